Context: an optimization exercise on an open-source flow, tuned for small area, a short achievable clock period and few clock cycles per item. The choices shown serve that exercise and are no tape-out recipe. RTL that was checked went through simulation tests only; none was proved equivalent to the original. Order is by start time. A run may have started before the one above it ended, and the first run may already hold edits. Not every run is shown, and edits may drop behaviour that the tests do not exercise. For runs 8, 9, 11 to 13, 17, 18, 20, 22 and 26 to 28, only the layout was checked, not whether the RTL still works.

[flow/run.sh]
#!/bin/bash
# synth_recipe.tcl (not shown) runs the flow's synth.tcl, then flattens the netlist and writes it again
# the make line also repeats each setting of config.mk as NAME=value (left out here)
make -C /OpenROAD-flow-scripts/flow DESIGN_CONFIG=/design/flow/config.mk WORK_HOME=/design/flow/orfs CLKGATE_MAP_FILE= SYNTH_SCRIPT=/design/flow/synth_recipe.tcl finish
[flow/config.mk]
export PLATFORM = sky130hd
export DESIGN_NAME = broken_down_time_to_epoch
export DESIGN_NICKNAME = broken_down_time_to_epoch
export VERILOG_FILES = /design/flow/design.v
export SDC_FILE = /design/flow/constraint.sdc
export NUM_CORES = 4
export LEC_CHECK = 0
export CAP_MARGIN = 20
export CORE_MARGIN = 2
export CORE_UTILIZATION = 40
export SLEW_MARGIN = 20
[flow/constraint.sdc]
create_clock -name core_clock -period 9.0 [get_ports {clk_i}]
set_input_delay 1.8000 -clock core_clock [delete_from_list [all_inputs] [get_ports {clk_i}]]
set_output_delay 1.8000 -clock core_clock [all_outputs]
set_load 0.01 [all_outputs]
[flow/design.v]
package bdte_pkg;
  typedef enum logic [4:0] {
    OP_NONE,
    OP_LOAD,
    OP_SEC_Q,
    OP_SEC_R,
    OP_MIN_Q,
    OP_MIN_R,
    OP_HOUR_Q,
    OP_HOUR_R,
    OP_MON_Q,
    OP_MON_R,
    OP_FWD,
    OP_BACK,
    OP_YDAY,
    OP_T1,
    OP_T2,
    OP_T3,
    OP_Y1,
    OP_Y2
  } dp_op_e;
  typedef struct packed {
    logic day_over;
    logic day_under;
  } dp_sts_t;
  localparam logic [3:0] MONTH_LAST = 4'd11;
  localparam int unsigned DIV_SHIFT = 19;
  localparam logic [6:0]  DIV_SEC   = 7'd60;
  localparam logic [6:0]  DIV_HOUR  = 7'd24;
  localparam logic [6:0]  DIV_MON   = 7'd12;
  localparam logic [15:0] RECIP_SEC  = 16'd8739;
  localparam logic [15:0] RECIP_HOUR = 16'd21846;
  localparam logic [15:0] RECIP_MON  = 16'd43691;
  localparam logic [13:0] BIAS_SEC   = 14'd3840;
  localparam logic [13:0] BIAS_HOUR  = 14'd1536;
  localparam logic [13:0] BIAS_MON   = 14'd768;
  localparam logic [7:0]  BIAS_Q     = 8'd64;
  localparam logic [24:0] SECS_PER_MIN  = 25'd60;
  localparam logic [24:0] HOURS_PER_DAY = 25'd24;
  localparam logic signed [33:0] SECS_PER_YEAR = 34'sd31536000;
  localparam logic signed [33:0] SECS_PER_DAY  = 34'sd86400;
  localparam logic signed [10:0] EPOCH_YEAR    = 11'sd70;
  localparam logic signed [10:0] LEAP_BASE     = 11'sd69;
  function automatic logic [4:0] bdte_month_len(input logic [3:0] mon, input logic leap);
    logic [4:0] len;
    unique case (mon)
      4'd1:                      len = leap ? 5'd29 : 5'd28;
      4'd3, 4'd5, 4'd8, 4'd10:   len = 5'd30;
      default:                   len = 5'd31;
    endcase
    bdte_month_len = len;
  endfunction
  function automatic logic [8:0] bdte_days_before(input logic [3:0] mon);
    logic [8:0] days;
    unique case (mon)
      4'd0:    days = 9'd0;
      4'd1:    days = 9'd31;
      4'd2:    days = 9'd59;
      4'd3:    days = 9'd90;
      4'd4:    days = 9'd120;
      4'd5:    days = 9'd151;
      4'd6:    days = 9'd181;
      4'd7:    days = 9'd212;
      4'd8:    days = 9'd243;
      4'd9:    days = 9'd273;
      4'd10:   days = 9'd304;
      default: days = 9'd334;
    endcase
    bdte_days_before = days;
  endfunction
endpackage
import bdte_pkg::*;
module bdte_ctrl (
  input  logic              clk_i,
  input  logic              rst_ni,
  input  logic              start,
  output logic              busy,
  output logic              done_o,
  input  bdte_pkg::dp_sts_t sts_i,
  output bdte_pkg::dp_op_e  op_o
);
  localparam logic [4:0] ST_IDLE   = 5'd0;
  localparam logic [4:0] ST_SEC_Q  = 5'd1;
  localparam logic [4:0] ST_SEC_R  = 5'd2;
  localparam logic [4:0] ST_MIN_Q  = 5'd3;
  localparam logic [4:0] ST_MIN_R  = 5'd4;
  localparam logic [4:0] ST_HOUR_Q = 5'd5;
  localparam logic [4:0] ST_HOUR_R = 5'd6;
  localparam logic [4:0] ST_MON_Q  = 5'd7;
  localparam logic [4:0] ST_MON_R  = 5'd8;
  localparam logic [4:0] ST_FWD    = 5'd9;
  localparam logic [4:0] ST_BACK   = 5'd10;
  localparam logic [4:0] ST_YDAY   = 5'd11;
  localparam logic [4:0] ST_T1     = 5'd12;
  localparam logic [4:0] ST_T2     = 5'd13;
  localparam logic [4:0] ST_T3     = 5'd14;
  localparam logic [4:0] ST_Y1     = 5'd15;
  localparam logic [4:0] ST_Y2     = 5'd16;
  localparam logic [4:0] ST_DONE   = 5'd17;
  logic [4:0] state_q, state_d;
  always_ff @(posedge clk_i or negedge rst_ni) begin
    if (!rst_ni) begin
      state_q <= ST_IDLE;
    end else begin
      state_q <= state_d;
    end
  end
  always_comb begin
    state_d = state_q;
    op_o    = OP_NONE;
    unique case (state_q)
      ST_IDLE: begin
        if (start) begin
          op_o    = OP_LOAD;
          state_d = ST_SEC_Q;
        end
      end
      ST_SEC_Q:  begin op_o = OP_SEC_Q;  state_d = ST_SEC_R;  end
      ST_SEC_R:  begin op_o = OP_SEC_R;  state_d = ST_MIN_Q;  end
      ST_MIN_Q:  begin op_o = OP_MIN_Q;  state_d = ST_MIN_R;  end
      ST_MIN_R:  begin op_o = OP_MIN_R;  state_d = ST_HOUR_Q; end
      ST_HOUR_Q: begin op_o = OP_HOUR_Q; state_d = ST_HOUR_R; end
      ST_HOUR_R: begin op_o = OP_HOUR_R; state_d = ST_MON_Q;  end
      ST_MON_Q:  begin op_o = OP_MON_Q;  state_d = ST_MON_R;  end
      ST_MON_R:  begin op_o = OP_MON_R;  state_d = ST_FWD;    end
      ST_FWD: begin
        op_o = OP_FWD;
        if (!sts_i.day_over) begin
          state_d = ST_BACK;
        end
      end
      ST_BACK: begin
        op_o = OP_BACK;
        if (!sts_i.day_under) begin
          state_d = ST_YDAY;
        end
      end
      ST_YDAY:   begin op_o = OP_YDAY;   state_d = ST_T1;     end
      ST_T1:     begin op_o = OP_T1;     state_d = ST_T2;     end
      ST_T2:     begin op_o = OP_T2;     state_d = ST_T3;     end
      ST_T3:     begin op_o = OP_T3;     state_d = ST_Y1;     end
      ST_Y1:     begin op_o = OP_Y1;     state_d = ST_Y2;     end
      ST_Y2:     begin op_o = OP_Y2;     state_d = ST_DONE;   end
      ST_DONE:   begin                   state_d = ST_IDLE;   end
      default:   begin                   state_d = ST_IDLE;   end
    endcase
  end
  assign busy   = (state_q != ST_IDLE);
  assign done_o = (state_q == ST_DONE);
endmodule
import bdte_pkg::*;
module bdte_datapath (
  input  logic                     clk_i,
  input  bdte_pkg::dp_op_e         op_i,
  input  logic signed [10:0]       second_in_i,
  input  logic signed [10:0]       minute_in_i,
  input  logic signed [10:0]       hour_in_i,
  input  logic signed [10:0]       day_in_i,
  input  logic signed [7:0]        month_in_i,
  input  logic        [7:0]        year_in_i,
  output bdte_pkg::dp_sts_t        sts_o,
  output logic        [5:0]        second_out_o,
  output logic        [5:0]        minute_out_o,
  output logic        [4:0]        hour_out_o,
  output logic        [4:0]        day_out_o,
  output logic        [3:0]        month_out_o,
  output logic signed [9:0]        year_out_o,
  output logic        [8:0]        day_of_year_o,
  output logic signed [33:0]       epoch_seconds_o
);
  typedef enum logic [1:0] {
    SEL_SEC,
    SEL_MIN,
    SEL_HOUR,
    SEL_MON
  } div_sel_e;
  logic signed [12:0] sec_q, sec_d, min_q, min_d, hour_q, hour_d, mday_q, mday_d;
  logic signed [7:0]  mon_q, mon_d, q_q, q_d;
  logic signed [9:0]  year_q, year_d;
  logic        [8:0]  yday_q, yday_d;
  logic        [24:0] t_q, t_d;
  logic signed [33:0] acc_q, acc_d;
  div_sel_e           sel;
  logic signed [12:0] div_x;
  logic        [6:0]  div_k;
  logic        [15:0] recip;
  logic        [13:0] bias;
  logic        [13:0] x_biased;
  logic        [28:0] prod;
  logic signed [7:0]  q_div;
  logic signed [12:0] qk;
  logic signed [12:0] rem;
  logic               leap;
  logic        [4:0]  len_cur;
  logic        [3:0]  prev_mon;
  logic signed [9:0]  prev_year;
  logic        [4:0]  len_prev;
  logic signed [10:0] yr_rel70;
  logic signed [10:0] yr_rel69;
  logic signed [10:0] leap_days;
  always_comb begin
    unique case (op_i)
      OP_SEC_Q, OP_SEC_R:   sel = SEL_SEC;
      OP_MIN_Q, OP_MIN_R:   sel = SEL_MIN;
      OP_HOUR_Q, OP_HOUR_R: sel = SEL_HOUR;
      default:              sel = SEL_MON;
    endcase
    unique case (sel)
      SEL_SEC:  begin div_x = sec_q;  div_k = DIV_SEC;  recip = RECIP_SEC;  bias = BIAS_SEC;  end
      SEL_MIN:  begin div_x = min_q;  div_k = DIV_SEC;  recip = RECIP_SEC;  bias = BIAS_SEC;  end
      SEL_HOUR: begin div_x = hour_q; div_k = DIV_HOUR; recip = RECIP_HOUR; bias = BIAS_HOUR; end
      default:  begin
        div_x = {{5{mon_q[7]}}, mon_q};
        div_k = DIV_MON;
        recip = RECIP_MON;
        bias  = BIAS_MON;
      end
    endcase
  end
  assign x_biased = {div_x[12], div_x} + bias;
  assign prod     = x_biased[12:0] * recip;
  assign q_div    = {1'b0, prod[DIV_SHIFT+6:DIV_SHIFT]} - BIAS_Q;
  assign qk       = $signed({{5{q_q[7]}}, q_q}) * $signed({6'd0, div_k});
  assign rem      = div_x - qk;
  assign leap      = (year_q[1:0] == 2'b00);
  assign len_cur   = bdte_pkg::bdte_month_len(mon_q[3:0], leap);
  assign prev_mon  = (mon_q[3:0] == 4'd0) ? MONTH_LAST : (mon_q[3:0] - 4'd1);
  assign prev_year = (mon_q[3:0] == 4'd0) ? (year_q - 10'sd1) : year_q;
  assign len_prev  = bdte_pkg::bdte_month_len(prev_mon, prev_year[1:0] == 2'b00);
  assign sts_o.day_over  = (mday_q > $signed({8'd0, len_cur}));
  assign sts_o.day_under = mday_q[12] || (mday_q == 13'sd0);
  assign yr_rel70  = {year_q[9], year_q} - EPOCH_YEAR;
  assign yr_rel69  = {year_q[9], year_q} - LEAP_BASE;
  assign leap_days = yr_rel69[10] ? ((yr_rel69 + 11'sd3) >>> 2) : (yr_rel69 >>> 2);
  always_comb begin
    sec_d  = sec_q;
    min_d  = min_q;
    hour_d = hour_q;
    mday_d = mday_q;
    mon_d  = mon_q;
    year_d = year_q;
    q_d    = q_q;
    yday_d = yday_q;
    t_d    = t_q;
    acc_d  = acc_q;
    unique case (op_i)
      OP_LOAD: begin
        sec_d  = {{2{second_in_i[10]}}, second_in_i};
        min_d  = {{2{minute_in_i[10]}}, minute_in_i};
        hour_d = {{2{hour_in_i[10]}}, hour_in_i};
        mday_d = {{2{day_in_i[10]}}, day_in_i};
        mon_d  = month_in_i;
        year_d = {2'b00, year_in_i};
      end
      OP_SEC_Q, OP_MIN_Q, OP_HOUR_Q, OP_MON_Q: q_d = q_div;
      OP_SEC_R: begin
        sec_d = rem;
        min_d = min_q + {{5{q_q[7]}}, q_q};
      end
      OP_MIN_R: begin
        min_d  = rem;
        hour_d = hour_q + {{5{q_q[7]}}, q_q};
      end
      OP_HOUR_R: begin
        hour_d = rem;
        mday_d = mday_q + {{5{q_q[7]}}, q_q};
      end
      OP_MON_R: begin
        mon_d  = rem[7:0];
        year_d = year_q + {{2{q_q[7]}}, q_q};
      end
      OP_FWD: begin
        if (sts_o.day_over) begin
          mday_d = mday_q - $signed({8'd0, len_cur});
          if (mon_q[3:0] == MONTH_LAST) begin
            mon_d  = 8'sd0;
            year_d = year_q + 10'sd1;
          end else begin
            mon_d = mon_q + 8'sd1;
          end
        end
      end
      OP_BACK: begin
        if (sts_o.day_under) begin
          mon_d  = {4'd0, prev_mon};
          year_d = prev_year;
          mday_d = mday_q + $signed({8'd0, len_prev});
        end
      end
      OP_YDAY: begin
        yday_d = bdte_pkg::bdte_days_before(mon_q[3:0])
               + {8'd0, (leap && (mon_q[3:0] > 4'd1))}
               + mday_q[8:0] - 9'd1;
      end
      OP_T1: t_d = {20'd0, hour_q[4:0]} + {16'd0, yday_q} * HOURS_PER_DAY;
      OP_T2: t_d = t_q * SECS_PER_MIN + {19'd0, min_q[5:0]};
      OP_T3: t_d = t_q * SECS_PER_MIN + {19'd0, sec_q[5:0]};
      OP_Y1: acc_d = 34'(yr_rel70) * SECS_PER_YEAR + $signed({9'd0, t_q});
      OP_Y2: acc_d = acc_q + 34'(leap_days) * SECS_PER_DAY;
      default: ;
    endcase
  end
  always_ff @(posedge clk_i) begin
    sec_q  <= sec_d;
    min_q  <= min_d;
    hour_q <= hour_d;
    mday_q <= mday_d;
    mon_q  <= mon_d;
    year_q <= year_d;
    q_q    <= q_d;
    yday_q <= yday_d;
    t_q    <= t_d;
    acc_q  <= acc_d;
  end
  assign second_out_o    = sec_q[5:0];
  assign minute_out_o    = min_q[5:0];
  assign hour_out_o      = hour_q[4:0];
  assign day_out_o       = mday_q[4:0];
  assign month_out_o     = mon_q[3:0];
  assign year_out_o      = year_q;
  assign day_of_year_o   = yday_q;
  assign epoch_seconds_o = acc_q;
endmodule
import bdte_pkg::*;
module broken_down_time_to_epoch (
  input  logic               clk_i,
  input  logic               rst_ni,
  input  logic               start,
  output logic               busy,
  input  logic signed [10:0] second_in_i,
  input  logic signed [10:0] minute_in_i,
  input  logic signed [10:0] hour_in_i,
  input  logic signed [10:0] day_in_i,
  input  logic signed [7:0]  month_in_i,
  input  logic        [7:0]  year_in_i,
  output logic               done_o,
  output logic        [5:0]  second_out_o,
  output logic        [5:0]  minute_out_o,
  output logic        [4:0]  hour_out_o,
  output logic        [4:0]  day_out_o,
  output logic        [3:0]  month_out_o,
  output logic signed [9:0]  year_out_o,
  output logic        [8:0]  day_of_year_o,
  output logic signed [33:0] epoch_seconds_o
);
  bdte_pkg::dp_op_e  op;
  bdte_pkg::dp_sts_t sts;
  bdte_ctrl u_ctrl (
    .clk_i  (clk_i),
    .rst_ni (rst_ni),
    .start  (start),
    .busy   (busy),
    .done_o (done_o),
    .sts_i  (sts),
    .op_o   (op)
  );
  bdte_datapath u_datapath (
    .clk_i           (clk_i),
    .op_i            (op),
    .second_in_i     (second_in_i),
    .minute_in_i     (minute_in_i),
    .hour_in_i       (hour_in_i),
    .day_in_i        (day_in_i),
    .month_in_i      (month_in_i),
    .year_in_i       (year_in_i),
    .sts_o           (sts),
    .second_out_o    (second_out_o),
    .minute_out_o    (minute_out_o),
    .hour_out_o      (hour_out_o),
    .day_out_o       (day_out_o),
    .month_out_o     (month_out_o),
    .year_out_o      (year_out_o),
    .day_of_year_o   (day_of_year_o),
    .epoch_seconds_o (epoch_seconds_o)
  );
endmodule
==> summary.md, run 1 <==
| Metric | Value |
|---|---|
| Num CTS Buffers | `17` |
| Setup TNS | `0 ns` |
| Min cycle time layout | `8.31 ns` |
| R2R cell count | `33` |
| CP Buf/Inv Count | `7` |
| RR Endpoint | `u_datapath.q_q[3]` |
| Critical path's top delay family | `adder cells` |
| I/O pins | `144` |
| 1st-pass router iterations | `6` |
| CP Launch Type | `register` |
| Vias in the first global route | `21,500` |
| Slew @ Worst Pin | `1.09 ns` |
| Starting Density | `40.3%` |
| Via count | `21,500` |
| Fin. max-slew vios | `0` |
| Crit-path max FO | `10` |
| Status | `finished clean` |
| PortBufs | `143` |
| Clk pin slew, worst setup/hold paths | `0.08 ns` |
| WHS Path Cells | `1` |
| Final core occ | `44.8%` |
| Asr flop ratio synth | `3.14%` |
| Overflow after GRT | `0` |
| Crit Path Class | `register to register` |
| HP Class | `register to register` |
| Initial antenna violation count | `0` |
| Worst hold endpoint | `u_datapath.yday_q[0]` |
| Area growth, synth to finish | `11.2%` |
| Fmax | `120 MHz` |
| Antenna-violating nets left | `0` |
| Post-Route WL | `75.2 mm` |
| Initial DRC count | `1,312` |
| Netlist cell types | `95` |
| Site Rows | `95` |
| Clk buf depth | `2` |
| First-pass GRT wire length | `119 mm` |
| Post-Synthesis Cells | `2,997` |
| Layout cell share with drive strength beyond 1 | `4.29%` |
| Sequential fraction of the synthesis area | `17.2%` |
| Synth warn | `2` |
| Die H | `264 um` |
| Syn_nets | `3,705` |
| ANT cells | `0` |
| Global placement routability congestion | `0.918` |
| EDFF count, synth | `145` |
| CP Capture Type | `register` |
| CP arrival | `8.55 ns` |
| Core Box Area | `67,000 sq um` |
| Post-route insts no fill | `3,993` |
| Synth Cell Area | `27,000 sq um` |
| DR WL/cell | `18.8 um` |
| Die W | `264 um` |
| Hold_ws | `0.568 ns` |
| Layout Nets | `3,815` |
| Clk Latency, worst-skew pair | `0.50 ns` |
| Critical Path Source | `u_ctrl.state_q[0]` |
| Hold Vio Cnt, Final | `0` |
| R2r setup slk | `0.69 ns` |
| Post-CTS Setup Inserts | `0` |
| Worst Path Required | `9.25 ns` |
| WP depth | `33` |
| Synthesized area per cell | `9.02 sq um` |
| DP Wirelength | `62.9 mm` |
| DRC | `0` |
| Most used DFF post-synth | `edfxtp_1` |
| Critical path's slowest cell | `dfrtp_1` |
| Vias per inst | `5.38` |
| Max_cap viols | `0` |
| Critical R2R Launch | `u_ctrl.state_q[0]` |
| Largest net degree at the start of global routing | `56` |
| Placed Cells | `3,961` |
| Commonest non-fill, non-tap cell in the layout | `inv_1` |
| CTS tree | `built` |
| Critical Path Max Stage Delay | `0.58 ns` |
| Die area | `69,700 sq um` |
| Gr usage total | `21.8%` |
| Clk_skew | `0.0147 ns` |
| RSZ-0062 raised after global routing | `false` |
| Final setup viols | `0` |
| Root Buffer | `clkbuf_16` |
| Period utilization | `92.3%` |
| Fillers | `6,566` |
| CTS sink count | `159` |
| H-tree depth | `4` |
| #FFs+latches synth | `159` |
| Most frequent cells in the layout | `inv_1, ha_1, fa_1` |
| Relative max-transition margin | `27.3%` |
-- what timing repair did --
action	in CTS	in global routing
endpoints found under the setup margin	0	4
hold buffers	0	0
resized for setup	0	7
-- through the flow --
step | area (sq um) | worst slack [ns]
floorplan | 27000 | 0.900
global placement | 29400 | 0.546
detailed placement | 29400 | 0.422
CTS | 30000 | 0.402
global route | 30100 | 0.0699
finish | 30100 | 0.691
-- cells in the mapped netlist (23+ instances only) --
cell type / number / area share, %
a21o_1: 60 / 1.7
nor3_1: 57 / 1.1
o21bai_1: 27 / 0.75
o21a_1: 23 / 0.64
fa_1: 243 / 18
edfxtp_1: 145 / 16
nand3_1: 50 / 0.93
and2_1: 38 / 0.88
xor2_1: 93 / 3.0
inv_1: 494 / 6.9
nand2b_1: 24 / 0.56
and3_1: 32 / 0.74
xnor2_1: 163 / 5.3
nor2_1: 158 / 2.2
clkbuf_1: 55 / 0.76
o21ai_0: 129 / 2.4
a21oi_1: 181 / 3.4
buf_4: 26 / 0.72
nand2_1: 185 / 2.6
ha_1: 402 / 19
nor2b_1: 27 / 0.62
-- kinds of logic after synthesis --
group / after synthesis / share of synthesized area, %
multiplexers: 27 / 1.15
flip-flops: 159 / 17.2
XOR/XNOR: 259 / 8.48
AND/OR/NAND/NOR: 662 / 12.0
adder cells (fa/ha/maj): 645 / 36.6
buffers and inverters: 593 / 8.71
AO/OA/AOI/OAI: 652 / 15.8
-- registers in the layout, indices dropped and copies added (netlist names), named ones only --
register / count
u_ctrl.state_q: 5
u_datapath.acc_q: 34
u_datapath.hour_q: 13
u_datapath.mday_q: 13
u_datapath.min_q: 13
u_datapath.mon_q: 8
u_datapath.q_q: 7
u_datapath.sec_q: 13
u_datapath.t_q: 25
u_datapath.yday_q: 9
u_datapath.year_q: 10
-- how the worst max path moves through the flow --
stage / to / slack, ns
after global routing: u_datapath.q_q[3] / 0.07
after global placement: u_datapath.acc_q[32] / 0.55
after CTS: u_datapath.acc_q[32] / 0.40
after floorplan: u_datapath.acc_q[32] / 0.90
final: u_datapath.q_q[3] / 0.69
after detailed placement: u_datapath.acc_q[32] / 0.42
-- layout make-up --
cell class | instances | area, sq um | share of cell area [%]
Tap cell | 873 | 1090 | 3.63
Clock inverter | 15 | 169 | 0.562
Multi-Input combinational cell | 2245 | 20100 | 66.8
Sequential cell | 159 | 4660 | 15.5
Clock buffer | 17 | 425 | 1.42
Inverter | 495 | 1860 | 6.18
Timing Repair Buffer | 189 | 1780 | 5.91
-- worst reg2reg max path: cells and delay by family, from the launching register on --
family,cells,cell delay (ns)
adder cells (fa/ha/maj),8,3.08
AO/OA/AOI/OAI,9,1.72
AND/OR/NAND/NOR,6,1.03
buffers and inverters,7,0.84
XOR/XNOR,3,0.80
flip-flops,1,0.58
-- routing by layer --
layer  global-route usage [%]  vias up  share of wire (%)
li1                         -    10500                  -
met2                     38.7      502                 50
met5                        0        -                  0
met3                     2.54       99                4.3
met1                     27.7    10400                 43
met4                     6.34        0                2.5
Testbench counts, summed over its fixed seeds: cycles 94,039, items 4,800.
Power of run 1 is left out: the tool's default activity adds up to more than one toggle a clock period on the data nets, which glitch-free logic cannot reach.
==> inputs of run 2 (changes only) <==
==> flow/design.v (replaced) <==
package bdte_pkg;
  localparam logic [10:0] OFS_SEC  = 11'd1080;    
  localparam logic [10:0] OFS_HOUR = 11'd1032;    
  localparam logic [7:0]  OFS_MON  = 8'd132;      
  localparam logic [15:0] DAY_1970 = 16'd32813;
  localparam logic [15:0] DAY_1969 = 16'd32448;
  function automatic logic [8:0] bdte_march_start(input logic [3:0] mon);
    logic [8:0] days;
    case (mon)
      4'd0:    days = 9'd306;
      4'd1:    days = 9'd337;
      4'd2:    days = 9'd0;
      4'd3:    days = 9'd31;
      4'd4:    days = 9'd61;
      4'd5:    days = 9'd92;
      4'd6:    days = 9'd122;
      4'd7:    days = 9'd153;
      4'd8:    days = 9'd184;
      4'd9:    days = 9'd214;
      4'd10:   days = 9'd245;
      default: days = 9'd275;
    endcase
    bdte_march_start = days;
  endfunction
endpackage
module bdte_ctrl (
  input  logic clk_i,
  input  logic rst_ni,
  input  logic start,
  output logic accept_o,
  output logic busy,
  output logic done_o
);
  logic busy_q;
  assign accept_o = start & ~busy_q;
  always_ff @(posedge clk_i or negedge rst_ni) begin
    if (!rst_ni) begin
      busy_q <= 1'b0;
    end else begin
      busy_q <= accept_o;
    end
  end
  assign busy   = busy_q;
  assign done_o = busy_q;
endmodule
module bdte_datapath (
  input  logic               clk_i,
  input  logic               load_i,
  input  logic signed [10:0] second_in_i,
  input  logic signed [10:0] minute_in_i,
  input  logic signed [10:0] hour_in_i,
  input  logic signed [10:0] day_in_i,
  input  logic signed [7:0]  month_in_i,
  input  logic        [7:0]  year_in_i,
  output logic        [5:0]  second_out_o,
  output logic        [5:0]  minute_out_o,
  output logic        [4:0]  hour_out_o,
  output logic        [4:0]  day_out_o,
  output logic        [3:0]  month_out_o,
  output logic signed [9:0]  year_out_o,
  output logic        [8:0]  day_of_year_o,
  output logic signed [33:0] epoch_seconds_o
);
  logic [11:0] ns, nm, nh;
  logic [8:0]  nmo;
  logic [23:0] ps, pm;
  logic [25:0] ph;
  logic [16:0] pmo;
  logic [5:0]  qs, qm;       
  logic [6:0]  qh;           
  logic [4:0]  qmo;          
  logic [5:0]  rs, rm;
  logic [4:0]  rh;
  logic [3:0]  mon;
  assign ns  = {second_in_i[10], second_in_i} + 12'd1080;
  assign nm  = {minute_in_i[10], minute_in_i} + 12'd1080;
  assign nh  = {hour_in_i[10], hour_in_i} + 12'd1032;
  assign nmo = {month_in_i[7], month_in_i} + 9'd132;
  assign ps  = ns * 12'd2185;
  assign pm  = nm * 12'd2185;
  assign ph  = nh * 14'd683;
  assign pmo = nmo * 8'd171;
  assign qs  = ps[22:17];
  assign qm  = pm[22:17];
  assign qh  = ph[20:14];
  assign qmo = pmo[15:11];
  assign rs  = ns[5:0] + {qs[3:0], 2'b00};
  assign rm  = nm[5:0] + {qm[3:0], 2'b00};
  assign rh  = nh[4:0] + {qh[1:0], 3'b000};
  assign mon = nmo[3:0] + {qmo[1:0], 2'b00};
  logic [6:0] t;
  logic       t_lo, t_hi;
  logic [5:0] min_n;
  logic [5:0] q2;            
  assign t    = {1'b0, rm} + {1'b0, qs};
  assign t_lo = (t < 7'd18);
  assign t_hi = (t >= 7'd78);
  always_comb begin
    if (t_lo)      min_n = 6'(t + 7'd42);
    else if (t_hi) min_n = 6'(t - 7'd78);
    else           min_n = 6'(t - 7'd18);
  end
  assign q2 = qm + {5'd0, ~t_lo} + {5'd0, t_hi};
  logic [5:0] u;
  logic       u_lo, u_hi;
  logic [4:0] hour_n;
  assign u    = {1'b0, rh} + q2;
  assign u_lo = (u < 6'd19);
  assign u_hi = (u >= 6'd43);
  always_comb begin
    if (u_lo)      hour_n = 5'(u + 6'd5);
    else if (u_hi) hour_n = 5'(u - 6'd43);
    else           hour_n = 5'(u - 6'd19);
  end
  logic [8:0]         ya;
  logic [6:0]         a;
  logic [1:0]         b;
  logic [10:0]        ybase;
  logic signed [12:0] doc0;
  logic signed [17:0] eday;
  assign ya    = {1'b0, year_in_i} + {4'd0, qmo} + 9'd9 - {8'd0, (mon < 4'd2)};
  assign a     = ya[8:2];
  assign b     = ya[1:0];
  assign ybase = 11'(b * 9'd365) + {2'd0, bdte_pkg::bdte_march_start(mon)};
  assign doc0  = $signed({2'b00, ybase}) + $signed({{2{day_in_i[10]}}, day_in_i})
               + $signed({6'd0, qh}) - 13'sd44 - {12'd0, u_lo} + {12'd0, u_hi};
  assign eday  = $signed({1'b0, 17'(a * 11'd1461)}) + 18'(doc0) - 18'sd32813;
  logic [5:0]         sec_q, min_q;
  logic [4:0]         hour_q;
  logic signed [12:0] doc0_q;
  logic [6:0]         a_q;
  logic signed [17:0] eday_q;
  always_ff @(posedge clk_i) begin
    if (load_i) begin
      sec_q  <= rs;
      min_q  <= min_n;
      hour_q <= hour_n;
      doc0_q <= doc0;
      a_q    <= a;
      eday_q <= eday;
    end
  end
  logic        neg, big;
  logic [10:0] doc;
  logic [6:0]  c;
  assign neg = doc0_q[12];
  assign big = !neg && (doc0_q >= 13'sd1461);
  always_comb begin
    if (neg)      doc = 11'(doc0_q + 13'sd1461);
    else if (big) doc = 11'(doc0_q - 13'sd1461);
    else          doc = doc0_q[10:0];
  end
  assign c = a_q + {6'd0, big} - {6'd0, neg};
  logic [1:0] yoc;
  logic [8:0] doy;
  assign yoc = (doc >= 11'd1095) ? 2'd3 : (doc >= 11'd730) ? 2'd2 :
               (doc >= 11'd365) ? 2'd1 : 2'd0;
  assign doy = 9'(doc - 11'(yoc * 9'd365));
  logic [3:0] mp;
  logic [8:0] mstart;
  always_comb begin
    if      (doy >= 9'd337) begin mp = 4'd11; mstart = 9'd337; end
    else if (doy >= 9'd306) begin mp = 4'd10; mstart = 9'd306; end
    else if (doy >= 9'd275) begin mp = 4'd9;  mstart = 9'd275; end
    else if (doy >= 9'd245) begin mp = 4'd8;  mstart = 9'd245; end
    else if (doy >= 9'd214) begin mp = 4'd7;  mstart = 9'd214; end
    else if (doy >= 9'd184) begin mp = 4'd6;  mstart = 9'd184; end
    else if (doy >= 9'd153) begin mp = 4'd5;  mstart = 9'd153; end
    else if (doy >= 9'd122) begin mp = 4'd4;  mstart = 9'd122; end
    else if (doy >= 9'd92)  begin mp = 4'd3;  mstart = 9'd92;  end
    else if (doy >= 9'd61)  begin mp = 4'd2;  mstart = 9'd61;  end
    else if (doy >= 9'd31)  begin mp = 4'd1;  mstart = 9'd31;  end
    else                    begin mp = 4'd0;  mstart = 9'd0;   end
  end
  logic jf;    
  assign jf = (mp >= 4'd10);
  assign day_out_o     = 5'(doy - mstart + 9'd1);
  assign month_out_o   = jf ? (mp - 4'd10) : (mp + 4'd2);
  assign year_out_o    = $signed({1'b0, c, yoc}) - 10'sd20 + $signed({9'd0, jf});
  assign day_of_year_o = jf ? (doy - 9'd306) : (doy + 9'd59 + {8'd0, (yoc == 2'd0)});
  logic corr;
  assign corr = (eday_q < -18'sd365) && !((doc >= 11'd306) && (doc <= 11'd670));
  logic [16:0] tod;
  assign tod = 17'(hour_q * 12'd3600) + 17'(min_q * 6'd60) + {11'd0, sec_q};
  assign epoch_seconds_o = 34'(eday_q) * 34'sd86400
                         + $signed({16'd0, corr ? (18'(tod) + 18'd86400) : {1'b0, tod}});
  assign second_out_o = sec_q;
  assign minute_out_o = min_q;
  assign hour_out_o   = hour_q;
endmodule
module broken_down_time_to_epoch (
  input  logic               clk_i,
  input  logic               rst_ni,
  input  logic               start,
  output logic               busy,
  input  logic signed [10:0] second_in_i,
  input  logic signed [10:0] minute_in_i,
  input  logic signed [10:0] hour_in_i,
  input  logic signed [10:0] day_in_i,
  input  logic signed [7:0]  month_in_i,
  input  logic        [7:0]  year_in_i,
  output logic               done_o,
  output logic        [5:0]  second_out_o,
  output logic        [5:0]  minute_out_o,
  output logic        [4:0]  hour_out_o,
  output logic        [4:0]  day_out_o,
  output logic        [3:0]  month_out_o,
  output logic signed [9:0]  year_out_o,
  output logic        [8:0]  day_of_year_o,
  output logic signed [33:0] epoch_seconds_o
);
  logic accept;
  bdte_ctrl u_ctrl (
    .clk_i    (clk_i),
    .rst_ni   (rst_ni),
    .start    (start),
    .accept_o (accept),
    .busy     (busy),
    .done_o   (done_o)
  );
  bdte_datapath u_datapath (
    .clk_i           (clk_i),
    .load_i          (accept),
    .second_in_i     (second_in_i),
    .minute_in_i     (minute_in_i),
    .hour_in_i       (hour_in_i),
    .day_in_i        (day_in_i),
    .month_in_i      (month_in_i),
    .year_in_i       (year_in_i),
    .second_out_o    (second_out_o),
    .minute_out_o    (minute_out_o),
    .hour_out_o      (hour_out_o),
    .day_out_o       (day_out_o),
    .month_out_o     (month_out_o),
    .year_out_o      (year_out_o),
    .day_of_year_o   (day_of_year_o),
    .epoch_seconds_o (epoch_seconds_o)
  );
endmodule
==> run 2 against run 1 <==
Now fails the layout checks on setup timing. Register-to-register slack better by 6.7 ns. Utilization grew 11 points. Via count down 15%. Sequential share of layout area down 9.9 points. Hold slack improved by 0.39 ns. Clock skew fell by 0.0085 ns. Final cell count fell by 6.1%. Setup slack worse by 4.8 ns. Critical path depth is 27 higher. Flip-flop and latch count down 103. Critical endpoint is now u_datapath.eday_q[14]. Global-route usage fell by 3.2 points. Synthesized cell count is 20% lower.
==> summary.md, run 2 <==
| Metric | Value |
|---|---|
| Status | `finished with violations` |
| Fail Reasons | `setup timing` |
| #FFs+latches synth | `56` |
| Initial DRC count | `515` |
| Site Rows | `84` |
| CP Buf/Inv Count | `15` |
| Largest family of logic cells by synthesized area | `adder cells` |
| Layout cell share with drive strength beyond 1 | `29.4%` |
| Max_cap viols | `0` |
| CP Launch Type | `input pin` |
| Area growth, synth to finish | `38.5%` |
| Initial antenna violation count | `0` |
| HP Class | `register to register` |
| First-pass GRT wire length | `87.4 mm` |
| Starting Density | `40.6%` |
| Commonest non-fill, non-tap cell in the layout | `ha_1` |
| Synth Cell Area | `21,400 sq um` |
| PortBufs | `143` |
| EDFF count, synth | `55` |
| Num CTS Buffers | `5` |
| Hold Buf Count CTS | `0` |
| Overflow after GRT | `0` |
| I/O pins | `144` |
| Die H | `235 um` |
| Met2 layer usage reported by global route | `36.0%` |
| CTS sink count | `56` |
| Netlist cell types | `90` |
| Clk buf depth | `2` |
| Hold_ws | `0.955 ns` |
| Startpoint of the worst hold path | `u_ctrl.busy_q` |
| Crit Path Class | `input pin to register` |
| Core Box Area | `52,800 sq um` |
| DR WL/cell | `13.9 um` |
| Synthesized area per cell | `8.89 sq um` |
| Met1 GRT Util | `22.8%` |
| Fillers | `4,688` |
| Die W | `235 um` |
| Simple-Gate Fraction of Synth Area | `8.97%` |
| H-tree depth | `2` |
| Compound-gate portion of the synthesized area | `13.3%` |
| Synth warn | `2` |
| Via count | `18,300` |
| CP dominant cell by count | `ha_4` |
| ANT cells | `0` |
| Vias in the first global route | `19,100` |
| 1st-pass router iterations | `7` |
| Die area | `55,500 sq um` |
| Most common cell in the netlist | `ha_1` |
| Clk pin slew, worst setup/hold paths | `0.08 ns` |
| Mux share of post-synthesis cell area | `0.695%` |
| Synth area leaders | `ha_1, fa_1, inv_1, edfxtp_1, xnor2_1` |
| Antenna-violating nets left | `0` |
| CP arrival | `13.18 ns` |
| Critical path's slowest cell | `fa_1` |
| Xor and xnor area share after synthesis | `9.63%` |
| DP Wirelength | `44.7 mm` |
| Area leader, netlist | `ha_1` |
| Layout Nets | `3,874` |
| Critical Path Source | `minute_in_i[3]` |
| CTS tree | `built` |
| Hold Vio Cnt, Final | `0` |
| Worst Path Required | `9.08 ns` |
| Syn_nets | `3,224` |
| Critical path's top delay family | `adder cells` |
| Period utilization | `146%` |
| Global placement routability congestion | `0.873` |
| Most used DFF post-synth | `edfxtp_1` |
| Biggest register | `u_datapath.eday_q` |
| Clk Latency, worst-skew pair | `0.32 ns` |
| Post-Synthesis Cells | `2,410` |
| RSZ-0062 raised after global routing | `true` |
| Root Buffer | `clkbuf_16` |
| Top flop regs | `u_datapath.eday_q (18), u_datapath.doc0_q (13), u_datapath.a_q (7)` |
| Busiest metal layer after global routing | `met2` |
| Adder-Cell Fraction of Synth Area | `49.6%` |
| Largest net degree at the start of global routing | `57` |
| GR Util met3 | `1.15%` |
| DRC | `0` |
| Final setup viols | `34` |
| Critical Path Max Stage Delay | `0.60 ns` |
| Min cycle time layout | `13.10 ns` |
| Critical R2R Launch | `u_ctrl.busy_q` |
| Most frequent cells in the layout | `ha_1, buf_4, inv_1` |
| Fmax | `76.3 MHz` |
| Crit-path max FO | `3` |
| Post-route insts no fill | `3,749` |
| Clk_skew | `0.00627 ns` |
| Top cell type's share of synthesized area | `34.2%` |
| Synth cell count leaders | `ha_1, inv_1, fa_1` |
| Final WS setup | `-4.10 ns` |
| CP Capture Type | `register` |
| Post-Route WL | `52.2 mm` |
| Placed Cells | `3,671` |
| Slew @ Worst Pin | `1.09 ns` |
| Fin. max-slew vios | `0` |
| Sequential fraction of the synthesis area | `7.82%` |
| Asr flop ratio synth | `1.79%` |
| Gr usage total | `18.6%` |
| Vias per inst | `4.88` |
| Max FFs per register | `18` |
| Relative max-transition margin | `25.2%` |
## run 2: kinds of logic after synthesis
kind of cell	after synthesis
adder cells (fa/ha/maj)	751
buffers and inverters	550
AO/OA/AOI/OAI	433
AND/OR/NAND/NOR	373
XOR/XNOR	233
flip-flops	56
multiplexers	14
## run 2: layout make-up
class                   instances  area [sq um]  area share (%)
flip-flops and latches         56          1680            5.65
inverters                     525          2000            6.72
clock inverters                 2          35.0           0.118
well taps                     688           861            2.90
clock buffers                   6           129           0.434
repair buffers                668          5420            18.2
multi-input cells            1804         19600            65.9
## run 2: per-layer routing
layer / wire, um / vias to the layer above
li1: - / 9391
met1: 23400 / 8654
met2: 27300 / 192
met3: 883 / 44
met4: 638 / 0
met5: 0 / -
## run 2: final timing paths
path	end	slack [ns]	cells after the start
min reg2reg	u_ctrl.busy_q	0.95	2
min in group asynchronous	u_ctrl.busy_q	1.61	1
max in group asynchronous	u_ctrl.busy_q	7.29	1
min	u_ctrl.busy_q	0.95	2
max	u_datapath.eday_q[14]	-4.10	60
max reg2reg	u_datapath.min_q[3]	7.43	2
## run 2: worst min-delay path, stage by stage, from the launching register on
cell	delay, ns
dfrtp_1	0.42
nor2b_4	0.05
buf_4	0.32
## run 2: metrics by stage
| stage | util, % | instance area (sq um) | TNS [ns] | worst slack [ns] |
|---|---|---|---|---|
| 2_1_floorplan | - | 21800 | -70.69 | -3.65 |
| 3_3_place_gp | 51.8 | 27400 | -110.55 | -4.67 |
| 3_5_place_dp | 51.8 | 27400 | -120.66 | -4.95 |
| 4_1_cts | 54.3 | 28600 | -89.08 | -4.24 |
| 5_1_grt | 56.3 | 29700 | -95.02 | -4.59 |
| 6_report | 56.3 | 29700 | -80.41 | -4.10 |
## run 2: what timing repair did
| item | in CTS | in global routing |
|---|---|---|
| resized for setup | 211 | 250 |
| hold endpoints to repair | 0 | 0 |
| endpoints found under the setup margin | 61 | 73 |
| cloned | 1 | 0 |
| pin swaps | 165 | 194 |
| setup buffers | 64 | 28 |
Testbench counts for the RTL of run 2, summed over its fixed seeds: cycles 9,600, items 4,800.
Power of run 2 is left out for the same reason.
==> inputs of run 3 (changes only) <==
==> flow/design.v (replaced) <==
package bdte_pkg;
  function automatic logic [8:0] bdte_march_start(input logic [3:0] mon);
    logic [8:0] days;
    case (mon)
      4'd0:    days = 9'd306;
      4'd1:    days = 9'd337;
      4'd2:    days = 9'd0;
      4'd3:    days = 9'd31;
      4'd4:    days = 9'd61;
      4'd5:    days = 9'd92;
      4'd6:    days = 9'd122;
      4'd7:    days = 9'd153;
      4'd8:    days = 9'd184;
      4'd9:    days = 9'd214;
      4'd10:   days = 9'd245;
      default: days = 9'd275;
    endcase
    bdte_march_start = days;
  endfunction
  function automatic logic [8:0] bdte_month_split(input logic [7:0] m);
    logic [8:0] r;
    case (m)
      8'd0: r = {5'd19, 4'd0};
      8'd1: r = {5'd19, 4'd1};
      8'd2: r = {5'd20, 4'd2};
      8'd3: r = {5'd20, 4'd3};
      8'd4: r = {5'd20, 4'd4};
      8'd5: r = {5'd20, 4'd5};
      8'd6: r = {5'd20, 4'd6};
      8'd7: r = {5'd20, 4'd7};
      8'd8: r = {5'd20, 4'd8};
      8'd9: r = {5'd20, 4'd9};
      8'd10: r = {5'd20, 4'd10};
      8'd11: r = {5'd20, 4'd11};
      8'd12: r = {5'd20, 4'd0};
      8'd13: r = {5'd20, 4'd1};
      8'd14: r = {5'd21, 4'd2};
      8'd15: r = {5'd21, 4'd3};
      8'd16: r = {5'd21, 4'd4};
      8'd17: r = {5'd21, 4'd5};
      8'd18: r = {5'd21, 4'd6};
      8'd19: r = {5'd21, 4'd7};
      8'd20: r = {5'd21, 4'd8};
      8'd21: r = {5'd21, 4'd9};
      8'd22: r = {5'd21, 4'd10};
      8'd23: r = {5'd21, 4'd11};
      8'd24: r = {5'd21, 4'd0};
      8'd25: r = {5'd21, 4'd1};
      8'd26: r = {5'd22, 4'd2};
      8'd27: r = {5'd22, 4'd3};
      8'd28: r = {5'd22, 4'd4};
      8'd29: r = {5'd22, 4'd5};
      8'd30: r = {5'd22, 4'd6};
      8'd31: r = {5'd22, 4'd7};
      8'd32: r = {5'd22, 4'd8};
      8'd33: r = {5'd22, 4'd9};
      8'd34: r = {5'd22, 4'd10};
      8'd35: r = {5'd22, 4'd11};
      8'd36: r = {5'd22, 4'd0};
      8'd37: r = {5'd22, 4'd1};
      8'd38: r = {5'd23, 4'd2};
      8'd39: r = {5'd23, 4'd3};
      8'd40: r = {5'd23, 4'd4};
      8'd41: r = {5'd23, 4'd5};
      8'd42: r = {5'd23, 4'd6};
      8'd43: r = {5'd23, 4'd7};
      8'd44: r = {5'd23, 4'd8};
      8'd45: r = {5'd23, 4'd9};
      8'd46: r = {5'd23, 4'd10};
      8'd47: r = {5'd23, 4'd11};
      8'd48: r = {5'd23, 4'd0};
      8'd49: r = {5'd23, 4'd1};
      8'd50: r = {5'd24, 4'd2};
      8'd51: r = {5'd24, 4'd3};
      8'd52: r = {5'd24, 4'd4};
      8'd53: r = {5'd24, 4'd5};
      8'd54: r = {5'd24, 4'd6};
      8'd55: r = {5'd24, 4'd7};
      8'd56: r = {5'd24, 4'd8};
      8'd57: r = {5'd24, 4'd9};
      8'd58: r = {5'd24, 4'd10};
      8'd59: r = {5'd24, 4'd11};
      8'd60: r = {5'd24, 4'd0};
      8'd61: r = {5'd24, 4'd1};
      8'd62: r = {5'd25, 4'd2};
      8'd63: r = {5'd25, 4'd3};
      8'd64: r = {5'd25, 4'd4};
      8'd65: r = {5'd25, 4'd5};
      8'd66: r = {5'd25, 4'd6};
      8'd67: r = {5'd25, 4'd7};
      8'd68: r = {5'd25, 4'd8};
      8'd69: r = {5'd25, 4'd9};
      8'd70: r = {5'd25, 4'd10};
      8'd71: r = {5'd25, 4'd11};
      8'd72: r = {5'd25, 4'd0};
      8'd73: r = {5'd25, 4'd1};
      8'd74: r = {5'd26, 4'd2};
      8'd75: r = {5'd26, 4'd3};
      8'd76: r = {5'd26, 4'd4};
      8'd77: r = {5'd26, 4'd5};
      8'd78: r = {5'd26, 4'd6};
      8'd79: r = {5'd26, 4'd7};
      8'd80: r = {5'd26, 4'd8};
      8'd81: r = {5'd26, 4'd9};
      8'd82: r = {5'd26, 4'd10};
      8'd83: r = {5'd26, 4'd11};
      8'd84: r = {5'd26, 4'd0};
      8'd85: r = {5'd26, 4'd1};
      8'd86: r = {5'd27, 4'd2};
      8'd87: r = {5'd27, 4'd3};
      8'd88: r = {5'd27, 4'd4};
      8'd89: r = {5'd27, 4'd5};
      8'd90: r = {5'd27, 4'd6};
      8'd91: r = {5'd27, 4'd7};
      8'd92: r = {5'd27, 4'd8};
      8'd93: r = {5'd27, 4'd9};
      8'd94: r = {5'd27, 4'd10};
      8'd95: r = {5'd27, 4'd11};
      8'd96: r = {5'd27, 4'd0};
      8'd97: r = {5'd27, 4'd1};
      8'd98: r = {5'd28, 4'd2};
      8'd99: r = {5'd28, 4'd3};
      8'd100: r = {5'd28, 4'd4};
      8'd101: r = {5'd28, 4'd5};
      8'd102: r = {5'd28, 4'd6};
      8'd103: r = {5'd28, 4'd7};
      8'd104: r = {5'd28, 4'd8};
      8'd105: r = {5'd28, 4'd9};
      8'd106: r = {5'd28, 4'd10};
      8'd107: r = {5'd28, 4'd11};
      8'd108: r = {5'd28, 4'd0};
      8'd109: r = {5'd28, 4'd1};
      8'd110: r = {5'd29, 4'd2};
      8'd111: r = {5'd29, 4'd3};
      8'd112: r = {5'd29, 4'd4};
      8'd113: r = {5'd29, 4'd5};
      8'd114: r = {5'd29, 4'd6};
      8'd115: r = {5'd29, 4'd7};
      8'd116: r = {5'd29, 4'd8};
      8'd117: r = {5'd29, 4'd9};
      8'd118: r = {5'd29, 4'd10};
      8'd119: r = {5'd29, 4'd11};
      8'd120: r = {5'd29, 4'd0};
      8'd121: r = {5'd29, 4'd1};
      8'd122: r = {5'd30, 4'd2};
      8'd123: r = {5'd30, 4'd3};
      8'd124: r = {5'd30, 4'd4};
      8'd125: r = {5'd30, 4'd5};
      8'd126: r = {5'd30, 4'd6};
      8'd127: r = {5'd30, 4'd7};
      8'd128: r = {5'd9, 4'd4};
      8'd129: r = {5'd9, 4'd5};
      8'd130: r = {5'd9, 4'd6};
      8'd131: r = {5'd9, 4'd7};
      8'd132: r = {5'd9, 4'd8};
      8'd133: r = {5'd9, 4'd9};
      8'd134: r = {5'd9, 4'd10};
      8'd135: r = {5'd9, 4'd11};
      8'd136: r = {5'd9, 4'd0};
      8'd137: r = {5'd9, 4'd1};
      8'd138: r = {5'd10, 4'd2};
      8'd139: r = {5'd10, 4'd3};
      8'd140: r = {5'd10, 4'd4};
      8'd141: r = {5'd10, 4'd5};
      8'd142: r = {5'd10, 4'd6};
      8'd143: r = {5'd10, 4'd7};
      8'd144: r = {5'd10, 4'd8};
      8'd145: r = {5'd10, 4'd9};
      8'd146: r = {5'd10, 4'd10};
      8'd147: r = {5'd10, 4'd11};
      8'd148: r = {5'd10, 4'd0};
      8'd149: r = {5'd10, 4'd1};
      8'd150: r = {5'd11, 4'd2};
      8'd151: r = {5'd11, 4'd3};
      8'd152: r = {5'd11, 4'd4};
      8'd153: r = {5'd11, 4'd5};
      8'd154: r = {5'd11, 4'd6};
      8'd155: r = {5'd11, 4'd7};
      8'd156: r = {5'd11, 4'd8};
      8'd157: r = {5'd11, 4'd9};
      8'd158: r = {5'd11, 4'd10};
      8'd159: r = {5'd11, 4'd11};
      8'd160: r = {5'd11, 4'd0};
      8'd161: r = {5'd11, 4'd1};
      8'd162: r = {5'd12, 4'd2};
      8'd163: r = {5'd12, 4'd3};
      8'd164: r = {5'd12, 4'd4};
      8'd165: r = {5'd12, 4'd5};
      8'd166: r = {5'd12, 4'd6};
      8'd167: r = {5'd12, 4'd7};
      8'd168: r = {5'd12, 4'd8};
      8'd169: r = {5'd12, 4'd9};
      8'd170: r = {5'd12, 4'd10};
      8'd171: r = {5'd12, 4'd11};
      8'd172: r = {5'd12, 4'd0};
      8'd173: r = {5'd12, 4'd1};
      8'd174: r = {5'd13, 4'd2};
      8'd175: r = {5'd13, 4'd3};
      8'd176: r = {5'd13, 4'd4};
      8'd177: r = {5'd13, 4'd5};
      8'd178: r = {5'd13, 4'd6};
      8'd179: r = {5'd13, 4'd7};
      8'd180: r = {5'd13, 4'd8};
      8'd181: r = {5'd13, 4'd9};
      8'd182: r = {5'd13, 4'd10};
      8'd183: r = {5'd13, 4'd11};
      8'd184: r = {5'd13, 4'd0};
      8'd185: r = {5'd13, 4'd1};
      8'd186: r = {5'd14, 4'd2};
      8'd187: r = {5'd14, 4'd3};
      8'd188: r = {5'd14, 4'd4};
      8'd189: r = {5'd14, 4'd5};
      8'd190: r = {5'd14, 4'd6};
      8'd191: r = {5'd14, 4'd7};
      8'd192: r = {5'd14, 4'd8};
      8'd193: r = {5'd14, 4'd9};
      8'd194: r = {5'd14, 4'd10};
      8'd195: r = {5'd14, 4'd11};
      8'd196: r = {5'd14, 4'd0};
      8'd197: r = {5'd14, 4'd1};
      8'd198: r = {5'd15, 4'd2};
      8'd199: r = {5'd15, 4'd3};
      8'd200: r = {5'd15, 4'd4};
      8'd201: r = {5'd15, 4'd5};
      8'd202: r = {5'd15, 4'd6};
      8'd203: r = {5'd15, 4'd7};
      8'd204: r = {5'd15, 4'd8};
      8'd205: r = {5'd15, 4'd9};
      8'd206: r = {5'd15, 4'd10};
      8'd207: r = {5'd15, 4'd11};
      8'd208: r = {5'd15, 4'd0};
      8'd209: r = {5'd15, 4'd1};
      8'd210: r = {5'd16, 4'd2};
      8'd211: r = {5'd16, 4'd3};
      8'd212: r = {5'd16, 4'd4};
      8'd213: r = {5'd16, 4'd5};
      8'd214: r = {5'd16, 4'd6};
      8'd215: r = {5'd16, 4'd7};
      8'd216: r = {5'd16, 4'd8};
      8'd217: r = {5'd16, 4'd9};
      8'd218: r = {5'd16, 4'd10};
      8'd219: r = {5'd16, 4'd11};
      8'd220: r = {5'd16, 4'd0};
      8'd221: r = {5'd16, 4'd1};
      8'd222: r = {5'd17, 4'd2};
      8'd223: r = {5'd17, 4'd3};
      8'd224: r = {5'd17, 4'd4};
      8'd225: r = {5'd17, 4'd5};
      8'd226: r = {5'd17, 4'd6};
      8'd227: r = {5'd17, 4'd7};
      8'd228: r = {5'd17, 4'd8};
      8'd229: r = {5'd17, 4'd9};
      8'd230: r = {5'd17, 4'd10};
      8'd231: r = {5'd17, 4'd11};
      8'd232: r = {5'd17, 4'd0};
      8'd233: r = {5'd17, 4'd1};
      8'd234: r = {5'd18, 4'd2};
      8'd235: r = {5'd18, 4'd3};
      8'd236: r = {5'd18, 4'd4};
      8'd237: r = {5'd18, 4'd5};
      8'd238: r = {5'd18, 4'd6};
      8'd239: r = {5'd18, 4'd7};
      8'd240: r = {5'd18, 4'd8};
      8'd241: r = {5'd18, 4'd9};
      8'd242: r = {5'd18, 4'd10};
      8'd243: r = {5'd18, 4'd11};
      8'd244: r = {5'd18, 4'd0};
      8'd245: r = {5'd18, 4'd1};
      8'd246: r = {5'd19, 4'd2};
      8'd247: r = {5'd19, 4'd3};
      8'd248: r = {5'd19, 4'd4};
      8'd249: r = {5'd19, 4'd5};
      8'd250: r = {5'd19, 4'd6};
      8'd251: r = {5'd19, 4'd7};
      8'd252: r = {5'd19, 4'd8};
      8'd253: r = {5'd19, 4'd9};
      8'd254: r = {5'd19, 4'd10};
      8'd255: r = {5'd19, 4'd11};
      default: r = '0;
    endcase
    bdte_month_split = r;
  endfunction
  function automatic logic [10:0] bdte_kday(input logic [1:0] yb, input logic [3:0] mo);
    logic [10:0] r;
    case ({yb, mo})
      6'd0: r = 11'd306;
      6'd1: r = 11'd337;
      6'd2: r = 11'd0;
      6'd3: r = 11'd31;
      6'd4: r = 11'd61;
      6'd5: r = 11'd92;
      6'd6: r = 11'd122;
      6'd7: r = 11'd153;
      6'd8: r = 11'd184;
      6'd9: r = 11'd214;
      6'd10: r = 11'd245;
      6'd11: r = 11'd275;
      6'd12: r = 11'd0;
      6'd13: r = 11'd0;
      6'd14: r = 11'd0;
      6'd15: r = 11'd0;
      6'd16: r = 11'd671;
      6'd17: r = 11'd702;
      6'd18: r = 11'd365;
      6'd19: r = 11'd396;
      6'd20: r = 11'd426;
      6'd21: r = 11'd457;
      6'd22: r = 11'd487;
      6'd23: r = 11'd518;
      6'd24: r = 11'd549;
      6'd25: r = 11'd579;
      6'd26: r = 11'd610;
      6'd27: r = 11'd640;
      6'd28: r = 11'd0;
      6'd29: r = 11'd0;
      6'd30: r = 11'd0;
      6'd31: r = 11'd0;
      6'd32: r = 11'd1036;
      6'd33: r = 11'd1067;
      6'd34: r = 11'd730;
      6'd35: r = 11'd761;
      6'd36: r = 11'd791;
      6'd37: r = 11'd822;
      6'd38: r = 11'd852;
      6'd39: r = 11'd883;
      6'd40: r = 11'd914;
      6'd41: r = 11'd944;
      6'd42: r = 11'd975;
      6'd43: r = 11'd1005;
      6'd44: r = 11'd0;
      6'd45: r = 11'd0;
      6'd46: r = 11'd0;
      6'd47: r = 11'd0;
      6'd48: r = 11'd1401;
      6'd49: r = 11'd1432;
      6'd50: r = 11'd1095;
      6'd51: r = 11'd1126;
      6'd52: r = 11'd1156;
      6'd53: r = 11'd1187;
      6'd54: r = 11'd1217;
      6'd55: r = 11'd1248;
      6'd56: r = 11'd1279;
      6'd57: r = 11'd1309;
      6'd58: r = 11'd1340;
      6'd59: r = 11'd1370;
      6'd60: r = 11'd0;
      6'd61: r = 11'd0;
      6'd62: r = 11'd0;
      6'd63: r = 11'd0;
      default: r = '0;
    endcase
    bdte_kday = r;
  endfunction
  function automatic logic [8:0] bdte_divmod3_8(input logic [7:0] x);
    logic [8:0] r;
    case (x)
      8'd0: r = {7'd0, 2'd0};
      8'd1: r = {7'd0, 2'd1};
      8'd2: r = {7'd0, 2'd2};
      8'd3: r = {7'd1, 2'd0};
      8'd4: r = {7'd1, 2'd1};
      8'd5: r = {7'd1, 2'd2};
      8'd6: r = {7'd2, 2'd0};
      8'd7: r = {7'd2, 2'd1};
      8'd8: r = {7'd2, 2'd2};
      8'd9: r = {7'd3, 2'd0};
      8'd10: r = {7'd3, 2'd1};
      8'd11: r = {7'd3, 2'd2};
      8'd12: r = {7'd4, 2'd0};
      8'd13: r = {7'd4, 2'd1};
      8'd14: r = {7'd4, 2'd2};
      8'd15: r = {7'd5, 2'd0};
      8'd16: r = {7'd5, 2'd1};
      8'd17: r = {7'd5, 2'd2};
      8'd18: r = {7'd6, 2'd0};
      8'd19: r = {7'd6, 2'd1};
      8'd20: r = {7'd6, 2'd2};
      8'd21: r = {7'd7, 2'd0};
      8'd22: r = {7'd7, 2'd1};
      8'd23: r = {7'd7, 2'd2};
      8'd24: r = {7'd8, 2'd0};
      8'd25: r = {7'd8, 2'd1};
      8'd26: r = {7'd8, 2'd2};
      8'd27: r = {7'd9, 2'd0};
      8'd28: r = {7'd9, 2'd1};
      8'd29: r = {7'd9, 2'd2};
      8'd30: r = {7'd10, 2'd0};
      8'd31: r = {7'd10, 2'd1};
      8'd32: r = {7'd10, 2'd2};
      8'd33: r = {7'd11, 2'd0};
      8'd34: r = {7'd11, 2'd1};
      8'd35: r = {7'd11, 2'd2};
      8'd36: r = {7'd12, 2'd0};
      8'd37: r = {7'd12, 2'd1};
      8'd38: r = {7'd12, 2'd2};
      8'd39: r = {7'd13, 2'd0};
      8'd40: r = {7'd13, 2'd1};
      8'd41: r = {7'd13, 2'd2};
      8'd42: r = {7'd14, 2'd0};
      8'd43: r = {7'd14, 2'd1};
      8'd44: r = {7'd14, 2'd2};
      8'd45: r = {7'd15, 2'd0};
      8'd46: r = {7'd15, 2'd1};
      8'd47: r = {7'd15, 2'd2};
      8'd48: r = {7'd16, 2'd0};
      8'd49: r = {7'd16, 2'd1};
      8'd50: r = {7'd16, 2'd2};
      8'd51: r = {7'd17, 2'd0};
      8'd52: r = {7'd17, 2'd1};
      8'd53: r = {7'd17, 2'd2};
      8'd54: r = {7'd18, 2'd0};
      8'd55: r = {7'd18, 2'd1};
      8'd56: r = {7'd18, 2'd2};
      8'd57: r = {7'd19, 2'd0};
      8'd58: r = {7'd19, 2'd1};
      8'd59: r = {7'd19, 2'd2};
      8'd60: r = {7'd20, 2'd0};
      8'd61: r = {7'd20, 2'd1};
      8'd62: r = {7'd20, 2'd2};
      8'd63: r = {7'd21, 2'd0};
      8'd64: r = {7'd21, 2'd1};
      8'd65: r = {7'd21, 2'd2};
      8'd66: r = {7'd22, 2'd0};
      8'd67: r = {7'd22, 2'd1};
      8'd68: r = {7'd22, 2'd2};
      8'd69: r = {7'd23, 2'd0};
      8'd70: r = {7'd23, 2'd1};
      8'd71: r = {7'd23, 2'd2};
      8'd72: r = {7'd24, 2'd0};
      8'd73: r = {7'd24, 2'd1};
      8'd74: r = {7'd24, 2'd2};
      8'd75: r = {7'd25, 2'd0};
      8'd76: r = {7'd25, 2'd1};
      8'd77: r = {7'd25, 2'd2};
      8'd78: r = {7'd26, 2'd0};
      8'd79: r = {7'd26, 2'd1};
      8'd80: r = {7'd26, 2'd2};
      8'd81: r = {7'd27, 2'd0};
      8'd82: r = {7'd27, 2'd1};
      8'd83: r = {7'd27, 2'd2};
      8'd84: r = {7'd28, 2'd0};
      8'd85: r = {7'd28, 2'd1};
      8'd86: r = {7'd28, 2'd2};
      8'd87: r = {7'd29, 2'd0};
      8'd88: r = {7'd29, 2'd1};
      8'd89: r = {7'd29, 2'd2};
      8'd90: r = {7'd30, 2'd0};
      8'd91: r = {7'd30, 2'd1};
      8'd92: r = {7'd30, 2'd2};
      8'd93: r = {7'd31, 2'd0};
      8'd94: r = {7'd31, 2'd1};
      8'd95: r = {7'd31, 2'd2};
      8'd96: r = {7'd32, 2'd0};
      8'd97: r = {7'd32, 2'd1};
      8'd98: r = {7'd32, 2'd2};
      8'd99: r = {7'd33, 2'd0};
      8'd100: r = {7'd33, 2'd1};
      8'd101: r = {7'd33, 2'd2};
      8'd102: r = {7'd34, 2'd0};
      8'd103: r = {7'd34, 2'd1};
      8'd104: r = {7'd34, 2'd2};
      8'd105: r = {7'd35, 2'd0};
      8'd106: r = {7'd35, 2'd1};
      8'd107: r = {7'd35, 2'd2};
      8'd108: r = {7'd36, 2'd0};
      8'd109: r = {7'd36, 2'd1};
      8'd110: r = {7'd36, 2'd2};
      8'd111: r = {7'd37, 2'd0};
      8'd112: r = {7'd37, 2'd1};
      8'd113: r = {7'd37, 2'd2};
      8'd114: r = {7'd38, 2'd0};
      8'd115: r = {7'd38, 2'd1};
      8'd116: r = {7'd38, 2'd2};
      8'd117: r = {7'd39, 2'd0};
      8'd118: r = {7'd39, 2'd1};
      8'd119: r = {7'd39, 2'd2};
      8'd120: r = {7'd40, 2'd0};
      8'd121: r = {7'd40, 2'd1};
      8'd122: r = {7'd40, 2'd2};
      8'd123: r = {7'd41, 2'd0};
      8'd124: r = {7'd41, 2'd1};
      8'd125: r = {7'd41, 2'd2};
      8'd126: r = {7'd42, 2'd0};
      8'd127: r = {7'd42, 2'd1};
      8'd128: r = {7'd85, 2'd1};
      8'd129: r = {7'd85, 2'd2};
      8'd130: r = {7'd86, 2'd0};
      8'd131: r = {7'd86, 2'd1};
      8'd132: r = {7'd86, 2'd2};
      8'd133: r = {7'd87, 2'd0};
      8'd134: r = {7'd87, 2'd1};
      8'd135: r = {7'd87, 2'd2};
      8'd136: r = {7'd88, 2'd0};
      8'd137: r = {7'd88, 2'd1};
      8'd138: r = {7'd88, 2'd2};
      8'd139: r = {7'd89, 2'd0};
      8'd140: r = {7'd89, 2'd1};
      8'd141: r = {7'd89, 2'd2};
      8'd142: r = {7'd90, 2'd0};
      8'd143: r = {7'd90, 2'd1};
      8'd144: r = {7'd90, 2'd2};
      8'd145: r = {7'd91, 2'd0};
      8'd146: r = {7'd91, 2'd1};
      8'd147: r = {7'd91, 2'd2};
      8'd148: r = {7'd92, 2'd0};
      8'd149: r = {7'd92, 2'd1};
      8'd150: r = {7'd92, 2'd2};
      8'd151: r = {7'd93, 2'd0};
      8'd152: r = {7'd93, 2'd1};
      8'd153: r = {7'd93, 2'd2};
      8'd154: r = {7'd94, 2'd0};
      8'd155: r = {7'd94, 2'd1};
      8'd156: r = {7'd94, 2'd2};
      8'd157: r = {7'd95, 2'd0};
      8'd158: r = {7'd95, 2'd1};
      8'd159: r = {7'd95, 2'd2};
      8'd160: r = {7'd96, 2'd0};
      8'd161: r = {7'd96, 2'd1};
      8'd162: r = {7'd96, 2'd2};
      8'd163: r = {7'd97, 2'd0};
      8'd164: r = {7'd97, 2'd1};
      8'd165: r = {7'd97, 2'd2};
      8'd166: r = {7'd98, 2'd0};
      8'd167: r = {7'd98, 2'd1};
      8'd168: r = {7'd98, 2'd2};
      8'd169: r = {7'd99, 2'd0};
      8'd170: r = {7'd99, 2'd1};
      8'd171: r = {7'd99, 2'd2};
      8'd172: r = {7'd100, 2'd0};
      8'd173: r = {7'd100, 2'd1};
      8'd174: r = {7'd100, 2'd2};
      8'd175: r = {7'd101, 2'd0};
      8'd176: r = {7'd101, 2'd1};
      8'd177: r = {7'd101, 2'd2};
      8'd178: r = {7'd102, 2'd0};
      8'd179: r = {7'd102, 2'd1};
      8'd180: r = {7'd102, 2'd2};
      8'd181: r = {7'd103, 2'd0};
      8'd182: r = {7'd103, 2'd1};
      8'd183: r = {7'd103, 2'd2};
      8'd184: r = {7'd104, 2'd0};
      8'd185: r = {7'd104, 2'd1};
      8'd186: r = {7'd104, 2'd2};
      8'd187: r = {7'd105, 2'd0};
      8'd188: r = {7'd105, 2'd1};
      8'd189: r = {7'd105, 2'd2};
      8'd190: r = {7'd106, 2'd0};
      8'd191: r = {7'd106, 2'd1};
      8'd192: r = {7'd106, 2'd2};
      8'd193: r = {7'd107, 2'd0};
      8'd194: r = {7'd107, 2'd1};
      8'd195: r = {7'd107, 2'd2};
      8'd196: r = {7'd108, 2'd0};
      8'd197: r = {7'd108, 2'd1};
      8'd198: r = {7'd108, 2'd2};
      8'd199: r = {7'd109, 2'd0};
      8'd200: r = {7'd109, 2'd1};
      8'd201: r = {7'd109, 2'd2};
      8'd202: r = {7'd110, 2'd0};
      8'd203: r = {7'd110, 2'd1};
      8'd204: r = {7'd110, 2'd2};
      8'd205: r = {7'd111, 2'd0};
      8'd206: r = {7'd111, 2'd1};
      8'd207: r = {7'd111, 2'd2};
      8'd208: r = {7'd112, 2'd0};
      8'd209: r = {7'd112, 2'd1};
      8'd210: r = {7'd112, 2'd2};
      8'd211: r = {7'd113, 2'd0};
      8'd212: r = {7'd113, 2'd1};
      8'd213: r = {7'd113, 2'd2};
      8'd214: r = {7'd114, 2'd0};
      8'd215: r = {7'd114, 2'd1};
      8'd216: r = {7'd114, 2'd2};
      8'd217: r = {7'd115, 2'd0};
      8'd218: r = {7'd115, 2'd1};
      8'd219: r = {7'd115, 2'd2};
      8'd220: r = {7'd116, 2'd0};
      8'd221: r = {7'd116, 2'd1};
      8'd222: r = {7'd116, 2'd2};
      8'd223: r = {7'd117, 2'd0};
      8'd224: r = {7'd117, 2'd1};
      8'd225: r = {7'd117, 2'd2};
      8'd226: r = {7'd118, 2'd0};
      8'd227: r = {7'd118, 2'd1};
      8'd228: r = {7'd118, 2'd2};
      8'd229: r = {7'd119, 2'd0};
      8'd230: r = {7'd119, 2'd1};
      8'd231: r = {7'd119, 2'd2};
      8'd232: r = {7'd120, 2'd0};
      8'd233: r = {7'd120, 2'd1};
      8'd234: r = {7'd120, 2'd2};
      8'd235: r = {7'd121, 2'd0};
      8'd236: r = {7'd121, 2'd1};
      8'd237: r = {7'd121, 2'd2};
      8'd238: r = {7'd122, 2'd0};
      8'd239: r = {7'd122, 2'd1};
      8'd240: r = {7'd122, 2'd2};
      8'd241: r = {7'd123, 2'd0};
      8'd242: r = {7'd123, 2'd1};
      8'd243: r = {7'd123, 2'd2};
      8'd244: r = {7'd124, 2'd0};
      8'd245: r = {7'd124, 2'd1};
      8'd246: r = {7'd124, 2'd2};
      8'd247: r = {7'd125, 2'd0};
      8'd248: r = {7'd125, 2'd1};
      8'd249: r = {7'd125, 2'd2};
      8'd250: r = {7'd126, 2'd0};
      8'd251: r = {7'd126, 2'd1};
      8'd252: r = {7'd126, 2'd2};
      8'd253: r = {7'd127, 2'd0};
      8'd254: r = {7'd127, 2'd1};
      8'd255: r = {7'd127, 2'd2};
      default: r = '0;
    endcase
    bdte_divmod3_8 = r;
  endfunction
endpackage
module bdte_ctrl (
  input  logic clk_i,
  input  logic rst_ni,
  input  logic start,
  output logic accept_o,
  output logic busy,
  output logic done_o
);
  logic busy_q;
  assign accept_o = start & ~busy_q;
  always_ff @(posedge clk_i or negedge rst_ni) begin
    if (!rst_ni) begin
      busy_q <= 1'b0;
    end else begin
      busy_q <= accept_o;
    end
  end
  assign busy   = busy_q;
  assign done_o = busy_q;
endmodule
module bdte_datapath (
  input  logic               clk_i,
  input  logic               load_i,
  input  logic signed [10:0] second_in_i,
  input  logic signed [10:0] minute_in_i,
  input  logic signed [10:0] hour_in_i,
  input  logic signed [10:0] day_in_i,
  input  logic signed [7:0]  month_in_i,
  input  logic        [7:0]  year_in_i,
  output logic        [5:0]  second_out_o,
  output logic        [5:0]  minute_out_o,
  output logic        [4:0]  hour_out_o,
  output logic        [4:0]  day_out_o,
  output logic        [3:0]  month_out_o,
  output logic signed [9:0]  year_out_o,
  output logic        [8:0]  day_of_year_o,
  output logic signed [33:0] epoch_seconds_o
);
  logic signed [4:0] hs;
  logic signed [7:0] vs;
  logic signed [2:0] ks;
  logic        [5:0] sec_n;
  assign hs = second_in_i[10:6];
  assign vs = $signed({2'b00, second_in_i[5:0]}) + $signed({hs[4], hs, 2'b00});
  always_comb begin
    if      (vs >= 8'sd120) ks = 3'sd2;
    else if (vs >= 8'sd60)  ks = 3'sd1;
    else if (vs >= 8'sd0)   ks = 3'sd0;
    else if (vs >= -8'sd60) ks = -3'sd1;
    else                    ks = -3'sd2;
  end
  assign sec_n = 6'(vs[5:0] + {ks[2], ks[2], ks, 1'b0} + {ks[2], ks[2], ks, 1'b0});
  logic signed [4:0] hm;
  logic signed [8:0] bm;
  logic signed [2:0] km;
  logic signed [2:0] km_c [5];
  logic        [5:0] min_n;
  assign hm = minute_in_i[10:6];
  assign bm = $signed({3'b000, minute_in_i[5:0]}) + $signed({hm[4], hm[4], hm, 2'b00})
            + $signed({{4{hs[4]}}, hs});
  for (genvar i = 0; i < 5; i++) begin : g_km
    localparam int K = i - 2;
    always_comb begin
      if      (bm >= 9'sd120 - 9'(K)) km_c[i] = 3'sd2;
      else if (bm >= 9'sd60 - 9'(K))  km_c[i] = 3'sd1;
      else if (bm >= 9'sd0 - 9'(K))   km_c[i] = 3'sd0;
      else if (bm >= -9'sd60 - 9'(K)) km_c[i] = -3'sd1;
      else                            km_c[i] = -3'sd2;
    end
  end
  always_comb begin
    case (ks)
      -3'sd2:  km = km_c[0];
      -3'sd1:  km = km_c[1];
      3'sd0:   km = km_c[2];
      3'sd1:   km = km_c[3];
      default: km = km_c[4];
    endcase
  end
  assign min_n = 6'(bm[5:0] + {{3{ks[2]}}, ks} + {km[2], km, 2'b00});
  logic signed [6:0] qh;           
  logic        [1:0] mh;
  logic        [4:0] rh;
  assign {qh, mh} = bdte_pkg::bdte_divmod3_8(hour_in_i[10:3]);
  assign rh = {mh, hour_in_i[2:0]};
  logic signed [6:0] bu;
  logic signed [1:0] c3;
  logic signed [1:0] c3_c [5];
  logic        [4:0] hour_n;
  assign bu = $signed({2'b00, rh}) + $signed({{2{hm[4]}}, hm});
  for (genvar i = 0; i < 5; i++) begin : g_c3
    localparam int K = i - 2;
    always_comb begin
      if      (bu < 7'sd0 - 7'(K))   c3_c[i] = -2'sd1;
      else if (bu >= 7'sd24 - 7'(K)) c3_c[i] = 2'sd1;
      else                           c3_c[i] = 2'sd0;
    end
  end
  always_comb begin
    case (km)
      -3'sd2:  c3 = c3_c[0];
      -3'sd1:  c3 = c3_c[1];
      3'sd0:   c3 = c3_c[2];
      3'sd1:   c3 = c3_c[3];
      default: c3 = c3_c[4];
    endcase
  end
  assign hour_n = 5'(bu[4:0] + {{2{km[2]}}, km} + {c3, 3'b000});
  logic [4:0]  t;
  logic [3:0]  mo;
  logic [8:0]  ya;
  logic [6:0]  a;
  logic [1:0]  yb;
  assign {t, mo} = bdte_pkg::bdte_month_split(month_in_i);
  assign ya = {1'b0, year_in_i} + {4'd0, t};
  assign a  = ya[8:2];
  assign yb = year_in_i[1:0] + t[1:0];
  logic [11:0] dbase, du;
  assign dbase = 12'({2'b00, bdte_pkg::bdte_kday(yb, mo)} + 13'(day_in_i) + 13'(qh) + 13'd1095);
  always_comb begin
    case (c3)
      2'sd1:   du = dbase + 12'd1;
      -2'sd1:  du = dbase - 12'd1;
      default: du = dbase;
    endcase
  end
  logic [5:0]         sec_q, min_q;
  logic [4:0]         hour_q;
  logic        [11:0] du_q;
  logic [6:0]         a_q;
  always_ff @(posedge clk_i) begin
    if (load_i) begin
      sec_q  <= sec_n;
      min_q  <= min_n;
      hour_q <= hour_n;
      du_q   <= du;
      a_q    <= a;
    end
  end
  logic signed [12:0] doc0_q;
  assign doc0_q = $signed({1'b0, du_q}) - 13'sd1096;
  logic        ge_731n, ge_366n, ge_0, ge_365, ge_730, ge_1095, ge_1461, ge_1826, ge_2191;
  assign ge_731n = (doc0_q >= -13'sd731);
  assign ge_366n = (doc0_q >= -13'sd366);
  assign ge_0    = !doc0_q[12];
  assign ge_365  = (doc0_q >= 13'sd365);
  assign ge_730  = (doc0_q >= 13'sd730);
  assign ge_1095 = (doc0_q >= 13'sd1095);
  assign ge_1461 = (doc0_q >= 13'sd1461);
  assign ge_1826 = (doc0_q >= 13'sd1826);
  assign ge_2191 = (doc0_q >= 13'sd2191);
  logic [3:0]         j;
  logic signed [12:0] ystart;
  always_comb begin
    if      (ge_2191) begin j = 4'd9; ystart = 13'sd2191;  end
    else if (ge_1826) begin j = 4'd8; ystart = 13'sd1826;  end
    else if (ge_1461) begin j = 4'd7; ystart = 13'sd1461;  end
    else if (ge_1095) begin j = 4'd6; ystart = 13'sd1095;  end
    else if (ge_730)  begin j = 4'd5; ystart = 13'sd730;   end
    else if (ge_365)  begin j = 4'd4; ystart = 13'sd365;   end
    else if (ge_0)    begin j = 4'd3; ystart = 13'sd0;     end
    else if (ge_366n) begin j = 4'd2; ystart = -13'sd366;  end
    else if (ge_731n) begin j = 4'd1; ystart = -13'sd731;  end
    else              begin j = 4'd0; ystart = -13'sd1096; end
  end
  logic [8:0] doy;                 
  assign doy = 9'(doc0_q - ystart);
  logic [3:0] mp;
  logic [8:0] mstart;
  always_comb begin
    if      (doy >= 9'd337) begin mp = 4'd11; mstart = 9'd337; end
    else if (doy >= 9'd306) begin mp = 4'd10; mstart = 9'd306; end
    else if (doy >= 9'd275) begin mp = 4'd9;  mstart = 9'd275; end
    else if (doy >= 9'd245) begin mp = 4'd8;  mstart = 9'd245; end
    else if (doy >= 9'd214) begin mp = 4'd7;  mstart = 9'd214; end
    else if (doy >= 9'd184) begin mp = 4'd6;  mstart = 9'd184; end
    else if (doy >= 9'd153) begin mp = 4'd5;  mstart = 9'd153; end
    else if (doy >= 9'd122) begin mp = 4'd4;  mstart = 9'd122; end
    else if (doy >= 9'd92)  begin mp = 4'd3;  mstart = 9'd92;  end
    else if (doy >= 9'd61)  begin mp = 4'd2;  mstart = 9'd61;  end
    else if (doy >= 9'd31)  begin mp = 4'd1;  mstart = 9'd31;  end
    else                    begin mp = 4'd0;  mstart = 9'd0;   end
  end
  logic jf;                        
  assign jf = (mp >= 4'd10);
  assign day_out_o     = 5'(doy[4:0] - mstart[4:0] + 5'd1);
  assign month_out_o   = jf ? (mp - 4'd10) : (mp + 4'd2);
  assign year_out_o    = $signed({1'b0, a_q, 2'b00}) + $signed({6'd0, j}) - 10'sd23 + $signed({9'd0, jf});
  assign day_of_year_o = jf ? (doy - 9'd306)
                            : (doy + 9'd59 + {8'd0, ((j == 4'd3) || (j == 4'd7))});
  logic y1, before69, corr;
  assign y1 = ((doc0_q >= -13'sd1155) && (doc0_q < -13'sd790))
           || ((doc0_q >= 13'sd306) && (doc0_q < 13'sd671))
           || ((doc0_q >= 13'sd1767) && (doc0_q < 13'sd2132));
  assign before69 = (a_q < 7'd21) || ((a_q == 7'd21) && (doc0_q < 13'sd1767))
                 || ((a_q == 7'd22) && (doc0_q < 13'sd306));
  assign corr = before69 && !y1;
  localparam logic [33:0] EPOCH_C = 34'd13168115716;
  logic [6:0]  na;
  logic [5:0]  nm;
  assign na = ~a_q;
  assign nm = ~min_q;
  assign epoch_seconds_o = $signed(
        {a_q, 27'd0} + {4'd0, na, 23'd0} + {8'd0, a_q, 19'd0} + {10'd0, na, 17'd0}
      + {14'd0, a_q, 13'd0} + {20'd0, na, 7'd0}
      + {6'd0, du_q, 16'd0} + {8'd0, du_q, 14'd0} + {10'd0, du_q, 12'd0}
      + {14'd0, du_q, 8'd0} + {15'd0, du_q, 7'd0}
      + {17'd0, corr, 1'b0, corr, 1'b0, corr, 3'd0, corr, corr, 7'd0}
      + {18'd0, hour_q, 11'd0} + {19'd0, hour_q, 10'd0} + {20'd0, hour_q, 9'd0}
      + {25'd0, hour_q, 4'd0}
      + {22'd0, min_q, 6'd0} + {26'd0, nm, 2'd0} + {28'd0, sec_q}
      + EPOCH_C);
  assign second_out_o = sec_q;
  assign minute_out_o = min_q;
  assign hour_out_o   = hour_q;
endmodule
module broken_down_time_to_epoch (
  input  logic               clk_i,
  input  logic               rst_ni,
  input  logic               start,
  output logic               busy,
  input  logic signed [10:0] second_in_i,
  input  logic signed [10:0] minute_in_i,
  input  logic signed [10:0] hour_in_i,
  input  logic signed [10:0] day_in_i,
  input  logic signed [7:0]  month_in_i,
  input  logic        [7:0]  year_in_i,
  output logic               done_o,
  output logic        [5:0]  second_out_o,
  output logic        [5:0]  minute_out_o,
  output logic        [4:0]  hour_out_o,
  output logic        [4:0]  day_out_o,
  output logic        [3:0]  month_out_o,
  output logic signed [9:0]  year_out_o,
  output logic        [8:0]  day_of_year_o,
  output logic signed [33:0] epoch_seconds_o
);
  logic accept;
  bdte_ctrl u_ctrl (
    .clk_i    (clk_i),
    .rst_ni   (rst_ni),
    .start    (start),
    .accept_o (accept),
    .busy     (busy),
    .done_o   (done_o)
  );
  bdte_datapath u_datapath (
    .clk_i           (clk_i),
    .load_i          (accept),
    .second_in_i     (second_in_i),
    .minute_in_i     (minute_in_i),
    .hour_in_i       (hour_in_i),
    .day_in_i        (day_in_i),
    .month_in_i      (month_in_i),
    .year_in_i       (year_in_i),
    .second_out_o    (second_out_o),
    .minute_out_o    (minute_out_o),
    .hour_out_o      (hour_out_o),
    .day_out_o       (day_out_o),
    .month_out_o     (month_out_o),
    .year_out_o      (year_out_o),
    .day_of_year_o   (day_of_year_o),
    .epoch_seconds_o (epoch_seconds_o)
  );
endmodule
==> run 3 against run 2 <==
Flip-flop and latch count fell by 19. Largest cell class unchanged. Utilization fell by 2.5 points. Maximum frequency rose by 45%. Critical path type is now register to output port. Final cell count fell by 35%. Register-to-register slack improved by 0.02 ns. Routed wire length fell by 29%. Sequential share of layout area rose by 0.64 points. Critical endpoint is now epoch_seconds_o[30]. Still fails the layout checks on setup timing. Final area fell by 41%.
==> summary.md, run 3 <==
| Metric | Value |
|---|---|
| Syn_nets | `2,032` |
| First-pass GRT wire length | `61.4 mm` |
| Period utilization | `101%` |
| Final setup viols | `6` |
| Status | `finished with violations` |
| Top flop regs | `u_datapath.du_q (12), u_datapath.a_q (7)` |
| RSZ-0062 raised after global routing | `true` |
| Initial DRC count | `493` |
| Root Buffer | `clkbuf_16` |
| Area leader, netlist | `ha_1` |
| Synth warn | `4` |
| Num CTS Buffers | `5` |
| Starting Density | `40.7%` |
| Critical path's slowest cell | `fa_1` |
| ANT cells | `0` |
| Min cycle time layout | `9.06 ns` |
| Gr usage total | `21.1%` |
| HP Class | `register to register` |
| CP dominant cell by count | `fa_1` |
| Final WS setup | `-0.0563 ns` |
| Pre-CTS WS | `-0.691 ns` |
| #FFs+latches synth | `37` |
| Initial antenna violation count | `0` |
| Crit-path max FO | `5` |
| Clk buf depth | `2` |
| Via count | `12,800` |
| Slew @ Worst Pin | `0.796 ns` |
| Asr flop ratio synth | `2.70%` |
| CTS sink count | `37` |
| Top cell type's share of synthesized area | `20.5%` |
| Setup TNS | `-0.213 ns` |
| CP arrival | `7.26 ns` |
| Vias in the first global route | `12,700` |
| Most frequent cells in the layout | `buf_4, inv_1, ha_1` |
| DRC | `0` |
| Antenna-violating nets left | `0` |
| Core Box Area | `32,700 sq um` |
| Die area | `34,800 sq um` |
| Overflow after GRT | `0` |
| Compound-gate portion of the synthesized area | `22.4%` |
| Xor and xnor area share after synthesis | `8.31%` |
| Cell area after layout | `17,600 sq um` |
| EDFF count, synth | `36` |
| Clk Latency, worst-skew pair | `0.29 ns` |
| CP Launch Type | `register` |
| Layout Nets | `2,375` |
| Max FFs per register | `12` |
| H-tree depth | `2` |
| Synthesized area per cell | `8.13 sq um` |
| Most used DFF post-synth | `edfxtp_1` |
| Fin. max-slew vios | `0` |
| R2r setup slk | `7.45 ns` |
| Cell area after placement | `16,600 sq um` |
| DR WL/cell | `15.3 um` |
| Largest family of logic cells by synthesized area | `adder cells` |
| Die H | `187 um` |
| Synth cell count leaders | `ha_1, inv_1, a21oi_1` |
| Netlist cell types | `83` |
| Simple-Gate Fraction of Synth Area | `14.2%` |
| Crit Path Class | `register to output port` |
| Site Rows | `66` |
| Fail Reasons | `setup timing` |
| Synth Cell Area | `13,300 sq um` |
| Mux share of post-synthesis cell area | `1.38%` |
| Clk_skew | `0.00359 ns` |
| Most common cell in the netlist | `ha_1` |
| Sequential fraction of the synthesis area | `8.30%` |
| I/O pins | `144` |
| Max_cap viols | `0` |
| Final core occ | `53.8%` |
| Die W | `187 um` |
| Vias per inst | `5.28` |
| Area growth, synth to finish | `32.1%` |
| CTS tree | `built` |
| Critical Path Max Stage Delay | `0.57 ns` |
| Clk pin slew, worst setup/hold paths | `0.06 ns` |
| Layout cell share with drive strength beyond 1 | `19.0%` |
| Commonest non-fill, non-tap cell in the layout | `buf_4` |
| DP Wirelength | `31.0 mm` |
| PortBufs | `143` |
| Synth area leaders | `ha_1, fa_1, edfxtp_1, inv_1, xnor2_1` |
| Worst Path Required | `7.20 ns` |
| 1st-pass router iterations | `7` |
| Post-Route WL | `37.2 mm` |
| Global placement routability congestion | `0.902` |
| Fmax | `110 MHz` |
| CP Capture Type | `output port` |
| Adder-Cell Fraction of Synth Area | `37.5%` |
| Hold Vio Cnt, Final | `0` |
| Post-Synthesis Cells | `1,638` |
| Relative max-transition margin | `46.6%` |
| Largest net degree at the start of global routing | `38` |
| Biggest register | `u_datapath.du_q` |
==> run 3: cell types whose count changed after synthesis, sizes merged, moves of 18 or more <==
cell    delta
ha       -368
nor2      +18
a21o      -21
clkbuf    +30
xnor2     -70
fa        -52
inv      -309
nand2     +20
edfxtp    -19
xor2      -40
o21ai     +44
==> run 3: kinds of logic (layout without fill, tap and decap cells) <==
logic type	after synthesis	after routing
adder cells (fa/ha/maj)	331	331
buffers and inverters	274	618
AO/OA/AOI/OAI	465	465
AND/OR/NAND/NOR	390	390
XOR/XNOR	123	123
multiplexers	18	18
flip-flops	37	37
==> run 3: worst paths after layout <==
| check | startpoint | cells past startpoint | to |
|---|---|---|---|
| max in group asynchronous | rst_ni | 1 | u_ctrl.busy_q |
| min in group asynchronous | rst_ni | 1 | u_ctrl.busy_q |
| max | u_datapath.du_q[6] | 29 | epoch_seconds_o[30] |
| min reg2reg | u_ctrl.busy_q | 1 | u_ctrl.busy_q |
| min | u_ctrl.busy_q | 1 | u_ctrl.busy_q |
| max reg2reg | u_ctrl.busy_q | 2 | u_datapath.a_q[4] |
==> run 3: routing by layer <==
metal	GRT usage [%]	wire, um
met1	27.3	16600
met2	37.2	18000
met3	2.67	1780
met4	5.34	807
met5	0	0
==> run 3: repair_timing <==
action,CTS,global route
gates resized for setup,63,92
pin swaps,25,62
hold buffers,0,0
setup buffers,16,26
endpoints found under the setup margin,22,27
==> run 3: metrics by stage <==
stage	instances	hold WS, ns
2_1_floorplan	1638	1.05
3_3_place_gp	2375	0.722
3_5_place_dp	2375	0.746
4_1_cts	2399	0.755
5_1_grt	2424	0.674
6_report	2424	0.651
==> run 3: layout make-up <==
| cell class | instances | area (sq um) |
|---|---|---|
| Inverter | 221 | 832 |
| Timing Repair Buffer | 389 | 3290 |
| Clock inverter | 3 | 17.5 |
| Clock buffer | 5 | 125 |
| Tap cell | 442 | 553 |
| Multi-Input combinational cell | 1327 | 11700 |
| Sequential cell | 37 | 1110 |
| Fill cell | 3091 | 15100 |
==> run 3: worst max-delay path: cells and delay by family (launching register included) <==
kind            cells  cell delay, ns
fa+ha+maj           6            2.32
simple gates        5            1.23
compound gates     11            2.03
flops               1            0.45
xor+xnor            2            0.30
buf+inv             5            0.65
Testbench counts for the RTL of run 3, summed over its fixed seeds: cycles 9,600, items 4,800.
Power of run 3 is left out for the same reason.
==> inputs of run 4 (changes only) <==
--- a/flow/design.v
+++ b/flow/design.v
@@ -668,33 +668,27 @@
   end
   assign sec_n = 6'(vs[5:0] + {ks[2], ks[2], ks, 1'b0} + {ks[2], ks[2], ks, 1'b0});
   logic signed [4:0] hm;
-  logic signed [8:0] bm;
-  logic signed [2:0] km;
-  logic signed [2:0] km_c [5];
-  logic        [5:0] min_n;
-  assign hm = minute_in_i[10:6];
-  assign bm = $signed({3'b000, minute_in_i[5:0]}) + $signed({hm[4], hm[4], hm, 2'b00})
-            + $signed({{4{hs[4]}}, hs});
-  for (genvar i = 0; i < 5; i++) begin : g_km
-    localparam int K = i - 2;
-    always_comb begin
-      if      (bm >= 9'sd120 - 9'(K)) km_c[i] = 3'sd2;
-      else if (bm >= 9'sd60 - 9'(K))  km_c[i] = 3'sd1;
-      else if (bm >= 9'sd0 - 9'(K))   km_c[i] = 3'sd0;
-      else if (bm >= -9'sd60 - 9'(K)) km_c[i] = -3'sd1;
-      else                            km_c[i] = -3'sd2;
-    end
-  end
+  logic signed [7:0] vm0;
+  logic signed [2:0] km0;
+  logic        [5:0] rm0;
+  assign hm  = minute_in_i[10:6];
+  assign vm0 = $signed({2'b00, minute_in_i[5:0]}) + $signed({hm[4], hm, 2'b00});
   always_comb begin
-    case (ks)
-      -3'sd2:  km = km_c[0];
-      -3'sd1:  km = km_c[1];
-      3'sd0:   km = km_c[2];
-      3'sd1:   km = km_c[3];
-      default: km = km_c[4];
-    endcase
-  end
-  assign min_n = 6'(bm[5:0] + {{3{ks[2]}}, ks} + {km[2], km, 2'b00});
+    if      (vm0 >= 8'sd120) km0 = 3'sd2;
+    else if (vm0 >= 8'sd60)  km0 = 3'sd1;
+    else if (vm0 >= 8'sd0)   km0 = 3'sd0;
+    else if (vm0 >= -8'sd60) km0 = -3'sd1;
+    else                     km0 = -3'sd2;
+  end
+  assign rm0 = 6'(vm0[5:0] + {km0[2], km0, 2'b00});
+  logic signed [5:0] qs;
+  logic signed [7:0] w;
+  logic signed [1:0] c2;
+  logic        [5:0] min_n;
+  assign qs = 6'(hs) + 6'(ks);
+  assign w  = $signed({2'b00, rm0}) + $signed({{2{qs[5]}}, qs});
+  assign c2 = w[7] ? -2'sd1 : (w >= 8'sd60) ? 2'sd1 : 2'sd0;
+  assign min_n = 6'(w[5:0] + {c2[1], c2[1], c2, 2'b00});
   logic signed [6:0] qh;           
   logic        [1:0] mh;
   logic        [4:0] rh;
@@ -702,11 +696,11 @@
   assign rh = {mh, hour_in_i[2:0]};
   logic signed [6:0] bu;
   logic signed [1:0] c3;
-  logic signed [1:0] c3_c [5];
+  logic signed [1:0] c3_c [3];
   logic        [4:0] hour_n;
-  assign bu = $signed({2'b00, rh}) + $signed({{2{hm[4]}}, hm});
-  for (genvar i = 0; i < 5; i++) begin : g_c3
-    localparam int K = i - 2;
+  assign bu = $signed({2'b00, rh}) + $signed({{2{hm[4]}}, hm}) + $signed({{4{km0[2]}}, km0});
+  for (genvar i = 0; i < 3; i++) begin : g_c3
+    localparam int K = i - 1;
     always_comb begin
       if      (bu < 7'sd0 - 7'(K))   c3_c[i] = -2'sd1;
       else if (bu >= 7'sd24 - 7'(K)) c3_c[i] = 2'sd1;
@@ -714,15 +708,13 @@
     end
   end
   always_comb begin
-    case (km)
-      -3'sd2:  c3 = c3_c[0];
-      -3'sd1:  c3 = c3_c[1];
-      3'sd0:   c3 = c3_c[2];
-      3'sd1:   c3 = c3_c[3];
-      default: c3 = c3_c[4];
+    case (c2)
+      -2'sd1:  c3 = c3_c[0];
+      2'sd0:   c3 = c3_c[1];
+      default: c3 = c3_c[2];
     endcase
   end
-  assign hour_n = 5'(bu[4:0] + {{2{km[2]}}, km} + {c3, 3'b000});
+  assign hour_n = 5'(bu[4:0] + {{3{c2[1]}}, c2} + {c3, 3'b000});
   logic [4:0]  t;
   logic [3:0]  mo;
   logic [8:0]  ya;
@@ -732,25 +724,31 @@
   assign ya = {1'b0, year_in_i} + {4'd0, t};
   assign a  = ya[8:2];
   assign yb = year_in_i[1:0] + t[1:0];
-  logic [11:0] dbase, du;
-  assign dbase = 12'({2'b00, bdte_pkg::bdte_kday(yb, mo)} + 13'(day_in_i) + 13'(qh) + 13'd1095);
-  always_comb begin
-    case (c3)
-      2'sd1:   du = dbase + 12'd1;
-      -2'sd1:  du = dbase - 12'd1;
-      default: du = dbase;
-    endcase
-  end
+  logic [11:0] dq, dqm, kday, du_p, du_m, du;
+  assign dq   = 12'(13'(day_in_i) + 13'(qh) + 13'd1095);
+  assign dqm  = 12'(13'(day_in_i) + 13'(qh) + 13'd1094);
+  assign kday = {1'b0, bdte_pkg::bdte_kday(yb, mo)};
+  assign du_p = dq + kday + {11'd0, (c3 == 2'sd1)};
+  assign du_m = dqm + kday;
+  assign du   = (c3 == -2'sd1) ? du_m : du_p;
+  logic y1, before69, corr;
+  assign y1       = (du < 12'd305) || ((du >= 12'd1402) && (du < 12'd1767))
+                 || ((du >= 12'd2863) && (du < 12'd3228));
+  assign before69 = (a < 7'd21) || ((a == 7'd21) && (du < 12'd2863))
+                 || ((a == 7'd22) && (du < 12'd1402));
+  assign corr     = before69 && !y1;
   logic [5:0]         sec_q, min_q;
   logic [4:0]         hour_q;
   logic        [11:0] du_q;
   logic [6:0]         a_q;
+  logic               corr_q;
   always_ff @(posedge clk_i) begin
     if (load_i) begin
       sec_q  <= sec_n;
       min_q  <= min_n;
       hour_q <= hour_n;
       du_q   <= du;
+      corr_q <= corr;
       a_q    <= a;
     end
   end
@@ -805,13 +803,6 @@
   assign year_out_o    = $signed({1'b0, a_q, 2'b00}) + $signed({6'd0, j}) - 10'sd23 + $signed({9'd0, jf});
   assign day_of_year_o = jf ? (doy - 9'd306)
                             : (doy + 9'd59 + {8'd0, ((j == 4'd3) || (j == 4'd7))});
-  logic y1, before69, corr;
-  assign y1 = ((doc0_q >= -13'sd1155) && (doc0_q < -13'sd790))
-           || ((doc0_q >= 13'sd306) && (doc0_q < 13'sd671))
-           || ((doc0_q >= 13'sd1767) && (doc0_q < 13'sd2132));
-  assign before69 = (a_q < 7'd21) || ((a_q == 7'd21) && (doc0_q < 13'sd1767))
-                 || ((a_q == 7'd22) && (doc0_q < 13'sd306));
-  assign corr = before69 && !y1;
   localparam logic [33:0] EPOCH_C = 34'd13168115716;
   logic [6:0]  na;
   logic [5:0]  nm;
@@ -822,7 +813,7 @@
       + {14'd0, a_q, 13'd0} + {20'd0, na, 7'd0}
       + {6'd0, du_q, 16'd0} + {8'd0, du_q, 14'd0} + {10'd0, du_q, 12'd0}
       + {14'd0, du_q, 8'd0} + {15'd0, du_q, 7'd0}
-      + {17'd0, corr, 1'b0, corr, 1'b0, corr, 3'd0, corr, corr, 7'd0}
+      + {17'd0, corr_q, 1'b0, corr_q, 1'b0, corr_q, 3'd0, corr_q, corr_q, 7'd0}
       + {18'd0, hour_q, 11'd0} + {19'd0, hour_q, 10'd0} + {20'd0, hour_q, 9'd0}
       + {25'd0, hour_q, 4'd0}
       + {22'd0, min_q, 6'd0} + {26'd0, nm, 2'd0} + {28'd0, sec_q}
==> run 4 against run 3 <==
The run now finishes clean. Largest cell class unchanged. Synthesized cell count down 0.43%. Maximum frequency up 1.5%. Flip-flop and latch count up 1. Clock skew about the same. Sequential share of layout area up 0.57 points. Global-route usage down 0.99 points. Via count down 3.6%. Clock-buffer cell count unchanged. First-iteration DRC count up 9.9%. Final area down 5.8%. Hold slack better by 0.099 ns.
==> summary.md, run 4 <==
| Metric | Value |
|---|---|
| Status | `finished clean` |
| Most frequent cells in the layout | `inv_1, ha_1, clkdlybuf4s50_1` |
| Fmax | `112 MHz` |
| Crit Path Class | `input pin to register` |
| Synth warn | `3` |
| Post-Route WL | `34.8 mm` |
| Fin. max-slew vios | `0` |
| RSZ-0062 raised after global routing | `true` |
| RR Endpoint | `u_datapath.a_q[3]` |
| Top cell type's share of synthesized area | `20.5%` |
| DRC | `0` |
| CTS tree | `built` |
| Overflow after GRT | `0` |
| Clk buf depth | `2` |
| Commonest non-fill, non-tap cell in the layout | `inv_1` |
| Relative max-transition margin | `48.5%` |
| Crit-path max FO | `6` |
| Most common cell in the netlist | `inv_1` |
| Starting Density | `40.8%` |
| Fillers | `3,209` |
| Critical Path Max Stage Delay | `0.49 ns` |
| Period utilization | `99.1%` |
| CP arrival | `9.04 ns` |
| Cell area after placement | `16,000 sq um` |
| Layout cell share with drive strength beyond 1 | `12.1%` |
| Critical path's top delay family | `adder cells` |
| Asr flop ratio synth | `2.63%` |
| Synthesized area per cell | `8.17 sq um` |
| Max FFs per register | `12` |
| Critical R2R Launch | `u_ctrl.busy_q` |
| Area growth, synth to finish | `24.3%` |
| Synth Cell Area | `13,300 sq um` |
| First-pass GRT wire length | `59.7 mm` |
| Clk_skew | `0.00324 ns` |
| Die area | `34,800 sq um` |
| Die W | `187 um` |
| 1st-pass router iterations | `5` |
| Post-Synthesis Cells | `1,631` |
| Largest net degree at the start of global routing | `39` |
| Initial DRC count | `542` |
| Vias per inst | `5.36` |
| R2R cell count | `2` |
| Netlist cell types | `85` |
| Worst hold endpoint | `u_datapath.sec_q[0]` |
| Clk pin slew, worst setup/hold paths | `0.06 ns` |
| Sequential fraction of the synthesis area | `8.52%` |
| H-tree depth | `2` |
| Max_cap viols | `0` |
| Vias in the first global route | `12,300` |
| ANT cells | `0` |
| Initial antenna violation count | `0` |
| Hold Vio Cnt, Final | `0` |
| Most used DFF post-synth | `edfxtp_1` |
| CP Capture Type | `register` |
| Site Rows | `66` |
| Die H | `187 um` |
| Synth cell count leaders | `inv_1, ha_1, nor2_1` |
| Top flop regs | `u_datapath.du_q (12), u_datapath.a_q (7)` |
| #FFs+latches synth | `38` |
| CP Launch Type | `input pin` |
| Syn_nets | `2,024` |
| R2r setup slk | `7.53 ns` |
| Area leader, netlist | `ha_1` |
| Synth area leaders | `ha_1, fa_1, edfxtp_1, inv_1, xnor2_1` |
| EDFF count, synth | `37` |
| Clk Latency, worst-skew pair | `0.28 ns` |
| Cell area after layout | `16,600 sq um` |
| Startpoint of the worst hold path | `u_ctrl.busy_q` |
| DP Wirelength | `29.3 mm` |
| Via count | `12,300` |
| Num CTS Buffers | `5` |
| DR WL/cell | `15.1 um` |
| CP dominant cell by count | `ha_2` |
| Global placement routability congestion | `0.909` |
| Hold_ws | `0.751 ns` |
| WHS Path Cells | `1` |
| Root Buffer | `clkbuf_16` |
| Final setup viols | `0` |
| Min cycle time layout | `8.92 ns` |
| Gr usage total | `20.1%` |
| I/O pins | `144` |
| Layout Nets | `2,252` |
| Slew @ Worst Pin | `0.760 ns` |
| Biggest register | `u_datapath.du_q` |
| PortBufs | `143` |
| CTS sink count | `38` |
| Core Box Area | `32,700 sq um` |
| Worst Path Required | `9.12 ns` |
| CP Buf/Inv Count | `7` |
| Hold Buf Count CTS | `0` |
| Critical path's slowest cell | `clkdlybuf4s50_1` |
| HP Class | `register to register` |
| Antenna-violating nets left | `0` |
[run 4: what timing repair did]
action,4_1_cts,5_1_grt
setup endpoints to repair,6,13
setup buffers,2,10
endpoints found under the hold margin,0,0
gates resized for setup,18,70
pin swaps,4,24
[run 4: how the worst max path moves through the flow]
| stage | startpoint | to | slack [ns] | cells after the start |
|---|---|---|---|---|
| final | minute_in_i[6] | u_datapath.corr_q | 0.08 | 33 |
| after global placement | minute_in_i[6] | u_datapath.corr_q | -0.32 | 32 |
| after floorplan | minute_in_i[2] | u_datapath.corr_q | 0.25 | 31 |
| after detailed placement | minute_in_i[6] | u_datapath.corr_q | -0.54 | 32 |
| after CTS | u_datapath.du_q[5] | year_out_o[9] | 0.01 | 32 |
| after global routing | minute_in_i[6] | u_datapath.corr_q | -0.33 | 32 |
[run 4: logic make-up after synthesis]
kind of cell,synth area share (%)
AOI/OAI and AO/OA,23.3
xor gates and xnor gates,6.90
and+or+nand+nor,14.3
adders and majority gates,37.3
muxes,1.76
buffers and inverters,7.92
DFF,8.52
[run 4: per-stage QoR]
stage | worst slack (ns) | setup TNS (ns) | utilization, % | cells
after floorplan | 0.246 | 0 | - | 1631
after global placement | -0.324 | -0.324 | 48.9 | 2281
after detailed placement | -0.539 | -0.710 | 48.9 | 2281
after CTS | 0.00978 | 0 | 49.5 | 2291
after global routing | -0.325 | -0.325 | 50.7 | 2302
final | 0.0781 | 0 | 50.7 | 2302
[run 4: layout make-up]
class	count	area, sq um	share of cell area [%]
flip-flops and latches	38	1140	6.86
clock inverters	3	16.3	0.0982
multi-input cells	1315	11500	69.2
repair buffers	270	2420	14.6
inverters	229	860	5.19
clock buffers	5	125	0.755
well taps	442	553	3.34
[run 4: metal layers]
metal / up-vias / global-route usage [%] / wire length [um] / part of all wire (%)
met1: 5861 / 26.9 / 16200 / 47
met2: 238 / 36.5 / 17000 / 49
met5: - / 0 / 0 / 0
met4: 0 / 2.59 / 393 / 1.1
met3: 24 / 1.35 / 1190 / 3.4
li1: 6214 / - / - / -
Testbench counts for the RTL of run 4, summed over its fixed seeds: cycles 9,600, items 4,800.
Power of run 4 is left out for the same reason.
==> inputs of run 5 (changes only) <==
--- a/flow/design.v
+++ b/flow/design.v
@@ -615,6 +615,239 @@
     bdte_divmod3_8 = r;
   endfunction
 endpackage
+module bdte_epoch (
+  input  logic [6:0]  a_i,
+  input  logic [11:0] du_i,
+  input  logic        corr_i,
+  input  logic [4:0]  hour_i,
+  input  logic [5:0]  min_i,
+  input  logic [5:0]  sec_i,
+  output logic [33:0] epoch_o
+);
+  logic [6:0] na;
+  logic [5:0] nm;
+  assign na = ~a_i;
+  assign nm = ~min_i;
+  logic fs0, fc0, fs1, fc1, fs2, fc2, fs3, fc3, fs4, fc4, fs5, fc5, fs6, fc6, fs7, fc7, fs8, fc8, fs9, fc9, fs10, fc10, fs11, fc11, fs12, fc12, fs13, fc13, fs14, fc14, fs15, fc15, fs16, fc16, fs17, fc17, fs18, fc18, fs19, fc19, fs20, fc20, fs21, fc21, fs22, fc22, fs23, fc23, fs24, fc24, fs25, fc25, fs26, fc26, fs27, fc27, fs28, fc28, fs29, fc29, fs30, fc30, fs31, fc31, fs32, fc32, fs33, fc33, fs34, fc34, fs35, fc35, fs36, fc36, fs37, fc37, fs38, fc38, fs39, fc39, fs40, fc40, fs41, fc41, fs42, fc42, fs43, fc43, fs44, fc44, fs45, fc45, fs46, fc46, fs47, fc47, fs48, fc48, fs49, fc49, fs50, fc50, fs51, fc51, fs52, fc52, fs53, fc53, fs54, fc54, fs55, fc55, fs56, fc56, fs57, fc57, fs58, fc58, fs59, fc59, fs60, fc60, fs61, fc61, fs62, fc62, fs63, fc63, fs64, fc64, fs65, fc65, fs66, fc66, fs67, fc67, fs68, fc68, fs69, fc69, fs70, fc70, fs71, fc71, fs72, fc72, fs73, fc73, fs74, fc74, fs75, fc75, fs76, fc76, fs77, fc77, fs78, fc78, fs79, fc79, fs80, fc80, fs81, fc81, fs82, fc82, fs83, fc83, fs84, fc84, fs85, fc85, fs86, fc86, fs87, fc87, fs88, fc88, fs89, fc89, fs90, fc90, fs91, fc91, fs92, fc92, fs93, fc93, fs94, fc94, fs95, fc95, fs96, fc96, fs97, fc97, fs98, fc98, fs99, fc99, fs100, fc100, fs101, fc101, fs102, fc102, fs103, fc103, fs104, fc104, fs105, fc105, fs106, fc106;
+  assign fs0 = du_i[3] ^ du_i[4];
+  assign fc0 = du_i[3] & du_i[4];
+  assign fs1 = du_i[0] ^ du_i[4] ^ du_i[5];
+  assign fc1 = (du_i[0] & du_i[4]) | (du_i[0] & du_i[5]) | (du_i[4] & du_i[5]);
+  assign fs2 = hour_i[1] ^ hour_i[2];
+  assign fc2 = hour_i[1] & hour_i[2];
+  assign fs3 = a_i[0] ^ du_i[1] ^ du_i[5];
+  assign fc3 = (a_i[0] & du_i[1]) | (a_i[0] & du_i[5]) | (du_i[1] & du_i[5]);
+  assign fs4 = du_i[6] ^ hour_i[2] ^ hour_i[3];
+  assign fc4 = (du_i[6] & hour_i[2]) | (du_i[6] & hour_i[3]) | (hour_i[2] & hour_i[3]);
+  assign fs5 = a_i[1] ^ du_i[0] ^ du_i[2];
+  assign fc5 = (a_i[1] & du_i[0]) | (a_i[1] & du_i[2]) | (du_i[0] & du_i[2]);
+  assign fs6 = du_i[6] ^ du_i[7] ^ hour_i[3];
+  assign fc6 = (du_i[6] & du_i[7]) | (du_i[6] & hour_i[3]) | (du_i[7] & hour_i[3]);
+  assign fs7 = 1'b1 ^ a_i[2] ^ du_i[1];
+  assign fc7 = (1'b1 & a_i[2]) | (1'b1 & du_i[1]) | (a_i[2] & du_i[1]);
+  assign fs8 = du_i[3] ^ du_i[7];
+  assign fc8 = du_i[3] & du_i[7];
+  assign fs9 = 1'b1 ^ a_i[3] ^ du_i[0];
+  assign fc9 = (1'b1 & a_i[3]) | (1'b1 & du_i[0]) | (a_i[3] & du_i[0]);
+  assign fs10 = du_i[2] ^ du_i[4] ^ du_i[8];
+  assign fc10 = (du_i[2] & du_i[4]) | (du_i[2] & du_i[8]) | (du_i[4] & du_i[8]);
+  assign fs11 = a_i[4] ^ du_i[10] ^ du_i[1];
+  assign fc11 = (a_i[4] & du_i[10]) | (a_i[4] & du_i[1]) | (du_i[10] & du_i[1]);
+  assign fs12 = du_i[3] ^ du_i[5];
+  assign fc12 = du_i[3] & du_i[5];
+  assign fs13 = a_i[5] ^ du_i[10] ^ du_i[11];
+  assign fc13 = (a_i[5] & du_i[10]) | (a_i[5] & du_i[11]) | (du_i[10] & du_i[11]);
+  assign fs14 = du_i[2] ^ du_i[4];
+  assign fc14 = du_i[2] & du_i[4];
+  assign fs15 = a_i[0] ^ a_i[6] ^ du_i[11];
+  assign fc15 = (a_i[0] & a_i[6]) | (a_i[0] & du_i[11]) | (a_i[6] & du_i[11]);
+  assign fs16 = du_i[3] ^ du_i[5];
+  assign fc16 = du_i[3] & du_i[5];
+  assign fs17 = a_i[1] ^ du_i[4];
+  assign fc17 = a_i[1] & du_i[4];
+  assign fs18 = 1'b1 ^ a_i[2];
+  assign fc18 = 1'b1 & a_i[2];
+  assign fs19 = 1'b1 ^ a_i[3];
+  assign fc19 = 1'b1 & a_i[3];
+  assign fs20 = 1'b1 ^ a_i[4] ^ du_i[11];
+  assign fc20 = (1'b1 & a_i[4]) | (1'b1 & du_i[11]) | (a_i[4] & du_i[11]);
+  assign fs21 = du_i[0] ^ hour_i[3] ^ min_i[1];
+  assign fc21 = (du_i[0] & hour_i[3]) | (du_i[0] & min_i[1]) | (hour_i[3] & min_i[1]);
+  assign fs22 = du_i[0] ^ du_i[1] ^ hour_i[4];
+  assign fc22 = (du_i[0] & du_i[1]) | (du_i[0] & hour_i[4]) | (du_i[1] & hour_i[4]);
+  assign fs23 = min_i[2] ^ na[1];
+  assign fc23 = min_i[2] & na[1];
+  assign fs24 = du_i[1] ^ du_i[2] ^ hour_i[0];
+  assign fc24 = (du_i[1] & du_i[2]) | (du_i[1] & hour_i[0]) | (du_i[2] & hour_i[0]);
+  assign fs25 = min_i[3] ^ na[2];
+  assign fc25 = min_i[3] & na[2];
+  assign fs26 = du_i[2] ^ du_i[3] ^ hour_i[0];
+  assign fc26 = (du_i[2] & du_i[3]) | (du_i[2] & hour_i[0]) | (du_i[3] & hour_i[0]);
+  assign fs27 = hour_i[1] ^ min_i[4] ^ na[3];
+  assign fc27 = (hour_i[1] & min_i[4]) | (hour_i[1] & na[3]) | (min_i[4] & na[3]);
+  assign fs28 = hour_i[0] ^ hour_i[1] ^ hour_i[2];
+  assign fc28 = (hour_i[0] & hour_i[1]) | (hour_i[0] & hour_i[2]) | (hour_i[1] & hour_i[2]);
+  assign fs29 = min_i[5] ^ na[4] ^ fs0;
+  assign fc29 = (min_i[5] & na[4]) | (min_i[5] & fs0) | (na[4] & fs0);
+  assign fs30 = hour_i[3] ^ na[5] ^ fc0;
+  assign fc30 = (hour_i[3] & na[5]) | (hour_i[3] & fc0) | (na[5] & fc0);
+  assign fs31 = fs2 ^ fc28 ^ fs1;
+  assign fc31 = (fs2 & fc28) | (fs2 & fs1) | (fc28 & fs1);
+  assign fs32 = hour_i[4] ^ na[6] ^ fc2;
+  assign fc32 = (hour_i[4] & na[6]) | (hour_i[4] & fc2) | (na[6] & fc2);
+  assign fs33 = fc1 ^ fs3 ^ fs4;
+  assign fc33 = (fc1 & fs3) | (fc1 & fs4) | (fs3 & fs4);
+  assign fs34 = hour_i[4] ^ fc3 ^ fc4;
+  assign fc34 = (hour_i[4] & fc3) | (hour_i[4] & fc4) | (fc3 & fc4);
+  assign fs35 = fs5 ^ fs6 ^ fc32;
+  assign fc35 = (fs5 & fs6) | (fs5 & fc32) | (fs6 & fc32);
+  assign fs36 = du_i[8] ^ hour_i[4] ^ fs8;
+  assign fc36 = (du_i[8] & hour_i[4]) | (du_i[8] & fs8) | (hour_i[4] & fs8);
+  assign fs37 = fc5 ^ fc6 ^ fs7;
+  assign fc37 = (fc5 & fc6) | (fc5 & fs7) | (fc6 & fs7);
+  assign fs38 = du_i[9] ^ fc8 ^ fc7;
+  assign fc38 = (du_i[9] & fc8) | (du_i[9] & fc7) | (fc8 & fc7);
+  assign fs39 = fs10 ^ fs9 ^ fc36;
+  assign fc39 = (fs10 & fs9) | (fs10 & fc36) | (fs9 & fc36);
+  assign fs40 = du_i[9] ^ na[0] ^ fs12;
+  assign fc40 = (du_i[9] & na[0]) | (du_i[9] & fs12) | (na[0] & fs12);
+  assign fs41 = fc10 ^ fc9 ^ fs11;
+  assign fc41 = (fc10 & fc9) | (fc10 & fs11) | (fc9 & fs11);
+  assign fs42 = du_i[6] ^ na[1] ^ fc12;
+  assign fc42 = (du_i[6] & na[1]) | (du_i[6] & fc12) | (na[1] & fc12);
+  assign fs43 = fs14 ^ fc11 ^ fs13;
+  assign fc43 = (fs14 & fc11) | (fs14 & fs13) | (fc11 & fs13);
+  assign fs44 = du_i[7] ^ na[2] ^ fc14;
+  assign fc44 = (du_i[7] & na[2]) | (du_i[7] & fc14) | (na[2] & fc14);
+  assign fs45 = fs16 ^ fc13 ^ fs15;
+  assign fc45 = (fs16 & fc13) | (fs16 & fs15) | (fc13 & fs15);
+  assign fs46 = du_i[6] ^ du_i[8] ^ na[3];
+  assign fc46 = (du_i[6] & du_i[8]) | (du_i[6] & na[3]) | (du_i[8] & na[3]);
+  assign fs47 = fc16 ^ fs17 ^ fc15;
+  assign fc47 = (fc16 & fs17) | (fc16 & fc15) | (fs17 & fc15);
+  assign fs48 = du_i[5] ^ du_i[7] ^ du_i[9];
+  assign fc48 = (du_i[5] & du_i[7]) | (du_i[5] & du_i[9]) | (du_i[7] & du_i[9]);
+  assign fs49 = na[4] ^ fc17 ^ fs18;
+  assign fc49 = (na[4] & fc17) | (na[4] & fs18) | (fc17 & fs18);
+  assign fs50 = du_i[10] ^ du_i[6] ^ du_i[8];
+  assign fc50 = (du_i[10] & du_i[6]) | (du_i[10] & du_i[8]) | (du_i[6] & du_i[8]);
+  assign fs51 = na[5] ^ fc18 ^ fs19;
+  assign fc51 = (na[5] & fc18) | (na[5] & fs19) | (fc18 & fs19);
+  assign fs52 = du_i[7] ^ du_i[9] ^ na[0];
+  assign fc52 = (du_i[7] & du_i[9]) | (du_i[7] & na[0]) | (du_i[9] & na[0]);
+  assign fs53 = na[6] ^ fc19 ^ fc50;
+  assign fc53 = (na[6] & fc19) | (na[6] & fc50) | (fc19 & fc50);
+  assign fs54 = a_i[5] ^ du_i[10] ^ du_i[8];
+  assign fc54 = (a_i[5] & du_i[10]) | (a_i[5] & du_i[8]) | (du_i[10] & du_i[8]);
+  assign fs55 = na[1] ^ fc20;
+  assign fc55 = na[1] & fc20;
+  assign fs56 = a_i[6] ^ du_i[11] ^ du_i[9];
+  assign fc56 = (a_i[6] & du_i[11]) | (a_i[6] & du_i[9]) | (du_i[11] & du_i[9]);
+  assign fs57 = na[0] ^ nm[5];
+  assign fc57 = na[0] & nm[5];
+  assign fs58 = fc57 ^ fs23 ^ fc21;
+  assign fc58 = (fc57 & fs23) | (fc57 & fc21) | (fs23 & fc21);
+  assign fs59 = fc23 ^ fs25 ^ fc22;
+  assign fc59 = (fc23 & fs25) | (fc23 & fc22) | (fs25 & fc22);
+  assign fs60 = fc25 ^ fc24 ^ fs26;
+  assign fc60 = (fc25 & fc24) | (fc25 & fs26) | (fc24 & fs26);
+  assign fs61 = fc26 ^ fs28 ^ fc27;
+  assign fc61 = (fc26 & fs28) | (fc26 & fc27) | (fs28 & fc27);
+  assign fs62 = fc29 ^ fs30 ^ fc61;
+  assign fc62 = (fc29 & fs30) | (fc29 & fc61) | (fs30 & fc61);
+  assign fs63 = fc30 ^ fs32 ^ fc31;
+  assign fc63 = (fc30 & fs32) | (fc30 & fc31) | (fs32 & fc31);
+  assign fs64 = fc33 ^ fs34 ^ fs35;
+  assign fc64 = (fc33 & fs34) | (fc33 & fs35) | (fs34 & fs35);
+  assign fs65 = fs36 ^ fc34 ^ fs37;
+  assign fc65 = (fs36 & fc34) | (fs36 & fs37) | (fc34 & fs37);
+  assign fs66 = fc37 ^ fs38 ^ fs39;
+  assign fc66 = (fc37 & fs38) | (fc37 & fs39) | (fs38 & fs39);
+  assign fs67 = fs40 ^ fc38 ^ fs41;
+  assign fc67 = (fs40 & fc38) | (fs40 & fs41) | (fc38 & fs41);
+  assign fs68 = fc40 ^ fs42 ^ fc41;
+  assign fc68 = (fc40 & fs42) | (fc40 & fc41) | (fs42 & fc41);
+  assign fs69 = fc42 ^ fs44 ^ fc43;
+  assign fc69 = (fc42 & fs44) | (fc42 & fc43) | (fs44 & fc43);
+  assign fs70 = fs46 ^ fc44 ^ fc45;
+  assign fc70 = (fs46 & fc44) | (fs46 & fc45) | (fc44 & fc45);
+  assign fs71 = fs48 ^ fc46 ^ fs49;
+  assign fc71 = (fs48 & fc46) | (fs48 & fs49) | (fc46 & fs49);
+  assign fs72 = fc48 ^ fs50 ^ fc49;
+  assign fc72 = (fc48 & fs50) | (fc48 & fc49) | (fs50 & fc49);
+  assign fs73 = fs20 ^ fs52 ^ fc51;
+  assign fc73 = (fs20 & fs52) | (fs20 & fc51) | (fs52 & fc51);
+  assign fs74 = fs54 ^ fc52 ^ fs55;
+  assign fc74 = (fs54 & fc52) | (fs54 & fs55) | (fc52 & fs55);
+  assign fs75 = na[2] ^ fc54 ^ fs56;
+  assign fc75 = (na[2] & fc54) | (na[2] & fs56) | (fc54 & fs56);
+  assign fs76 = du_i[10] ^ na[3];
+  assign fc76 = du_i[10] & na[3];
+  assign fs77 = a_i[0] ^ du_i[11];
+  assign fc77 = a_i[0] & du_i[11];
+  assign fs78 = 1'b1 ^ a_i[1];
+  assign fc78 = 1'b1 & a_i[1];
+  assign fs79 = 1'b1 ^ sec_i[2];
+  assign fc79 = 1'b1 & sec_i[2];
+  assign fs80 = sec_i[3] ^ nm[1];
+  assign fc80 = sec_i[3] & nm[1];
+  assign fs81 = hour_i[0] ^ sec_i[4] ^ nm[2];
+  assign fc81 = (hour_i[0] & sec_i[4]) | (hour_i[0] & nm[2]) | (sec_i[4] & nm[2]);
+  assign fs82 = hour_i[1] ^ sec_i[5] ^ nm[3];
+  assign fc82 = (hour_i[1] & sec_i[5]) | (hour_i[1] & nm[3]) | (sec_i[5] & nm[3]);
+  assign fs83 = hour_i[2] ^ min_i[0] ^ nm[4];
+  assign fc83 = (hour_i[2] & min_i[0]) | (hour_i[2] & nm[4]) | (min_i[0] & nm[4]);
+  assign fs84 = fs57 ^ fs21 ^ fc83;
+  assign fc84 = (fs57 & fs21) | (fs57 & fc83) | (fs21 & fc83);
+  assign fs85 = fs22 ^ fs58 ^ fc84;
+  assign fc85 = (fs22 & fs58) | (fs22 & fc84) | (fs58 & fc84);
+  assign fs86 = fs24 ^ fc58 ^ fs59;
+  assign fc86 = (fs24 & fc58) | (fs24 & fs59) | (fc58 & fs59);
+  assign fs87 = fs27 ^ fc59 ^ fs60;
+  assign fc87 = (fs27 & fc59) | (fs27 & fs60) | (fc59 & fs60);
+  assign fs88 = fs29 ^ fc60 ^ fs61;
+  assign fc88 = (fs29 & fc60) | (fs29 & fs61) | (fc60 & fs61);
+  assign fs89 = fs31 ^ corr_i ^ fc88;
+  assign fc89 = (fs31 & corr_i) | (fs31 & fc88) | (corr_i & fc88);
+  assign fs90 = fs33 ^ fc62 ^ fs63;
+  assign fc90 = (fs33 & fc62) | (fs33 & fs63) | (fc62 & fs63);
+  assign fs91 = corr_i ^ fc63 ^ fs64;
+  assign fc91 = (corr_i & fc63) | (corr_i & fs64) | (fc63 & fs64);
+  assign fs92 = fc35 ^ fs65 ^ fc64;
+  assign fc92 = (fc35 & fs65) | (fc35 & fc64) | (fs65 & fc64);
+  assign fs93 = corr_i ^ fc65 ^ fs66;
+  assign fc93 = (corr_i & fc65) | (corr_i & fs66) | (fc65 & fs66);
+  assign fs94 = fc39 ^ fs67 ^ fc66;
+  assign fc94 = (fc39 & fs67) | (fc39 & fc66) | (fs67 & fc66);
+  assign fs95 = fs43 ^ fc67 ^ fs68;
+  assign fc95 = (fs43 & fc67) | (fs43 & fs68) | (fc67 & fs68);
+  assign fs96 = fs45 ^ fc68 ^ fs69;
+  assign fc96 = (fs45 & fc68) | (fs45 & fs69) | (fc68 & fs69);
+  assign fs97 = fs47 ^ fc69 ^ fs70;
+  assign fc97 = (fs47 & fc69) | (fs47 & fs70) | (fc69 & fs70);
+  assign fs98 = fc47 ^ fs71 ^ fc70;
+  assign fc98 = (fc47 & fs71) | (fc47 & fc70) | (fs71 & fc70);
+  assign fs99 = fs51 ^ fc71 ^ fs72;
+  assign fc99 = (fs51 & fc71) | (fs51 & fs72) | (fc71 & fs72);
+  assign fs100 = fs53 ^ fc72 ^ fs73;
+  assign fc100 = (fs53 & fc72) | (fs53 & fs73) | (fc72 & fs73);
+  assign fs101 = fc53 ^ fc73 ^ fs74;
+  assign fc101 = (fc53 & fc73) | (fc53 & fs74) | (fc73 & fs74);
+  assign fs102 = fc55 ^ fs75 ^ fc74;
+  assign fc102 = (fc55 & fs75) | (fc55 & fc74) | (fs75 & fc74);
+  assign fs103 = fs76 ^ fc56 ^ fc75;
+  assign fc103 = (fs76 & fc56) | (fs76 & fc75) | (fc56 & fc75);
+  assign fs104 = na[4] ^ fs77 ^ fc76;
+  assign fc104 = (na[4] & fs77) | (na[4] & fc76) | (fs77 & fc76);
+  assign fs105 = na[5] ^ fc77 ^ fs78;
+  assign fc105 = (na[5] & fc77) | (na[5] & fs78) | (fc77 & fs78);
+  assign fs106 = a_i[2] ^ na[6] ^ fc78;
+  assign fc106 = (a_i[2] & na[6]) | (a_i[2] & fc78) | (na[6] & fc78);
+  logic [33:0] row0, row1;
+  assign row0 = {1'b1, 1'b1, a_i[4], a_i[3], fc105, fc104, fs104, fs103, fc101, fc100, fc99, fs99, fc97, fc96, fc95, fs95, fs94, fc92, fc91, fc90, fc89, fs62, fc87, fc86, fc85, corr_i, fs84, fc82, fc81, fc80, fc79, nm[0], sec_i[1], sec_i[0]};
+  assign row1 = {a_i[6], a_i[5], 1'b0, fc106, fs106, fs105, fc103, fc102, fs102, fs101, fs100, fc98, fs98, fs97, fs96, fc94, fc93, fs93, fs92, fs91, fs90, fs89, fs88, fs87, fs86, fs85, corr_i, fs83, fs82, fs81, fs80, fs79, 1'b0, 1'b0};
+  assign epoch_o = row0 + row1;
+endmodule
 module bdte_ctrl (
   input  logic clk_i,
   input  logic rst_ni,
@@ -668,27 +901,33 @@
   end
   assign sec_n = 6'(vs[5:0] + {ks[2], ks[2], ks, 1'b0} + {ks[2], ks[2], ks, 1'b0});
   logic signed [4:0] hm;
-  logic signed [7:0] vm0;
-  logic signed [2:0] km0;
-  logic        [5:0] rm0;
-  assign hm  = minute_in_i[10:6];
-  assign vm0 = $signed({2'b00, minute_in_i[5:0]}) + $signed({hm[4], hm, 2'b00});
-  always_comb begin
-    if      (vm0 >= 8'sd120) km0 = 3'sd2;
-    else if (vm0 >= 8'sd60)  km0 = 3'sd1;
-    else if (vm0 >= 8'sd0)   km0 = 3'sd0;
-    else if (vm0 >= -8'sd60) km0 = -3'sd1;
-    else                     km0 = -3'sd2;
-  end
-  assign rm0 = 6'(vm0[5:0] + {km0[2], km0, 2'b00});
-  logic signed [5:0] qs;
-  logic signed [7:0] w;
-  logic signed [1:0] c2;
+  logic signed [8:0] bm;
+  logic signed [2:0] km;
+  logic signed [2:0] km_c [5];
   logic        [5:0] min_n;
-  assign qs = 6'(hs) + 6'(ks);
-  assign w  = $signed({2'b00, rm0}) + $signed({{2{qs[5]}}, qs});
-  assign c2 = w[7] ? -2'sd1 : (w >= 8'sd60) ? 2'sd1 : 2'sd0;
-  assign min_n = 6'(w[5:0] + {c2[1], c2[1], c2, 2'b00});
+  assign hm = minute_in_i[10:6];
+  assign bm = $signed({3'b000, minute_in_i[5:0]}) + $signed({hm[4], hm[4], hm, 2'b00})
+            + $signed({{4{hs[4]}}, hs});
+  for (genvar i = 0; i < 5; i++) begin : g_km
+    localparam int K = i - 2;
+    always_comb begin
+      if      (bm >= 9'sd120 - 9'(K)) km_c[i] = 3'sd2;
+      else if (bm >= 9'sd60 - 9'(K))  km_c[i] = 3'sd1;
+      else if (bm >= 9'sd0 - 9'(K))   km_c[i] = 3'sd0;
+      else if (bm >= -9'sd60 - 9'(K)) km_c[i] = -3'sd1;
+      else                            km_c[i] = -3'sd2;
+    end
+  end
+  always_comb begin
+    case (ks)
+      -3'sd2:  km = km_c[0];
+      -3'sd1:  km = km_c[1];
+      3'sd0:   km = km_c[2];
+      3'sd1:   km = km_c[3];
+      default: km = km_c[4];
+    endcase
+  end
+  assign min_n = 6'(bm[5:0] + {{3{ks[2]}}, ks} + {km[2], km, 2'b00});
   logic signed [6:0] qh;           
   logic        [1:0] mh;
   logic        [4:0] rh;
@@ -696,11 +935,11 @@
   assign rh = {mh, hour_in_i[2:0]};
   logic signed [6:0] bu;
   logic signed [1:0] c3;
-  logic signed [1:0] c3_c [3];
+  logic signed [1:0] c3_c [5];
   logic        [4:0] hour_n;
-  assign bu = $signed({2'b00, rh}) + $signed({{2{hm[4]}}, hm}) + $signed({{4{km0[2]}}, km0});
-  for (genvar i = 0; i < 3; i++) begin : g_c3
-    localparam int K = i - 1;
+  assign bu = $signed({2'b00, rh}) + $signed({{2{hm[4]}}, hm});
+  for (genvar i = 0; i < 5; i++) begin : g_c3
+    localparam int K = i - 2;
     always_comb begin
       if      (bu < 7'sd0 - 7'(K))   c3_c[i] = -2'sd1;
       else if (bu >= 7'sd24 - 7'(K)) c3_c[i] = 2'sd1;
@@ -708,13 +947,15 @@
     end
   end
   always_comb begin
-    case (c2)
-      -2'sd1:  c3 = c3_c[0];
-      2'sd0:   c3 = c3_c[1];
-      default: c3 = c3_c[2];
+    case (km)
+      -3'sd2:  c3 = c3_c[0];
+      -3'sd1:  c3 = c3_c[1];
+      3'sd0:   c3 = c3_c[2];
+      3'sd1:   c3 = c3_c[3];
+      default: c3 = c3_c[4];
     endcase
   end
-  assign hour_n = 5'(bu[4:0] + {{3{c2[1]}}, c2} + {c3, 3'b000});
+  assign hour_n = 5'(bu[4:0] + {{2{km[2]}}, km} + {c3, 3'b000});
   logic [4:0]  t;
   logic [3:0]  mo;
   logic [8:0]  ya;
@@ -724,62 +965,53 @@
   assign ya = {1'b0, year_in_i} + {4'd0, t};
   assign a  = ya[8:2];
   assign yb = year_in_i[1:0] + t[1:0];
-  logic [11:0] dq, dqm, kday, du_p, du_m, du;
+  logic [11:0] dq, dqm, kday, du_p, du_m;
   assign dq   = 12'(13'(day_in_i) + 13'(qh) + 13'd1095);
   assign dqm  = 12'(13'(day_in_i) + 13'(qh) + 13'd1094);
   assign kday = {1'b0, bdte_pkg::bdte_kday(yb, mo)};
   assign du_p = dq + kday + {11'd0, (c3 == 2'sd1)};
   assign du_m = dqm + kday;
-  assign du   = (c3 == -2'sd1) ? du_m : du_p;
-  logic y1, before69, corr;
-  assign y1       = (du < 12'd305) || ((du >= 12'd1402) && (du < 12'd1767))
-                 || ((du >= 12'd2863) && (du < 12'd3228));
-  assign before69 = (a < 7'd21) || ((a == 7'd21) && (du < 12'd2863))
-                 || ((a == 7'd22) && (du < 12'd1402));
-  assign corr     = before69 && !y1;
+  logic [11:0] du;
+  assign du = (c3 == -2'sd1) ? du_m : du_p;
   logic [5:0]         sec_q, min_q;
   logic [4:0]         hour_q;
   logic        [11:0] du_q;
   logic [6:0]         a_q;
-  logic               corr_q;
   always_ff @(posedge clk_i) begin
     if (load_i) begin
       sec_q  <= sec_n;
       min_q  <= min_n;
       hour_q <= hour_n;
       du_q   <= du;
-      corr_q <= corr;
       a_q    <= a;
     end
   end
-  logic signed [12:0] doc0_q;
-  assign doc0_q = $signed({1'b0, du_q}) - 13'sd1096;
-  logic        ge_731n, ge_366n, ge_0, ge_365, ge_730, ge_1095, ge_1461, ge_1826, ge_2191;
-  assign ge_731n = (doc0_q >= -13'sd731);
-  assign ge_366n = (doc0_q >= -13'sd366);
-  assign ge_0    = !doc0_q[12];
-  assign ge_365  = (doc0_q >= 13'sd365);
-  assign ge_730  = (doc0_q >= 13'sd730);
-  assign ge_1095 = (doc0_q >= 13'sd1095);
-  assign ge_1461 = (doc0_q >= 13'sd1461);
-  assign ge_1826 = (doc0_q >= 13'sd1826);
-  assign ge_2191 = (doc0_q >= 13'sd2191);
-  logic [3:0]         j;
-  logic signed [12:0] ystart;
-  always_comb begin
-    if      (ge_2191) begin j = 4'd9; ystart = 13'sd2191;  end
-    else if (ge_1826) begin j = 4'd8; ystart = 13'sd1826;  end
-    else if (ge_1461) begin j = 4'd7; ystart = 13'sd1461;  end
-    else if (ge_1095) begin j = 4'd6; ystart = 13'sd1095;  end
-    else if (ge_730)  begin j = 4'd5; ystart = 13'sd730;   end
-    else if (ge_365)  begin j = 4'd4; ystart = 13'sd365;   end
-    else if (ge_0)    begin j = 4'd3; ystart = 13'sd0;     end
-    else if (ge_366n) begin j = 4'd2; ystart = -13'sd366;  end
-    else if (ge_731n) begin j = 4'd1; ystart = -13'sd731;  end
-    else              begin j = 4'd0; ystart = -13'sd1096; end
+  logic [8:0] ge_y;
+  assign ge_y[0] = (du_q >= 12'd365);
+  assign ge_y[1] = (du_q >= 12'd730);
+  assign ge_y[2] = (du_q >= 12'd1096);
+  assign ge_y[3] = (du_q >= 12'd1461);
+  assign ge_y[4] = (du_q >= 12'd1826);
+  assign ge_y[5] = (du_q >= 12'd2191);
+  assign ge_y[6] = (du_q >= 12'd2557);
+  assign ge_y[7] = (du_q >= 12'd2922);
+  assign ge_y[8] = (du_q >= 12'd3287);
+  logic [3:0] j;
+  logic [8:0] ystart;              
+  always_comb begin
+    if      (ge_y[8]) begin j = 4'd9; ystart = 9'(12'd3287); end
+    else if (ge_y[7]) begin j = 4'd8; ystart = 9'(12'd2922); end
+    else if (ge_y[6]) begin j = 4'd7; ystart = 9'(12'd2557); end
+    else if (ge_y[5]) begin j = 4'd6; ystart = 9'(12'd2191); end
+    else if (ge_y[4]) begin j = 4'd5; ystart = 9'(12'd1826); end
+    else if (ge_y[3]) begin j = 4'd4; ystart = 9'(12'd1461); end
+    else if (ge_y[2]) begin j = 4'd3; ystart = 9'(12'd1096); end
+    else if (ge_y[1]) begin j = 4'd2; ystart = 9'(12'd730);  end
+    else if (ge_y[0]) begin j = 4'd1; ystart = 9'(12'd365);  end
+    else              begin j = 4'd0; ystart = 9'd0;         end
   end
   logic [8:0] doy;                 
-  assign doy = 9'(doc0_q - ystart);
+  assign doy = du_q[8:0] - ystart;
   logic [3:0] mp;
   logic [8:0] mstart;
   always_comb begin
@@ -798,26 +1030,43 @@
   end
   logic jf;                        
   assign jf = (mp >= 4'd10);
-  assign day_out_o     = 5'(doy[4:0] - mstart[4:0] + 5'd1);
+  assign day_out_o     = doy[4:0] - mstart[4:0] + 5'd1;
   assign month_out_o   = jf ? (mp - 4'd10) : (mp + 4'd2);
-  assign year_out_o    = $signed({1'b0, a_q, 2'b00}) + $signed({6'd0, j}) - 10'sd23 + $signed({9'd0, jf});
   assign day_of_year_o = jf ? (doy - 9'd306)
                             : (doy + 9'd59 + {8'd0, ((j == 4'd3) || (j == 4'd7))});
-  localparam logic [33:0] EPOCH_C = 34'd13168115716;
-  logic [6:0]  na;
-  logic [5:0]  nm;
-  assign na = ~a_q;
-  assign nm = ~min_q;
-  assign epoch_seconds_o = $signed(
-        {a_q, 27'd0} + {4'd0, na, 23'd0} + {8'd0, a_q, 19'd0} + {10'd0, na, 17'd0}
-      + {14'd0, a_q, 13'd0} + {20'd0, na, 7'd0}
-      + {6'd0, du_q, 16'd0} + {8'd0, du_q, 14'd0} + {10'd0, du_q, 12'd0}
-      + {14'd0, du_q, 8'd0} + {15'd0, du_q, 7'd0}
-      + {17'd0, corr_q, 1'b0, corr_q, 1'b0, corr_q, 3'd0, corr_q, corr_q, 7'd0}
-      + {18'd0, hour_q, 11'd0} + {19'd0, hour_q, 10'd0} + {20'd0, hour_q, 9'd0}
-      + {25'd0, hour_q, 4'd0}
-      + {22'd0, min_q, 6'd0} + {26'd0, nm, 2'd0} + {28'd0, sec_q}
-      + EPOCH_C);
+  logic [9:0] ge_j;
+  assign ge_j[0] = (du_q >= 12'd306);
+  assign ge_j[1] = (du_q >= 12'd671);
+  assign ge_j[2] = (du_q >= 12'd1036);
+  assign ge_j[3] = (du_q >= 12'd1402);
+  assign ge_j[4] = (du_q >= 12'd1767);
+  assign ge_j[5] = (du_q >= 12'd2132);
+  assign ge_j[6] = (du_q >= 12'd2497);
+  assign ge_j[7] = (du_q >= 12'd2863);
+  assign ge_j[8] = (du_q >= 12'd3228);
+  assign ge_j[9] = (du_q >= 12'd3593);
+  logic [3:0] g;
+  always_comb begin
+    g = 4'd0;
+    for (int i = 0; i < 10; i++) g = g + {3'd0, ge_j[i]};
+  end
+  assign year_out_o = $signed({1'b0, a_q, 2'b00}) + $signed({6'd0, g}) - 10'sd23;
+  logic y1, before69, corr;
+  assign y1       = !ge_j[0] || (ge_j[3] && !ge_j[4]) || (ge_j[7] && !ge_j[8]);
+  assign before69 = (a_q < 7'd21) || ((a_q == 7'd21) && !ge_j[7])
+                 || ((a_q == 7'd22) && !ge_j[3]);
+  assign corr     = before69 && !y1;
+  logic [33:0] epoch;
+  bdte_epoch u_epoch (
+    .a_i     (a_q),
+    .du_i    (du_q),
+    .corr_i  (corr),
+    .hour_i  (hour_q),
+    .min_i   (min_q),
+    .sec_i   (sec_q),
+    .epoch_o (epoch)
+  );
+  assign epoch_seconds_o = $signed(epoch);
   assign second_out_o = sec_q;
   assign minute_out_o = min_q;
   assign hour_out_o   = hour_q;
==> run 5 against run 4 <==
Still clean on timing, DRC and antenna. Sequential share of layout area up 0.29 points. Routed wire length up 2.0%. Synthesized cell count up 1.5%. Critical path depth down 2.
==> summary.md, run 5 <==
| Metric | Value |
|---|---|
| DRC | `0` |
| EDFF count, synth | `36` |
| CP Launch Type | `register` |
| Overflow after GRT | `0` |
| PortBufs | `143` |
| Met1 GRT Util | `29.1%` |
| CP Capture Type | `output port` |
| Starting Density | `40.6%` |
| Clk_skew | `0.00399 ns` |
| Netlist cell types | `85` |
| HP Class | `register to register` |
| RR Endpoint | `u_datapath.min_q[3]` |
| Period utilization | `95.0%` |
| Area growth, synth to finish | `17.6%` |
| Antenna-violating nets left | `0` |
| Clk Latency, worst-skew pair | `0.28 ns` |
| Final setup viols | `0` |
| Layout cell share with drive strength beyond 1 | `5.40%` |
| Worst Path Required | `7.20 ns` |
| Post-Route WL | `35.5 mm` |
| Largest net degree at the start of global routing | `38` |
| Die H | `185 um` |
| Clk buf depth | `2` |
| Most common cell in the netlist | `inv_1` |
| Setup TNS | `0 ns` |
| Worst hold endpoint | `u_ctrl.busy_q` |
| Critical path's top delay family | `compound AO/OA/AOI/OAI gates` |
| Most used DFF post-synth | `edfxtp_1` |
| Initial antenna violation count | `0` |
| H-tree depth | `2` |
| Min cycle time layout | `8.55 ns` |
| Most frequent cells in the layout | `inv_1, ha_1, clkdlybuf4s50_1` |
| Layout Nets | `2,166` |
| ANT cells | `0` |
| Synth cell count leaders | `inv_1, ha_1, a21oi_1` |
| Crit-path max FO | `5` |
| Clk pin slew, worst setup/hold paths | `0.05 ns` |
| CP arrival | `6.75 ns` |
| CTS sink count | `37` |
| Critical Path Max Stage Delay | `0.52 ns` |
| #FFs+latches synth | `37` |
| Post-Synthesis Cells | `1,655` |
| CP Buf/Inv Count | `7` |
| Final core occ | `47.7%` |
| Die area | `34,400 sq um` |
| Synth warn | `4` |
| Biggest register | `u_datapath.du_q` |
| Max FFs per register | `12` |
| Met2 layer usage reported by global route | `35.0%` |
| Num CTS Buffers | `5` |
| Synthesized area per cell | `7.95 sq um` |
| R2R cell count | `1` |
| Area leader, netlist | `ha_1` |
| Busiest metal layer after global routing | `met2` |
| R2r setup slk | `7.36 ns` |
| Fmax | `117 MHz` |
| Syn_nets | `2,025` |
| Vias per inst | `5.36` |
| Asr flop ratio synth | `2.70%` |
| Vias in the first global route | `11,600` |
| DP Wirelength | `30.0 mm` |
| Initial DRC count | `752` |
| Root Buffer | `clkbuf_16` |
| Critical path's slowest cell | `clkdlybuf4s50_1` |
| Die W | `185 um` |
| Startpoint of the worst hold path | `u_ctrl.busy_q` |
| Fin. max-slew vios | `0` |
| Core Box Area | `32,500 sq um` |
| Relative max-transition margin | `33.2%` |
| Top flop regs | `u_datapath.du_q (12), u_datapath.a_q (7)` |
| Sequential fraction of the synthesis area | `8.40%` |
| Via count | `12,000` |
| Max_cap viols | `0` |
| Site Rows | `66` |
| Gr usage total | `20.8%` |
| Status | `finished clean` |
| Crit Path Class | `register to output port` |
| Synth Cell Area | `13,200 sq um` |
| Hold Vio Cnt, Final | `0` |
| Critical R2R Launch | `u_ctrl.busy_q` |
| Synth area leaders | `ha_1, fa_1, edfxtp_1, inv_1, xnor2_1` |
| Global placement routability congestion | `0.939` |
| WHS Path Cells | `1` |
| Top cell type's share of synthesized area | `18.4%` |
| Pre-CTS WS | `-0.0328 ns` |
| I/O pins | `144` |
| 1st-pass router iterations | `5` |
| Commonest non-fill, non-tap cell in the layout | `inv_1` |
| CTS tree | `built` |
| Final WS setup | `0.447 ns` |
| DR WL/cell | `15.9 um` |
| Slew @ Worst Pin | `1.00 ns` |
| GR Util met3 | `0.570%` |
| First-pass GRT wire length | `58.2 mm` |
| Fillers | `3,183` |
run 5: cell count changes after synthesis, sizes merged, moves of 8 or more:
cell    previous run  this run
a21oi            117       129
nand2             97       112
ha               218       194
a211oi            15        23
inv              225       246
nor3              36        27
o21ai             87        96
o211ai            23        14
nand4              2        14
run 5: worst max-delay path by stage:
stage,from,to,slack [ns],cells past startpoint
after floorplan,u_datapath.du_q[7],day_out_o[4],0.87,31
after global placement,u_datapath.du_q[2],day_out_o[4],0.15,33
after detailed placement,u_datapath.du_q[2],day_out_o[4],-0.03,33
after CTS,u_datapath.du_q[2],day_out_o[4],0.006,34
after global routing,u_datapath.du_q[2],day_out_o[4],-0.03,34
final,u_datapath.du_q[2],day_out_o[2],0.45,31
run 5: cell families (layout without fill, tap and decap cells):
logic type | Yosys count | in the layout | synth area share [%]
compound gates | 467 | 467 | 23.2
xor+xnor | 110 | 110 | 7.42
fa+ha+maj | 307 | 307 | 35.6
buf+inv | 303 | 445 | 8.79
flops | 37 | 37 | 8.40
mux | 19 | 19 | 1.50
simple gates | 412 | 412 | 15.0
run 5: layer usage:
layer	routed length, um	part of all wire (%)
met1	16900	47
met2	16700	47
met3	1090	3.1
met4	888	2.5
met5	0	0
run 5: repair_timing:
item / 4_1_cts / 5_1_grt
hold endpoints to repair: 0 / 0
pin swaps: 1 / 4
setup endpoints to repair: 3 / 5
setup buffers: 1 / 2
gates resized for setup: 5 / 17
cloned: 0 / 0
hold buffers: 0 / 0
run 5: area by class of cell:
class / instances / area (sq um) / share of cell area, %
multi-input combinational: 1315 / 11000 / 70.9
inverter: 251 / 943 / 6.09
sequential: 37 / 1110 / 7.14
clock buffer: 6 / 129 / 0.832
clock inverter: 2 / 10.0 / 0.0646
tap: 442 / 553 / 3.57
timing repair buffer: 186 / 1760 / 11.4
run 5: through the flow:
step,instance area [sq um],std cells,hold WS (ns)
after floorplan,13200,1655,1.05
after global placement,15300,2228,0.775
after detailed placement,15300,2228,0.777
after CTS,15400,2237,0.797
after global routing,15500,2239,0.834
final,15500,2239,0.772
Testbench counts for the RTL of run 5, summed over its fixed seeds: cycles 9,600, items 4,800.
Power of run 5 is left out for the same reason.
==> inputs of run 6 (changes only) <==
--- a/flow/config.mk
+++ b/flow/config.mk
@@ -8,4 +8,5 @@
 export CAP_MARGIN = 20
 export CORE_MARGIN = 2
 export CORE_UTILIZATION = 40
+export SETUP_SLACK_MARGIN = 1.5
 export SLEW_MARGIN = 20
==> run 6 against run 5 <==
Critical endpoint is now day_out_o[4]. Still clean. Global-route usage is 0.75 points higher. Routed wire length is 5.7% higher. Setup slack gained 0.61 ns.
==> summary.md, run 6 <==
| Metric | Value |
|---|---|
| Met1 GRT Util | `29.0%` |
| Commonest non-fill, non-tap cell in the layout | `inv_1` |
| Clk_skew | `0.00257 ns` |
| Period utilization | `88.2%` |
| Critical Path Max Stage Delay | `0.40 ns` |
| Layout Nets | `2,230` |
| Crit Path Class | `register to output port` |
| DP Wirelength | `30.3 mm` |
| Vias per inst | `5.43` |
| Layout cell share with drive strength beyond 1 | `15.3%` |
| Max FFs per register | `12` |
| Area growth, synth to finish | `26.6%` |
| Synth Cell Area | `13,200 sq um` |
| Netlist cell types | `85` |
| Met2 layer usage reported by global route | `37.6%` |
| Most used DFF post-synth | `edfxtp_1` |
| Clk buf depth | `2` |
| Status | `finished clean` |
| Global placement routability congestion | `0.905` |
| Final setup viols | `0` |
| Initial antenna violation count | `0` |
| Gr usage total | `21.5%` |
| Min cycle time layout | `7.94 ns` |
| GR Util met3 | `0.727%` |
| Die H | `185 um` |
| Sequential fraction of the synthesis area | `8.40%` |
| Setup TNS | `0 ns` |
| Synth warn | `4` |
| CTS tree | `built` |
| DR WL/cell | `16.3 um` |
| Synth cell count leaders | `inv_1, ha_1, a21oi_1` |
| Max_cap viols | `0` |
| Die area | `34,400 sq um` |
| Asr flop ratio synth | `2.70%` |
| I/O pins | `144` |
| Post-Route WL | `37.6 mm` |
| CP Capture Type | `output port` |
| Overflow after GRT | `0` |
| Critical R2R Launch | `u_ctrl.busy_q` |
| Root Buffer | `clkbuf_16` |
| Top flop regs | `u_datapath.du_q (12), u_datapath.a_q (7)` |
| Starting Density | `40.6%` |
| Biggest register | `u_datapath.du_q` |
| CP Launch Type | `register` |
| Worst hold endpoint | `u_ctrl.busy_q` |
| Most frequent cells in the layout | `inv_1, ha_1, a21oi_1` |
| Antenna-violating nets left | `0` |
| Slew @ Worst Pin | `0.988 ns` |
| H-tree depth | `2` |
| Initial DRC count | `635` |
| RR Endpoint | `u_datapath.sec_q[4]` |
| CP arrival | `6.14 ns` |
| Synth area leaders | `ha_1, fa_1, edfxtp_1, inv_1, xnor2_1` |
| Fmax | `126 MHz` |
| Crit-path max FO | `8` |
| 1st-pass router iterations | `7` |
| Worst Path Required | `7.20 ns` |
| CTS sink count | `37` |
| #FFs+latches synth | `37` |
| First-pass GRT wire length | `60.3 mm` |
| Startpoint of the worst hold path | `u_ctrl.busy_q` |
| Num CTS Buffers | `5` |
| Core Box Area | `32,500 sq um` |
| Most common cell in the netlist | `inv_1` |
| Post-Synthesis Cells | `1,655` |
| EDFF count, synth | `36` |
| Die W | `185 um` |
| Syn_nets | `2,025` |
| Hold Vio Cnt, Final | `0` |
| HP Class | `register to register` |
| Synthesized area per cell | `7.95 sq um` |
| Busiest metal layer after global routing | `met2` |
| ANT cells | `0` |
| Top cell type's share of synthesized area | `18.4%` |
| Fin. max-slew vios | `0` |
| Area leader, netlist | `ha_1` |
| Relative max-transition margin | `34.0%` |
| R2r setup slk | `7.37 ns` |
| Critical path's slowest cell | `edfxtp_1` |
| Vias in the first global route | `12,100` |
| RSZ-0062 raised after global routing | `true` |
| Hold_ws | `0.772 ns` |
| Via count | `12,500` |
| PortBufs | `143` |
| Clk Latency, worst-skew pair | `0.28 ns` |
| R2R cell count | `1` |
| Site Rows | `66` |
| Clk pin slew, worst setup/hold paths | `0.06 ns` |
| Largest net degree at the start of global routing | `38` |
| WHS Path Cells | `1` |
| DRC | `0` |
[run 6: changes by cell type in the layout (fill, tap and decap cells not counted), sizes merged]
| cell | previous run | this run |
|---|---|---|
| clkdlybuf4s50 | 141 | 98 |
| buf | 43 | 116 |
| dlymetal6s2s | 2 | 22 |
| dlygate4sd2 | 0 | 6 |
| clkinv | 7 | 6 |
| clkbuf | 6 | 15 |
[run 6: worst max-delay path by stage]
stage                             from      endpoint  slack, ns
finish              u_datapath.du_q[0]  day_out_o[4]       1.06
global route        u_datapath.du_q[0]  day_out_o[4]       0.73
CTS                 u_datapath.du_q[3]  day_out_o[4]       1.01
detailed placement  u_datapath.du_q[3]  day_out_o[4]       0.29
global placement    u_datapath.du_q[3]  day_out_o[4]       0.51
floorplan           u_datapath.du_q[2]  day_out_o[4]       1.41
[run 6: area by class of cell]
cell class,instances,area [sq um]
Tap cell,442,553
Clock buffer,7,133
Fill cell,3104,15800
Timing Repair Buffer,250,2250
Clock inverter,1,5.00
Sequential cell,37,1110
Inverter,251,946
Multi-Input combinational cell,1315,11700
[run 6: critical path, delay by kind of cell (launching register included)]
kind	cells	cell delay, ns
XOR/XNOR	4	0.71
flip-flops	1	0.40
buffers and inverters	4	0.47
AND/OR/NAND/NOR	6	0.88
adder cells (fa/ha/maj)	4	0.83
AO/OA/AOI/OAI	14	2.57
[run 6: timing repair]
item                                   4_1_cts  5_1_grt
setup buffers                               50       26
resized for setup                          119      120
setup endpoints to repair                   54       45
hold buffers                                 0        0
gates cloned                                 0        0
pin swaps                                   59       64
endpoints found under the hold margin        0        0
[run 6: cell families after synthesis]
| family | Yosys count | synth area share (%) |
|---|---|---|
| AOI/OAI and AO/OA | 467 | 23.2 |
| and+or+nand+nor | 412 | 15.0 |
| adders and majority gates | 307 | 35.6 |
| buffers and inverters | 303 | 8.79 |
| xor gates and xnor gates | 110 | 7.42 |
| DFF | 37 | 8.40 |
| muxes | 19 | 1.50 |
[run 6: stage by stage]
step	cells	utilization (%)	cell area, sq um	worst slack, ns
after floorplan	1655	-	13300	1.41
after global placement	2219	47.1	15300	0.514
after detailed placement	2219	47.1	15300	0.295
after CTS	2277	49.7	16100	1.01
after global routing	2303	51.3	16700	0.735
final	2303	51.3	16700	1.06
[run 6: per-layer routing]
metal	vias up	wire length [um]
met5	-	0
met2	330	18300
met1	5932	17000
met4	0	928
met3	57	1350
li1	6186	-
Power of run 6 is left out for the same reason.
==> inputs of run 7 (changes only) <==
--- a/flow/config.mk
+++ b/flow/config.mk
@@ -8,5 +8,5 @@
 export CAP_MARGIN = 20
 export CORE_MARGIN = 2
 export CORE_UTILIZATION = 40
-export SETUP_SLACK_MARGIN = 1.5
+export SETUP_SLACK_MARGIN = 2.5
 export SLEW_MARGIN = 20
==> run 7 against run 6 <==
Still clean. Synthesized cell count unchanged. Global-route usage increased by 0.42 points. Clock skew increased by 0.0014 ns. Clock-buffer cell count decreased by 2. Non-clock buffer count increased by 38. Setup slack got worse by 0.040 ns. Synthesized area unchanged. Critical path type unchanged.
==> summary.md, run 7 <==
| Metric | Value |
|---|---|
| Critical R2R Launch | `u_ctrl.busy_q` |
| 1st-pass router iterations | `5` |
| Top flop regs | `u_datapath.du_q (12), u_datapath.a_q (7)` |
| Area growth, synth to finish | `32.1%` |
| Initial antenna violation count | `0` |
| CP arrival | `6.18 ns` |
| Die H | `185 um` |
| Met1 WL | `16.9 mm` |
| Crit Path Class | `register to output port` |
| Root Buffer | `clkbuf_16` |
| Clk_skew | `0.00401 ns` |
| Starting Density | `40.6%` |
| Slew @ Worst Pin | `1.03 ns` |
| DR top layer | `met4` |
| Die W | `185 um` |
| R2R cell count | `1` |
| Final setup viols | `0` |
| RR Endpoint | `u_datapath.sec_q[0]` |
| Overflow after GRT | `0` |
| Critical Path Source | `u_datapath.du_q[3]` |
| Final WS setup | `1.02 ns` |
| CTS tree | `built` |
| Crit-path max FO | `8` |
| Top cell type's share of synthesized area | `18.4%` |
| Synthesized area per cell | `7.95 sq um` |
| Syn_nets | `2,025` |
| CP Capture Point | `day_out_o[4]` |
| Vias per inst | `5.44` |
| Netlist cell types | `85` |
| Via count | `12,700` |
| Setup TNS | `0 ns` |
| Fmax | `125 MHz` |
| Clk pin slew, worst setup/hold paths | `0.06 ns` |
| Max FFs per register | `12` |
| Commonest non-fill, non-tap cell in the layout | `inv_1` |
| Asr flop ratio synth | `2.70%` |
| DRC | `0` |
| #FFs+latches synth | `37` |
| Post-Synthesis Cells | `1,655` |
| Most used DFF post-synth | `edfxtp_1` |
| Critical path's slowest cell | `edfxtp_1` |
| Max_cap viols | `0` |
| Die area | `34,400 sq um` |
| First-pass GRT wire length | `61.7 mm` |
| Synth area leaders | `ha_1, fa_1, edfxtp_1, inv_1, xnor2_1` |
| Fin. max-slew vios | `0` |
| ANT cells | `0` |
| CP Capture Type | `output port` |
| Layout cell share with drive strength beyond 1 | `22.9%` |
| Min cycle time layout | `7.98 ns` |
| R2r setup slk | `7.34 ns` |
| CP Launch Type | `register` |
| Vias in the first global route | `12,300` |
| Hold Vio Cnt, Final | `0` |
| Area leader, netlist | `ha_1` |
| Synth Cell Area | `13,200 sq um` |
| Clk Latency, worst-skew pair | `0.28 ns` |
| Period utilization | `88.7%` |
| WL met3 | `1.58 mm` |
| Hold Buf Count CTS | `0` |
| CTS sink count | `37` |
| I/O pins | `144` |
| Clk buf depth | `2` |
| Most common cell in the netlist | `inv_1` |
| Status | `finished clean` |
| Pre-CTS WS | `0.386 ns` |
| Global placement routability congestion | `0.969` |
| DR WL/cell | `16.5 um` |
| Synth cell count leaders | `inv_1, ha_1, a21oi_1` |
| Post-Route WL | `38.6 mm` |
| Worst Path Required | `7.20 ns` |
| Layout Nets | `2,270` |
| EDFF count, synth | `36` |
| Critical Path Max Stage Delay | `0.41 ns` |
| H-tree depth | `2` |
| Sequential fraction of the synthesis area | `8.40%` |
| Largest net degree at the start of global routing | `38` |
| Fillers | `3,054` |
| Initial DRC count | `759` |
| Num CTS Buffers | `5` |
| Site Rows | `66` |
| Gr usage total | `21.9%` |
| Core Box Area | `32,500 sq um` |
| WL met2 | `19.1 mm` |
| Biggest register | `u_datapath.du_q` |
| Relative max-transition margin | `31.4%` |
| RSZ-0062 raised after global routing | `true` |
| PortBufs | `143` |
| DP Wirelength | `30.0 mm` |
| Most frequent cells in the layout | `inv_1, ha_1, buf_4` |
| Synth warn | `4` |
| HP Class | `register to register` |
| Antenna-violating nets left | `0` |
## run 7: changes by cell type in the layout (fill, tap and decap cells not counted), moves of 13 or more
cell | before | now
a21oi_1 | 115 | 99
buf_6 | 10 | 25
a21oi_2 | 12 | 26
buf_2 | 8 | 21
clkdlybuf4s50_1 | 98 | 70
buf_4 | 96 | 125
## run 7: cell type report
cell class                 count  area (sq um)  share of cell area (%)
multi-input combinational   1317         12200                    69.9
timing repair buffer         288          2470                    14.2
sequential                    37          1110                    6.36
inverter                     251           952                    5.48
tap                          442           553                    3.18
clock buffer                   5           125                   0.720
clock inverter                 3          17.5                   0.101
## run 7: worst min path at each step
| stage | start | end | slack (ns) | cells past startpoint |
|---|---|---|---|---|
| floorplan | u_ctrl.busy_q | u_ctrl.busy_q | 1.05 | 1 |
| global placement | u_ctrl.busy_q | u_ctrl.busy_q | 0.78 | 1 |
| detailed placement | u_ctrl.busy_q | u_ctrl.busy_q | 0.76 | 1 |
| CTS | u_ctrl.busy_q | u_ctrl.busy_q | 0.78 | 1 |
| global route | u_ctrl.busy_q | u_ctrl.busy_q | 0.82 | 1 |
| finish | u_ctrl.busy_q | u_ctrl.busy_q | 0.77 | 1 |
## run 7: cell families after synthesis
logic type	share of synthesized area (%)
adders and majority gates	35.6
AOI/OAI and AO/OA	23.2
muxes	1.50
and+or+nand+nor	15.0
xor gates and xnor gates	7.42
DFF	8.40
buffers and inverters	8.79
## run 7: worst max-delay path, delay by kind of cell (launching register included)
family          cells  cell delay (ns)
compound gates     11             2.05
buf+inv             7             0.82
simple gates        5             0.78
fa+ha+maj           5             1.26
flops               1             0.41
xor+xnor            4             0.57
## run 7: what timing repair did
action / CTS / global route
setup buffers: 83 / 32
gates cloned: 1 / 2
pin swaps: 77 / 114
endpoints found under the setup margin: 69 / 65
resized for setup: 311 / 129
## run 7: per-stage QoR
stage | std cells | cell area (sq um) | hold slack (ns) | util [%]
after CTS | 2309 | 16800 | 0.783 | 51.9
final | 2343 | 17400 | 0.766 | 53.6
after global routing | 2343 | 17400 | 0.821 | 53.6
after floorplan | 1655 | 13500 | 1.05 | -
after detailed placement | 2217 | 15500 | 0.764 | 47.6
after global placement | 2217 | 15500 | 0.780 | 47.6
## run 7: per-layer routing
| layer | GRT usage [%] | vias up |
|---|---|---|
| met1 | 28.6 | 6074 |
| met4 | 6.86 | 0 |
| met5 | 0 | - |
| met2 | 38.9 | 365 |
| met3 | 1.14 | 51 |
| li1 | - | 6255 |
Power of run 7 is left out for the same reason.
==> inputs of run 8 (changes only) <==
--- a/flow/design.v
+++ b/flow/design.v
@@ -965,18 +965,39 @@
   assign ya = {1'b0, year_in_i} + {4'd0, t};
   assign a  = ya[8:2];
   assign yb = year_in_i[1:0] + t[1:0];
-  logic [11:0] dq, dqm, kday, du_p, du_m;
-  assign dq   = 12'(13'(day_in_i) + 13'(qh) + 13'd1095);
+  logic [11:0] dq0, dqm, dqp, kday, du_0, du_m, du_p, du;
+  assign dq0  = 12'(13'(day_in_i) + 13'(qh) + 13'd1095);
   assign dqm  = 12'(13'(day_in_i) + 13'(qh) + 13'd1094);
+  assign dqp  = 12'(13'(day_in_i) + 13'(qh) + 13'd1096);
   assign kday = {1'b0, bdte_pkg::bdte_kday(yb, mo)};
-  assign du_p = dq + kday + {11'd0, (c3 == 2'sd1)};
+  assign du_0 = dq0 + kday;
   assign du_m = dqm + kday;
-  logic [11:0] du;
-  assign du = (c3 == -2'sd1) ? du_m : du_p;
+  assign du_p = dqp + kday;
+  always_comb begin
+    case (c3)
+      2'sd1:   du = du_p;
+      -2'sd1:  du = du_m;
+      default: du = du_0;
+    endcase
+  end
+  logic [3:0] j0;
+  always_comb begin
+    j0 = 4'd0;
+    if (du_0 >= 12'd365)  j0 = 4'd1;
+    if (du_0 >= 12'd730)  j0 = 4'd2;
+    if (du_0 >= 12'd1096) j0 = 4'd3;
+    if (du_0 >= 12'd1461) j0 = 4'd4;
+    if (du_0 >= 12'd1826) j0 = 4'd5;
+    if (du_0 >= 12'd2191) j0 = 4'd6;
+    if (du_0 >= 12'd2557) j0 = 4'd7;
+    if (du_0 >= 12'd2922) j0 = 4'd8;
+    if (du_0 >= 12'd3287) j0 = 4'd9;
+  end
   logic [5:0]         sec_q, min_q;
   logic [4:0]         hour_q;
   logic        [11:0] du_q;
   logic [6:0]         a_q;
+  logic [3:0]         j0_q;
   always_ff @(posedge clk_i) begin
     if (load_i) begin
       sec_q  <= sec_n;
@@ -984,34 +1005,45 @@
       hour_q <= hour_n;
       du_q   <= du;
       a_q    <= a;
+      j0_q   <= j0;
     end
   end
-  logic [8:0] ge_y;
-  assign ge_y[0] = (du_q >= 12'd365);
-  assign ge_y[1] = (du_q >= 12'd730);
-  assign ge_y[2] = (du_q >= 12'd1096);
-  assign ge_y[3] = (du_q >= 12'd1461);
-  assign ge_y[4] = (du_q >= 12'd1826);
-  assign ge_y[5] = (du_q >= 12'd2191);
-  assign ge_y[6] = (du_q >= 12'd2557);
-  assign ge_y[7] = (du_q >= 12'd2922);
-  assign ge_y[8] = (du_q >= 12'd3287);
-  logic [3:0] j;
-  logic [8:0] ystart;              
+  logic [8:0] ys0;                 
   always_comb begin
-    if      (ge_y[8]) begin j = 4'd9; ystart = 9'(12'd3287); end
-    else if (ge_y[7]) begin j = 4'd8; ystart = 9'(12'd2922); end
-    else if (ge_y[6]) begin j = 4'd7; ystart = 9'(12'd2557); end
-    else if (ge_y[5]) begin j = 4'd6; ystart = 9'(12'd2191); end
-    else if (ge_y[4]) begin j = 4'd5; ystart = 9'(12'd1826); end
-    else if (ge_y[3]) begin j = 4'd4; ystart = 9'(12'd1461); end
-    else if (ge_y[2]) begin j = 4'd3; ystart = 9'(12'd1096); end
-    else if (ge_y[1]) begin j = 4'd2; ystart = 9'(12'd730);  end
-    else if (ge_y[0]) begin j = 4'd1; ystart = 9'(12'd365);  end
-    else              begin j = 4'd0; ystart = 9'd0;         end
+    case (j0_q)
+      4'd1:    ys0 = 9'(12'd365);
+      4'd2:    ys0 = 9'(12'd730);
+      4'd3:    ys0 = 9'(12'd1096);
+      4'd4:    ys0 = 9'(12'd1461);
+      4'd5:    ys0 = 9'(12'd1826);
+      4'd6:    ys0 = 9'(12'd2191);
+      4'd7:    ys0 = 9'(12'd2557);
+      4'd8:    ys0 = 9'(12'd2922);
+      4'd9:    ys0 = 9'(12'd3287);
+      default: ys0 = 9'd0;
+    endcase
   end
+  logic [8:0] t0;                  
+  logic       long0, longm, under, over;
+  assign t0    = du_q[8:0] - ys0;
+  assign long0 = (j0_q == 4'd2) || (j0_q == 4'd6);
+  assign longm = (j0_q == 4'd3) || (j0_q == 4'd7);
+  assign under = (t0 == 9'd511);
+  assign over  = long0 ? (t0 == 9'd366) : (t0 == 9'd365);
+  logic [3:0] j;
   logic [8:0] doy;                 
-  assign doy = du_q[8:0] - ystart;
+  always_comb begin
+    if (under) begin
+      j   = j0_q - 4'd1;
+      doy = longm ? 9'd365 : 9'd364;
+    end else if (over) begin
+      j   = j0_q + 4'd1;
+      doy = 9'd0;
+    end else begin
+      j   = j0_q;
+      doy = t0;
+    end
+  end
   logic [3:0] mp;
   logic [8:0] mstart;
   always_comb begin
@@ -1031,26 +1063,21 @@
   logic jf;                        
   assign jf = (mp >= 4'd10);
   assign day_out_o     = doy[4:0] - mstart[4:0] + 5'd1;
+  logic [9:0] ybase;
+  logic [1:0] yinc;
+  assign ybase      = {1'b0, a_q, 2'b00} + {6'd0, j0_q} - 10'd24;
+  assign yinc       = 2'({1'b0, ~under} + {1'b0, over} + {1'b0, jf});
+  assign year_out_o = $signed(ybase + {8'd0, yinc});
   assign month_out_o   = jf ? (mp - 4'd10) : (mp + 4'd2);
   assign day_of_year_o = jf ? (doy - 9'd306)
                             : (doy + 9'd59 + {8'd0, ((j == 4'd3) || (j == 4'd7))});
   logic [9:0] ge_j;
   assign ge_j[0] = (du_q >= 12'd306);
-  assign ge_j[1] = (du_q >= 12'd671);
-  assign ge_j[2] = (du_q >= 12'd1036);
   assign ge_j[3] = (du_q >= 12'd1402);
   assign ge_j[4] = (du_q >= 12'd1767);
-  assign ge_j[5] = (du_q >= 12'd2132);
-  assign ge_j[6] = (du_q >= 12'd2497);
   assign ge_j[7] = (du_q >= 12'd2863);
   assign ge_j[8] = (du_q >= 12'd3228);
-  assign ge_j[9] = (du_q >= 12'd3593);
-  logic [3:0] g;
-  always_comb begin
-    g = 4'd0;
-    for (int i = 0; i < 10; i++) g = g + {3'd0, ge_j[i]};
-  end
-  assign year_out_o = $signed({1'b0, a_q, 2'b00}) + $signed({6'd0, g}) - 10'sd23;
+  assign {ge_j[9], ge_j[6:5], ge_j[2:1]} = '0;
   logic y1, before69, corr;
   assign y1       = !ge_j[0] || (ge_j[3] && !ge_j[4]) || (ge_j[7] && !ge_j[8]);
   assign before69 = (a_q < 7'd21) || ((a_q == 7'd21) && !ge_j[7])
==> flow/flow/run.sh (new file) <==
#!/bin/bash
# The standard layout, with the port buffers made from sky130_fd_sc_hd__buf_2
# cells instead of the default delay buffers. make's output goes to
# flow_make.log in the work folder; each ORFS step keeps its own log under
# orfs/logs.
set -euo pipefail
export BUFFER_PORTS_ARGS="-buffer_cell sky130_fd_sc_hd__buf_2"
bash standard.sh > flow_make.log 2>&1
==> flow/standard.sh (new file) <==
#!/bin/bash
# synth_recipe.tcl (not shown) runs the flow's synth.tcl, then flattens the netlist and writes it again
# the make line also repeats each setting of config.mk as NAME=value (left out here)
make -C /OpenROAD-flow-scripts/flow DESIGN_CONFIG=/design/flow/config.mk WORK_HOME=/design/flow/orfs CLKGATE_MAP_FILE= SYNTH_SCRIPT=/design/flow/synth_recipe.tcl "${@:-finish}"
--- a/flow/config.mk
+++ b/flow/config.mk
@@ -8,5 +8,4 @@
 export CAP_MARGIN = 20
 export CORE_MARGIN = 2
 export CORE_UTILIZATION = 40
-export SETUP_SLACK_MARGIN = 2.5
 export SLEW_MARGIN = 20
removed: flow/run.sh
==> run 8 against run 7 <==
Routed wire length decreased by 2.3%. Clock-buffer cell count unchanged. Global-route usage decreased by 1.9 points. Critical endpoint is now year_out_o[8]. Register-to-register slack improved by 0.32 ns. Still clean on timing, DRC and antenna. Largest cell class unchanged. Critical path type unchanged. Maximum frequency decreased by 7.1%. Non-clock buffer count decreased by 100.
==> summary.md, run 8 <==
| Metric | Value |
|---|---|
| Status | `finished clean` |
| Synth cell count leaders | `inv_1, ha_1, nor2_1` |
| Area leader, netlist | `ha_1` |
| I/O pins | `144` |
| Num CTS Buffers | `5` |
| DR WL/cell | `15.7 um` |
| Sequential fraction of the synthesis area | `8.62%` |
| Setup TNS | `0 ns` |
| Initial DRC count | `774` |
| Placed Cells | `2,390` |
| Layout cell share with drive strength beyond 1 | `12.9%` |
| Antenna-violating nets left | `0` |
| CP dominant cell by count | `inv_1` |
| Final core occ | `45.1%` |
| Period utilization | `95.5%` |
| R2R cell count | `2` |
| Most frequent cells in the layout | `inv_1, ha_1, nor2_1` |
| Global placement routability congestion | `0.903` |
| H-tree depth | `2` |
| Post-route insts no fill | `2,406` |
| CP arrival | `6.79 ns` |
| Cell area after placement | `15,500 sq um` |
| Initial antenna violation count | `0` |
| Area growth, synth to finish | `11.9%` |
| Die area | `37,100 sq um` |
| R2r setup slk | `7.66 ns` |
| Synthesized area per cell | `7.86 sq um` |
| Clk buf depth | `2` |
| Synth area leaders | `ha_1, fa_1, edfxtp_1, inv_1, xnor2_1` |
| CP Launch Type | `register` |
| Top flop regs | `u_datapath.du_q (12), u_datapath.a_q (7)` |
| Die W | `193 um` |
| Top cell type's share of synthesized area | `17.2%` |
| Largest net degree at the start of global routing | `42` |
| Gr usage total | `20.0%` |
| Crit-path max FO | `4` |
| Site Rows | `69` |
| Max FFs per register | `12` |
| Synth warn | `4` |
| Most used DFF post-synth | `edfxtp_1` |
| Biggest register | `u_datapath.du_q` |
| Most common cell in the netlist | `inv_1` |
| Post-Route WL | `37.8 mm` |
| Netlist cell types | `88` |
| Crit Path Class | `register to output port` |
| Fin. max-slew vios | `0` |
| Critical R2R Launch | `u_ctrl.busy_q` |
| Final setup viols | `0` |
| Worst Path Required | `7.20 ns` |
| Post-Synthesis Cells | `1,810` |
| Layout Nets | `2,313` |
| Clk_skew | `0.00427 ns` |
| DRC | `0` |
| Relative max-transition margin | `32.1%` |
| CTS tree | `built` |
| Cell area after layout | `15,900 sq um` |
| PortBufs | `143` |
| CP Capture Type | `output port` |
| Root Buffer | `clkbuf_16` |
| Vias per inst | `5.50` |
| ANT cells | `0` |
| Hold Vio Cnt, Final | `0` |
| Starting Density | `40.3%` |
| Vias in the first global route | `12,500` |
| CP Capture Point | `year_out_o[8]` |
| Commonest non-fill, non-tap cell in the layout | `inv_1` |
| 1st-pass router iterations | `5` |
| Synth Cell Area | `14,200 sq um` |
| Fmax | `116 MHz` |
| Critical Path Max Stage Delay | `0.50 ns` |
| #FFs+latches synth | `41` |
| Min cycle time layout | `8.59 ns` |
| DP Wirelength | `31.3 mm` |
| Hold Buf Count CTS | `0` |
| Syn_nets | `2,179` |
| Max_cap viols | `0` |
| Core Box Area | `35,300 sq um` |
| First-pass GRT wire length | `61.6 mm` |
| Slew @ Worst Pin | `1.01 ns` |
| Die H | `193 um` |
| HP Class | `register to register` |
| EDFF count, synth | `40` |
| Asr flop ratio synth | `2.44%` |
| RR Endpoint | `u_datapath.a_q[5]` |
| Clk Latency, worst-skew pair | `0.28 ns` |
| CTS sink count | `41` |
| Critical path's slowest cell | `fa_1` |
| Clk pin slew, worst setup/hold paths | `0.06 ns` |
| Via count | `13,200` |
| Overflow after GRT | `0` |
| Critical Path Source | `u_datapath.j0_q[0]` |
run 8: through the flow:
stage	hold WS, ns	setup slack [ns]
detailed placement	0.714	0.249
floorplan	1.10	0.0235
CTS	0.722	0.0535
finish	0.570	0.408
global placement	0.694	0.332
global route	0.586	-0.0392
run 8: metal layers:
layer	track usage (%)	up-vias	share of wire [%]
li1	-	6658	-
met1	27.6	6209	47
met2	34.9	316	48
met3	0.727	42	3.2
met4	4.43	0	1.6
met5	0	-	0
run 8: critical path, delay by kind of cell (launching register included):
| family | cells | cell delay (ns) |
|---|---|---|
| compound gates | 12 | 2.10 |
| fa+ha+maj | 7 | 2.03 |
| simple gates | 6 | 1.08 |
| buf+inv | 6 | 0.51 |
| flops | 1 | 0.43 |
| mux | 1 | 0.21 |
| xor+xnor | 1 | 0.12 |
run 8: worst min path at each step:
| stage | from | end | slack, ns | cells after the start |
|---|---|---|---|---|
| 3_5_place_dp | u_ctrl.busy_q | u_ctrl.busy_q | 0.71 | 1 |
| 3_3_place_gp | u_ctrl.busy_q | u_ctrl.busy_q | 0.69 | 1 |
| 5_1_grt | u_ctrl.busy_q | u_ctrl.busy_q | 0.59 | 1 |
| 6_report | u_ctrl.busy_q | u_ctrl.busy_q | 0.57 | 1 |
| 4_1_cts | u_ctrl.busy_q | u_ctrl.busy_q | 0.72 | 1 |
| 2_1_floorplan | u_ctrl.busy_q | u_ctrl.busy_q | 1.10 | 1 |
run 8: timing repair:
action                                  CTS  global route
pin swaps                                 1            12
setup buffers                             2             5
gates cloned                              0             0
endpoints found under the setup margin    2             8
gates resized for setup                   0            27
run 8: final cells by class:
cell class	count	area (sq um)
repair buffers	188	1070
clock inverters	3	65.1
well taps	461	577
fillers	3536	19400
clock buffers	5	125
inverters	244	916
flip-flops and latches	41	1230
multi-input cells	1464	11900
run 8: logic make-up (layout without fill, tap and decap cells):
group | Yosys count | count (layout) | share of synthesized area [%]
AO/OA/AOI/OAI | 527 | 527 | 25.1
XOR/XNOR | 125 | 125 | 7.75
adder cells (fa/ha/maj) | 306 | 306 | 32.7
buffers and inverters | 305 | 440 | 8.27
flip-flops | 41 | 41 | 8.62
multiplexers | 12 | 12 | 0.880
AND/OR/NAND/NOR | 494 | 494 | 16.6
Power of run 8 is left out for the same reason.
==> inputs of run 9 (changes only) <==
--- a/flow/config.mk
+++ b/flow/config.mk
@@ -8,4 +8,5 @@
 export CAP_MARGIN = 20
 export CORE_MARGIN = 2
 export CORE_UTILIZATION = 40
+export SETUP_SLACK_MARGIN = 1.5
 export SLEW_MARGIN = 20
==> run 9 against run 8 <==
Clock-buffer cell count stayed put. Hold slack improved by 0.0054 ns. Die area stayed put. Non-clock buffer count is 97 higher. Clock skew up 0.00071 ns. Setup slack better by 0.27 ns. First-iteration DRC count rose by 7.2%. Utilization increased by 4.5 points. Maximum frequency rose by 3.2%. Routed wire length increased by 5.4%. Sequential share of layout area decreased by 0.69 points. Global-route usage up 0.63 points.
==> summary.md, run 9 <==
| Metric | Value |
|---|---|
| Crit-path max FO | `6` |
| CP Launch Type | `register` |
| EDFF count, synth | `40` |
| Biggest register | `u_datapath.du_q` |
| Initial DRC count | `830` |
| Num CTS Buffers | `5` |
| Clk buf depth | `2` |
| Post-Synthesis Cells | `1,810` |
| Starting Density | `40.3%` |
| DP Wirelength | `31.1 mm` |
| CTS tree | `built` |
| #FFs+latches synth | `41` |
| Cell area after placement | `15,700 sq um` |
| Antenna-violating nets left | `0` |
| Area growth, synth to finish | `23.0%` |
| R2R cell count | `2` |
| Vias in the first global route | `13,100` |
| Fmax | `120 MHz` |
| Busiest metal layer after global routing | `met2` |
| HP Class | `register to register` |
| Startpoint of the worst hold path | `u_ctrl.busy_q` |
| Largest net degree at the start of global routing | `42` |
| Gr usage total | `20.7%` |
| Vias per inst | `5.54` |
| Area leader, netlist | `ha_1` |
| Final setup viols | `0` |
| PortBufs | `143` |
| Core Box Area | `35,300 sq um` |
| Synth warn | `4` |
| Top flop regs | `u_datapath.du_q (12), u_datapath.a_q (7)` |
| Fin. max-slew vios | `0` |
| Placed Cells | `2,381` |
| Setup TNS | `0 ns` |
| CP Capture Type | `output port` |
| Period utilization | `92.5%` |
| WHS Path Cells | `1` |
| Die W | `193 um` |
| Synthesized area per cell | `7.86 sq um` |
| CP arrival | `6.53 ns` |
| Clk Latency, worst-skew pair | `0.29 ns` |
| Asr flop ratio synth | `2.44%` |
| RR Endpoint | `u_datapath.a_q[3]` |
| Synth area leaders | `ha_1, fa_1, edfxtp_1, inv_1, xnor2_1` |
| Most common cell in the netlist | `inv_1` |
| Max_cap viols | `0` |
| Root Buffer | `clkbuf_16` |
| I/O pins | `144` |
| Status | `finished clean` |
| Worst Path Required | `7.20 ns` |
| Hold Vio Cnt, Final | `0` |
| Synth Cell Area | `14,200 sq um` |
| Post-route insts no fill | `2,504` |
| Critical path's slowest cell | `fa_2` |
| H-tree depth | `2` |
| Layout cell share with drive strength beyond 1 | `22.6%` |
| Synth cell count leaders | `inv_1, ha_1, nor2_1` |
| Syn_nets | `2,179` |
| CP dominant cell by count | `inv_2` |
| Die H | `193 um` |
| First-pass GRT wire length | `63.7 mm` |
| Commonest non-fill, non-tap cell in the layout | `inv_1` |
| GR Util met3 | `1.07%` |
| Relative max-transition margin | `46.7%` |
| RSZ-0062 raised after global routing | `true` |
| Site Rows | `69` |
| Max FFs per register | `12` |
| Met1 GRT Util | `27.8%` |
| Crit Path Class | `register to output port` |
| Initial antenna violation count | `0` |
| Post-Route WL | `39.8 mm` |
| Cell area after layout | `17,500 sq um` |
| Most used DFF post-synth | `edfxtp_1` |
| 1st-pass router iterations | `5` |
| Die area | `37,100 sq um` |
| Via count | `13,900` |
| Global placement routability congestion | `0.902` |
| R2r setup slk | `7.66 ns` |
| Top cell type's share of synthesized area | `17.2%` |
| Sequential fraction of the synthesis area | `8.62%` |
| DRC | `0` |
| Netlist cell types | `88` |
| Critical Path Max Stage Delay | `0.55 ns` |
| CTS sink count | `41` |
| Critical R2R Launch | `u_ctrl.busy_q` |
| Clk pin slew, worst setup/hold paths | `0.06 ns` |
| Worst hold endpoint | `u_ctrl.busy_q` |
| Slew @ Worst Pin | `0.790 ns` |
| Fillers | `3,368` |
| Layout Nets | `2,410` |
| Clk_skew | `0.00497 ns` |
| DR WL/cell | `15.9 um` |
| Most frequent cells in the layout | `inv_1, ha_1, nor2_1` |
| Min cycle time layout | `8.33 ns` |
| Met2 layer usage reported by global route | `36.2%` |
| Overflow after GRT | `0` |
[run 9: cell counts after synthesis]
No cell type changed its count.
[run 9: worst max path at each step]
stage                            start             to  slack, ns  cells after the start
global route        u_datapath.j0_q[0]  year_out_o[8]       0.45                     39
global placement    u_datapath.j0_q[1]  year_out_o[8]       0.51                     34
finish              u_datapath.j0_q[0]  year_out_o[8]       0.67                     35
CTS                 u_datapath.j0_q[0]  year_out_o[8]       0.54                     37
floorplan           u_datapath.j0_q[1]  year_out_o[8]       0.75                     38
detailed placement  u_datapath.j0_q[1]  year_out_o[8]       0.39                     34
[run 9: repair_timing]
| action | in CTS | in global routing |
|---|---|---|
| setup endpoints to repair | 40 | 36 |
| hold buffers | 0 | 0 |
| gates resized for setup | 73 | 98 |
| setup buffers | 44 | 69 |
| pin swaps | 50 | 74 |
[run 9: cell families (layout without fill, tap and decap cells)]
kind of cell,Yosys count,after routing,share of synthesized area (%)
fa+ha+maj,306,306,32.7
buf+inv,305,537,8.27
simple gates,494,494,16.6
other cells,0,1,0
xor+xnor,125,125,7.75
flops,41,41,8.62
compound gates,527,527,25.1
mux,12,12,0.880
[run 9: critical path: cells and delay by family, from the launching register on]
kind / cells / cell delay (ns)
xor+xnor: 2 / 0.25
fa+ha+maj: 7 / 1.93
compound gates: 8 / 1.22
buf+inv: 10 / 1.01
simple gates: 7 / 1.19
flops: 1 / 0.45
mux: 1 / 0.19
[run 9: through the flow]
| stage | hold WS (ns) | worst slack (ns) | util, % |
|---|---|---|---|
| 2_1_floorplan | 1.10 | 0.750 | - |
| 3_3_place_gp | 0.697 | 0.508 | 44.4 |
| 3_5_place_dp | 0.725 | 0.391 | 44.4 |
| 4_1_cts | 0.735 | 0.536 | 46.8 |
| 5_1_grt | 0.599 | 0.449 | 49.5 |
| 6_report | 0.576 | 0.675 | 49.5 |
[run 9: cell type report]
type / count / area (sq um) / area share, %
timing repair buffer: 285 / 1880 / 10.8
inverter: 244 / 940 / 5.37
clock buffer: 5 / 125 / 0.715
antenna: 1 / 2.50 / 0.0143
multi-input combinational: 1464 / 12700 / 72.6
tap: 461 / 577 / 3.30
clock inverter: 3 / 41.3 / 0.236
sequential: 41 / 1230 / 7.01
[run 9: per-layer routing]
metal	vias up	part of all wire [%]
met5	-	0
met4	0	2.1
met3	57	3.6
met2	348	48
met1	6607	46
li1	6860	-
Power of run 9 is left out for the same reason.
==> inputs of run 10 (changes only) <==
==> flow/design.v: back to that of run 5 <==
--- a/flow/config.mk
+++ b/flow/config.mk
@@ -8,5 +8,4 @@
 export CAP_MARGIN = 20
 export CORE_MARGIN = 2
 export CORE_UTILIZATION = 40
-export SETUP_SLACK_MARGIN = 1.5
 export SLEW_MARGIN = 20
==> run 10 against run 9 <==
Still clean. Die area is 7.3% lower. Flip-flop and latch count is 4 lower. Critical path depth decreased by 1. Clock-buffer cell count unchanged. Setup slack worse by 0.15 ns. Largest cell class unchanged.
==> summary.md, run 10 <==
| Metric | Value |
|---|---|
| Status | `finished clean` |
| Biggest register | `u_datapath.du_q` |
| Synth area leaders | `ha_1, fa_1, edfxtp_1, inv_1, xnor2_1` |
| Most common cell in the netlist | `inv_1` |
| Placed Cells | `2,212` |
| Die area | `34,400 sq um` |
| Final core occ | `45.2%` |
| EDFF count, synth | `36` |
| Post-Synthesis Cells | `1,655` |
| Layout Nets | `2,156` |
| Gr usage total | `20.2%` |
| Final setup viols | `0` |
| CTS tree | `built` |
| CP Capture Type | `output port` |
| Clk_skew | `0.00615 ns` |
| Core Box Area | `32,500 sq um` |
| CP dominant cell by count | `a21oi_1` |
| Max FFs per register | `12` |
| Num CTS Buffers | `5` |
| Die W | `185 um` |
| 1st-pass router iterations | `5` |
| Initial DRC count | `661` |
| Global placement routability congestion | `0.938` |
| GR Util met3 | `0.963%` |
| Initial antenna violation count | `1` |
| Min cycle time layout | `8.47 ns` |
| CP Launch Type | `register` |
| Fin. max-slew vios | `0` |
| Max_cap viols | `0` |
| Clk Latency, worst-skew pair | `0.28 ns` |
| Root Buffer | `clkbuf_16` |
| Post-Route WL | `34.7 mm` |
| Clk buf depth | `2` |
| Overflow after GRT | `0` |
| Critical path's slowest cell | `edfxtp_1` |
| Netlist cell types | `85` |
| Antenna-violating nets left | `0` |
| Busiest metal layer after global routing | `met2` |
| Vias in the first global route | `11,300` |
| Hold Buf Count CTS | `0` |
| Synthesized area per cell | `7.95 sq um` |
| Sequential fraction of the synthesis area | `8.40%` |
| Met2 layer usage reported by global route | `33.8%` |
| Critical R2R Launch | `u_ctrl.busy_q` |
| Clk pin slew, worst setup/hold paths | `0.06 ns` |
| Worst Path Required | `7.20 ns` |
| Via count | `12,000` |
| First-pass GRT wire length | `56.5 mm` |
| Site Rows | `66` |
| Top flop regs | `u_datapath.du_q (12), u_datapath.a_q (7)` |
| DRC | `0` |
| Critical Path Source | `u_datapath.du_q[3]` |
| Fmax | `118 MHz` |
| Vias per inst | `5.39` |
| Area growth, synth to finish | `11.4%` |
| H-tree depth | `2` |
| Relative max-transition margin | `34.1%` |
| R2r setup slk | `7.35 ns` |
| Synth warn | `4` |
| Synth cell count leaders | `inv_1, ha_1, a21oi_1` |
| Syn_nets | `2,025` |
| Commonest non-fill, non-tap cell in the layout | `inv_1` |
| Met1 GRT Util | `27.9%` |
| Asr flop ratio synth | `2.70%` |
| Most used DFF post-synth | `edfxtp_1` |
| Post-route insts no fill | `2,230` |
| Starting Density | `40.6%` |
| Crit-path max FO | `7` |
| #FFs+latches synth | `37` |
| Slew @ Worst Pin | `0.987 ns` |
| Critical Path Max Stage Delay | `0.48 ns` |
| Period utilization | `94.1%` |
| Crit Path Class | `register to output port` |
| CP arrival | `6.67 ns` |
| Top cell type's share of synthesized area | `18.4%` |
| Most frequent cells in the layout | `inv_1, ha_1, buf_2` |
| Largest net degree at the start of global routing | `38` |
| HP Class | `register to register` |
| Hold Vio Cnt, Final | `0` |
| CTS sink count | `37` |
| Synth Cell Area | `13,200 sq um` |
| DP Wirelength | `29.3 mm` |
| Die H | `185 um` |
| I/O pins | `144` |
| Layout cell share with drive strength beyond 1 | `12.7%` |
| Startpoint of the worst hold path | `u_ctrl.busy_q` |
| Area leader, netlist | `ha_1` |
| DR WL/cell | `15.6 um` |
| PortBufs | `143` |
-- run 10: changes by cell type after synthesis, sizes merged, moves of 11 or more --
cell | previous run | this run
nor2 | 154 | 111
a21oi | 143 | 129
xnor2 | 94 | 81
a21o | 44 | 32
nand2 | 123 | 112
nor3 | 38 | 27
o21ai | 107 | 96
-- run 10: per-stage QoR --
stage / area [sq um] / TNS [ns] / hold slack, ns / setup slack, ns
final: 14700 / 0 / 0.790 / 0.527
after global routing: 14700 / -0.0218 / 0.822 / -0.0218
after CTS: 14600 / 0 / 0.791 / 0.0821
after detailed placement: 14400 / 0 / 0.768 / 0.446
after global placement: 14400 / 0 / 0.768 / 0.474
after floorplan: 13200 / 0 / 1.05 / 0.868
-- run 10: worst max-delay path, delay by kind of cell, from the launching register on --
kind	cells	cell delay, ns
adder cells (fa/ha/maj)	5	1.25
AND/OR/NAND/NOR	3	0.24
XOR/XNOR	4	0.71
AO/OA/AOI/OAI	17	3.15
buffers and inverters	5	0.58
flip-flops	1	0.48
-- run 10: timing repair --
action	in CTS	in global routing
resized for setup	0	13
setup endpoints to repair	0	3
setup buffers	0	9
-- run 10: final timing paths --
path                                           to  depth (start not counted)
worst max-delay path                 day_out_o[4]                         34
worst max register to register  u_datapath.a_q[3]                          1
worst min register to register      u_ctrl.busy_q                          1
min in group asynchronous           u_ctrl.busy_q                          1
worst min-delay path                u_ctrl.busy_q                          1
max in group asynchronous           u_ctrl.busy_q                          1
-- run 10: kinds of logic after synthesis --
family,Yosys count,synth area share (%)
compound gates,467,23.2
simple gates,412,15.0
fa+ha+maj,307,35.6
buf+inv,303,8.79
xor+xnor,110,7.42
flops,37,8.40
mux,19,1.50
-- run 10: area by class of cell --
| type | count | area, sq um |
|---|---|---|
| Fill cell | 3280 | 17800 |
| Multi-Input combinational cell | 1315 | 11000 |
| Sequential cell | 37 | 1110 |
| Timing Repair Buffer | 176 | 963 |
| Inverter | 251 | 947 |
| Tap cell | 442 | 553 |
| Clock buffer | 5 | 125 |
| Clock inverter | 3 | 12.5 |
| Antenna cell | 1 | 2.50 |
-- run 10: routing by layer --
| metal | routed length [um] | share of wire (%) |
|---|---|---|
| met1 | 16100 | 46 |
| met2 | 16200 | 47 |
| met3 | 1520 | 4.4 |
| met4 | 959 | 2.8 |
| met5 | 0 | 0 |
Testbench counts for the RTL of run 10, summed over its fixed seeds: cycles 9,600, items 4,800.
Power of run 10 is left out for the same reason.
==> inputs of run 11 (changes only) <==
--- a/flow/design.v
+++ b/flow/design.v
@@ -965,18 +965,39 @@
   assign ya = {1'b0, year_in_i} + {4'd0, t};
   assign a  = ya[8:2];
   assign yb = year_in_i[1:0] + t[1:0];
-  logic [11:0] dq, dqm, kday, du_p, du_m;
-  assign dq   = 12'(13'(day_in_i) + 13'(qh) + 13'd1095);
+  logic [11:0] dq0, dqm, dqp, kday, du_0, du_m, du_p, du;
+  assign dq0  = 12'(13'(day_in_i) + 13'(qh) + 13'd1095);
   assign dqm  = 12'(13'(day_in_i) + 13'(qh) + 13'd1094);
+  assign dqp  = 12'(13'(day_in_i) + 13'(qh) + 13'd1096);
   assign kday = {1'b0, bdte_pkg::bdte_kday(yb, mo)};
-  assign du_p = dq + kday + {11'd0, (c3 == 2'sd1)};
+  assign du_0 = dq0 + kday;
   assign du_m = dqm + kday;
-  logic [11:0] du;
-  assign du = (c3 == -2'sd1) ? du_m : du_p;
+  assign du_p = dqp + kday;
+  always_comb begin
+    case (c3)
+      2'sd1:   du = du_p;
+      -2'sd1:  du = du_m;
+      default: du = du_0;
+    endcase
+  end
+  logic [3:0] j0;
+  always_comb begin
+    j0 = 4'd0;
+    if (du_0 >= 12'd365)  j0 = 4'd1;
+    if (du_0 >= 12'd730)  j0 = 4'd2;
+    if (du_0 >= 12'd1096) j0 = 4'd3;
+    if (du_0 >= 12'd1461) j0 = 4'd4;
+    if (du_0 >= 12'd1826) j0 = 4'd5;
+    if (du_0 >= 12'd2191) j0 = 4'd6;
+    if (du_0 >= 12'd2557) j0 = 4'd7;
+    if (du_0 >= 12'd2922) j0 = 4'd8;
+    if (du_0 >= 12'd3287) j0 = 4'd9;
+  end
   logic [5:0]         sec_q, min_q;
   logic [4:0]         hour_q;
   logic        [11:0] du_q;
   logic [6:0]         a_q;
+  logic [3:0]         j0_q;
   always_ff @(posedge clk_i) begin
     if (load_i) begin
       sec_q  <= sec_n;
@@ -984,34 +1005,45 @@
       hour_q <= hour_n;
       du_q   <= du;
       a_q    <= a;
+      j0_q   <= j0;
     end
   end
-  logic [8:0] ge_y;
-  assign ge_y[0] = (du_q >= 12'd365);
-  assign ge_y[1] = (du_q >= 12'd730);
-  assign ge_y[2] = (du_q >= 12'd1096);
-  assign ge_y[3] = (du_q >= 12'd1461);
-  assign ge_y[4] = (du_q >= 12'd1826);
-  assign ge_y[5] = (du_q >= 12'd2191);
-  assign ge_y[6] = (du_q >= 12'd2557);
-  assign ge_y[7] = (du_q >= 12'd2922);
-  assign ge_y[8] = (du_q >= 12'd3287);
-  logic [3:0] j;
-  logic [8:0] ystart;              
+  logic [8:0] ys0;                 
   always_comb begin
-    if      (ge_y[8]) begin j = 4'd9; ystart = 9'(12'd3287); end
-    else if (ge_y[7]) begin j = 4'd8; ystart = 9'(12'd2922); end
-    else if (ge_y[6]) begin j = 4'd7; ystart = 9'(12'd2557); end
-    else if (ge_y[5]) begin j = 4'd6; ystart = 9'(12'd2191); end
-    else if (ge_y[4]) begin j = 4'd5; ystart = 9'(12'd1826); end
-    else if (ge_y[3]) begin j = 4'd4; ystart = 9'(12'd1461); end
-    else if (ge_y[2]) begin j = 4'd3; ystart = 9'(12'd1096); end
-    else if (ge_y[1]) begin j = 4'd2; ystart = 9'(12'd730);  end
-    else if (ge_y[0]) begin j = 4'd1; ystart = 9'(12'd365);  end
-    else              begin j = 4'd0; ystart = 9'd0;         end
+    case (j0_q)
+      4'd1:    ys0 = 9'(12'd365);
+      4'd2:    ys0 = 9'(12'd730);
+      4'd3:    ys0 = 9'(12'd1096);
+      4'd4:    ys0 = 9'(12'd1461);
+      4'd5:    ys0 = 9'(12'd1826);
+      4'd6:    ys0 = 9'(12'd2191);
+      4'd7:    ys0 = 9'(12'd2557);
+      4'd8:    ys0 = 9'(12'd2922);
+      4'd9:    ys0 = 9'(12'd3287);
+      default: ys0 = 9'd0;
+    endcase
   end
+  logic [8:0] t0;                  
+  logic       long0, longm, under, over;
+  assign t0    = du_q[8:0] - ys0;
+  assign long0 = (j0_q == 4'd2) || (j0_q == 4'd6);
+  assign longm = (j0_q == 4'd3) || (j0_q == 4'd7);
+  assign under = (t0 == 9'd511);
+  assign over  = long0 ? (t0 == 9'd366) : (t0 == 9'd365);
+  logic [3:0] j;
   logic [8:0] doy;                 
-  assign doy = du_q[8:0] - ystart;
+  always_comb begin
+    if (under) begin
+      j   = j0_q - 4'd1;
+      doy = longm ? 9'd365 : 9'd364;
+    end else if (over) begin
+      j   = j0_q + 4'd1;
+      doy = 9'd0;
+    end else begin
+      j   = j0_q;
+      doy = t0;
+    end
+  end
   logic [3:0] mp;
   logic [8:0] mstart;
   always_comb begin
@@ -1031,26 +1063,24 @@
   logic jf;                        
   assign jf = (mp >= 4'd10);
   assign day_out_o     = doy[4:0] - mstart[4:0] + 5'd1;
+  logic [9:0] yk0, yk1, yk2, yk3, ynf, yjf;
+  assign yk0 = {1'b0, a_q, 2'b00} + {6'd0, j0_q} - 10'd24;
+  assign yk1 = {1'b0, a_q, 2'b00} + {6'd0, j0_q} - 10'd23;
+  assign yk2 = {1'b0, a_q, 2'b00} + {6'd0, j0_q} - 10'd22;
+  assign yk3 = {1'b0, a_q, 2'b00} + {6'd0, j0_q} - 10'd21;
+  assign ynf = under ? yk0 : over ? yk2 : yk1;
+  assign yjf = under ? yk1 : over ? yk3 : yk2;
+  assign year_out_o = $signed(jf ? yjf : ynf);
   assign month_out_o   = jf ? (mp - 4'd10) : (mp + 4'd2);
   assign day_of_year_o = jf ? (doy - 9'd306)
                             : (doy + 9'd59 + {8'd0, ((j == 4'd3) || (j == 4'd7))});
   logic [9:0] ge_j;
   assign ge_j[0] = (du_q >= 12'd306);
-  assign ge_j[1] = (du_q >= 12'd671);
-  assign ge_j[2] = (du_q >= 12'd1036);
   assign ge_j[3] = (du_q >= 12'd1402);
   assign ge_j[4] = (du_q >= 12'd1767);
-  assign ge_j[5] = (du_q >= 12'd2132);
-  assign ge_j[6] = (du_q >= 12'd2497);
   assign ge_j[7] = (du_q >= 12'd2863);
   assign ge_j[8] = (du_q >= 12'd3228);
-  assign ge_j[9] = (du_q >= 12'd3593);
-  logic [3:0] g;
-  always_comb begin
-    g = 4'd0;
-    for (int i = 0; i < 10; i++) g = g + {3'd0, ge_j[i]};
-  end
-  assign year_out_o = $signed({1'b0, a_q, 2'b00}) + $signed({6'd0, g}) - 10'sd23;
+  assign {ge_j[9], ge_j[6:5], ge_j[2:1]} = '0;
   logic y1, before69, corr;
   assign y1       = !ge_j[0] || (ge_j[3] && !ge_j[4]) || (ge_j[7] && !ge_j[8]);
   assign before69 = (a_q < 7'd21) || ((a_q == 7'd21) && !ge_j[7])
--- a/flow/config.mk
+++ b/flow/config.mk
@@ -5,6 +5,7 @@
 export SDC_FILE = /design/flow/constraint.sdc
 export NUM_CORES = 4
 export LEC_CHECK = 0
+export ABC_AREA = 1
 export CAP_MARGIN = 20
 export CORE_MARGIN = 2
 export CORE_UTILIZATION = 40
==> run 11 against run 10 <==
Clock skew down 0.00085 ns. Die area grew 14%. Utilization fell by 1.0 points. Maximum frequency rose by 4.3%. Clock-buffer cell count did not move. Routed wire length grew 11%. Final cell count increased by 26%. Critical path depth rose by 1. Non-clock buffer count down 30. Still clean. Largest cell class unchanged. Setup slack improved by 0.35 ns. Flip-flop and latch count up 4.
==> summary.md, run 11 <==
| Metric | Value |
|---|---|
| Post-CTS Setup Inserts | `0` |
| CP Launch Type | `register` |
| Hold Vio Cnt, Final | `0` |
| Synth area leaders | `ha_1, fa_1, nand2_1, inv_1, edfxtp_1` |
| Top flop regs | `u_datapath.du_q (12), u_datapath.a_q (7)` |
| WHS Path Cells | `1` |
| Min cycle time layout | `8.13 ns` |
| Layout Nets | `2,701` |
| Overflow after GRT | `0` |
| Synth Cell Area | `15,000 sq um` |
| CTS sink count | `41` |
| Area leader, netlist | `ha_1` |
| Biggest register | `u_datapath.du_q` |
| Netlist cell types | `61` |
| Layout cell share with drive strength beyond 1 | `11.0%` |
| RSZ-0062 raised after global routing | `false` |
| Most common cell in the netlist | `nand2_1` |
| Vias in the first global route | `13,900` |
| Commonest non-fill, non-tap cell in the layout | `nand2_1` |
| Cell area after placement | `16,100 sq um` |
| Synthesized area per cell | `6.71 sq um` |
| CP dominant cell by count | `inv_1` |
| Most used DFF post-synth | `edfxtp_1` |
| HP Class | `register to register` |
| H-tree depth | `2` |
| Critical path's slowest cell | `edfxtp_1` |
| Die area | `39,100 sq um` |
| Crit-path max FO | `22` |
| Asr flop ratio synth | `2.44%` |
| Num CTS Buffers | `5` |
| Cell area after layout | `16,200 sq um` |
| Critical Path Max Stage Delay | `0.59 ns` |
| Most frequent cells in the layout | `nand2_1, inv_1, ha_1` |
| DRC | `0` |
| Largest net degree at the start of global routing | `42` |
| Sequential fraction of the synthesis area | `8.17%` |
| Post-route insts no fill | `2,813` |
| Via count | `14,300` |
| Relative max-transition margin | `52.4%` |
| Hold Buf Count CTS | `0` |
| Max_cap viols | `0` |
| #FFs+latches synth | `41` |
| Die H | `198 um` |
| 1st-pass router iterations | `5` |
| DP Wirelength | `33.2 mm` |
| I/O pins | `144` |
| PortBufs | `143` |
| First-pass GRT wire length | `65.2 mm` |
| Core Box Area | `36,800 sq um` |
| DR WL/cell | `13.8 um` |
| Initial DRC count | `688` |
| Crit Path Class | `register to output port` |
| Slew @ Worst Pin | `0.712 ns` |
| Clk Latency, worst-skew pair | `0.28 ns` |
| Fin. max-slew vios | `0` |
| Placed Cells | `2,804` |
| R2R cell count | `2` |
| CTS tree | `built` |
| CP arrival | `6.33 ns` |
| Clk_skew | `0.00530 ns` |
| Syn_nets | `2,592` |
| Synth warn | `4` |
| Global placement routability congestion | `0.942` |
| Max FFs per register | `12` |
| EDFF count, synth | `40` |
| Post-Synthesis Cells | `2,235` |
| Final setup viols | `0` |
| Synth cell count leaders | `nand2_1, inv_1, ha_1` |
| Fmax | `123 MHz` |
| Clk buf depth | `2` |
| Status | `finished clean` |
| Antenna-violating nets left | `0` |
| Area growth, synth to finish | `8.27%` |
| Site Rows | `70` |
| ANT cells | `0` |
| Clk pin slew, worst setup/hold paths | `0.06 ns` |
| Vias per inst | `5.09` |
| Worst Path Required | `7.20 ns` |
| CP Capture Type | `output port` |
| Period utilization | `90.3%` |
| Die W | `198 um` |
| Top cell type's share of synthesized area | `15.4%` |
| Post-Route WL | `38.7 mm` |
| Root Buffer | `clkbuf_16` |
| Gr usage total | `19.8%` |
| PostCTS Resize Cnt | `0` |
| Initial antenna violation count | `1` |
| Setup TNS | `0 ns` |
| Starting Density | `40.8%` |
-- run 11: cell types whose count changed after synthesis, sizes merged, moves of 16 or more --
cell    change
a211oi     -20
a21o       -26
a21oi      -16
clkbuf     -20
inv       +186
nand2     +406
nand2b     -25
nand3     +100
nand4      +18
nor2       +57
nor2b      -24
o21ai      +73
xnor2      -47
xor2       +69
-- run 11: worst paths after layout --
path	startpoint	slack (ns)	end
hold reg to reg	u_ctrl.busy_q	0.56	u_ctrl.busy_q
setup reg to reg	u_ctrl.busy_q	7.69	u_datapath.j0_q[0]
setup / recovery	u_datapath.j0_q[0]	0.87	day_out_o[4]
max in group asynchronous	rst_ni	7.64	u_ctrl.busy_q
min in group asynchronous	rst_ni	1.28	u_ctrl.busy_q
hold / removal	u_ctrl.busy_q	0.56	u_ctrl.busy_q
-- run 11: logic make-up (layout without fill, tap and decap cells) --
family          count (synthesis)  in the layout  share of synthesized area [%]
simple gates                  902            902                           26.6
xor+xnor                      131            131                           7.65
mux                             1              1                         0.0667
fa+ha+maj                     294            294                           30.0
flops                          41             41                           8.17
compound gates                387            387                           15.0
buf+inv                       479            589                           12.5
-- run 11: worst max-delay path: cells and delay by family (launching register included) --
kind / cells / cell delay [ns]
adders and majority gates: 5 / 1.55
xor gates and xnor gates: 3 / 0.49
DFF: 1 / 0.59
buffers and inverters: 11 / 1.02
AOI/OAI and AO/OA: 4 / 0.67
and+or+nand+nor: 12 / 1.73
-- run 11: routing by layer --
layer  up-vias  share of wire [%]  global-route usage [%]
met4         2                2.1                    5.26
met3        41                3.2                   0.802
li1       7434                  -                       -
met5         -              0.018                       0
met1      6538                 47                    26.5
met2       292                 48                    35.0
-- run 11: per-stage QoR --
step | hold slack [ns] | setup WS, ns | util (%)
6_report | 0.557 | 0.873 | 44.2
5_1_grt | 0.604 | 0.175 | 44.2
4_1_cts | 0.720 | 0.872 | 44.1
3_5_place_dp | 0.710 | 1.11 | 43.7
3_3_place_gp | 0.703 | 1.29 | 43.7
2_1_floorplan | 1.11 | 1.87 | -
-- run 11: area by class of cell --
cell class	count	area, sq um
clock buffers	5	125
multi-input cells	1715	11900
inverters	435	1630
well taps	468	586
clock inverters	3	17.5
repair buffers	146	751
fillers	3834	20500
flip-flops and latches	41	1230
Power of run 11 is left out for the same reason.
==> inputs of run 12 (changes only) <==
--- a/flow/design.v
+++ b/flow/design.v
@@ -899,7 +899,7 @@
     else if (vs >= -8'sd60) ks = -3'sd1;
     else                    ks = -3'sd2;
   end
-  assign sec_n = 6'(vs[5:0] + {ks[2], ks[2], ks, 1'b0} + {ks[2], ks[2], ks, 1'b0});
+  assign sec_n = {4'(vs[5:2] + {ks[2], ks}), vs[1:0]};
   logic signed [4:0] hm;
   logic signed [8:0] bm;
   logic signed [2:0] km;
@@ -927,7 +927,17 @@
       default: km = km_c[4];
     endcase
   end
-  assign min_n = 6'(bm[5:0] + {{3{ks[2]}}, ks} + {km[2], km, 2'b00});
+  logic [5:0] bks;
+  always_comb begin
+    case (ks)
+      -3'sd2:  bks = bm[5:0] - 6'd2;
+      -3'sd1:  bks = bm[5:0] - 6'd1;
+      3'sd0:   bks = bm[5:0];
+      3'sd1:   bks = bm[5:0] + 6'd1;
+      default: bks = bm[5:0] + 6'd2;
+    endcase
+  end
+  assign min_n = {4'(bks[5:2] + {km[2], km}), bks[1:0]};
   logic signed [6:0] qh;           
   logic        [1:0] mh;
   logic        [4:0] rh;
@@ -955,7 +965,17 @@
       default: c3 = c3_c[4];
     endcase
   end
-  assign hour_n = 5'(bu[4:0] + {{2{km[2]}}, km} + {c3, 3'b000});
+  logic [4:0] u5;
+  always_comb begin
+    case (km)
+      -3'sd2:  u5 = bu[4:0] - 5'd2;
+      -3'sd1:  u5 = bu[4:0] - 5'd1;
+      3'sd0:   u5 = bu[4:0];
+      3'sd1:   u5 = bu[4:0] + 5'd1;
+      default: u5 = bu[4:0] + 5'd2;
+    endcase
+  end
+  assign hour_n = {2'(u5[4:3] + c3), u5[2:0]};
   logic [4:0]  t;
   logic [3:0]  mo;
   logic [8:0]  ya;
--- a/flow/config.mk
+++ b/flow/config.mk
@@ -5,7 +5,6 @@
 export SDC_FILE = /design/flow/constraint.sdc
 export NUM_CORES = 4
 export LEC_CHECK = 0
-export ABC_AREA = 1
 export CAP_MARGIN = 20
 export CORE_MARGIN = 2
 export CORE_UTILIZATION = 40
==> run 12 against run 11 <==
Maximum frequency shrank 2.7%. Via count shrank 3.5%. Critical path depth shrank 4. Utilization grew 0.16 points. Highest routed layer is now met4.
==> summary.md, run 12 <==
| Metric | Value |
|---|---|
| Initial DRC count | `923` |
| #FFs+latches synth | `41` |
| R2R cell count | `2` |
| Area leader, netlist | `ha_1` |
| ANT cells | `0` |
| CTS tree | `built` |
| Clk Latency, worst-skew pair | `0.29 ns` |
| Global placement routability congestion | `0.918` |
| Largest net degree at the start of global routing | `42` |
| Met1 WL | `19.3 mm` |
| Crit Path Class | `register to output port` |
| Syn_nets | `2,275` |
| First-pass GRT wire length | `65.4 mm` |
| Post-Synthesis Cells | `1,915` |
| CP Capture Type | `output port` |
| Asr flop ratio synth | `2.44%` |
| PortBufs | `143` |
| Status | `finished clean` |
| Fin. max-slew vios | `0` |
| Core Box Area | `36,300 sq um` |
| Vias per inst | `5.54` |
| Sequential fraction of the synthesis area | `8.36%` |
| Die area | `38,200 sq um` |
| Commonest non-fill, non-tap cell in the layout | `inv_1` |
| Period utilization | `92.8%` |
| Die W | `195 um` |
| Clk buf depth | `2` |
| CP dominant cell by count | `ha_1` |
| DR WL/cell | `15.9 um` |
| EDFF count, synth | `40` |
| Clk_skew | `0.00421 ns` |
| DP Wirelength | `32.7 mm` |
| Final setup viols | `0` |
| Netlist cell types | `88` |
| Pre-CTS WS | `0.466 ns` |
| Antenna-violating nets left | `0` |
| Layout cell share with drive strength beyond 1 | `11.2%` |
| HP Class | `register to register` |
| Most common cell in the netlist | `inv_1` |
| Final WS setup | `0.645 ns` |
| Crit-path max FO | `8` |
| WL met3 | `1.39 mm` |
| Critical path's slowest cell | `edfxtp_1` |
| Max FFs per register | `12` |
| Overflow after GRT | `0` |
| Starting Density | `40.3%` |
| WL met2 | `18.5 mm` |
| Worst Path Required | `7.20 ns` |
| Site Rows | `70` |
| Gr usage total | `20.3%` |
| DRC | `0` |
| Fillers | `3,720` |
| CTS sink count | `41` |
| Min cycle time layout | `8.36 ns` |
| 1st-pass router iterations | `6` |
| Die H | `195 um` |
| Clk pin slew, worst setup/hold paths | `0.06 ns` |
| Slew @ Worst Pin | `0.903 ns` |
| Synthesized area per cell | `7.66 sq um` |
| Relative max-transition margin | `38.9%` |
| DR top layer | `met4` |
| WHS Path Cells | `1` |
| Root Buffer | `clkbuf_16` |
| Post-Route WL | `39.6 mm` |
| Synth cell count leaders | `inv_1, ha_1, a21oi_1` |
| Synth area leaders | `ha_1, fa_1, edfxtp_1, inv_1, a21oi_1` |
| Critical Path Max Stage Delay | `0.49 ns` |
| Top flop regs | `u_datapath.du_q (12), u_datapath.a_q (7)` |
| CP Launch Type | `register` |
| Max_cap viols | `0` |
| Via count | `13,800` |
| Hold Vio Cnt, Final | `0` |
| Top cell type's share of synthesized area | `16.1%` |
| Most used DFF post-synth | `edfxtp_1` |
| Most frequent cells in the layout | `inv_1, ha_1, a21oi_1` |
| Synth Cell Area | `14,700 sq um` |
| Num CTS Buffers | `5` |
| Layout Nets | `2,381` |
| Fmax | `120 MHz` |
| I/O pins | `144` |
| Final core occ | `44.3%` |
| CP arrival | `6.56 ns` |
| Setup TNS | `0 ns` |
| Area growth, synth to finish | `9.89%` |
| Synth warn | `4` |
| H-tree depth | `2` |
| Biggest register | `u_datapath.du_q` |
| Initial antenna violation count | `0` |
| Vias in the first global route | `13,100` |
## run 12: cell count changes after synthesis, sizes merged, moves of 46 or more
cell,previous run,this run
nand2,518,139
inv,432,259
nand3,134,36
a21oi,113,175
xnor2,34,92
xor2,97,51
## run 12: repair_timing
| item | CTS | global route |
|---|---|---|
| gates resized for setup | 0 | 13 |
| hold endpoints to repair | 0 | 0 |
| hold buffers | 0 | 0 |
| endpoints found under the setup margin | 0 | 3 |
| setup buffers | 0 | 4 |
## run 12: cell type report
| type | instances | area (sq um) | share of cell area (%) |
|---|---|---|---|
| Multi-Input combinational cell | 1547 | 12200 | 75.9 |
| Clock inverter | 3 | 65.1 | 0.404 |
| Clock buffer | 5 | 125 | 0.777 |
| Timing Repair Buffer | 166 | 901 | 5.59 |
| Tap cell | 468 | 586 | 3.63 |
| Inverter | 260 | 976 | 6.06 |
| Sequential cell | 41 | 1230 | 7.61 |
## run 12: metal layers
| metal | GRT usage [%] | vias to the layer above |
|---|---|---|
| li1 | - | 6952 |
| met5 | 0 | - |
| met3 | 0.915 | 32 |
| met4 | 4.01 | 0 |
| met2 | 34.4 | 318 |
| met1 | 28.8 | 6501 |
## run 12: metrics by stage
step           std cells  area, sq um  hold slack, ns
2_1_floorplan       1915        14700            1.10
4_1_cts             2485        16000           0.730
5_1_grt             2490        16100           0.600
6_report            2490        16100           0.571
3_3_place_gp        2477        15800           0.703
3_5_place_dp        2477        15800           0.722
## run 12: final timing paths
path / from / endpoint / slack (ns)
worst max register to register: u_ctrl.busy_q / u_datapath.du_q[1] / 7.64
worst min-delay path: u_ctrl.busy_q / u_ctrl.busy_q / 0.57
min in group asynchronous: rst_ni / u_ctrl.busy_q / 1.27
worst min register to register: u_ctrl.busy_q / u_ctrl.busy_q / 0.57
worst max-delay path: u_datapath.j0_q[1] / day_out_o[4] / 0.64
max in group asynchronous: rst_ni / u_ctrl.busy_q / 7.64
## run 12: worst max-delay path, delay by kind of cell, from the launching register on
| family | cells | cell delay [ns] |
|---|---|---|
| compound gates | 9 | 1.42 |
| xor+xnor | 3 | 0.43 |
| fa+ha+maj | 6 | 1.66 |
| buf+inv | 4 | 0.44 |
| flops | 1 | 0.49 |
| simple gates | 9 | 1.80 |
## run 12: kinds of logic after synthesis
group           share of synthesized area (%)
fa+ha+maj                                30.9
compound gates                           26.2
simple gates                             15.9
xor+xnor                                 8.59
flops                                    8.36
buf+inv                                  8.65
mux                                      1.35
Power of run 12 is left out for the same reason.
==> inputs of run 13 (changes only) <==
--- a/flow/config.mk
+++ b/flow/config.mk
@@ -5,6 +5,7 @@
 export SDC_FILE = /design/flow/constraint.sdc
 export NUM_CORES = 4
 export LEC_CHECK = 0
+export ABC_AREA = 1
 export CAP_MARGIN = 20
 export CORE_MARGIN = 2
 export CORE_UTILIZATION = 40
==> run 13 against run 12 <==
Final cell count rose by 17%. Utilization decreased by 0.28 points. Non-clock buffer count is 18 lower. Synthesized cell count rose by 20%. Synthesized area is 3.7% higher.
==> summary.md, run 13 <==
| Metric | Value |
|---|---|
| Status | `finished clean` |
| EDFF count, synth | `40` |
| Starting Density | `40.4%` |
| Max_cap viols | `0` |
| Core Box Area | `37,600 sq um` |
| CP arrival | `6.49 ns` |
| Area growth, synth to finish | `8.90%` |
| HP Class | `register to register` |
| Die H | `199 um` |
| Top cell type's share of synthesized area | `15.6%` |
| RSZ-0062 raised after global routing | `false` |
| Initial DRC count | `839` |
| Min cycle time layout | `8.29 ns` |
| 1st-pass router iterations | `6` |
| Crit Path Class | `register to output port` |
| Crit-path max FO | `26` |
| H-tree depth | `2` |
| Relative max-transition margin | `51.8%` |
| Worst Path Required | `7.20 ns` |
| CP dominant cell by count | `inv_1` |
| Biggest register | `u_datapath.du_q` |
| CP Buf/Inv Count | `10` |
| #FFs+latches synth | `41` |
| Layout Nets | `2,767` |
| Hold Vio Cnt, Final | `0` |
| CP Launch Type | `register` |
| Period utilization | `92.2%` |
| Max FFs per register | `12` |
| Site Rows | `71` |
| Vias per inst | `5.12` |
| Post-Route WL | `40.9 mm` |
| Clk pin slew, worst setup/hold paths | `0.06 ns` |
| Synth Cell Area | `15,200 sq um` |
| Sequential fraction of the synthesis area | `8.07%` |
| Synth area leaders | `ha_1, fa_1, nand2_1, inv_1, edfxtp_1` |
| Clk_skew | `0.00396 ns` |
| Fillers | `3,917` |
| Critical Path Source | `u_datapath.j0_q[1]` |
| Synth warn | `4` |
| Critical R2R Launch | `u_ctrl.busy_q` |
| Layout cell share with drive strength beyond 1 | `8.89%` |
| Critical path's top delay family | `simple AND/OR/NAND/NOR gates` |
| Overflow after GRT | `0` |
| Root Buffer | `clkbuf_16` |
| CTS tree | `built` |
| Netlist cell types | `59` |
| DRC | `0` |
| PortBufs | `143` |
| Asr flop ratio synth | `2.44%` |
| Antenna-violating nets left | `0` |
| Num CTS Buffers | `5` |
| Syn_nets | `2,659` |
| Area leader, netlist | `ha_1` |
| Global placement routability congestion | `0.891` |
| Commonest non-fill, non-tap cell in the layout | `nand2_1` |
| Fmax | `121 MHz` |
| Initial antenna violation count | `0` |
| DP Wirelength | `35.0 mm` |
| Critical path's slowest cell | `edfxtp_1` |
| Hold Buf Count CTS | `0` |
| CTS sink count | `41` |
| Die W | `199 um` |
| Clk buf depth | `2` |
| Final setup viols | `0` |
| Top flop regs | `u_datapath.du_q (12), u_datapath.a_q (7)` |
| Slew @ Worst Pin | `0.721 ns` |
| Critical Path Max Stage Delay | `0.53 ns` |
| Via count | `15,000` |
| CP Capture Type | `output port` |
| Startpoint of the worst hold path | `u_ctrl.busy_q` |
| DR WL/cell | `14.0 um` |
| Die area | `39,600 sq um` |
| Post-Synthesis Cells | `2,299` |
| Fin. max-slew vios | `0` |
| Synth cell count leaders | `nand2_1, inv_1, ha_1` |
| Setup TNS | `0 ns` |
| Synthesized area per cell | `6.61 sq um` |
| ANT cells | `0` |
| I/O pins | `144` |
| Largest net degree at the start of global routing | `42` |
| R2r setup slk | `7.70 ns` |
| Clk Latency, worst-skew pair | `0.29 ns` |
| First-pass GRT wire length | `67.5 mm` |
| Vias in the first global route | `14,200` |
| Most used DFF post-synth | `edfxtp_1` |
| Most common cell in the netlist | `nand2_1` |
| Gr usage total | `20.5%` |
| Most frequent cells in the layout | `nand2_1, inv_1, ha_1` |
==> run 13: kinds of logic after synthesis <==
kind of cell             after synthesis  share of synthesized area, %
AND/OR/NAND/NOR                      904                          25.4
buffers and inverters                485                          12.4
AO/OA/AOI/OAI                        435                          16.3
adder cells (fa/ha/maj)              297                          29.8
XOR/XNOR                             136                          7.89
flip-flops                            41                          8.07
multiplexers                           1                        0.0741
==> run 13: layout make-up <==
type	count	area, sq um	share of cell area, %
clock inverter	3	43.8	0.265
tap	511	639	3.86
timing repair buffer	148	766	4.63
multi-input combinational	1773	12100	73.1
sequential	41	1230	7.41
clock buffer	5	125	0.756
inverter	438	1640	9.93
==> run 13: metal layers <==
metal | part of all wire [%] | routed length [um] | GRT usage [%]
met1 | 46 | 18900 | 26.6
met2 | 48 | 19500 | 36.4
met3 | 3.2 | 1300 | 0.916
met4 | 2.8 | 1150 | 6.99
met5 | 0 | 0 | 0
==> run 13: metrics by stage <==
| stage | cell area [sq um] | setup slack [ns] | util [%] | instances | hold slack, ns |
|---|---|---|---|---|---|
| global route | 16500 | 0.0881 | 44.0 | 2919 | 0.585 |
| finish | 16500 | 0.705 | 44.0 | 2919 | 0.557 |
| global placement | 16300 | 1.10 | 43.5 | 2910 | 0.706 |
| CTS | 16500 | 0.599 | 44.0 | 2918 | 0.726 |
| detailed placement | 16300 | 0.928 | 43.5 | 2910 | 0.718 |
| floorplan | 15200 | 2.10 | - | 2299 | 1.11 |
==> run 13: timing repair <==
action,in CTS,in global routing
setup buffers,0,0
endpoints found under the setup margin,0,1
resized for setup,0,2
==> run 13: worst paths after layout <==
kind,to,cells after the start
worst min-delay path,u_ctrl.busy_q,1
worst min register to register,u_ctrl.busy_q,1
worst max-delay path,day_out_o[4],35
min in group asynchronous,u_ctrl.busy_q,1
worst max register to register,u_datapath.a_q[0],2
max in group asynchronous,u_ctrl.busy_q,1
Power of run 13 is left out for the same reason.
==> inputs of run 14 (changes only) <==
==> flow/design.v: back to that of run 5 <==
--- a/flow/config.mk
+++ b/flow/config.mk
@@ -5,8 +5,7 @@
 export SDC_FILE = /design/flow/constraint.sdc
 export NUM_CORES = 4
 export LEC_CHECK = 0
-export ABC_AREA = 1
 export CAP_MARGIN = 20
 export CORE_MARGIN = 2
-export CORE_UTILIZATION = 40
+export CORE_UTILIZATION = 75
 export SLEW_MARGIN = 20
==> run 14 against run 13 <==
Routed wire length fell by 14%. Clock-buffer cell count did not move. Still clean. Synthesized area fell by 13%. Hold slack improved by 0.15 ns. Die area fell by 53%. Clock skew rose by 0.0093 ns. Critical endpoint unchanged. Non-clock buffer count rose by 31. Flip-flop and latch count fell by 4. Global-route usage rose by 16 points. Final cell count fell by 31%. Largest cell class unchanged. Critical path depth fell by 1. Utilization rose by 40 points.
==> summary.md, run 14 <==
| Metric | Value |
|---|---|
| Synthesized area per cell | `7.95 sq um` |
| Post-Route WL | `35.2 mm` |
| Max FFs per register | `12` |
| Worst Path Required | `7.20 ns` |
| Min cycle time layout | `8.49 ns` |
| Synth cell count leaders | `inv_1, ha_1, a21oi_1` |
| Crit-path max FO | `5` |
| Clk_skew | `0.0132 ns` |
| Die H | `136 um` |
| Startpoint of the worst hold path | `u_ctrl.busy_q` |
| Clk pin slew, worst setup/hold paths | `0.07 ns` |
| CP arrival | `6.69 ns` |
| Critical Path Max Stage Delay | `0.43 ns` |
| Top cell type's share of synthesized area | `18.4%` |
| Max_cap viols | `0` |
| Worst hold endpoint | `u_ctrl.busy_q` |
| Hold Vio Cnt, Final | `0` |
| CP dominant cell by count | `a21oi_1` |
| Sequential fraction of the synthesis area | `8.40%` |
| Root Buffer | `clkbuf_16` |
| Fmax | `118 MHz` |
| Initial antenna violation count | `1` |
| Biggest register | `u_datapath.du_q` |
| I/O pins | `144` |
| Clk buf depth | `2` |
| Clk Latency, worst-skew pair | `0.29 ns` |
| Core Box Area | `17,200 sq um` |
| Post-Synthesis Cells | `1,655` |
| WHS Path Cells | `1` |
| Layout Nets | `2,159` |
| Synth warn | `4` |
| CTS sink count | `37` |
| Vias in the first global route | `12,300` |
| Area leader, netlist | `ha_1` |
| Starting Density | `76.4%` |
| Status | `finished clean` |
| Vias per inst | `6.39` |
| Die area | `18,600 sq um` |
| H-tree depth | `2` |
| CP Buf/Inv Count | `4` |
| DRC | `0` |
| Placed Cells | `1,993` |
| CP Launch Type | `register` |
| Setup TNS | `0 ns` |
| Fillers | `1,075` |
| DR WL/cell | `17.5 um` |
| EDFF count, synth | `36` |
| Post-route insts no fill | `2,018` |
| R2r setup slk | `7.37 ns` |
| Synth Cell Area | `13,200 sq um` |
| Num CTS Buffers | `5` |
| Most common cell in the netlist | `inv_1` |
| Critical Path Source | `u_datapath.du_q[3]` |
| Final core occ | `84.0%` |
| CTS tree | `built` |
| Crit Path Class | `register to output port` |
| Antenna-violating nets left | `0` |
| Asr flop ratio synth | `2.70%` |
| Relative max-transition margin | `31.7%` |
| Commonest non-fill, non-tap cell in the layout | `inv_1` |
| Critical path's top delay family | `compound AO/OA/AOI/OAI gates` |
| Most frequent cells in the layout | `inv_1, ha_1, buf_2` |
| Area growth, synth to finish | `9.96%` |
| RR Endpoint | `u_datapath.min_q[3]` |
| Initial DRC count | `1,151` |
| Layout cell share with drive strength beyond 1 | `13.0%` |
| Fin. max-slew vios | `0` |
| Critical R2R Launch | `u_ctrl.busy_q` |
| CP Capture Type | `output port` |
| Largest net degree at the start of global routing | `38` |
| #FFs+latches synth | `37` |
| Via count | `12,900` |
| Slew @ Worst Pin | `1.02 ns` |
| Final setup viols | `0` |
| Synth area leaders | `ha_1, fa_1, edfxtp_1, inv_1, xnor2_1` |
| Global placement routability congestion | `0.994` |
| Site Rows | `48` |
| Netlist cell types | `85` |
| DP Wirelength | `27.6 mm` |
| HP Class | `register to register` |
| Overflow after GRT | `0` |
| Period utilization | `94.4%` |
| Hold Buf Count CTS | `0` |
| Top flop regs | `u_datapath.du_q (12), u_datapath.a_q (7)` |
| R2R cell count | `1` |
| Syn_nets | `2,025` |
| First-pass GRT wire length | `56.3 mm` |
| 1st-pass router iterations | `5` |
| PortBufs | `143` |
| Gr usage total | `36.6%` |
| Die W | `136 um` |
| Most used DFF post-synth | `edfxtp_1` |
| Critical path's slowest cell | `fa_1` |
-- run 14: changes by cell type after synthesis, moves of 24 or more --
cell / previous run / this run
a21o_1: 5 / 32
inv_1: 425 / 245
nand2_1: 480 / 112
nand2b_1: 0 / 25
nand3_1: 133 / 34
nor2_1: 181 / 110
nor2b_1: 0 / 24
o21ai_0: 168 / 94
xnor2_1: 42 / 81
xor2_1: 93 / 28
-- run 14: what timing repair did --
item | CTS | global route
pin swaps | 0 | 5
gates resized for setup | 2 | 15
setup buffers | 2 | 12
setup endpoints to repair | 1 | 3
endpoints found under the hold margin | 0 | 0
-- run 14: layout make-up --
type / instances / area (sq um) / area share (%)
Antenna cell: 3 / 7.51 / 0.0519
Clock buffer: 5 / 125 / 0.864
Clock inverter: 3 / 46.3 / 0.320
Inverter: 251 / 947 / 6.54
Multi-Input combinational cell: 1315 / 11000 / 75.8
Sequential cell: 37 / 1110 / 7.64
Tap cell: 225 / 282 / 1.94
Timing Repair Buffer: 179 / 990 / 6.84
-- run 14: per-layer routing --
layer  track usage [%]  up-vias  wire, um
li1                  -     6033         -
met1              45.0     5996     13700
met2              63.5      674     17100
met4              16.9        0      1760
met5                 0        -         0
met3              5.04      182      2650
-- run 14: how the worst max path moves through the flow --
stage                        end  slack [ns]  cells after the start
floorplan           day_out_o[4]        0.87                     31
global placement    day_out_o[4]        0.52                     34
detailed placement  day_out_o[4]        0.22                     34
CTS                 day_out_o[4]        0.05                     34
global route        day_out_o[4]       -0.02                     34
finish              day_out_o[4]        0.51                     34
-- run 14: stage by stage --
| step | hold slack (ns) | setup WS [ns] | area (sq um) |
|---|---|---|---|
| global placement | 0.687 | 0.521 | 14100 |
| detailed placement | 0.697 | 0.225 | 14100 |
| floorplan | 1.05 | 0.868 | 13200 |
| finish | 0.704 | 0.508 | 14500 |
| global route | 0.748 | -0.0220 | 14500 |
| CTS | 0.709 | 0.0454 | 14300 |
-- run 14: cell families after synthesis --
kind of cell / share of synthesized area (%)
AOI/OAI and AO/OA: 23.2
and+or+nand+nor: 15.0
adders and majority gates: 35.6
buffers and inverters: 8.79
xor gates and xnor gates: 7.42
DFF: 8.40
muxes: 1.50
Testbench counts for the RTL of run 14, summed over its fixed seeds: cycles 9,600, items 4,800.
Power of run 14 is left out for the same reason.
==> inputs of run 15 (changes only) <==
--- a/flow/config.mk
+++ b/flow/config.mk
@@ -7,5 +7,5 @@
 export LEC_CHECK = 0
 export CAP_MARGIN = 20
 export CORE_MARGIN = 2
-export CORE_UTILIZATION = 75
+export CORE_UTILIZATION = 60
 export SLEW_MARGIN = 20
==> run 15 against run 14 <==
Critical endpoint unchanged. Clock skew is 0.0081 ns lower. Via count is 5.2% lower. Clock-buffer cell count is the same. Register-to-register slack barely moved. Hold slack better by 0.022 ns. Routed wire length decreased by 6.6%. Still clean. Non-clock buffer count is 2 higher.
==> summary.md, run 15 <==
| Metric | Value |
|---|---|
| Status | `finished clean` |
| I/O pins | `144` |
| Fmax | `114 MHz` |
| First-pass GRT wire length | `55.6 mm` |
| H-tree depth | `2` |
| Most used DFF post-synth | `edfxtp_1` |
| Busiest metal layer after global routing | `met2` |
| DP Wirelength | `27.1 mm` |
| 1st-pass router iterations | `5` |
| Synth area leaders | `ha_1, fa_1, edfxtp_1, inv_1, xnor2_1` |
| R2r setup slk | `7.37 ns` |
| Synth Cell Area | `13,200 sq um` |
| Cell area after placement | `14,200 sq um` |
| Syn_nets | `2,025` |
| Top cell type's share of synthesized area | `18.4%` |
| CP Capture Type | `output port` |
| Critical path's slowest cell | `edfxtp_1` |
| Initial antenna violation count | `3` |
| Startpoint of the worst hold path | `u_ctrl.busy_q` |
| Post-Route WL | `32.9 mm` |
| Relative max-transition margin | `31.7%` |
| PortBufs | `143` |
| Slew @ Worst Pin | `1.02 ns` |
| Commonest non-fill, non-tap cell in the layout | `inv_1` |
| Clk pin slew, worst setup/hold paths | `0.06 ns` |
| Asr flop ratio synth | `2.70%` |
| Die W | `152 um` |
| Max FFs per register | `12` |
| Fin. max-slew vios | `0` |
| Period utilization | `97.3%` |
| Most frequent cells in the layout | `inv_1, ha_1, buf_2` |
| Largest net degree at the start of global routing | `38` |
| Layout cell share with drive strength beyond 1 | `13.2%` |
| Crit-path max FO | `7` |
| Initial DRC count | `874` |
| Final core occ | `67.3%` |
| Netlist cell types | `85` |
| Most common cell in the netlist | `inv_1` |
| Hold Buf Count CTS | `0` |
| Root Buffer | `clkbuf_16` |
| Via count | `12,200` |
| Layout Nets | `2,161` |
| Top flop regs | `u_datapath.du_q (12), u_datapath.a_q (7)` |
| Sequential fraction of the synthesis area | `8.40%` |
| R2R cell count | `1` |
| CP Capture Point | `day_out_o[4]` |
| Num CTS Buffers | `5` |
| Critical R2R Launch | `u_ctrl.busy_q` |
| Post-route insts no fill | `2,075` |
| CTS sink count | `37` |
| Synth cell count leaders | `inv_1, ha_1, a21oi_1` |
| Clk Latency, worst-skew pair | `0.28 ns` |
| Placed Cells | `2,048` |
| Critical Path Source | `u_datapath.du_q[3]` |
| Starting Density | `60.7%` |
| EDFF count, synth | `36` |
| Global placement routability congestion | `0.947` |
| RR Endpoint | `u_datapath.a_q[1]` |
| Synthesized area per cell | `7.95 sq um` |
| #FFs+latches synth | `37` |
| Die H | `152 um` |
| Max_cap viols | `0` |
| Vias per inst | `5.89` |
| Core Box Area | `21,700 sq um` |
| HP Class | `register to register` |
| Critical Path Max Stage Delay | `0.50 ns` |
| Met1 GRT Util | `37.0%` |
| Min cycle time layout | `8.75 ns` |
| Final setup viols | `0` |
| Gr usage total | `27.9%` |
| Crit Path Class | `register to output port` |
| Die area | `23,100 sq um` |
| Area leader, netlist | `ha_1` |
| Final WS setup | `0.247 ns` |
| Synth warn | `4` |
| Met2 layer usage reported by global route | `50.5%` |
| Pre-CTS WS | `0.274 ns` |
| Overflow after GRT | `0` |
| Clk_skew | `0.00516 ns` |
| Clk buf depth | `2` |
| CP arrival | `6.95 ns` |
| Worst Path Required | `7.20 ns` |
| DRC | `0` |
| Post-Synthesis Cells | `1,655` |
| Hold Vio Cnt, Final | `0` |
| CP Launch Type | `register` |
| DR WL/cell | `15.9 um` |
| Cell area after layout | `14,600 sq um` |
| Site Rows | `54` |
| Vias in the first global route | `11,700` |
| Antenna-violating nets left | `0` |
| CTS tree | `built` |
| Biggest register | `u_datapath.du_q` |
| Area growth, synth to finish | `10.8%` |
| GR Util met3 | `2.11%` |
run 15: through the flow:
stage | setup TNS [ns] | hold WS (ns)
detailed placement | 0 | 0.719
global route | -0.206 | 0.765
finish | 0 | 0.726
floorplan | 0 | 1.05
CTS | 0 | 0.738
global placement | 0 | 0.709
run 15: worst min path at each step:
stage	end	depth (start not counted)
final	u_ctrl.busy_q	1
after CTS	u_ctrl.busy_q	1
after floorplan	u_ctrl.busy_q	1
after global routing	u_ctrl.busy_q	1
after detailed placement	u_ctrl.busy_q	1
after global placement	u_ctrl.busy_q	1
run 15: layout make-up:
type / instances / area (sq um)
Sequential cell: 37 / 1110
Timing Repair Buffer: 181 / 1000
Fill cell: 1848 / 7100
Inverter: 251 / 943
Antenna cell: 3 / 7.51
Clock inverter: 3 / 41.3
Tap cell: 280 / 350
Multi-Input combinational cell: 1315 / 11000
Clock buffer: 5 / 125
run 15: timing repair:
item                                    in CTS  in global routing
endpoints found under the setup margin       1                  3
gates resized for setup                      2                 17
pin swaps                                    0                  3
setup buffers                                2                 14
run 15: routing by layer:
layer	vias to the layer above	wire length, um
li1	6041	-
met1	5783	14300
met2	363	16600
met3	34	1580
met4	0	408
met5	-	0
run 15: kinds of logic after synthesis:
group / Yosys count / share of synthesized area, %
DFF: 37 / 8.40
adders and majority gates: 307 / 35.6
muxes: 19 / 1.50
buffers and inverters: 303 / 8.79
AOI/OAI and AO/OA: 467 / 23.2
xor gates and xnor gates: 110 / 7.42
and+or+nand+nor: 412 / 15.0
run 15: worst max-delay path, delay by kind of cell, from the launching register on:
family	cells	cell delay, ns
AOI/OAI and AO/OA	18	3.09
buffers and inverters	6	0.74
xor gates and xnor gates	4	0.73
and+or+nand+nor	3	0.29
DFF	1	0.50
adders and majority gates	5	1.30
Power of run 15 is left out for the same reason.
==> inputs of run 16 (changes only) <==
--- a/flow/config.mk
+++ b/flow/config.mk
@@ -5,7 +5,7 @@
 export SDC_FILE = /design/flow/constraint.sdc
 export NUM_CORES = 4
 export LEC_CHECK = 0
-export CAP_MARGIN = 20
+export CAP_MARGIN = 0
 export CORE_MARGIN = 2
-export CORE_UTILIZATION = 60
-export SLEW_MARGIN = 20
+export CORE_UTILIZATION = 40
+export SLEW_MARGIN = 0
==> run 16 against run 15 <==
Final cell count is 7.5% higher. Final area up 0.57%. First-iteration DRC count shrank 24%. Synthesized cell count unchanged.
==> summary.md, run 16 <==
| Metric | Value |
|---|---|
| Status | `finished clean` |
| Top flop regs | `u_datapath.du_q (12), u_datapath.a_q (7)` |
| Clk_skew | `0.00615 ns` |
| Period utilization | `94.1%` |
| Vias in the first global route | `11,300` |
| Fillers | `3,280` |
| Commonest non-fill, non-tap cell in the layout | `inv_1` |
| Vias per inst | `5.39` |
| Post-Route WL | `34.7 mm` |
| Top cell type's share of synthesized area | `18.4%` |
| Antenna-violating nets left | `0` |
| Fin. max-slew vios | `0` |
| Most frequent cells in the layout | `inv_1, ha_1, buf_2` |
| Site Rows | `66` |
| Synth Cell Area | `13,200 sq um` |
| Worst Path Required | `7.20 ns` |
| Most common cell in the netlist | `inv_1` |
| Critical Path Max Stage Delay | `0.48 ns` |
| Area leader, netlist | `ha_1` |
| CTS sink count | `37` |
| HP Class | `register to register` |
| Via count | `12,000` |
| Sequential fraction of the synthesis area | `8.40%` |
| Placed Cells | `2,212` |
| #FFs+latches synth | `37` |
| Root Buffer | `clkbuf_16` |
| CTS tree | `built` |
| Layout cell share with drive strength beyond 1 | `12.7%` |
| Overflow after GRT | `0` |
| Synth warn | `4` |
| Fmax | `118 MHz` |
| Initial antenna violation count | `1` |
| Crit-path max FO | `7` |
| Clk buf depth | `2` |
| Layout Nets | `2,156` |
| Post-route insts no fill | `2,230` |
| Starting Density | `40.6%` |
| Critical path's slowest cell | `edfxtp_1` |
| DR WL/cell | `15.6 um` |
| Netlist cell types | `85` |
| CP arrival | `6.67 ns` |
| Synth area leaders | `ha_1, fa_1, edfxtp_1, inv_1, xnor2_1` |
| Slew @ Worst Pin | `0.987 ns` |
| Most used DFF post-synth | `edfxtp_1` |
| Relative max-transition margin | `34.1%` |
| Post-Synthesis Cells | `1,655` |
| Core Box Area | `32,500 sq um` |
| Global placement routability congestion | `0.938` |
| Crit Path Class | `register to output port` |
| Min cycle time layout | `8.47 ns` |
| Asr flop ratio synth | `2.70%` |
| Gr usage total | `20.2%` |
| Largest net degree at the start of global routing | `38` |
| 1st-pass router iterations | `5` |
| Initial DRC count | `661` |
| Clk pin slew, worst setup/hold paths | `0.06 ns` |
| Die H | `185 um` |
| Synth cell count leaders | `inv_1, ha_1, a21oi_1` |
| Die W | `185 um` |
| DRC | `0` |
| First-pass GRT wire length | `56.5 mm` |
| Num CTS Buffers | `5` |
| Hold Buf Count CTS | `0` |
| Die area | `34,400 sq um` |
| CP Capture Type | `output port` |
| CP Launch Type | `register` |
| Synthesized area per cell | `7.95 sq um` |
| EDFF count, synth | `36` |
| PortBufs | `143` |
| Final setup viols | `0` |
| CP Buf/Inv Count | `5` |
| I/O pins | `144` |
| Syn_nets | `2,025` |
| Hold Vio Cnt, Final | `0` |
| Critical path's top delay family | `compound AO/OA/AOI/OAI gates` |
| Area growth, synth to finish | `11.4%` |
| Max_cap viols | `0` |
| H-tree depth | `2` |
| DP Wirelength | `29.3 mm` |
| CP dominant cell by count | `a21oi_1` |
| Max FFs per register | `12` |
| Clk Latency, worst-skew pair | `0.28 ns` |
| Biggest register | `u_datapath.du_q` |
## run 16: kinds of logic (layout without fill, tap and decap cells)
family	Yosys count	in the layout	synth area share, %
flip-flops	37	37	8.40
adder cells (fa/ha/maj)	307	307	35.6
buffers and inverters	303	435	8.79
AO/OA/AOI/OAI	467	467	23.2
other	0	1	0
multiplexers	19	19	1.50
XOR/XNOR	110	110	7.42
AND/OR/NAND/NOR	412	412	15.0
## run 16: path summary, 6_finish.rpt
kind                                      to  slack (ns)                from  cells past startpoint
setup / recovery                day_out_o[4]        0.53  u_datapath.du_q[3]                     34
hold / removal                 u_ctrl.busy_q        0.79       u_ctrl.busy_q                      1
setup reg to reg           u_datapath.a_q[3]        7.35       u_ctrl.busy_q                      1
hold reg to reg                u_ctrl.busy_q        0.79       u_ctrl.busy_q                      1
max in group asynchronous      u_ctrl.busy_q        7.64              rst_ni                      1
min in group asynchronous      u_ctrl.busy_q        1.28              rst_ni                      1
## run 16: final cells by class
class | count | area, sq um | area share, %
diodes | 1 | 2.50 | 0.0171
clock buffers | 5 | 125 | 0.853
clock inverters | 3 | 12.5 | 0.0853
inverters | 251 | 947 | 6.46
multi-input cells | 1315 | 11000 | 74.7
flip-flops and latches | 37 | 1110 | 7.54
well taps | 442 | 553 | 3.77
repair buffers | 176 | 963 | 6.57
## run 16: layer usage
layer  GRT usage (%)  vias to the layer above  routed length (um)
met5               0                        -                   0
met2            33.8                      332               16200
met4            6.54                        0                 959
met1            27.9                     5591               16100
met3           0.963                       51                1520
li1                -                     6036                   -
## run 16: metrics by stage
| stage | utilization [%] | setup TNS, ns | cell area, sq um | setup WS [ns] | hold slack (ns) |
|---|---|---|---|---|---|
| 2_1_floorplan | - | 0 | 13200 | 0.868 | 1.05 |
| 3_3_place_gp | 44.4 | 0 | 14400 | 0.474 | 0.768 |
| 3_5_place_dp | 44.4 | 0 | 14400 | 0.446 | 0.768 |
| 4_1_cts | 44.8 | 0 | 14600 | 0.0821 | 0.791 |
| 5_1_grt | 45.2 | -0.0218 | 14700 | -0.0218 | 0.822 |
| 6_report | 45.2 | 0 | 14700 | 0.527 | 0.790 |
## run 16: repair_timing
| action | 4_1_cts | 5_1_grt |
|---|---|---|
| setup endpoints to repair | 0 | 3 |
| setup buffers | 0 | 9 |
| hold endpoints to repair | 0 | 0 |
| resized for setup | 0 | 13 |
Power of run 16 is left out for the same reason.
==> inputs of run 17 (changes only) <==
--- a/flow/design.v
+++ b/flow/design.v
@@ -280,76 +280,148 @@
     endcase
     bdte_month_split = r;
   endfunction
-  function automatic logic [10:0] bdte_kday(input logic [1:0] yb, input logic [3:0] mo);
-    logic [10:0] r;
-    case ({yb, mo})
-      6'd0: r = 11'd306;
-      6'd1: r = 11'd337;
-      6'd2: r = 11'd0;
-      6'd3: r = 11'd31;
-      6'd4: r = 11'd61;
-      6'd5: r = 11'd92;
-      6'd6: r = 11'd122;
-      6'd7: r = 11'd153;
-      6'd8: r = 11'd184;
-      6'd9: r = 11'd214;
-      6'd10: r = 11'd245;
-      6'd11: r = 11'd275;
-      6'd12: r = 11'd0;
-      6'd13: r = 11'd0;
-      6'd14: r = 11'd0;
-      6'd15: r = 11'd0;
-      6'd16: r = 11'd671;
-      6'd17: r = 11'd702;
-      6'd18: r = 11'd365;
-      6'd19: r = 11'd396;
-      6'd20: r = 11'd426;
-      6'd21: r = 11'd457;
-      6'd22: r = 11'd487;
-      6'd23: r = 11'd518;
-      6'd24: r = 11'd549;
-      6'd25: r = 11'd579;
-      6'd26: r = 11'd610;
-      6'd27: r = 11'd640;
-      6'd28: r = 11'd0;
-      6'd29: r = 11'd0;
-      6'd30: r = 11'd0;
-      6'd31: r = 11'd0;
-      6'd32: r = 11'd1036;
-      6'd33: r = 11'd1067;
-      6'd34: r = 11'd730;
-      6'd35: r = 11'd761;
-      6'd36: r = 11'd791;
-      6'd37: r = 11'd822;
-      6'd38: r = 11'd852;
-      6'd39: r = 11'd883;
-      6'd40: r = 11'd914;
-      6'd41: r = 11'd944;
-      6'd42: r = 11'd975;
-      6'd43: r = 11'd1005;
-      6'd44: r = 11'd0;
-      6'd45: r = 11'd0;
-      6'd46: r = 11'd0;
-      6'd47: r = 11'd0;
-      6'd48: r = 11'd1401;
-      6'd49: r = 11'd1432;
-      6'd50: r = 11'd1095;
-      6'd51: r = 11'd1126;
-      6'd52: r = 11'd1156;
-      6'd53: r = 11'd1187;
-      6'd54: r = 11'd1217;
-      6'd55: r = 11'd1248;
-      6'd56: r = 11'd1279;
-      6'd57: r = 11'd1309;
-      6'd58: r = 11'd1340;
-      6'd59: r = 11'd1370;
-      6'd60: r = 11'd0;
-      6'd61: r = 11'd0;
-      6'd62: r = 11'd0;
-      6'd63: r = 11'd0;
+  function automatic logic [10:0] bdte_kday(input logic [1:0] p, input logic [1:0] r,
+                                            input logic [1:0] m2);
+    logic [10:0] k;
+    case ({p, r, m2})
+      6'd0: k = 11'd1401;
+      6'd1: k = 11'd1432;
+      6'd2: k = 11'd0;
+      6'd3: k = 11'd31;
+      6'd4: k = 11'd61;
+      6'd5: k = 11'd92;
+      6'd6: k = 11'd122;
+      6'd7: k = 11'd153;
+      6'd8: k = 11'd184;
+      6'd9: k = 11'd214;
+      6'd10: k = 11'd245;
+      6'd11: k = 11'd275;
+      6'd12: k = 11'd0;
+      6'd13: k = 11'd0;
+      6'd14: k = 11'd0;
+      6'd15: k = 11'd0;
+      6'd16: k = 11'd306;
+      6'd17: k = 11'd337;
+      6'd18: k = 11'd365;
+      6'd19: k = 11'd396;
+      6'd20: k = 11'd426;
+      6'd21: k = 11'd457;
+      6'd22: k = 11'd487;
+      6'd23: k = 11'd518;
+      6'd24: k = 11'd549;
+      6'd25: k = 11'd579;
+      6'd26: k = 11'd610;
+      6'd27: k = 11'd640;
+      6'd28: k = 11'd0;
+      6'd29: k = 11'd0;
+      6'd30: k = 11'd0;
+      6'd31: k = 11'd0;
+      6'd32: k = 11'd671;
+      6'd33: k = 11'd702;
+      6'd34: k = 11'd730;
+      6'd35: k = 11'd761;
+      6'd36: k = 11'd791;
+      6'd37: k = 11'd822;
+      6'd38: k = 11'd852;
+      6'd39: k = 11'd883;
+      6'd40: k = 11'd914;
+      6'd41: k = 11'd944;
+      6'd42: k = 11'd975;
+      6'd43: k = 11'd1005;
+      6'd44: k = 11'd0;
+      6'd45: k = 11'd0;
+      6'd46: k = 11'd0;
+      6'd47: k = 11'd0;
+      6'd48: k = 11'd1036;
+      6'd49: k = 11'd1067;
+      6'd50: k = 11'd1095;
+      6'd51: k = 11'd1126;
+      6'd52: k = 11'd1156;
+      6'd53: k = 11'd1187;
+      6'd54: k = 11'd1217;
+      6'd55: k = 11'd1248;
+      6'd56: k = 11'd1279;
+      6'd57: k = 11'd1309;
+      6'd58: k = 11'd1340;
+      6'd59: k = 11'd1370;
+      6'd60: k = 11'd0;
+      6'd61: k = 11'd0;
+      6'd62: k = 11'd0;
+      6'd63: k = 11'd0;
+      default: k = '0;
+    endcase
+    bdte_kday = k;
+  endfunction
+  function automatic logic [6:0] bdte_divmod3_6(input logic [5:0] x);
+    logic [6:0] r;
+    case (x)
+      6'd0: r = {5'd0, 2'd0};
+      6'd1: r = {5'd0, 2'd1};
+      6'd2: r = {5'd0, 2'd2};
+      6'd3: r = {5'd1, 2'd0};
+      6'd4: r = {5'd1, 2'd1};
+      6'd5: r = {5'd1, 2'd2};
+      6'd6: r = {5'd2, 2'd0};
+      6'd7: r = {5'd2, 2'd1};
+      6'd8: r = {5'd2, 2'd2};
+      6'd9: r = {5'd3, 2'd0};
+      6'd10: r = {5'd3, 2'd1};
+      6'd11: r = {5'd3, 2'd2};
+      6'd12: r = {5'd4, 2'd0};
+      6'd13: r = {5'd4, 2'd1};
+      6'd14: r = {5'd4, 2'd2};
+      6'd15: r = {5'd5, 2'd0};
+      6'd16: r = {5'd5, 2'd1};
+      6'd17: r = {5'd5, 2'd2};
+      6'd18: r = {5'd6, 2'd0};
+      6'd19: r = {5'd6, 2'd1};
+      6'd20: r = {5'd6, 2'd2};
+      6'd21: r = {5'd7, 2'd0};
+      6'd22: r = {5'd7, 2'd1};
+      6'd23: r = {5'd7, 2'd2};
+      6'd24: r = {5'd8, 2'd0};
+      6'd25: r = {5'd8, 2'd1};
+      6'd26: r = {5'd8, 2'd2};
+      6'd27: r = {5'd9, 2'd0};
+      6'd28: r = {5'd9, 2'd1};
+      6'd29: r = {5'd9, 2'd2};
+      6'd30: r = {5'd10, 2'd0};
+      6'd31: r = {5'd10, 2'd1};
+      6'd32: r = {5'd21, 2'd1};
+      6'd33: r = {5'd21, 2'd2};
+      6'd34: r = {5'd22, 2'd0};
+      6'd35: r = {5'd22, 2'd1};
+      6'd36: r = {5'd22, 2'd2};
+      6'd37: r = {5'd23, 2'd0};
+      6'd38: r = {5'd23, 2'd1};
+      6'd39: r = {5'd23, 2'd2};
+      6'd40: r = {5'd24, 2'd0};
+      6'd41: r = {5'd24, 2'd1};
+      6'd42: r = {5'd24, 2'd2};
+      6'd43: r = {5'd25, 2'd0};
+      6'd44: r = {5'd25, 2'd1};
+      6'd45: r = {5'd25, 2'd2};
+      6'd46: r = {5'd26, 2'd0};
+      6'd47: r = {5'd26, 2'd1};
+      6'd48: r = {5'd26, 2'd2};
+      6'd49: r = {5'd27, 2'd0};
+      6'd50: r = {5'd27, 2'd1};
+      6'd51: r = {5'd27, 2'd2};
+      6'd52: r = {5'd28, 2'd0};
+      6'd53: r = {5'd28, 2'd1};
+      6'd54: r = {5'd28, 2'd2};
+      6'd55: r = {5'd29, 2'd0};
+      6'd56: r = {5'd29, 2'd1};
+      6'd57: r = {5'd29, 2'd2};
+      6'd58: r = {5'd30, 2'd0};
+      6'd59: r = {5'd30, 2'd1};
+      6'd60: r = {5'd30, 2'd2};
+      6'd61: r = {5'd31, 2'd0};
+      6'd62: r = {5'd31, 2'd1};
+      6'd63: r = {5'd31, 2'd2};
       default: r = '0;
     endcase
-    bdte_kday = r;
+    bdte_divmod3_6 = r;
   endfunction
   function automatic logic [8:0] bdte_divmod3_8(input logic [7:0] x);
     logic [8:0] r;
@@ -956,27 +1028,44 @@
     endcase
   end
   assign hour_n = 5'(bu[4:0] + {{2{km[2]}}, km} + {c3, 3'b000});
-  logic [4:0]  t;
-  logic [3:0]  mo;
+  logic [4:0]  q3;
+  logic [1:0]  r3, m2, p;
+  logic        jfi;                
   logic [8:0]  ya;
   logic [6:0]  a;
-  logic [1:0]  yb;
-  assign {t, mo} = bdte_pkg::bdte_month_split(month_in_i);
-  assign ya = {1'b0, year_in_i} + {4'd0, t};
-  assign a  = ya[8:2];
-  assign yb = year_in_i[1:0] + t[1:0];
-  logic [11:0] dq, dqm, kday, du_p, du_m;
-  assign dq   = 12'(13'(day_in_i) + 13'(qh) + 13'd1095);
-  assign dqm  = 12'(13'(day_in_i) + 13'(qh) + 13'd1094);
-  assign kday = {1'b0, bdte_pkg::bdte_kday(yb, mo)};
-  assign du_p = dq + kday + {11'd0, (c3 == 2'sd1)};
-  assign du_m = dqm + kday;
-  logic [11:0] du;
-  assign du = (c3 == -2'sd1) ? du_m : du_p;
+  assign {q3, r3} = bdte_pkg::bdte_divmod3_6(month_in_i[7:2]);
+  assign m2  = month_in_i[1:0];
+  assign jfi = (r3 == 2'd0) && !m2[1];
+  assign ya  = 9'({1'b0, year_in_i} + 9'($signed(q3)) + 9'd20 - {8'd0, jfi});
+  assign a   = ya[8:2];
+  assign p   = year_in_i[1:0] + q3[1:0];
+  logic [11:0] dsum, du;
+  assign dsum = 12'(13'(day_in_i) + 13'(qh) + 13'd1095 + {2'b00, bdte_pkg::bdte_kday(p, r3, m2)});
+  always_comb begin
+    case (c3)
+      2'sd1:   du = dsum + 12'd1;
+      -2'sd1:  du = dsum - 12'd1;
+      default: du = dsum;
+    endcase
+  end
+  logic [3:0] j0;
+  always_comb begin
+    if      (dsum >= 12'd3287) j0 = 4'd9;
+    else if (dsum >= 12'd2922) j0 = 4'd8;
+    else if (dsum >= 12'd2557) j0 = 4'd7;
+    else if (dsum >= 12'd2191) j0 = 4'd6;
+    else if (dsum >= 12'd1826) j0 = 4'd5;
+    else if (dsum >= 12'd1461) j0 = 4'd4;
+    else if (dsum >= 12'd1096) j0 = 4'd3;
+    else if (dsum >= 12'd730)  j0 = 4'd2;
+    else if (dsum >= 12'd365)  j0 = 4'd1;
+    else                       j0 = 4'd0;
+  end
   logic [5:0]         sec_q, min_q;
   logic [4:0]         hour_q;
   logic        [11:0] du_q;
   logic [6:0]         a_q;
+  logic [3:0]         j0_q;
   always_ff @(posedge clk_i) begin
     if (load_i) begin
       sec_q  <= sec_n;
@@ -984,73 +1073,94 @@
       hour_q <= hour_n;
       du_q   <= du;
       a_q    <= a;
+      j0_q   <= j0;
     end
   end
-  logic [8:0] ge_y;
-  assign ge_y[0] = (du_q >= 12'd365);
-  assign ge_y[1] = (du_q >= 12'd730);
-  assign ge_y[2] = (du_q >= 12'd1096);
-  assign ge_y[3] = (du_q >= 12'd1461);
-  assign ge_y[4] = (du_q >= 12'd1826);
-  assign ge_y[5] = (du_q >= 12'd2191);
-  assign ge_y[6] = (du_q >= 12'd2557);
-  assign ge_y[7] = (du_q >= 12'd2922);
-  assign ge_y[8] = (du_q >= 12'd3287);
-  logic [3:0] j;
-  logic [8:0] ystart;              
+  logic [8:0] ys0;                 
   always_comb begin
-    if      (ge_y[8]) begin j = 4'd9; ystart = 9'(12'd3287); end
-    else if (ge_y[7]) begin j = 4'd8; ystart = 9'(12'd2922); end
-    else if (ge_y[6]) begin j = 4'd7; ystart = 9'(12'd2557); end
-    else if (ge_y[5]) begin j = 4'd6; ystart = 9'(12'd2191); end
-    else if (ge_y[4]) begin j = 4'd5; ystart = 9'(12'd1826); end
-    else if (ge_y[3]) begin j = 4'd4; ystart = 9'(12'd1461); end
-    else if (ge_y[2]) begin j = 4'd3; ystart = 9'(12'd1096); end
-    else if (ge_y[1]) begin j = 4'd2; ystart = 9'(12'd730);  end
-    else if (ge_y[0]) begin j = 4'd1; ystart = 9'(12'd365);  end
-    else              begin j = 4'd0; ystart = 9'd0;         end
-  end
-  logic [8:0] doy;                 
-  assign doy = du_q[8:0] - ystart;
-  logic [3:0] mp;
-  logic [8:0] mstart;
+    case (j0_q)
+      4'd1:    ys0 = 9'(12'd365);
+      4'd2:    ys0 = 9'(12'd730);
+      4'd3:    ys0 = 9'(12'd1096);
+      4'd4:    ys0 = 9'(12'd1461);
+      4'd5:    ys0 = 9'(12'd1826);
+      4'd6:    ys0 = 9'(12'd2191);
+      4'd7:    ys0 = 9'(12'd2557);
+      4'd8:    ys0 = 9'(12'd2922);
+      4'd9:    ys0 = 9'(12'd3287);
+      default: ys0 = 9'd0;
+    endcase
+  end
+  logic [8:0] t0;                  
+  logic       long0, longm, leap0, under, over;
+  assign t0    = du_q[8:0] - ys0;
+  assign long0 = (j0_q == 4'd2) || (j0_q == 4'd6);
+  assign longm = (j0_q == 4'd3) || (j0_q == 4'd7);
+  assign leap0 = longm;            
+  assign under = (t0 == 9'd511);
+  assign over  = long0 ? (t0 == 9'd366) : (t0 == 9'd365);
+  logic [11:0] ge_m, sel;
+  assign ge_m[0]  = 1'b1;
+  assign ge_m[1]  = (t0 >= 9'd31);
+  assign ge_m[2]  = (t0 >= 9'd61);
+  assign ge_m[3]  = (t0 >= 9'd92);
+  assign ge_m[4]  = (t0 >= 9'd122);
+  assign ge_m[5]  = (t0 >= 9'd153);
+  assign ge_m[6]  = (t0 >= 9'd184);
+  assign ge_m[7]  = (t0 >= 9'd214);
+  assign ge_m[8]  = (t0 >= 9'd245);
+  assign ge_m[9]  = (t0 >= 9'd275);
+  assign ge_m[10] = (t0 >= 9'd306);
+  assign ge_m[11] = (t0 >= 9'd337);
+  assign sel = ge_m & ~{1'b0, ge_m[11:1]};
+  logic [4:0] day_s;
+  logic [3:0] mon_s;
+  always_comb begin
+    day_s = '0;
+    unique case (1'b1)
+      sel[0]: day_s = t0[4:0] + 5'd1;
+      sel[1]: day_s = t0[4:0] + 5'd2;
+      sel[2]: day_s = t0[4:0] + 5'd4;
+      sel[3]: day_s = t0[4:0] + 5'd5;
+      sel[4]: day_s = t0[4:0] + 5'd7;
+      sel[5]: day_s = t0[4:0] + 5'd8;
+      sel[6]: day_s = t0[4:0] + 5'd9;
+      sel[7]: day_s = t0[4:0] + 5'd11;
+      sel[8]: day_s = t0[4:0] + 5'd12;
+      sel[9]: day_s = t0[4:0] + 5'd14;
+      sel[10]: day_s = t0[4:0] + 5'd15;
+      sel[11]: day_s = t0[4:0] + 5'd16;
+      default: day_s = '0;
+    endcase
+  end
   always_comb begin
-    if      (doy >= 9'd337) begin mp = 4'd11; mstart = 9'd337; end
-    else if (doy >= 9'd306) begin mp = 4'd10; mstart = 9'd306; end
-    else if (doy >= 9'd275) begin mp = 4'd9;  mstart = 9'd275; end
-    else if (doy >= 9'd245) begin mp = 4'd8;  mstart = 9'd245; end
-    else if (doy >= 9'd214) begin mp = 4'd7;  mstart = 9'd214; end
-    else if (doy >= 9'd184) begin mp = 4'd6;  mstart = 9'd184; end
-    else if (doy >= 9'd153) begin mp = 4'd5;  mstart = 9'd153; end
-    else if (doy >= 9'd122) begin mp = 4'd4;  mstart = 9'd122; end
-    else if (doy >= 9'd92)  begin mp = 4'd3;  mstart = 9'd92;  end
-    else if (doy >= 9'd61)  begin mp = 4'd2;  mstart = 9'd61;  end
-    else if (doy >= 9'd31)  begin mp = 4'd1;  mstart = 9'd31;  end
-    else                    begin mp = 4'd0;  mstart = 9'd0;   end
-  end
-  logic jf;                        
-  assign jf = (mp >= 4'd10);
-  assign day_out_o     = doy[4:0] - mstart[4:0] + 5'd1;
-  assign month_out_o   = jf ? (mp - 4'd10) : (mp + 4'd2);
-  assign day_of_year_o = jf ? (doy - 9'd306)
-                            : (doy + 9'd59 + {8'd0, ((j == 4'd3) || (j == 4'd7))});
+    mon_s = '0;
+    for (int k = 0; k < 12; k++) begin
+      if (sel[k]) mon_s = mon_s | 4'((k + 2) % 12);
+    end
+  end
+  logic       jf;                  
+  logic [8:0] yday_s;
+  assign jf     = ge_m[10];
+  assign yday_s = jf ? (t0 - 9'd306) : (t0 + 9'd59 + {8'd0, leap0});
+  assign day_out_o     = under ? (longm ? 5'd29 : 5'd28) : over ? 5'd1 : day_s;
+  assign month_out_o   = under ? 4'd1 : over ? 4'd2 : mon_s;
+  assign day_of_year_o = under ? (longm ? 9'd59 : 9'd58) : over ? (9'd59 + {8'd0, long0}) : yday_s;
+  logic [9:0] ybase, ybase_p;
+  logic [1:0] yinc;
+  logic [2:0] ylo;
+  assign ybase   = {1'b0, a_q, 2'b00} + {6'd0, j0_q} - 10'd24;
+  assign ybase_p = {ybase[9:2] + 8'd1, 2'b00};
+  assign yinc    = under ? 2'd1 : over ? 2'd2 : {jf, ~jf};
+  assign ylo     = {1'b0, ybase[1:0]} + {1'b0, yinc};
+  assign year_out_o = $signed(ylo[2] ? {ybase_p[9:2], ylo[1:0]} : {ybase[9:2], ylo[1:0]});
   logic [9:0] ge_j;
   assign ge_j[0] = (du_q >= 12'd306);
-  assign ge_j[1] = (du_q >= 12'd671);
-  assign ge_j[2] = (du_q >= 12'd1036);
   assign ge_j[3] = (du_q >= 12'd1402);
   assign ge_j[4] = (du_q >= 12'd1767);
-  assign ge_j[5] = (du_q >= 12'd2132);
-  assign ge_j[6] = (du_q >= 12'd2497);
   assign ge_j[7] = (du_q >= 12'd2863);
   assign ge_j[8] = (du_q >= 12'd3228);
-  assign ge_j[9] = (du_q >= 12'd3593);
-  logic [3:0] g;
-  always_comb begin
-    g = 4'd0;
-    for (int i = 0; i < 10; i++) g = g + {3'd0, ge_j[i]};
-  end
-  assign year_out_o = $signed({1'b0, a_q, 2'b00}) + $signed({6'd0, g}) - 10'sd23;
+  assign {ge_j[9], ge_j[6:5], ge_j[2:1]} = '0;
   logic y1, before69, corr;
   assign y1       = !ge_j[0] || (ge_j[3] && !ge_j[4]) || (ge_j[7] && !ge_j[8]);
   assign before69 = (a_q < 7'd21) || ((a_q == 7'd21) && !ge_j[7])
--- a/flow/config.mk
+++ b/flow/config.mk
@@ -5,7 +5,7 @@
 export SDC_FILE = /design/flow/constraint.sdc
 export NUM_CORES = 4
 export LEC_CHECK = 0
-export CAP_MARGIN = 0
+export CAP_MARGIN = 20
 export CORE_MARGIN = 2
 export CORE_UTILIZATION = 40
-export SLEW_MARGIN = 0
+export SLEW_MARGIN = 20
==> run 17 against run 16 <==
Still clean on timing, DRC and antenna. Maximum frequency increased by 2.6%. Non-clock buffer count decreased by 13. Setup slack improved by 0.22 ns. Critical endpoint is now u_datapath.du_q[11]. Highest routed layer unchanged.
==> summary.md, run 17 <==
| Metric | Value |
|---|---|
| Area leader, netlist | `ha_1` |
| Site Rows | `68` |
| Layout cell share with drive strength beyond 1 | `12.1%` |
| Critical Path Max Stage Delay | `0.61 ns` |
| Initial antenna violation count | `0` |
| Busiest metal layer after global routing | `met2` |
| Crit-path max FO | `14` |
| CP Capture Type | `register` |
| Layout Nets | `2,235` |
| RSZ-0062 raised after global routing | `false` |
| Max_cap viols | `0` |
| Asr flop ratio synth | `2.44%` |
| Fmax | `121 MHz` |
| Vias per inst | `5.41` |
| Clk_skew | `0.00325 ns` |
| Die W | `190 um` |
| Global placement routability congestion | `0.905` |
| Slew @ Worst Pin | `0.975 ns` |
| Most used DFF post-synth | `edfxtp_1` |
| Worst Path Required | `9.01 ns` |
| Synth cell count leaders | `inv_1, ha_1, a21oi_1` |
| Xor and xnor area share after synthesis | `7.30%` |
| Met2 layer usage reported by global route | `32.7%` |
| Clk Latency, worst-skew pair | `0.28 ns` |
| Setup TNS | `0 ns` |
| Die H | `190 um` |
| Synth warn | `4` |
| I/O pins | `144` |
| Post-Synthesis Cells | `1,731` |
| Biggest register | `u_datapath.du_q` |
| PortBufs | `143` |
| DP Wirelength | `29.5 mm` |
| Adder-Cell Fraction of Synth Area | `35.6%` |
| Mux share of post-synthesis cell area | `1.09%` |
| Commonest non-fill, non-tap cell in the layout | `inv_1` |
| DR WL/cell | `15.2 um` |
| CTS sink count | `41` |
| Syn_nets | `2,115` |
| Max FFs per register | `12` |
| Clk buf depth | `2` |
| Min cycle time layout | `8.26 ns` |
| Crit Path Class | `input pin to register` |
| GR Util met3 | `0.755%` |
| Final setup viols | `0` |
| Relative max-transition margin | `33.3%` |
| 1st-pass router iterations | `5` |
| Status | `finished clean` |
| Gr usage total | `19.1%` |
| Synthesized area per cell | `8.03 sq um` |
| Num CTS Buffers | `5` |
| Final core occ | `44.5%` |
| Period utilization | `91.7%` |
| #FFs+latches synth | `41` |
| First-pass GRT wire length | `58.1 mm` |
| Compound-gate portion of the synthesized area | `22.5%` |
| Clk pin slew, worst setup/hold paths | `0.06 ns` |
| Post-Route WL | `35.2 mm` |
| Post-route insts no fill | `2,307` |
| HP Class | `register to register` |
| Synth area leaders | `ha_1, fa_1, edfxtp_1, inv_1, a21oi_1` |
| Largest family of logic cells by synthesized area | `adder cells` |
| CP Launch Type | `input pin` |
| Largest net degree at the start of global routing | `42` |
| Root Buffer | `clkbuf_16` |
| Netlist cell types | `90` |
| Starting Density | `40.4%` |
| Simple-Gate Fraction of Synth Area | `15.8%` |
| Die area | `36,200 sq um` |
| Overflow after GRT | `0` |
| Synth Cell Area | `13,900 sq um` |
| EDFF count, synth | `40` |
| Top cell type's share of synthesized area | `17.8%` |
| Critical path's slowest cell | `fa_1` |
| Fin. max-slew vios | `0` |
| ANT cells | `0` |
| Sequential fraction of the synthesis area | `8.83%` |
| Initial DRC count | `869` |
| Vias in the first global route | `11,800` |
| Via count | `12,500` |
| H-tree depth | `2` |
| Core Box Area | `34,400 sq um` |
| DRC | `0` |
| Placed Cells | `2,298` |
| Met1 GRT Util | `27.3%` |
| CP arrival | `8.26 ns` |
| Post-CTS Setup Inserts | `0` |
| Top flop regs | `u_datapath.du_q (12), u_datapath.a_q (7)` |
| Antenna-violating nets left | `0` |
| Most common cell in the netlist | `inv_1` |
| Hold Vio Cnt, Final | `0` |
| Area growth, synth to finish | `10.1%` |
| CTS tree | `built` |
| Most frequent cells in the layout | `inv_1, ha_1, a21oi_1` |
## run 17: changes by cell type after synthesis, sizes merged, moves of 8 or more
cell    before  now
a221o        8    0
nor2       111  122
nand3       34   44
nor3        27   41
inv        246  267
a31oi       21   11
o21bai      19   11
fa         113  123
mux2i       16    8
a21oi      129  151
## run 17: kinds of logic after synthesis
| kind of cell | after synthesis |
|---|---|
| compound gates | 469 |
| simple gates | 450 |
| buf+inv | 323 |
| fa+ha+maj | 321 |
| xor+xnor | 114 |
| flops | 41 |
| mux | 13 |
## run 17: final cells by class
cell class              instances  area, sq um
fillers                      3494        19100
multi-input cells            1367        11400
inverters                     273         1020
flip-flops and latches         41         1230
clock inverters                 3         46.3
well taps                     455          569
repair buffers                163          878
clock buffers                   5          125
## run 17: what timing repair did
action | in CTS | in global routing
setup endpoints to repair | 0 | 1
hold buffers | 0 | 0
resized for setup | 0 | 1
## run 17: worst max-delay path, delay by kind of cell
family / cells / cell delay, ns
compound gates: 12 / 2.14
fa+ha+maj: 5 / 1.79
buf+inv: 6 / 1.11
xor+xnor: 3 / 0.59
mux: 1 / 0.47
simple gates: 4 / 0.35
## run 17: metal layers
layer	wire length, um	vias to the layer above	share of wire [%]
met2	16700	304	47
met3	1220	31	3.5
li1	-	6268	-
met5	0	-	0
met1	16900	5886	48
met4	423	0	1.2
## run 17: worst paths after layout
kind / from / endpoint / slack (ns) / cells past startpoint
max in group asynchronous: rst_ni / u_ctrl.busy_q / 7.64 / 1
setup / recovery: month_in_i[3] / u_datapath.du_q[11] / 0.74 / 31
min in group asynchronous: rst_ni / u_ctrl.busy_q / 1.28 / 1
hold / removal: u_ctrl.busy_q / u_ctrl.busy_q / 0.57 / 1
setup reg to reg: u_ctrl.busy_q / u_datapath.du_q[5] / 7.69 / 2
hold reg to reg: u_ctrl.busy_q / u_ctrl.busy_q / 0.57 / 1
## run 17: per-stage QoR
step / hold slack [ns] / setup WS, ns / area (sq um)
after floorplan: 1.10 / 0.435 / 13900
after global placement: 0.694 / 0.448 / 15100
after detailed placement: 0.712 / 0.375 / 15100
after CTS: 0.720 / 0.644 / 15300
after global routing: 0.606 / 0.0287 / 15300
final: 0.565 / 0.743 / 15300
Power of run 17 is left out for the same reason.
==> inputs of run 18 (changes only) <==
--- a/flow/design.v
+++ b/flow/design.v
@@ -280,148 +280,76 @@
     endcase
     bdte_month_split = r;
   endfunction
-  function automatic logic [10:0] bdte_kday(input logic [1:0] p, input logic [1:0] r,
-                                            input logic [1:0] m2);
-    logic [10:0] k;
-    case ({p, r, m2})
-      6'd0: k = 11'd1401;
-      6'd1: k = 11'd1432;
-      6'd2: k = 11'd0;
-      6'd3: k = 11'd31;
-      6'd4: k = 11'd61;
-      6'd5: k = 11'd92;
-      6'd6: k = 11'd122;
-      6'd7: k = 11'd153;
-      6'd8: k = 11'd184;
-      6'd9: k = 11'd214;
-      6'd10: k = 11'd245;
-      6'd11: k = 11'd275;
-      6'd12: k = 11'd0;
-      6'd13: k = 11'd0;
-      6'd14: k = 11'd0;
-      6'd15: k = 11'd0;
-      6'd16: k = 11'd306;
-      6'd17: k = 11'd337;
-      6'd18: k = 11'd365;
-      6'd19: k = 11'd396;
-      6'd20: k = 11'd426;
-      6'd21: k = 11'd457;
-      6'd22: k = 11'd487;
-      6'd23: k = 11'd518;
-      6'd24: k = 11'd549;
-      6'd25: k = 11'd579;
-      6'd26: k = 11'd610;
-      6'd27: k = 11'd640;
-      6'd28: k = 11'd0;
-      6'd29: k = 11'd0;
-      6'd30: k = 11'd0;
-      6'd31: k = 11'd0;
-      6'd32: k = 11'd671;
-      6'd33: k = 11'd702;
-      6'd34: k = 11'd730;
-      6'd35: k = 11'd761;
-      6'd36: k = 11'd791;
-      6'd37: k = 11'd822;
-      6'd38: k = 11'd852;
-      6'd39: k = 11'd883;
-      6'd40: k = 11'd914;
-      6'd41: k = 11'd944;
-      6'd42: k = 11'd975;
-      6'd43: k = 11'd1005;
-      6'd44: k = 11'd0;
-      6'd45: k = 11'd0;
-      6'd46: k = 11'd0;
-      6'd47: k = 11'd0;
-      6'd48: k = 11'd1036;
-      6'd49: k = 11'd1067;
-      6'd50: k = 11'd1095;
-      6'd51: k = 11'd1126;
-      6'd52: k = 11'd1156;
-      6'd53: k = 11'd1187;
-      6'd54: k = 11'd1217;
-      6'd55: k = 11'd1248;
-      6'd56: k = 11'd1279;
-      6'd57: k = 11'd1309;
-      6'd58: k = 11'd1340;
-      6'd59: k = 11'd1370;
-      6'd60: k = 11'd0;
-      6'd61: k = 11'd0;
-      6'd62: k = 11'd0;
-      6'd63: k = 11'd0;
-      default: k = '0;
-    endcase
-    bdte_kday = k;
-  endfunction
-  function automatic logic [6:0] bdte_divmod3_6(input logic [5:0] x);
-    logic [6:0] r;
-    case (x)
-      6'd0: r = {5'd0, 2'd0};
-      6'd1: r = {5'd0, 2'd1};
-      6'd2: r = {5'd0, 2'd2};
-      6'd3: r = {5'd1, 2'd0};
-      6'd4: r = {5'd1, 2'd1};
-      6'd5: r = {5'd1, 2'd2};
-      6'd6: r = {5'd2, 2'd0};
-      6'd7: r = {5'd2, 2'd1};
-      6'd8: r = {5'd2, 2'd2};
-      6'd9: r = {5'd3, 2'd0};
-      6'd10: r = {5'd3, 2'd1};
-      6'd11: r = {5'd3, 2'd2};
-      6'd12: r = {5'd4, 2'd0};
-      6'd13: r = {5'd4, 2'd1};
-      6'd14: r = {5'd4, 2'd2};
-      6'd15: r = {5'd5, 2'd0};
-      6'd16: r = {5'd5, 2'd1};
-      6'd17: r = {5'd5, 2'd2};
-      6'd18: r = {5'd6, 2'd0};
-      6'd19: r = {5'd6, 2'd1};
-      6'd20: r = {5'd6, 2'd2};
-      6'd21: r = {5'd7, 2'd0};
-      6'd22: r = {5'd7, 2'd1};
-      6'd23: r = {5'd7, 2'd2};
-      6'd24: r = {5'd8, 2'd0};
-      6'd25: r = {5'd8, 2'd1};
-      6'd26: r = {5'd8, 2'd2};
-      6'd27: r = {5'd9, 2'd0};
-      6'd28: r = {5'd9, 2'd1};
-      6'd29: r = {5'd9, 2'd2};
-      6'd30: r = {5'd10, 2'd0};
-      6'd31: r = {5'd10, 2'd1};
-      6'd32: r = {5'd21, 2'd1};
-      6'd33: r = {5'd21, 2'd2};
-      6'd34: r = {5'd22, 2'd0};
-      6'd35: r = {5'd22, 2'd1};
-      6'd36: r = {5'd22, 2'd2};
-      6'd37: r = {5'd23, 2'd0};
-      6'd38: r = {5'd23, 2'd1};
-      6'd39: r = {5'd23, 2'd2};
-      6'd40: r = {5'd24, 2'd0};
-      6'd41: r = {5'd24, 2'd1};
-      6'd42: r = {5'd24, 2'd2};
-      6'd43: r = {5'd25, 2'd0};
-      6'd44: r = {5'd25, 2'd1};
-      6'd45: r = {5'd25, 2'd2};
-      6'd46: r = {5'd26, 2'd0};
-      6'd47: r = {5'd26, 2'd1};
-      6'd48: r = {5'd26, 2'd2};
-      6'd49: r = {5'd27, 2'd0};
-      6'd50: r = {5'd27, 2'd1};
-      6'd51: r = {5'd27, 2'd2};
-      6'd52: r = {5'd28, 2'd0};
-      6'd53: r = {5'd28, 2'd1};
-      6'd54: r = {5'd28, 2'd2};
-      6'd55: r = {5'd29, 2'd0};
-      6'd56: r = {5'd29, 2'd1};
-      6'd57: r = {5'd29, 2'd2};
-      6'd58: r = {5'd30, 2'd0};
-      6'd59: r = {5'd30, 2'd1};
-      6'd60: r = {5'd30, 2'd2};
-      6'd61: r = {5'd31, 2'd0};
-      6'd62: r = {5'd31, 2'd1};
-      6'd63: r = {5'd31, 2'd2};
+  function automatic logic [10:0] bdte_kday(input logic [1:0] yb, input logic [3:0] mo);
+    logic [10:0] r;
+    case ({yb, mo})
+      6'd0: r = 11'd306;
+      6'd1: r = 11'd337;
+      6'd2: r = 11'd0;
+      6'd3: r = 11'd31;
+      6'd4: r = 11'd61;
+      6'd5: r = 11'd92;
+      6'd6: r = 11'd122;
+      6'd7: r = 11'd153;
+      6'd8: r = 11'd184;
+      6'd9: r = 11'd214;
+      6'd10: r = 11'd245;
+      6'd11: r = 11'd275;
+      6'd12: r = 11'd0;
+      6'd13: r = 11'd0;
+      6'd14: r = 11'd0;
+      6'd15: r = 11'd0;
+      6'd16: r = 11'd671;
+      6'd17: r = 11'd702;
+      6'd18: r = 11'd365;
+      6'd19: r = 11'd396;
+      6'd20: r = 11'd426;
+      6'd21: r = 11'd457;
+      6'd22: r = 11'd487;
+      6'd23: r = 11'd518;
+      6'd24: r = 11'd549;
+      6'd25: r = 11'd579;
+      6'd26: r = 11'd610;
+      6'd27: r = 11'd640;
+      6'd28: r = 11'd0;
+      6'd29: r = 11'd0;
+      6'd30: r = 11'd0;
+      6'd31: r = 11'd0;
+      6'd32: r = 11'd1036;
+      6'd33: r = 11'd1067;
+      6'd34: r = 11'd730;
+      6'd35: r = 11'd761;
+      6'd36: r = 11'd791;
+      6'd37: r = 11'd822;
+      6'd38: r = 11'd852;
+      6'd39: r = 11'd883;
+      6'd40: r = 11'd914;
+      6'd41: r = 11'd944;
+      6'd42: r = 11'd975;
+      6'd43: r = 11'd1005;
+      6'd44: r = 11'd0;
+      6'd45: r = 11'd0;
+      6'd46: r = 11'd0;
+      6'd47: r = 11'd0;
+      6'd48: r = 11'd1401;
+      6'd49: r = 11'd1432;
+      6'd50: r = 11'd1095;
+      6'd51: r = 11'd1126;
+      6'd52: r = 11'd1156;
+      6'd53: r = 11'd1187;
+      6'd54: r = 11'd1217;
+      6'd55: r = 11'd1248;
+      6'd56: r = 11'd1279;
+      6'd57: r = 11'd1309;
+      6'd58: r = 11'd1340;
+      6'd59: r = 11'd1370;
+      6'd60: r = 11'd0;
+      6'd61: r = 11'd0;
+      6'd62: r = 11'd0;
+      6'd63: r = 11'd0;
       default: r = '0;
     endcase
-    bdte_divmod3_6 = r;
+    bdte_kday = r;
   endfunction
   function automatic logic [8:0] bdte_divmod3_8(input logic [7:0] x);
     logic [8:0] r;
@@ -1028,19 +956,17 @@
     endcase
   end
   assign hour_n = 5'(bu[4:0] + {{2{km[2]}}, km} + {c3, 3'b000});
-  logic [4:0]  q3;
-  logic [1:0]  r3, m2, p;
-  logic        jfi;                
+  logic [4:0]  t;
+  logic [3:0]  mo;
   logic [8:0]  ya;
   logic [6:0]  a;
-  assign {q3, r3} = bdte_pkg::bdte_divmod3_6(month_in_i[7:2]);
-  assign m2  = month_in_i[1:0];
-  assign jfi = (r3 == 2'd0) && !m2[1];
-  assign ya  = 9'({1'b0, year_in_i} + 9'($signed(q3)) + 9'd20 - {8'd0, jfi});
-  assign a   = ya[8:2];
-  assign p   = year_in_i[1:0] + q3[1:0];
+  logic [1:0]  yb;
+  assign {t, mo} = bdte_pkg::bdte_month_split(month_in_i);
+  assign ya = {1'b0, year_in_i} + {4'd0, t};
+  assign a  = ya[8:2];
+  assign yb = year_in_i[1:0] + t[1:0];
   logic [11:0] dsum, du;
-  assign dsum = 12'(13'(day_in_i) + 13'(qh) + 13'd1095 + {2'b00, bdte_pkg::bdte_kday(p, r3, m2)});
+  assign dsum = 12'(13'(day_in_i) + 13'(qh) + 13'd1095 + {2'b00, bdte_pkg::bdte_kday(yb, mo)});
   always_comb begin
     case (c3)
       2'sd1:   du = dsum + 12'd1;
==> run 18 against run 17 <==
Setup slack got worse by 0.18 ns. Critical path type unchanged. Die area decreased by 0.13%. Flip-flop and latch count unchanged. Synthesized cell count about the same. Clock-buffer cell count unchanged. Utilization increased by 0.091 points. Via count increased by 1.3%. Synthesized area decreased by 0.14%.
==> summary.md, run 18 <==
| Metric | Value |
|---|---|
| Top cell type's share of synthesized area | `17.3%` |
| Relative max-transition margin | `26.2%` |
| Crit-path max FO | `19` |
| I/O pins | `144` |
| EDFF count, synth | `40` |
| Commonest non-fill, non-tap cell in the layout | `inv_1` |
| Initial DRC count | `976` |
| PortBufs | `143` |
| Biggest register | `u_datapath.du_q` |
| Layout cell share with drive strength beyond 1 | `12.5%` |
| Die area | `36,200 sq um` |
| ANT cells | `0` |
| Gr usage total | `19.8%` |
| Layout Nets | `2,226` |
| WHS Path Cells | `1` |
| Vias in the first global route | `12,000` |
| DRC | `0` |
| RSZ-0062 raised after global routing | `false` |
| First-pass GRT wire length | `59.9 mm` |
| Root Buffer | `clkbuf_16` |
| DP Wirelength | `30.1 mm` |
| Hold Buf Count CTS | `0` |
| Starting Density | `40.4%` |
| Hold Vio Cnt, Final | `0` |
| Die W | `190 um` |
| Global placement routability congestion | `0.944` |
| Setup TNS | `0 ns` |
| Synth cell count leaders | `inv_1, ha_1, nand2_1` |
| Max FFs per register | `12` |
| Status | `finished clean` |
| Clk pin slew, worst setup/hold paths | `0.06 ns` |
| Period utilization | `93.7%` |
| Post-Synthesis Cells | `1,732` |
| Fmax | `119 MHz` |
| Largest net degree at the start of global routing | `42` |
| CP arrival | `8.47 ns` |
| CP Launch Type | `input pin` |
| Min cycle time layout | `8.43 ns` |
| Final setup viols | `0` |
| Most used DFF post-synth | `edfxtp_1` |
| #FFs+latches synth | `41` |
| Crit Path Class | `input pin to register` |
| Vias per inst | `5.47` |
| Synthesized area per cell | `8.01 sq um` |
| Clk_skew | `0.00201 ns` |
| Sequential fraction of the synthesis area | `8.84%` |
| Top flop regs | `u_datapath.du_q (12), u_datapath.a_q (7)` |
| Post-Route WL | `36.1 mm` |
| Critical Path Max Stage Delay | `0.53 ns` |
| CP Capture Type | `register` |
| Worst Path Required | `9.03 ns` |
| Site Rows | `68` |
| CTS sink count | `41` |
| Synth Cell Area | `13,900 sq um` |
| Fin. max-slew vios | `0` |
| Post-CTS Setup Inserts | `0` |
| Area growth, synth to finish | `10.5%` |
| Area leader, netlist | `fa_1` |
| Initial antenna violation count | `0` |
| Via count | `12,700` |
| Clk buf depth | `2` |
| Synth area leaders | `fa_1, ha_1, edfxtp_1, inv_1, xnor2_1` |
| Die H | `190 um` |
| Clk Latency, worst-skew pair | `0.28 ns` |
| Max_cap viols | `0` |
| Overflow after GRT | `0` |
| DR WL/cell | `15.6 um` |
| Syn_nets | `2,100` |
| R2R cell count | `2` |
| H-tree depth | `2` |
| Fillers | `3,517` |
| Critical path's slowest cell | `fa_1` |
| Netlist cell types | `100` |
| Slew @ Worst Pin | `1.08 ns` |
| CTS tree | `built` |
| Asr flop ratio synth | `2.44%` |
| PostCTS Resize Cnt | `0` |
| Antenna-violating nets left | `0` |
| Most frequent cells in the layout | `inv_1, ha_1, buf_2` |
| Synth warn | `4` |
| Most common cell in the netlist | `inv_1` |
| 1st-pass router iterations | `7` |
| Core Box Area | `34,400 sq um` |
| HP Class | `register to register` |
| Num CTS Buffers | `5` |
-- run 18: routing by layer --
layer,wire length [um],global-route usage (%)
met3,1450,0.920
met5,0,0
met1,17500,28.1
met2,16700,33.8
met4,470,3.61
-- run 18: final cells by class --
cell class | instances | area [sq um] | share of cell area (%)
multi-input combinational | 1378 | 11400 | 74.6
tap | 455 | 569 | 3.71
clock buffer | 5 | 125 | 0.816
inverter | 261 | 985 | 6.42
timing repair buffer | 171 | 946 | 6.17
clock inverter | 3 | 46.3 | 0.302
sequential | 41 | 1230 | 8.00
-- run 18: path summary, 6_finish.rpt --
check	endpoint	start	slack (ns)
hold / removal	u_ctrl.busy_q	u_ctrl.busy_q	0.57
max in group asynchronous	u_ctrl.busy_q	rst_ni	7.64
hold reg to reg	u_ctrl.busy_q	u_ctrl.busy_q	0.57
setup reg to reg	u_datapath.du_q[7]	u_ctrl.busy_q	7.66
setup / recovery	u_datapath.du_q[11]	month_in_i[7]	0.57
min in group asynchronous	u_ctrl.busy_q	rst_ni	1.28
-- run 18: critical path: cells and delay by family --
kind	cells	cell delay (ns)
AO/OA/AOI/OAI	12	2.34
XOR/XNOR	3	0.48
adder cells (fa/ha/maj)	7	2.49
buffers and inverters	6	0.69
AND/OR/NAND/NOR	3	0.64
-- run 18: through the flow --
step                cells  worst slack (ns)  instance area, sq um  hold WS [ns]  utilization, %
detailed placement   2305             0.311                 15100         0.707            44.0
floorplan            1732             0.284                 13900          1.10               -
CTS                  2313             0.563                 15300         0.717            44.5
global placement     2305             0.390                 15100         0.698            44.0
global route         2314            0.0190                 15300         0.604            44.6
finish               2314             0.566                 15300         0.574            44.6
-- run 18: logic make-up (layout without fill, tap and decap cells) --
logic type / Yosys count / after routing / synth area share (%)
compound gates: 482 / 482 / 23.1
xor+xnor: 114 / 114 / 7.20
fa+ha+maj: 305 / 305 / 34.0
buf+inv: 313 / 440 / 8.96
flops: 41 / 41 / 8.84
mux: 24 / 24 / 1.87
simple gates: 453 / 453 / 16.0
Power of run 18 is left out for the same reason.
==> inputs of run 19 (changes only) <==
==> flow/design.v: back to that of run 5 <==
--- a/flow/config.mk
+++ b/flow/config.mk
@@ -9,3 +9,4 @@
 export CORE_MARGIN = 2
 export CORE_UTILIZATION = 40
 export SLEW_MARGIN = 20
+export SYNTH_HIERARCHICAL = 1
==> run 19 against run 18 <==
Highest routed layer unchanged. Non-clock buffer count increased by 3. Die area decreased by 2.7%. Still clean. Via count decreased by 0.63%. Largest cell class unchanged. First-iteration DRC count decreased by 3.5%. Clock skew increased by 0.0054 ns. Register-to-register slack got worse by 0.27 ns.
==> summary.md, run 19 <==
| Metric | Value |
|---|---|
| CP Launch Type | `register` |
| Crit-path max FO | `10` |
| Final WS setup | `0.595 ns` |
| Fin. max-slew vios | `0` |
| Commonest non-fill, non-tap cell in the layout | `inv_1` |
| Core Box Area | `33,400 sq um` |
| Setup TNS | `0 ns` |
| Netlist cell types | `100` |
| Vias per inst | `5.56` |
| PortBufs | `143` |
| Synth area leaders | `fa_1, ha_1, edfxtp_1, inv_1, a21oi_1` |
| 1st-pass router iterations | `5` |
| Max_cap viols | `0` |
| Gr usage total | `20.3%` |
| Num CTS Buffers | `5` |
| Most used DFF post-synth | `edfxtp_1` |
| Critical Path Source | `u_datapath.du_q[1]` |
| Starting Density | `40.4%` |
| Root Buffer | `clkbuf_16` |
| HP Class | `register to register` |
| Initial DRC count | `942` |
| Top cell type's share of synthesized area | `16.8%` |
| Max FFs per register | `12` |
| Post-Route WL | `36.4 mm` |
| Top flop regs | `u_datapath.du_q (12), u_datapath.a_q (7)` |
| Initial antenna violation count | `0` |
| Area leader, netlist | `fa_1` |
| DP Wirelength | `30.6 mm` |
| Overflow after GRT | `0` |
| Fmax | `119 MHz` |
| CP Capture Type | `output port` |
| Site Rows | `67` |
| Layout cell share with drive strength beyond 1 | `12.4%` |
| Asr flop ratio synth | `2.70%` |
| Worst Path Required | `7.20 ns` |
| Synth cell count leaders | `inv_1, ha_1, a21oi_1` |
| Final setup viols | `0` |
| Biggest register | `u_datapath.du_q` |
| Placed Cells | `2,241` |
| I/O pins | `144` |
| Most common cell in the netlist | `inv_1` |
| Post-Synthesis Cells | `1,702` |
| Clk pin slew, worst setup/hold paths | `0.06 ns` |
| Relative max-transition margin | `32.4%` |
| Area growth, synth to finish | `10.1%` |
| CTS tree | `built` |
| Fillers | `3,457` |
| Synth Cell Area | `13,500 sq um` |
| WL met2 | `17.6 mm` |
| Clk Latency, worst-skew pair | `0.28 ns` |
| Slew @ Worst Pin | `1.01 ns` |
| DR top layer | `met4` |
| Vias in the first global route | `12,000` |
| Status | `finished clean` |
| Period utilization | `93.4%` |
| CTS sink count | `37` |
| H-tree depth | `2` |
| Critical R2R Launch | `u_ctrl.busy_q` |
| Synthesized area per cell | `7.92 sq um` |
| Clk_skew | `0.00742 ns` |
| Antenna-violating nets left | `0` |
| First-pass GRT wire length | `59.6 mm` |
| Syn_nets | `2,052` |
| CP arrival | `6.61 ns` |
| EDFF count, synth | `36` |
| DR WL/cell | `16.1 um` |
| Sequential fraction of the synthesis area | `8.20%` |
| Die H | `188 um` |
| Area of the multi-input gates | `11,300 sq um` |
| Hold Buf Count CTS | `0` |
| Largest net degree at the start of global routing | `38` |
| Die W | `188 um` |
| Die area | `35,200 sq um` |
| Synth warn | `10` |
| Sequential cell area | `1110 sq um` |
| Hold Vio Cnt, Final | `0` |
| ANT cells | `0` |
| Layout Nets | `2,162` |
| Via count | `12,600` |
| Most frequent cells in the layout | `inv_1, ha_1, buf_2` |
| Critical path's slowest cell | `edfxtp_1` |
| Startpoint of the worst hold path | `u_ctrl.busy_q` |
| Pre-CTS WS | `0.375 ns` |
| Crit Path Class | `register to output port` |
| CP Buf/Inv Count | `2` |
| Min cycle time layout | `8.41 ns` |
| RSZ-0062 raised after global routing | `false` |
| Critical path's top delay family | `compound AO/OA/AOI/OAI gates` |
| #FFs+latches synth | `37` |
| Critical Path Max Stage Delay | `0.57 ns` |
| Post-route insts no fill | `2,260` |
| Global placement routability congestion | `0.905` |
| Met1 WL | `16.5 mm` |
| DRC | `0` |
| WL met3 | `1.52 mm` |
| Clk buf depth | `2` |
-- run 19: cell count changes after synthesis, sizes merged, moves of 7 or more --
| cell | change |
|---|---|
| inv | -29 |
| a21oi | +20 |
| clkbuf | +16 |
| nand2 | -14 |
| nor2 | -14 |
| a21o | +11 |
| ha | -11 |
| o21ai | +10 |
| fa | -7 |
| mux2 | -7 |
| xor2 | +7 |
-- run 19: per-module statistics from Yosys (local to each module, per instance), a selection --
module	flip-flops and latches	copies in the design	area (sq um)
bdte_datapath	36	1	9330
bdte_epoch	0	1	4110
bdte_ctrl	1	1	46.3
-- run 19: kinds of logic after synthesis --
kind of cell,share of synthesized area (%)
compound gates,25.9
simple gates,15.4
fa+ha+maj,32.9
flops,8.20
buf+inv,8.53
mux,1.43
xor+xnor,7.64
-- run 19: worst paths after layout --
path                                  endpoint  slack (ns)  depth (start not counted)
max                               day_out_o[4]        0.59                         31
min                              u_ctrl.busy_q        0.69                          1
max reg2reg                u_datapath.sec_q[4]        7.39                          1
min reg2reg                      u_ctrl.busy_q        0.69                          1
max in group asynchronous        u_ctrl.busy_q        7.63                          1
min in group asynchronous        u_ctrl.busy_q        1.28                          1
-- run 19: final cells by class --
type	instances	area share, %
clock buffers	6	0.868
clock inverters	1	0.0253
well taps	448	3.77
repair buffers	174	6.39
inverters	227	5.74
multi-input cells	1367	75.8
flip-flops and latches	37	7.45
-- run 19: repair_timing --
action,4_1_cts,5_1_grt
endpoints found under the setup margin,0,3
resized for setup,0,1
hold endpoints to repair,0,0
setup buffers,0,12
-- run 19: through the flow --
step	hold WS [ns]	area [sq um]	utilization, %
4_1_cts	0.710	14800	44.2
5_1_grt	0.745	14900	44.5
3_3_place_gp	0.696	14600	43.8
3_5_place_dp	0.700	14600	43.8
6_report	0.689	14900	44.5
2_1_floorplan	0.703	13500	-
-- run 19: layer usage --
layer  GRT usage [%]  vias to the layer above
met3           0.824                       38
met4            5.60                        0
met1            27.1                     5934
met2            35.8                      372
li1                -                     6232
met5               0                        -
Testbench counts for the RTL of run 19, summed over its fixed seeds: cycles 9,600, items 4,800.
Power of run 19 is left out for the same reason.
==> inputs of run 20 (changes only) <==
--- a/flow/design.v
+++ b/flow/design.v
@@ -280,76 +280,152 @@
     endcase
     bdte_month_split = r;
   endfunction
-  function automatic logic [10:0] bdte_kday(input logic [1:0] yb, input logic [3:0] mo);
-    logic [10:0] r;
-    case ({yb, mo})
-      6'd0: r = 11'd306;
-      6'd1: r = 11'd337;
-      6'd2: r = 11'd0;
-      6'd3: r = 11'd31;
-      6'd4: r = 11'd61;
-      6'd5: r = 11'd92;
-      6'd6: r = 11'd122;
-      6'd7: r = 11'd153;
-      6'd8: r = 11'd184;
-      6'd9: r = 11'd214;
-      6'd10: r = 11'd245;
-      6'd11: r = 11'd275;
-      6'd12: r = 11'd0;
-      6'd13: r = 11'd0;
-      6'd14: r = 11'd0;
-      6'd15: r = 11'd0;
-      6'd16: r = 11'd671;
-      6'd17: r = 11'd702;
-      6'd18: r = 11'd365;
-      6'd19: r = 11'd396;
-      6'd20: r = 11'd426;
-      6'd21: r = 11'd457;
-      6'd22: r = 11'd487;
-      6'd23: r = 11'd518;
-      6'd24: r = 11'd549;
-      6'd25: r = 11'd579;
-      6'd26: r = 11'd610;
-      6'd27: r = 11'd640;
-      6'd28: r = 11'd0;
-      6'd29: r = 11'd0;
-      6'd30: r = 11'd0;
-      6'd31: r = 11'd0;
-      6'd32: r = 11'd1036;
-      6'd33: r = 11'd1067;
-      6'd34: r = 11'd730;
-      6'd35: r = 11'd761;
-      6'd36: r = 11'd791;
-      6'd37: r = 11'd822;
-      6'd38: r = 11'd852;
-      6'd39: r = 11'd883;
-      6'd40: r = 11'd914;
-      6'd41: r = 11'd944;
-      6'd42: r = 11'd975;
-      6'd43: r = 11'd1005;
-      6'd44: r = 11'd0;
-      6'd45: r = 11'd0;
-      6'd46: r = 11'd0;
-      6'd47: r = 11'd0;
-      6'd48: r = 11'd1401;
-      6'd49: r = 11'd1432;
-      6'd50: r = 11'd1095;
-      6'd51: r = 11'd1126;
-      6'd52: r = 11'd1156;
-      6'd53: r = 11'd1187;
-      6'd54: r = 11'd1217;
-      6'd55: r = 11'd1248;
-      6'd56: r = 11'd1279;
-      6'd57: r = 11'd1309;
-      6'd58: r = 11'd1340;
-      6'd59: r = 11'd1370;
-      6'd60: r = 11'd0;
-      6'd61: r = 11'd0;
-      6'd62: r = 11'd0;
-      6'd63: r = 11'd0;
+  function automatic logic [10:0] bdte_kday(input logic [1:0] p, input logic [1:0] r,
+                                            input logic [1:0] m2);
+    logic [10:0] k;
+    case ({p, r, m2})
+      6'd0: k = 11'd1401;
+      6'd1: k = 11'd1432;
+      6'd2: k = 11'd0;
+      6'd3: k = 11'd31;
+      6'd4: k = 11'd61;
+      6'd5: k = 11'd92;
+      6'd6: k = 11'd122;
+      6'd7: k = 11'd153;
+      6'd8: k = 11'd184;
+      6'd9: k = 11'd214;
+      6'd10: k = 11'd245;
+      6'd11: k = 11'd275;
+      6'd12: k = 11'd0;
+      6'd13: k = 11'd0;
+      6'd14: k = 11'd0;
+      6'd15: k = 11'd0;
+      6'd16: k = 11'd306;
+      6'd17: k = 11'd337;
+      6'd18: k = 11'd365;
+      6'd19: k = 11'd396;
+      6'd20: k = 11'd426;
+      6'd21: k = 11'd457;
+      6'd22: k = 11'd487;
+      6'd23: k = 11'd518;
+      6'd24: k = 11'd549;
+      6'd25: k = 11'd579;
+      6'd26: k = 11'd610;
+      6'd27: k = 11'd640;
+      6'd28: k = 11'd0;
+      6'd29: k = 11'd0;
+      6'd30: k = 11'd0;
+      6'd31: k = 11'd0;
+      6'd32: k = 11'd671;
+      6'd33: k = 11'd702;
+      6'd34: k = 11'd730;
+      6'd35: k = 11'd761;
+      6'd36: k = 11'd791;
+      6'd37: k = 11'd822;
+      6'd38: k = 11'd852;
+      6'd39: k = 11'd883;
+      6'd40: k = 11'd914;
+      6'd41: k = 11'd944;
+      6'd42: k = 11'd975;
+      6'd43: k = 11'd1005;
+      6'd44: k = 11'd0;
+      6'd45: k = 11'd0;
+      6'd46: k = 11'd0;
+      6'd47: k = 11'd0;
+      6'd48: k = 11'd1036;
+      6'd49: k = 11'd1067;
+      6'd50: k = 11'd1095;
+      6'd51: k = 11'd1126;
+      6'd52: k = 11'd1156;
+      6'd53: k = 11'd1187;
+      6'd54: k = 11'd1217;
+      6'd55: k = 11'd1248;
+      6'd56: k = 11'd1279;
+      6'd57: k = 11'd1309;
+      6'd58: k = 11'd1340;
+      6'd59: k = 11'd1370;
+      6'd60: k = 11'd0;
+      6'd61: k = 11'd0;
+      6'd62: k = 11'd0;
+      6'd63: k = 11'd0;
+      default: k = '0;
+    endcase
+    bdte_kday = k;
+  endfunction
+  function automatic logic [6:0] bdte_divmod3_6(input logic [5:0] x);
+    logic [6:0] r;
+    case (x)
+      6'd0: r = {5'd0, 2'd0};
+      6'd1: r = {5'd0, 2'd1};
+      6'd2: r = {5'd0, 2'd2};
+      6'd3: r = {5'd1, 2'd0};
+      6'd4: r = {5'd1, 2'd1};
+      6'd5: r = {5'd1, 2'd2};
+      6'd6: r = {5'd2, 2'd0};
+      6'd7: r = {5'd2, 2'd1};
+      6'd8: r = {5'd2, 2'd2};
+      6'd9: r = {5'd3, 2'd0};
+      6'd10: r = {5'd3, 2'd1};
+      6'd11: r = {5'd3, 2'd2};
+      6'd12: r = {5'd4, 2'd0};
+      6'd13: r = {5'd4, 2'd1};
+      6'd14: r = {5'd4, 2'd2};
+      6'd15: r = {5'd5, 2'd0};
+      6'd16: r = {5'd5, 2'd1};
+      6'd17: r = {5'd5, 2'd2};
+      6'd18: r = {5'd6, 2'd0};
+      6'd19: r = {5'd6, 2'd1};
+      6'd20: r = {5'd6, 2'd2};
+      6'd21: r = {5'd7, 2'd0};
+      6'd22: r = {5'd7, 2'd1};
+      6'd23: r = {5'd7, 2'd2};
+      6'd24: r = {5'd8, 2'd0};
+      6'd25: r = {5'd8, 2'd1};
+      6'd26: r = {5'd8, 2'd2};
+      6'd27: r = {5'd9, 2'd0};
+      6'd28: r = {5'd9, 2'd1};
+      6'd29: r = {5'd9, 2'd2};
+      6'd30: r = {5'd10, 2'd0};
+      6'd31: r = {5'd10, 2'd1};
+      6'd32: r = {5'd21, 2'd1};
+      6'd33: r = {5'd21, 2'd2};
+      6'd34: r = {5'd22, 2'd0};
+      6'd35: r = {5'd22, 2'd1};
+      6'd36: r = {5'd22, 2'd2};
+      6'd37: r = {5'd23, 2'd0};
+      6'd38: r = {5'd23, 2'd1};
+      6'd39: r = {5'd23, 2'd2};
+      6'd40: r = {5'd24, 2'd0};
+      6'd41: r = {5'd24, 2'd1};
+      6'd42: r = {5'd24, 2'd2};
+      6'd43: r = {5'd25, 2'd0};
+      6'd44: r = {5'd25, 2'd1};
+      6'd45: r = {5'd25, 2'd2};
+      6'd46: r = {5'd26, 2'd0};
+      6'd47: r = {5'd26, 2'd1};
+      6'd48: r = {5'd26, 2'd2};
+      6'd49: r = {5'd27, 2'd0};
+      6'd50: r = {5'd27, 2'd1};
+      6'd51: r = {5'd27, 2'd2};
+      6'd52: r = {5'd28, 2'd0};
+      6'd53: r = {5'd28, 2'd1};
+      6'd54: r = {5'd28, 2'd2};
+      6'd55: r = {5'd29, 2'd0};
+      6'd56: r = {5'd29, 2'd1};
+      6'd57: r = {5'd29, 2'd2};
+      6'd58: r = {5'd30, 2'd0};
+      6'd59: r = {5'd30, 2'd1};
+      6'd60: r = {5'd30, 2'd2};
+      6'd61: r = {5'd31, 2'd0};
+      6'd62: r = {5'd31, 2'd1};
+      6'd63: r = {5'd31, 2'd2};
       default: r = '0;
     endcase
-    bdte_kday = r;
+    bdte_divmod3_6 = r;
+  endfunction
+  function automatic logic [2:0] bdte_oh5_val(input logic [4:0] oh);
+    bdte_oh5_val = ({3{oh[0]}} & 3'b110) | ({3{oh[1]}} & 3'b111) | ({3{oh[3]}} & 3'b001)
+                 | ({3{oh[4]}} & 3'b010);
   endfunction
   function automatic logic [8:0] bdte_divmod3_8(input logic [7:0] x);
     logic [8:0] r;
@@ -888,95 +964,106 @@
 );
   logic signed [4:0] hs;
   logic signed [7:0] vs;
+  logic        [4:0] ks_oh;
   logic signed [2:0] ks;
   logic        [5:0] sec_n;
   assign hs = second_in_i[10:6];
   assign vs = $signed({2'b00, second_in_i[5:0]}) + $signed({hs[4], hs, 2'b00});
-  always_comb begin
-    if      (vs >= 8'sd120) ks = 3'sd2;
-    else if (vs >= 8'sd60)  ks = 3'sd1;
-    else if (vs >= 8'sd0)   ks = 3'sd0;
-    else if (vs >= -8'sd60) ks = -3'sd1;
-    else                    ks = -3'sd2;
-  end
-  assign sec_n = 6'(vs[5:0] + {ks[2], ks[2], ks, 1'b0} + {ks[2], ks[2], ks, 1'b0});
+  bdte_thr5 #(.W(8), .T3(120), .T2(60), .T1(0), .T0(-60)) u_ks (.x_i(vs), .oh_o(ks_oh));
+  assign ks = bdte_pkg::bdte_oh5_val(ks_oh);
+  assign sec_n = {4'(vs[5:2] + {ks[2], ks}), vs[1:0]};
   logic signed [4:0] hm;
   logic signed [8:0] bm;
+  logic        [4:0] km_c [5];
+  logic        [4:0] km_oh;
   logic signed [2:0] km;
-  logic signed [2:0] km_c [5];
+  logic        [5:0] bk [5];
+  logic        [5:0] bks;
   logic        [5:0] min_n;
   assign hm = minute_in_i[10:6];
   assign bm = $signed({3'b000, minute_in_i[5:0]}) + $signed({hm[4], hm[4], hm, 2'b00})
             + $signed({{4{hs[4]}}, hs});
   for (genvar i = 0; i < 5; i++) begin : g_km
-    localparam int K = i - 2;
-    always_comb begin
-      if      (bm >= 9'sd120 - 9'(K)) km_c[i] = 3'sd2;
-      else if (bm >= 9'sd60 - 9'(K))  km_c[i] = 3'sd1;
-      else if (bm >= 9'sd0 - 9'(K))   km_c[i] = 3'sd0;
-      else if (bm >= -9'sd60 - 9'(K)) km_c[i] = -3'sd1;
-      else                            km_c[i] = -3'sd2;
-    end
+    bdte_thr5 #(.W(9), .T3(120 - (i - 2)), .T2(60 - (i - 2)), .T1(0 - (i - 2)), .T0(-60 - (i - 2)))
+      u_km (.x_i(bm), .oh_o(km_c[i]));
+    assign bk[i] = bm[5:0] + 6'(i - 2);
   end
   always_comb begin
-    case (ks)
-      -3'sd2:  km = km_c[0];
-      -3'sd1:  km = km_c[1];
-      3'sd0:   km = km_c[2];
-      3'sd1:   km = km_c[3];
-      default: km = km_c[4];
-    endcase
+    km_oh = '0;
+    bks   = '0;
+    for (int i = 0; i < 5; i++) begin
+      km_oh = km_oh | ({5{ks_oh[i]}} & km_c[i]);
+      bks   = bks | ({6{ks_oh[i]}} & bk[i]);
+    end
   end
-  assign min_n = 6'(bm[5:0] + {{3{ks[2]}}, ks} + {km[2], km, 2'b00});
+  assign km = bdte_pkg::bdte_oh5_val(km_oh);
+  assign min_n = {4'(bks[5:2] + {km[2], km}), bks[1:0]};
   logic signed [6:0] qh;           
   logic        [1:0] mh;
   logic        [4:0] rh;
   assign {qh, mh} = bdte_pkg::bdte_divmod3_8(hour_in_i[10:3]);
   assign rh = {mh, hour_in_i[2:0]};
   logic signed [6:0] bu;
-  logic signed [1:0] c3;
-  logic signed [1:0] c3_c [5];
+  logic        [2:0] c3_c [5];
+  logic        [2:0] c3_oh;        
+  logic        [4:0] uk [5];
+  logic        [4:0] u5;
   logic        [4:0] hour_n;
   assign bu = $signed({2'b00, rh}) + $signed({{2{hm[4]}}, hm});
   for (genvar i = 0; i < 5; i++) begin : g_c3
     localparam int K = i - 2;
-    always_comb begin
-      if      (bu < 7'sd0 - 7'(K))   c3_c[i] = -2'sd1;
-      else if (bu >= 7'sd24 - 7'(K)) c3_c[i] = 2'sd1;
-      else                           c3_c[i] = 2'sd0;
-    end
+    logic lo, hi;
+    assign lo = (bu < 7'sd0 - 7'(K));
+    assign hi = (bu >= 7'sd24 - 7'(K));
+    assign c3_c[i] = {hi, !lo && !hi, lo};
+    assign uk[i] = bu[4:0] + 5'(K);
   end
   always_comb begin
-    case (km)
-      -3'sd2:  c3 = c3_c[0];
-      -3'sd1:  c3 = c3_c[1];
-      3'sd0:   c3 = c3_c[2];
-      3'sd1:   c3 = c3_c[3];
-      default: c3 = c3_c[4];
-    endcase
+    c3_oh = '0;
+    u5    = '0;
+    for (int i = 0; i < 5; i++) begin
+      c3_oh = c3_oh | ({3{km_oh[i]}} & c3_c[i]);
+      u5    = u5 | ({5{km_oh[i]}} & uk[i]);
+    end
   end
-  assign hour_n = 5'(bu[4:0] + {{2{km[2]}}, km} + {c3, 3'b000});
-  logic [4:0]  t;
-  logic [3:0]  mo;
+  assign hour_n = {2'(u5[4:3] + {c3_oh[0], c3_oh[0] | c3_oh[2]}), u5[2:0]};
+  logic [4:0]  q3;
+  logic [1:0]  r3, m2, p;
+  logic        jfi;                
   logic [8:0]  ya;
   logic [6:0]  a;
-  logic [1:0]  yb;
-  assign {t, mo} = bdte_pkg::bdte_month_split(month_in_i);
-  assign ya = {1'b0, year_in_i} + {4'd0, t};
-  assign a  = ya[8:2];
-  assign yb = year_in_i[1:0] + t[1:0];
-  logic [11:0] dq, dqm, kday, du_p, du_m;
+  assign {q3, r3} = bdte_pkg::bdte_divmod3_6(month_in_i[7:2]);
+  assign m2  = month_in_i[1:0];
+  assign jfi = (r3 == 2'd0) && !m2[1];
+  assign ya  = 9'({1'b0, year_in_i} + 9'($signed(q3)) + 9'd20 - {8'd0, jfi});
+  assign a   = ya[8:2];
+  assign p   = year_in_i[1:0] + q3[1:0];
+  logic [11:0] dq, dqm, kday, dsum, du_p, du_m, du;
   assign dq   = 12'(13'(day_in_i) + 13'(qh) + 13'd1095);
   assign dqm  = 12'(13'(day_in_i) + 13'(qh) + 13'd1094);
-  assign kday = {1'b0, bdte_pkg::bdte_kday(yb, mo)};
-  assign du_p = dq + kday + {11'd0, (c3 == 2'sd1)};
+  assign kday = {1'b0, bdte_pkg::bdte_kday(p, r3, m2)};
+  assign dsum = dq + kday;
+  assign du_p = dq + kday + 12'd1;
   assign du_m = dqm + kday;
-  logic [11:0] du;
-  assign du = (c3 == -2'sd1) ? du_m : du_p;
+  assign du   = ({12{c3_oh[2]}} & du_p) | ({12{c3_oh[1]}} & dsum) | ({12{c3_oh[0]}} & du_m);
+  logic [3:0] j0;
+  always_comb begin
+    if      (dsum >= 12'd3287) j0 = 4'd9;
+    else if (dsum >= 12'd2922) j0 = 4'd8;
+    else if (dsum >= 12'd2557) j0 = 4'd7;
+    else if (dsum >= 12'd2191) j0 = 4'd6;
+    else if (dsum >= 12'd1826) j0 = 4'd5;
+    else if (dsum >= 12'd1461) j0 = 4'd4;
+    else if (dsum >= 12'd1096) j0 = 4'd3;
+    else if (dsum >= 12'd730)  j0 = 4'd2;
+    else if (dsum >= 12'd365)  j0 = 4'd1;
+    else                       j0 = 4'd0;
+  end
   logic [5:0]         sec_q, min_q;
   logic [4:0]         hour_q;
   logic        [11:0] du_q;
   logic [6:0]         a_q;
+  logic [3:0]         j0_q;
   always_ff @(posedge clk_i) begin
     if (load_i) begin
       sec_q  <= sec_n;
@@ -984,73 +1071,96 @@
       hour_q <= hour_n;
       du_q   <= du;
       a_q    <= a;
+      j0_q   <= j0;
     end
   end
-  logic [8:0] ge_y;
-  assign ge_y[0] = (du_q >= 12'd365);
-  assign ge_y[1] = (du_q >= 12'd730);
-  assign ge_y[2] = (du_q >= 12'd1096);
-  assign ge_y[3] = (du_q >= 12'd1461);
-  assign ge_y[4] = (du_q >= 12'd1826);
-  assign ge_y[5] = (du_q >= 12'd2191);
-  assign ge_y[6] = (du_q >= 12'd2557);
-  assign ge_y[7] = (du_q >= 12'd2922);
-  assign ge_y[8] = (du_q >= 12'd3287);
-  logic [3:0] j;
-  logic [8:0] ystart;              
+  logic [8:0] ys0;                 
   always_comb begin
-    if      (ge_y[8]) begin j = 4'd9; ystart = 9'(12'd3287); end
-    else if (ge_y[7]) begin j = 4'd8; ystart = 9'(12'd2922); end
-    else if (ge_y[6]) begin j = 4'd7; ystart = 9'(12'd2557); end
-    else if (ge_y[5]) begin j = 4'd6; ystart = 9'(12'd2191); end
-    else if (ge_y[4]) begin j = 4'd5; ystart = 9'(12'd1826); end
-    else if (ge_y[3]) begin j = 4'd4; ystart = 9'(12'd1461); end
-    else if (ge_y[2]) begin j = 4'd3; ystart = 9'(12'd1096); end
-    else if (ge_y[1]) begin j = 4'd2; ystart = 9'(12'd730);  end
-    else if (ge_y[0]) begin j = 4'd1; ystart = 9'(12'd365);  end
-    else              begin j = 4'd0; ystart = 9'd0;         end
+    case (j0_q)
+      4'd1:    ys0 = 9'(12'd365);
+      4'd2:    ys0 = 9'(12'd730);
+      4'd3:    ys0 = 9'(12'd1096);
+      4'd4:    ys0 = 9'(12'd1461);
+      4'd5:    ys0 = 9'(12'd1826);
+      4'd6:    ys0 = 9'(12'd2191);
+      4'd7:    ys0 = 9'(12'd2557);
+      4'd8:    ys0 = 9'(12'd2922);
+      4'd9:    ys0 = 9'(12'd3287);
+      default: ys0 = 9'd0;
+    endcase
   end
-  logic [8:0] doy;                 
-  assign doy = du_q[8:0] - ystart;
-  logic [3:0] mp;
-  logic [8:0] mstart;
+  logic [8:0] t0;                  
+  logic       long0, longm, leap0, under, over;
+  assign t0    = du_q[8:0] - ys0;
+  assign long0 = (j0_q == 4'd2) || (j0_q == 4'd6);
+  assign longm = (j0_q == 4'd3) || (j0_q == 4'd7);
+  assign leap0 = longm;            
+  assign under = (t0 == 9'd511);
+  assign over  = long0 ? (t0 == 9'd366) : (t0 == 9'd365);
+  logic [11:0] ge_m, sel;
+  assign ge_m[0]  = 1'b1;
+  assign ge_m[1]  = (t0 >= 9'd31);
+  assign ge_m[2]  = (t0 >= 9'd61);
+  assign ge_m[3]  = (t0 >= 9'd92);
+  assign ge_m[4]  = (t0 >= 9'd122);
+  assign ge_m[5]  = (t0 >= 9'd153);
+  assign ge_m[6]  = (t0 >= 9'd184);
+  assign ge_m[7]  = (t0 >= 9'd214);
+  assign ge_m[8]  = (t0 >= 9'd245);
+  assign ge_m[9]  = (t0 >= 9'd275);
+  assign ge_m[10] = (t0 >= 9'd306);
+  assign ge_m[11] = (t0 >= 9'd337);
+  assign sel = ge_m & ~{1'b0, ge_m[11:1]};
+  logic [4:0] day_s;
+  logic [3:0] mon_s;
+  logic [4:0] day_k [12];
+  assign day_k[0] = t0[4:0] + 5'd1;
+  assign day_k[1] = t0[4:0] + 5'd2;
+  assign day_k[2] = t0[4:0] + 5'd4;
+  assign day_k[3] = t0[4:0] + 5'd5;
+  assign day_k[4] = t0[4:0] + 5'd7;
+  assign day_k[5] = t0[4:0] + 5'd8;
+  assign day_k[6] = t0[4:0] + 5'd9;
+  assign day_k[7] = t0[4:0] + 5'd11;
+  assign day_k[8] = t0[4:0] + 5'd12;
+  assign day_k[9] = t0[4:0] + 5'd14;
+  assign day_k[10] = t0[4:0] + 5'd15;
+  assign day_k[11] = t0[4:0] + 5'd16;
   always_comb begin
-    if      (doy >= 9'd337) begin mp = 4'd11; mstart = 9'd337; end
-    else if (doy >= 9'd306) begin mp = 4'd10; mstart = 9'd306; end
-    else if (doy >= 9'd275) begin mp = 4'd9;  mstart = 9'd275; end
-    else if (doy >= 9'd245) begin mp = 4'd8;  mstart = 9'd245; end
-    else if (doy >= 9'd214) begin mp = 4'd7;  mstart = 9'd214; end
-    else if (doy >= 9'd184) begin mp = 4'd6;  mstart = 9'd184; end
-    else if (doy >= 9'd153) begin mp = 4'd5;  mstart = 9'd153; end
-    else if (doy >= 9'd122) begin mp = 4'd4;  mstart = 9'd122; end
-    else if (doy >= 9'd92)  begin mp = 4'd3;  mstart = 9'd92;  end
-    else if (doy >= 9'd61)  begin mp = 4'd2;  mstart = 9'd61;  end
-    else if (doy >= 9'd31)  begin mp = 4'd1;  mstart = 9'd31;  end
-    else                    begin mp = 4'd0;  mstart = 9'd0;   end
+    day_s = '0;
+    for (int k = 0; k < 12; k++) day_s = day_s | ({5{sel[k]}} & day_k[k]);
   end
-  logic jf;                        
-  assign jf = (mp >= 4'd10);
-  assign day_out_o     = doy[4:0] - mstart[4:0] + 5'd1;
-  assign month_out_o   = jf ? (mp - 4'd10) : (mp + 4'd2);
-  assign day_of_year_o = jf ? (doy - 9'd306)
-                            : (doy + 9'd59 + {8'd0, ((j == 4'd3) || (j == 4'd7))});
+  always_comb begin
+    mon_s = '0;
+    for (int k = 0; k < 12; k++) begin
+      if (sel[k]) mon_s = mon_s | 4'((k + 2) % 12);
+    end
+  end
+  logic       jf;                  
+  logic [8:0] yday_s;
+  assign jf     = ge_m[10];
+  logic [8:0] yday_j, yday_m;
+  assign yday_j = t0 - 9'd306;
+  assign yday_m = t0 + 9'd59 + {8'd0, leap0};
+  assign yday_s = ({9{jf}} & yday_j) | ({9{~jf}} & yday_m);
+  assign day_out_o     = under ? (longm ? 5'd29 : 5'd28) : over ? 5'd1 : day_s;
+  assign month_out_o   = under ? 4'd1 : over ? 4'd2 : mon_s;
+  assign day_of_year_o = under ? (longm ? 9'd59 : 9'd58) : over ? (9'd59 + {8'd0, long0}) : yday_s;
+  logic [9:0] ybase, ybase_p;
+  logic [1:0] yinc;
+  logic [2:0] ylo;
+  assign ybase   = {1'b0, a_q, 2'b00} + {6'd0, j0_q} - 10'd24;
+  assign ybase_p = {ybase[9:2] + 8'd1, 2'b00};
+  assign yinc    = under ? 2'd1 : over ? 2'd2 : {jf, ~jf};
+  assign ylo     = {1'b0, ybase[1:0]} + {1'b0, yinc};
+  assign year_out_o = $signed(ylo[2] ? {ybase_p[9:2], ylo[1:0]} : {ybase[9:2], ylo[1:0]});
   logic [9:0] ge_j;
   assign ge_j[0] = (du_q >= 12'd306);
-  assign ge_j[1] = (du_q >= 12'd671);
-  assign ge_j[2] = (du_q >= 12'd1036);
   assign ge_j[3] = (du_q >= 12'd1402);
   assign ge_j[4] = (du_q >= 12'd1767);
-  assign ge_j[5] = (du_q >= 12'd2132);
-  assign ge_j[6] = (du_q >= 12'd2497);
   assign ge_j[7] = (du_q >= 12'd2863);
   assign ge_j[8] = (du_q >= 12'd3228);
-  assign ge_j[9] = (du_q >= 12'd3593);
-  logic [3:0] g;
-  always_comb begin
-    g = 4'd0;
-    for (int i = 0; i < 10; i++) g = g + {3'd0, ge_j[i]};
-  end
-  assign year_out_o = $signed({1'b0, a_q, 2'b00}) + $signed({6'd0, g}) - 10'sd23;
+  assign {ge_j[9], ge_j[6:5], ge_j[2:1]} = '0;
   logic y1, before69, corr;
   assign y1       = !ge_j[0] || (ge_j[3] && !ge_j[4]) || (ge_j[7] && !ge_j[8]);
   assign before69 = (a_q < 7'd21) || ((a_q == 7'd21) && !ge_j[7])
@@ -1071,6 +1181,23 @@
   assign minute_out_o = min_q;
   assign hour_out_o   = hour_q;
 endmodule
+module bdte_thr5 #(
+  parameter int W  = 8,
+  parameter int T3 = 0,
+  parameter int T2 = 0,
+  parameter int T1 = 0,
+  parameter int T0 = 0
+) (
+  input  logic signed [W-1:0] x_i,
+  output logic        [4:0]   oh_o
+);
+  logic g3, g2, g1, g0;
+  assign g3 = (x_i >= W'(T3));
+  assign g2 = (x_i >= W'(T2));
+  assign g1 = (x_i >= W'(T1));
+  assign g0 = (x_i >= W'(T0));
+  assign oh_o = {g3, g2 & !g3, g1 & !g2, g0 & !g1, !g0};
+endmodule
 module broken_down_time_to_epoch (
   input  logic               clk_i,
   input  logic               rst_ni,
--- a/flow/config.mk
+++ b/flow/config.mk
@@ -9,4 +9,3 @@
 export CORE_MARGIN = 2
 export CORE_UTILIZATION = 40
 export SLEW_MARGIN = 20
-export SYNTH_HIERARCHICAL = 1
==> run 20 against run 19 <==
Critical path depth fell by 6. Synthesized area rose by 14%. Final area rose by 13%. Synthesized cell count rose by 16%. Still clean on timing, DRC and antenna. Sequential share of layout area fell by 0.16 points. Clock skew fell by 0.00072 ns. Die area rose by 14%. Final cell count rose by 15%. First-iteration DRC count fell by 5.3%. Highest routed layer unchanged. Routed wire length rose by 21%.
==> summary.md, run 20 <==
| Metric | Value |
|---|---|
| Status | `finished clean` |
| Largest net degree at the start of global routing | `41` |
| DRC | `0` |
| Vias per inst | `5.69` |
| CP Launch Type | `register` |
| First-pass GRT wire length | `71.9 mm` |
| Synthesized area per cell | `7.81 sq um` |
| Layout Nets | `2,473` |
| Post-Route WL | `43.9 mm` |
| Initial DRC count | `892` |
| Sequential fraction of the synthesis area | `7.94%` |
| PostCTS Resize Cnt | `0` |
| DR WL/cell | `16.9 um` |
| Busiest metal layer after global routing | `met2` |
| Synth Cell Area | `15,400 sq um` |
| Most frequent cells in the layout | `inv_1, ha_1, nor2_1` |
| Overflow after GRT | `0` |
| Synth warn | `11` |
| Critical Path Max Stage Delay | `0.66 ns` |
| Die W | `200 um` |
| Min cycle time layout | `8.03 ns` |
| RSZ-0062 raised after global routing | `false` |
| Placed Cells | `2,588` |
| Core Box Area | `37,800 sq um` |
| Netlist cell types | `97` |
| Biggest register | `u_datapath.du_q` |
| Post-CTS Setup Inserts | `0` |
| H-tree depth | `2` |
| Asr flop ratio synth | `2.44%` |
| Startpoint of the worst hold path | `u_ctrl.busy_q` |
| DP Wirelength | `36.3 mm` |
| Num CTS Buffers | `5` |
| Die area | `40,200 sq um` |
| CTS sink count | `41` |
| Via count | `14,800` |
| Slew @ Worst Pin | `1.03 ns` |
| Top cell type's share of synthesized area | `17.8%` |
| Layout cell share with drive strength beyond 1 | `10.2%` |
| 1st-pass router iterations | `7` |
| Fmax | `125 MHz` |
| Most common cell in the netlist | `inv_1` |
| Crit-path max FO | `8` |
| Setup TNS | `0 ns` |
| HP Class | `register to register` |
| Hold Vio Cnt, Final | `0` |
| Gr usage total | `21.3%` |
| Met1 GRT Util | `28.6%` |
| Critical Path Source | `u_datapath.du_q[2]` |
| Crit Path Class | `register to output port` |
| Fin. max-slew vios | `0` |
| Syn_nets | `2,367` |
| Met2 layer usage reported by global route | `36.2%` |
| Max FFs per register | `12` |
| Antenna-violating nets left | `0` |
| GR Util met3 | `2.13%` |
| Starting Density | `40.8%` |
| Critical R2R Launch | `u_ctrl.busy_q` |
| Clk_skew | `0.00669 ns` |
| Clk pin slew, worst setup/hold paths | `0.06 ns` |
| Clk Latency, worst-skew pair | `0.30 ns` |
| CP Capture Type | `output port` |
| Die H | `200 um` |
| Global placement routability congestion | `0.926` |
| PortBufs | `143` |
| Area leader, netlist | `ha_1` |
| Area growth, synth to finish | `9.00%` |
| Synth area leaders | `ha_1, fa_1, edfxtp_1, inv_1, xnor2_1` |
| Post-route insts no fill | `2,596` |
| Hold Buf Count CTS | `0` |
| Post-Synthesis Cells | `1,978` |
| Fillers | `3,926` |
| Most used DFF post-synth | `edfxtp_1` |
| Root Buffer | `clkbuf_16` |
| Max_cap viols | `0` |
| Synth cell count leaders | `inv_1, ha_1, nor2_1` |
| CP dominant cell by count | `o21ai_0` |
| Critical path's slowest cell | `edfxtp_1` |
| CP arrival | `6.23 ns` |
| Area of the multi-input gates | `12,900 sq um` |
| Final setup viols | `0` |
| Top flop regs | `u_datapath.du_q (12), u_datapath.a_q (7)` |
| Relative max-transition margin | `30.3%` |
| Commonest non-fill, non-tap cell in the layout | `inv_1` |
| Site Rows | `71` |
| ANT cells | `0` |
| Vias in the first global route | `14,400` |
| #FFs+latches synth | `41` |
| Sequential cell area | `1230 sq um` |
| Clk buf depth | `2` |
| Period utilization | `89.2%` |
| Initial antenna violation count | `0` |
| Worst Path Required | `7.20 ns` |
| I/O pins | `144` |
| CTS tree | `built` |
| EDFF count, synth | `40` |
-- run 20: path summary, 6_finish.rpt --
check	end	slack [ns]	cells past startpoint
worst min register to register	u_datapath.sec_q[0]	0.62	1
min in group asynchronous	u_ctrl.busy_q	1.26	1
max in group asynchronous	u_ctrl.busy_q	7.66	1
worst min-delay path	u_datapath.sec_q[0]	0.62	1
worst max register to register	u_datapath.du_q[10]	7.61	2
worst max-delay path	epoch_seconds_o[32]	0.97	25
-- run 20: cell families after synthesis --
logic type | count (synthesis) | share of synthesized area, %
fa+ha+maj | 326 | 31.6
simple gates | 526 | 16.4
xor+xnor | 134 | 7.80
compound gates | 587 | 26.2
mux | 23 | 1.59
flops | 41 | 7.94
buf+inv | 341 | 8.53
-- run 20: critical path: cells and delay by family (launching register included) --
kind	cells	cell delay, ns
flip-flops	1	0.66
XOR/XNOR	1	0.15
AO/OA/AOI/OAI	11	2.61
buffers and inverters	4	0.85
adder cells (fa/ha/maj)	3	1.01
AND/OR/NAND/NOR	6	0.64
-- run 20: layer usage --
| layer | vias to the layer above | share of wire [%] |
|---|---|---|
| met5 | - | 0 |
| met4 | 0 | 2.2 |
| li1 | 7232 | - |
| met1 | 7046 | 46 |
| met3 | 69 | 5.0 |
| met2 | 422 | 47 |
-- run 20: cell type report --
cell class	count	share of cell area [%]
multi-input cells	1596	76.7
flip-flops and latches	41	7.29
inverters	273	6.09
repair buffers	167	5.32
well taps	511	3.80
clock buffers	6	0.766
clock inverters	2	0.0595
-- run 20: per-stage QoR --
stage / hold WS (ns) / cell area, sq um / setup slack (ns) / utilization [%]
2_1_floorplan: 1.10 / 15400 / 1.42 / -
3_3_place_gp: 0.592 / 16700 / 1.03 / 44.1
3_5_place_dp: 0.614 / 16700 / 0.818 / 44.1
4_1_cts: 0.625 / 16800 / 0.883 / 44.5
5_1_grt: 0.638 / 16800 / 0.432 / 44.5
6_report: 0.624 / 16800 / 0.973 / 44.5
Power of run 20 is left out for the same reason.
==> inputs of run 21 (changes only) <==
==> flow/design.v: back to that of run 5 <==
==> flow/flow/run.sh (replaced) <==
#!/bin/bash
# The standard layout, with the port buffers made from sky130_fd_sc_hd__buf_2
# cells instead of the default delay buffers, and power recovery (cells on
# paths with slack downsized) after global routing. make's output goes to
# flow_make.log in the work folder; each ORFS step keeps its own log under
# orfs/logs.
set -euo pipefail
export BUFFER_PORTS_ARGS="-buffer_cell sky130_fd_sc_hd__buf_2"
export RECOVER_POWER=100
bash standard.sh > flow_make.log 2>&1
==> run 21 against run 20 <==
The layout now fails its checks (capacitance limit, slew limit). Critical path depth grew 9. Clock-buffer cell count shrank 1. Utilization grew 0.38 points. Synthesized area shrank 15%. Sequential share of layout area grew 0.31 points. Register-to-register slack lost 1.7 ns. Highest routed layer unchanged.
==> summary.md, run 21 <==
| Metric | Value |
|---|---|
| Die W | `185 um` |
| Via count | `12,000` |
| Post-Route WL | `34.8 mm` |
| Hold_ws | `1.28 ns` |
| EDFF count, synth | `36` |
| Vias in the first global route | `11,300` |
| Hold Vio Cnt, Final | `0` |
| Clk buf depth | `2` |
| Asr flop ratio synth | `2.70%` |
| Busiest metal layer after global routing | `met2` |
| Antenna-violating nets left | `0` |
| Die area | `34,400 sq um` |
| Area growth, synth to finish | `10.5%` |
| PortBufs | `143` |
| Commonest non-fill, non-tap cell in the layout | `inv_1` |
| Die H | `185 um` |
| DP Wirelength | `29.3 mm` |
| Most common cell in the netlist | `inv_1` |
| Relative max-transition margin | `-100%` |
| Clk_skew | `0.00577 ns` |
| Critical path's slowest cell | `edfxtp_1` |
| Layout Nets | `2,156` |
| CTS sink count | `37` |
| CTS tree | `built` |
| Most frequent cells in the layout | `inv_1, ha_1, a21oi_1` |
| Core Box Area | `32,500 sq um` |
| DR WL/cell | `15.6 um` |
| Most used DFF post-synth | `edfxtp_1` |
| Area leader, netlist | `ha_1` |
| First-pass GRT wire length | `56.5 mm` |
| CP dominant cell by count | `a21oi_1` |
| Fillers | `3,303` |
| Initial DRC count | `745` |
| GR Util met3 | `0.963%` |
| Synth warn | `4` |
| Met2 layer usage reported by global route | `33.8%` |
| Status | `finished with violations` |
| Hold Buf Count CTS | `0` |
| Crit-path max FO | `7` |
| Global placement routability congestion | `0.938` |
| Initial antenna violation count | `1` |
| Starting Density | `40.6%` |
| Root Buffer | `clkbuf_16` |
| Met1 GRT Util | `27.9%` |
| Site Rows | `66` |
| Overflow after GRT | `0` |
| Synth cell count leaders | `inv_1, ha_1, a21oi_1` |
| CP Launch Type | `register` |
| 1st-pass router iterations | `5` |
| Max_cap viols | `1` |
| Min cycle time layout | `8.47 ns` |
| Worst Path Required | `7.20 ns` |
| Slew @ Worst Pin | `3.00 ns` |
| CP Capture Type | `output port` |
| Crit Path Class | `register to output port` |
| H-tree depth | `2` |
| Biggest register | `u_datapath.du_q` |
| Largest net degree at the start of global routing | `38` |
| Synth Cell Area | `13,200 sq um` |
| Netlist cell types | `85` |
| Synthesized area per cell | `7.95 sq um` |
| Num CTS Buffers | `5` |
| Max FFs per register | `12` |
| I/O pins | `144` |
| Vias per inst | `5.36` |
| Sequential fraction of the synthesis area | `8.40%` |
| Syn_nets | `2,025` |
| CP arrival | `6.67 ns` |
| Post-Synthesis Cells | `1,655` |
| Critical Path Max Stage Delay | `0.48 ns` |
| HP Class | `input pin to async pin` |
| Fin. max-slew vios | `38` |
| Critical Path Source | `u_datapath.du_q[3]` |
| Critical R2R Launch | `u_ctrl.busy_q` |
| Period utilization | `94.1%` |
| Fail Reasons | `capacitance limit, slew limit` |
| Synth area leaders | `ha_1, fa_1, edfxtp_1, inv_1, xnor2_1` |
| Top cell type's share of synthesized area | `18.4%` |
| Clk pin slew, worst setup/hold paths | `0.06 ns` |
| Gr usage total | `20.2%` |
| DRC | `0` |
| Final core occ | `44.8%` |
| Final setup viols | `0` |
| #FFs+latches synth | `37` |
| Layout cell share with drive strength beyond 1 | `9.07%` |
| Clk Latency, worst-skew pair | `0.28 ns` |
| Fmax | `118 MHz` |
| Top flop regs | `u_datapath.du_q (12), u_datapath.a_q (7)` |
## run 21: cell count changes in the layout (fill, tap and decap cells not counted), moves of 11 or more
cell,before,now
inv_1,271,243
clkbuf_1,1,58
ha_1,220,193
o21ai_0,110,94
nand2_1,146,112
a21oi_1,142,127
xnor2_1,101,80
nand3_1,45,34
nor2_1,150,111
buf_2,143,88
## run 21: cells by family (layout without fill, tap and decap cells)
logic type	count (synthesis)	after routing	synth area share, %
muxes	19	19	1.50
xor gates and xnor gates	110	110	7.42
buffers and inverters	303	435	8.79
AOI/OAI and AO/OA	467	467	23.2
and+or+nand+nor	412	412	15.0
DFF	37	37	8.40
adders and majority gates	307	307	35.6
other	0	1	0
## run 21: what timing repair did
action | 4_1_cts | 5_1_grt
resized for setup | 0 | 13
setup endpoints to repair | 0 | 3
setup buffers | 0 | 9
## run 21: layout make-up
type / count / area [sq um] / area share (%)
clock buffer: 5 / 125 / 0.860
inverter: 251 / 947 / 6.51
sequential: 37 / 1110 / 7.60
multi-input combinational: 1315 / 10900 / 75.1
antenna: 1 / 2.50 / 0.0172
tap: 442 / 553 / 3.80
timing repair buffer: 176 / 883 / 6.07
clock inverter: 3 / 12.5 / 0.0860
## run 21: worst paths after layout
kind,to,slack (ns),cells past startpoint
max in group asynchronous,u_ctrl.busy_q,7.64,1
max,day_out_o[4],0.53,34
min in group core_clock,u_ctrl.busy_q,1.28,1
min reg2reg,u_ctrl.busy_q,1.28,1
max reg2reg,u_datapath.a_q[3],5.87,1
min,u_ctrl.busy_q,1.28,1
## run 21: metrics by stage
step / setup WS (ns) / cell area, sq um / std cells / setup TNS [ns]
after floorplan: 0.868 / 13200 / 1655 / 0
after global placement: 0.474 / 14400 / 2212 / 0
after detailed placement: 0.446 / 14400 / 2212 / 0
after CTS: 0.0821 / 14600 / 2220 / 0
after global routing: -0.0218 / 14600 / 2229 / -0.0218
final: 0.534 / 14600 / 2230 / 0
## run 21: per-layer routing
layer	routed length [um]	vias up
met3	1440	56
met1	16200	5540
met5	0	-
li1	-	6034
met4	1040	0
met2	16100	333
## run 21: critical path, delay by kind of cell (launching register included)
kind            cells  cell delay, ns
fa+ha+maj           5            1.25
buf+inv             5            0.58
xor+xnor            4            0.71
flops               1            0.48
simple gates        3            0.24
compound gates     17            3.16
Testbench counts for the RTL of run 21, summed over its fixed seeds: cycles 9,600, items 4,800.
Power of run 21 is left out for the same reason.
==> inputs of run 22 (changes only) <==
--- a/flow/design.v
+++ b/flow/design.v
@@ -1013,24 +1013,24 @@
   logic [8:0] doy;                 
   assign doy = du_q[8:0] - ystart;
   logic [3:0] mp;
-  logic [8:0] mstart;
+  logic [4:0] dk;                  
   always_comb begin
-    if      (doy >= 9'd337) begin mp = 4'd11; mstart = 9'd337; end
-    else if (doy >= 9'd306) begin mp = 4'd10; mstart = 9'd306; end
-    else if (doy >= 9'd275) begin mp = 4'd9;  mstart = 9'd275; end
-    else if (doy >= 9'd245) begin mp = 4'd8;  mstart = 9'd245; end
-    else if (doy >= 9'd214) begin mp = 4'd7;  mstart = 9'd214; end
-    else if (doy >= 9'd184) begin mp = 4'd6;  mstart = 9'd184; end
-    else if (doy >= 9'd153) begin mp = 4'd5;  mstart = 9'd153; end
-    else if (doy >= 9'd122) begin mp = 4'd4;  mstart = 9'd122; end
-    else if (doy >= 9'd92)  begin mp = 4'd3;  mstart = 9'd92;  end
-    else if (doy >= 9'd61)  begin mp = 4'd2;  mstart = 9'd61;  end
-    else if (doy >= 9'd31)  begin mp = 4'd1;  mstart = 9'd31;  end
-    else                    begin mp = 4'd0;  mstart = 9'd0;   end
+    if      (doy >= 9'd337) begin mp = 4'd11; dk = 5'd16; end
+    else if (doy >= 9'd306) begin mp = 4'd10; dk = 5'd15; end
+    else if (doy >= 9'd275) begin mp = 4'd9; dk = 5'd14; end
+    else if (doy >= 9'd245) begin mp = 4'd8; dk = 5'd12; end
+    else if (doy >= 9'd214) begin mp = 4'd7; dk = 5'd11; end
+    else if (doy >= 9'd184) begin mp = 4'd6; dk = 5'd9; end
+    else if (doy >= 9'd153) begin mp = 4'd5; dk = 5'd8; end
+    else if (doy >= 9'd122) begin mp = 4'd4; dk = 5'd7; end
+    else if (doy >= 9'd92)  begin mp = 4'd3; dk = 5'd5; end
+    else if (doy >= 9'd61)  begin mp = 4'd2; dk = 5'd4; end
+    else if (doy >= 9'd31)  begin mp = 4'd1; dk = 5'd2; end
+    else                    begin mp = 4'd0;  dk = 5'd1;  end
   end
   logic jf;                        
   assign jf = (mp >= 4'd10);
-  assign day_out_o     = doy[4:0] - mstart[4:0] + 5'd1;
+  assign day_out_o     = doy[4:0] + dk;
   assign month_out_o   = jf ? (mp - 4'd10) : (mp + 4'd2);
   assign day_of_year_o = jf ? (doy - 9'd306)
                             : (doy + 9'd59 + {8'd0, ((j == 4'd3) || (j == 4'd7))});
@@ -1050,7 +1050,9 @@
     g = 4'd0;
     for (int i = 0; i < 10; i++) g = g + {3'd0, ge_j[i]};
   end
-  assign year_out_o = $signed({1'b0, a_q, 2'b00}) + $signed({6'd0, g}) - 10'sd23;
+  logic [9:0] gofs;                
+  assign gofs = {6'd0, g} - 10'd23;
+  assign year_out_o = $signed({1'b0, a_q, 2'b00} + gofs);
   logic y1, before69, corr;
   assign y1       = !ge_j[0] || (ge_j[3] && !ge_j[4]) || (ge_j[7] && !ge_j[8]);
   assign before69 = (a_q < 7'd21) || ((a_q == 7'd21) && !ge_j[7])
==> flow/flow/run.sh (replaced) <==
#!/bin/bash
# The standard layout, with the port buffers made from sky130_fd_sc_hd__buf_2
# cells instead of the default delay buffers. make's output goes to
# flow_make.log in the work folder; each ORFS step keeps its own log under
# orfs/logs.
set -euo pipefail
export BUFFER_PORTS_ARGS="-buffer_cell sky130_fd_sc_hd__buf_2"
bash standard.sh > flow_make.log 2>&1
==> run 22 against run 21 <==
Now clean on timing, DRC and antenna. Via count up 3.1%. Critical endpoint is now year_out_o[8]. Clock skew up 0.0075 ns. Routed wire length up 4.9%. Non-clock buffer count up 1. Utilization up 0.54 points. Critical path type unchanged.
==> summary.md, run 22 <==
| Metric | Value |
|---|---|
| Status | `finished clean` |
| DRC | `0` |
| Gr usage total | `20.9%` |
| Final setup viols | `0` |
| Post-route insts no fill | `2,241` |
| Post-Synthesis Cells | `1,671` |
| Layout Nets | `2,158` |
| Max FFs per register | `12` |
| Fillers | `3,318` |
| Most common cell in the netlist | `inv_1` |
| Clk_skew | `0.0132 ns` |
| Synth cell count leaders | `inv_1, ha_1, a21oi_1` |
| Period utilization | `93.4%` |
| RSZ-0062 raised after global routing | `false` |
| Hold Vio Cnt, Final | `0` |
| DP Wirelength | `30.2 mm` |
| 1st-pass router iterations | `6` |
| Area leader, netlist | `ha_1` |
| Netlist cell types | `91` |
| Die W | `187 um` |
| Most frequent cells in the layout | `inv_1, ha_1, buf_2` |
| I/O pins | `144` |
| PortBufs | `143` |
| Layout cell share with drive strength beyond 1 | `12.3%` |
| Top flop regs | `u_datapath.du_q (12), u_datapath.a_q (7)` |
| Clk pin slew, worst setup/hold paths | `0.07 ns` |
| Die area | `34,900 sq um` |
| Synth area leaders | `ha_1, fa_1, edfxtp_1, inv_1, xnor2_1` |
| Final core occ | `45.4%` |
| Via count | `12,300` |
| Most used DFF post-synth | `edfxtp_1` |
| Global placement routability congestion | `0.932` |
| Clk Latency, worst-skew pair | `0.30 ns` |
| HP Class | `register to register` |
| Starting Density | `40.9%` |
| Post-Route WL | `36.5 mm` |
| Hold Buf Count CTS | `0` |
| Relative max-transition margin | `43.1%` |
| Site Rows | `66` |
| #FFs+latches synth | `37` |
| Clk buf depth | `2` |
| Crit Path Class | `register to output port` |
| Min cycle time layout | `8.41 ns` |
| Vias per inst | `5.50` |
| CTS tree | `built` |
| Synthesized area per cell | `7.99 sq um` |
| CP Capture Type | `output port` |
| Vias in the first global route | `12,100` |
| Slew @ Worst Pin | `0.854 ns` |
| Largest net degree at the start of global routing | `38` |
| Worst Path Required | `7.20 ns` |
| Max_cap viols | `0` |
| Area growth, synth to finish | `11.1%` |
| ANT cells | `0` |
| Core Box Area | `32,700 sq um` |
| Synth warn | `4` |
| EDFF count, synth | `36` |
| Crit-path max FO | `10` |
| First-pass GRT wire length | `61.0 mm` |
| Die H | `187 um` |
| Commonest non-fill, non-tap cell in the layout | `inv_1` |
| DR WL/cell | `16.3 um` |
| Initial DRC count | `713` |
| Setup TNS | `0 ns` |
| Fin. max-slew vios | `0` |
| Asr flop ratio synth | `2.70%` |
| Overflow after GRT | `0` |
| CP Launch Type | `register` |
| Antenna-violating nets left | `0` |
| Initial antenna violation count | `0` |
| CTS sink count | `37` |
| Synth Cell Area | `13,400 sq um` |
| Placed Cells | `2,229` |
| Fmax | `119 MHz` |
| Pre-CTS WS | `0.577 ns` |
| Top cell type's share of synthesized area | `17.1%` |
| Sequential fraction of the synthesis area | `8.28%` |
| Num CTS Buffers | `5` |
| Final WS setup | `0.595 ns` |
| Syn_nets | `2,031` |
| Root Buffer | `clkbuf_16` |
| H-tree depth | `2` |
| CP arrival | `6.61 ns` |
| Biggest register | `u_datapath.du_q` |
## run 22: changes by cell type in the layout (fill, tap and decap cells not counted), moves of 8 or more
cell      before  now
o21ai_0       94   86
nand3_1       34   42
buf_2         88  143
a31oi_1       20   29
ha_1         193  183
or2_2         13    5
a211oi_1      23   15
nor2_1       111  121
clkbuf_1      58    0
## run 22: worst max-delay path, cell delays in order (launching register included)
cell,delay [ns]
edfxtp_1,0.39
inv_1,0.36
ha_1,0.31
inv_1,0.08
a41o_1,0.20
a22oi_1,0.25
nand2_1,0.13
ha_1,0.34
fa_1,0.52
fa_1,0.52
fa_1,0.52
fa_1,0.45
inv_1,0.08
fa_1,0.42
inv_1,0.07
ha_1,0.17
xnor2_1,0.08
ha_1,0.23
fa_1,0.41
a211oi_1,0.35
nand3_1,0.14
xnor2_1,0.14
buf_2,0.16
## run 22: cell families (layout without fill, tap and decap cells)
| group | Yosys count | after routing | share of synthesized area (%) |
|---|---|---|---|
| XOR/XNOR | 115 | 115 | 7.64 |
| buffers and inverters | 299 | 427 | 8.62 |
| AND/OR/NAND/NOR | 425 | 425 | 15.2 |
| flip-flops | 37 | 37 | 8.28 |
| AO/OA/AOI/OAI | 482 | 482 | 24.8 |
| adder cells (fa/ha/maj) | 297 | 297 | 34.2 |
| multiplexers | 16 | 16 | 1.24 |
## run 22: layout make-up
class,count,area [sq um],area share [%]
Clock buffer,5,125,0.843
Clock inverter,3,46.3,0.312
Inverter,242,908,6.12
Multi-Input combinational cell,1335,11100,74.9
Sequential cell,37,1110,7.45
Tap cell,442,553,3.73
Timing Repair Buffer,177,983,6.63
## run 22: path summary, 6_finish.rpt
| kind | end | depth (start not counted) | slack, ns | from |
|---|---|---|---|---|
| max in group asynchronous | u_ctrl.busy_q | 1 | 7.66 | rst_ni |
| min in group asynchronous | u_ctrl.busy_q | 1 | 1.26 | rst_ni |
| worst max-delay path | year_out_o[8] | 22 | 0.59 | u_datapath.du_q[7] |
| worst min register to register | u_ctrl.busy_q | 1 | 0.56 | u_ctrl.busy_q |
| worst max register to register | u_datapath.du_q[11] | 2 | 7.67 | u_ctrl.busy_q |
| worst min-delay path | u_ctrl.busy_q | 1 | 0.56 | u_ctrl.busy_q |
## run 22: what timing repair did
action                                  4_1_cts  5_1_grt
setup buffers                                 0        3
endpoints found under the setup margin        0        2
resized for setup                             0        5
## run 22: per-layer routing
metal / vias up / global-route usage [%] / routed length, um
li1: 6132 / - / -
met1: 5873 / 29.3 / 17300
met2: 295 / 35.2 / 17300
met3: 36 / 1.30 / 1330
met4: 0 / 4.79 / 590
met5: - / 0 / 0
## run 22: metrics by stage
step / cell area, sq um / hold WS, ns
after floorplan: 13400 / 1.05
after global placement: 14600 / 0.714
after detailed placement: 14600 / 0.714
after CTS: 14800 / 0.723
after global routing: 14800 / 0.601
final: 14800 / 0.561
Power of run 22 is left out for the same reason.
==> inputs of run 23 (changes only) <==
==> flow/design.v: back to that of run 5 <==
==> flow/flow/run.sh (replaced) <==
#!/bin/bash
# The standard layout, with the port buffers made from sky130_fd_sc_hd__buf_1
# cells instead of the default delay buffers. make's output goes to
# flow_make.log in the work folder; each ORFS step keeps its own log under
# orfs/logs.
set -euo pipefail
export BUFFER_PORTS_ARGS="-buffer_cell sky130_fd_sc_hd__buf_1"
bash standard.sh > flow_make.log 2>&1
==> run 23 against run 22 <==
Still clean on timing, DRC and antenna. Final area shrank 1.6%. Utilization is 0.39 points lower. Synthesized area down 1.5%. Final cell count shrank 0.36%. Non-clock buffer count rose by 3. Clock skew decreased by 0.0088 ns. Largest cell class unchanged.
==> summary.md, run 23 <==
| Metric | Value |
|---|---|
| Top flop regs | `u_datapath.du_q (12), u_datapath.a_q (7)` |
| Die area | `34,400 sq um` |
| First-pass GRT wire length | `57.8 mm` |
| ANT cells | `0` |
| Mux share of post-synthesis cell area | `1.50%` |
| Clk pin slew, worst setup/hold paths | `0.06 ns` |
| Overflow after GRT | `0` |
| Synthesized area per cell | `7.95 sq um` |
| CP dominant cell by count | `ha_1` |
| Most common cell in the netlist | `inv_1` |
| Biggest register | `u_datapath.du_q` |
| Initial DRC count | `693` |
| Period utilization | `95.2%` |
| Die H | `185 um` |
| CP Capture Type | `output port` |
| Min cycle time layout | `8.57 ns` |
| Largest net degree at the start of global routing | `38` |
| CTS sink count | `37` |
| Via count | `12,200` |
| Post-Synthesis Cells | `1,655` |
| Starting Density | `40.6%` |
| Xor and xnor area share after synthesis | `7.42%` |
| Cell area after placement | `14,300 sq um` |
| Critical Path Max Stage Delay | `0.43 ns` |
| Max_cap viols | `0` |
| Crit Path Class | `register to output port` |
| CTS tree | `built` |
| Netlist cell types | `85` |
| Initial antenna violation count | `0` |
| Layout cell share with drive strength beyond 1 | `5.08%` |
| Syn_nets | `2,025` |
| Vias in the first global route | `11,600` |
| Cell area after layout | `14,600 sq um` |
| Hold Vio Cnt, Final | `0` |
| Asr flop ratio synth | `2.70%` |
| Fillers | `3,278` |
| H-tree depth | `2` |
| Status | `finished clean` |
| DR WL/cell | `15.8 um` |
| Top cell type's share of synthesized area | `18.4%` |
| Clk_skew | `0.00446 ns` |
| PortBufs | `143` |
| Area leader, netlist | `ha_1` |
| Largest family of logic cells by synthesized area | `adder cells` |
| 1st-pass router iterations | `5` |
| Sequential fraction of the synthesis area | `8.40%` |
| EDFF count, synth | `36` |
| Layout Nets | `2,160` |
| Gr usage total | `20.5%` |
| Site Rows | `66` |
| Final setup viols | `0` |
| Synth area leaders | `ha_1, fa_1, edfxtp_1, inv_1, xnor2_1` |
| Area of the multi-input gates | `11,000 sq um` |
| CP arrival | `6.77 ns` |
| Num CTS Buffers | `5` |
| Synth Cell Area | `13,200 sq um` |
| Antenna-violating nets left | `0` |
| Most used DFF post-synth | `edfxtp_1` |
| Simple-Gate Fraction of Synth Area | `15.0%` |
| Clk buf depth | `2` |
| Compound-gate portion of the synthesized area | `23.2%` |
| #FFs+latches synth | `37` |
| Area growth, synth to finish | `10.9%` |
| Hold Buf Count CTS | `0` |
| Critical path's slowest cell | `fa_1` |
| CP Launch Type | `register` |
| Adder-Cell Fraction of Synth Area | `35.6%` |
| Slew @ Worst Pin | `1.07 ns` |
| Worst Path Required | `7.20 ns` |
| Clk Latency, worst-skew pair | `0.28 ns` |
| Setup TNS | `0 ns` |
| DP Wirelength | `29.7 mm` |
| Die W | `185 um` |
| Relative max-transition margin | `29.0%` |
| Core Box Area | `32,500 sq um` |
| Post-Route WL | `35.3 mm` |
| HP Class | `register to register` |
| Most frequent cells in the layout | `inv_1, ha_1, buf_1` |
| Fmax | `117 MHz` |
| Synth cell count leaders | `inv_1, ha_1, a21oi_1` |
| Placed Cells | `2,216` |
| Synth warn | `4` |
| Post-route insts no fill | `2,233` |
| I/O pins | `144` |
| Sequential cell area | `1110 sq um` |
| Root Buffer | `clkbuf_16` |
| Crit-path max FO | `12` |
| Vias per inst | `5.45` |
| Commonest non-fill, non-tap cell in the layout | `inv_1` |
| Max FFs per register | `12` |
| DRC | `0` |
| Global placement routability congestion | `0.936` |
| Fin. max-slew vios | `0` |
-- run 23: cell count changes in the layout (fill, tap and decap cells not counted), moves of 7 or more --
cell / delta
buf_1: +142
nor2_1: -11
nand3_1: -8
or2_2: +8
inv_1: +8
ha_1: +9
a211oi_1: +7
a31oi_1: -8
o21ai_0: +8
buf_2: -143
-- run 23: metal layers --
metal,vias to the layer above,wire length [um],track usage [%]
met5,-,0,0
met4,0,888,5.90
met3,49,1690,1.28
met2,367,16600,34.8
met1,5727,16200,28.2
li1,6025,-,-
-- run 23: final timing paths --
path	endpoint	startpoint	cells past startpoint	slack (ns)
min reg2reg	u_ctrl.busy_q	u_ctrl.busy_q	1	0.69
min in group asynchronous	u_ctrl.busy_q	rst_ni	1	1.27
max reg2reg	u_datapath.du_q[8]	u_ctrl.busy_q	2	7.47
max in group asynchronous	u_ctrl.busy_q	rst_ni	1	7.63
max	day_out_o[4]	u_datapath.du_q[1]	33	0.43
min	u_ctrl.busy_q	u_ctrl.busy_q	1	0.69
-- run 23: final cells by class --
cell class	count	share of cell area (%)
clock inverters	3	0.283
clock buffers	5	0.857
well taps	442	3.79
inverters	251	6.46
flip-flops and latches	37	7.57
repair buffers	180	5.72
multi-input cells	1315	75.3
-- run 23: cell families after synthesis --
family	after synthesis
adders and majority gates	307
muxes	19
AOI/OAI and AO/OA	467
and+or+nand+nor	412
buffers and inverters	303
DFF	37
xor gates and xnor gates	110
-- run 23: per-stage QoR --
| stage | hold slack [ns] | utilization [%] | setup slack, ns |
|---|---|---|---|
| finish | 0.689 | 45.0 | 0.433 |
| global route | 0.723 | 45.0 | -0.0315 |
| CTS | 0.793 | 44.5 | 0.0310 |
| detailed placement | 0.776 | 44.0 | 0.344 |
| global placement | 0.773 | 44.0 | 0.417 |
| floorplan | 1.05 | - | 0.868 |
-- run 23: critical path, delay by kind of cell, from the launching register on --
kind / cells / cell delay (ns)
AOI/OAI and AO/OA: 14 / 2.86
xor gates and xnor gates: 4 / 0.71
adders and majority gates: 5 / 1.25
buffers and inverters: 6 / 0.82
DFF: 1 / 0.37
and+or+nand+nor: 4 / 0.47
-- run 23: repair_timing --
item,4_1_cts,5_1_grt
gates resized for setup,1,16
setup buffers,0,8
pin swaps,0,3
endpoints found under the setup margin,1,3
Testbench counts for the RTL of run 23, summed over its fixed seeds: cycles 9,600, items 4,800.
Power of run 23 is left out for the same reason.
==> inputs of run 24 (changes only) <==
--- a/flow/design.v
+++ b/flow/design.v
@@ -901,33 +901,27 @@
   end
   assign sec_n = 6'(vs[5:0] + {ks[2], ks[2], ks, 1'b0} + {ks[2], ks[2], ks, 1'b0});
   logic signed [4:0] hm;
-  logic signed [8:0] bm;
-  logic signed [2:0] km;
-  logic signed [2:0] km_c [5];
-  logic        [5:0] min_n;
-  assign hm = minute_in_i[10:6];
-  assign bm = $signed({3'b000, minute_in_i[5:0]}) + $signed({hm[4], hm[4], hm, 2'b00})
-            + $signed({{4{hs[4]}}, hs});
-  for (genvar i = 0; i < 5; i++) begin : g_km
-    localparam int K = i - 2;
-    always_comb begin
-      if      (bm >= 9'sd120 - 9'(K)) km_c[i] = 3'sd2;
-      else if (bm >= 9'sd60 - 9'(K))  km_c[i] = 3'sd1;
-      else if (bm >= 9'sd0 - 9'(K))   km_c[i] = 3'sd0;
-      else if (bm >= -9'sd60 - 9'(K)) km_c[i] = -3'sd1;
-      else                            km_c[i] = -3'sd2;
-    end
-  end
+  logic signed [7:0] vm0;
+  logic signed [2:0] km0;
+  logic        [5:0] rm0;
+  assign hm  = minute_in_i[10:6];
+  assign vm0 = $signed({2'b00, minute_in_i[5:0]}) + $signed({hm[4], hm, 2'b00});
   always_comb begin
-    case (ks)
-      -3'sd2:  km = km_c[0];
-      -3'sd1:  km = km_c[1];
-      3'sd0:   km = km_c[2];
-      3'sd1:   km = km_c[3];
-      default: km = km_c[4];
-    endcase
-  end
-  assign min_n = 6'(bm[5:0] + {{3{ks[2]}}, ks} + {km[2], km, 2'b00});
+    if      (vm0 >= 8'sd120) km0 = 3'sd2;
+    else if (vm0 >= 8'sd60)  km0 = 3'sd1;
+    else if (vm0 >= 8'sd0)   km0 = 3'sd0;
+    else if (vm0 >= -8'sd60) km0 = -3'sd1;
+    else                     km0 = -3'sd2;
+  end
+  assign rm0 = 6'(vm0[5:0] + {km0[2], km0, 2'b00});
+  logic signed [5:0] qs;
+  logic signed [7:0] w;
+  logic signed [1:0] c2;
+  logic        [5:0] min_n;
+  assign qs = 6'(hs) + 6'(ks);
+  assign w  = $signed({2'b00, rm0}) + $signed({{2{qs[5]}}, qs});
+  assign c2 = w[7] ? -2'sd1 : (w >= 8'sd60) ? 2'sd1 : 2'sd0;
+  assign min_n = 6'(w[5:0] + {c2[1], c2[1], c2, 2'b00});
   logic signed [6:0] qh;           
   logic        [1:0] mh;
   logic        [4:0] rh;
@@ -935,11 +929,11 @@
   assign rh = {mh, hour_in_i[2:0]};
   logic signed [6:0] bu;
   logic signed [1:0] c3;
-  logic signed [1:0] c3_c [5];
+  logic signed [1:0] c3_c [3];
   logic        [4:0] hour_n;
-  assign bu = $signed({2'b00, rh}) + $signed({{2{hm[4]}}, hm});
-  for (genvar i = 0; i < 5; i++) begin : g_c3
-    localparam int K = i - 2;
+  assign bu = $signed({2'b00, rh}) + $signed({{2{hm[4]}}, hm}) + $signed({{4{km0[2]}}, km0});
+  for (genvar i = 0; i < 3; i++) begin : g_c3
+    localparam int K = i - 1;
     always_comb begin
       if      (bu < 7'sd0 - 7'(K))   c3_c[i] = -2'sd1;
       else if (bu >= 7'sd24 - 7'(K)) c3_c[i] = 2'sd1;
@@ -947,15 +941,13 @@
     end
   end
   always_comb begin
-    case (km)
-      -3'sd2:  c3 = c3_c[0];
-      -3'sd1:  c3 = c3_c[1];
-      3'sd0:   c3 = c3_c[2];
-      3'sd1:   c3 = c3_c[3];
-      default: c3 = c3_c[4];
+    case (c2)
+      -2'sd1:  c3 = c3_c[0];
+      2'sd0:   c3 = c3_c[1];
+      default: c3 = c3_c[2];
     endcase
   end
-  assign hour_n = 5'(bu[4:0] + {{2{km[2]}}, km} + {c3, 3'b000});
+  assign hour_n = 5'(bu[4:0] + {{3{c2[1]}}, c2} + {c3, 3'b000});
   logic [4:0]  t;
   logic [3:0]  mo;
   logic [8:0]  ya;
@@ -1013,24 +1005,24 @@
   logic [8:0] doy;                 
   assign doy = du_q[8:0] - ystart;
   logic [3:0] mp;
-  logic [8:0] mstart;
+  logic [4:0] dk;                  
   always_comb begin
-    if      (doy >= 9'd337) begin mp = 4'd11; mstart = 9'd337; end
-    else if (doy >= 9'd306) begin mp = 4'd10; mstart = 9'd306; end
-    else if (doy >= 9'd275) begin mp = 4'd9;  mstart = 9'd275; end
-    else if (doy >= 9'd245) begin mp = 4'd8;  mstart = 9'd245; end
-    else if (doy >= 9'd214) begin mp = 4'd7;  mstart = 9'd214; end
-    else if (doy >= 9'd184) begin mp = 4'd6;  mstart = 9'd184; end
-    else if (doy >= 9'd153) begin mp = 4'd5;  mstart = 9'd153; end
-    else if (doy >= 9'd122) begin mp = 4'd4;  mstart = 9'd122; end
-    else if (doy >= 9'd92)  begin mp = 4'd3;  mstart = 9'd92;  end
-    else if (doy >= 9'd61)  begin mp = 4'd2;  mstart = 9'd61;  end
-    else if (doy >= 9'd31)  begin mp = 4'd1;  mstart = 9'd31;  end
-    else                    begin mp = 4'd0;  mstart = 9'd0;   end
+    if      (doy >= 9'd337) begin mp = 4'd11; dk = 5'd16; end
+    else if (doy >= 9'd306) begin mp = 4'd10; dk = 5'd15; end
+    else if (doy >= 9'd275) begin mp = 4'd9; dk = 5'd14; end
+    else if (doy >= 9'd245) begin mp = 4'd8; dk = 5'd12; end
+    else if (doy >= 9'd214) begin mp = 4'd7; dk = 5'd11; end
+    else if (doy >= 9'd184) begin mp = 4'd6; dk = 5'd9; end
+    else if (doy >= 9'd153) begin mp = 4'd5; dk = 5'd8; end
+    else if (doy >= 9'd122) begin mp = 4'd4; dk = 5'd7; end
+    else if (doy >= 9'd92)  begin mp = 4'd3; dk = 5'd5; end
+    else if (doy >= 9'd61)  begin mp = 4'd2; dk = 5'd4; end
+    else if (doy >= 9'd31)  begin mp = 4'd1; dk = 5'd2; end
+    else                    begin mp = 4'd0;  dk = 5'd1;  end
   end
   logic jf;                        
   assign jf = (mp >= 4'd10);
-  assign day_out_o     = doy[4:0] - mstart[4:0] + 5'd1;
+  assign day_out_o     = doy[4:0] + dk;
   assign month_out_o   = jf ? (mp - 4'd10) : (mp + 4'd2);
   assign day_of_year_o = jf ? (doy - 9'd306)
                             : (doy + 9'd59 + {8'd0, ((j == 4'd3) || (j == 4'd7))});
@@ -1050,7 +1042,9 @@
     g = 4'd0;
     for (int i = 0; i < 10; i++) g = g + {3'd0, ge_j[i]};
   end
-  assign year_out_o = $signed({1'b0, a_q, 2'b00}) + $signed({6'd0, g}) - 10'sd23;
+  logic [9:0] gofs;                
+  assign gofs = {6'd0, g} - 10'd23;
+  assign year_out_o = $signed({1'b0, a_q, 2'b00} + gofs);
   logic y1, before69, corr;
   assign y1       = !ge_j[0] || (ge_j[3] && !ge_j[4]) || (ge_j[7] && !ge_j[8]);
   assign before69 = (a_q < 7'd21) || ((a_q == 7'd21) && !ge_j[7])
==> flow/flow/run.sh (replaced) <==
#!/bin/bash
# The standard layout, with the port buffers made from sky130_fd_sc_hd__buf_2
# cells instead of the default delay buffers. make's output goes to
# flow_make.log in the work folder; each ORFS step keeps its own log under
# orfs/logs.
set -euo pipefail
export BUFFER_PORTS_ARGS="-buffer_cell sky130_fd_sc_hd__buf_2"
bash standard.sh > flow_make.log 2>&1
==> run 24 against run 23 <==
Still clean. Die area is 0.62% lower. Synthesized area is 0.64% lower. Non-clock buffer count is 6 lower. Utilization is 0.13 points lower. Final cell count is 2.0% lower. Critical path depth is 9 lower. Critical path type unchanged. Critical endpoint is now year_out_o[8].
==> summary.md, run 24 <==
| Metric | Value |
|---|---|
| Synth warn | `3` |
| DRC | `0` |
| Commonest non-fill, non-tap cell in the layout | `inv_1` |
| Starting Density | `40.4%` |
| Vias in the first global route | `11,100` |
| Initial antenna violation count | `1` |
| Top flop regs | `u_datapath.du_q (12), u_datapath.a_q (7)` |
| Initial DRC count | `719` |
| Sequential fraction of the synthesis area | `8.46%` |
| Die W | `185 um` |
| CTS sink count | `37` |
| Top cell type's share of synthesized area | `18.7%` |
| Synth area leaders | `fa_1, ha_1, edfxtp_1, inv_1, xnor2_1` |
| Crit-path max FO | `5` |
| Setup TNS | `0 ns` |
| Met2 layer usage reported by global route | `32.7%` |
| Min cycle time layout | `8.48 ns` |
| CP Cell Sequence | `inv_1 > ha_1 > nor2b_1 > nand2_1 > nor3_1 > and2_1 > nand2_1 > nand3_1 > ha_1 > inv_1 > fa_1 > fa_1 > fa_1 > fa_1 > fa_1 > inv_1 > ha_1 > xnor2_1 > ha_1 > fa_1 > a211o_1 > nor3_1 > xnor2_1 > buf_2` |
| Overflow after GRT | `0` |
| Placed Cells | `2,177` |
| Status | `finished clean` |
| CP arrival | `6.68 ns` |
| Clk Latency, worst-skew pair | `0.28 ns` |
| Max_cap viols | `0` |
| Asr flop ratio synth | `2.70%` |
| Most frequent cells in the layout | `inv_1, ha_1, buf_2` |
| Synthesized area per cell | `8.08 sq um` |
| Vias per inst | `5.29` |
| Period utilization | `94.2%` |
| Largest net degree at the start of global routing | `38` |
| Startpoint of the worst hold path | `u_ctrl.busy_q` |
| Biggest register | `u_datapath.du_q` |
| Clk pin slew, worst setup/hold paths | `0.05 ns` |
| Relative max-transition margin | `35.3%` |
| Max FFs per register | `12` |
| Core Box Area | `32,400 sq um` |
| Gr usage total | `19.0%` |
| Layout Nets | `2,110` |
| Site Rows | `66` |
| CP Capture Point | `year_out_o[8]` |
| Num CTS Buffers | `5` |
| Via count | `11,600` |
| EDFF count, synth | `36` |
| Critical R2R Launch | `u_ctrl.busy_q` |
| Netlist cell types | `86` |
| Post-Route WL | `32.4 mm` |
| Hold_ws | `0.683 ns` |
| Slew @ Worst Pin | `0.969 ns` |
| CP Launch Type | `register` |
| Critical path's slowest cell | `fa_1` |
| Hold Buf Count CTS | `0` |
| R2R cell count | `1` |
| Most used DFF post-synth | `edfxtp_1` |
| Layout cell share with drive strength beyond 1 | `12.7%` |
| Die area | `34,200 sq um` |
| Crit Path Class | `register to output port` |
| Final setup viols | `0` |
| Area leader, netlist | `fa_1` |
| Synth cell count leaders | `inv_1, ha_1, fa_1` |
| RR Endpoint | `u_datapath.du_q[10]` |
| CP Capture Type | `output port` |
| Fin. max-slew vios | `0` |
| Critical Path Source | `u_datapath.du_q[2]` |
| #FFs+latches synth | `37` |
| Global placement routability congestion | `0.929` |
| Clk_skew | `0.00517 ns` |
| I/O pins | `144` |
| Fmax | `118 MHz` |
| Post-route insts no fill | `2,188` |
| First-pass GRT wire length | `54.2 mm` |
| Critical Path Max Stage Delay | `0.52 ns` |
| 1st-pass router iterations | `5` |
| RSZ-0062 raised after global routing | `false` |
| Busiest metal layer after global routing | `met2` |
| Area growth, synth to finish | `11.0%` |
| Hold Vio Cnt, Final | `0` |
| Root Buffer | `clkbuf_16` |
| Fillers | `3,294` |
| Clk buf depth | `2` |
| Met1 GRT Util | `26.1%` |
| Die H | `185 um` |
| Post-Synthesis Cells | `1,619` |
| PortBufs | `143` |
| Antenna-violating nets left | `0` |
| Most common cell in the netlist | `inv_1` |
| R2r setup slk | `7.42 ns` |
| CP dominant cell by count | `fa_1` |
| Synth Cell Area | `13,100 sq um` |
| DR WL/cell | `14.8 um` |
| HP Class | `register to register` |
| Syn_nets | `1,985` |
| H-tree depth | `2` |
| DP Wirelength | `27.0 mm` |
| Worst Path Required | `7.20 ns` |
| GR Util met3 | `1.30%` |
| CTS tree | `built` |
==> run 24: changes by cell type in the layout (fill, tap and decap cells not counted), moves of 10 or more <==
| cell | before | now |
|---|---|---|
| buf_1 | 142 | 0 |
| nor2_1 | 110 | 120 |
| nand2_1 | 112 | 97 |
| ha_1 | 192 | 181 |
| buf_2 | 0 | 143 |
| o21bai_1 | 19 | 9 |
==> run 24: worst max-delay path, delay by kind of cell (launching register included) <==
kind | cells | cell delay (ns)
fa+ha+maj | 10 | 3.70
simple gates | 7 | 1.22
buf+inv | 4 | 0.46
flops | 1 | 0.37
compound gates | 1 | 0.35
xor+xnor | 2 | 0.28
==> run 24: worst min path at each step <==
| stage | end | slack [ns] | cells after the start |
|---|---|---|---|
| finish | u_ctrl.busy_q | 0.68 | 1 |
| global route | u_ctrl.busy_q | 0.76 | 1 |
| CTS | u_ctrl.busy_q | 0.70 | 1 |
| detailed placement | u_ctrl.busy_q | 0.69 | 1 |
| global placement | u_ctrl.busy_q | 0.68 | 1 |
| floorplan | u_ctrl.busy_q | 1.05 | 1 |
==> run 24: cells by family (layout without fill, tap and decap cells) <==
| logic type | count (synthesis) | count (layout) | share of synthesized area [%] |
|---|---|---|---|
| buffers and inverters | 298 | 424 | 8.74 |
| xor gates and xnor gates | 112 | 112 | 7.56 |
| AOI/OAI and AO/OA | 443 | 443 | 22.6 |
| muxes | 23 | 23 | 1.87 |
| adders and majority gates | 303 | 303 | 36.0 |
| other | 0 | 1 | 0 |
| DFF | 37 | 37 | 8.46 |
| and+or+nand+nor | 403 | 403 | 14.8 |
==> run 24: stage by stage <==
stage                     worst slack, ns  area, sq um  util (%)
after floorplan                     0.572        13100         -
after global placement              0.145        14300      44.3
after detailed placement           0.0424        14300      44.3
after CTS                           0.309        14500      44.7
after global routing               0.0329        14500      44.9
final                               0.519        14500      44.9
==> run 24: timing repair <==
| action | CTS | global route |
|---|---|---|
| setup buffers | 0 | 2 |
| gates resized for setup | 0 | 6 |
| setup endpoints to repair | 0 | 5 |
==> run 24: final cells by class <==
type | instances | area, sq um | share of cell area (%)
diodes | 1 | 2.50 | 0.0172
clock buffers | 6 | 129 | 0.887
clock inverters | 2 | 10.0 | 0.0689
inverters | 242 | 908 | 6.25
multi-input cells | 1284 | 10900 | 74.8
flip-flops and latches | 37 | 1110 | 7.62
well taps | 442 | 553 | 3.81
repair buffers | 174 | 948 | 6.53
==> run 24: metal layers <==
layer | vias to the layer above | part of all wire [%]
met5 | - | 0
met4 | 0 | 2.0
met3 | 44 | 3.9
met2 | 266 | 47
met1 | 5392 | 48
li1 | 5873 | -
Testbench counts for the RTL of run 24, summed over its fixed seeds: cycles 9,600, items 4,800.
Power of run 24 is left out for the same reason.
==> inputs of run 25 (changes only) <==
--- a/flow/design.v
+++ b/flow/design.v
@@ -1026,25 +1026,16 @@
   assign month_out_o   = jf ? (mp - 4'd10) : (mp + 4'd2);
   assign day_of_year_o = jf ? (doy - 9'd306)
                             : (doy + 9'd59 + {8'd0, ((j == 4'd3) || (j == 4'd7))});
+  logic [9:0] ybase;
+  assign ybase      = {1'b0, a_q, 2'b00} + {6'd0, j} - 10'd23;
+  assign year_out_o = $signed(ybase + {9'd0, jf});
   logic [9:0] ge_j;
   assign ge_j[0] = (du_q >= 12'd306);
-  assign ge_j[1] = (du_q >= 12'd671);
-  assign ge_j[2] = (du_q >= 12'd1036);
   assign ge_j[3] = (du_q >= 12'd1402);
   assign ge_j[4] = (du_q >= 12'd1767);
-  assign ge_j[5] = (du_q >= 12'd2132);
-  assign ge_j[6] = (du_q >= 12'd2497);
   assign ge_j[7] = (du_q >= 12'd2863);
   assign ge_j[8] = (du_q >= 12'd3228);
-  assign ge_j[9] = (du_q >= 12'd3593);
-  logic [3:0] g;
-  always_comb begin
-    g = 4'd0;
-    for (int i = 0; i < 10; i++) g = g + {3'd0, ge_j[i]};
-  end
-  logic [9:0] gofs;                
-  assign gofs = {6'd0, g} - 10'd23;
-  assign year_out_o = $signed({1'b0, a_q, 2'b00} + gofs);
+  assign {ge_j[9], ge_j[6:5], ge_j[2:1]} = '0;
   logic y1, before69, corr;
   assign y1       = !ge_j[0] || (ge_j[3] && !ge_j[4]) || (ge_j[7] && !ge_j[8]);
   assign before69 = (a_q < 7'd21) || ((a_q == 7'd21) && !ge_j[7])
==> run 25 against run 24 <==
Still clean on timing, DRC and antenna. Setup slack improved by 0.080 ns. Routed wire length fell by 0.78%. Hold slack gained 0.17 ns. Die area shrank 3.2%. Highest routed layer unchanged.
==> summary.md, run 25 <==
| Metric | Value |
|---|---|
| Synth Cell Area | `12,700 sq um` |
| Synthesized area per cell | `8.09 sq um` |
| Num CTS Buffers | `5` |
| Post-Synthesis Cells | `1,565` |
| HP Class | `register to register` |
| Relative max-transition margin | `42.3%` |
| DP Wirelength | `26.4 mm` |
| Crit-path max FO | `17` |
| DRC | `0` |
| Via count | `11,300` |
| Commonest non-fill, non-tap cell in the layout | `inv_1` |
| Status | `finished clean` |
| Layout Nets | `2,061` |
| Top flop regs | `u_datapath.du_q (12), u_datapath.a_q (7)` |
| Slew @ Worst Pin | `0.864 ns` |
| #FFs+latches synth | `37` |
| Vias in the first global route | `10,900` |
| DR WL/cell | `15.3 um` |
| Initial DRC count | `792` |
| Netlist cell types | `83` |
| Global placement routability congestion | `0.914` |
| Crit Path Class | `register to output port` |
| Fin. max-slew vios | `0` |
| WP depth | `27` |
| Clk_skew | `0.0230 ns` |
| Synth warn | `3` |
| Fmax | `119 MHz` |
| ANT cells | `0` |
| RR Endpoint | `u_datapath.min_q[2]` |
| Layout cell share with drive strength beyond 1 | `12.7%` |
| Die H | `182 um` |
| Met2 layer usage reported by global route | `33.7%` |
| CP arrival | `6.60 ns` |
| Sequential fraction of the synthesis area | `8.74%` |
| Core Box Area | `31,300 sq um` |
| Synth cell count leaders | `inv_1, ha_1, a21oi_1` |
| Worst Path Required | `7.20 ns` |
| Critical path's top delay family | `compound AO/OA/AOI/OAI gates` |
| R2R cell count | `2` |
| CP Launch Type | `register` |
| Critical R2R Launch | `u_ctrl.busy_q` |
| Final setup viols | `0` |
| Overflow after GRT | `0` |
| Initial antenna violation count | `0` |
| CTS tree | `built` |
| Clk Latency, worst-skew pair | `0.31 ns` |
| Area growth, synth to finish | `11.4%` |
| Most frequent cells in the layout | `inv_1, ha_1, buf_2` |
| 1st-pass router iterations | `5` |
| CTS sink count | `37` |
| EDFF count, synth | `36` |
| Critical path's slowest cell | `edfxtp_1` |
| Biggest register | `u_datapath.du_q` |
| GR Util met3 | `0.862%` |
| Gr usage total | `19.6%` |
| Synth area leaders | `ha_1, fa_1, edfxtp_1, inv_1, a21oi_1` |
| Placed Cells | `2,079` |
| Period utilization | `93.3%` |
| Root Buffer | `clkbuf_16` |
| CP Buf/Inv Count | `3` |
| Most common cell in the netlist | `inv_1` |
| Area leader, netlist | `ha_1` |
| CP Capture Point | `day_out_o[4]` |
| I/O pins | `144` |
| Max_cap viols | `0` |
| Die W | `182 um` |
| R2r setup slk | `7.62 ns` |
| Die area | `33,100 sq um` |
| Max FFs per register | `12` |
| Critical Path Source | `u_datapath.du_q[3]` |
| Largest net degree at the start of global routing | `38` |
| Post-Route WL | `32.2 mm` |
| Critical Path Max Stage Delay | `0.55 ns` |
| Most used DFF post-synth | `edfxtp_1` |
| Met1 GRT Util | `27.0%` |
| H-tree depth | `2` |
| Top cell type's share of synthesized area | `18.5%` |
| Clk buf depth | `2` |
| Starting Density | `40.4%` |
| First-pass GRT wire length | `54.0 mm` |
| Setup TNS | `0 ns` |
| Hold Vio Cnt, Final | `0` |
| Syn_nets | `1,930` |
| Startpoint of the worst hold path | `u_ctrl.busy_q` |
| Post-route insts no fill | `2,099` |
| Min cycle time layout | `8.40 ns` |
| Clk pin slew, worst setup/hold paths | `0.08 ns` |
| Antenna-violating nets left | `0` |
| Asr flop ratio synth | `2.70%` |
| Vias per inst | `5.40` |
| RSZ-0062 raised after global routing | `false` |
| CP Capture Type | `output port` |
| PortBufs | `143` |
| Busiest metal layer after global routing | `met2` |
| Site Rows | `65` |
-- run 25: cell count changes after synthesis, sizes merged, moves of 7 or more --
cell	before	now
a21o	40	49
a21oi	121	128
and2	11	4
fa	122	115
nand2	97	106
nand3	40	24
nand4	9	2
nor2	120	112
xnor2	78	70
-- run 25: worst min-delay path, stage by stage (launching register included) --
cell	delay [ns]
dfrtp_1	0.41
nor2b_4	0.05
buf_4	0.28
-- run 25: how the worst min path moves through the flow --
stage	end	depth (start not counted)
3_3_place_gp	u_ctrl.busy_q	2
5_1_grt	u_ctrl.busy_q	2
3_5_place_dp	u_ctrl.busy_q	2
4_1_cts	u_ctrl.busy_q	2
6_report	u_ctrl.busy_q	2
2_1_floorplan	u_ctrl.busy_q	1
-- run 25: metal layers --
metal | part of all wire, % | vias up | wire length, um
li1 | - | 5675 | -
met3 | 3.5 | 39 | 1130
met5 | 0 | - | 0
met2 | 48 | 308 | 15300
met1 | 47 | 5318 | 15000
met4 | 2.1 | 0 | 682
-- run 25: logic make-up (layout without fill, tap and decap cells) --
logic type	after synthesis	after routing	share of synthesized area [%]
compound gates	449	449	23.6
simple gates	362	362	13.4
fa+ha+maj	302	302	36.7
buf+inv	291	423	8.76
xor+xnor	107	107	7.41
flops	37	37	8.74
mux	17	17	1.49
-- run 25: final cells by class --
| type | count | area [sq um] |
|---|---|---|
| fillers | 3146 | 17200 |
| inverters | 243 | 912 |
| well taps | 402 | 503 |
| multi-input cells | 1237 | 10500 |
| clock inverters | 3 | 41.3 |
| flip-flops and latches | 37 | 1110 |
| clock buffers | 5 | 125 |
| repair buffers | 172 | 933 |
-- run 25: what timing repair did --
| action | 4_1_cts | 5_1_grt |
|---|---|---|
| hold buffers | 0 | 0 |
| endpoints found under the setup margin | 0 | 3 |
| resized for setup | 0 | 5 |
| setup buffers | 0 | 12 |
-- run 25: stage by stage --
stage          cell area (sq um)  setup WS (ns)  hold WS, ns  util [%]
6_report                   14100          0.600        0.851      45.0
5_1_grt                    14100         0.0383        0.909      45.0
4_1_cts                    14000          0.255        0.881      44.7
3_5_place_dp               13800          0.444        0.859      44.1
3_3_place_gp               13800          0.707        0.866      44.1
2_1_floorplan              12700           1.04         1.05         -
Testbench counts for the RTL of run 25, summed over its fixed seeds: cycles 9,600, items 4,800.
Power of run 25 is left out for the same reason.
==> inputs of run 26 (changes only) <==
--- a/flow/design.v
+++ b/flow/design.v
@@ -957,14 +957,9 @@
   assign ya = {1'b0, year_in_i} + {4'd0, t};
   assign a  = ya[8:2];
   assign yb = year_in_i[1:0] + t[1:0];
-  logic [11:0] dq, dqm, kday, du_p, du_m;
-  assign dq   = 12'(13'(day_in_i) + 13'(qh) + 13'd1095);
-  assign dqm  = 12'(13'(day_in_i) + 13'(qh) + 13'd1094);
-  assign kday = {1'b0, bdte_pkg::bdte_kday(yb, mo)};
-  assign du_p = dq + kday + {11'd0, (c3 == 2'sd1)};
-  assign du_m = dqm + kday;
-  logic [11:0] du;
-  assign du = (c3 == -2'sd1) ? du_m : du_p;
+  logic [11:0] dsum, du;
+  assign dsum = 12'(13'(day_in_i) + 13'(qh) + 13'd1095 + {2'b00, bdte_pkg::bdte_kday(yb, mo)});
+  assign du   = dsum + {{10{c3[1]}}, c3};
   logic [5:0]         sec_q, min_q;
   logic [4:0]         hour_q;
   logic        [11:0] du_q;
==> run 26 against run 25 <==
Still clean. Non-clock buffer count grew 33. Synthesized area increased by 1.2%. Clock-buffer cell count stayed put. Flip-flop and latch count unchanged. Via count is 0.79% lower. Global-route usage is 0.46 points lower. Final cell count decreased by 0.14%. Utilization increased by 1.2 points. Critical path type is now input pin to register.
==> summary.md, run 26 <==
| Metric | Value |
|---|---|
| Asr flop ratio synth | `2.70%` |
| Area leader, netlist | `fa_1` |
| DR WL/cell | `15.3 um` |
| Placed Cells | `2,074` |
| Critical Path Source | `minute_in_i[3]` |
| Max_cap viols | `0` |
| #FFs+latches synth | `37` |
| R2R cell count | `1` |
| Final setup viols | `0` |
| Initial antenna violation count | `0` |
| Crit-path max FO | `4` |
| Worst hold endpoint | `u_ctrl.busy_q` |
| CP Buf/Inv Count | `4` |
| Top cell type's share of synthesized area | `20.8%` |
| CP dominant cell by count | `a21o_1` |
| Commonest non-fill, non-tap cell in the layout | `inv_1` |
| H-tree depth | `2` |
| Post-Synthesis Cells | `1,532` |
| Worst Path Required | `9.03 ns` |
| Global placement routability congestion | `0.908` |
| EDFF count, synth | `36` |
| Cell area after placement | `14,200 sq um` |
| CP arrival | `8.69 ns` |
| WP depth | `31` |
| Crit Path Class | `input pin to register` |
| Most frequent cells in the layout | `inv_1, ha_1, buf_2` |
| Synth warn | `3` |
| Top flop regs | `u_datapath.du_q (12), u_datapath.a_q (7)` |
| Clk_skew | `0.00602 ns` |
| Synth cell count leaders | `inv_1, ha_1, fa_1` |
| Clk Latency, worst-skew pair | `0.29 ns` |
| Vias in the first global route | `11,000` |
| Via count | `11,300` |
| Overflow after GRT | `0` |
| Hold_ws | `0.709 ns` |
| Period utilization | `96.2%` |
| Site Rows | `65` |
| 1st-pass router iterations | `5` |
| Min cycle time layout | `8.66 ns` |
| Die H | `183 um` |
| DRC | `0` |
| Slew @ Worst Pin | `1.06 ns` |
| Antenna-violating nets left | `0` |
| Area growth, synth to finish | `13.8%` |
| Largest net degree at the start of global routing | `38` |
| Num CTS Buffers | `5` |
| First-pass GRT wire length | `53.8 mm` |
| Post-Route WL | `32.1 mm` |
| Critical Path Max Stage Delay | `0.67 ns` |
| WHS Path Cells | `1` |
| CP Launch Type | `input pin` |
| Max FFs per register | `12` |
| Vias per inst | `5.37` |
| Initial DRC count | `545` |
| Most common cell in the netlist | `inv_1` |
| CTS tree | `built` |
| Relative max-transition margin | `29.0%` |
| Syn_nets | `1,902` |
| Fin. max-slew vios | `0` |
| HP Class | `register to register` |
| Synthesized area per cell | `8.36 sq um` |
| Most used DFF post-synth | `edfxtp_1` |
| PortBufs | `143` |
| R2r setup slk | `7.35 ns` |
| Startpoint of the worst hold path | `u_ctrl.busy_q` |
| I/O pins | `144` |
| Synth Cell Area | `12,800 sq um` |
| Clk buf depth | `2` |
| Synth area leaders | `fa_1, ha_1, edfxtp_1, inv_1, xnor2_1` |
| Post-route insts no fill | `2,096` |
| DP Wirelength | `26.6 mm` |
| Gr usage total | `19.1%` |
| Critical path's slowest cell | `or4b_2` |
| Setup TNS | `0 ns` |
| Die area | `33,500 sq um` |
| Netlist cell types | `92` |
| Status | `finished clean` |
| Cell area after layout | `14,600 sq um` |
| Root Buffer | `clkbuf_16` |
| Clk pin slew, worst setup/hold paths | `0.06 ns` |
| RR Endpoint | `u_datapath.sec_q[0]` |
| Biggest register | `u_datapath.du_q` |
| Layout Nets | `2,063` |
| Critical path's top delay family | `adder cells` |
| Core Box Area | `31,600 sq um` |
| Fmax | `115 MHz` |
| ANT cells | `0` |
| Die W | `183 um` |
| Sequential fraction of the synthesis area | `8.63%` |
| CP Capture Type | `register` |
| Critical R2R Launch | `u_ctrl.busy_q` |
| Starting Density | `40.6%` |
| CTS sink count | `37` |
| Hold Vio Cnt, Final | `0` |
| Layout cell share with drive strength beyond 1 | `16.1%` |
## run 26: cell count changes in the layout (fill, tap and decap cells not counted), sizes merged, moves of 5 or more
cell / change
and2: +10
ha: -13
o21bai: +5
o21a: -7
and4: +6
nor2: -35
fa: +18
xnor2: +15
a21o: -19
xor2: -12
buf: +33
a21oi: -5
inv: +15
nand2: -19
## run 26: cell type report
cell class	count	area, sq um
Inverter	260	982
Sequential cell	37	1110
Timing Repair Buffer	205	1180
Clock inverter	3	68.8
Multi-Input combinational cell	1184	10600
Tap cell	402	503
Fill cell	3183	17000
Clock buffer	5	125
## run 26: worst max path at each step
stage / to / slack [ns]
after floorplan: u_datapath.du_q[11] / 0.03
after global placement: u_datapath.du_q[11] / -0.02
after detailed placement: u_datapath.du_q[11] / -0.20
after CTS: u_datapath.du_q[11] / 0.1
after global routing: u_datapath.du_q[11] / -0.01
final: u_datapath.du_q[11] / 0.34
## run 26: routing by layer
metal,up-vias,global-route usage [%],share of wire [%]
met5,-,0,0
met4,0,5.38,2.4
met3,51,1.15,3.7
met2,258,33.3,47
met1,5336,25.7,47
li1,5605,-,-
## run 26: repair_timing
| action | CTS | global route |
|---|---|---|
| setup buffers | 0 | 14 |
| gates resized for setup | 0 | 17 |
| setup endpoints to repair | 0 | 8 |
| hold buffers | 0 | 0 |
## run 26: cell families (layout without fill, tap and decap cells)
family          count (synthesis)  in the layout  synth area share, %
buf+inv                       311            473                 9.63
simple gates                  326            326                 12.6
compound gates                419            419                 21.8
mux                            20             20                 1.69
xor+xnor                      111            111                 7.81
flops                          37             37                 8.63
fa+ha+maj                     308            308                 37.9
## run 26: per-stage QoR
step | utilization, % | setup WS, ns
2_1_floorplan | - | 0.0298
3_3_place_gp | 45.0 | -0.0202
3_5_place_dp | 45.0 | -0.204
4_1_cts | 45.6 | 0.0986
5_1_grt | 46.2 | -0.0138
6_report | 46.2 | 0.338
Power of run 26 is left out for the same reason.
==> inputs of run 27 (changes only) <==
--- a/flow/design.v
+++ b/flow/design.v
@@ -957,9 +957,22 @@
   assign ya = {1'b0, year_in_i} + {4'd0, t};
   assign a  = ya[8:2];
   assign yb = year_in_i[1:0] + t[1:0];
-  logic [11:0] dsum, du;
-  assign dsum = 12'(13'(day_in_i) + 13'(qh) + 13'd1095 + {2'b00, bdte_pkg::bdte_kday(yb, mo)});
-  assign du   = dsum + {{10{c3[1]}}, c3};
+  logic [11:0] dq, dqm, kday, du_p, du_m;
+  assign dq   = 12'(13'(day_in_i) + 13'(qh) + 13'd1095);
+  assign dqm  = 12'(13'(day_in_i) + 13'(qh) + 13'd1094);
+  always_comb begin
+    case (yb)
+      2'd1:    kday = 12'd365;
+      2'd2:    kday = 12'd730;
+      2'd3:    kday = 12'd1095;
+      default: kday = 12'd0;
+    endcase
+    kday = kday + {3'd0, bdte_pkg::bdte_march_start(mo)};
+  end
+  assign du_p = dq + kday + {11'd0, (c3 == 2'sd1)};
+  assign du_m = dqm + kday;
+  logic [11:0] du;
+  assign du = (c3 == -2'sd1) ? du_m : du_p;
   logic [5:0]         sec_q, min_q;
   logic [4:0]         hour_q;
   logic        [11:0] du_q;
==> run 27 against run 26 <==
Still clean on timing, DRC and antenna. Maximum frequency up 0.29%. Setup slack better by 0.025 ns. First-iteration DRC count up 0.92%. Global-route usage down 1.0 points. Final cell count up 1.0%. Largest cell class unchanged. Clock skew up 0.0033 ns. Die area down 0.63%. Routed wire length down 5.1%. Non-clock buffer count down 29. Via count down 0.59%. Hold slack worse by 0.060 ns. Utilization down 0.88 points.
==> summary.md, run 27 <==
| Metric | Value |
|---|---|
| I/O pins | `144` |
| Netlist cell types | `85` |
| R2r setup slk | `7.47 ns` |
| Pre-CTS WS | `0.0221 ns` |
| Antenna-violating nets left | `0` |
| Fillers | `3,143` |
| Crit Path Class | `input pin to register` |
| Overflow after GRT | `0` |
| Largest net degree at the start of global routing | `38` |
| Area leader, netlist | `ha_1` |
| RR Endpoint | `u_datapath.min_q[0]` |
| Asr flop ratio synth | `2.70%` |
| DP Wirelength | `25.7 mm` |
| Commonest non-fill, non-tap cell in the layout | `inv_1` |
| Post-Synthesis Cells | `1,569` |
| Global placement routability congestion | `0.895` |
| Area of the multi-input gates | `10,500 sq um` |
| Max_cap viols | `0` |
| Most frequent cells in the layout | `inv_1, ha_1, buf_2` |
| Core Box Area | `31,500 sq um` |
| Setup TNS | `0 ns` |
| Synthesized area per cell | `8.11 sq um` |
| Synth area leaders | `ha_1, fa_1, edfxtp_1, inv_1, xnor2_1` |
| Vias per inst | `5.28` |
| Starting Density | `40.4%` |
| PortBufs | `143` |
| Most used DFF post-synth | `edfxtp_1` |
| Num CTS Buffers | `5` |
| R2R cell count | `2` |
| Synth Cell Area | `12,700 sq um` |
| Via count | `11,200` |
| Max FFs per register | `12` |
| WHS Path Cells | `1` |
| DR WL/cell | `14.4 um` |
| Critical path's slowest cell | `or4_4` |
| Syn_nets | `1,948` |
| Status | `finished clean` |
| Final setup viols | `0` |
| Period utilization | `96.0%` |
| Gr usage total | `18.1%` |
| First-pass GRT wire length | `50.7 mm` |
| Clk Latency, worst-skew pair | `0.29 ns` |
| Initial DRC count | `550` |
| Layout Nets | `2,094` |
| Most common cell in the netlist | `inv_1` |
| Site Rows | `65` |
| Die W | `182 um` |
| Hold Buf Count CTS | `0` |
| CTS sink count | `37` |
| Hold Vio Cnt, Final | `0` |
| CP arrival | `8.66 ns` |
| Biggest register | `u_datapath.du_q` |
| Die H | `182 um` |
| Top cell type's share of synthesized area | `19.7%` |
| Worst hold endpoint | `u_ctrl.busy_q` |
| CP Launch Type | `input pin` |
| Fmax | `116 MHz` |
| Synth warn | `3` |
| Clk pin slew, worst setup/hold paths | `0.06 ns` |
| CTS tree | `built` |
| Hold_ws | `0.649 ns` |
| Sequential fraction of the synthesis area | `8.69%` |
| Critical Path Max Stage Delay | `0.57 ns` |
| CP Capture Type | `register` |
| Area growth, synth to finish | `12.0%` |
| CP dominant cell by count | `ha_1` |
| Synth cell count leaders | `inv_1, ha_1, nor2_1` |
| Critical R2R Launch | `u_ctrl.busy_q` |
| 1st-pass router iterations | `5` |
| Fin. max-slew vios | `0` |
| HP Class | `register to register` |
| #FFs+latches synth | `37` |
| DRC | `0` |
| Crit-path max FO | `4` |
| Final WS setup | `0.363 ns` |
| Vias in the first global route | `10,500` |
| H-tree depth | `2` |
| Post-Route WL | `30.4 mm` |
| Placed Cells | `2,099` |
| Clk_skew | `0.00936 ns` |
| Initial antenna violation count | `0` |
| Relative max-transition margin | `44.3%` |
| Layout cell share with drive strength beyond 1 | `12.9%` |
| Startpoint of the worst hold path | `u_ctrl.busy_q` |
| Root Buffer | `clkbuf_16` |
| Worst Path Required | `9.02 ns` |
| Clk buf depth | `2` |
| Slew @ Worst Pin | `0.815 ns` |
| Die area | `33,300 sq um` |
| EDFF count, synth | `36` |
| Sequential cell area | `1110 sq um` |
| ANT cells | `0` |
| Min cycle time layout | `8.64 ns` |
| Critical Path Source | `minute_in_i[6]` |
| Post-route insts no fill | `2,118` |
| Top flop regs | `u_datapath.du_q (12), u_datapath.a_q (7)` |
-- run 27: changes by cell type in the layout (fill, tap and decap cells not counted), moves of 8 or more --
cell / previous run / this run
a21boi_0: 5 / 14
a21oi_2: 8 / 0
and2_1: 13 / 0
buf_4: 62 / 32
fa_1: 132 / 115
ha_1: 171 / 200
nand3_1: 28 / 39
nor2_1: 76 / 134
nor3_1: 27 / 19
o21a_1: 7 / 21
o21ai_0: 79 / 89
o21bai_1: 15 / 7
-- run 27: cell type report --
cell class | instances | share of cell area, %
timing repair buffer | 176 | 6.90
clock inverter | 3 | 0.290
clock buffer | 5 | 0.877
sequential | 37 | 7.76
inverter | 258 | 6.79
tap | 402 | 3.53
multi-input combinational | 1237 | 73.9
-- run 27: worst max-delay path by stage --
stage               depth (start not counted)                   end  slack, ns
floorplan                                  29  u_datapath.hour_q[4]       0.47
detailed placement                         31  u_datapath.hour_q[4]       0.02
global placement                           30  u_datapath.hour_q[4]       0.26
global route                               30  u_datapath.hour_q[4]      -0.02
CTS                                        31  u_datapath.hour_q[4]       0.29
finish                                     30  u_datapath.hour_q[4]       0.36
-- run 27: cell families (layout without fill, tap and decap cells) --
family	Yosys count	after routing	synth area share, %
simple gates	379	379	14.0
mux	17	17	1.46
buf+inv	295	442	8.85
xor+xnor	107	107	7.36
flops	37	37	8.69
fa+ha+maj	316	316	37.9
compound gates	418	418	21.8
-- run 27: metrics by stage --
step	cell area, sq um	utilization (%)
after floorplan	12700	-
after global placement	14000	44.4
after detailed placement	14000	44.4
after CTS	14100	44.9
after global routing	14300	45.3
final	14300	45.3
-- run 27: repair_timing --
item / in CTS / in global routing
setup buffers: 0 / 10
endpoints found under the setup margin: 0 / 5
resized for setup: 0 / 5
-- run 27: per-layer routing --
metal	global-route usage [%]	vias to the layer above	wire, um
li1	-	5677	-
met1	25.3	5235	14700
met2	30.6	240	14100
met3	1.06	32	1020
met4	4.39	0	585
met5	0	-	0
-- run 27: worst max-delay path, delay by kind of cell --
| family | cells | cell delay (ns) |
|---|---|---|
| buffers and inverters | 4 | 0.26 |
| muxes | 1 | 0.45 |
| and+or+nand+nor | 6 | 1.18 |
| adders and majority gates | 8 | 2.94 |
| xor gates and xnor gates | 5 | 0.78 |
| AOI/OAI and AO/OA | 6 | 1.25 |
Power of run 27 is left out for the same reason.
==> inputs of run 28 (changes only) <==
--- a/flow/design.v
+++ b/flow/design.v
@@ -626,226 +626,220 @@
 );
   logic [6:0] na;
   logic [5:0] nm;
+  logic [4:0] nh;
   assign na = ~a_i;
   assign nm = ~min_i;
-  logic fs0, fc0, fs1, fc1, fs2, fc2, fs3, fc3, fs4, fc4, fs5, fc5, fs6, fc6, fs7, fc7, fs8, fc8, fs9, fc9, fs10, fc10, fs11, fc11, fs12, fc12, fs13, fc13, fs14, fc14, fs15, fc15, fs16, fc16, fs17, fc17, fs18, fc18, fs19, fc19, fs20, fc20, fs21, fc21, fs22, fc22, fs23, fc23, fs24, fc24, fs25, fc25, fs26, fc26, fs27, fc27, fs28, fc28, fs29, fc29, fs30, fc30, fs31, fc31, fs32, fc32, fs33, fc33, fs34, fc34, fs35, fc35, fs36, fc36, fs37, fc37, fs38, fc38, fs39, fc39, fs40, fc40, fs41, fc41, fs42, fc42, fs43, fc43, fs44, fc44, fs45, fc45, fs46, fc46, fs47, fc47, fs48, fc48, fs49, fc49, fs50, fc50, fs51, fc51, fs52, fc52, fs53, fc53, fs54, fc54, fs55, fc55, fs56, fc56, fs57, fc57, fs58, fc58, fs59, fc59, fs60, fc60, fs61, fc61, fs62, fc62, fs63, fc63, fs64, fc64, fs65, fc65, fs66, fc66, fs67, fc67, fs68, fc68, fs69, fc69, fs70, fc70, fs71, fc71, fs72, fc72, fs73, fc73, fs74, fc74, fs75, fc75, fs76, fc76, fs77, fc77, fs78, fc78, fs79, fc79, fs80, fc80, fs81, fc81, fs82, fc82, fs83, fc83, fs84, fc84, fs85, fc85, fs86, fc86, fs87, fc87, fs88, fc88, fs89, fc89, fs90, fc90, fs91, fc91, fs92, fc92, fs93, fc93, fs94, fc94, fs95, fc95, fs96, fc96, fs97, fc97, fs98, fc98, fs99, fc99, fs100, fc100, fs101, fc101, fs102, fc102, fs103, fc103, fs104, fc104, fs105, fc105, fs106, fc106;
-  assign fs0 = du_i[3] ^ du_i[4];
-  assign fc0 = du_i[3] & du_i[4];
-  assign fs1 = du_i[0] ^ du_i[4] ^ du_i[5];
-  assign fc1 = (du_i[0] & du_i[4]) | (du_i[0] & du_i[5]) | (du_i[4] & du_i[5]);
-  assign fs2 = hour_i[1] ^ hour_i[2];
-  assign fc2 = hour_i[1] & hour_i[2];
-  assign fs3 = a_i[0] ^ du_i[1] ^ du_i[5];
-  assign fc3 = (a_i[0] & du_i[1]) | (a_i[0] & du_i[5]) | (du_i[1] & du_i[5]);
-  assign fs4 = du_i[6] ^ hour_i[2] ^ hour_i[3];
-  assign fc4 = (du_i[6] & hour_i[2]) | (du_i[6] & hour_i[3]) | (hour_i[2] & hour_i[3]);
-  assign fs5 = a_i[1] ^ du_i[0] ^ du_i[2];
-  assign fc5 = (a_i[1] & du_i[0]) | (a_i[1] & du_i[2]) | (du_i[0] & du_i[2]);
-  assign fs6 = du_i[6] ^ du_i[7] ^ hour_i[3];
-  assign fc6 = (du_i[6] & du_i[7]) | (du_i[6] & hour_i[3]) | (du_i[7] & hour_i[3]);
-  assign fs7 = 1'b1 ^ a_i[2] ^ du_i[1];
-  assign fc7 = (1'b1 & a_i[2]) | (1'b1 & du_i[1]) | (a_i[2] & du_i[1]);
-  assign fs8 = du_i[3] ^ du_i[7];
-  assign fc8 = du_i[3] & du_i[7];
-  assign fs9 = 1'b1 ^ a_i[3] ^ du_i[0];
-  assign fc9 = (1'b1 & a_i[3]) | (1'b1 & du_i[0]) | (a_i[3] & du_i[0]);
-  assign fs10 = du_i[2] ^ du_i[4] ^ du_i[8];
-  assign fc10 = (du_i[2] & du_i[4]) | (du_i[2] & du_i[8]) | (du_i[4] & du_i[8]);
-  assign fs11 = a_i[4] ^ du_i[10] ^ du_i[1];
-  assign fc11 = (a_i[4] & du_i[10]) | (a_i[4] & du_i[1]) | (du_i[10] & du_i[1]);
+  assign nh = ~hour_i;
+  logic fs0, fc0, fs1, fc1, fs2, fc2, fs3, fc3, fs4, fc4, fs5, fc5, fs6, fc6, fs7, fc7, fs8, fc8, fs9, fc9, fs10, fc10, fs11, fc11, fs12, fc12, fs13, fc13, fs14, fc14, fs15, fc15, fs16, fc16, fs17, fc17, fs18, fc18, fs19, fc19, fs20, fc20, fs21, fc21, fs22, fc22, fs23, fc23, fs24, fc24, fs25, fc25, fs26, fc26, fs27, fc27, fs28, fc28, fs29, fc29, fs30, fc30, fs31, fc31, fs32, fc32, fs33, fc33, fs34, fc34, fs35, fc35, fs36, fc36, fs37, fc37, fs38, fc38, fs39, fc39, fs40, fc40, fs41, fc41, fs42, fc42, fs43, fc43, fs44, fc44, fs45, fc45, fs46, fc46, fs47, fc47, fs48, fc48, fs49, fc49, fs50, fc50, fs51, fc51, fs52, fc52, fs53, fc53, fs54, fc54, fs55, fc55, fs56, fc56, fs57, fc57, fs58, fc58, fs59, fc59, fs60, fc60, fs61, fc61, fs62, fc62, fs63, fc63, fs64, fc64, fs65, fc65, fs66, fc66, fs67, fc67, fs68, fc68, fs69, fc69, fs70, fc70, fs71, fc71, fs72, fc72, fs73, fc73, fs74, fc74, fs75, fc75, fs76, fc76, fs77, fc77, fs78, fc78, fs79, fc79, fs80, fc80, fs81, fc81, fs82, fc82, fs83, fc83, fs84, fc84, fs85, fc85, fs86, fc86, fs87, fc87, fs88, fc88, fs89, fc89, fs90, fc90, fs91, fc91, fs92, fc92, fs93, fc93, fs94, fc94, fs95, fc95, fs96, fc96, fs97, fc97, fs98, fc98, fs99, fc99, fs100, fc100, fs101, fc101, fs102, fc102;
+  assign fs0 = du_i[0] ^ du_i[4];
+  assign fc0 = du_i[0] & du_i[4];
+  assign fs1 = a_i[0] ^ du_i[1] ^ du_i[5];
+  assign fc1 = (a_i[0] & du_i[1]) | (a_i[0] & du_i[5]) | (du_i[1] & du_i[5]);
+  assign fs2 = 1'b1 ^ a_i[1] ^ du_i[0];
+  assign fc2 = (1'b1 & a_i[1]) | (1'b1 & du_i[0]) | (a_i[1] & du_i[0]);
+  assign fs3 = du_i[2] ^ du_i[6];
+  assign fc3 = du_i[2] & du_i[6];
+  assign fs4 = a_i[2] ^ du_i[1] ^ du_i[3];
+  assign fc4 = (a_i[2] & du_i[1]) | (a_i[2] & du_i[3]) | (du_i[1] & du_i[3]);
+  assign fs5 = 1'b1 ^ a_i[3] ^ du_i[0];
+  assign fc5 = (1'b1 & a_i[3]) | (1'b1 & du_i[0]) | (a_i[3] & du_i[0]);
+  assign fs6 = du_i[2] ^ du_i[4] ^ du_i[8];
+  assign fc6 = (du_i[2] & du_i[4]) | (du_i[2] & du_i[8]) | (du_i[4] & du_i[8]);
+  assign fs7 = a_i[4] ^ du_i[10] ^ du_i[1];
+  assign fc7 = (a_i[4] & du_i[10]) | (a_i[4] & du_i[1]) | (du_i[10] & du_i[1]);
+  assign fs8 = du_i[3] ^ du_i[5];
+  assign fc8 = du_i[3] & du_i[5];
+  assign fs9 = a_i[5] ^ du_i[10] ^ du_i[11];
+  assign fc9 = (a_i[5] & du_i[10]) | (a_i[5] & du_i[11]) | (du_i[10] & du_i[11]);
+  assign fs10 = du_i[2] ^ du_i[4];
+  assign fc10 = du_i[2] & du_i[4];
+  assign fs11 = a_i[0] ^ a_i[6] ^ du_i[11];
+  assign fc11 = (a_i[0] & a_i[6]) | (a_i[0] & du_i[11]) | (a_i[6] & du_i[11]);
   assign fs12 = du_i[3] ^ du_i[5];
   assign fc12 = du_i[3] & du_i[5];
-  assign fs13 = a_i[5] ^ du_i[10] ^ du_i[11];
-  assign fc13 = (a_i[5] & du_i[10]) | (a_i[5] & du_i[11]) | (du_i[10] & du_i[11]);
-  assign fs14 = du_i[2] ^ du_i[4];
-  assign fc14 = du_i[2] & du_i[4];
-  assign fs15 = a_i[0] ^ a_i[6] ^ du_i[11];
-  assign fc15 = (a_i[0] & a_i[6]) | (a_i[0] & du_i[11]) | (a_i[6] & du_i[11]);
-  assign fs16 = du_i[3] ^ du_i[5];
-  assign fc16 = du_i[3] & du_i[5];
-  assign fs17 = a_i[1] ^ du_i[4];
-  assign fc17 = a_i[1] & du_i[4];
-  assign fs18 = 1'b1 ^ a_i[2];
-  assign fc18 = 1'b1 & a_i[2];
-  assign fs19 = 1'b1 ^ a_i[3];
-  assign fc19 = 1'b1 & a_i[3];
-  assign fs20 = 1'b1 ^ a_i[4] ^ du_i[11];
-  assign fc20 = (1'b1 & a_i[4]) | (1'b1 & du_i[11]) | (a_i[4] & du_i[11]);
-  assign fs21 = du_i[0] ^ hour_i[3] ^ min_i[1];
-  assign fc21 = (du_i[0] & hour_i[3]) | (du_i[0] & min_i[1]) | (hour_i[3] & min_i[1]);
-  assign fs22 = du_i[0] ^ du_i[1] ^ hour_i[4];
-  assign fc22 = (du_i[0] & du_i[1]) | (du_i[0] & hour_i[4]) | (du_i[1] & hour_i[4]);
-  assign fs23 = min_i[2] ^ na[1];
-  assign fc23 = min_i[2] & na[1];
-  assign fs24 = du_i[1] ^ du_i[2] ^ hour_i[0];
-  assign fc24 = (du_i[1] & du_i[2]) | (du_i[1] & hour_i[0]) | (du_i[2] & hour_i[0]);
-  assign fs25 = min_i[3] ^ na[2];
-  assign fc25 = min_i[3] & na[2];
-  assign fs26 = du_i[2] ^ du_i[3] ^ hour_i[0];
-  assign fc26 = (du_i[2] & du_i[3]) | (du_i[2] & hour_i[0]) | (du_i[3] & hour_i[0]);
-  assign fs27 = hour_i[1] ^ min_i[4] ^ na[3];
-  assign fc27 = (hour_i[1] & min_i[4]) | (hour_i[1] & na[3]) | (min_i[4] & na[3]);
-  assign fs28 = hour_i[0] ^ hour_i[1] ^ hour_i[2];
-  assign fc28 = (hour_i[0] & hour_i[1]) | (hour_i[0] & hour_i[2]) | (hour_i[1] & hour_i[2]);
-  assign fs29 = min_i[5] ^ na[4] ^ fs0;
-  assign fc29 = (min_i[5] & na[4]) | (min_i[5] & fs0) | (na[4] & fs0);
-  assign fs30 = hour_i[3] ^ na[5] ^ fc0;
-  assign fc30 = (hour_i[3] & na[5]) | (hour_i[3] & fc0) | (na[5] & fc0);
-  assign fs31 = fs2 ^ fc28 ^ fs1;
-  assign fc31 = (fs2 & fc28) | (fs2 & fs1) | (fc28 & fs1);
-  assign fs32 = hour_i[4] ^ na[6] ^ fc2;
-  assign fc32 = (hour_i[4] & na[6]) | (hour_i[4] & fc2) | (na[6] & fc2);
-  assign fs33 = fc1 ^ fs3 ^ fs4;
-  assign fc33 = (fc1 & fs3) | (fc1 & fs4) | (fs3 & fs4);
-  assign fs34 = hour_i[4] ^ fc3 ^ fc4;
-  assign fc34 = (hour_i[4] & fc3) | (hour_i[4] & fc4) | (fc3 & fc4);
-  assign fs35 = fs5 ^ fs6 ^ fc32;
-  assign fc35 = (fs5 & fs6) | (fs5 & fc32) | (fs6 & fc32);
-  assign fs36 = du_i[8] ^ hour_i[4] ^ fs8;
-  assign fc36 = (du_i[8] & hour_i[4]) | (du_i[8] & fs8) | (hour_i[4] & fs8);
+  assign fs13 = a_i[1] ^ du_i[4];
+  assign fc13 = a_i[1] & du_i[4];
+  assign fs14 = 1'b1 ^ a_i[2];
+  assign fc14 = 1'b1 & a_i[2];
+  assign fs15 = 1'b1 ^ a_i[3];
+  assign fc15 = 1'b1 & a_i[3];
+  assign fs16 = 1'b1 ^ a_i[4] ^ du_i[11];
+  assign fc16 = (1'b1 & a_i[4]) | (1'b1 & du_i[11]) | (a_i[4] & du_i[11]);
+  assign fs17 = du_i[0] ^ hour_i[3] ^ min_i[1];
+  assign fc17 = (du_i[0] & hour_i[3]) | (du_i[0] & min_i[1]) | (hour_i[3] & min_i[1]);
+  assign fs18 = du_i[0] ^ du_i[1] ^ hour_i[4];
+  assign fc18 = (du_i[0] & du_i[1]) | (du_i[0] & hour_i[4]) | (du_i[1] & hour_i[4]);
+  assign fs19 = min_i[2] ^ na[1];
+  assign fc19 = min_i[2] & na[1];
+  assign fs20 = 1'b1 ^ du_i[1] ^ du_i[2];
+  assign fc20 = (1'b1 & du_i[1]) | (1'b1 & du_i[2]) | (du_i[1] & du_i[2]);
+  assign fs21 = min_i[3] ^ na[2] ^ nh[0];
+  assign fc21 = (min_i[3] & na[2]) | (min_i[3] & nh[0]) | (na[2] & nh[0]);
+  assign fs22 = du_i[2] ^ du_i[3] ^ min_i[4];
+  assign fc22 = (du_i[2] & du_i[3]) | (du_i[2] & min_i[4]) | (du_i[3] & min_i[4]);
+  assign fs23 = na[3] ^ nh[1];
+  assign fc23 = na[3] & nh[1];
+  assign fs24 = du_i[3] ^ du_i[4] ^ min_i[5];
+  assign fc24 = (du_i[3] & du_i[4]) | (du_i[3] & min_i[5]) | (du_i[4] & min_i[5]);
+  assign fs25 = na[4] ^ nh[2];
+  assign fc25 = na[4] & nh[2];
+  assign fs26 = du_i[5] ^ hour_i[0] ^ na[5];
+  assign fc26 = (du_i[5] & hour_i[0]) | (du_i[5] & na[5]) | (hour_i[0] & na[5]);
+  assign fs27 = nh[3] ^ fs0 ^ fc25;
+  assign fc27 = (nh[3] & fs0) | (nh[3] & fc25) | (fs0 & fc25);
+  assign fs28 = du_i[6] ^ hour_i[1] ^ na[6];
+  assign fc28 = (du_i[6] & hour_i[1]) | (du_i[6] & na[6]) | (hour_i[1] & na[6]);
+  assign fs29 = nh[4] ^ fc0 ^ fs1;
+  assign fc29 = (nh[4] & fc0) | (nh[4] & fs1) | (fc0 & fs1);
+  assign fs30 = du_i[7] ^ hour_i[2] ^ fs3;
+  assign fc30 = (du_i[7] & hour_i[2]) | (du_i[7] & fs3) | (hour_i[2] & fs3);
+  assign fs31 = fc1 ^ fs2 ^ fc28;
+  assign fc31 = (fc1 & fs2) | (fc1 & fc28) | (fs2 & fc28);
+  assign fs32 = du_i[7] ^ du_i[8] ^ hour_i[3];
+  assign fc32 = (du_i[7] & du_i[8]) | (du_i[7] & hour_i[3]) | (du_i[8] & hour_i[3]);
+  assign fs33 = fc3 ^ fc2 ^ fs4;
+  assign fc33 = (fc3 & fc2) | (fc3 & fs4) | (fc2 & fs4);
+  assign fs34 = du_i[9] ^ hour_i[4] ^ fc32;
+  assign fc34 = (du_i[9] & hour_i[4]) | (du_i[9] & fc32) | (hour_i[4] & fc32);
+  assign fs35 = fc4 ^ fs5 ^ fs6;
+  assign fc35 = (fc4 & fs5) | (fc4 & fs6) | (fs5 & fs6);
+  assign fs36 = du_i[9] ^ na[0] ^ fs8;
+  assign fc36 = (du_i[9] & na[0]) | (du_i[9] & fs8) | (na[0] & fs8);
   assign fs37 = fc5 ^ fc6 ^ fs7;
   assign fc37 = (fc5 & fc6) | (fc5 & fs7) | (fc6 & fs7);
-  assign fs38 = du_i[9] ^ fc8 ^ fc7;
-  assign fc38 = (du_i[9] & fc8) | (du_i[9] & fc7) | (fc8 & fc7);
-  assign fs39 = fs10 ^ fs9 ^ fc36;
-  assign fc39 = (fs10 & fs9) | (fs10 & fc36) | (fs9 & fc36);
-  assign fs40 = du_i[9] ^ na[0] ^ fs12;
-  assign fc40 = (du_i[9] & na[0]) | (du_i[9] & fs12) | (na[0] & fs12);
-  assign fs41 = fc10 ^ fc9 ^ fs11;
-  assign fc41 = (fc10 & fc9) | (fc10 & fs11) | (fc9 & fs11);
-  assign fs42 = du_i[6] ^ na[1] ^ fc12;
-  assign fc42 = (du_i[6] & na[1]) | (du_i[6] & fc12) | (na[1] & fc12);
-  assign fs43 = fs14 ^ fc11 ^ fs13;
-  assign fc43 = (fs14 & fc11) | (fs14 & fs13) | (fc11 & fs13);
-  assign fs44 = du_i[7] ^ na[2] ^ fc14;
-  assign fc44 = (du_i[7] & na[2]) | (du_i[7] & fc14) | (na[2] & fc14);
-  assign fs45 = fs16 ^ fc13 ^ fs15;
-  assign fc45 = (fs16 & fc13) | (fs16 & fs15) | (fc13 & fs15);
-  assign fs46 = du_i[6] ^ du_i[8] ^ na[3];
-  assign fc46 = (du_i[6] & du_i[8]) | (du_i[6] & na[3]) | (du_i[8] & na[3]);
-  assign fs47 = fc16 ^ fs17 ^ fc15;
-  assign fc47 = (fc16 & fs17) | (fc16 & fc15) | (fs17 & fc15);
-  assign fs48 = du_i[5] ^ du_i[7] ^ du_i[9];
-  assign fc48 = (du_i[5] & du_i[7]) | (du_i[5] & du_i[9]) | (du_i[7] & du_i[9]);
-  assign fs49 = na[4] ^ fc17 ^ fs18;
-  assign fc49 = (na[4] & fc17) | (na[4] & fs18) | (fc17 & fs18);
-  assign fs50 = du_i[10] ^ du_i[6] ^ du_i[8];
-  assign fc50 = (du_i[10] & du_i[6]) | (du_i[10] & du_i[8]) | (du_i[6] & du_i[8]);
-  assign fs51 = na[5] ^ fc18 ^ fs19;
-  assign fc51 = (na[5] & fc18) | (na[5] & fs19) | (fc18 & fs19);
-  assign fs52 = du_i[7] ^ du_i[9] ^ na[0];
-  assign fc52 = (du_i[7] & du_i[9]) | (du_i[7] & na[0]) | (du_i[9] & na[0]);
-  assign fs53 = na[6] ^ fc19 ^ fc50;
-  assign fc53 = (na[6] & fc19) | (na[6] & fc50) | (fc19 & fc50);
-  assign fs54 = a_i[5] ^ du_i[10] ^ du_i[8];
-  assign fc54 = (a_i[5] & du_i[10]) | (a_i[5] & du_i[8]) | (du_i[10] & du_i[8]);
-  assign fs55 = na[1] ^ fc20;
-  assign fc55 = na[1] & fc20;
-  assign fs56 = a_i[6] ^ du_i[11] ^ du_i[9];
-  assign fc56 = (a_i[6] & du_i[11]) | (a_i[6] & du_i[9]) | (du_i[11] & du_i[9]);
-  assign fs57 = na[0] ^ nm[5];
-  assign fc57 = na[0] & nm[5];
-  assign fs58 = fc57 ^ fs23 ^ fc21;
-  assign fc58 = (fc57 & fs23) | (fc57 & fc21) | (fs23 & fc21);
-  assign fs59 = fc23 ^ fs25 ^ fc22;
-  assign fc59 = (fc23 & fs25) | (fc23 & fc22) | (fs25 & fc22);
-  assign fs60 = fc25 ^ fc24 ^ fs26;
-  assign fc60 = (fc25 & fc24) | (fc25 & fs26) | (fc24 & fs26);
-  assign fs61 = fc26 ^ fs28 ^ fc27;
-  assign fc61 = (fc26 & fs28) | (fc26 & fc27) | (fs28 & fc27);
-  assign fs62 = fc29 ^ fs30 ^ fc61;
-  assign fc62 = (fc29 & fs30) | (fc29 & fc61) | (fs30 & fc61);
-  assign fs63 = fc30 ^ fs32 ^ fc31;
-  assign fc63 = (fc30 & fs32) | (fc30 & fc31) | (fs32 & fc31);
-  assign fs64 = fc33 ^ fs34 ^ fs35;
-  assign fc64 = (fc33 & fs34) | (fc33 & fs35) | (fs34 & fs35);
-  assign fs65 = fs36 ^ fc34 ^ fs37;
-  assign fc65 = (fs36 & fc34) | (fs36 & fs37) | (fc34 & fs37);
-  assign fs66 = fc37 ^ fs38 ^ fs39;
-  assign fc66 = (fc37 & fs38) | (fc37 & fs39) | (fs38 & fs39);
-  assign fs67 = fs40 ^ fc38 ^ fs41;
-  assign fc67 = (fs40 & fc38) | (fs40 & fs41) | (fc38 & fs41);
-  assign fs68 = fc40 ^ fs42 ^ fc41;
-  assign fc68 = (fc40 & fs42) | (fc40 & fc41) | (fs42 & fc41);
-  assign fs69 = fc42 ^ fs44 ^ fc43;
-  assign fc69 = (fc42 & fs44) | (fc42 & fc43) | (fs44 & fc43);
-  assign fs70 = fs46 ^ fc44 ^ fc45;
-  assign fc70 = (fs46 & fc44) | (fs46 & fc45) | (fc44 & fc45);
-  assign fs71 = fs48 ^ fc46 ^ fs49;
-  assign fc71 = (fs48 & fc46) | (fs48 & fs49) | (fc46 & fs49);
-  assign fs72 = fc48 ^ fs50 ^ fc49;
-  assign fc72 = (fc48 & fs50) | (fc48 & fc49) | (fs50 & fc49);
-  assign fs73 = fs20 ^ fs52 ^ fc51;
-  assign fc73 = (fs20 & fs52) | (fs20 & fc51) | (fs52 & fc51);
-  assign fs74 = fs54 ^ fc52 ^ fs55;
-  assign fc74 = (fs54 & fc52) | (fs54 & fs55) | (fc52 & fs55);
-  assign fs75 = na[2] ^ fc54 ^ fs56;
-  assign fc75 = (na[2] & fc54) | (na[2] & fs56) | (fc54 & fs56);
-  assign fs76 = du_i[10] ^ na[3];
-  assign fc76 = du_i[10] & na[3];
-  assign fs77 = a_i[0] ^ du_i[11];
-  assign fc77 = a_i[0] & du_i[11];
-  assign fs78 = 1'b1 ^ a_i[1];
-  assign fc78 = 1'b1 & a_i[1];
-  assign fs79 = 1'b1 ^ sec_i[2];
-  assign fc79 = 1'b1 & sec_i[2];
-  assign fs80 = sec_i[3] ^ nm[1];
-  assign fc80 = sec_i[3] & nm[1];
-  assign fs81 = hour_i[0] ^ sec_i[4] ^ nm[2];
-  assign fc81 = (hour_i[0] & sec_i[4]) | (hour_i[0] & nm[2]) | (sec_i[4] & nm[2]);
-  assign fs82 = hour_i[1] ^ sec_i[5] ^ nm[3];
-  assign fc82 = (hour_i[1] & sec_i[5]) | (hour_i[1] & nm[3]) | (sec_i[5] & nm[3]);
-  assign fs83 = hour_i[2] ^ min_i[0] ^ nm[4];
-  assign fc83 = (hour_i[2] & min_i[0]) | (hour_i[2] & nm[4]) | (min_i[0] & nm[4]);
-  assign fs84 = fs57 ^ fs21 ^ fc83;
-  assign fc84 = (fs57 & fs21) | (fs57 & fc83) | (fs21 & fc83);
-  assign fs85 = fs22 ^ fs58 ^ fc84;
-  assign fc85 = (fs22 & fs58) | (fs22 & fc84) | (fs58 & fc84);
-  assign fs86 = fs24 ^ fc58 ^ fs59;
-  assign fc86 = (fs24 & fc58) | (fs24 & fs59) | (fc58 & fs59);
-  assign fs87 = fs27 ^ fc59 ^ fs60;
-  assign fc87 = (fs27 & fc59) | (fs27 & fs60) | (fc59 & fs60);
-  assign fs88 = fs29 ^ fc60 ^ fs61;
-  assign fc88 = (fs29 & fc60) | (fs29 & fs61) | (fc60 & fs61);
-  assign fs89 = fs31 ^ corr_i ^ fc88;
-  assign fc89 = (fs31 & corr_i) | (fs31 & fc88) | (corr_i & fc88);
-  assign fs90 = fs33 ^ fc62 ^ fs63;
-  assign fc90 = (fs33 & fc62) | (fs33 & fs63) | (fc62 & fs63);
-  assign fs91 = corr_i ^ fc63 ^ fs64;
-  assign fc91 = (corr_i & fc63) | (corr_i & fs64) | (fc63 & fs64);
-  assign fs92 = fc35 ^ fs65 ^ fc64;
-  assign fc92 = (fc35 & fs65) | (fc35 & fc64) | (fs65 & fc64);
-  assign fs93 = corr_i ^ fc65 ^ fs66;
-  assign fc93 = (corr_i & fc65) | (corr_i & fs66) | (fc65 & fs66);
-  assign fs94 = fc39 ^ fs67 ^ fc66;
-  assign fc94 = (fc39 & fs67) | (fc39 & fc66) | (fs67 & fc66);
-  assign fs95 = fs43 ^ fc67 ^ fs68;
-  assign fc95 = (fs43 & fc67) | (fs43 & fs68) | (fc67 & fs68);
-  assign fs96 = fs45 ^ fc68 ^ fs69;
-  assign fc96 = (fs45 & fc68) | (fs45 & fs69) | (fc68 & fs69);
-  assign fs97 = fs47 ^ fc69 ^ fs70;
-  assign fc97 = (fs47 & fc69) | (fs47 & fs70) | (fc69 & fs70);
-  assign fs98 = fc47 ^ fs71 ^ fc70;
-  assign fc98 = (fc47 & fs71) | (fc47 & fc70) | (fs71 & fc70);
-  assign fs99 = fs51 ^ fc71 ^ fs72;
-  assign fc99 = (fs51 & fc71) | (fs51 & fs72) | (fc71 & fs72);
-  assign fs100 = fs53 ^ fc72 ^ fs73;
-  assign fc100 = (fs53 & fc72) | (fs53 & fs73) | (fc72 & fs73);
-  assign fs101 = fc53 ^ fc73 ^ fs74;
-  assign fc101 = (fc53 & fc73) | (fc53 & fs74) | (fc73 & fs74);
-  assign fs102 = fc55 ^ fs75 ^ fc74;
-  assign fc102 = (fc55 & fs75) | (fc55 & fc74) | (fs75 & fc74);
-  assign fs103 = fs76 ^ fc56 ^ fc75;
-  assign fc103 = (fs76 & fc56) | (fs76 & fc75) | (fc56 & fc75);
-  assign fs104 = na[4] ^ fs77 ^ fc76;
-  assign fc104 = (na[4] & fs77) | (na[4] & fc76) | (fs77 & fc76);
-  assign fs105 = na[5] ^ fc77 ^ fs78;
-  assign fc105 = (na[5] & fc77) | (na[5] & fs78) | (fc77 & fs78);
-  assign fs106 = a_i[2] ^ na[6] ^ fc78;
-  assign fc106 = (a_i[2] & na[6]) | (a_i[2] & fc78) | (na[6] & fc78);
+  assign fs38 = du_i[6] ^ na[1] ^ fc8;
+  assign fc38 = (du_i[6] & na[1]) | (du_i[6] & fc8) | (na[1] & fc8);
+  assign fs39 = fs10 ^ fc7 ^ fs9;
+  assign fc39 = (fs10 & fc7) | (fs10 & fs9) | (fc7 & fs9);
+  assign fs40 = du_i[7] ^ na[2] ^ fc10;
+  assign fc40 = (du_i[7] & na[2]) | (du_i[7] & fc10) | (na[2] & fc10);
+  assign fs41 = fs12 ^ fc9 ^ fs11;
+  assign fc41 = (fs12 & fc9) | (fs12 & fs11) | (fc9 & fs11);
+  assign fs42 = du_i[6] ^ du_i[8] ^ na[3];
+  assign fc42 = (du_i[6] & du_i[8]) | (du_i[6] & na[3]) | (du_i[8] & na[3]);
+  assign fs43 = fc12 ^ fs13 ^ fc11;
+  assign fc43 = (fc12 & fs13) | (fc12 & fc11) | (fs13 & fc11);
+  assign fs44 = du_i[5] ^ du_i[7] ^ du_i[9];
+  assign fc44 = (du_i[5] & du_i[7]) | (du_i[5] & du_i[9]) | (du_i[7] & du_i[9]);
+  assign fs45 = na[4] ^ fc13 ^ fs14;
+  assign fc45 = (na[4] & fc13) | (na[4] & fs14) | (fc13 & fs14);
+  assign fs46 = du_i[10] ^ du_i[6] ^ du_i[8];
+  assign fc46 = (du_i[10] & du_i[6]) | (du_i[10] & du_i[8]) | (du_i[6] & du_i[8]);
+  assign fs47 = na[5] ^ fc14 ^ fs15;
+  assign fc47 = (na[5] & fc14) | (na[5] & fs15) | (fc14 & fs15);
+  assign fs48 = du_i[7] ^ du_i[9] ^ na[0];
+  assign fc48 = (du_i[7] & du_i[9]) | (du_i[7] & na[0]) | (du_i[9] & na[0]);
+  assign fs49 = na[6] ^ fc15 ^ fc46;
+  assign fc49 = (na[6] & fc15) | (na[6] & fc46) | (fc15 & fc46);
+  assign fs50 = a_i[5] ^ du_i[10] ^ du_i[8];
+  assign fc50 = (a_i[5] & du_i[10]) | (a_i[5] & du_i[8]) | (du_i[10] & du_i[8]);
+  assign fs51 = na[1] ^ fc16;
+  assign fc51 = na[1] & fc16;
+  assign fs52 = a_i[6] ^ du_i[11] ^ du_i[9];
+  assign fc52 = (a_i[6] & du_i[11]) | (a_i[6] & du_i[9]) | (du_i[11] & du_i[9]);
+  assign fs53 = na[0] ^ nm[5];
+  assign fc53 = na[0] & nm[5];
+  assign fs54 = fc53 ^ fs19 ^ fc17;
+  assign fc54 = (fc53 & fs19) | (fc53 & fc17) | (fs19 & fc17);
+  assign fs55 = fc19 ^ fc18 ^ fs20;
+  assign fc55 = (fc19 & fc18) | (fc19 & fs20) | (fc18 & fs20);
+  assign fs56 = fs23 ^ fc20 ^ fs22;
+  assign fc56 = (fs23 & fc20) | (fs23 & fs22) | (fc20 & fs22);
+  assign fs57 = fc23 ^ fs25 ^ fc22;
+  assign fc57 = (fc23 & fs25) | (fc23 & fc22) | (fs25 & fc22);
+  assign fs58 = fc24 ^ fs26 ^ fc57;
+  assign fc58 = (fc24 & fs26) | (fc24 & fc57) | (fs26 & fc57);
+  assign fs59 = fc26 ^ fs28 ^ fc27;
+  assign fc59 = (fc26 & fs28) | (fc26 & fc27) | (fs28 & fc27);
+  assign fs60 = fs30 ^ fc29 ^ fs31;
+  assign fc60 = (fs30 & fc29) | (fs30 & fs31) | (fc29 & fs31);
+  assign fs61 = fs32 ^ fc30 ^ fc31;
+  assign fc61 = (fs32 & fc30) | (fs32 & fc31) | (fc30 & fc31);
+  assign fs62 = fc33 ^ fs34 ^ fs35;
+  assign fc62 = (fc33 & fs34) | (fc33 & fs35) | (fs34 & fs35);
+  assign fs63 = fs36 ^ fc34 ^ fc35;
+  assign fc63 = (fs36 & fc34) | (fs36 & fc35) | (fc34 & fc35);
+  assign fs64 = fc36 ^ fs38 ^ fc37;
+  assign fc64 = (fc36 & fs38) | (fc36 & fc37) | (fs38 & fc37);
+  assign fs65 = fc38 ^ fs40 ^ fc39;
+  assign fc65 = (fc38 & fs40) | (fc38 & fc39) | (fs40 & fc39);
+  assign fs66 = fs42 ^ fc40 ^ fc41;
+  assign fc66 = (fs42 & fc40) | (fs42 & fc41) | (fc40 & fc41);
+  assign fs67 = fs44 ^ fc42 ^ fs45;
+  assign fc67 = (fs44 & fc42) | (fs44 & fs45) | (fc42 & fs45);
+  assign fs68 = fc44 ^ fs46 ^ fc45;
+  assign fc68 = (fc44 & fs46) | (fc44 & fc45) | (fs46 & fc45);
+  assign fs69 = fs16 ^ fs48 ^ fc47;
+  assign fc69 = (fs16 & fs48) | (fs16 & fc47) | (fs48 & fc47);
+  assign fs70 = fs50 ^ fc48 ^ fs51;
+  assign fc70 = (fs50 & fc48) | (fs50 & fs51) | (fc48 & fs51);
+  assign fs71 = na[2] ^ fc50 ^ fs52;
+  assign fc71 = (na[2] & fc50) | (na[2] & fs52) | (fc50 & fs52);
+  assign fs72 = du_i[10] ^ na[3];
+  assign fc72 = du_i[10] & na[3];
+  assign fs73 = a_i[0] ^ du_i[11];
+  assign fc73 = a_i[0] & du_i[11];
+  assign fs74 = 1'b1 ^ a_i[1];
+  assign fc74 = 1'b1 & a_i[1];
+  assign fs75 = 1'b1 ^ sec_i[2];
+  assign fc75 = 1'b1 & sec_i[2];
+  assign fs76 = sec_i[3] ^ nm[1];
+  assign fc76 = sec_i[3] & nm[1];
+  assign fs77 = hour_i[0] ^ sec_i[4] ^ nm[2];
+  assign fc77 = (hour_i[0] & sec_i[4]) | (hour_i[0] & nm[2]) | (sec_i[4] & nm[2]);
+  assign fs78 = hour_i[1] ^ sec_i[5] ^ nm[3];
+  assign fc78 = (hour_i[1] & sec_i[5]) | (hour_i[1] & nm[3]) | (sec_i[5] & nm[3]);
+  assign fs79 = hour_i[2] ^ min_i[0] ^ nm[4];
+  assign fc79 = (hour_i[2] & min_i[0]) | (hour_i[2] & nm[4]) | (min_i[0] & nm[4]);
+  assign fs80 = fs53 ^ fs17 ^ fc79;
+  assign fc80 = (fs53 & fs17) | (fs53 & fc79) | (fs17 & fc79);
+  assign fs81 = fs18 ^ fs54 ^ fc80;
+  assign fc81 = (fs18 & fs54) | (fs18 & fc80) | (fs54 & fc80);
+  assign fs82 = fs21 ^ fc54 ^ fs55;
+  assign fc82 = (fs21 & fc54) | (fs21 & fs55) | (fc54 & fs55);
+  assign fs83 = fc21 ^ fc55 ^ fs56;
+  assign fc83 = (fc21 & fc55) | (fc21 & fs56) | (fc55 & fs56);
+  assign fs84 = fs24 ^ fc56 ^ fs57;
+  assign fc84 = (fs24 & fc56) | (fs24 & fs57) | (fc56 & fs57);
+  assign fs85 = fs27 ^ corr_i ^ fc84;
+  assign fc85 = (fs27 & corr_i) | (fs27 & fc84) | (corr_i & fc84);
+  assign fs86 = fs29 ^ fc58 ^ fs59;
+  assign fc86 = (fs29 & fc58) | (fs29 & fs59) | (fc58 & fs59);
+  assign fs87 = fc59 ^ corr_i ^ fs60;
+  assign fc87 = (fc59 & corr_i) | (fc59 & fs60) | (corr_i & fs60);
+  assign fs88 = fs33 ^ fc60 ^ fs61;
+  assign fc88 = (fs33 & fc60) | (fs33 & fs61) | (fc60 & fs61);
+  assign fs89 = corr_i ^ fc61 ^ fs62;
+  assign fc89 = (corr_i & fc61) | (corr_i & fs62) | (fc61 & fs62);
+  assign fs90 = fs37 ^ fc62 ^ fs63;
+  assign fc90 = (fs37 & fc62) | (fs37 & fs63) | (fc62 & fs63);
+  assign fs91 = fs39 ^ fc63 ^ fs64;
+  assign fc91 = (fs39 & fc63) | (fs39 & fs64) | (fc63 & fs64);
+  assign fs92 = fs41 ^ fc64 ^ fs65;
+  assign fc92 = (fs41 & fc64) | (fs41 & fs65) | (fc64 & fs65);
+  assign fs93 = fs43 ^ fc65 ^ fs66;
+  assign fc93 = (fs43 & fc65) | (fs43 & fs66) | (fc65 & fs66);
+  assign fs94 = fc43 ^ fs67 ^ fc66;
+  assign fc94 = (fc43 & fs67) | (fc43 & fc66) | (fs67 & fc66);
+  assign fs95 = fs47 ^ fc67 ^ fs68;
+  assign fc95 = (fs47 & fc67) | (fs47 & fs68) | (fc67 & fs68);
+  assign fs96 = fs49 ^ fc68 ^ fs69;
+  assign fc96 = (fs49 & fc68) | (fs49 & fs69) | (fc68 & fs69);
+  assign fs97 = fc49 ^ fc69 ^ fs70;
+  assign fc97 = (fc49 & fc69) | (fc49 & fs70) | (fc69 & fs70);
+  assign fs98 = fc51 ^ fs71 ^ fc70;
+  assign fc98 = (fc51 & fs71) | (fc51 & fc70) | (fs71 & fc70);
+  assign fs99 = fs72 ^ fc52 ^ fc71;
+  assign fc99 = (fs72 & fc52) | (fs72 & fc71) | (fc52 & fc71);
+  assign fs100 = na[4] ^ fs73 ^ fc72;
+  assign fc100 = (na[4] & fs73) | (na[4] & fc72) | (fs73 & fc72);
+  assign fs101 = na[5] ^ fc73 ^ fs74;
+  assign fc101 = (na[5] & fc73) | (na[5] & fs74) | (fc73 & fs74);
+  assign fs102 = a_i[2] ^ na[6] ^ fc74;
+  assign fc102 = (a_i[2] & na[6]) | (a_i[2] & fc74) | (na[6] & fc74);
   logic [33:0] row0, row1;
-  assign row0 = {1'b1, 1'b1, a_i[4], a_i[3], fc105, fc104, fs104, fs103, fc101, fc100, fc99, fs99, fc97, fc96, fc95, fs95, fs94, fc92, fc91, fc90, fc89, fs62, fc87, fc86, fc85, corr_i, fs84, fc82, fc81, fc80, fc79, nm[0], sec_i[1], sec_i[0]};
-  assign row1 = {a_i[6], a_i[5], 1'b0, fc106, fs106, fs105, fc103, fc102, fs102, fs101, fs100, fc98, fs98, fs97, fs96, fc94, fc93, fs93, fs92, fs91, fs90, fs89, fs88, fs87, fs86, fs85, corr_i, fs83, fs82, fs81, fs80, fs79, 1'b0, 1'b0};
+  assign row0 = {1'b1, 1'b1, a_i[4], a_i[3], fc101, fc100, fs100, fs99, fc97, fc96, fc95, fs95, fc93, fc92, fc91, fc90, fc89, fc88, fc87, fc86, fc85, fs58, fc83, fc82, fc81, corr_i, fs80, fc78, fc77, fc76, fc75, nm[0], sec_i[1], sec_i[0]};
+  assign row1 = {a_i[6], a_i[5], 1'b0, fc102, fs102, fs101, fc99, fc98, fs98, fs97, fs96, fc94, fs94, fs93, fs92, fs91, fs90, fs89, fs88, fs87, fs86, fs85, fs84, fs83, fs82, fs81, corr_i, fs79, fs78, fs77, fs76, fs75, 1'b0, 1'b0};
   assign epoch_o = row0 + row1;
 endmodule
 module bdte_ctrl (
@@ -960,15 +954,7 @@
   logic [11:0] dq, dqm, kday, du_p, du_m;
   assign dq   = 12'(13'(day_in_i) + 13'(qh) + 13'd1095);
   assign dqm  = 12'(13'(day_in_i) + 13'(qh) + 13'd1094);
-  always_comb begin
-    case (yb)
-      2'd1:    kday = 12'd365;
-      2'd2:    kday = 12'd730;
-      2'd3:    kday = 12'd1095;
-      default: kday = 12'd0;
-    endcase
-    kday = kday + {3'd0, bdte_pkg::bdte_march_start(mo)};
-  end
+  assign kday = {1'b0, bdte_pkg::bdte_kday(yb, mo)};
   assign du_p = dq + kday + {11'd0, (c3 == 2'sd1)};
   assign du_m = dqm + kday;
   logic [11:0] du;
==> run 28 against run 27 <==
Critical path type is now register to output port. Setup slack better by 0.13 ns. Global-route usage up 0.51 points. Still clean. Highest routed layer unchanged. Hold slack better by 0.040 ns. Synthesized area down 0.52%. Non-clock buffer count down 9. First-iteration DRC count up 14%. Register-to-register slack worse by 0.09 ns.
==> summary.md, run 28 <==
| Metric | Value |
|---|---|
| Status | `finished clean` |
| Max_cap viols | `0` |
| I/O pins | `144` |
| Gr usage total | `18.6%` |
| Synth area leaders | `ha_1, fa_1, edfxtp_1, inv_1, a21oi_1` |
| Layout Nets | `2,045` |
| Period utilization | `94.6%` |
| Fmax | `118 MHz` |
| Adder-Cell Fraction of Synth Area | `35.8%` |
| Num CTS Buffers | `5` |
| Compound-gate portion of the synthesized area | `23.9%` |
| Max FFs per register | `12` |
| Synth cell count leaders | `inv_1, ha_1, a21oi_1` |
| Post-route insts no fill | `2,089` |
| DP Wirelength | `25.2 mm` |
| Hold Buf Count CTS | `0` |
| Sequential fraction of the synthesis area | `8.74%` |
| Most common cell in the netlist | `inv_1` |
| Layout cell share with drive strength beyond 1 | `12.7%` |
| Post-Synthesis Cells | `1,567` |
| #FFs+latches synth | `37` |
| DR top layer | `met4` |
| Clk pin slew, worst setup/hold paths | `0.06 ns` |
| First-pass GRT wire length | `52.2 mm` |
| Site Rows | `65` |
| DR WL/cell | `14.5 um` |
| Netlist cell types | `88` |
| Met1 WL | `14.6 mm` |
| CTS tree | `built` |
| Antenna-violating nets left | `0` |
| Syn_nets | `1,926` |
| Crit Path Class | `register to output port` |
| EDFF count, synth | `36` |
| Area growth, synth to finish | `10.6%` |
| Initial antenna violation count | `0` |
| Overflow after GRT | `0` |
| CP arrival | `6.71 ns` |
| R2r setup slk | `7.38 ns` |
| Area of the multi-input gates | `10,400 sq um` |
| Post-Route WL | `30.3 mm` |
| Top flop regs | `u_datapath.du_q (12), u_datapath.a_q (7)` |
| Largest family of logic cells by synthesized area | `adder cells` |
| Largest net degree at the start of global routing | `38` |
| Slew @ Worst Pin | `1.02 ns` |
| CP Launch Type | `register` |
| Clk Latency, worst-skew pair | `0.29 ns` |
| Hold Vio Cnt, Final | `0` |
| WL met2 | `14.6 mm` |
| Global placement routability congestion | `0.900` |
| Most frequent cells in the layout | `inv_1, ha_1, buf_2` |
| CTS sink count | `37` |
| Final core occ | `44.6%` |
| Die H | `182 um` |
| Top cell type's share of synthesized area | `18.4%` |
| Via count | `11,100` |
| Clk_skew | `0.00626 ns` |
| Asr flop ratio synth | `2.70%` |
| Final WS setup | `0.490 ns` |
| Die W | `182 um` |
| Sequential cell area | `1110 sq um` |
| H-tree depth | `2` |
| Initial DRC count | `628` |
| HP Class | `register to register` |
| Critical path's slowest cell | `nor2_1` |
| Synth Cell Area | `12,700 sq um` |
| Critical Path Max Stage Delay | `0.67 ns` |
| Biggest register | `u_datapath.du_q` |
| Worst Path Required | `7.20 ns` |
| Most used DFF post-synth | `edfxtp_1` |
| Synthesized area per cell | `8.08 sq um` |
| PortBufs | `143` |
| RSZ-0062 raised after global routing | `true` |
| ANT cells | `0` |
| Mux share of post-synthesis cell area | `1.57%` |
| Simple-Gate Fraction of Synth Area | `13.8%` |
| Fin. max-slew vios | `0` |
| Starting Density | `40.3%` |
| Root Buffer | `clkbuf_16` |
| Core Box Area | `31,400 sq um` |
| Fillers | `3,177` |
| CP Capture Type | `output port` |
| Relative max-transition margin | `31.9%` |
| Min cycle time layout | `8.51 ns` |
| DRC | `0` |
| Synth warn | `3` |
| Vias in the first global route | `11,000` |
| Crit-path max FO | `14` |
| Area leader, netlist | `ha_1` |
| Final setup viols | `0` |
| Xor and xnor area share after synthesis | `7.26%` |
| Pre-CTS WS | `0.306 ns` |
| Clk buf depth | `2` |
| WL met3 | `808 um` |
| Placed Cells | `2,076` |
| 1st-pass router iterations | `5` |
| Die area | `33,100 sq um` |
| Commonest non-fill, non-tap cell in the layout | `inv_1` |
| Vias per inst | `5.34` |
-- run 28: changes by cell type in the layout (fill, tap and decap cells not counted), sizes merged, moves of 8 or more --
cell / delta
a21boi: -8
a21o: +16
a31oi: +10
and2: +8
buf: -9
ha: -14
inv: -21
nand2b: -10
nor2: -20
xnor2: -14
xor2: +12
-- run 28: stage by stage --
step / area (sq um) / hold WS [ns] / TNS [ns]
2_1_floorplan: 12700 / 1.05 / 0
3_3_place_gp: 13800 / 0.691 / 0
3_5_place_dp: 13800 / 0.696 / 0
4_1_cts: 14000 / 0.705 / 0
5_1_grt: 14000 / 0.768 / -0.0410
6_report: 14000 / 0.689 / 0
-- run 28: area by class of cell --
cell class / instances / share of cell area [%]
flip-flops and latches: 37 / 7.90
repair buffers: 167 / 6.40
multi-input cells: 1235 / 74.5
well taps: 402 / 3.59
inverters: 240 / 6.45
clock inverters: 3 / 0.295
clock buffers: 5 / 0.893
-- run 28: critical path: cells and delay by family, from the launching register on --
| kind | cells | cell delay (ns) |
|---|---|---|
| flip-flops | 1 | 0.54 |
| adder cells (fa/ha/maj) | 5 | 1.47 |
| buffers and inverters | 2 | 0.47 |
| AND/OR/NAND/NOR | 7 | 1.65 |
| XOR/XNOR | 2 | 0.32 |
| AO/OA/AOI/OAI | 11 | 1.99 |
-- run 28: kinds of logic after synthesis --
group | count (synthesis)
adders and majority gates | 296
buffers and inverters | 295
xor gates and xnor gates | 105
DFF | 37
muxes | 18
and+or+nand+nor | 367
AOI/OAI and AO/OA | 449
-- run 28: worst paths after layout --
path | start | to | cells past startpoint
setup / recovery | u_datapath.du_q[0] | day_out_o[4] | 27
hold / removal | u_ctrl.busy_q | u_ctrl.busy_q | 1
setup reg to reg | u_ctrl.busy_q | u_datapath.a_q[0] | 1
hold reg to reg | u_ctrl.busy_q | u_ctrl.busy_q | 1
max in group asynchronous | rst_ni | u_ctrl.busy_q | 1
min in group asynchronous | rst_ni | u_ctrl.busy_q | 1
-- run 28: timing repair --
action,4_1_cts,5_1_grt
gates resized for setup,0,1
setup buffers,0,5
endpoints found under the setup margin,0,3
-- run 28: per-layer routing --
metal	GRT usage, %	vias to the layer above
met3	0.923	21
met1	25.5	5227
met4	3.35	0
met2	32.8	211
li1	-	5686
met5	0	-
Power of run 28 is left out for the same reason.
==> inputs of run 29 (changes only) <==
==> flow/design.v: back to that of run 25 <==
--- a/flow/config.mk
+++ b/flow/config.mk
@@ -7,5 +7,5 @@
 export LEC_CHECK = 0
 export CAP_MARGIN = 20
 export CORE_MARGIN = 2
-export CORE_UTILIZATION = 40
+export CORE_UTILIZATION = 50
 export SLEW_MARGIN = 20
==> run 29 against run 28 <==
Maximum frequency grew 2.5%. Global-route usage grew 5.2 points. Flip-flop and latch count unchanged. Hold slack improved by 0.014 ns. Clock-buffer cell count unchanged. Clock skew rose by 0.0060 ns. Synthesized cell count is 0.13% lower. Final area down 0.25%. Setup slack improved by 0.21 ns. Die area shrank 20%. Non-clock buffer count stayed put. Via count rose by 1.5%.
==> summary.md, run 29 <==
| Metric | Value |
|---|---|
| CP dominant cell by count | `a21o_1` |
| Slew @ Worst Pin | `1.03 ns` |
| WHS Path Cells | `1` |
| H-tree depth | `2` |
| Asr flop ratio synth | `2.70%` |
| Die H | `163 um` |
| Crit Path Class | `register to output port` |
| Netlist cell types | `83` |
| WP depth | `30` |
| Initial antenna violation count | `0` |
| Layout cell share with drive strength beyond 1 | `12.4%` |
| Overflow after GRT | `0` |
| Area leader, netlist | `ha_1` |
| HP Class | `register to register` |
| DP Wirelength | `26.2 mm` |
| I/O pins | `144` |
| Post-Synthesis Cells | `1,565` |
| Largest net degree at the start of global routing | `38` |
| CP Buf/Inv Count | `3` |
| Critical path's top delay family | `compound AO/OA/AOI/OAI gates` |
| Crit-path max FO | `7` |
| Setup TNS | `0 ns` |
| Starting Density | `50.5%` |
| Vias in the first global route | `10,700` |
| 1st-pass router iterations | `6` |
| RSZ-0062 raised after global routing | `false` |
| PortBufs | `143` |
| CP arrival | `6.50 ns` |
| Die W | `163 um` |
| Most common cell in the netlist | `inv_1` |
| Post-Route WL | `31.7 mm` |
| CP Launch Type | `register` |
| Clk_skew | `0.0123 ns` |
| Fin. max-slew vios | `0` |
| Root Buffer | `clkbuf_16` |
| Synth warn | `3` |
| Clk pin slew, worst setup/hold paths | `0.07 ns` |
| Max FFs per register | `12` |
| Met1 WL | `15.1 mm` |
| Worst Path Required | `7.20 ns` |
| Period utilization | `92.3%` |
| DR WL/cell | `15.7 um` |
| Clk buf depth | `2` |
| Hold Buf Count CTS | `0` |
| #FFs+latches synth | `37` |
| Num CTS Buffers | `5` |
| Critical path's slowest cell | `fa_1` |
| Most used DFF post-synth | `edfxtp_1` |
| DR top layer | `met4` |
| R2R cell count | `1` |
| Commonest non-fill, non-tap cell in the layout | `inv_1` |
| Sequential fraction of the synthesis area | `8.74%` |
| Fmax | `120 MHz` |
| Gr usage total | `23.8%` |
| Die area | `26,600 sq um` |
| Top cell type's share of synthesized area | `18.5%` |
| Status | `finished clean` |
| Antenna-violating nets left | `0` |
| Most frequent cells in the layout | `inv_1, ha_1, buf_2` |
| Syn_nets | `1,930` |
| Area growth, synth to finish | `10.4%` |
| WL met3 | `999 um` |
| Site Rows | `58` |
| WL met2 | `15.0 mm` |
| Relative max-transition margin | `31.5%` |
| Top flop regs | `u_datapath.du_q (12), u_datapath.a_q (7)` |
| Global placement routability congestion | `0.937` |
| ANT cells | `0` |
| Initial DRC count | `706` |
| Min cycle time layout | `8.30 ns` |
| Synthesized area per cell | `8.09 sq um` |
| Via count | `11,300` |
| Synth Cell Area | `12,700 sq um` |
| Vias per inst | `5.60` |
| CTS sink count | `37` |
| Layout Nets | `2,056` |
| Critical Path Max Stage Delay | `0.43 ns` |
| Synth area leaders | `ha_1, fa_1, edfxtp_1, inv_1, a21oi_1` |
| Clk Latency, worst-skew pair | `0.29 ns` |
| CTS tree | `built` |
| Max_cap viols | `0` |
| Core Box Area | `25,000 sq um` |
| Final setup viols | `0` |
| DRC | `0` |
| EDFF count, synth | `36` |
| CP Capture Type | `output port` |
| Hold Vio Cnt, Final | `0` |
| First-pass GRT wire length | `52.2 mm` |
| Biggest register | `u_datapath.du_q` |
| Synth cell count leaders | `inv_1, ha_1, a21oi_1` |
run 29: cell types whose count changed after synthesis, moves of 7 or more:
cell and change:
nand2_1 +13, nand3_1 -10, o21a_1 -10, a21oi_1 +8
inv_1 +8, a221oi_1 +7, a311oi_1 -7, xnor2_1 +7
run 29: repair_timing:
action                     CTS  global route
resized for setup            0             3
setup buffers                0             4
hold endpoints to repair     0             0
setup endpoints to repair    0             3
run 29: area by class of cell:
class                   instances  area [sq um]
clock inverters                 3          46.3
clock buffers                   5           125
repair buffers                167           896
multi-input cells            1237         10500
well taps                     330           413
flip-flops and latches         37          1110
fillers                      2447         11100
inverters                     243           912
run 29: path summary, 6_finish.rpt:
kind / from / endpoint / slack, ns
min in group asynchronous: rst_ni / u_ctrl.busy_q / 1.27
setup / recovery: u_datapath.du_q[0] / day_out_o[4] / 0.70
max in group asynchronous: rst_ni / u_ctrl.busy_q / 7.65
setup reg to reg: u_ctrl.busy_q / u_datapath.sec_q[2] / 7.37
hold reg to reg: u_ctrl.busy_q / u_ctrl.busy_q / 0.70
hold / removal: u_ctrl.busy_q / u_ctrl.busy_q / 0.70
run 29: routing by layer:
metal | vias to the layer above | global-route usage, %
met5 | - | 0
met4 | 0 | 6.28
met3 | 50 | 1.42
met2 | 229 | 39.9
met1 | 5368 | 33.5
li1 | 5670 | -
run 29: cells by family (layout without fill, tap and decap cells):
kind of cell	after synthesis	after routing	share of synthesized area, %
adder cells (fa/ha/maj)	302	302	36.7
AO/OA/AOI/OAI	449	449	23.6
AND/OR/NAND/NOR	362	362	13.4
XOR/XNOR	107	107	7.41
buffers and inverters	291	418	8.76
flip-flops	37	37	8.74
multiplexers	17	17	1.49
run 29: through the flow:
step | std cells | util [%] | cell area, sq um | hold WS [ns] | worst slack, ns
detailed placement | 2010 | 54.9 | 13700 | 0.713 | 0.496
floorplan | 1565 | - | 12700 | 1.05 | 1.04
global placement | 2010 | 54.9 | 13700 | 0.705 | 0.639
finish | 2022 | 55.8 | 14000 | 0.704 | 0.697
CTS | 2018 | 55.6 | 13900 | 0.727 | 0.348
global route | 2022 | 55.8 | 14000 | 0.755 | 0.0308
Testbench counts for the RTL of run 29, summed over its fixed seeds: cycles 9,600, items 4,800.
Power of run 29 is left out for the same reason.
==> inputs of run 30 (changes only) <==
--- a/flow/config.mk
+++ b/flow/config.mk
@@ -5,7 +5,8 @@
 export SDC_FILE = /design/flow/constraint.sdc
 export NUM_CORES = 4
 export LEC_CHECK = 0
+export ABC_AREA = 1
 export CAP_MARGIN = 20
 export CORE_MARGIN = 2
-export CORE_UTILIZATION = 50
+export CORE_UTILIZATION = 40
 export SLEW_MARGIN = 20
==> run 30 against run 29 <==
Final area increased by 2.4%. First-iteration DRC count decreased by 12%. Critical endpoint is now u_datapath.hour_q[4]. Clock-buffer cell count increased by 1. Sequential share of layout area decreased by 0.18 points. Final cell count increased by 16%. Non-clock buffer count decreased by 16. Setup slack got worse by 0.067 ns. Routed wire length increased by 0.27%.
==> summary.md, run 30 <==
| Metric | Value |
|---|---|
| Slew @ Worst Pin | `0.948 ns` |
| Top cell type's share of synthesized area | `18.0%` |
| Root Buffer | `clkbuf_16` |
| Most common cell in the netlist | `inv_1` |
| R2r setup slk | `7.44 ns` |
| Layout cell share with drive strength beyond 1 | `12.0%` |
| Relative max-transition margin | `36.6%` |
| CP Buf/Inv Count | `10` |
| Max_cap viols | `0` |
| Num CTS Buffers | `5` |
| CP Capture Type | `register` |
| DR WL/cell | `13.5 um` |
| ANT cells | `0` |
| Fmax | `119 MHz` |
| Area leader, netlist | `ha_1` |
| Most used DFF post-synth | `edfxtp_1` |
| Initial DRC count | `618` |
| Site Rows | `66` |
| Gr usage total | `18.7%` |
| RSZ-0062 raised after global routing | `false` |
| HP Class | `register to register` |
| Synth cell count leaders | `inv_1, nand2_1, ha_1` |
| R2R cell count | `1` |
| Asr flop ratio synth | `2.70%` |
| Top flop regs | `u_datapath.du_q (12), u_datapath.a_q (7)` |
| Synth Cell Area | `13,000 sq um` |
| DP Wirelength | `27.4 mm` |
| Post-CTS Setup Inserts | `0` |
| Biggest register | `u_datapath.du_q` |
| RR Endpoint | `u_datapath.du_q[11]` |
| Setup TNS | `0 ns` |
| Post-Route WL | `31.8 mm` |
| Critical Path Max Stage Delay | `0.48 ns` |
| Period utilization | `93.0%` |
| Netlist cell types | `73` |
| Syn_nets | `2,156` |
| Fin. max-slew vios | `0` |
| Worst hold endpoint | `u_ctrl.busy_q` |
| Starting Density | `40.4%` |
| I/O pins | `144` |
| Startpoint of the worst hold path | `u_ctrl.busy_q` |
| CTS sink count | `37` |
| Min cycle time layout | `8.37 ns` |
| #FFs+latches synth | `37` |
| Vias per inst | `4.97` |
| CTS tree | `built` |
| Die H | `184 um` |
| Crit-path max FO | `8` |
| First-pass GRT wire length | `53.2 mm` |
| Global placement routability congestion | `0.907` |
| Vias in the first global route | `11,400` |
| Status | `finished clean` |
| Fillers | `3,291` |
| Initial antenna violation count | `0` |
| Clk Latency, worst-skew pair | `0.28 ns` |
| EDFF count, synth | `36` |
| PortBufs | `143` |
| Critical R2R Launch | `u_ctrl.busy_q` |
| Synthesized area per cell | `7.28 sq um` |
| Post-Synthesis Cells | `1,791` |
| Die area | `34,000 sq um` |
| Hold Vio Cnt, Final | `0` |
| Most frequent cells in the layout | `inv_1, nand2_1, ha_1` |
| Area growth, synth to finish | `9.79%` |
| Max FFs per register | `12` |
| Critical path's top delay family | `adder cells` |
| Worst Path Required | `9.03 ns` |
| Layout Nets | `2,277` |
| Die W | `184 um` |
| Largest net degree at the start of global routing | `38` |
| CP dominant cell by count | `inv_1` |
| CP arrival | `8.40 ns` |
| Final setup viols | `0` |
| Sequential fraction of the synthesis area | `8.49%` |
| Synth area leaders | `ha_1, fa_1, inv_1, nand2_1, edfxtp_1` |
| Crit Path Class | `input pin to register` |
| Core Box Area | `32,300 sq um` |
| DRC | `0` |
| Critical path's slowest cell | `fa_1` |
| Overflow after GRT | `0` |
| Synth warn | `3` |
| WHS Path Cells | `1` |
| Clk_skew | `0.00449 ns` |
| Antenna-violating nets left | `0` |
| Via count | `11,700` |
| 1st-pass router iterations | `5` |
| Clk buf depth | `2` |
| Clk pin slew, worst setup/hold paths | `0.05 ns` |
| Commonest non-fill, non-tap cell in the layout | `inv_1` |
| H-tree depth | `2` |
| CP Launch Type | `input pin` |
==> run 30: final cells by class <==
cell class              instances  area [sq um]  area share [%]
inverters                     374          1410            9.88
well taps                     442           553            3.87
clock inverters                 2          10.0          0.0700
repair buffers                151           776            5.42
flip-flops and latches         37          1110            7.73
multi-input cells            1343         10300            72.1
clock buffers                   6           129           0.901
==> run 30: cell families (layout without fill, tap and decap cells) <==
family | after synthesis | count (layout) | share of synthesized area (%)
and+or+nand+nor | 571 | 571 | 19.1
buffers and inverters | 411 | 533 | 12.4
AOI/OAI and AO/OA | 356 | 356 | 16.0
adders and majority gates | 302 | 302 | 35.6
xor gates and xnor gates | 110 | 110 | 8.03
DFF | 37 | 37 | 8.49
muxes | 4 | 4 | 0.317
==> run 30: how the worst max path moves through the flow <==
stage	startpoint	end	slack (ns)	cells past startpoint
CTS	u_datapath.du_q[3]	day_out_o[4]	0.57	30
global placement	minute_in_i[8]	u_datapath.hour_q[4]	0.51	35
floorplan	minute_in_i[4]	u_datapath.hour_q[4]	0.99	33
global route	u_datapath.du_q[3]	day_out_o[4]	0.06	36
detailed placement	minute_in_i[8]	u_datapath.hour_q[4]	0.32	35
finish	minute_in_i[8]	u_datapath.hour_q[4]	0.63	35
==> run 30: routing by layer <==
| metal | GRT usage, % | part of all wire [%] |
|---|---|---|
| met2 | 32.1 | 46 |
| met3 | 1.13 | 3.6 |
| met4 | 4.51 | 1.9 |
| met5 | 0 | 0 |
| met1 | 25.8 | 48 |
==> run 30: what timing repair did <==
action                                  4_1_cts  5_1_grt
hold buffers                                  0        0
endpoints found under the setup margin        0        1
resized for setup                             0        1
==> run 30: through the flow <==
stage | area, sq um | hold WS (ns) | instances | utilization (%) | setup WS (ns)
2_1_floorplan | 13000 | 1.06 | 1791 | - | 0.990
3_3_place_gp | 14200 | 0.689 | 2347 | 43.9 | 0.513
3_5_place_dp | 14200 | 0.696 | 2347 | 43.9 | 0.319
4_1_cts | 14300 | 0.703 | 2355 | 44.3 | 0.572
5_1_grt | 14300 | 0.737 | 2355 | 44.3 | 0.0585
6_report | 14300 | 0.685 | 2355 | 44.3 | 0.629
Power of run 30 is left out for the same reason.

[afterwards: timing with drivers on the ports]
Ports are ideal in the flow. The routed layouts listed here were re-timed in OpenROAD.
Step 1 assumes that a clkbuf_16 drives the clock port and a buf_2 every other input.
Step 2 times the ports against the registers' clock, not the clock port: input delays grow and output delays shrink by t, the midpoint of the rising clock arrivals with the driver on.
Three values: ideal ports, drivers, drivers and shift; two values: the first two.
run	t (ns)	setup slack, ns	slew at the worst register clock pin (ns)	worst slew at a driven data input, ns
run 1	0.553	0.691 / 0.691 / 0.691	0.09 / 0.09	0.06
run 2	0.368	-4.098 / -4.108 / -4.476	0.08 / 0.08	0.07
run 3	0.335	-0.056 / -0.096 / 0.239	0.06 / 0.06	0.04
run 4	0.317	0.078 / 0.095 / -0.222	0.06 / 0.06	0.04
run 5	0.310	0.447 / 0.410 / 0.332	0.06 / 0.06	0.05
run 6	0.310	1.059 / 1.023 / 1.333	0.06 / 0.06	0.04
run 7	0.315	1.019 / 0.983 / 1.298	0.06 / 0.06	0.06
run 8	0.316	0.408 / 0.373 / 0.551	0.06 / 0.06	0.04
run 9	0.321	0.675 / 0.637 / 0.958	0.06 / 0.06	0.05
run 10	0.312	0.527 / 0.491 / 0.804	0.06 / 0.06	0.07
run 11	0.316	0.873 / 0.836 / 1.104	0.06 / 0.06	0.06
run 12	0.321	0.645 / 0.608 / 0.486	0.06 / 0.06	0.04
run 13	0.322	0.705 / 0.668 / 0.990	0.06 / 0.06	0.04
run 14	0.318	0.508 / 0.475 / 0.497	0.07 / 0.07	0.10
run 15	0.320	0.247 / 0.209 / 0.529	0.06 / 0.06	0.07
run 16	0.312	0.527 / 0.491 / 0.804	0.06 / 0.06	0.07
run 17	0.310	0.743 / 0.752 / 0.442	0.06 / 0.06	0.04
run 18	0.315	0.566 / 0.581 / 0.266	0.06 / 0.06	0.06
run 19	0.318	0.595 / 0.556 / 0.378	0.06 / 0.06	0.04
run 20	0.339	0.973 / 0.928 / 0.744	0.06 / 0.06	0.04
run 21	0.312	0.534 / 0.499 / 0.302	0.06 / 0.06	0.07
run 22	0.332	0.595 / 0.551 / 0.728	0.07 / 0.07	0.04
run 23	0.315	0.433 / 0.396 / 0.675	0.06 / 0.06	0.05
run 24	0.313	0.519 / 0.484 / 0.274	0.06 / 0.06	0.09
run 25	0.336	0.600 / 0.559 / 0.456	0.08 / 0.08	0.05
run 26	0.317	0.338 / 0.354 / 0.037	0.07 / 0.07	0.04
run 27	0.319	0.363 / 0.370 / 0.051	0.06 / 0.06	0.06
run 28	0.318	0.490 / 0.454 / 0.297	0.06 / 0.06	0.04
run 29	0.321	0.697 / 0.660 / 0.394	0.07 / 0.07	0.05
run 30	0.311	0.629 / 0.644 / 0.333	0.06 / 0.06	0.05
With both steps, setup timing fails in run 4, where it was met with ideal ports. The setup slack of run 2, which loses most, moves by -0.010 ns with the drivers and by -0.378 ns with both steps.
